Background: an optimization exercise with open tools, aiming at small area, a short achievable clock period and few clock cycles per item. Do not read the settings as production practice.
At most, simulation tests tie the RTL to the original design; equivalence was not proved.
The runs stand in the order in which they began. Some may have run side by side, so a run need not build on the results above it, and the first need not be the original design.
Not every run is shown, and edits may drop behaviour that the tests do not exercise.
No functional check of the RTL was part of run 9.
Power is estimated from default activity; no workload was simulated.

File: design.v
package miss_pkg;
    localparam int NLINE_W    = 26;
    localparam int SET_W      = 6;
    localparam int TAG_W      = 20;
    localparam int WAY_W      = 2;
    localparam int BEATS      = 4;
    localparam int BEAT_W     = 2;
    localparam int DATA_W     = 64;
    localparam int ID_W       = 4;
    localparam int MSHR_N     = 4;
    localparam int MSHR_W     = 2;
    localparam int DATA_DEPTH = 8;
    localparam int META_DEPTH = 2;
    localparam int ALLOC_W    = NLINE_W + WAY_W + BEAT_W + 2 * ID_W + 1;
    localparam int DATA_AW    = $clog2(DATA_DEPTH);
    localparam int META_AW    = $clog2(META_DEPTH);
    typedef struct packed {
        logic [NLINE_W-1:0] nline;
        logic [WAY_W-1:0]   way;
        logic [BEAT_W-1:0]  word;
        logic [ID_W-1:0]    sid;
        logic [ID_W-1:0]    tid;
        logic               need_rsp;
    } miss_alloc_t;
    typedef struct packed {
        logic        valid;
        miss_alloc_t req;
    } mshr_entry_t;
    typedef struct packed {
        logic [NLINE_W-1:0] nline;
        logic [MSHR_W-1:0]  id;
    } mem_req_t;
    typedef struct packed {
        logic [DATA_W-1:0] data;
        logic [MSHR_W-1:0] id;
        logic              error;
        logic              last;
    } mem_resp_t;
    typedef struct packed {
        logic [MSHR_W-1:0] id;
        logic              error;
    } refill_meta_t;
    typedef struct packed {
        logic [SET_W-1:0]  set;
        logic [WAY_W-1:0]  way;
        logic [BEAT_W-1:0] beat;
        logic [DATA_W-1:0] data;
    } refill_wr_t;
    typedef struct packed {
        logic [SET_W-1:0] set;
        logic [WAY_W-1:0] way;
        logic             valid;
        logic [TAG_W-1:0] tag;
    } dir_entry_t;
    typedef struct packed {
        logic [DATA_W-1:0] data;
        logic [ID_W-1:0]   sid;
        logic [ID_W-1:0]   tid;
        logic              error;
    } core_rsp_t;
endpackage
`timescale 1ns/1ps
module miss_handler (
    input  logic                         clk_i,
    input  logic                         rst_ni,
    input  logic                         alloc_valid_i,
    input  logic [38:0]                  alloc_i,
    output logic                         alloc_ready_o,
    output logic                         mshr_full_o,
    output logic                         mem_req_valid_o,
    output logic [27:0]                  mem_req_o,
    input  logic                         mem_req_ready_i,
    input  logic                         mem_resp_valid_i,
    input  logic [67:0]                  mem_resp_i,
    output logic                         mem_resp_ready_o,
    output logic                         refill_req_o,
    input  logic                         refill_gnt_i,
    output logic                         refill_wr_valid_o,
    output logic [73:0]                  refill_wr_o,
    output logic                         dir_wr_valid_o,
    output logic [28:0]                  dir_wr_o,
    output logic                         core_rsp_valid_o,
    output logic [72:0]                  core_rsp_o,
    input  logic [miss_pkg::NLINE_W-1:0] check_nline_i,
    output logic                         check_hit_o,
    output logic                         mshr_empty_o
);
    localparam int N = miss_pkg::MSHR_N;
    miss_pkg::miss_alloc_t alloc_s;
    miss_pkg::mem_resp_t   resp_s;
    miss_pkg::refill_wr_t  wr_s;
    miss_pkg::dir_entry_t  dir_s;
    miss_pkg::core_rsp_t   rsp_s;
    assign alloc_s = alloc_i;
    assign resp_s  = mem_resp_i;
    logic [N-1:0]                  valid_q;
    logic [miss_pkg::NLINE_W-1:0]  nline_q [N];
    logic [miss_pkg::WAY_W-1:0]    way_q   [N];
    logic [miss_pkg::BEAT_W-1:0]   word_q  [N];
    logic [miss_pkg::ID_W-1:0]     sid_q   [N];
    logic [miss_pkg::ID_W-1:0]     tid_q   [N];
    logic [N-1:0]                  rsp_q;
    logic [miss_pkg::MSHR_W-1:0]   idx_q, idx_d;
    logic [N-1:0]                  valid_d;
    logic                          take, ret;
    logic [miss_pkg::MSHR_W-1:0]   rid;
    assign mshr_full_o  = &valid_q;
    assign mshr_empty_o = ~|valid_q;
    assign alloc_ready_o   = mem_req_ready_i && !mshr_full_o;
    assign mem_req_valid_o = alloc_valid_i && !mshr_full_o;
    assign mem_req_o       = {alloc_s.nline, idx_q};
    assign take            = alloc_valid_i && alloc_ready_o;
    always_comb begin
        check_hit_o = 1'b0;
        for (int i = 0; i < N; i++) begin
            if (valid_q[i] && (nline_q[i] == check_nline_i)) begin
                check_hit_o = 1'b1;
            end
        end
    end
    always_comb begin
        valid_d = valid_q;
        if (ret) begin
            valid_d[rid] = 1'b0;
        end
        if (take) begin
            valid_d[idx_q] = 1'b1;
        end
    end
    always_comb begin
        idx_d = idx_q;
        if (!(mem_req_valid_o && !mem_req_ready_i)) begin
            idx_d = '0;
            for (int i = N - 1; i >= 0; i--) begin
                if (!valid_d[i]) begin
                    idx_d = miss_pkg::MSHR_W'(i);
                end
            end
        end
    end
    always_ff @(posedge clk_i or negedge rst_ni) begin
        if (!rst_ni) begin
            valid_q <= '0;
            idx_q   <= '0;
        end else begin
            valid_q <= valid_d;
            idx_q   <= idx_d;
        end
    end
    always_ff @(posedge clk_i) begin
        for (int i = 0; i < N; i++) begin
            if (take && idx_q == miss_pkg::MSHR_W'(i)) begin
                nline_q[i] <= alloc_s.nline;
                way_q[i]   <= alloc_s.way;
                word_q[i]  <= alloc_s.word;
                sid_q[i]   <= alloc_s.sid;
                tid_q[i]   <= alloc_s.tid;
                rsp_q[i]   <= alloc_s.need_rsp;
            end
        end
    end
    logic [miss_pkg::BEAT_W-1:0] cnt_q;
    logic                        mid, fire;
    assign mid              = (cnt_q != '0);
    assign refill_req_o     = mem_resp_valid_i && !mid;
    assign mem_resp_ready_o = mid || refill_gnt_i;
    assign fire             = mem_resp_valid_i && mem_resp_ready_o;
    assign rid              = resp_s.id;
    assign ret              = fire && (cnt_q == miss_pkg::BEAT_W'(miss_pkg::BEATS - 1));
    always_ff @(posedge clk_i or negedge rst_ni) begin
        if (!rst_ni) begin
            cnt_q <= '0;
        end else if (fire) begin
            cnt_q <= cnt_q + 1'b1;
        end
    end
    assign refill_wr_valid_o = fire && !resp_s.error;
    assign wr_s.set  = nline_q[rid][miss_pkg::SET_W-1:0];
    assign wr_s.way  = way_q[rid];
    assign wr_s.beat = cnt_q;
    assign wr_s.data = resp_s.data;
    assign refill_wr_o = wr_s;
    assign dir_wr_valid_o = ret;
    assign dir_s.set   = nline_q[rid][miss_pkg::SET_W-1:0];
    assign dir_s.way   = way_q[rid];
    assign dir_s.valid = !resp_s.error;
    assign dir_s.tag   = nline_q[rid][miss_pkg::NLINE_W-1 -: miss_pkg::TAG_W];
    assign dir_wr_o    = dir_s;
    assign core_rsp_valid_o = fire && rsp_q[rid] && (cnt_q == word_q[rid]);
    assign rsp_s.data  = resp_s.data;
    assign rsp_s.sid   = sid_q[rid];
    assign rsp_s.tid   = tid_q[rid];
    assign rsp_s.error = resp_s.error;
    assign core_rsp_o  = rsp_s;
endmodule
File: run.sh
#!/bin/bash
# synth_recipe.tcl (not shown) runs the flow's synth.tcl, then flattens the netlist and writes it again
# the make line also repeats each setting of config.mk as NAME=value (left out here)
make -C /OpenROAD-flow-scripts/flow DESIGN_CONFIG=/design/flow/config.mk WORK_HOME=/design/flow/orfs CLKGATE_MAP_FILE= SYNTH_SCRIPT=/design/flow/synth_recipe.tcl finish
File: config.mk
export PLATFORM = sky130hd
export DESIGN_NAME = miss_handler
export DESIGN_NICKNAME = miss_handler
export VERILOG_FILES = /design/flow/design.v
export SDC_FILE = /design/flow/constraint.sdc
export NUM_CORES = 4
export LEC_CHECK = 0
export CAP_MARGIN = 20
export CORE_MARGIN = 2
export CORE_UTILIZATION = 40
export SLEW_MARGIN = 20
File: constraint.sdc
create_clock -name core_clock -period 4.5 [get_ports {clk_i}]
set_input_delay 0.9000 -clock core_clock [delete_from_list [all_inputs] [get_ports {clk_i}]]
set_output_delay 0.9000 -clock core_clock [all_outputs]
set_load 0.01 [all_outputs]
==> flow_summary.yaml, run 1 <==
route:
  vias_per_cell: 5.264
  drt-initial-drc-count: 258
  drc: 0
  wl_um: 23440
  vias: 4580
  dr.pass1.iters: 5
  ant_nets: 0
  wl_per_cell_um: 26.94
global_routing:
  overflow: 0
  grt_use_total: 0.2072
  grt_pass1_wl_um: 32440
  grt_max_degree: 41
  antenna_found_initial: 0
  grt_pass1_vias: 4783
critical_path:
  critPathLaunchType: "primary input"
  cp-startpoint: "check_nline_i[5]"
  critPathKind: "primary input to primary output"
  rrSetupSlack_ps: 2200
  critPathArrivalTime_ps: 3130
  cp_max_fo: 4
  rr_startpoint: "valid_q[3]"
  cp.required_ps: 3600
  endpoint_kind: "primary output"
finish:
  final_core_util: 0.4671
  n_antenna_cell: 0
  multiInputGateArea_um2: 2322
  num-fill-cells: 1865
  drive_gt1_frac: 0.1529
  final_cell_mix: "clkdlybuf4s50_1, edfxtp_1, xnor2_1, xor2_1, mux4_2"
  nets: 723
  stdcell_area_um2: 9788
  layout_commonest_cell: "clkdlybuf4s50_1"
  area_delta_synth_final_pct: 14.72
  register_area_um2: 4885
sta:
  finalHoldViolCount: 0
  clock_skew_ps: 7.584
  min_period_over_period: 0.8962
  max_freq_mhz: 247.9
  final_max_slew_viol_count: 0
  worstMarginPinSlew_ps: 670.7
  relSlewSlack: 0.5528
  setup_viol: 0
  rsz0062_at_grt: "no"
  finalSetupTns_ps: 0
  min_period_ps: 4033
place:
  place_congestion: 0.8448
  placed_cell_area_um2: 9238
  portBuffers: 159
  dp_hpwl_um: 18170
yosys:
  synth_top_cell_by_area: "edfxtp_1"
  syn-num-nets: 718
  yosysUniqueCellTypes: 28
  yosys_warnings: 6
  synth_seq_cells: 164
  synth_area_leaders: "edfxtp_1, buf_4, mux4_2"
  synth_top_cell_area_share: 0.5491
  syn_area_um2: 8532
  seq_area_frac_synth: 0.5725
  synth_cells: 577
  syn_area_per_cell_um2: 14.79
die:
  core_um2: 20960
  start_util: 0.4072
  die_w_um: 150.0
  ioPinCount: 353
  die_y_um: 150.0
  rows: 53
  dieArea_um2: 22510
clock_network:
  cts_tree: "built"
  holdBufCountCts: 0
  cts_buffers: 17
  cts_resized: 0
  clock_path_buffers: 2
  cts_setup_buffers: 0
  htreeDepth: 4
  root_buffer: "clkbuf_16"
  cts.sink_count: 164
  clk_pin_slew_ps: 60
  insertion_delay_ps: 430
status:
  status: "complete, no violations"
pwr:
  powerDensity_nw_per_um2: 429.9
  irDropWorstVdd_mv: 0.2581
  leakage_nw: 3.165
min_path:
  hp-class: "register to register"
  worstHoldStart: "cnt_q[0]"
flow_run:
  cap_violations: 0
logic make-up (layout without fill, tap and decap cells):
group | after synthesis | count (layout) | synth area share
AOI/OAI and AO/OA | 9 | 9 | 0.008946
and+or+nand+nor | 63 | 63 | 0.04253
DFF | 164 | 164 | 0.5725
adders and majority gates | 2 | 2 | 0.002933
xor gates and xnor gates | 107 | 107 | 0.1098
buffers and inverters | 192 | 210 | 0.1590
muxes | 40 | 40 | 0.1043
Yosys cell counts:
cell,instances
o41a_1,1
xor2_1,44
nor3_1,6
a21oi_2,1
nand2_1,5
inv_1,6
buf_2,4
nor2b_1,2
mux4_2,39
nor4_1,14
o21ai_1,1
o41ai_2,1
nand4_1,24
mux2_2,1
and2b_1,1
clkbuf_1,10
edfxtp_1,156
a21oi_1,2
ha_1,2
o31ai_1,1
nor2_1,4
buf_4,168
inv_2,4
nand3_1,2
and2_1,5
dfrtp_1,8
o41ai_1,2
xnor2_1,63
power breakdown:
part           internal [mW]  switching, mW  leakage, nW  total (mW)
clock network          0.725          0.617        0.267        1.34
registers               1.87          0.117         1.51        1.98
logic                  0.433          0.448         1.39       0.881
total                   3.03           1.18         3.16        4.21
registers in the layout, summed over array words and instances (netlist names):
name	count
nline_q	104
word_q	8
sid_q	16
idx_q	2
rsp_q	4
valid_q	4
tid_q	16
cnt_q	2
way_q	8
layout make-up:
type | count | area share
multi-input combinational | 221 | 0.2372
clock buffer | 19 | 0.04423
sequential | 164 | 0.4990
clock inverter | 13 | 0.01202
timing repair buffer | 168 | 0.1685
inverter | 10 | 0.003835
tap | 275 | 0.03515
routing by layer:
layer  routed length, µm  GRT usage
met1                8391     0.2369
met2               11650     0.3441
met3                3007     0.1058
met4                 322    0.04953
met5                  66    0.02273
metrics by stage:
| step | cells | setup slack (ps) | hold WS [ps] | power (mW) |
|---|---|---|---|---|
| 2_1_floorplan | 577 | 620.1 | 543.5 | 2.565 |
| 6_report | 870 | 466.9 | 556.5 | 4.208 |
| 3_3_place_gp | 838 | 455.5 | 527.5 | 2.895 |
| 5_1_grt | 870 | 372.6 | 585.5 | 4.366 |
| 4_1_cts | 870 | 464.9 | 563.2 | 4.245 |
| 3_5_place_dp | 838 | 469.4 | 545.1 | 2.905 |
worst max-delay path, stage by stage:
cell             delay (ps)
clkdlybuf4s50_1         530
xnor2_1                 340
nand4_1                 140
nor4_1                  380
nand4_1                 130
nand4_1                 150
clkdlybuf4s50_1         560
worst paths after layout:
kind                                  endpoint  depth (start not counted)
worst max-delay path               check_hit_o                          7
worst min-delay path                  cnt_q[0]                          1
worst max register to register  nline_q[1][22]                          5
worst min register to register        cnt_q[0]                          1
max in group asynchronous             idx_q[1]                          1
min in group asynchronous             cnt_q[1]                          1
Testbench counts, summed over its fixed seeds: cycles 9,977, items 2,400.
==> run 2, diff against run 1 <==
--- a/config.mk
+++ b/config.mk
@@ -8,4 +8,5 @@
 export CAP_MARGIN = 20
 export CORE_MARGIN = 2
 export CORE_UTILIZATION = 40
+export SETUP_SLACK_MARGIN = 1.5
 export SLEW_MARGIN = 20
==> flow_summary.yaml, run 2 <==
clock_network:
  clock_path_buffers: 2
  htreeDepth: 4
  clk_pin_slew_ps: 60
  holdBufCountCts: 0
  cts_buffers: 17
  cts.sink_count: 164
  insertion_delay_ps: 420
  root_buffer: "clkbuf_16"
  cts_tree: "built"
pwr:
  pwr-share-clk: 0.310
  seqPwrFrac: 0.475
  p_comb_frac: 0.216
  irDropWorstVdd_mv: 0.2083
  p_sw_mw: 1.188
  intPower_mw: 3.019
  sw_frac_of_total: 0.2825
  total_power_mw: 4.207
  powerDensity_nw_per_um2: 410.8
  leakage_nw: 3.642
min_path:
  hold_path_depth: 1
  worstHoldStart: "cnt_q[0]"
  hp-class: "register to register"
  min_to: "cnt_q[0]"
yosys:
  async_reset_ff_frac: 0.04878
  syn-num-nets: 718
  yosys_warnings: 6
  yosysUniqueCellTypes: 28
  synth_compound_area_frac: 0.008946
  synthXorXnorAreaFrac: 0.1098
  synth-adder-area-share: 0.002933
  synthTopCellsByCount: "buf_4, edfxtp_1, xnor2_1"
  synth_area_leaders: "edfxtp_1, buf_4, mux4_2"
  synth_comb_area_leader: "buffers and inverters"
  synth_most_common_cell: "buf_4"
  synth_seq_cells: 164
  seq_area_frac_synth: 0.5725
  synth_top_cell_by_area: "edfxtp_1"
  synthMuxAreaShare: 0.1043
  synth_edf_count: 156
  synth_top_cell_area_share: 0.5491
  synthFlopType: "edfxtp_1"
  synth_cells: 577
  synth_simple_gate_area_frac: 0.04253
  syn_area_um2: 8532
  syn_area_per_cell_um2: 14.79
route:
  wl_um: 23750
  dr.pass1.iters: 5
  drt-initial-drc-count: 351
  drc: 0
  ant_nets: 0
  wl_per_cell_um: 27.01
  vias_per_cell: 5.292
  vias: 4652
finish:
  drive_gt1_frac: 0.2930
  nets: 732
  regMostFlops: "nline_q"
  layout_commonest_cell: "edfxtp_1"
  largest_register_ffs: 104
  final_cell_mix: "edfxtp_1, clkdlybuf4s50_1, dlygate4sd2_1, xor2_1, mux4_2"
  area_delta_synth_final_pct: 20.05
  stdcell_area_um2: 10240
  top_regs: "nline_q (104), sid_q (16), tid_q (16)"
  n_antenna_cell: 0
die:
  dieArea_um2: 22510
  start_util: 0.4072
  die_w_um: 150.0
  die_y_um: 150.0
  ioPinCount: 353
  rows: 53
  core_um2: 20960
place:
  placed_cell_area_um2: 9235
  post-place-ws_ps: 459.7
  dp_hpwl_um: 17530
  portBuffers: 159
  place_congestion: 0.8458
critical_path:
  critPathKind: "primary input to primary output"
  rr_startpoint: "valid_q[1]"
  worstReg2RegEnd: "nline_q[1][17]"
  cp.required_ps: 3600
  cp_max_fo: 4
  endpoint_kind: "primary output"
  critPathArrivalTime_ps: 2150
  cp-startpoint: "check_nline_i[10]"
  rrSetupSlack_ps: 2260
  ff2ff_path_depth: 5
  critPathLaunchType: "primary input"
sta:
  final_max_slew_viol_count: 0
  min_period_ps: 3049
  hold_slack_ps: 568.1
  fin_ws_ps: 1451
  finalHoldViolCount: 0
  setup_viol: 0
  relSlewSlack: 0.5526
  rsz0062_at_grt: "yes"
  clock_skew_ps: 4.495
  min_period_over_period: 0.6776
  worstMarginPinSlew_ps: 671.1
  max_freq_mhz: 328.0
  finalSetupTns_ps: 0
global_routing:
  grt_pass1_vias: 4808
  grt_max_degree: 41
  grt_use_total: 0.2090
  grt_pass1_wl_um: 32640
  overflow: 0
  antenna_found_initial: 0
flow_run:
  cap_violations: 0
status:
  status: "complete, no violations"
==> run 2: what timing repair did <==
| action | 4_1_cts | 5_1_grt |
|---|---|---|
| setup endpoints to repair | 52 | 24 |
| gates resized for setup | 161 | 104 |
| hold endpoints to repair | 0 | 0 |
| setup buffers | 6 | 1 |
| cloned | 3 | 1 |
| pin swaps | 25 | 27 |
==> run 2: worst max-delay path by stage <==
| stage | end | slack (ps) | cells after the start |
|---|---|---|---|
| after floorplan | refill_wr_o[67] | 1460 | 5 |
| after global placement | check_hit_o | 470 | 7 |
| after detailed placement | check_hit_o | 460 | 7 |
| after CTS | check_hit_o | 1320 | 7 |
| after global routing | check_hit_o | 1360 | 7 |
| final | check_hit_o | 1450 | 7 |
==> run 2: power groups by stage <==
stage                     sequential, mW  clock [mW]  combinational (mW)
after floorplan                     1.99           0               0.579
after global placement              2.01           0               0.885
after detailed placement            2.02           0               0.885
after CTS                           1.99        1.33               0.891
after global routing                2.01        1.39               0.974
final                               2.00        1.30               0.907
==> run 2: logic make-up (layout without fill, tap and decap cells) <==
| group | count (synthesis) | count (layout) |
|---|---|---|
| AOI/OAI and AO/OA | 9 | 9 |
| and+or+nand+nor | 63 | 63 |
| muxes | 40 | 40 |
| adders and majority gates | 2 | 2 |
| buffers and inverters | 192 | 219 |
| xor gates and xnor gates | 107 | 107 |
| DFF | 164 | 164 |
==> run 2: layout make-up <==
cell class                      instances  area (µm²)
Clock buffer                           18       429.2
Timing Repair Buffer                  177        1730
Sequential cell                       164        4885
Clock inverter                         14       102.6
Multi-Input combinational cell        221        2714
Fill cell                            1844       10710
Tap cell                              275       344.1
Inverter                               10       37.54
==> run 2: metrics by stage <==
step           utilization  cells
3_3_place_gp        0.4407    836
4_1_cts             0.4813    877
3_5_place_dp        0.4407    836
6_report            0.4888    879
2_1_floorplan            -    577
5_1_grt             0.4888    879
==> run 2: layer usage <==
metal / global-route usage / vias up / share of wire
met5: 0.01364 / - / 0.0019
met4: 0.05660 / 2 / 0.016
met3: 0.09451 / 34 / 0.12
met2: 0.3571 / 348 / 0.51
met1: 0.2364 / 2277 / 0.35
li1: - / 1991 / -
==> run 2: critical path, cell delays in order <==
cell and delay, ps:
buf_2 160, xnor2_2 220, nand4_1 140, nor4_2 290
nand4_1 120, nand4_1 150, buf_2 150
==> run 3, diff against run 2 <==
--- a/config.mk
+++ b/config.mk
@@ -8,5 +8,5 @@
 export CAP_MARGIN = 20
 export CORE_MARGIN = 2
 export CORE_UTILIZATION = 40
-export SETUP_SLACK_MARGIN = 1.5
+export SETUP_SLACK_MARGIN = 2.0
 export SLEW_MARGIN = 20
==> flow_summary.yaml, run 3 <==
pwr:
  leakage_nw: 3.915
  total_power_mw: 4.576
  intPower_mw: 3.316
  seqPwrFrac: 0.437
  powerDensity_nw_per_um2: 423.8
  sw_frac_of_total: 0.2754
  p_sw_mw: 1.260
  p_comb_frac: 0.239
  irDropWorstVdd_mv: 0.3131
  pwr-share-clk: 0.324
finish:
  regMostFlops: "nline_q"
  top_regs: "nline_q (104), sid_q (16), tid_q (16)"
  largest_register_ffs: 104
  final_cell_mix: "edfxtp_1, buf_6, dlygate4sd2_1, xor2_1, mux4_2"
  drive_gt1_frac: 0.4480
  nets: 753
  layout_commonest_cell: "edfxtp_1"
  n_antenna_cell: 0
  area_delta_synth_final_pct: 26.54
  stdcell_area_um2: 10800
sta:
  setup_viol: 0
  relSlewSlack: 0.4670
  rsz0062_at_grt: "yes"
  hold_slack_ps: 610.3
  max_freq_mhz: 334.4
  finalSetupTns_ps: 0
  final_max_slew_viol_count: 0
  finalHoldViolCount: 0
  worstMarginPinSlew_ps: 797.6
  min_period_ps: 2991
  clock_skew_ps: 6.411
  min_period_over_period: 0.6646
yosys:
  yosysUniqueCellTypes: 28
  synthFlopType: "edfxtp_1"
  yosys_warnings: 6
  synth_comb_area_leader: "buffers and inverters"
  synthXorXnorAreaFrac: 0.1098
  syn_area_per_cell_um2: 14.79
  synth_simple_gate_area_frac: 0.04253
  synth_top_cell_area_share: 0.5491
  synth_top_cell_by_area: "edfxtp_1"
  async_reset_ff_frac: 0.04878
  synth_compound_area_frac: 0.008946
  synthMuxAreaShare: 0.1043
  synth_most_common_cell: "buf_4"
  syn_area_um2: 8532
  synth-adder-area-share: 0.002933
  seq_area_frac_synth: 0.5725
  synthTopCellsByCount: "buf_4, edfxtp_1, xnor2_1"
  synth_edf_count: 156
  syn-num-nets: 718
  synth_cells: 577
  synth_seq_cells: 164
  synth_area_leaders: "edfxtp_1, buf_4, mux4_2"
die:
  die_w_um: 150.0
  core_um2: 20960
  ioPinCount: 353
  die_y_um: 150.0
  start_util: 0.4072
  dieArea_um2: 22510
  rows: 53
global_routing:
  overflow: 0
  grt_use_total: 0.2208
  grt_pass1_vias: 5006
  grt_pass1_wl_um: 34570
  antenna_found_initial: 1
  grt_max_degree: 40
min_path:
  hp-class: "register to register"
  hold_path_depth: 2
  worstHoldStart: "cnt_q[0]"
  min_to: "cnt_q[0]"
critical_path:
  cp.required_ps: 3600
  cp_common_cell: "nand4_1"
  critPathKind: "primary input to primary output"
  worstReg2RegEnd: "nline_q[2][11]"
  worstPathCellList: "buf_12, xnor2_4, nand4_1, nor4_2, nand4_1, nand4_1, buf_2"
  rr_startpoint: "valid_q[2]"
  cp_max_fo: 4
  crit_slowest_cell: "nor4_2"
  critPathArrivalTime_ps: 2090
  rrSetupSlack_ps: 2210
  critPathLaunchType: "primary input"
  endpoint_kind: "primary output"
  slowest_delay_ps: 340
  ff2ff_path_depth: 6
place:
  placed_cell_area_um2: 9316
  portBuffers: 159
  dp_hpwl_um: 18480
  place_congestion: 0.8005
route:
  wl_um: 25100
  wl_per_cell_um: 27.89
  vias_per_cell: 5.320
  dr.pass1.iters: 4
  drt-initial-drc-count: 332
  drc: 0
  ant_nets: 0
  vias: 4788
clock_network:
  root_buffer: "clkbuf_16"
  cts_tree: "built"
  holdBufCountCts: 0
  cts.sink_count: 164
  insertion_delay_ps: 410
  cts_buffers: 17
  clock_path_buffers: 2
  htreeDepth: 4
  clk_pin_slew_ps: 60
flow_run:
  cap_violations: 0
status:
  status: "complete, no violations"
==> run 3: cells by family after synthesis <==
family                   after synthesis
multiplexers                          40
buffers and inverters                192
AO/OA/AOI/OAI                          9
AND/OR/NAND/NOR                       63
flip-flops                           164
adder cells (fa/ha/maj)                2
XOR/XNOR                             107
==> run 3: repair_timing <==
action                                  CTS  global route
hold endpoints to repair                  0             0
setup buffers                            19             6
gates resized for setup                 554            47
gates cloned                              3             0
endpoints found under the setup margin  166            51
pin swaps                                44            12
==> run 3: worst max-delay path: cells and delay by family <==
kind / cells / cell delay, ps
XOR/XNOR: 1 / 190
buffers and inverters: 2 / 270
AND/OR/NAND/NOR: 4 / 740
==> run 3: worst max-delay path by stage <==
stage / endpoint / slack [ps] / startpoint
finish: check_hit_o / 1510 / check_nline_i[24]
global route: check_hit_o / 1420 / check_nline_i[5]
CTS: check_hit_o / 1520 / check_nline_i[24]
detailed placement: check_hit_o / 490 / check_nline_i[24]
global placement: check_hit_o / 490 / check_nline_i[24]
floorplan: idx_q[1] / 1550 / alloc_valid_i
==> run 3: cell type report <==
class / instances / area [µm²]
sequential: 164 / 4891
multi-input combinational: 221 / 2841
tap: 275 / 344.1
timing repair buffer: 198 / 2077
inverter: 10 / 37.54
fill: 1775 / 10160
clock inverter: 14 / 176.4
clock buffer: 18 / 429.2
==> run 3: through the flow <==
stage          utilization  cells  worst slack (ps)
2_1_floorplan            -    577              1554
3_3_place_gp        0.4446    840             493.0
3_5_place_dp        0.4446    840             488.6
4_1_cts             0.5050    894              1516
5_1_grt             0.5152    900              1425
6_report            0.5152    900              1509
==> run 3: power groups by stage <==
stage          logic [mW]  registers [mW]  clock network, mW
2_1_floorplan       0.603            1.99                  0
3_3_place_gp        0.901            2.01                  0
6_report             1.09            2.00               1.48
5_1_grt              1.16            2.02               1.57
4_1_cts              1.04            2.00               1.50
3_5_place_dp        0.908            2.03                  0
==> run 3: layer usage <==
metal	global-route usage	share of wire	vias to the layer above
li1	-	-	2015
met1	0.2601	0.37	2403
met3	0.1034	0.12	22
met5	0.03182	0.0040	-
met2	0.3655	0.49	342
met4	0.05047	0.015	6
==> run 4, diff against run 3 <==
--- a/config.mk
+++ b/config.mk
@@ -8,5 +8,5 @@
 export CAP_MARGIN = 20
 export CORE_MARGIN = 2
 export CORE_UTILIZATION = 40
-export SETUP_SLACK_MARGIN = 2.0
+export SETUP_SLACK_MARGIN = 1.0
 export SLEW_MARGIN = 20
==> flow_summary.yaml, run 4 <==
status:
  status: "complete, no violations"
yosys:
  synthTopCellsByCount: "buf_4, edfxtp_1, xnor2_1"
  synth_edf_count: 156
  synth_seq_cells: 164
  async_reset_ff_frac: 0.04878
  synth_cells: 577
  syn_area_um2: 8532
  yosys_warnings: 6
  seq_area_frac_synth: 0.5725
  synth_most_common_cell: "buf_4"
  yosysUniqueCellTypes: 28
  synth_area_leaders: "edfxtp_1, buf_4, mux4_2"
  syn-num-nets: 718
  syn_area_per_cell_um2: 14.79
  synth_top_cell_by_area: "edfxtp_1"
  synth_top_cell_area_share: 0.5491
  synthFlopType: "edfxtp_1"
die:
  core_um2: 20960
  ioPinCount: 353
  die_y_um: 150.0
  dieArea_um2: 22510
  die_w_um: 150.0
  start_util: 0.4072
  rows: 53
critical_path:
  endpoint_kind: "primary output"
  rrSetupSlack_ps: 2300
  worstReg2RegEnd: "idx_q[1]"
  ff2ff_path_depth: 6
  cp_max_fo: 4
  critPathArrivalTime_ps: 2470
  critPathLaunchType: "primary input"
  critPathKind: "primary input to primary output"
  rr_startpoint: "valid_q[3]"
  cp.required_ps: 3600
sta:
  max_freq_mhz: 297.1
  finalSetupTns_ps: 0
  worstMarginPinSlew_ps: 672.6
  clock_skew_ps: 7.485
  min_period_over_period: 0.7481
  setup_viol: 0
  final_max_slew_viol_count: 0
  rsz0062_at_grt: "no"
  fin_ws_ps: 1134
  min_period_ps: 3366
  finalHoldViolCount: 0
  relSlewSlack: 0.5516
pwr:
  leakage_nw: 3.359
  total_power_mw: 4.384
  irDropWorstVdd_mv: 0.2381
  powerDensity_nw_per_um2: 436.7
route:
  vias: 4563
  drc: 0
  ant_nets: 0
  wl_um: 23070
  dr.pass1.iters: 4
  vias_per_cell: 5.245
  drt-initial-drc-count: 273
  wl_per_cell_um: 26.51
place:
  post-place-ws_ps: 475.3
  dp_hpwl_um: 17300
  portBuffers: 159
  place_congestion: 0.8637
  placed_cell_area_um2: 9248
global_routing:
  grt_pass1_vias: 4826
  grt_pass1_wl_um: 32440
  antenna_found_initial: 2
  grt_use_total: 0.2057
  overflow: 0
  grt_max_degree: 41
clock_network:
  cts.sink_count: 164
  htreeDepth: 4
  cts_buffers: 17
  root_buffer: "clkbuf_16"
  cts_tree: "built"
  clk_pin_slew_ps: 60
  insertion_delay_ps: 420
  cts_setup_buffers: 0
  clock_path_buffers: 2
finish:
  register_area_um2: 4885
  drive_gt1_frac: 0.1855
  num-fill-cells: 1845
  nets: 722
  final_cell_mix: "edfxtp_1, clkdlybuf4s50_1, xnor2_1, xor2_1, mux4_2"
  layout_commonest_cell: "edfxtp_1"
  largest_register_ffs: 104
  stdcell_area_um2: 10040
  area_delta_synth_final_pct: 17.69
  regMostFlops: "nline_q"
  top_regs: "nline_q (104), sid_q (16), tid_q (16)"
  multiInputGateArea_um2: 2466
min_path:
  hp-class: "register to register"
  worstHoldStart: "cnt_q[0]"
  min_to: "cnt_q[0]"
  hold_path_depth: 1
flow_run:
  cap_violations: 0
## run 4: cell count changes in the layout (fill, tap and decap cells not counted), sizes merged, moves of 2 or more
cell           previous run  this run
clkdlybuf4s15            16         2
clkbuf                   20        18
diode                     0         2
clkdlybuf4s50            18       129
buf                     116         9
dlygate4sd2              45        25
inv                      15        12
clkinv                    3         5
## run 4: worst max-delay path by stage
stage | from | end | slack (ps) | cells after the start
floorplan | alloc_valid_i | idx_q[1] | 1150 | 6
global placement | check_nline_i[15] | check_hit_o | 450 | 7
detailed placement | check_nline_i[15] | check_hit_o | 480 | 7
CTS | mem_resp_i[2] | core_rsp_valid_o | 1040 | 5
global route | check_nline_i[15] | check_hit_o | 1000 | 7
finish | check_nline_i[3] | check_hit_o | 1130 | 7
## run 4: cell families (layout without fill, tap and decap cells)
logic type | count (synthesis) | count (layout) | synth area share
AOI/OAI and AO/OA | 9 | 9 | 0.008946
xor gates and xnor gates | 107 | 107 | 0.1098
adders and majority gates | 2 | 2 | 0.002933
buffers and inverters | 192 | 208 | 0.1590
DFF | 164 | 164 | 0.5725
muxes | 40 | 40 | 0.1043
other | 0 | 2 | 0
and+or+nand+nor | 63 | 63 | 0.04253
## run 4: worst max-delay path: stages
cell and delay (ps):
dlygate4sd2_1 330, xnor2_2 280, nand4_1 160, nor4_2 240, nand4_1 110, nand4_1 150, dlygate4sd2_1 280
## run 4: where the power goes
part           internal, mW  total [mW]  switching [mW]
combinational         0.444       0.897           0.453
sequential             1.87        1.99           0.123
clock                 0.925        1.50           0.571
total                  3.24        4.38            1.15
## run 4: timing repair
action | in CTS | in global routing
gates resized for setup | 57 | 1
hold buffers | 0 | 0
endpoints found under the hold margin | 0 | 0
gates cloned | 1 | 0
pin swaps | 3 | 0
setup endpoints to repair | 36 | 1
## run 4: metrics by stage
step	hold WS, ps	cells	utilization
4_1_cts	551.7	868	0.4788
2_1_floorplan	543.5	577	-
3_3_place_gp	512.6	836	0.4413
5_1_grt	583.2	869	0.4790
3_5_place_dp	542.3	836	0.4413
6_report	547.7	870	0.4792
## run 4: cell type report
cell class	count	share of cell area
diodes	2	0.0004984
clock buffers	18	0.04274
clock inverters	13	0.01819
inverters	10	0.003738
multi-input cells	221	0.2456
flip-flops and latches	164	0.4865
well taps	275	0.03427
repair buffers	167	0.1685
## run 4: metal layers
metal,global-route usage,share of wire
met1,0.2372,0.36
met2,0.3434,0.50
met3,0.1058,0.13
met4,0.04434,0.0086
met5,0,0
==> run 5, diff against run 4 <==
--- a/config.mk
+++ b/config.mk
@@ -5,8 +5,9 @@
 export SDC_FILE = /design/flow/constraint.sdc
 export NUM_CORES = 4
 export LEC_CHECK = 0
+export ABC_CLOCK_PERIOD_IN_PS = 2000
 export CAP_MARGIN = 20
 export CORE_MARGIN = 2
 export CORE_UTILIZATION = 40
-export SETUP_SLACK_MARGIN = 1.0
+export SETUP_SLACK_MARGIN = 1.5
 export SLEW_MARGIN = 20
==> flow_summary.yaml, run 5 <==
route:
  ant_nets: 0
  dr.pass1.iters: 5
  vias: 4652
  drt-initial-drc-count: 351
  wl_um: 23750
  wl_per_cell_um: 27.01
  drc: 0
  vias_per_cell: 5.292
sta:
  rsz0062_at_grt: "yes"
  min_period_ps: 3049
  clock_skew_ps: 4.495
  min_period_over_period: 0.6776
  finalSetupTns_ps: 0
  final_max_slew_viol_count: 0
  hold_slack_ps: 568.1
  finalHoldViolCount: 0
  worstMarginPinSlew_ps: 671.1
  relSlewSlack: 0.5526
  fin_ws_ps: 1451
  setup_viol: 0
  max_freq_mhz: 328.0
die:
  ioPinCount: 353
  rows: 53
  die_y_um: 150.0
  core_um2: 20960
  dieArea_um2: 22510
  start_util: 0.4072
  die_w_um: 150.0
critical_path:
  worstPathCellList: "buf_2, xnor2_2, nand4_1, nor4_2, nand4_1, nand4_1, buf_2"
  crit_slowest_cell: "nor4_2"
  critPathArrivalTime_ps: 2150
  rr_startpoint: "valid_q[1]"
  slowest_delay_ps: 290
  crit_family: "simple AND/OR/NAND/NOR gates"
  cp_max_fo: 4
  cp-startpoint: "check_nline_i[10]"
  cp.required_ps: 3600
  cp_common_cell: "nand4_1"
  cp_num_buf_inv: 2
  critPathKind: "primary input to primary output"
  critPathLaunchType: "primary input"
  endpoint_kind: "primary output"
clock_network:
  insertion_delay_ps: 420
  cts_buffers: 17
  root_buffer: "clkbuf_16"
  htreeDepth: 4
  clock_path_buffers: 2
  cts_tree: "built"
  cts.sink_count: 164
  clk_pin_slew_ps: 60
yosys:
  seq_area_frac_synth: 0.5725
  synth_cells: 577
  synth_area_leaders: "edfxtp_1, buf_4, mux4_2"
  synthTopCellsByCount: "buf_4, edfxtp_1, xnor2_1"
  synth_top_cell_area_share: 0.5491
  yosys_warnings: 6
  syn_area_um2: 8532
  synth_seq_cells: 164
  yosysUniqueCellTypes: 28
  synth_most_common_cell: "buf_4"
  async_reset_ff_frac: 0.04878
  syn_area_per_cell_um2: 14.79
  synthFlopType: "edfxtp_1"
  synth_edf_count: 156
  syn-num-nets: 718
  synth_top_cell_by_area: "edfxtp_1"
global_routing:
  grt_pass1_vias: 4808
  grt_use_total: 0.2090
  antenna_found_initial: 0
  overflow: 0
  grt_max_degree: 41
  grt_pass1_wl_um: 32640
finish:
  final_cell_mix: "edfxtp_1, clkdlybuf4s50_1, dlygate4sd2_1, xor2_1, mux4_2"
  n_antenna_cell: 0
  num-fill-cells: 1844
  top_regs: "nline_q (104), sid_q (16), tid_q (16)"
  regMostFlops: "nline_q"
  largest_register_ffs: 104
  stdcell_area_um2: 10240
  layout_commonest_cell: "edfxtp_1"
  nets: 732
  area_delta_synth_final_pct: 20.05
  drive_gt1_frac: 0.2930
flow_run:
  cap_violations: 0
pwr:
  total_power_mw: 4.207
  leakage_nw: 3.642
  powerDensity_nw_per_um2: 410.8
  irDropWorstVdd_mv: 0.2083
place:
  portBuffers: 159
  placed_cell_area_um2: 9235
  place_congestion: 0.8458
  dp_hpwl_um: 17530
  post-place-ws_ps: 459.7
status:
  status: "complete, no violations"
min_path:
  hp-class: "register to register"
  worstHoldStart: "cnt_q[0]"
==> run 5: cell counts after synthesis <==
No cell type changed its count.
==> run 5: timing repair <==
action | CTS | global route
setup buffers | 6 | 1
gates cloned | 3 | 1
setup endpoints to repair | 52 | 24
pin swaps | 25 | 27
gates resized for setup | 161 | 104
hold buffers | 0 | 0
==> run 5: cell families after synthesis <==
kind of cell | Yosys count | synth area share
AOI/OAI and AO/OA | 9 | 0.008946
xor gates and xnor gates | 107 | 0.1098
adders and majority gates | 2 | 0.002933
buffers and inverters | 192 | 0.1590
DFF | 164 | 0.5725
muxes | 40 | 0.1043
and+or+nand+nor | 63 | 0.04253
==> run 5: where the power goes <==
group / internal, mW / switching, mW
registers: 1.87 / 0.129
clock network: 0.709 / 0.593
logic: 0.441 / 0.466
==> run 5: cell type report <==
type / instances / area [µm²] / share of cell area
multi-input combinational: 221 / 2714 / 0.2650
timing repair buffer: 177 / 1730 / 0.1689
clock inverter: 14 / 102.6 / 0.01002
inverter: 10 / 37.54 / 0.003665
tap: 275 / 344.1 / 0.03359
sequential: 164 / 4885 / 0.4769
clock buffer: 18 / 429.2 / 0.04190
==> run 5: worst register-to-register path, delay by kind of cell, from the launching register on <==
family	cells	cell delay, ps
simple gates	3	780
flops	1	430
buf+inv	2	630
==> run 5: metal layers <==
metal | GRT usage | vias to the layer above | wire (µm)
met5 | 0.01364 | - | 46
met4 | 0.05660 | 2 | 386
met2 | 0.3571 | 348 | 12100
met3 | 0.09451 | 34 | 2916
met1 | 0.2364 | 2277 | 8290
li1 | - | 1991 | -
==> run 5: worst paths after layout <==
| path | endpoint | slack, ps | cells past startpoint |
|---|---|---|---|
| max in group asynchronous | idx_q[1] | 3440 | 1 |
| min in group asynchronous | cnt_q[0] | 770 | 1 |
| hold / removal | cnt_q[0] | 570 | 1 |
| hold reg to reg | cnt_q[0] | 570 | 1 |
| setup reg to reg | nline_q[1][17] | 2260 | 5 |
| setup / recovery | check_hit_o | 1450 | 7 |
==> run 5: per-stage QoR <==
step                      utilization  instances
final                          0.4888        879
after global routing           0.4888        879
after CTS                      0.4813        877
after detailed placement       0.4407        836
after global placement         0.4407        836
after floorplan                     -        577
==> run 6, diff against run 5 <==
==> flow/run.sh (new file) <==
#!/bin/bash
# Standard layout, with the port buffers made from plain buffers instead of
# the delay cells ORFS picks for sky130hd, and delay cells kept out of repair.
set -euo pipefail
cat >> config.mk <<'MK'
export BUFFER_PORTS_ARGS = -buffer_cell sky130_fd_sc_hd__buf_2
export DONT_USE_CELLS = sky130_fd_sc_hd__clkdlybuf4s15_1 sky130_fd_sc_hd__clkdlybuf4s15_2 sky130_fd_sc_hd__clkdlybuf4s18_1 sky130_fd_sc_hd__clkdlybuf4s18_2 sky130_fd_sc_hd__clkdlybuf4s25_1 sky130_fd_sc_hd__clkdlybuf4s25_2 sky130_fd_sc_hd__clkdlybuf4s50_1 sky130_fd_sc_hd__clkdlybuf4s50_2 sky130_fd_sc_hd__dlygate4sd1_1 sky130_fd_sc_hd__dlygate4sd2_1 sky130_fd_sc_hd__dlygate4sd3_1 sky130_fd_sc_hd__dlymetal6s2s_1 sky130_fd_sc_hd__dlymetal6s4s_1 sky130_fd_sc_hd__dlymetal6s6s_1
MK
bash standard.sh > standard.log 2>&1
==> standard.sh (new file) <==
#!/bin/bash
# synth_recipe.tcl (not shown) runs the flow's synth.tcl, then flattens the netlist and writes it again
# the make line also repeats each setting of config.mk as NAME=value (left out here)
make -C /OpenROAD-flow-scripts/flow DESIGN_CONFIG=/design/flow/config.mk WORK_HOME=/design/flow/orfs CLKGATE_MAP_FILE= SYNTH_SCRIPT=/design/flow/synth_recipe.tcl "${@:-finish}"
--- a/config.mk
+++ b/config.mk
@@ -5,9 +5,10 @@
 export SDC_FILE = /design/flow/constraint.sdc
 export NUM_CORES = 4
 export LEC_CHECK = 0
-export ABC_CLOCK_PERIOD_IN_PS = 2000
 export CAP_MARGIN = 20
 export CORE_MARGIN = 2
 export CORE_UTILIZATION = 40
 export SETUP_SLACK_MARGIN = 1.5
 export SLEW_MARGIN = 20
+export BUFFER_PORTS_ARGS = -buffer_cell sky130_fd_sc_hd__buf_2
+export DONT_USE_CELLS = sky130_fd_sc_hd__clkdlybuf4s15_1 sky130_fd_sc_hd__clkdlybuf4s15_2 sky130_fd_sc_hd__clkdlybuf4s18_1 sky130_fd_sc_hd__clkdlybuf4s18_2 sky130_fd_sc_hd__clkdlybuf4s25_1 sky130_fd_sc_hd__clkdlybuf4s25_2 sky130_fd_sc_hd__clkdlybuf4s50_1 sky130_fd_sc_hd__clkdlybuf4s50_2 sky130_fd_sc_hd__dlygate4sd1_1 sky130_fd_sc_hd__dlygate4sd2_1 sky130_fd_sc_hd__dlygate4sd3_1 sky130_fd_sc_hd__dlymetal6s2s_1 sky130_fd_sc_hd__dlymetal6s4s_1 sky130_fd_sc_hd__dlymetal6s6s_1
removed: run.sh
==> flow_summary.yaml, run 6 <==
yosys:
  synth_area_leaders: "edfxtp_1, buf_4, mux4_2"
  seq_area_frac_synth: 0.5725
  syn_area_per_cell_um2: 14.79
  synthTopCellsByCount: "buf_4, edfxtp_1, xnor2_1"
  syn-num-nets: 718
  synth_top_cell_by_area: "edfxtp_1"
  yosysUniqueCellTypes: 28
  synth_seq_cells: 164
  synth_cells: 577
  synth_most_common_cell: "buf_4"
  synth_top_cell_area_share: 0.5491
  async_reset_ff_frac: 0.04878
  syn_area_um2: 8532
  synth_edf_count: 156
  yosys_warnings: 6
  synthFlopType: "edfxtp_1"
min_path:
  hp-class: "primary input to asynchronous set/reset pin"
sta:
  min_period_ps: 3038
  final_max_slew_viol_count: 0
  rsz0062_at_grt: "yes"
  relSlewSlack: 0.4463
  finalSetupTns_ps: 0
  hold_slack_ps: 302.5
  finalHoldViolCount: 0
  max_freq_mhz: 329.2
  min_period_over_period: 0.6750
  worstMarginPinSlew_ps: 830.6
  setup_viol: 0
  clock_skew_ps: 8.386
flow_run:
  cap_violations: 0
status:
  status: "complete, no violations"
clock_network:
  cts.sink_count: 164
  holdBufCountCts: 0
  cts_tree: "built"
  root_buffer: "clkbuf_16"
  clock_path_buffers: 2
  cts_buffers: 17
  insertion_delay_ps: 430
  clk_pin_slew_ps: 70
  htreeDepth: 4
route:
  drc: 0
  dr.pass1.iters: 6
  vias_per_cell: 5.279
  drt-initial-drc-count: 289
  vias: 4598
  wl_per_cell_um: 26.52
  wl_um: 23100
  ant_nets: 0
critical_path:
  cp_num_buf_inv: 2
  critPathLaunchType: "primary input"
  cp.required_ps: 3600
  endpoint_kind: "primary output"
  cp_common_cell: "nand4_1"
  worstPathCellList: "buf_6, xnor2_2, nand4_1, nor4_2, nand4_1, nand4_1, buf_2"
  crit_family: "simple AND/OR/NAND/NOR gates"
  critPathKind: "primary input to primary output"
  cp_max_fo: 4
  critPathArrivalTime_ps: 2140
  slowest_delay_ps: 320
  crit_slowest_cell: "nor4_2"
global_routing:
  antenna_found_initial: 3
  grt_pass1_vias: 4765
  grt_use_total: 0.2067
  grt_max_degree: 41
  overflow: 0
  grt_pass1_wl_um: 32360
die:
  start_util: 0.4072
  rows: 53
  die_w_um: 150.0
  core_um2: 20960
  die_y_um: 150.0
  dieArea_um2: 22510
  ioPinCount: 353
finish:
  num-fill-cells: 1910
  register_area_um2: 4885
  area_delta_synth_final_pct: 10.40
  layout_commonest_cell: "edfxtp_1"
  multiInputGateArea_um2: 2619
  largest_register_ffs: 104
  layoutNonFillerInstCount: 871
  nets: 723
  final_core_util: 0.4495
  regMostFlops: "nline_q"
  drive_gt1_frac: 0.4706
  final_cell_mix: "edfxtp_1, buf_2, xor2_1, mux4_2, xnor2_1"
  top_regs: "nline_q (104), sid_q (16), tid_q (16)"
pwr:
  seqPwrFrac: 0.483
  irDropWorstVdd_mv: 0.2801
  leakage_nw: 3.377
  total_power_mw: 4.124
  powerDensity_nw_per_um2: 437.8
  pwr-share-clk: 0.324
  sw_frac_of_total: 0.2904
  intPower_mw: 2.926
  p_sw_mw: 1.198
  p_comb_frac: 0.193
place:
  place_congestion: 0.8089
  dp_hpwl_um: 17570
  portBuffers: 159
  place_inst: 835
run 6: changes by cell type in the layout (fill, tap and decap cells not counted), moves of 3 or more:
cell             before  now
buf_16                5    2
buf_2                11  149
buf_4                15    4
buf_6                 3    8
clkbuf_2              9    0
clkdlybuf4s50_1      73    0
dlygate4sd2_1        47    0
dlymetal6s2s_1        7    0
xnor2_1              22   37
xnor2_2              38   20
xnor2_4               3    6
run 6: final cells by class:
cell class	count	share of cell area
Sequential cell	164	0.5186
Multi-Input combinational cell	221	0.2780
Timing Repair Buffer	168	0.1044
Clock buffer	17	0.04516
Tap cell	275	0.03653
Clock inverter	15	0.01302
Inverter	10	0.003985
Antenna cell	1	0.0002657
run 6: cell families after synthesis:
kind of cell,count (synthesis),share of synthesized area
compound gates,9,0.008946
xor+xnor,107,0.1098
fa+ha+maj,2,0.002933
buf+inv,192,0.1590
flops,164,0.5725
mux,40,0.1043
simple gates,63,0.04253
run 6: timing repair:
item	CTS	global route
setup buffers	3	0
endpoints found under the setup margin	46	3
gates resized for setup	60	7
gates cloned	0	0
pin swaps	22	1
run 6: per-layer routing:
metal	part of all wire	global-route usage
met1	0.34	0.2223
met2	0.51	0.3493
met3	0.13	0.1137
met4	0.018	0.05896
met5	0.0029	0.01364
run 6: power groups by stage:
stage          Combinational (mW)  Sequential [mW]  Clock [mW]
2_1_floorplan               0.579             1.99           0
3_3_place_gp                0.754             2.00           0
3_5_place_dp                0.761             2.02           0
4_1_cts                     0.806             1.99        1.37
5_1_grt                     0.860             2.01        1.42
6_report                    0.794             1.99        1.34
run 6: metrics by stage:
step | worst slack (ps) | cell area [µm²]
6_report | 1462 | 9419
5_1_grt | 1411 | 9417
4_1_cts | 1480 | 9371
3_5_place_dp | 905.1 | 8441
3_3_place_gp | 913.8 | 8441
2_1_floorplan | 1457 | 8563
run 6: final timing paths:
check                                  from             to  slack [ps]  depth (start not counted)
max                        check_nline_i[0]    check_hit_o        1460                          7
min                                  rst_ni       cnt_q[0]         300                          1
max reg2reg                      valid_q[1]  nline_q[1][3]        1950                          5
min reg2reg                        cnt_q[0]       cnt_q[0]         570                          1
max in group asynchronous            rst_ni     valid_q[2]        4020                          1
min in group core_clock            cnt_q[0]       cnt_q[0]         570                          1
==> run 7, diff against run 6 <==
==> run.sh (new file) <==
#!/bin/bash
# synth_recipe.tcl (not shown) runs the flow's synth.tcl, then flattens the netlist and writes it again
# the make line also repeats each setting of config.mk as NAME=value (left out here)
make -C /OpenROAD-flow-scripts/flow DESIGN_CONFIG=/design/flow/config.mk WORK_HOME=/design/flow/orfs CLKGATE_MAP_FILE= SYNTH_SCRIPT=/design/flow/synth_recipe.tcl finish
==> config.mk (replaced) <==
export PLATFORM = sky130hd
export DESIGN_NAME = miss_handler
export DESIGN_NICKNAME = miss_handler
export VERILOG_FILES = /design/flow/design.v
export SDC_FILE = /design/flow/constraint.sdc
export NUM_CORES = 4
export LEC_CHECK = 0
export CAP_MARGIN = 20
export CORE_MARGIN = 2
export CORE_UTILIZATION = 60
export SETUP_SLACK_MARGIN = 1.5
export SLEW_MARGIN = 20
removed: flow/run.sh
removed: standard.sh
==> flow_summary.yaml, run 7 <==
global_routing:
  gr-usage-met3: 0.1928
  grt_pass1_vias: 4756
  antenna_found_initial: 0
  grt_max_degree: 41
  grt_pass1_wl_um: 31830
  grt_use_total: 0.3079
  met1_usage: 0.3736
  use_met2: 0.4701
  grt.busiest_layer: "met2"
  overflow: 0
route:
  drt-initial-drc-count: 487
  wl_um: 23390
  ant_nets: 0
  drc: 0
  wl_per_cell_um: 29.95
  vias_per_cell: 6.131
  dr.pass1.iters: 6
  vias: 4788
place:
  dp_hpwl_um: 16940
  place_congestion: 0.8965
  placed_cell_area_um2: 9124
  portBuffers: 159
die:
  rows: 43
  dieArea_um2: 15190
  die_w_um: 123.2
  die_y_um: 123.2
  ioPinCount: 353
  start_util: 0.6147
  core_um2: 13880
yosys:
  synth_top_cell_by_area: "edfxtp_1"
  synth_simple_gate_area_frac: 0.04253
  synth_compound_area_frac: 0.008946
  yosysUniqueCellTypes: 28
  async_reset_ff_frac: 0.04878
  synthTopCellsByCount: "buf_4, edfxtp_1, xnor2_1"
  syn_area_per_cell_um2: 14.79
  seq_area_frac_synth: 0.5725
  synth-adder-area-share: 0.002933
  syn_area_um2: 8532
  synth_comb_area_leader: "buffers and inverters"
  syn-num-nets: 718
  synth_area_leaders: "edfxtp_1, buf_4, mux4_2"
  synth_most_common_cell: "buf_4"
  synth_top_cell_area_share: 0.5491
  synth_edf_count: 156
  synthFlopType: "edfxtp_1"
  synth_seq_cells: 164
  synthXorXnorAreaFrac: 0.1098
  yosys_warnings: 6
  synth_cells: 577
  synthMuxAreaShare: 0.1043
clock_network:
  clk_pin_slew_ps: 60
  cts.sink_count: 164
  clock_path_buffers: 2
  holdBufCountCts: 0
  cts_tree: "built"
  insertion_delay_ps: 420
  htreeDepth: 4
  cts_buffers: 17
  root_buffer: "clkbuf_16"
min_path:
  hp-class: "register to register"
  min_to: "cnt_q[0]"
  hold_path_depth: 1
  worstHoldStart: "cnt_q[0]"
critical_path:
  worstReg2RegEnd: "idx_q[1]"
  cp_max_fo: 4
  crit_cells: 7
  critPathKind: "primary input to primary output"
  cp_num_buf_inv: 2
  crit_family: "simple AND/OR/NAND/NOR gates"
  rr_startpoint: "valid_q[1]"
  endpoint_kind: "primary output"
  ff2ff_path_depth: 6
  cp_common_cell: "nand4_1"
  worstPathCellList: "buf_2, xnor2_2, nand4_1, nor4_2, nand4_1, nand4_1, buf_2"
  critPathArrivalTime_ps: 2160
  slowest_delay_ps: 290
  crit_slowest_cell: "nor4_2"
  cp.required_ps: 3600
  rrSetupSlack_ps: 2310
  critPathLaunchType: "primary input"
finish:
  largest_register_ffs: 104
  area_delta_synth_final_pct: 19.27
  n_antenna_cell: 0
  final_cell_mix: "edfxtp_1, clkdlybuf4s50_1, dlygate4sd2_1, xor2_1, mux4_2"
  layout_commonest_cell: "edfxtp_1"
  regMostFlops: "nline_q"
  drive_gt1_frac: 0.2978
  top_regs: "nline_q (104), sid_q (16), tid_q (16)"
  stdcell_area_um2: 10180
  nets: 729
sta:
  rsz0062_at_grt: "yes"
  min_period_ps: 3063
  final_max_slew_viol_count: 0
  worstMarginPinSlew_ps: 667.6
  hold_slack_ps: 579.4
  clock_skew_ps: 4.306
  finalSetupTns_ps: 0
  max_freq_mhz: 326.5
  setup_viol: 0
  finalHoldViolCount: 0
  relSlewSlack: 0.5549
  min_period_over_period: 0.6807
pwr:
  p_comb_frac: 0.204
  leakage_nw: 3.637
  sw_frac_of_total: 0.2748
  irDropWorstVdd_mv: 0.3755
  powerDensity_nw_per_um2: 433.2
  pwr-share-clk: 0.342
  p_sw_mw: 1.212
  seqPwrFrac: 0.455
  total_power_mw: 4.408
  intPower_mw: 3.197
flow_run:
  cap_violations: 0
status:
  status: "complete, no violations"
[run 7: cell counts after synthesis]
No cell type changed its count.
[run 7: how the worst max path moves through the flow]
stage,from,end,slack [ps]
after floorplan,mem_resp_i[2],refill_wr_o[67],1460
after global placement,check_nline_i[3],check_hit_o,510
after detailed placement,check_nline_i[3],check_hit_o,510
after CTS,check_nline_i[12],check_hit_o,1300
after global routing,check_nline_i[5],check_hit_o,1380
final,check_nline_i[7],check_hit_o,1440
[run 7: power groups by stage]
| stage | Sequential, mW | Clock, mW | Combinational [mW] |
|---|---|---|---|
| 6_report | 2.00 | 1.51 | 0.898 |
| 2_1_floorplan | 1.99 | 0 | 0.579 |
| 4_1_cts | 1.99 | 1.52 | 0.869 |
| 3_5_place_dp | 2.02 | 0 | 0.870 |
| 3_3_place_gp | 2.01 | 0 | 0.872 |
| 5_1_grt | 2.02 | 1.59 | 0.958 |
[run 7: cell type report]
cell class              instances  area, µm²
flip-flops and latches        164       4885
fillers                       897       3705
multi-input cells             221       2753
repair buffers                174       1655
clock buffers                  17      425.4
well taps                     180      225.2
clock inverters                15      195.2
inverters                      10      37.54
[run 7: through the flow]
step	utilization	worst slack [ps]	std cells
CTS	0.7190	1296	777
global route	0.7331	1382	781
global placement	0.6573	508.0	742
finish	0.7331	1437	781
floorplan	-	1457	577
detailed placement	0.6573	508.7	742
[run 7: routing by layer]
layer | part of all wire | vias up
met5 | 0.0039 | -
met4 | 0.0087 | 4
met3 | 0.16 | 22
met2 | 0.48 | 390
met1 | 0.35 | 2392
li1 | - | 1980
[run 7: kinds of logic after synthesis]
kind of cell / after synthesis
mux: 40
buf+inv: 192
flops: 164
xor+xnor: 107
simple gates: 63
fa+ha+maj: 2
compound gates: 9
[run 7: what timing repair did]
item,CTS,global route
endpoints found under the hold margin,0,0
pin swaps,13,36
setup buffers,2,3
gates cloned,1,1
endpoints found under the setup margin,51,10
gates resized for setup,154,108
[run 7: worst register-to-register path, delay by kind of cell, from the launching register on]
| kind | cells | cell delay [ps] |
|---|---|---|
| buf+inv | 2 | 670 |
| compound gates | 2 | 560 |
| flops | 1 | 430 |
| simple gates | 2 | 410 |
==> run 8, diff against run 7 <==
==> flow/run.sh (new file) <==
#!/bin/bash
# Standard layout, with the port buffers made from plain buffers instead of
# the delay cells ORFS picks for sky130hd, and delay cells kept out of repair.
set -euo pipefail
cat >> config.mk <<'MK'
export BUFFER_PORTS_ARGS = -buffer_cell sky130_fd_sc_hd__buf_1
export DONT_USE_CELLS = sky130_fd_sc_hd__clkdlybuf4s15_1 sky130_fd_sc_hd__clkdlybuf4s15_2 sky130_fd_sc_hd__clkdlybuf4s18_1 sky130_fd_sc_hd__clkdlybuf4s18_2 sky130_fd_sc_hd__clkdlybuf4s25_1 sky130_fd_sc_hd__clkdlybuf4s25_2 sky130_fd_sc_hd__clkdlybuf4s50_1 sky130_fd_sc_hd__clkdlybuf4s50_2 sky130_fd_sc_hd__dlygate4sd1_1 sky130_fd_sc_hd__dlygate4sd2_1 sky130_fd_sc_hd__dlygate4sd3_1 sky130_fd_sc_hd__dlymetal6s2s_1 sky130_fd_sc_hd__dlymetal6s4s_1 sky130_fd_sc_hd__dlymetal6s6s_1
MK
bash standard.sh > standard.log 2>&1
==> standard.sh (new file) <==
#!/bin/bash
# synth_recipe.tcl (not shown) runs the flow's synth.tcl, then flattens the netlist and writes it again
# the make line also repeats each setting of config.mk as NAME=value (left out here)
make -C /OpenROAD-flow-scripts/flow DESIGN_CONFIG=/design/flow/config.mk WORK_HOME=/design/flow/orfs CLKGATE_MAP_FILE= SYNTH_SCRIPT=/design/flow/synth_recipe.tcl "${@:-finish}"
--- a/config.mk
+++ b/config.mk
@@ -7,6 +7,8 @@
 export LEC_CHECK = 0
 export CAP_MARGIN = 20
 export CORE_MARGIN = 2
-export CORE_UTILIZATION = 60
+export CORE_UTILIZATION = 40
 export SETUP_SLACK_MARGIN = 1.5
 export SLEW_MARGIN = 20
+export BUFFER_PORTS_ARGS = -buffer_cell sky130_fd_sc_hd__buf_1
+export DONT_USE_CELLS = sky130_fd_sc_hd__clkdlybuf4s15_1 sky130_fd_sc_hd__clkdlybuf4s15_2 sky130_fd_sc_hd__clkdlybuf4s18_1 sky130_fd_sc_hd__clkdlybuf4s18_2 sky130_fd_sc_hd__clkdlybuf4s25_1 sky130_fd_sc_hd__clkdlybuf4s25_2 sky130_fd_sc_hd__clkdlybuf4s50_1 sky130_fd_sc_hd__clkdlybuf4s50_2 sky130_fd_sc_hd__dlygate4sd1_1 sky130_fd_sc_hd__dlygate4sd2_1 sky130_fd_sc_hd__dlygate4sd3_1 sky130_fd_sc_hd__dlymetal6s2s_1 sky130_fd_sc_hd__dlymetal6s4s_1 sky130_fd_sc_hd__dlymetal6s6s_1
removed: run.sh
==> flow_summary.yaml, run 8 <==
critical_path:
  rr_startpoint: "valid_q[3]"
  cp_common_cell: "nand4_1"
  worstPathCellList: "buf_6, xnor2_4, nand4_1, nor4_2, nand4_1, nand4_1, buf_2"
  cp_num_buf_inv: 2
  critPathKind: "primary input to primary output"
  cp.required_ps: 3600
  critPathLaunchType: "primary input"
  endpoint_kind: "primary output"
  cp_max_fo: 4
  slowest_delay_ps: 350
  crit_slowest_cell: "nor4_2"
  crit_family: "simple AND/OR/NAND/NOR gates"
  cp-startpoint: "check_nline_i[5]"
  critPathArrivalTime_ps: 2130
die:
  die_y_um: 150.0
  ioPinCount: 353
  start_util: 0.4072
  core_um2: 20960
  die_w_um: 150.0
  rows: 53
  dieArea_um2: 22510
sta:
  finalHoldViolCount: 0
  worstMarginPinSlew_ps: 668.4
  relSlewSlack: 0.5510
  setup_viol: 0
  final_max_slew_viol_count: 0
  max_freq_mhz: 330.2
  min_period_over_period: 0.6730
  fin_ws_ps: 1472
  rsz0062_at_grt: "yes"
  finalSetupTns_ps: 0
  clock_skew_ps: 7.520
  min_period_ps: 3028
pwr:
  leakage_nw: 3.031
  powerDensity_nw_per_um2: 446.7
  total_power_mw: 4.177
  irDropWorstVdd_mv: 0.2526
clock_network:
  cts_buffers: 17
  cts.sink_count: 164
  clk_pin_slew_ps: 60
  holdBufCountCts: 0
  clock_path_buffers: 2
  cts_tree: "built"
  htreeDepth: 4
  root_buffer: "clkbuf_16"
  insertion_delay_ps: 430
finish:
  final_cell_mix: "edfxtp_1, buf_1, xor2_1, xnor2_1, mux4_2"
  largest_register_ffs: 104
  top_regs: "nline_q (104), sid_q (16), tid_q (16)"
  layoutNonFillerInstCount: 872
  nets: 726
  layout_commonest_cell: "edfxtp_1"
  area_delta_synth_final_pct: 9.606
  stdcell_area_um2: 9351
  drive_gt1_frac: 0.2450
  regMostFlops: "nline_q"
yosys:
  synth_edf_count: 156
  synth_simple_gate_area_frac: 0.04253
  synth_top_cell_area_share: 0.5491
  yosysUniqueCellTypes: 28
  syn-num-nets: 718
  syn_area_per_cell_um2: 14.79
  synthMuxAreaShare: 0.1043
  syn_area_um2: 8532
  synthFlopType: "edfxtp_1"
  synth-adder-area-share: 0.002933
  synth_compound_area_frac: 0.008946
  synth_comb_area_leader: "buffers and inverters"
  synth_top_cell_by_area: "edfxtp_1"
  seq_area_frac_synth: 0.5725
  async_reset_ff_frac: 0.04878
  synth_most_common_cell: "buf_4"
  synthXorXnorAreaFrac: 0.1098
  synth_seq_cells: 164
  synth_area_leaders: "edfxtp_1, buf_4, mux4_2"
  synthTopCellsByCount: "buf_4, edfxtp_1, xnor2_1"
  yosys_warnings: 6
  synth_cells: 577
route:
  wl_um: 23340
  dr.pass1.iters: 4
  vias: 4559
  wl_per_cell_um: 26.76
  vias_per_cell: 5.228
  drt-initial-drc-count: 273
  drc: 0
  ant_nets: 0
place:
  place_inst: 835
  portBuffers: 159
  post-place-ws_ps: 1002
  place_congestion: 0.8014
  dp_hpwl_um: 17640
  placed_cell_area_um2: 8237
global_routing:
  met1_usage: 0.2277
  antenna_found_initial: 1
  grt_max_degree: 34
  grt_pass1_vias: 4689
  grt.busiest_layer: "met2"
  grt_use_total: 0.2054
  use_met2: 0.3436
  gr-usage-met3: 0.1110
  overflow: 0
  grt_pass1_wl_um: 32020
status:
  status: "complete, no violations"
min_path:
  hp-class: "primary input to asynchronous set/reset pin"
flow_run:
  cap_violations: 0
run 8: cell count changes in the layout (fill, tap and decap cells not counted), sizes merged:
cell,before,now
dlymetal6s2s,3,0
inv,17,10
clkinvlp,2,4
diode,0,1
dlygate4sd2,45,0
clkdlybuf4s15,2,0
buf,31,165
clkinv,3,4
clkbuf,32,25
clkdlybuf4s50,78,0
run 8: metal layers:
| metal | part of all wire | routed length (µm) | vias to the layer above |
|---|---|---|---|
| met5 | 0.0020 | 46 | - |
| met3 | 0.13 | 3111 | 23 |
| met2 | 0.50 | 11780 | 325 |
| met4 | 0.013 | 297 | 2 |
| met1 | 0.35 | 8101 | 2252 |
| li1 | - | - | 1957 |
run 8: final cells by class:
class	count	area, µm²
fillers	1930	11600
flip-flops and latches	164	4885
multi-input cells	221	2634
repair buffers	171	878.3
clock buffers	19	432.9
well taps	275	344.1
clock inverters	11	137.6
inverters	10	37.54
diodes	1	2.502
run 8: logic make-up (layout without fill, tap and decap cells):
kind of cell / after synthesis / after routing
flops: 164 / 164
other cells: 0 / 1
mux: 40 / 40
xor+xnor: 107 / 107
simple gates: 63 / 63
buf+inv: 192 / 211
fa+ha+maj: 2 / 2
compound gates: 9 / 9
run 8: final timing paths:
path | cells past startpoint | endpoint | slack (ps)
min | 1 | cnt_q[0] | 390
min in group core_clock | 1 | cnt_q[0] | 530
min reg2reg | 1 | cnt_q[0] | 530
max reg2reg | 5 | tid_q[1][3] | 2090
max | 7 | check_hit_o | 1470
max in group asynchronous | 1 | valid_q[0] | 3790
run 8: report_power, final:
part | internal (mW) | total [mW] | switching (mW)
Sequential | 1.87 | 1.99 | 0.125
Clock | 0.858 | 1.41 | 0.553
Combinational | 0.315 | 0.773 | 0.458
run 8: metrics by stage:
| stage | hold slack, ps | util |
|---|---|---|
| after floorplan | 543.5 | - |
| after global placement | 508.8 | 0.3931 |
| after detailed placement | 528.4 | 0.3931 |
| after CTS | 385.7 | 0.4314 |
| after global routing | 411.7 | 0.4461 |
| final | 388.4 | 0.4463 |
run 8: timing repair:
action / CTS / global route
endpoints found under the setup margin: 38 / 2
pin swaps: 7 / 28
setup buffers: 1 / 4
cloned: 1 / 0
resized for setup: 53 / 63
==> run 9, diff against run 8 <==
--- a/design.v
+++ b/design.v
@@ -174,22 +174,45 @@
             cnt_q <= cnt_q + 1'b1;
         end
     end
+    logic [N-1:0]                 rsel;
+    logic [miss_pkg::NLINE_W-1:0] r_nline;
+    logic [miss_pkg::WAY_W-1:0]   r_way;
+    logic [miss_pkg::BEAT_W-1:0]  r_word;
+    logic [miss_pkg::ID_W-1:0]    r_sid, r_tid;
+    logic                         r_rsp;
+    always_comb begin
+        r_nline = '0;
+        r_way   = '0;
+        r_word  = '0;
+        r_sid   = '0;
+        r_tid   = '0;
+        r_rsp   = 1'b0;
+        for (int i = 0; i < N; i++) begin
+            rsel[i] = (rid == miss_pkg::MSHR_W'(i));
+            r_nline = r_nline | ({miss_pkg::NLINE_W{rsel[i]}} & nline_q[i]);
+            r_way   = r_way   | ({miss_pkg::WAY_W{rsel[i]}}   & way_q[i]);
+            r_word  = r_word  | ({miss_pkg::BEAT_W{rsel[i]}}  & word_q[i]);
+            r_sid   = r_sid   | ({miss_pkg::ID_W{rsel[i]}}    & sid_q[i]);
+            r_tid   = r_tid   | ({miss_pkg::ID_W{rsel[i]}}    & tid_q[i]);
+            r_rsp   = r_rsp   | (rsel[i] & rsp_q[i]);
+        end
+    end
     assign refill_wr_valid_o = fire && !resp_s.error;
-    assign wr_s.set  = nline_q[rid][miss_pkg::SET_W-1:0];
-    assign wr_s.way  = way_q[rid];
+    assign wr_s.set  = r_nline[miss_pkg::SET_W-1:0];
+    assign wr_s.way  = r_way;
     assign wr_s.beat = cnt_q;
     assign wr_s.data = resp_s.data;
     assign refill_wr_o = wr_s;
     assign dir_wr_valid_o = ret;
-    assign dir_s.set   = nline_q[rid][miss_pkg::SET_W-1:0];
-    assign dir_s.way   = way_q[rid];
+    assign dir_s.set   = r_nline[miss_pkg::SET_W-1:0];
+    assign dir_s.way   = r_way;
     assign dir_s.valid = !resp_s.error;
-    assign dir_s.tag   = nline_q[rid][miss_pkg::NLINE_W-1 -: miss_pkg::TAG_W];
+    assign dir_s.tag   = r_nline[miss_pkg::NLINE_W-1 -: miss_pkg::TAG_W];
     assign dir_wr_o    = dir_s;
-    assign core_rsp_valid_o = fire && rsp_q[rid] && (cnt_q == word_q[rid]);
+    assign core_rsp_valid_o = fire && r_rsp && (cnt_q == r_word);
     assign rsp_s.data  = resp_s.data;
-    assign rsp_s.sid   = sid_q[rid];
-    assign rsp_s.tid   = tid_q[rid];
+    assign rsp_s.sid   = r_sid;
+    assign rsp_s.tid   = r_tid;
     assign rsp_s.error = resp_s.error;
     assign core_rsp_o  = rsp_s;
 endmodule
==> flow/run.sh (replaced) <==
#!/bin/bash
# Standard layout, with the port buffers made from plain buffers instead of
# the delay cells ORFS picks for sky130hd, and delay cells kept out of repair.
set -euo pipefail
cat >> config.mk <<'MK'
export BUFFER_PORTS_ARGS = -buffer_cell sky130_fd_sc_hd__buf_2
export DONT_USE_CELLS = sky130_fd_sc_hd__clkdlybuf4s15_1 sky130_fd_sc_hd__clkdlybuf4s15_2 sky130_fd_sc_hd__clkdlybuf4s18_1 sky130_fd_sc_hd__clkdlybuf4s18_2 sky130_fd_sc_hd__clkdlybuf4s25_1 sky130_fd_sc_hd__clkdlybuf4s25_2 sky130_fd_sc_hd__clkdlybuf4s50_1 sky130_fd_sc_hd__clkdlybuf4s50_2 sky130_fd_sc_hd__dlygate4sd1_1 sky130_fd_sc_hd__dlygate4sd2_1 sky130_fd_sc_hd__dlygate4sd3_1 sky130_fd_sc_hd__dlymetal6s2s_1 sky130_fd_sc_hd__dlymetal6s4s_1 sky130_fd_sc_hd__dlymetal6s6s_1
MK
bash standard.sh > standard.log 2>&1
--- a/config.mk
+++ b/config.mk
@@ -8,7 +8,8 @@
 export CAP_MARGIN = 20
 export CORE_MARGIN = 2
 export CORE_UTILIZATION = 40
+export CTS_BUF_LIST = sky130_fd_sc_hd__clkbuf_8
 export SETUP_SLACK_MARGIN = 1.5
 export SLEW_MARGIN = 20
-export BUFFER_PORTS_ARGS = -buffer_cell sky130_fd_sc_hd__buf_1
+export BUFFER_PORTS_ARGS = -buffer_cell sky130_fd_sc_hd__buf_2
 export DONT_USE_CELLS = sky130_fd_sc_hd__clkdlybuf4s15_1 sky130_fd_sc_hd__clkdlybuf4s15_2 sky130_fd_sc_hd__clkdlybuf4s18_1 sky130_fd_sc_hd__clkdlybuf4s18_2 sky130_fd_sc_hd__clkdlybuf4s25_1 sky130_fd_sc_hd__clkdlybuf4s25_2 sky130_fd_sc_hd__clkdlybuf4s50_1 sky130_fd_sc_hd__clkdlybuf4s50_2 sky130_fd_sc_hd__dlygate4sd1_1 sky130_fd_sc_hd__dlygate4sd2_1 sky130_fd_sc_hd__dlygate4sd3_1 sky130_fd_sc_hd__dlymetal6s2s_1 sky130_fd_sc_hd__dlymetal6s4s_1 sky130_fd_sc_hd__dlymetal6s6s_1
==> flow_summary.yaml, run 9 <==
yosys:
  syn-num-nets: 718
  synth_comb_area_leader: "buffers and inverters"
  yosys_warnings: 6
  synth_edf_count: 156
  synth_area_leaders: "edfxtp_1, buf_4, mux4_2"
  synth_cells: 577
  seq_area_frac_synth: 0.5721
  synth_simple_gate_area_frac: 0.04323
  async_reset_ff_frac: 0.04878
  synth_seq_cells: 164
  synth-adder-area-share: 0.002931
  syn_area_per_cell_um2: 14.80
  syn_area_um2: 8538
  synth_top_cell_area_share: 0.5487
  synth_top_cell_by_area: "edfxtp_1"
  synthTopCellsByCount: "buf_4, edfxtp_1, xnor2_1"
  synth_most_common_cell: "buf_4"
  synth_compound_area_frac: 0.008939
  synthFlopType: "edfxtp_1"
  synthXorXnorAreaFrac: 0.1098
  synthMuxAreaShare: 0.1042
  yosysUniqueCellTypes: 29
critical_path:
  cp-endpoint: "check_hit_o"
  critPathArrivalTime_ps: 2220
  rr_startpoint: "valid_q[0]"
  cp_max_fo: 4
  cp-startpoint: "check_nline_i[3]"
  crit_slowest_cell: "nor4_2"
  cp.required_ps: 3600
  rrSetupSlack_ps: 2080
  worstPathCellList: "buf_2, xnor2_1, nand4_1, nor4_2, nand4_1, nand4_1, buf_2"
  worstReg2RegEnd: "nline_q[1][22]"
  critPathKind: "primary input to primary output"
  ff2ff_path_depth: 5
  critPathLaunchType: "primary input"
  slowest_delay_ps: 380
  endpoint_kind: "primary output"
  cp_common_cell: "nand4_1"
sta:
  setup_viol: 0
  fin_ws_ps: 1380
  relSlewSlack: 0.5558
  hold_slack_ps: 267.5
  worstMarginPinSlew_ps: 666.4
  final_max_slew_viol_count: 0
  min_period_over_period: 0.6932
  max_freq_mhz: 320.6
  min_period_ps: 3120
  finalHoldViolCount: 0
  finalSetupTns_ps: 0
  rsz0062_at_grt: "yes"
  clock_skew_ps: 12.46
global_routing:
  overflow: 0
  grt_max_degree: 41
  grt_pass1_vias: 4786
  antenna_found_initial: 3
  grt_pass1_wl_um: 32210
  grt_use_total: 0.2052
finish:
  largest_register_ffs: 104
  drive_gt1_frac: 0.4706
  layout_commonest_cell: "edfxtp_1"
  area_delta_synth_final_pct: 8.089
  final_core_util: 0.4404
  final_cell_mix: "edfxtp_1, buf_2, xor2_1, mux4_2, xnor2_1"
  top_regs: "nline_q (104), sid_q (16), tid_q (16)"
  nets: 723
  regMostFlops: "nline_q"
die:
  rows: 53
  die_y_um: 150.1
  dieArea_um2: 22530
  die_w_um: 150.1
  ioPinCount: 353
  core_um2: 20960
  start_util: 0.4075
clock_network:
  cts_tree: "built"
  cts.sink_count: 164
  clock_path_buffers: 2
  cts_buffers: 17
  insertion_delay_ps: 460
  htreeDepth: 4
  root_buffer: "clkbuf_8"
  clk_pin_slew_ps: 100
  holdBufCountCts: 0
min_path:
  hp-class: "primary input to asynchronous set/reset pin"
route:
  vias_per_cell: 5.183
  dr.pass1.iters: 4
  drc: 0
  vias: 4525
  drt-initial-drc-count: 308
  ant_nets: 0
  wl_per_cell_um: 26.47
  wl_um: 23110
pwr:
  leakage_nw: 3.323
  irDropWorstVdd_mv: 0.3574
  powerDensity_nw_per_um2: 418.6
place:
  place_congestion: 0.8523
  post-place-ws_ps: 954.8
  dp_hpwl_um: 17630
  portBuffers: 159
flow_run:
  cap_violations: 0
status:
  status: "complete, no violations"
## run 9: repair_timing
item / CTS / global route
endpoints found under the setup margin: 45 / 4
resized for setup: 60 / 3
pin swaps: 20 / 2
cloned: 0 / 0
setup buffers: 2 / 0
## run 9: logic make-up after synthesis
kind of cell | Yosys count
xor+xnor | 107
flops | 164
fa+ha+maj | 2
buf+inv | 192
simple gates | 63
compound gates | 9
mux | 40
## run 9: metrics by stage
| step | area (µm²) | power (mW) | instances |
|---|---|---|---|
| final | 9229 | 3.864 | 873 |
| after global routing | 9224 | 4.035 | 871 |
| after global placement | 8441 | 2.744 | 836 |
| after detailed placement | 8441 | 2.759 | 836 |
| after floorplan | 8567 | 2.572 | 577 |
| after CTS | 9210 | 3.899 | 870 |
## run 9: metal layers
metal,track usage,wire length [µm],vias to the layer above
met5,0.02727,46,-
met4,0.06226,447,2
met3,0.1233,3162,29
met2,0.3384,11550,310
met1,0.2189,7911,2224
li1,-,-,1960
## run 9: layout make-up
cell class | count | area [µm²]
Multi-Input combinational cell | 221 | 2581
Inverter | 10 | 37.54
Sequential cell | 164 | 4885
Antenna cell | 3 | 7.507
Tap cell | 275 | 344.1
Clock inverter | 15 | 173.9
Fill cell | 1930 | 11730
Clock buffer | 17 | 234.0
Timing Repair Buffer | 168 | 965.9
## run 9: where the power goes
group	internal (mW)	switching, mW
sequential	1.86	0.120
clock	0.477	0.621
combinational	0.338	0.442
## run 9: worst min-delay path by stage
| stage | end | slack, ps | cells after the start |
|---|---|---|---|
| after global routing | idx_q[1] | 240 | 1 |
| after global placement | cnt_q[0] | 510 | 1 |
| after CTS | cnt_q[0] | 250 | 1 |
| final | idx_q[1] | 270 | 1 |
| after detailed placement | cnt_q[0] | 530 | 1 |
| after floorplan | valid_q[0] | 540 | 2 |
## run 9: critical path, delay by kind of cell
family                 cells  cell delay (ps)
buffers and inverters      2              300
AND/OR/NAND/NOR            4              870
XOR/XNOR                   1              150
==> run 10, diff against run 9 <==
--- a/design.v
+++ b/design.v
@@ -174,45 +174,22 @@
             cnt_q <= cnt_q + 1'b1;
         end
     end
-    logic [N-1:0]                 rsel;
-    logic [miss_pkg::NLINE_W-1:0] r_nline;
-    logic [miss_pkg::WAY_W-1:0]   r_way;
-    logic [miss_pkg::BEAT_W-1:0]  r_word;
-    logic [miss_pkg::ID_W-1:0]    r_sid, r_tid;
-    logic                         r_rsp;
-    always_comb begin
-        r_nline = '0;
-        r_way   = '0;
-        r_word  = '0;
-        r_sid   = '0;
-        r_tid   = '0;
-        r_rsp   = 1'b0;
-        for (int i = 0; i < N; i++) begin
-            rsel[i] = (rid == miss_pkg::MSHR_W'(i));
-            r_nline = r_nline | ({miss_pkg::NLINE_W{rsel[i]}} & nline_q[i]);
-            r_way   = r_way   | ({miss_pkg::WAY_W{rsel[i]}}   & way_q[i]);
-            r_word  = r_word  | ({miss_pkg::BEAT_W{rsel[i]}}  & word_q[i]);
-            r_sid   = r_sid   | ({miss_pkg::ID_W{rsel[i]}}    & sid_q[i]);
-            r_tid   = r_tid   | ({miss_pkg::ID_W{rsel[i]}}    & tid_q[i]);
-            r_rsp   = r_rsp   | (rsel[i] & rsp_q[i]);
-        end
-    end
     assign refill_wr_valid_o = fire && !resp_s.error;
-    assign wr_s.set  = r_nline[miss_pkg::SET_W-1:0];
-    assign wr_s.way  = r_way;
+    assign wr_s.set  = nline_q[rid][miss_pkg::SET_W-1:0];
+    assign wr_s.way  = way_q[rid];
     assign wr_s.beat = cnt_q;
     assign wr_s.data = resp_s.data;
     assign refill_wr_o = wr_s;
     assign dir_wr_valid_o = ret;
-    assign dir_s.set   = r_nline[miss_pkg::SET_W-1:0];
-    assign dir_s.way   = r_way;
+    assign dir_s.set   = nline_q[rid][miss_pkg::SET_W-1:0];
+    assign dir_s.way   = way_q[rid];
     assign dir_s.valid = !resp_s.error;
-    assign dir_s.tag   = r_nline[miss_pkg::NLINE_W-1 -: miss_pkg::TAG_W];
+    assign dir_s.tag   = nline_q[rid][miss_pkg::NLINE_W-1 -: miss_pkg::TAG_W];
     assign dir_wr_o    = dir_s;
-    assign core_rsp_valid_o = fire && r_rsp && (cnt_q == r_word);
+    assign core_rsp_valid_o = fire && rsp_q[rid] && (cnt_q == word_q[rid]);
     assign rsp_s.data  = resp_s.data;
-    assign rsp_s.sid   = r_sid;
-    assign rsp_s.tid   = r_tid;
+    assign rsp_s.sid   = sid_q[rid];
+    assign rsp_s.tid   = tid_q[rid];
     assign rsp_s.error = resp_s.error;
     assign core_rsp_o  = rsp_s;
 endmodule
==> flow/run.sh (replaced) <==
#!/bin/bash
# Standard layout, with the port buffers made from plain buffers instead of
# the delay cells ORFS picks for sky130hd, and delay cells kept out of repair.
set -euo pipefail
cat >> config.mk <<'MK'
export BUFFER_PORTS_ARGS = -buffer_cell sky130_fd_sc_hd__buf_1
export DONT_USE_CELLS = sky130_fd_sc_hd__clkdlybuf4s15_1 sky130_fd_sc_hd__clkdlybuf4s15_2 sky130_fd_sc_hd__clkdlybuf4s18_1 sky130_fd_sc_hd__clkdlybuf4s18_2 sky130_fd_sc_hd__clkdlybuf4s25_1 sky130_fd_sc_hd__clkdlybuf4s25_2 sky130_fd_sc_hd__clkdlybuf4s50_1 sky130_fd_sc_hd__clkdlybuf4s50_2 sky130_fd_sc_hd__dlygate4sd1_1 sky130_fd_sc_hd__dlygate4sd2_1 sky130_fd_sc_hd__dlygate4sd3_1 sky130_fd_sc_hd__dlymetal6s2s_1 sky130_fd_sc_hd__dlymetal6s4s_1 sky130_fd_sc_hd__dlymetal6s6s_1
MK
bash standard.sh > standard.log 2>&1
--- a/config.mk
+++ b/config.mk
@@ -9,7 +9,7 @@
 export CORE_MARGIN = 2
 export CORE_UTILIZATION = 40
 export CTS_BUF_LIST = sky130_fd_sc_hd__clkbuf_8
-export SETUP_SLACK_MARGIN = 1.5
+export SETUP_SLACK_MARGIN = 1.75
 export SLEW_MARGIN = 20
-export BUFFER_PORTS_ARGS = -buffer_cell sky130_fd_sc_hd__buf_2
+export BUFFER_PORTS_ARGS = -buffer_cell sky130_fd_sc_hd__buf_1
 export DONT_USE_CELLS = sky130_fd_sc_hd__clkdlybuf4s15_1 sky130_fd_sc_hd__clkdlybuf4s15_2 sky130_fd_sc_hd__clkdlybuf4s18_1 sky130_fd_sc_hd__clkdlybuf4s18_2 sky130_fd_sc_hd__clkdlybuf4s25_1 sky130_fd_sc_hd__clkdlybuf4s25_2 sky130_fd_sc_hd__clkdlybuf4s50_1 sky130_fd_sc_hd__clkdlybuf4s50_2 sky130_fd_sc_hd__dlygate4sd1_1 sky130_fd_sc_hd__dlygate4sd2_1 sky130_fd_sc_hd__dlygate4sd3_1 sky130_fd_sc_hd__dlymetal6s2s_1 sky130_fd_sc_hd__dlymetal6s4s_1 sky130_fd_sc_hd__dlymetal6s6s_1
==> flow_summary.yaml, run 10 <==
status:
  status: "complete, no violations"
sta:
  finalHoldViolCount: 0
  clock_skew_ps: 14.51
  rsz0062_at_grt: "yes"
  finalSetupTns_ps: 0
  relSlewSlack: 0.5267
  setup_viol: 0
  worstMarginPinSlew_ps: 709.9
  min_period_over_period: 0.6750
  final_max_slew_viol_count: 0
  min_period_ps: 3038
  max_freq_mhz: 329.2
clock_network:
  cts.sink_count: 164
  htreeDepth: 4
  root_buffer: "clkbuf_8"
  clock_path_buffers: 2
  holdBufCountCts: 0
  cts_tree: "built"
  cts_buffers: 17
  insertion_delay_ps: 460
  clk_pin_slew_ps: 90
route:
  dr_wl_met2_um: 12980
  top_layer_used: "met4"
  wl_per_cell_um: 28.51
  wl_um: 25230
  wl_met1_um: 8329
  route.met3.wl_um: 3344
  dr.pass1.iters: 4
  ant_nets: 0
  vias: 4638
  vias_per_cell: 5.241
  drc: 0
  drt-initial-drc-count: 265
yosys:
  syn_area_per_cell_um2: 14.79
  syn_area_um2: 8532
  synth_top_cell_by_area: "edfxtp_1"
  synth_edf_count: 156
  synthFlopType: "edfxtp_1"
  synth_area_leaders: "edfxtp_1, buf_4, mux4_2"
  yosys_warnings: 6
  synth_top_cell_area_share: 0.5491
  synth_seq_cells: 164
  synthTopCellsByCount: "buf_4, edfxtp_1, xnor2_1"
  async_reset_ff_frac: 0.04878
  yosysUniqueCellTypes: 28
  synth_cells: 577
  synth_most_common_cell: "buf_4"
  seq_area_frac_synth: 0.5725
  syn-num-nets: 718
global_routing:
  grt_max_degree: 41
  grt_use_total: 0.2224
  overflow: 0
  grt_pass1_wl_um: 34440
  antenna_found_initial: 2
  grt_pass1_vias: 4938
die:
  ioPinCount: 353
  die_w_um: 150.0
  start_util: 0.4072
  dieArea_um2: 22510
  rows: 53
  die_y_um: 150.0
  core_um2: 20960
critical_path:
  cp.required_ps: 3600
  critPathKind: "primary input to primary output"
  endpoint_kind: "primary output"
  cp_max_fo: 4
  critPathArrivalTime_ps: 2140
  critPathLaunchType: "primary input"
finish:
  nets: 737
  register_area_um2: 4885
  drive_gt1_frac: 0.3306
  area_delta_synth_final_pct: 12.20
  multiInputGateArea_um2: 2698
  regMostFlops: "nline_q"
  num-fill-cells: 1870
  layout_commonest_cell: "edfxtp_1"
  layoutNonFillerInstCount: 885
  stdcell_area_um2: 9573
  final_core_util: 0.4568
  largest_register_ffs: 104
  final_cell_mix: "edfxtp_1, buf_1, xor2_1, mux4_2, xnor2_1"
  top_regs: "nline_q (104), sid_q (16), tid_q (16)"
flow_run:
  cap_violations: 0
place:
  place_congestion: 0.8582
  place_inst: 837
  placed_cell_area_um2: 8269
  dp_hpwl_um: 18750
  portBuffers: 159
min_path:
  hp-class: "primary input to asynchronous set/reset pin"
pwr:
  irDropWorstVdd_mv: 0.2583
  leakage_nw: 3.207
  powerDensity_nw_per_um2: 410.5
  total_power_mw: 3.929
==> run 10: cell types whose count changed in the layout (fill, tap and decap cells not counted), sizes merged <==
cell	before	now
clkbuf	18	41
inv	23	12
buf	167	158
clkinv	0	4
clkinvlp	1	5
bufinv	1	3
diode	3	2
==> run 10: stage by stage <==
step                      worst slack [ps]  hold WS [ps]
after global routing                  1383         359.1
after detailed placement             995.5         538.1
after CTS                             1489         341.3
after floorplan                       1526         544.2
final                                 1462         371.0
after global placement                1004         517.9
==> run 10: cell type report <==
| cell class | count | share of cell area |
|---|---|---|
| sequential | 164 | 0.5103 |
| multi-input combinational | 221 | 0.2818 |
| timing repair buffer | 182 | 0.1257 |
| tap | 275 | 0.03594 |
| clock buffer | 17 | 0.02444 |
| clock inverter | 14 | 0.01738 |
| inverter | 10 | 0.003921 |
| antenna | 2 | 0.0005228 |
==> run 10: worst paths after layout <==
path / cells past startpoint / to / start / slack, ps
max: 7 / check_hit_o / check_nline_i[0] / 1460
min: 1 / cnt_q[1] / rst_ni / 370
max reg2reg: 5 / nline_q[1][9] / valid_q[3] / 2030
min reg2reg: 2 / cnt_q[0] / cnt_q[0] / 670
max in group asynchronous: 1 / valid_q[2] / rst_ni / 3780
min in group core_clock: 2 / cnt_q[0] / cnt_q[0] / 670
==> run 10: cell families after synthesis <==
logic type / after synthesis / share of synthesized area
simple gates: 63 / 0.04253
compound gates: 9 / 0.008946
xor+xnor: 107 / 0.1098
mux: 40 / 0.1043
flops: 164 / 0.5725
buf+inv: 192 / 0.1590
fa+ha+maj: 2 / 0.002933
==> run 10: what timing repair did <==
action                     CTS  global route
gates cloned                 4             1
hold endpoints to repair     0             0
resized for setup          142            49
setup endpoints to repair   47            41
pin swaps                   20             3
setup buffers                7             3
==> run 10: worst max-delay path, stage by stage <==
cell and delay [ps]:
buf_2 150, xnor2_1 240, nand4_1 220, nor4_2 190, nand4_1 120, nand4_1 160
buf_2 160
==> run 10: power by group <==
part | switching (mW) | internal (mW) | leakage [nW]
combinational | 0.489 | 0.371 | 1.51
clock | 0.535 | 0.541 | 0.192
sequential | 0.127 | 1.87 | 1.51
==> run 10: per-layer routing <==
layer,vias up,GRT usage
li1,1986,-
met1,2284,0.2301
met2,329,0.3836
met3,39,0.1259
met4,0,0.06698
met5,-,0
Testbench counts for the RTL of run 10, summed over its fixed seeds: cycles 9,977, items 2,400.
==> run 11, diff against run 10 <==
==> flow/run.sh (replaced) <==
#!/bin/bash
# Standard layout, with the port buffers made from plain buffers instead of
# the delay cells ORFS picks for sky130hd, and delay cells kept out of repair.
set -euo pipefail
cat >> config.mk <<'MK'
export BUFFER_PORTS_ARGS = -buffer_cell sky130_fd_sc_hd__buf_2
export DONT_USE_CELLS = sky130_fd_sc_hd__clkdlybuf4s15_1 sky130_fd_sc_hd__clkdlybuf4s15_2 sky130_fd_sc_hd__clkdlybuf4s18_1 sky130_fd_sc_hd__clkdlybuf4s18_2 sky130_fd_sc_hd__clkdlybuf4s25_1 sky130_fd_sc_hd__clkdlybuf4s25_2 sky130_fd_sc_hd__clkdlybuf4s50_1 sky130_fd_sc_hd__clkdlybuf4s50_2 sky130_fd_sc_hd__dlygate4sd1_1 sky130_fd_sc_hd__dlygate4sd2_1 sky130_fd_sc_hd__dlygate4sd3_1 sky130_fd_sc_hd__dlymetal6s2s_1 sky130_fd_sc_hd__dlymetal6s4s_1 sky130_fd_sc_hd__dlymetal6s6s_1
MK
bash standard.sh > standard.log 2>&1
--- a/config.mk
+++ b/config.mk
@@ -9,7 +9,7 @@
 export CORE_MARGIN = 2
 export CORE_UTILIZATION = 40
 export CTS_BUF_LIST = sky130_fd_sc_hd__clkbuf_8
-export SETUP_SLACK_MARGIN = 1.75
+export SETUP_SLACK_MARGIN = 1.5
 export SLEW_MARGIN = 20
-export BUFFER_PORTS_ARGS = -buffer_cell sky130_fd_sc_hd__buf_1
+export BUFFER_PORTS_ARGS = -buffer_cell sky130_fd_sc_hd__buf_2
 export DONT_USE_CELLS = sky130_fd_sc_hd__clkdlybuf4s15_1 sky130_fd_sc_hd__clkdlybuf4s15_2 sky130_fd_sc_hd__clkdlybuf4s18_1 sky130_fd_sc_hd__clkdlybuf4s18_2 sky130_fd_sc_hd__clkdlybuf4s25_1 sky130_fd_sc_hd__clkdlybuf4s25_2 sky130_fd_sc_hd__clkdlybuf4s50_1 sky130_fd_sc_hd__clkdlybuf4s50_2 sky130_fd_sc_hd__dlygate4sd1_1 sky130_fd_sc_hd__dlygate4sd2_1 sky130_fd_sc_hd__dlygate4sd3_1 sky130_fd_sc_hd__dlymetal6s2s_1 sky130_fd_sc_hd__dlymetal6s4s_1 sky130_fd_sc_hd__dlymetal6s6s_1
==> flow_summary.yaml, run 11 <==
critical_path:
  worstPathCellList: "buf_6, xnor2_2, nand4_1, nor4_2, nand4_1, nand4_1, buf_2"
  cp_max_fo: 4
  endpoint_kind: "primary output"
  crit_family: "simple AND/OR/NAND/NOR gates"
  cp_common_cell: "nand4_1"
  cp.required_ps: 3600
  critPathArrivalTime_ps: 2140
  crit_slowest_cell: "nor4_2"
  cp_num_buf_inv: 2
  critPathLaunchType: "primary input"
  critPathKind: "primary input to primary output"
  slowest_delay_ps: 320
place:
  dp_hpwl_um: 17570
  portBuffers: 159
  post-place-ws_ps: 905.1
  place_inst: 835
  placed_cell_area_um2: 8441
  place_congestion: 0.8089
yosys:
  synth_top_cell_area_share: 0.5491
  synthFlopType: "edfxtp_1"
  synthTopCellsByCount: "buf_4, edfxtp_1, xnor2_1"
  seq_area_frac_synth: 0.5725
  yosysUniqueCellTypes: 28
  syn-num-nets: 718
  synth_top_cell_by_area: "edfxtp_1"
  yosys_warnings: 6
  synth_seq_cells: 164
  syn_area_per_cell_um2: 14.79
  synth_edf_count: 156
  async_reset_ff_frac: 0.04878
  synth_area_leaders: "edfxtp_1, buf_4, mux4_2"
  synth_most_common_cell: "buf_4"
  synth_cells: 577
  syn_area_um2: 8532
pwr:
  powerDensity_nw_per_um2: 406.1
  leakage_nw: 3.295
  total_power_mw: 3.752
  irDropWorstVdd_mv: 0.2973
global_routing:
  grt_max_degree: 41
  grt_pass1_vias: 4766
  grt_use_total: 0.2064
  grt_pass1_wl_um: 32420
  antenna_found_initial: 3
  overflow: 0
sta:
  clock_skew_ps: 12.25
  relSlewSlack: 0.4374
  rsz0062_at_grt: "yes"
  min_period_ps: 3038
  setup_viol: 0
  min_period_over_period: 0.6751
  max_freq_mhz: 329.2
  worstMarginPinSlew_ps: 843.9
  finalSetupTns_ps: 0
  final_max_slew_viol_count: 0
  fin_ws_ps: 1462
  finalHoldViolCount: 0
route:
  vias_per_cell: 5.263
  drt-initial-drc-count: 265
  drc: 0
  ant_nets: 0
  dr.pass1.iters: 4
  wl_per_cell_um: 26.52
  wl_um: 23150
  vias: 4595
clock_network:
  holdBufCountCts: 0
  cts_tree: "built"
  root_buffer: "clkbuf_8"
  cts.sink_count: 164
  clock_path_buffers: 2
  insertion_delay_ps: 460
  clk_pin_slew_ps: 90
  cts_buffers: 17
  htreeDepth: 4
finish:
  drive_gt1_frac: 0.4690
  final_cell_mix: "edfxtp_1, buf_2, xor2_1, mux4_2, xnor2_1"
  stdcell_area_um2: 9240
  top_regs: "nline_q (104), sid_q (16), tid_q (16)"
  largest_register_ffs: 104
  layout_commonest_cell: "edfxtp_1"
  area_delta_synth_final_pct: 8.300
  nets: 725
  num-fill-cells: 1926
  layoutNonFillerInstCount: 873
  regMostFlops: "nline_q"
die:
  dieArea_um2: 22510
  rows: 53
  ioPinCount: 353
  die_y_um: 150.0
  core_um2: 20960
  start_util: 0.4072
  die_w_um: 150.0
flow_run:
  cap_violations: 0
status:
  status: "complete, no violations"
min_path:
  hp-class: "primary input to asynchronous set/reset pin"
## run 11: repair_timing
item	in CTS	in global routing
gates resized for setup	62	3
endpoints found under the hold margin	0	0
endpoints found under the setup margin	46	3
setup buffers	4	0
pin swaps	22	0
gates cloned	1	0
## run 11: cell type report
cell class,instances,area [µm²],area share
diodes,1,2.502,0.0002708
clock buffers,17,234.0,0.02532
clock inverters,15,122.6,0.01327
inverters,10,37.54,0.004062
multi-input cells,221,2592,0.2806
flip-flops and latches,164,4885,0.5286
well taps,275,344.1,0.03724
repair buffers,170,1022,0.1106
## run 11: kinds of logic after synthesis
group / share of synthesized area
xor+xnor: 0.1098
flops: 0.5725
mux: 0.1043
simple gates: 0.04253
compound gates: 0.008946
buf+inv: 0.1590
fa+ha+maj: 0.002933
## run 11: layer usage
| layer | global-route usage | vias up | share of wire |
|---|---|---|---|
| li1 | - | 1961 | - |
| met1 | 0.2251 | 2263 | 0.34 |
| met2 | 0.3470 | 330 | 0.51 |
| met3 | 0.1110 | 35 | 0.13 |
| met4 | 0.05991 | 6 | 0.016 |
| met5 | 0.01364 | - | 0.0029 |
## run 11: through the flow
stage,hold slack (ps),util
2_1_floorplan,543.5,-
4_1_cts,226.5,0.4401
3_3_place_gp,507.5,0.4028
3_5_place_dp,559.8,0.4028
5_1_grt,241.2,0.4408
6_report,266.7,0.4409
## run 11: worst paths after layout
| kind | from | end | slack (ps) | depth (start not counted) |
|---|---|---|---|---|
| worst max register to register | valid_q[1] | nline_q[1][13] | 1940 | 5 |
| worst min-delay path | rst_ni | cnt_q[0] | 270 | 1 |
| max in group asynchronous | rst_ni | valid_q[1] | 4050 | 1 |
| min in group core_clock | cnt_q[0] | cnt_q[0] | 570 | 1 |
| worst max-delay path | check_nline_i[0] | check_hit_o | 1460 | 7 |
| worst min register to register | cnt_q[0] | cnt_q[0] | 570 | 1 |
## run 11: power by group
group / total [mW] / switching, mW / internal, mW
registers: 1.99 / 0.123 / 1.87
clock network: 0.968 / 0.574 / 0.394
logic: 0.796 / 0.455 / 0.341
total: 3.75 / 1.15 / 2.60
==> run 12, diff against run 11 <==
--- a/flow/run.sh
+++ b/flow/run.sh
@@ -5,5 +5,6 @@
 cat >> config.mk <<'MK'
 export BUFFER_PORTS_ARGS = -buffer_cell sky130_fd_sc_hd__buf_2
 export DONT_USE_CELLS = sky130_fd_sc_hd__clkdlybuf4s15_1 sky130_fd_sc_hd__clkdlybuf4s15_2 sky130_fd_sc_hd__clkdlybuf4s18_1 sky130_fd_sc_hd__clkdlybuf4s18_2 sky130_fd_sc_hd__clkdlybuf4s25_1 sky130_fd_sc_hd__clkdlybuf4s25_2 sky130_fd_sc_hd__clkdlybuf4s50_1 sky130_fd_sc_hd__clkdlybuf4s50_2 sky130_fd_sc_hd__dlygate4sd1_1 sky130_fd_sc_hd__dlygate4sd2_1 sky130_fd_sc_hd__dlygate4sd3_1 sky130_fd_sc_hd__dlymetal6s2s_1 sky130_fd_sc_hd__dlymetal6s4s_1 sky130_fd_sc_hd__dlymetal6s6s_1
+export RECOVER_POWER = 100
 MK
 bash standard.sh > standard.log 2>&1
--- a/config.mk
+++ b/config.mk
@@ -13,3 +13,4 @@
 export SLEW_MARGIN = 20
 export BUFFER_PORTS_ARGS = -buffer_cell sky130_fd_sc_hd__buf_2
 export DONT_USE_CELLS = sky130_fd_sc_hd__clkdlybuf4s15_1 sky130_fd_sc_hd__clkdlybuf4s15_2 sky130_fd_sc_hd__clkdlybuf4s18_1 sky130_fd_sc_hd__clkdlybuf4s18_2 sky130_fd_sc_hd__clkdlybuf4s25_1 sky130_fd_sc_hd__clkdlybuf4s25_2 sky130_fd_sc_hd__clkdlybuf4s50_1 sky130_fd_sc_hd__clkdlybuf4s50_2 sky130_fd_sc_hd__dlygate4sd1_1 sky130_fd_sc_hd__dlygate4sd2_1 sky130_fd_sc_hd__dlygate4sd3_1 sky130_fd_sc_hd__dlymetal6s2s_1 sky130_fd_sc_hd__dlymetal6s4s_1 sky130_fd_sc_hd__dlymetal6s6s_1
+export RECOVER_POWER = 100
==> flow_summary.yaml, run 12 <==
route:
  drt-initial-drc-count: 269
  wl_um: 23140
  drc: 0
  wl_per_cell_um: 26.50
  vias: 4599
  ant_nets: 0
  vias_per_cell: 5.268
  dr.pass1.iters: 4
yosys:
  synth_cells: 577
  synth_top_cell_by_area: "edfxtp_1"
  syn_area_um2: 8532
  yosysUniqueCellTypes: 28
  synth_seq_cells: 164
  synthFlopType: "edfxtp_1"
  yosys_warnings: 6
  seq_area_frac_synth: 0.5725
  syn-num-nets: 718
  synth_edf_count: 156
  async_reset_ff_frac: 0.04878
  synth_most_common_cell: "buf_4"
  synth_top_cell_area_share: 0.5491
  syn_area_per_cell_um2: 14.79
  synthTopCellsByCount: "buf_4, edfxtp_1, xnor2_1"
  synth_area_leaders: "edfxtp_1, buf_4, mux4_2"
pwr:
  seqPwrFrac: 0.537
  leakage_nw: 2.933
  p_comb_frac: 0.203
  powerDensity_nw_per_um2: 410.2
  p_sw_mw: 1.139
  intPower_mw: 2.564
  sw_frac_of_total: 0.3076
  irDropWorstVdd_mv: 0.3000
  pwr-share-clk: 0.261
global_routing:
  antenna_found_initial: 3
  overflow: 0
  grt_use_total: 0.2064
  grt_pass1_wl_um: 32420
  grt_pass1_vias: 4766
  grt_max_degree: 41
finish:
  area_delta_synth_final_pct: 5.778
  num-fill-cells: 1995
  nets: 725
  drive_gt1_frac: 0.2546
  largest_register_ffs: 104
  register_area_um2: 4885
  regMostFlops: "nline_q"
  multiInputGateArea_um2: 2556
  layout_commonest_cell: "edfxtp_1"
  layoutNonFillerInstCount: 873
  final_cell_mix: "edfxtp_1, clkbuf_1, xor2_1, xnor2_1, mux4_2"
  top_regs: "nline_q (104), sid_q (16), tid_q (16)"
critical_path:
  critPathLaunchType: "primary input"
  cp_num_buf_inv: 3
  crit_family: "buffers and inverters"
  worstReg2RegEnd: "tid_q[2][3]"
  cp.required_ps: 3600
  slowest_delay_ps: 820
  critPathArrivalTime_ps: 2670
  rrSetupSlack_ps: 1070
  endpoint_kind: "primary output"
  crit_slowest_cell: "clkbuf_1"
  worstPathCellList: "buf_16, clkbuf_1, mux4_2, buf_2"
  critPathKind: "primary input to primary output"
  rr_startpoint: "valid_q[1]"
  ff2ff_path_depth: 4
  cp_max_fo: 12
sta:
  finalSetupTns_ps: 0
  min_period_over_period: 0.7930
  worstMarginPinSlew_ps: 2794
  clock_skew_ps: 14.57
  finalHoldViolCount: 0
  final_max_slew_viol_count: 40
  min_period_ps: 3569
  relSlewSlack: -0.8623
  rsz0062_at_grt: "yes"
  max_freq_mhz: 280.2
  setup_viol: 0
clock_network:
  cts.sink_count: 164
  cts_tree: "built"
  clk_pin_slew_ps: 100
  holdBufCountCts: 0
  htreeDepth: 4
  cts_buffers: 17
  insertion_delay_ps: 460
  root_buffer: "clkbuf_8"
  clock_path_buffers: 2
status:
  so.violations: "capacitance limit, slew limit"
  status: "failed layout checks"
die:
  die_y_um: 150.0
  dieArea_um2: 22510
  core_um2: 20960
  ioPinCount: 353
  die_w_um: 150.0
  start_util: 0.4072
  rows: 53
place:
  place_inst: 835
  dp_hpwl_um: 17570
  place_congestion: 0.8089
  portBuffers: 159
flow_run:
  cap_violations: 1
min_path:
  hp-class: "primary input to asynchronous set/reset pin"
==> run 12: power groups by stage <==
stage | combinational (mW) | sequential (mW) | clock (mW)
detailed placement | 0.761 | 2.02 | 0
floorplan | 0.579 | 1.99 | 0
finish | 0.750 | 1.99 | 0.965
CTS | 0.811 | 1.99 | 0.997
global placement | 0.754 | 2.00 | 0
global route | 0.816 | 2.01 | 1.05
==> run 12: metrics by stage <==
stage	hold WS (ps)	total power, mW	cell area [µm²]	worst slack, ps	util
global route	345.8	3.875	9022	754.2	0.4306
CTS	226.5	3.796	9223	1480	0.4401
finish	343.4	3.702	9025	931.4	0.4307
global placement	507.5	2.758	8441	913.8	0.4028
detailed placement	559.8	2.778	8441	905.1	0.4028
floorplan	543.5	2.571	8563	1457	-
==> run 12: cell type report <==
| type | count | share of cell area |
|---|---|---|
| antenna | 1 | 0.0002773 |
| clock buffer | 17 | 0.02593 |
| clock inverter | 15 | 0.01359 |
| inverter | 10 | 0.004159 |
| multi-input combinational | 221 | 0.2832 |
| sequential | 164 | 0.5412 |
| tap | 275 | 0.03813 |
| timing repair buffer | 170 | 0.09344 |
==> run 12: layer usage <==
layer  share of wire  wire length [µm]  global-route usage  vias to the layer above
li1                -                 -                   -                     1967
met5          0.0029                67             0.01364                        -
met2            0.51             11750              0.3470                      317
met3            0.12              2828              0.1110                       31
met4           0.015               353             0.05991                        6
met1            0.35              8138              0.2251                     2278
==> run 12: repair_timing <==
item / in CTS / in global routing
setup endpoints to repair: 46 / 3
setup buffers: 4 / 0
hold endpoints to repair: 0 / 0
resized for setup: 62 / 3
pin swaps: 22 / 0
cloned: 1 / 0
==> run 12: kinds of logic (layout without fill, tap and decap cells) <==
logic type / count (synthesis) / after routing / share of synthesized area
AOI/OAI and AO/OA: 9 / 9 / 0.008946
xor gates and xnor gates: 107 / 107 / 0.1098
adders and majority gates: 2 / 2 / 0.002933
buffers and inverters: 192 / 212 / 0.1590
DFF: 164 / 164 / 0.5725
muxes: 40 / 40 / 0.1043
other: 0 / 1 / 0
and+or+nand+nor: 63 / 63 / 0.04253
==> run 12: worst max path at each step <==
stage | slack, ps | start | depth (start not counted) | end
2_1_floorplan | 1460 | mem_resp_i[2] | 5 | refill_wr_o[67]
3_3_place_gp | 910 | mem_resp_i[2] | 4 | dir_wr_o[23]
3_5_place_dp | 910 | mem_resp_i[2] | 4 | dir_wr_o[12]
4_1_cts | 1480 | check_nline_i[9] | 7 | check_hit_o
5_1_grt | 750 | mem_resp_i[2] | 4 | dir_wr_o[9]
6_report | 930 | mem_resp_i[2] | 4 | dir_wr_o[12]
==> run 12: worst register-to-register path, cell delays in order (launching register included) <==
cell and delay [ps]:
dfrtp_1 440, nand4_1 220, nand4_1 210, nor2_4 110, clkbuf_1 1980
==> run 13, diff against run 12 <==
--- a/flow/run.sh
+++ b/flow/run.sh
@@ -5,6 +5,6 @@
 cat >> config.mk <<'MK'
 export BUFFER_PORTS_ARGS = -buffer_cell sky130_fd_sc_hd__buf_2
 export DONT_USE_CELLS = sky130_fd_sc_hd__clkdlybuf4s15_1 sky130_fd_sc_hd__clkdlybuf4s15_2 sky130_fd_sc_hd__clkdlybuf4s18_1 sky130_fd_sc_hd__clkdlybuf4s18_2 sky130_fd_sc_hd__clkdlybuf4s25_1 sky130_fd_sc_hd__clkdlybuf4s25_2 sky130_fd_sc_hd__clkdlybuf4s50_1 sky130_fd_sc_hd__clkdlybuf4s50_2 sky130_fd_sc_hd__dlygate4sd1_1 sky130_fd_sc_hd__dlygate4sd2_1 sky130_fd_sc_hd__dlygate4sd3_1 sky130_fd_sc_hd__dlymetal6s2s_1 sky130_fd_sc_hd__dlymetal6s4s_1 sky130_fd_sc_hd__dlymetal6s6s_1
-export RECOVER_POWER = 100
+
 MK
 bash standard.sh > standard.log 2>&1
--- a/config.mk
+++ b/config.mk
@@ -9,8 +9,9 @@
 export CORE_MARGIN = 2
 export CORE_UTILIZATION = 40
 export CTS_BUF_LIST = sky130_fd_sc_hd__clkbuf_8
+export CTS_CLUSTER_SIZE = 30
 export SETUP_SLACK_MARGIN = 1.5
 export SLEW_MARGIN = 20
 export BUFFER_PORTS_ARGS = -buffer_cell sky130_fd_sc_hd__buf_2
 export DONT_USE_CELLS = sky130_fd_sc_hd__clkdlybuf4s15_1 sky130_fd_sc_hd__clkdlybuf4s15_2 sky130_fd_sc_hd__clkdlybuf4s18_1 sky130_fd_sc_hd__clkdlybuf4s18_2 sky130_fd_sc_hd__clkdlybuf4s25_1 sky130_fd_sc_hd__clkdlybuf4s25_2 sky130_fd_sc_hd__clkdlybuf4s50_1 sky130_fd_sc_hd__clkdlybuf4s50_2 sky130_fd_sc_hd__dlygate4sd1_1 sky130_fd_sc_hd__dlygate4sd2_1 sky130_fd_sc_hd__dlygate4sd3_1 sky130_fd_sc_hd__dlymetal6s2s_1 sky130_fd_sc_hd__dlymetal6s4s_1 sky130_fd_sc_hd__dlymetal6s6s_1
-export RECOVER_POWER = 100
+
==> flow_summary.yaml, run 13 <==
status:
  status: "complete, no violations"
yosys:
  synth_edf_count: 156
  synthFlopType: "edfxtp_1"
  async_reset_ff_frac: 0.04878
  synth_area_leaders: "edfxtp_1, buf_4, mux4_2"
  synth_top_cell_area_share: 0.5491
  synth_cells: 577
  yosys_warnings: 6
  yosysUniqueCellTypes: 28
  synth_most_common_cell: "buf_4"
  seq_area_frac_synth: 0.5725
  syn_area_per_cell_um2: 14.79
  syn_area_um2: 8532
  synth_top_cell_by_area: "edfxtp_1"
  synthTopCellsByCount: "buf_4, edfxtp_1, xnor2_1"
  synth_seq_cells: 164
  syn-num-nets: 718
die:
  die_y_um: 150.0
  rows: 53
  die_w_um: 150.0
  core_um2: 20960
  ioPinCount: 353
  dieArea_um2: 22510
  start_util: 0.4072
place:
  post-place-ws_ps: 905.1
  portBuffers: 159
  dp_hpwl_um: 17570
  place_congestion: 0.8089
pwr:
  leakage_nw: 3.295
  irDropWorstVdd_mv: 0.2973
  powerDensity_nw_per_um2: 406.1
finish:
  layout_commonest_cell: "edfxtp_1"
  num-fill-cells: 1926
  largest_register_ffs: 104
  top_regs: "nline_q (104), sid_q (16), tid_q (16)"
  area_delta_synth_final_pct: 8.300
  drive_gt1_frac: 0.4690
  nets: 725
  final_core_util: 0.4409
  final_cell_mix: "edfxtp_1, buf_2, xor2_1, mux4_2, xnor2_1"
  regMostFlops: "nline_q"
route:
  drt-initial-drc-count: 265
  dr.pass1.iters: 4
  wl_per_cell_um: 26.52
  vias_per_cell: 5.263
  drc: 0
  wl_um: 23150
  vias: 4595
  ant_nets: 0
global_routing:
  grt_pass1_wl_um: 32420
  met1_usage: 0.2251
  gr-usage-met3: 0.1110
  grt_use_total: 0.2064
  overflow: 0
  grt_max_degree: 41
  antenna_found_initial: 3
  use_met2: 0.3470
  grt.busiest_layer: "met2"
  grt_pass1_vias: 4766
sta:
  fin_ws_ps: 1462
  worstMarginPinSlew_ps: 843.9
  hold_slack_ps: 266.7
  rsz0062_at_grt: "yes"
  finalHoldViolCount: 0
  final_max_slew_viol_count: 0
  min_period_ps: 3038
  clock_skew_ps: 12.25
  relSlewSlack: 0.4374
  max_freq_mhz: 329.2
  min_period_over_period: 0.6751
  finalSetupTns_ps: 0
  setup_viol: 0
clock_network:
  root_buffer: "clkbuf_8"
  insertion_delay_ps: 460
  holdBufCountCts: 0
  clock_path_buffers: 2
  htreeDepth: 4
  cts_buffers: 17
  clk_pin_slew_ps: 90
  cts_tree: "built"
  cts.sink_count: 164
critical_path:
  critPathKind: "primary input to primary output"
  critPathArrivalTime_ps: 2140
  cp_max_fo: 4
  cp.required_ps: 3600
  endpoint_kind: "primary output"
  critPathLaunchType: "primary input"
flow_run:
  cap_violations: 0
min_path:
  hp-class: "primary input to asynchronous set/reset pin"
==> run 13: metrics by stage <==
stage | instances | area (µm²) | total power [mW]
6_report | 873 | 9240 | 3.752
5_1_grt | 872 | 9238 | 3.922
4_1_cts | 872 | 9223 | 3.796
3_5_place_dp | 835 | 8441 | 2.778
3_3_place_gp | 835 | 8441 | 2.758
2_1_floorplan | 577 | 8563 | 2.571
==> run 13: timing repair <==
action / CTS / global route
pin swaps: 22 / 0
setup buffers: 4 / 0
endpoints found under the setup margin: 46 / 3
endpoints found under the hold margin: 0 / 0
cloned: 1 / 0
gates resized for setup: 62 / 3
==> run 13: path summary, 6_finish.rpt <==
| check | cells past startpoint | end | startpoint | slack, ps |
|---|---|---|---|---|
| setup / recovery | 7 | check_hit_o | check_nline_i[0] | 1460 |
| hold / removal | 1 | cnt_q[0] | rst_ni | 270 |
| setup reg to reg | 5 | nline_q[1][13] | valid_q[1] | 1940 |
| hold reg to reg | 1 | cnt_q[0] | cnt_q[0] | 570 |
| max in group asynchronous | 1 | valid_q[1] | rst_ni | 4050 |
| min in group core_clock | 1 | cnt_q[0] | cnt_q[0] | 570 |
==> run 13: logic make-up after synthesis <==
group | count (synthesis) | share of synthesized area
buffers and inverters | 192 | 0.1590
DFF | 164 | 0.5725
xor gates and xnor gates | 107 | 0.1098
and+or+nand+nor | 63 | 0.04253
muxes | 40 | 0.1043
AOI/OAI and AO/OA | 9 | 0.008946
adders and majority gates | 2 | 0.002933
==> run 13: critical path, stage by stage <==
cell	delay [ps]
buf_6	120
xnor2_2	170
nand4_1	180
nor4_2	320
nand4_1	120
nand4_1	170
buf_2	160
==> run 13: layer usage <==
| layer | vias up | wire (µm) |
|---|---|---|
| met5 | - | 67 |
| met4 | 6 | 366 |
| met3 | 35 | 3041 |
| met2 | 330 | 11840 |
| met1 | 2263 | 7833 |
| li1 | 1961 | - |
==> run 13: final cells by class <==
class | count | area, µm² | area share
multi-input cells | 221 | 2592 | 0.2806
well taps | 275 | 344.1 | 0.03724
clock inverters | 15 | 122.6 | 0.01327
repair buffers | 170 | 1022 | 0.1106
diodes | 1 | 2.502 | 0.0002708
inverters | 10 | 37.54 | 0.004062
clock buffers | 17 | 234.0 | 0.02532
flip-flops and latches | 164 | 4885 | 0.5286
==> run 13: where the power goes <==
part	switching (mW)	internal (mW)	total [mW]
clock network	0.574	0.394	0.968
registers	0.123	1.87	1.99
logic	0.455	0.341	0.796
==> run 14, diff against run 13 <==
--- a/config.mk
+++ b/config.mk
@@ -5,11 +5,11 @@
 export SDC_FILE = /design/flow/constraint.sdc
 export NUM_CORES = 4
 export LEC_CHECK = 0
+export ABC_AREA = 1
 export CAP_MARGIN = 20
 export CORE_MARGIN = 2
 export CORE_UTILIZATION = 40
 export CTS_BUF_LIST = sky130_fd_sc_hd__clkbuf_8
-export CTS_CLUSTER_SIZE = 30
 export SETUP_SLACK_MARGIN = 1.5
 export SLEW_MARGIN = 20
 export BUFFER_PORTS_ARGS = -buffer_cell sky130_fd_sc_hd__buf_2
==> flow_summary.yaml, run 14 <==
yosys:
  synth_cells: 1028
  syn_area_per_cell_um2: 8.917
  async_reset_ff_frac: 0.04878
  yosys_warnings: 6
  yosysUniqueCellTypes: 28
  synth_top_cell_area_share: 0.5111
  synthFlopType: "edfxtp_1"
  synth_area_leaders: "edfxtp_1, nand2_1, buf_4"
  synth_edf_count: 156
  syn-num-nets: 1169
  synth_seq_cells: 164
  syn_area_um2: 9166
  seq_area_frac_synth: 0.5329
  synth_top_cell_by_area: "edfxtp_1"
  synth_most_common_cell: "nand2_1"
  synthTopCellsByCount: "nand2_1, buf_4, edfxtp_1"
global_routing:
  grt_use_total: 0.2362
  overflow: 0
  grt_pass1_wl_um: 40230
  grt_max_degree: 40
  antenna_found_initial: 2
  grt_pass1_vias: 6352
critical_path:
  cp.required_ps: 3600
  critPathArrivalTime_ps: 2140
  endpoint_kind: "primary output"
  cp_max_fo: 4
  ff2ff_path_depth: 6
  critPathLaunchType: "primary input"
  rr_startpoint: "valid_q[3]"
  critPathKind: "primary input to primary output"
  cp-startpoint: "check_nline_i[19]"
sta:
  clock_skew_ps: 14.59
  worstMarginPinSlew_ps: 882.6
  rsz0062_at_grt: "yes"
  min_period_over_period: 0.6752
  final_max_slew_viol_count: 0
  relSlewSlack: 0.4116
  setup_viol: 0
  finalHoldViolCount: 0
  max_freq_mhz: 329.1
  hold_slack_ps: 257.6
  fin_ws_ps: 1462
  min_period_ps: 3039
  finalSetupTns_ps: 0
clock_network:
  root_buffer: "clkbuf_8"
  clk_pin_slew_ps: 110
  cts_tree: "built"
  insertion_delay_ps: 470
  htreeDepth: 4
  holdBufCountCts: 0
  cts.sink_count: 164
  clock_path_buffers: 2
  cts_buffers: 17
finish:
  num-fill-cells: 2240
  regMostFlops: "nline_q"
  multiInputGateArea_um2: 2570
  largest_register_ffs: 104
  final_cell_mix: "nand2_1, buf_2, edfxtp_1, inv_1, nor2_1"
  layout_commonest_cell: "nand2_1"
  drive_gt1_frac: 0.2224
  register_area_um2: 4885
  stdcell_area_um2: 9764
  top_regs: "nline_q (104), sid_q (16), tid_q (16)"
  nets: 1198
  area_delta_synth_final_pct: 6.525
status:
  status: "complete, no violations"
die:
  start_util: 0.4061
  core_um2: 22570
  ioPinCount: 353
  dieArea_um2: 24140
  die_w_um: 155.4
  die_y_um: 155.4
  rows: 55
route:
  wl_per_cell_um: 21.87
  ant_nets: 0
  drc: 0
  vias_per_cell: 4.963
  drt-initial-drc-count: 497
  wl_um: 29660
  vias: 6730
  dr.pass1.iters: 5
place:
  post-place-ws_ps: 1050
  portBuffers: 159
  placed_cell_area_um2: 9086
  dp_hpwl_um: 22370
  place_congestion: 0.9002
pwr:
  powerDensity_nw_per_um2: 401.6
  irDropWorstVdd_mv: 0.1695
  leakage_nw: 4.362
min_path:
  hp-class: "primary input to asynchronous set/reset pin"
flow_run:
  cap_violations: 0
-- run 14: cell count changes after synthesis, sizes merged, moves of 37 or more --
cell,delta
mux4,-39
xor2,-37
nor2,+73
xnor2,-47
o21ai,+37
inv,+115
nand2,+352
-- run 14: path summary, 6_finish.rpt --
check,to,slack (ps)
max,check_hit_o,1460
min,valid_q[0],260
max reg2reg,nline_q[2][6],2110
min reg2reg,idx_q[1],580
max in group asynchronous,valid_q[2],4060
min in group core_clock,idx_q[1],580
-- run 14: final cells by class --
class,count,area share
sequential,164,0.5003
multi-input combinational,561,0.2632
timing repair buffer,187,0.1033
inverter,125,0.05036
tap,285,0.03652
clock buffer,17,0.02396
clock inverter,15,0.02127
timing repair inverter,1,0.0008970
antenna,1,0.0002563
-- run 14: repair_timing --
item                                    4_1_cts  5_1_grt
gates resized for setup                      16       26
pin swaps                                     2       14
setup buffers                                11        6
cloned                                        0        1
endpoints found under the setup margin       46       25
-- run 14: where the power goes --
part | internal (mW) | switching (mW)
clock network | 0.488 | 0.653
registers | 1.86 | 0.0949
logic | 0.267 | 0.555
-- run 14: per-stage QoR --
stage	instances	util	power (mW)
3_5_place_dp	1305	0.4026	2.781
4_1_cts	1348	0.4272	3.924
2_1_floorplan	1028	-	2.562
6_report	1356	0.4326	3.922
3_3_place_gp	1305	0.4026	2.772
5_1_grt	1355	0.4325	4.099
-- run 14: layer usage --
metal | track usage | up-vias | wire (µm)
met4 | 0.09961 | 4 | 1041
li1 | - | 3185 | -
met5 | 0.01035 | - | 46
met1 | 0.2626 | 3113 | 10800
met3 | 0.1097 | 58 | 3590
met2 | 0.3898 | 370 | 14180
-- run 14: critical path, stage by stage --
cell      delay (ps)
buf_2            130
a21boi_0         340
nand2_1          100
nor2_1           140
nand3_1          120
nor2_1           110
nor2_1            40
nand2_1          110
buf_2            150
-- run 14: cells by family (layout without fill, tap and decap cells) --
| family | after synthesis | after routing | synth area share |
|---|---|---|---|
| xor gates and xnor gates | 23 | 23 | 0.02198 |
| and+or+nand+nor | 461 | 461 | 0.1972 |
| AOI/OAI and AO/OA | 75 | 75 | 0.05173 |
| DFF | 164 | 164 | 0.5329 |
| buffers and inverters | 303 | 345 | 0.1934 |
| adders and majority gates | 2 | 2 | 0.002730 |
| other | 0 | 1 | 0 |
==> run 15, diff against run 14 <==
--- a/config.mk
+++ b/config.mk
@@ -5,11 +5,11 @@
 export SDC_FILE = /design/flow/constraint.sdc
 export NUM_CORES = 4
 export LEC_CHECK = 0
-export ABC_AREA = 1
 export CAP_MARGIN = 20
 export CORE_MARGIN = 2
-export CORE_UTILIZATION = 40
+export CORE_UTILIZATION = 65
 export CTS_BUF_LIST = sky130_fd_sc_hd__clkbuf_8
+export PLACE_DENSITY = 0.8
 export SETUP_SLACK_MARGIN = 1.5
 export SLEW_MARGIN = 20
 export BUFFER_PORTS_ARGS = -buffer_cell sky130_fd_sc_hd__buf_2
==> flow_summary.yaml, run 15 <==
status:
  status: "complete, no violations"
die:
  rows: 41
  core_um2: 12720
  ioPinCount: 353
  start_util: 0.6706
  die_y_um: 118.6
  dieArea_um2: 14060
  die_w_um: 118.6
critical_path:
  worstReg2RegEnd: "nline_q[0][7]"
  cp.required_ps: 3600
  endpoint_kind: "primary output"
  rrSetupSlack_ps: 2130
  rr_startpoint: "valid_q[1]"
  ff2ff_path_depth: 4
  critPathKind: "primary input to primary output"
  critPathLaunchType: "primary input"
  cp_max_fo: 4
  critPathArrivalTime_ps: 2240
clock_network:
  clock_path_buffers: 2
  clk_pin_slew_ps: 80
  cts.sink_count: 164
  cts_tree: "built"
  cts_buffers: 17
  htreeDepth: 4
  insertion_delay_ps: 450
  root_buffer: "clkbuf_8"
yosys:
  syn_area_um2: 8532
  syn_area_per_cell_um2: 14.79
  async_reset_ff_frac: 0.04878
  synth_top_cell_by_area: "edfxtp_1"
  synth_most_common_cell: "buf_4"
  synth_top_cell_area_share: 0.5491
  synthFlopType: "edfxtp_1"
  yosysUniqueCellTypes: 28
  synth_area_leaders: "edfxtp_1, buf_4, mux4_2"
  yosys_warnings: 6
  synth_cells: 577
  synth_seq_cells: 164
  syn-num-nets: 718
  synth_edf_count: 156
  seq_area_frac_synth: 0.5725
  synthTopCellsByCount: "buf_4, edfxtp_1, xnor2_1"
sta:
  rsz0062_at_grt: "yes"
  relSlewSlack: 0.2487
  finalHoldViolCount: 0
  finalSetupTns_ps: 0
  final_max_slew_viol_count: 0
  min_period_ps: 3142
  worstMarginPinSlew_ps: 1127
  fin_ws_ps: 1358
  setup_viol: 0
  min_period_over_period: 0.6982
  max_freq_mhz: 318.3
  clock_skew_ps: 10.96
global_routing:
  antenna_found_initial: 0
  overflow: 0
  grt_pass1_vias: 4739
  grt_use_total: 0.3200
  grt_max_degree: 40
  grt_pass1_wl_um: 31370
route:
  wl_um: 22510
  wl_per_cell_um: 29.38
  dr.pass1.iters: 5
  vias_per_cell: 6.172
  drc: 0
  ant_nets: 0
  vias: 4728
  drt-initial-drc-count: 472
finish:
  regMostFlops: "nline_q"
  n_antenna_cell: 0
  layout_commonest_cell: "edfxtp_1"
  area_delta_synth_final_pct: 6.936
  register_area_um2: 4885
  stdcell_area_um2: 9124
  final_cell_mix: "edfxtp_1, buf_2, xor2_1, mux4_2, xnor2_1"
  largest_register_ffs: 104
  drive_gt1_frac: 0.4663
  final_core_util: 0.7172
  multiInputGateArea_um2: 2649
  nets: 722
  top_regs: "nline_q (104), sid_q (16), tid_q (16)"
  num-fill-cells: 821
place:
  placed_cell_area_um2: 8303
  post-place-ws_ps: 898.3
  place_congestion: 0.9255
  portBuffers: 159
  dp_hpwl_um: 16990
min_path:
  hp-class: "primary input to asynchronous set/reset pin"
pwr:
  leakage_nw: 3.313
  irDropWorstVdd_mv: 0.2707
  total_power_mw: 3.675
  powerDensity_nw_per_um2: 402.7
flow_run:
  cap_violations: 0
==> run 15: cell types whose count changed in the layout (fill, tap and decap cells not counted), sizes merged, moves of 16 or more <==
cell	delta
o2111ai	-16
inv	-118
xnor2	+47
buf	-21
mux4	+39
xor2	+37
nor2	-73
nand2	-352
o21ai	-37
==> run 15: kinds of logic after synthesis <==
| family | synth area share |
|---|---|
| XOR/XNOR | 0.1098 |
| multiplexers | 0.1043 |
| AO/OA/AOI/OAI | 0.008946 |
| AND/OR/NAND/NOR | 0.04253 |
| buffers and inverters | 0.1590 |
| adder cells (fa/ha/maj) | 0.002933 |
| flip-flops | 0.5725 |
==> run 15: power breakdown <==
group,total (mW),switching [mW],internal [mW],leakage (nW)
logic,0.792,0.444,0.348,1.65
registers,1.99,0.128,1.87,1.51
clock network,0.888,0.517,0.371,0.157
==> run 15: worst max-delay path, stage by stage <==
cell     delay [ps]
buf_2           140
xnor2_1         270
nand4_1         130
nor4_1          350
nand4_1         130
nand4_1         160
buf_2           160
==> run 15: stage by stage <==
step	cells	hold WS, ps
floorplan	577	543.5
global placement	732	509.3
detailed placement	732	516.5
CTS	766	264.6
global route	766	267.3
finish	766	275.7
==> run 15: how the worst max path moves through the flow <==
stage | cells after the start | to | from | slack (ps)
after floorplan | 5 | refill_wr_o[67] | mem_resp_i[2] | 1460
after global placement | 4 | refill_wr_o[71] | mem_resp_i[2] | 900
after detailed placement | 4 | refill_wr_o[71] | mem_resp_i[2] | 900
after CTS | 7 | check_hit_o | check_nline_i[20] | 1500
after global routing | 6 | check_hit_o | nline_q[1][16] | 1420
final | 7 | check_hit_o | check_nline_i[2] | 1360
==> run 15: metal layers <==
metal | GRT usage | vias to the layer above | wire [µm]
met3 | 0.2640 | 47 | 4539
met4 | 0.08185 | 2 | 514
met2 | 0.4652 | 431 | 10250
met5 | 0.03676 | - | 44
li1 | - | 1954 | -
met1 | 0.3571 | 2294 | 7155
==> run 15: repair_timing <==
action                                  CTS  global route
pin swaps                                18            14
setup buffers                             0             0
gates resized for setup                  47            25
endpoints found under the setup margin   46             3
gates cloned                              2             0
hold buffers                              0             0
==> run 15: layout make-up <==
class | instances | area share
Clock inverter | 15 | 0.01042
Clock buffer | 17 | 0.02564
Tap cell | 172 | 0.02359
Timing Repair Buffer | 167 | 0.1105
Inverter | 10 | 0.004114
Sequential cell | 164 | 0.5354
Multi-Input combinational cell | 221 | 0.2903
==> run 16, diff against run 15 <==
==> flow/run.sh (replaced) <==
#!/bin/bash
# Standard synthesis, then its combinational logic re-mapped by ABC for delay
# (flip-flops untouched), then the standard layout from that netlist, with
# plain buffers on the ports and delay cells kept out of repair.
set -euo pipefail
DELAY=800
cat >> config.mk <<'MK'
export BUFFER_PORTS_ARGS = -buffer_cell sky130_fd_sc_hd__buf_2
export DONT_USE_CELLS = sky130_fd_sc_hd__clkdlybuf4s15_1 sky130_fd_sc_hd__clkdlybuf4s15_2 sky130_fd_sc_hd__clkdlybuf4s18_1 sky130_fd_sc_hd__clkdlybuf4s18_2 sky130_fd_sc_hd__clkdlybuf4s25_1 sky130_fd_sc_hd__clkdlybuf4s25_2 sky130_fd_sc_hd__clkdlybuf4s50_1 sky130_fd_sc_hd__clkdlybuf4s50_2 sky130_fd_sc_hd__dlygate4sd1_1 sky130_fd_sc_hd__dlygate4sd2_1 sky130_fd_sc_hd__dlygate4sd3_1 sky130_fd_sc_hd__dlymetal6s2s_1 sky130_fd_sc_hd__dlymetal6s4s_1 sky130_fd_sc_hd__dlymetal6s6s_1
MK
bash standard.sh synth > standard_synth.log 2>&1
R=orfs/results/$FLOW_PLATFORM/miss_handler/base
LIB=$FLOW_HOME/platforms/$FLOW_PLATFORM/lib/sky130_fd_sc_hd__tt_025C_1v80.lib
YOSYS=$FLOW_HOME/../tools/install/yosys/bin/yosys
[ -x "$YOSYS" ] || YOSYS=yosys
cp $R/1_2_yosys.v $R/1_2_yosys_standard.v
sed -e "s#{LIB}#$LIB#g" -e "s#{NET_IN}#$R/1_2_yosys_standard.v#" -e "s#{NET_OUT}#$R/1_2_yosys.v#" \
    -e "s#{TOP}#$FLOW_TOP#g" -e "s#{DELAY}#$DELAY#" flow/remap.ys > remap_run.ys
"$YOSYS" -l remap.log remap_run.ys > /dev/null 2>&1
touch $R/1_2_yosys.v
bash standard.sh > standard.log 2>&1
==> flow/remap.ys (new file) <==
# Re-map the combinational logic of the standard synthesis for delay.
# The flip-flops stay as the standard synthesis made them (same cells, same names).
read_liberty -ignore_miss_func {LIB}
read_verilog {NET_IN}
hierarchy -top {TOP}
blackbox *__df* *__edf*
flatten -noscopeinfo
hierarchy -top {TOP}
opt -purge
abc -liberty {LIB} -dont_use *lpflow* -dont_use *probe* -dont_use *dlygate* -dont_use *clkdlybuf* -dont_use *dlymetal* -D {DELAY}
opt_clean -purge
read_liberty -lib -ignore_redef {LIB}
hilomap -singleton -hicell sky130_fd_sc_hd__conb_1 HI -locell sky130_fd_sc_hd__conb_1 LO
insbuf -buf sky130_fd_sc_hd__buf_4 A X
check -assert -mapped
stat -liberty {LIB}
write_verilog -noattr -nohex -nodec {NET_OUT}
--- a/config.mk
+++ b/config.mk
@@ -7,11 +7,9 @@
 export LEC_CHECK = 0
 export CAP_MARGIN = 20
 export CORE_MARGIN = 2
-export CORE_UTILIZATION = 65
+export CORE_UTILIZATION = 40
 export CTS_BUF_LIST = sky130_fd_sc_hd__clkbuf_8
-export PLACE_DENSITY = 0.8
 export SETUP_SLACK_MARGIN = 1.5
 export SLEW_MARGIN = 20
 export BUFFER_PORTS_ARGS = -buffer_cell sky130_fd_sc_hd__buf_2
 export DONT_USE_CELLS = sky130_fd_sc_hd__clkdlybuf4s15_1 sky130_fd_sc_hd__clkdlybuf4s15_2 sky130_fd_sc_hd__clkdlybuf4s18_1 sky130_fd_sc_hd__clkdlybuf4s18_2 sky130_fd_sc_hd__clkdlybuf4s25_1 sky130_fd_sc_hd__clkdlybuf4s25_2 sky130_fd_sc_hd__clkdlybuf4s50_1 sky130_fd_sc_hd__clkdlybuf4s50_2 sky130_fd_sc_hd__dlygate4sd1_1 sky130_fd_sc_hd__dlygate4sd2_1 sky130_fd_sc_hd__dlygate4sd3_1 sky130_fd_sc_hd__dlymetal6s2s_1 sky130_fd_sc_hd__dlymetal6s4s_1 sky130_fd_sc_hd__dlymetal6s6s_1
-
==> flow_summary.yaml, run 16 <==
place:
  place_congestion: 0.8929
  dp_hpwl_um: 20390
  portBuffers: 159
  post-place-ws_ps: 1051
critical_path:
  crit_slowest_cell: "nor4_2"
  cp.required_ps: 3600
  slowest_delay_ps: 310
  rrSetupSlack_ps: 1860
  cp_max_fo: 7
  ff2ff_path_depth: 4
  rr_startpoint: "valid_q[0]"
  critPathKind: "primary input to primary output"
  worstReg2RegEnd: "nline_q[1][20]"
  cp_common_cell: "nand4_1"
  critPathLaunchType: "primary input"
  endpoint_kind: "primary output"
  critPathArrivalTime_ps: 2260
  worstPathCellList: "buf_4, nor2b_4, a2111o_1, nor4_2, nand4_1, nand4_1, buf_2"
sta:
  clock_skew_ps: 15.15
  rsz0062_at_grt: "yes"
  fin_ws_ps: 1344
  max_freq_mhz: 316.9
  min_period_over_period: 0.7013
  min_period_ps: 3156
  final_max_slew_viol_count: 0
  finalSetupTns_ps: 0
  finalHoldViolCount: 0
  worstMarginPinSlew_ps: 1009
  relSlewSlack: 0.3245
  setup_viol: 0
route:
  vias_per_cell: 5.658
  wl_um: 29110
  ant_nets: 0
  drt-initial-drc-count: 676
  drc: 0
  wl_per_cell_um: 27.91
  vias: 5901
  dr.pass1.iters: 9
global_routing:
  grt_max_degree: 41
  use_met2: 0.4025
  gr-usage-met3: 0.1104
  grt_pass1_wl_um: 39300
  antenna_found_initial: 0
  met1_usage: 0.2919
  grt_use_total: 0.2446
  grt_pass1_vias: 5685
  grt.busiest_layer: "met2"
  overflow: 0
pwr:
  total_power_mw: 3.756
  powerDensity_nw_per_um2: 388.5
  leakage_nw: 3.600
  irDropWorstVdd_mv: 0.2685
finish:
  final_core_util: 0.4614
  final_cell_mix: "edfxtp_1, buf_2, nand2_1, nand2b_1, a222oi_1"
  layout_commonest_cell: "edfxtp_1"
  top_regs: "nline_q (104), sid_q (16), tid_q (16)"
  drive_gt1_frac: 0.3546
  num-fill-cells: 1947
  largest_register_ffs: 104
  nets: 895
  regMostFlops: "nline_q"
  area_delta_synth_final_pct: 13.43
die:
  ioPinCount: 353
  core_um2: 20960
  dieArea_um2: 22490
  start_util: 0.4067
  die_y_um: 150.0
  rows: 53
  die_w_um: 150.0
clock_network:
  cts.sink_count: 164
  insertion_delay_ps: 460
  cts_tree: "built"
  root_buffer: "clkbuf_8"
  htreeDepth: 4
  cts_buffers: 17
  clk_pin_slew_ps: 90
  holdBufCountCts: 0
  clock_path_buffers: 2
yosys:
  syn-num-nets: 836
  syn_area_per_cell_um2: 12.23
  synth_cells: 697
  yosys_warnings: 6
  syn_area_um2: 8523
min_path:
  hp-class: "primary input to asynchronous set/reset pin"
status:
  status: "complete, no violations"
flow_run:
  cap_violations: 0
-- run 16: cell count changes in the layout (fill, tap and decap cells not counted), sizes merged, moves of 19 or more --
| cell | delta |
|---|---|
| buf | +31 |
| nand2 | +82 |
| xnor2 | -41 |
| a222oi | +39 |
| xor2 | -29 |
| nand2b | +51 |
| nor2b | +33 |
| mux4 | -39 |
| clkinv | +19 |
-- run 16: cell type report --
class	instances	area, µm²	area share
flip-flops and latches	164	4885	0.5052
multi-input cells	345	2596	0.2685
repair buffers	204	1365	0.1412
well taps	275	344.1	0.03559
clock buffers	17	234.0	0.02420
clock inverters	13	123.9	0.01281
inverters	24	117.6	0.01217
diodes	1	2.502	0.0002588
-- run 16: worst max path at each step --
stage	start	to	slack, ps
after global routing	check_nline_i[20]	check_hit_o	1290
after detailed placement	mem_resp_i[3]	refill_wr_o[73]	1050
final	check_nline_i[17]	check_hit_o	1340
after global placement	mem_resp_i[3]	dir_wr_o[28]	1070
after CTS	check_nline_i[10]	check_hit_o	1360
after floorplan	mem_req_ready_i	idx_q[1]	1460
-- run 16: repair_timing --
| action | CTS | global route |
|---|---|---|
| pin swaps | 30 | 44 |
| cloned | 2 | 9 |
| setup buffers | 15 | 12 |
| setup endpoints to repair | 46 | 44 |
| gates resized for setup | 71 | 42 |
-- run 16: where the power goes --
group | leakage (nW) | internal, mW | switching, mW
Combinational | 1.91 | 0.306 | 0.454
Clock | 0.182 | 0.439 | 0.560
Sequential | 1.51 | 1.86 | 0.139
Total | 3.60 | 2.60 | 1.15
-- run 16: routing by layer --
layer / part of all wire / routed length [µm]
met1: 0.36 / 10520
met4: 0.015 / 438
met5: 0.0022 / 63
met2: 0.49 / 14340
met3: 0.13 / 3747
-- run 16: metrics by stage --
step,instance area (µm²),hold slack (ps),std cells
final,9668,268.0,1043
after global routing,9666,251.1,1042
after CTS,9306,241.9,1021
after detailed placement,8559,599.7,974
after global placement,8559,583.3,974
after floorplan,8600,508.2,697
-- run 16: worst max-delay path, delay by kind of cell --
| kind | cells | cell delay [ps] |
|---|---|---|
| AND/OR/NAND/NOR | 4 | 750 |
| buffers and inverters | 2 | 310 |
| AO/OA/AOI/OAI | 1 | 300 |
==> run 17, diff against run 16 <==
==> flow/run.sh (replaced) <==
#!/bin/bash
# Standard layout, with the port buffers made from plain buffers instead of
# the delay cells ORFS picks for sky130hd, and delay cells kept out of repair.
set -euo pipefail
cat >> config.mk <<'MK'
export BUFFER_PORTS_ARGS = -buffer_cell sky130_fd_sc_hd__buf_2
export DONT_USE_CELLS = sky130_fd_sc_hd__clkdlybuf4s15_1 sky130_fd_sc_hd__clkdlybuf4s15_2 sky130_fd_sc_hd__clkdlybuf4s18_1 sky130_fd_sc_hd__clkdlybuf4s18_2 sky130_fd_sc_hd__clkdlybuf4s25_1 sky130_fd_sc_hd__clkdlybuf4s25_2 sky130_fd_sc_hd__clkdlybuf4s50_1 sky130_fd_sc_hd__clkdlybuf4s50_2 sky130_fd_sc_hd__dlygate4sd1_1 sky130_fd_sc_hd__dlygate4sd2_1 sky130_fd_sc_hd__dlygate4sd3_1 sky130_fd_sc_hd__dlymetal6s2s_1 sky130_fd_sc_hd__dlymetal6s4s_1 sky130_fd_sc_hd__dlymetal6s6s_1

MK
bash standard.sh > standard.log 2>&1
--- a/config.mk
+++ b/config.mk
@@ -8,8 +8,11 @@
 export CAP_MARGIN = 20
 export CORE_MARGIN = 2
 export CORE_UTILIZATION = 40
-export CTS_BUF_LIST = sky130_fd_sc_hd__clkbuf_8
+export CTS_BUF_LIST = sky130_fd_sc_hd__clkbuf_16
+export CTS_CLUSTER_DIAMETER = 150
+export CTS_CLUSTER_SIZE = 50
 export SETUP_SLACK_MARGIN = 1.5
 export SLEW_MARGIN = 20
 export BUFFER_PORTS_ARGS = -buffer_cell sky130_fd_sc_hd__buf_2
 export DONT_USE_CELLS = sky130_fd_sc_hd__clkdlybuf4s15_1 sky130_fd_sc_hd__clkdlybuf4s15_2 sky130_fd_sc_hd__clkdlybuf4s18_1 sky130_fd_sc_hd__clkdlybuf4s18_2 sky130_fd_sc_hd__clkdlybuf4s25_1 sky130_fd_sc_hd__clkdlybuf4s25_2 sky130_fd_sc_hd__clkdlybuf4s50_1 sky130_fd_sc_hd__clkdlybuf4s50_2 sky130_fd_sc_hd__dlygate4sd1_1 sky130_fd_sc_hd__dlygate4sd2_1 sky130_fd_sc_hd__dlygate4sd3_1 sky130_fd_sc_hd__dlymetal6s2s_1 sky130_fd_sc_hd__dlymetal6s4s_1 sky130_fd_sc_hd__dlymetal6s6s_1
+
removed: flow/remap.ys
==> flow_summary.yaml, run 17 <==
status:
  status: "complete, no violations"
sta:
  clock_skew_ps: 8.386
  final_max_slew_viol_count: 0
  finalSetupTns_ps: 0
  relSlewSlack: 0.4463
  min_period_over_period: 0.6750
  worstMarginPinSlew_ps: 830.6
  finalHoldViolCount: 0
  max_freq_mhz: 329.2
  min_period_ps: 3038
  rsz0062_at_grt: "yes"
  setup_viol: 0
yosys:
  synth_most_common_cell: "buf_4"
  seq_area_frac_synth: 0.5725
  synthTopCellsByCount: "buf_4, edfxtp_1, xnor2_1"
  synth_top_cell_area_share: 0.5491
  syn_area_um2: 8532
  yosysUniqueCellTypes: 28
  synth_area_leaders: "edfxtp_1, buf_4, mux4_2"
  async_reset_ff_frac: 0.04878
  yosys_warnings: 6
  syn_area_per_cell_um2: 14.79
  synth_seq_cells: 164
  synth_edf_count: 156
  synthFlopType: "edfxtp_1"
  synth_cells: 577
  synth_top_cell_by_area: "edfxtp_1"
  syn-num-nets: 718
place:
  portBuffers: 159
  placed_cell_area_um2: 8441
  place_congestion: 0.8089
  dp_hpwl_um: 17570
finish:
  regMostFlops: "nline_q"
  drive_gt1_frac: 0.4706
  final_cell_mix: "edfxtp_1, buf_2, xor2_1, mux4_2, xnor2_1"
  num-fill-cells: 1910
  top_regs: "nline_q (104), sid_q (16), tid_q (16)"
  nets: 723
  layout_commonest_cell: "edfxtp_1"
  stdcell_area_um2: 9419
  area_delta_synth_final_pct: 10.40
  largest_register_ffs: 104
route:
  wl_per_cell_um: 26.52
  dr.pass1.iters: 6
  wl_um: 23100
  drc: 0
  vias: 4598
  ant_nets: 0
  vias_per_cell: 5.279
  drt-initial-drc-count: 289
clock_network:
  cts_buffers: 17
  insertion_delay_ps: 430
  clock_path_buffers: 2
  holdBufCountCts: 0
  root_buffer: "clkbuf_16"
  cts.sink_count: 164
  cts_tree: "built"
  clk_pin_slew_ps: 70
  htreeDepth: 4
die:
  die_w_um: 150.0
  core_um2: 20960
  rows: 53
  die_y_um: 150.0
  dieArea_um2: 22510
  ioPinCount: 353
  start_util: 0.4072
global_routing:
  overflow: 0
  grt_pass1_vias: 4765
  grt_use_total: 0.2067
  antenna_found_initial: 3
  grt_pass1_wl_um: 32360
  grt_max_degree: 41
flow_run:
  cap_violations: 0
critical_path:
  cp_common_cell: "nand4_1"
  critPathKind: "primary input to primary output"
  endpoint_kind: "primary output"
  rrSetupSlack_ps: 1950
  slowest_delay_ps: 320
  cp.required_ps: 3600
  cp_max_fo: 4
  critPathArrivalTime_ps: 2140
  crit_slowest_cell: "nor4_2"
  worstPathCellList: "buf_6, xnor2_2, nand4_1, nor4_2, nand4_1, nand4_1, buf_2"
  critPathLaunchType: "primary input"
pwr:
  leakage_nw: 3.377
  irDropWorstVdd_mv: 0.2801
  powerDensity_nw_per_um2: 437.8
min_path:
  hp-class: "primary input to asynchronous set/reset pin"
## run 17: where the power goes
part	switching, mW	internal (mW)
sequential	0.124	1.87
clock	0.620	0.718
combinational	0.454	0.340
total	1.20	2.93
## run 17: stage by stage
| stage | power, mW | hold slack (ps) | utilization | setup slack (ps) | cells |
|---|---|---|---|---|---|
| floorplan | 2.571 | 543.5 | - | 1457 | 577 |
| global placement | 2.758 | 507.5 | 0.4028 | 913.8 | 835 |
| detailed placement | 2.778 | 559.8 | 0.4028 | 905.1 | 835 |
| CTS | 4.167 | 280.0 | 0.4472 | 1480 | 870 |
| global route | 4.293 | 296.8 | 0.4494 | 1411 | 870 |
| finish | 4.124 | 302.5 | 0.4495 | 1462 | 871 |
## run 17: repair_timing
action,in CTS,in global routing
pin swaps,22,1
setup buffers,3,0
resized for setup,60,7
setup endpoints to repair,46,3
endpoints found under the hold margin,0,0
## run 17: cell type report
| cell class | count | area, µm² | share of cell area |
|---|---|---|---|
| Timing Repair Buffer | 168 | 983.4 | 0.1044 |
| Sequential cell | 164 | 4885 | 0.5186 |
| Clock inverter | 15 | 122.6 | 0.01302 |
| Multi-Input combinational cell | 221 | 2619 | 0.2780 |
| Inverter | 10 | 37.54 | 0.003985 |
| Clock buffer | 17 | 425.4 | 0.04516 |
| Antenna cell | 1 | 2.502 | 0.0002657 |
| Tap cell | 275 | 344.1 | 0.03653 |
## run 17: worst max-delay path, delay by kind of cell
family / cells / cell delay [ps]
AND/OR/NAND/NOR: 4 / 790
buffers and inverters: 2 / 280
XOR/XNOR: 1 / 170
## run 17: worst paths after layout
check,to,cells past startpoint,start
max in group asynchronous,valid_q[2],1,rst_ni
min reg2reg,cnt_q[0],1,cnt_q[0]
max reg2reg,nline_q[1][3],5,valid_q[1]
max,check_hit_o,7,check_nline_i[0]
min in group core_clock,cnt_q[0],1,cnt_q[0]
min,cnt_q[0],1,rst_ni
## run 17: per-layer routing
| layer | vias to the layer above | track usage | share of wire |
|---|---|---|---|
| met2 | 340 | 0.3493 | 0.51 |
| met1 | 2245 | 0.2223 | 0.34 |
| li1 | 1970 | - | - |
| met3 | 37 | 0.1137 | 0.13 |
| met4 | 6 | 0.05896 | 0.018 |
| met5 | - | 0.01364 | 0.0029 |
## run 17: kinds of logic after synthesis
logic type,after synthesis,share of synthesized area
fa+ha+maj,2,0.002933
simple gates,63,0.04253
mux,40,0.1043
compound gates,9,0.008946
buf+inv,192,0.1590
xor+xnor,107,0.1098
flops,164,0.5725
==> run 18, diff against run 17 <==
--- a/config.mk
+++ b/config.mk
@@ -8,9 +8,9 @@
 export CAP_MARGIN = 20
 export CORE_MARGIN = 2
 export CORE_UTILIZATION = 40
-export CTS_BUF_LIST = sky130_fd_sc_hd__clkbuf_16
-export CTS_CLUSTER_DIAMETER = 150
-export CTS_CLUSTER_SIZE = 50
+export CTS_BUF_LIST = sky130_fd_sc_hd__clkbuf_8
+export CTS_CLUSTER_DIAMETER = 120
+export CTS_CLUSTER_SIZE = 40
 export SETUP_SLACK_MARGIN = 1.5
 export SLEW_MARGIN = 20
 export BUFFER_PORTS_ARGS = -buffer_cell sky130_fd_sc_hd__buf_2
==> flow_summary.yaml, run 18 <==
status:
  status: "complete, no violations"
place:
  place_congestion: 0.8089
  dp_hpwl_um: 17570
  portBuffers: 159
  post-place-ws_ps: 905.1
clock_network:
  root_buffer: "clkbuf_8"
  cts.sink_count: 164
  cts_buffers: 17
  clk_pin_slew_ps: 90
  htreeDepth: 4
  clock_path_buffers: 2
  insertion_delay_ps: 460
  cts_tree: "built"
  holdBufCountCts: 0
global_routing:
  grt_use_total: 0.2064
  antenna_found_initial: 3
  overflow: 0
  grt_pass1_vias: 4766
  grt_pass1_wl_um: 32420
  grt_max_degree: 41
yosys:
  syn_area_per_cell_um2: 14.79
  syn-num-nets: 718
  synth_area_leaders: "edfxtp_1, buf_4, mux4_2"
  syn_area_um2: 8532
  async_reset_ff_frac: 0.04878
  yosysUniqueCellTypes: 28
  synth_seq_cells: 164
  synth_top_cell_by_area: "edfxtp_1"
  yosys_warnings: 6
  synth_most_common_cell: "buf_4"
  synth_top_cell_area_share: 0.5491
  synth_cells: 577
  synthFlopType: "edfxtp_1"
  synth_edf_count: 156
  synthTopCellsByCount: "buf_4, edfxtp_1, xnor2_1"
  seq_area_frac_synth: 0.5725
die:
  die_y_um: 150.0
  core_um2: 20960
  start_util: 0.4072
  die_w_um: 150.0
  ioPinCount: 353
  rows: 53
  dieArea_um2: 22510
finish:
  area_delta_synth_final_pct: 8.300
  regMostFlops: "nline_q"
  drive_gt1_frac: 0.4690
  largest_register_ffs: 104
  nets: 725
  num-fill-cells: 1926
  layout_commonest_cell: "edfxtp_1"
  final_cell_mix: "edfxtp_1, buf_2, xor2_1, mux4_2, xnor2_1"
  top_regs: "nline_q (104), sid_q (16), tid_q (16)"
route:
  vias: 4595
  wl_per_cell_um: 26.52
  ant_nets: 0
  drt-initial-drc-count: 265
  vias_per_cell: 5.263
  wl_um: 23150
  dr.pass1.iters: 4
  drc: 0
sta:
  min_period_over_period: 0.6751
  finalHoldViolCount: 0
  clock_skew_ps: 12.25
  finalSetupTns_ps: 0
  min_period_ps: 3038
  setup_viol: 0
  relSlewSlack: 0.4374
  worstMarginPinSlew_ps: 843.9
  fin_ws_ps: 1462
  max_freq_mhz: 329.2
  final_max_slew_viol_count: 0
  rsz0062_at_grt: "yes"
critical_path:
  critPathKind: "primary input to primary output"
  worstPathCellList: "buf_6, xnor2_2, nand4_1, nor4_2, nand4_1, nand4_1, buf_2"
  endpoint_kind: "primary output"
  cp_common_cell: "nand4_1"
  critPathLaunchType: "primary input"
  crit_slowest_cell: "nor4_2"
  critPathArrivalTime_ps: 2140
  slowest_delay_ps: 320
  cp.required_ps: 3600
  cp_max_fo: 4
pwr:
  irDropWorstVdd_mv: 0.2973
  leakage_nw: 3.295
  powerDensity_nw_per_um2: 406.1
min_path:
  hp-class: "primary input to asynchronous set/reset pin"
flow_run:
  cap_violations: 0
## run 18: changes by cell type in the layout (fill, tap and decap cells not counted), sizes merged
cell	change
buf	+2
## run 18: layer usage
layer | up-vias | GRT usage | routed length, µm
met5 | - | 0.01364 | 67
met4 | 6 | 0.05991 | 366
met3 | 35 | 0.1110 | 3041
met2 | 330 | 0.3470 | 11840
met1 | 2263 | 0.2251 | 7833
li1 | 1961 | - | -
## run 18: path summary, 6_finish.rpt
path | start | to | slack [ps] | cells after the start
max in group asynchronous | rst_ni | valid_q[1] | 4050 | 1
hold / removal | rst_ni | cnt_q[0] | 270 | 1
hold reg to reg | cnt_q[0] | cnt_q[0] | 570 | 1
setup reg to reg | valid_q[1] | nline_q[1][13] | 1940 | 5
setup / recovery | check_nline_i[0] | check_hit_o | 1460 | 7
min in group core_clock | cnt_q[0] | cnt_q[0] | 570 | 1
## run 18: worst max-delay path, delay by kind of cell
family	cells	cell delay, ps
buffers and inverters	2	280
XOR/XNOR	1	170
AND/OR/NAND/NOR	4	790
## run 18: stage by stage
| step | utilization | total power, mW | hold slack, ps | cells | cell area [µm²] |
|---|---|---|---|---|---|
| global route | 0.4408 | 3.922 | 241.2 | 872 | 9238 |
| finish | 0.4409 | 3.752 | 266.7 | 873 | 9240 |
| detailed placement | 0.4028 | 2.778 | 559.8 | 835 | 8441 |
| CTS | 0.4401 | 3.796 | 226.5 | 872 | 9223 |
| global placement | 0.4028 | 2.758 | 507.5 | 835 | 8441 |
| floorplan | - | 2.571 | 543.5 | 577 | 8563 |
## run 18: power by group
| group | switching [mW] | internal (mW) |
|---|---|---|
| clock network | 0.574 | 0.394 |
| registers | 0.123 | 1.87 |
| logic | 0.455 | 0.341 |
## run 18: repair_timing
item / 4_1_cts / 5_1_grt
gates resized for setup: 62 / 3
endpoints found under the setup margin: 46 / 3
setup buffers: 4 / 0
cloned: 1 / 0
pin swaps: 22 / 0
## run 18: layout make-up
cell class                 count  area (µm²)  share of cell area
sequential                   164        4885              0.5286
multi-input combinational    221        2592              0.2806
timing repair buffer         170        1022              0.1106
tap                          275       344.1             0.03724
clock buffer                  17       234.0             0.02532
clock inverter                15       122.6             0.01327
inverter                      10       37.54            0.004062
antenna                        1       2.502           0.0002708
## run 18: logic make-up (layout without fill, tap and decap cells)
logic type / Yosys count / count (layout) / synth area share
multiplexers: 40 / 40 / 0.1043
other: 0 / 1 / 0
AND/OR/NAND/NOR: 63 / 63 / 0.04253
flip-flops: 164 / 164 / 0.5725
buffers and inverters: 192 / 212 / 0.1590
AO/OA/AOI/OAI: 9 / 9 / 0.008946
XOR/XNOR: 107 / 107 / 0.1098
adder cells (fa/ha/maj): 2 / 2 / 0.002933
==> run 19, diff against run 18 <==
--- a/design.v
+++ b/design.v
@@ -186,7 +186,11 @@
     assign dir_s.valid = !resp_s.error;
     assign dir_s.tag   = nline_q[rid][miss_pkg::NLINE_W-1 -: miss_pkg::TAG_W];
     assign dir_wr_o    = dir_s;
-    assign core_rsp_valid_o = fire && rsp_q[rid] && (cnt_q == word_q[rid]);
+    logic [N-1:0] word_now;
+    for (genvar g = 0; g < N; g++) begin : g_word
+        assign word_now[g] = rsp_q[g] && (word_q[g] == cnt_q);
+    end
+    assign core_rsp_valid_o = fire && word_now[rid];
     assign rsp_s.data  = resp_s.data;
     assign rsp_s.sid   = sid_q[rid];
     assign rsp_s.tid   = tid_q[rid];
--- a/flow/run.sh
+++ b/flow/run.sh
@@ -5,6 +5,5 @@
 cat >> config.mk <<'MK'
 export BUFFER_PORTS_ARGS = -buffer_cell sky130_fd_sc_hd__buf_2
 export DONT_USE_CELLS = sky130_fd_sc_hd__clkdlybuf4s15_1 sky130_fd_sc_hd__clkdlybuf4s15_2 sky130_fd_sc_hd__clkdlybuf4s18_1 sky130_fd_sc_hd__clkdlybuf4s18_2 sky130_fd_sc_hd__clkdlybuf4s25_1 sky130_fd_sc_hd__clkdlybuf4s25_2 sky130_fd_sc_hd__clkdlybuf4s50_1 sky130_fd_sc_hd__clkdlybuf4s50_2 sky130_fd_sc_hd__dlygate4sd1_1 sky130_fd_sc_hd__dlygate4sd2_1 sky130_fd_sc_hd__dlygate4sd3_1 sky130_fd_sc_hd__dlymetal6s2s_1 sky130_fd_sc_hd__dlymetal6s4s_1 sky130_fd_sc_hd__dlymetal6s6s_1
-
 MK
 bash standard.sh > standard.log 2>&1
--- a/config.mk
+++ b/config.mk
@@ -9,10 +9,7 @@
 export CORE_MARGIN = 2
 export CORE_UTILIZATION = 40
 export CTS_BUF_LIST = sky130_fd_sc_hd__clkbuf_8
-export CTS_CLUSTER_DIAMETER = 120
-export CTS_CLUSTER_SIZE = 40
 export SETUP_SLACK_MARGIN = 1.5
 export SLEW_MARGIN = 20
 export BUFFER_PORTS_ARGS = -buffer_cell sky130_fd_sc_hd__buf_2
 export DONT_USE_CELLS = sky130_fd_sc_hd__clkdlybuf4s15_1 sky130_fd_sc_hd__clkdlybuf4s15_2 sky130_fd_sc_hd__clkdlybuf4s18_1 sky130_fd_sc_hd__clkdlybuf4s18_2 sky130_fd_sc_hd__clkdlybuf4s25_1 sky130_fd_sc_hd__clkdlybuf4s25_2 sky130_fd_sc_hd__clkdlybuf4s50_1 sky130_fd_sc_hd__clkdlybuf4s50_2 sky130_fd_sc_hd__dlygate4sd1_1 sky130_fd_sc_hd__dlygate4sd2_1 sky130_fd_sc_hd__dlygate4sd3_1 sky130_fd_sc_hd__dlymetal6s2s_1 sky130_fd_sc_hd__dlymetal6s4s_1 sky130_fd_sc_hd__dlymetal6s6s_1
-
==> flow_summary.yaml, run 19 <==
yosys:
  syn_area_per_cell_um2: 14.55
  synth_top_cell_area_share: 0.5476
  synth_seq_cells: 164
  synth_edf_count: 156
  synthFlopType: "edfxtp_1"
  synth_simple_gate_area_frac: 0.04505
  async_reset_ff_frac: 0.04878
  syn_area_um2: 8554
  yosys_warnings: 6
  synth_most_common_cell: "buf_4"
  synth_top_cell_by_area: "edfxtp_1"
  synth-adder-area-share: 0.002925
  syn-num-nets: 729
  synthXorXnorAreaFrac: 0.1136
  synthMuxAreaShare: 0.09609
  yosysUniqueCellTypes: 32
  synth_comb_area_leader: "buffers and inverters"
  synth_cells: 588
  seq_area_frac_synth: 0.5710
  synth_area_leaders: "edfxtp_1, buf_4, mux4_2"
  synthTopCellsByCount: "buf_4, edfxtp_1, xnor2_1"
  synth_compound_area_frac: 0.01229
clock_network:
  cts_tree: "built"
  root_buffer: "clkbuf_8"
  cts.sink_count: 164
  holdBufCountCts: 0
  cts_buffers: 17
  htreeDepth: 4
  clk_pin_slew_ps: 90
  insertion_delay_ps: 460
  clock_path_buffers: 2
finish:
  largest_register_ffs: 104
  final_core_util: 0.4461
  layoutNonFillerInstCount: 883
  layout_commonest_cell: "edfxtp_1"
  top_regs: "nline_q (104), sid_q (16), tid_q (16)"
  area_delta_synth_final_pct: 9.624
  multiInputGateArea_um2: 2709
  num-fill-cells: 1878
  final_cell_mix: "edfxtp_1, buf_2, xor2_1, mux4_2, xnor2_1"
  nets: 734
  regMostFlops: "nline_q"
  drive_gt1_frac: 0.4686
  register_area_um2: 4886
critical_path:
  endpoint_kind: "primary output"
  critPathKind: "primary input to primary output"
  cp_max_fo: 4
  critPathLaunchType: "primary input"
  cp_num_buf_inv: 2
  worstPathCellList: "buf_2, xnor2_1, nand4_1, nor4_2, nand4_1, nand4_1, buf_2"
  slowest_delay_ps: 370
  rrSetupSlack_ps: 2130
  ff2ff_path_depth: 5
  cp_common_cell: "nand4_1"
  crit_family: "simple AND/OR/NAND/NOR gates"
  cp.required_ps: 3600
  critPathArrivalTime_ps: 2240
  crit_slowest_cell: "nor4_2"
  worstReg2RegEnd: "nline_q[1][17]"
  rr_startpoint: "valid_q[1]"
sta:
  rsz0062_at_grt: "yes"
  relSlewSlack: 0.3118
  min_period_over_period: 0.6980
  setup_viol: 0
  worstMarginPinSlew_ps: 1025
  finalSetupTns_ps: 0
  clock_skew_ps: 8.070
  min_period_ps: 3141
  finalHoldViolCount: 0
  hold_slack_ps: 267.0
  final_max_slew_viol_count: 0
  max_freq_mhz: 318.4
route:
  wl_um: 23710
  drc: 0
  wl_per_cell_um: 26.85
  vias_per_cell: 5.200
  vias: 4592
  drt-initial-drc-count: 304
  dr.pass1.iters: 5
  ant_nets: 0
place:
  place_congestion: 0.8081
  dp_hpwl_um: 18220
  portBuffers: 159
  place_inst: 847
global_routing:
  antenna_found_initial: 3
  grt_use_total: 0.2074
  grt_pass1_wl_um: 32490
  grt_max_degree: 40
  grt_pass1_vias: 4789
  overflow: 0
die:
  start_util: 0.4069
  ioPinCount: 353
  die_y_um: 150.2
  core_um2: 21020
  die_w_um: 150.2
  rows: 53
  dieArea_um2: 22570
pwr:
  irDropWorstVdd_mv: 0.2007
  leakage_nw: 3.352
  powerDensity_nw_per_um2: 411.2
min_path:
  hp-class: "primary input to asynchronous set/reset pin"
status:
  status: "complete, no violations"
flow_run:
  cap_violations: 0
==> run 19: cell count changes after synthesis, moves of 2 or more <==
cell / delta
xnor2_1: +4
buf_4: -2
inv_1: +3
buf_1: +2
mux4_2: -3
o221ai_1: +2
==> run 19: repair_timing <==
action	in CTS	in global routing
gates resized for setup	57	24
gates cloned	1	0
setup buffers	1	0
endpoints found under the setup margin	47	4
pin swaps	13	13
==> run 19: per-layer routing <==
metal,up-vias,track usage,part of all wire
met1,2260,0.2194,0.34
met4,0,0.05943,0.016
li1,1998,-,-
met5,-,0.01364,0
met3,33,0.1155,0.13
met2,301,0.3541,0.51
==> run 19: how the worst max path moves through the flow <==
stage                             to        startpoint  depth (start not counted)
CTS                      check_hit_o  check_nline_i[0]                          7
floorplan            refill_wr_o[73]     mem_resp_i[2]                          4
global route             check_hit_o  check_nline_i[4]                          7
detailed placement  core_rsp_valid_o     mem_resp_i[2]                          8
global placement    core_rsp_valid_o     mem_resp_i[2]                          8
finish                   check_hit_o  check_nline_i[5]                          7
==> run 19: cell families after synthesis <==
| kind of cell | count (synthesis) |
|---|---|
| and+or+nand+nor | 66 |
| adders and majority gates | 2 |
| muxes | 37 |
| buffers and inverters | 195 |
| AOI/OAI and AO/OA | 13 |
| xor gates and xnor gates | 111 |
| DFF | 164 |
==> run 19: layout make-up <==
| type | count | area share |
|---|---|---|
| Antenna cell | 2 | 0.0005337 |
| Clock buffer | 17 | 0.02495 |
| Clock inverter | 15 | 0.01601 |
| Inverter | 12 | 0.004803 |
| Multi-Input combinational cell | 229 | 0.2889 |
| Sequential cell | 164 | 0.5210 |
| Tap cell | 275 | 0.03669 |
| Timing Repair Buffer | 169 | 0.1071 |
==> run 19: through the flow <==
step / worst slack [ps] / area, µm² / power, mW
2_1_floorplan: 1555 / 8574 / 2.609
3_3_place_gp: 1056 / 8473 / 2.787
5_1_grt: 1336 / 9373 / 4.026
3_5_place_dp: 1021 / 8473 / 2.809
6_report: 1359 / 9378 / 3.856
4_1_cts: 1392 / 9234 / 3.879
==> run 19: power by group <==
part / internal [mW] / leakage (nW) / switching, mW
registers: 1.87 / 1.51 / 0.143
logic: 0.368 / 1.66 / 0.458
clock network: 0.451 / 0.186 / 0.571
total: 2.68 / 3.35 / 1.17
Testbench counts for the RTL of run 19, summed over its fixed seeds: cycles 9,977, items 2,400.
==> run 20, diff against run 19 <==
==> flow/run.sh (replaced) <==
#!/bin/bash
# Standard layout, with the port buffers made from plain buffers instead of
# the delay cells ORFS picks for sky130hd, and delay cells kept out of repair.
set -euo pipefail
cat >> config.mk <<'MK'
export BUFFER_PORTS_ARGS = -buffer_cell sky130_fd_sc_hd__buf_1
export DONT_USE_CELLS = sky130_fd_sc_hd__clkdlybuf4s15_1 sky130_fd_sc_hd__clkdlybuf4s15_2 sky130_fd_sc_hd__clkdlybuf4s18_1 sky130_fd_sc_hd__clkdlybuf4s18_2 sky130_fd_sc_hd__clkdlybuf4s25_1 sky130_fd_sc_hd__clkdlybuf4s25_2 sky130_fd_sc_hd__clkdlybuf4s50_1 sky130_fd_sc_hd__clkdlybuf4s50_2 sky130_fd_sc_hd__dlygate4sd1_1 sky130_fd_sc_hd__dlygate4sd2_1 sky130_fd_sc_hd__dlygate4sd3_1 sky130_fd_sc_hd__dlymetal6s2s_1 sky130_fd_sc_hd__dlymetal6s4s_1 sky130_fd_sc_hd__dlymetal6s6s_1
MK
bash standard.sh > standard.log 2>&1
--- a/config.mk
+++ b/config.mk
@@ -11,5 +11,5 @@
 export CTS_BUF_LIST = sky130_fd_sc_hd__clkbuf_8
 export SETUP_SLACK_MARGIN = 1.5
 export SLEW_MARGIN = 20
-export BUFFER_PORTS_ARGS = -buffer_cell sky130_fd_sc_hd__buf_2
+export BUFFER_PORTS_ARGS = -buffer_cell sky130_fd_sc_hd__buf_1
 export DONT_USE_CELLS = sky130_fd_sc_hd__clkdlybuf4s15_1 sky130_fd_sc_hd__clkdlybuf4s15_2 sky130_fd_sc_hd__clkdlybuf4s18_1 sky130_fd_sc_hd__clkdlybuf4s18_2 sky130_fd_sc_hd__clkdlybuf4s25_1 sky130_fd_sc_hd__clkdlybuf4s25_2 sky130_fd_sc_hd__clkdlybuf4s50_1 sky130_fd_sc_hd__clkdlybuf4s50_2 sky130_fd_sc_hd__dlygate4sd1_1 sky130_fd_sc_hd__dlygate4sd2_1 sky130_fd_sc_hd__dlygate4sd3_1 sky130_fd_sc_hd__dlymetal6s2s_1 sky130_fd_sc_hd__dlymetal6s4s_1 sky130_fd_sc_hd__dlymetal6s6s_1
==> flow_summary.yaml, run 20 <==
global_routing:
  grt_max_degree: 40
  grt_pass1_wl_um: 32710
  antenna_found_initial: 3
  grt_use_total: 0.2097
  overflow: 0
  grt_pass1_vias: 4816
sta:
  rsz0062_at_grt: "yes"
  finalSetupTns_ps: 0
  min_period_over_period: 0.6963
  finalHoldViolCount: 0
  clock_skew_ps: 13.41
  max_freq_mhz: 319.2
  final_max_slew_viol_count: 0
  worstMarginPinSlew_ps: 1079
  min_period_ps: 3133
  setup_viol: 0
  relSlewSlack: 0.2752
  hold_slack_ps: 351.0
die:
  die_w_um: 150.2
  rows: 53
  ioPinCount: 353
  die_y_um: 150.2
  start_util: 0.4069
  core_um2: 21020
  dieArea_um2: 22570
finish:
  top_regs: "nline_q (104), sid_q (16), tid_q (16)"
  layoutNonFillerInstCount: 886
  final_core_util: 0.4360
  final_cell_mix: "edfxtp_1, buf_1, xor2_1, xnor2_1, mux4_2"
  drive_gt1_frac: 0.2418
  nets: 736
  largest_register_ffs: 104
  area_delta_synth_final_pct: 7.138
  layout_commonest_cell: "edfxtp_1"
  regMostFlops: "nline_q"
critical_path:
  cp.required_ps: 3600
  crit_family: "simple AND/OR/NAND/NOR gates"
  critPathArrivalTime_ps: 2230
  cp_common_cell: "nand4_1"
  worstPathCellList: "buf_2, xnor2_1, nand4_1, nor4_1, nand4_1, nand4_1, buf_2"
  cp_max_fo: 4
  slowest_delay_ps: 310
  ff2ff_path_depth: 4
  critPathKind: "primary input to primary output"
  cp_num_buf_inv: 2
  crit_cells: 7
  critPathLaunchType: "primary input"
  endpoint_kind: "primary output"
  crit_slowest_cell: "nor4_1"
yosys:
  yosysUniqueCellTypes: 32
  seq_area_frac_synth: 0.5710
  syn-num-nets: 729
  synth_top_cell_area_share: 0.5476
  async_reset_ff_frac: 0.04878
  synth_cells: 588
  synthTopCellsByCount: "buf_4, edfxtp_1, xnor2_1"
  synth_top_cell_by_area: "edfxtp_1"
  yosys_warnings: 6
  syn_area_um2: 8554
  synth_edf_count: 156
  synth_most_common_cell: "buf_4"
  syn_area_per_cell_um2: 14.55
  synth_area_leaders: "edfxtp_1, buf_4, mux4_2"
  synth_seq_cells: 164
  synthFlopType: "edfxtp_1"
flow_run:
  cap_violations: 0
clock_network:
  holdBufCountCts: 0
  clk_pin_slew_ps: 90
  cts_tree: "built"
  root_buffer: "clkbuf_8"
  insertion_delay_ps: 460
  cts_buffers: 17
  htreeDepth: 4
  cts.sink_count: 164
  clock_path_buffers: 2
route:
  drc: 0
  ant_nets: 0
  drt-initial-drc-count: 356
  vias: 4547
  wl_um: 23970
  dr.pass1.iters: 4
  vias_per_cell: 5.132
  wl_per_cell_um: 27.06
place:
  place_congestion: 0.8259
  dp_hpwl_um: 17970
  place_inst: 846
  portBuffers: 159
status:
  status: "complete, no violations"
min_path:
  hp-class: "primary input to asynchronous set/reset pin"
pwr:
  total_power_mw: 3.902
  powerDensity_nw_per_um2: 425.7
  leakage_nw: 2.980
  irDropWorstVdd_mv: 0.1974
run 20: cell type report:
cell class	count	area (µm²)
fillers	1866	11860
flip-flops and latches	164	4886
multi-input cells	229	2633
repair buffers	171	837.1
well taps	275	344.1
clock buffers	17	234.0
clock inverters	15	176.4
inverters	12	47.55
diodes	3	7.507
run 20: path summary, 6_finish.rpt:
kind | startpoint | to | slack (ps)
min | rst_ni | cnt_q[1] | 350
min reg2reg | cnt_q[0] | cnt_q[0] | 620
max reg2reg | valid_q[3] | nline_q[0][24] | 2020
min in group core_clock | cnt_q[0] | cnt_q[0] | 620
max | check_nline_i[2] | check_hit_o | 1370
max in group asynchronous | rst_ni | cnt_q[0] | 3810
run 20: routing by layer:
layer	share of wire	GRT usage
met1	0.34	0.2238
met2	0.51	0.3553
met3	0.14	0.1221
met4	0.013	0.05283
met5	0	0.01364
run 20: what timing repair did:
item | 4_1_cts | 5_1_grt
pin swaps | 14 | 16
cloned | 2 | 0
hold endpoints to repair | 0 | 0
setup endpoints to repair | 46 | 3
setup buffers | 1 | 2
gates resized for setup | 65 | 29
run 20: kinds of logic (layout without fill, tap and decap cells):
kind of cell	Yosys count	count (layout)	share of synthesized area
compound gates	13	13	0.01229
other cells	0	3	0
mux	37	37	0.09609
buf+inv	195	215	0.1590
fa+ha+maj	2	2	0.002925
xor+xnor	111	111	0.1136
simple gates	66	66	0.04505
flops	164	164	0.5710
run 20: stage by stage:
| stage | instance area (µm²) | setup WS, ps |
|---|---|---|
| floorplan | 8574 | 1555 |
| global placement | 8277 | 1067 |
| detailed placement | 8277 | 1090 |
| CTS | 9019 | 1359 |
| global route | 9158 | 1280 |
| finish | 9165 | 1367 |
run 20: power by group:
group | internal, mW | leakage [nW] | switching (mW) | total (mW)
logic | 0.330 | 1.27 | 0.460 | 0.791
clock network | 0.554 | 0.207 | 0.547 | 1.10
registers | 1.87 | 1.51 | 0.145 | 2.01
==> run 21, diff against run 20 <==
==> flow/run.sh (replaced) <==
#!/bin/bash
# Standard layout, with the port buffers made from plain buffers instead of
# the delay cells ORFS picks for sky130hd, and delay cells kept out of repair.
set -euo pipefail
cat >> config.mk <<'MK'
export BUFFER_PORTS_ARGS = -buffer_cell sky130_fd_sc_hd__buf_2
export DONT_USE_CELLS = sky130_fd_sc_hd__clkdlybuf4s15_1 sky130_fd_sc_hd__clkdlybuf4s15_2 sky130_fd_sc_hd__clkdlybuf4s18_1 sky130_fd_sc_hd__clkdlybuf4s18_2 sky130_fd_sc_hd__clkdlybuf4s25_1 sky130_fd_sc_hd__clkdlybuf4s25_2 sky130_fd_sc_hd__clkdlybuf4s50_1 sky130_fd_sc_hd__clkdlybuf4s50_2 sky130_fd_sc_hd__dlygate4sd1_1 sky130_fd_sc_hd__dlygate4sd2_1 sky130_fd_sc_hd__dlygate4sd3_1 sky130_fd_sc_hd__dlymetal6s2s_1 sky130_fd_sc_hd__dlymetal6s4s_1 sky130_fd_sc_hd__dlymetal6s6s_1

MK
bash standard.sh MATCH_CELL_FOOTPRINT=0 finish > standard.log 2>&1
--- a/config.mk
+++ b/config.mk
@@ -11,5 +11,6 @@
 export CTS_BUF_LIST = sky130_fd_sc_hd__clkbuf_8
 export SETUP_SLACK_MARGIN = 1.5
 export SLEW_MARGIN = 20
-export BUFFER_PORTS_ARGS = -buffer_cell sky130_fd_sc_hd__buf_1
+export BUFFER_PORTS_ARGS = -buffer_cell sky130_fd_sc_hd__buf_2
 export DONT_USE_CELLS = sky130_fd_sc_hd__clkdlybuf4s15_1 sky130_fd_sc_hd__clkdlybuf4s15_2 sky130_fd_sc_hd__clkdlybuf4s18_1 sky130_fd_sc_hd__clkdlybuf4s18_2 sky130_fd_sc_hd__clkdlybuf4s25_1 sky130_fd_sc_hd__clkdlybuf4s25_2 sky130_fd_sc_hd__clkdlybuf4s50_1 sky130_fd_sc_hd__clkdlybuf4s50_2 sky130_fd_sc_hd__dlygate4sd1_1 sky130_fd_sc_hd__dlygate4sd2_1 sky130_fd_sc_hd__dlygate4sd3_1 sky130_fd_sc_hd__dlymetal6s2s_1 sky130_fd_sc_hd__dlymetal6s4s_1 sky130_fd_sc_hd__dlymetal6s6s_1
+
==> flow_summary.yaml, run 21 <==
die:
  start_util: 0.4069
  ioPinCount: 353
  rows: 53
  die_y_um: 150.2
  die_w_um: 150.2
  core_um2: 21020
  dieArea_um2: 22570
critical_path:
  critPathLaunchType: "primary input"
  endpoint_kind: "primary output"
  cp.required_ps: 3600
  crit_slowest_cell: "nor4_2"
  ff2ff_path_depth: 5
  cp_max_fo: 4
  cp-startpoint: "check_nline_i[4]"
  critPathArrivalTime_ps: 2210
  critPathKind: "primary input to primary output"
  worstPathCellList: "buf_6, xnor2_4, nand4_1, nor4_2, nand4_1, nand4_1, buf_2"
  crit_family: "simple AND/OR/NAND/NOR gates"
  cp_num_buf_inv: 2
  rrSetupSlack_ps: 2120
  worstReg2RegEnd: "way_q[1][1]"
  slowest_delay_ps: 370
  cp_common_cell: "nand4_1"
  rr_startpoint: "valid_q[1]"
finish:
  nets: 735
  final_cell_mix: "edfxtp_1, buf_2, xor2_1, mux4_2, xnor2_1"
  regMostFlops: "nline_q"
  final_core_util: 0.4499
  area_delta_synth_final_pct: 10.56
  drive_gt1_frac: 0.4778
  top_regs: "nline_q (104), sid_q (16), tid_q (16)"
  largest_register_ffs: 104
  layout_commonest_cell: "edfxtp_1"
  num-fill-cells: 1875
sta:
  rsz0062_at_grt: "yes"
  final_max_slew_viol_count: 0
  finalHoldViolCount: 0
  worstMarginPinSlew_ps: 1016
  min_period_ps: 3106
  max_freq_mhz: 321.9
  finalSetupTns_ps: 0
  clock_skew_ps: 9.419
  fin_ws_ps: 1394
  setup_viol: 0
  relSlewSlack: 0.3175
  min_period_over_period: 0.6903
yosys:
  yosysUniqueCellTypes: 32
  seq_area_frac_synth: 0.5710
  synth_top_cell_area_share: 0.5476
  synth_most_common_cell: "buf_4"
  synthTopCellsByCount: "buf_4, edfxtp_1, xnor2_1"
  async_reset_ff_frac: 0.04878
  synthFlopType: "edfxtp_1"
  synth_top_cell_by_area: "edfxtp_1"
  synth_seq_cells: 164
  yosys_warnings: 6
  syn_area_per_cell_um2: 14.55
  synth_cells: 588
  synth_area_leaders: "edfxtp_1, buf_4, mux4_2"
  syn_area_um2: 8554
  syn-num-nets: 729
  synth_edf_count: 156
clock_network:
  htreeDepth: 4
  holdBufCountCts: 0
  root_buffer: "clkbuf_8"
  cts_tree: "built"
  clk_pin_slew_ps: 90
  cts.sink_count: 164
  insertion_delay_ps: 460
  cts_buffers: 17
  clock_path_buffers: 2
status:
  status: "complete, no violations"
min_path:
  hp-class: "primary input to asynchronous set/reset pin"
route:
  wl_per_cell_um: 26.97
  dr.pass1.iters: 4
  ant_nets: 0
  drc: 0
  drt-initial-drc-count: 272
  vias: 4613
  vias_per_cell: 5.218
  wl_um: 23840
global_routing:
  overflow: 0
  grt_max_degree: 40
  grt_pass1_vias: 4801
  antenna_found_initial: 2
  grt_pass1_wl_um: 32490
  grt_use_total: 0.2073
place:
  dp_hpwl_um: 18220
  post-place-ws_ps: 1021
  place_congestion: 0.8081
  portBuffers: 159
pwr:
  leakage_nw: 3.395
  irDropWorstVdd_mv: 0.2021
  powerDensity_nw_per_um2: 409.1
  total_power_mw: 3.869
flow_run:
  cap_violations: 0
-- run 21: worst max-delay path by stage --
stage,endpoint,slack [ps],cells after the start
after floorplan,refill_wr_o[73],1560,4
after global placement,core_rsp_valid_o,1060,8
after detailed placement,core_rsp_valid_o,1020,8
after CTS,check_hit_o,1390,7
after global routing,check_hit_o,1320,7
final,check_hit_o,1390,7
-- run 21: what timing repair did --
item,4_1_cts,5_1_grt
setup buffers,1,1
pin swaps,19,18
hold endpoints to repair,0,0
setup endpoints to repair,47,5
gates resized for setup,69,38
gates cloned,1,0
-- run 21: power by group --
group	internal (mW)	leakage [nW]	switching [mW]
Clock	0.451	0.186	0.573
Sequential	1.87	1.51	0.146
Combinational	0.374	1.70	0.459
Total	2.69	3.40	1.18
-- run 21: logic make-up (layout without fill, tap and decap cells) --
| kind of cell | count (synthesis) | count (layout) | share of synthesized area |
|---|---|---|---|
| flops | 164 | 164 | 0.5710 |
| mux | 37 | 37 | 0.09609 |
| fa+ha+maj | 2 | 2 | 0.002925 |
| other cells | 0 | 2 | 0 |
| buf+inv | 195 | 214 | 0.1590 |
| simple gates | 66 | 66 | 0.04505 |
| compound gates | 13 | 13 | 0.01229 |
| xor+xnor | 111 | 111 | 0.1136 |
-- run 21: final cells by class --
| cell class | instances | area (µm²) | area share |
|---|---|---|---|
| inverter | 12 | 45.04 | 0.004763 |
| clock inverter | 15 | 150.1 | 0.01588 |
| timing repair buffer | 170 | 1028 | 0.1087 |
| antenna | 2 | 5.005 | 0.0005292 |
| sequential | 164 | 4886 | 0.5166 |
| multi-input combinational | 229 | 2765 | 0.2924 |
| tap | 275 | 344.1 | 0.03638 |
| clock buffer | 17 | 234.0 | 0.02474 |
-- run 21: routing by layer --
metal,part of all wire,up-vias,global-route usage
li1,-,1997,-
met1,0.33,2259,0.2188
met2,0.51,322,0.3546
met3,0.14,35,0.1155
met4,0.017,0,0.05943
met5,0,-,0.01364
-- run 21: stage by stage --
| stage | cells | hold WS [ps] | cell area [µm²] |
|---|---|---|---|
| 2_1_floorplan | 588 | 561.5 | 8574 |
| 3_3_place_gp | 847 | 628.3 | 8473 |
| 3_5_place_dp | 847 | 625.5 | 8473 |
| 4_1_cts | 881 | 238.6 | 9261 |
| 5_1_grt | 882 | 252.2 | 9453 |
| 6_report | 884 | 266.5 | 9458 |
==> run 22, diff against run 21 <==
==> flow/run.sh (replaced) <==
#!/bin/bash
# Standard synthesis, then its combinational logic re-mapped by ABC without the
# slow 4-input mux/NOR/OR cells (flip-flops untouched), then the standard layout
# from that netlist, with plain buffers on the ports, delay cells kept out of
# repair and sizing not held to each cell's footprint.
set -euo pipefail
cat >> config.mk <<'MK'
export BUFFER_PORTS_ARGS = -buffer_cell sky130_fd_sc_hd__buf_2
export DONT_USE_CELLS = sky130_fd_sc_hd__clkdlybuf4s15_1 sky130_fd_sc_hd__clkdlybuf4s15_2 sky130_fd_sc_hd__clkdlybuf4s18_1 sky130_fd_sc_hd__clkdlybuf4s18_2 sky130_fd_sc_hd__clkdlybuf4s25_1 sky130_fd_sc_hd__clkdlybuf4s25_2 sky130_fd_sc_hd__clkdlybuf4s50_1 sky130_fd_sc_hd__clkdlybuf4s50_2 sky130_fd_sc_hd__dlygate4sd1_1 sky130_fd_sc_hd__dlygate4sd2_1 sky130_fd_sc_hd__dlygate4sd3_1 sky130_fd_sc_hd__dlymetal6s2s_1 sky130_fd_sc_hd__dlymetal6s4s_1 sky130_fd_sc_hd__dlymetal6s6s_1
MK
bash standard.sh synth > standard_synth.log 2>&1
R=orfs/results/$FLOW_PLATFORM/miss_handler/base
LIB=$FLOW_HOME/platforms/$FLOW_PLATFORM/lib/sky130_fd_sc_hd__tt_025C_1v80.lib
YOSYS=$FLOW_HOME/../tools/install/yosys/bin/yosys
[ -x "$YOSYS" ] || YOSYS=yosys
cp $R/1_2_yosys.v $R/1_2_yosys_standard.v
printf 'set_driving_cell sky130_fd_sc_hd__buf_1\nset_load 5\n' > abc_remap.constr
sed -e "s#{LIB}#$LIB#g" -e "s#{NET_IN}#$R/1_2_yosys_standard.v#" -e "s#{NET_OUT}#$R/1_2_yosys.v#" \
    -e "s#{TOP}#$FLOW_TOP#g" -e "s#{SCRIPT}#$FLOW_HOME/scripts/abc_speed.script#" \
    -e "s#{CONSTR}#abc_remap.constr#" flow/remap.ys > remap_run.ys
"$YOSYS" -l remap.log remap_run.ys > /dev/null 2>&1
touch $R/1_2_yosys.v
bash standard.sh MATCH_CELL_FOOTPRINT=0 finish > standard.log 2>&1
==> flow/remap.ys (new file) <==
# Re-map the combinational logic of the standard synthesis with ORFS's ABC speed
# script, without the slow 4-input mux, NOR and OR cells.
# The flip-flops stay as the standard synthesis made them (same cells, same names).
read_liberty -ignore_miss_func {LIB}
read_verilog {NET_IN}
hierarchy -top {TOP}
blackbox *__df* *__edf*
flatten -noscopeinfo
hierarchy -top {TOP}
opt -purge
abc -script {SCRIPT} -liberty {LIB} -constr {CONSTR} -dont_use *lpflow* -dont_use *probe* -dont_use *dlygate* -dont_use *clkdlybuf* -dont_use *dlymetal* -dont_use sky130_fd_sc_hd__mux4_1 -dont_use sky130_fd_sc_hd__mux4_2 -dont_use sky130_fd_sc_hd__mux4_4 -dont_use sky130_fd_sc_hd__nor4_1 -dont_use sky130_fd_sc_hd__nor4_2 -dont_use sky130_fd_sc_hd__nor4_4 -dont_use sky130_fd_sc_hd__nor4b_1 -dont_use sky130_fd_sc_hd__nor4b_2 -dont_use sky130_fd_sc_hd__nor4b_4 -dont_use sky130_fd_sc_hd__nor4bb_1 -dont_use sky130_fd_sc_hd__nor4bb_2 -dont_use sky130_fd_sc_hd__nor4bb_4 -dont_use sky130_fd_sc_hd__or4_1 -dont_use sky130_fd_sc_hd__or4_2 -dont_use sky130_fd_sc_hd__or4_4 -dont_use sky130_fd_sc_hd__or4b_1 -dont_use sky130_fd_sc_hd__or4b_2 -dont_use sky130_fd_sc_hd__or4b_4 -dont_use sky130_fd_sc_hd__or4bb_1 -dont_use sky130_fd_sc_hd__or4bb_2 -dont_use sky130_fd_sc_hd__or4bb_4 -D 4.5
opt_clean -purge
read_liberty -lib -ignore_redef {LIB}
hilomap -singleton -hicell sky130_fd_sc_hd__conb_1 HI -locell sky130_fd_sc_hd__conb_1 LO
insbuf -buf sky130_fd_sc_hd__buf_4 A X
check -assert -mapped
stat -liberty {LIB}
write_verilog -noattr -nohex -nodec {NET_OUT}
--- a/config.mk
+++ b/config.mk
@@ -9,8 +9,7 @@
 export CORE_MARGIN = 2
 export CORE_UTILIZATION = 40
 export CTS_BUF_LIST = sky130_fd_sc_hd__clkbuf_8
-export SETUP_SLACK_MARGIN = 1.5
+export SETUP_SLACK_MARGIN = 1.8
 export SLEW_MARGIN = 20
 export BUFFER_PORTS_ARGS = -buffer_cell sky130_fd_sc_hd__buf_2
 export DONT_USE_CELLS = sky130_fd_sc_hd__clkdlybuf4s15_1 sky130_fd_sc_hd__clkdlybuf4s15_2 sky130_fd_sc_hd__clkdlybuf4s18_1 sky130_fd_sc_hd__clkdlybuf4s18_2 sky130_fd_sc_hd__clkdlybuf4s25_1 sky130_fd_sc_hd__clkdlybuf4s25_2 sky130_fd_sc_hd__clkdlybuf4s50_1 sky130_fd_sc_hd__clkdlybuf4s50_2 sky130_fd_sc_hd__dlygate4sd1_1 sky130_fd_sc_hd__dlygate4sd2_1 sky130_fd_sc_hd__dlygate4sd3_1 sky130_fd_sc_hd__dlymetal6s2s_1 sky130_fd_sc_hd__dlymetal6s4s_1 sky130_fd_sc_hd__dlymetal6s6s_1
-
==> flow_summary.yaml, run 22 <==
status:
  status: "complete, no violations"
finish:
  layout_commonest_cell: "edfxtp_1"
  top_regs: "nline_q (104), sid_q (16), tid_q (16)"
  largest_register_ffs: 104
  layoutNonFillerInstCount: 1015
  area_delta_synth_final_pct: 15.88
  final_cell_mix: "edfxtp_1, buf_2, xnor2_2, xnor2_1, mux2i_1"
  nets: 860
  stdcell_area_um2: 10400
  regMostFlops: "nline_q"
  drive_gt1_frac: 0.4638
  final_core_util: 0.4750
die:
  core_um2: 21890
  ioPinCount: 353
  rows: 54
  dieArea_um2: 23650
  start_util: 0.4099
  die_w_um: 153.8
  die_y_um: 153.8
sta:
  setup_viol: 0
  rsz0062_at_grt: "yes"
  final_max_slew_viol_count: 0
  min_period_over_period: 0.6560
  finalHoldViolCount: 0
  min_period_ps: 2952
  worstMarginPinSlew_ps: 881.0
  max_freq_mhz: 338.7
  finalSetupTns_ps: 0
  clock_skew_ps: 12.43
  relSlewSlack: 0.4112
clock_network:
  holdBufCountCts: 0
  cts.sink_count: 164
  root_buffer: "clkbuf_8"
  clk_pin_slew_ps: 90
  cts_tree: "built"
  htreeDepth: 4
  cts_buffers: 17
  clock_path_buffers: 2
  insertion_delay_ps: 450
place:
  portBuffers: 159
  placed_cell_area_um2: 8831
  place_congestion: 0.8561
  place_inst: 968
  dp_hpwl_um: 18740
global_routing:
  antenna_found_initial: 2
  overflow: 0
  grt_use_total: 0.2181
  grt_pass1_vias: 5620
  grt_pass1_wl_um: 37230
  grt_max_degree: 41
critical_path:
  critPathArrivalTime_ps: 2050
  critPathKind: "primary input to primary output"
  cp_max_fo: 4
  critPathLaunchType: "primary input"
  endpoint_kind: "primary output"
  rr_startpoint: "valid_q[3]"
  cp-startpoint: "check_nline_i[0]"
  cp.required_ps: 3600
route:
  route.met3.wl_um: 2746
  wl_met1_um: 9782
  ant_nets: 0
  top_layer_used: "met4"
  wl_per_cell_um: 26.38
  drt-initial-drc-count: 360
  wl_um: 26780
  vias_per_cell: 5.306
  dr_wl_met2_um: 13480
  dr.pass1.iters: 5
  vias: 5386
  drc: 0
yosys:
  syn-num-nets: 875
  syn_area_per_cell_um2: 12.19
  synth_cells: 736
  syn_area_um2: 8972
  yosys_warnings: 6
flow_run:
  cap_violations: 0
pwr:
  powerDensity_nw_per_um2: 391.1
  total_power_mw: 4.067
  leakage_nw: 3.773
  irDropWorstVdd_mv: 0.1939
min_path:
  hp-class: "primary input to asynchronous set/reset pin"
[run 22: worst max-delay path, stage by stage]
cell     delay (ps)
buf_2           140
xnor2_1         260
nand4_1         120
nor2_1          170
nand3_1         100
nand4_1         190
buf_2           170
[run 22: routing by layer]
metal / vias up / global-route usage
met5: - / 0.01863
met4: 0 / 0.08606
met3: 45 / 0.09216
met2: 296 / 0.3676
met1: 2647 / 0.2438
li1: 2398 / -
[run 22: final timing paths]
kind,endpoint,slack [ps],depth (start not counted)
worst min-delay path,cnt_q[1],280,1
min in group core_clock,tid_q[1][3],660,1
max in group asynchronous,cnt_q[0],4040,1
worst min register to register,valid_q[0],670,1
worst max register to register,nline_q[2][0],2150,4
worst max-delay path,check_hit_o,1550,7
[run 22: what timing repair did]
item                                    CTS  global route
cloned                                    6             3
gates resized for setup                 104            77
hold endpoints to repair                  0             0
pin swaps                                30            28
endpoints found under the setup margin   46            17
setup buffers                             3             2
[run 22: cell type report]
type	instances	area, µm²
Antenna cell	2	5.005
Clock buffer	17	234.0
Clock inverter	14	165.2
Fill cell	1976	11490
Inverter	10	37.54
Multi-Input combinational cell	346	3443
Sequential cell	164	4887
Tap cell	280	350.3
Timing Repair Buffer	182	1275
[run 22: where the power goes]
| part | leakage [nW] | switching, mW | internal (mW) | total [mW] |
|---|---|---|---|---|
| clock network | 0.195 | 0.542 | 0.542 | 1.08 |
| logic | 2.07 | 0.518 | 0.426 | 0.944 |
| registers | 1.51 | 0.173 | 1.87 | 2.04 |
[run 22: per-stage QoR]
stage	worst slack [ps]	hold WS, ps
floorplan	1525	557.2
global placement	1143	639.9
detailed placement	1072	646.7
CTS	1598	250.8
global route	1550	259.4
finish	1548	275.9
==> run 23, diff against run 22 <==
--- a/config.mk
+++ b/config.mk
@@ -9,7 +9,7 @@
 export CORE_MARGIN = 2
 export CORE_UTILIZATION = 40
 export CTS_BUF_LIST = sky130_fd_sc_hd__clkbuf_8
-export SETUP_SLACK_MARGIN = 1.8
+export SETUP_SLACK_MARGIN = 2.1
 export SLEW_MARGIN = 20
 export BUFFER_PORTS_ARGS = -buffer_cell sky130_fd_sc_hd__buf_2
 export DONT_USE_CELLS = sky130_fd_sc_hd__clkdlybuf4s15_1 sky130_fd_sc_hd__clkdlybuf4s15_2 sky130_fd_sc_hd__clkdlybuf4s18_1 sky130_fd_sc_hd__clkdlybuf4s18_2 sky130_fd_sc_hd__clkdlybuf4s25_1 sky130_fd_sc_hd__clkdlybuf4s25_2 sky130_fd_sc_hd__clkdlybuf4s50_1 sky130_fd_sc_hd__clkdlybuf4s50_2 sky130_fd_sc_hd__dlygate4sd1_1 sky130_fd_sc_hd__dlygate4sd2_1 sky130_fd_sc_hd__dlygate4sd3_1 sky130_fd_sc_hd__dlymetal6s2s_1 sky130_fd_sc_hd__dlymetal6s4s_1 sky130_fd_sc_hd__dlymetal6s6s_1
==> flow_summary.yaml, run 23 <==
sta:
  min_period_over_period: 0.6569
  min_period_ps: 2956
  worstMarginPinSlew_ps: 736.3
  final_max_slew_viol_count: 0
  max_freq_mhz: 338.3
  finalSetupTns_ps: 0
  finalHoldViolCount: 0
  rsz0062_at_grt: "yes"
  setup_viol: 0
  relSlewSlack: 0.5092
  clock_skew_ps: 13.04
place:
  place_congestion: 0.8035
  placed_cell_area_um2: 8890
  dp_hpwl_um: 18800
  portBuffers: 159
clock_network:
  cts.sink_count: 164
  root_buffer: "clkbuf_8"
  clock_path_buffers: 2
  insertion_delay_ps: 460
  holdBufCountCts: 0
  cts_buffers: 17
  htreeDepth: 4
  clk_pin_slew_ps: 90
  cts_tree: "built"
critical_path:
  cp.required_ps: 3600
  critPathArrivalTime_ps: 2060
  endpoint_kind: "primary output"
  critPathKind: "primary input to primary output"
  critPathLaunchType: "primary input"
  cp_max_fo: 4
pwr:
  sw_frac_of_total: 0.3077
  irDropWorstVdd_mv: 0.1957
  seqPwrFrac: 0.475
  p_sw_mw: 1.313
  leakage_nw: 3.911
  p_comb_frac: 0.257
  intPower_mw: 2.955
  pwr-share-clk: 0.268
  powerDensity_nw_per_um2: 391.2
global_routing:
  grt_max_degree: 41
  antenna_found_initial: 2
  overflow: 0
  grt_pass1_wl_um: 40490
  grt_pass1_vias: 5875
  grt_use_total: 0.2369
finish:
  nets: 894
  layout_commonest_cell: "edfxtp_1"
  final_cell_mix: "edfxtp_1, buf_2, xnor2_1, xnor2_2, nand4_1"
  stdcell_area_um2: 10910
  top_regs: "nline_q (104), sid_q (16), tid_q (16)"
  area_delta_synth_final_pct: 21.60
  regMostFlops: "nline_q"
  drive_gt1_frac: 0.5091
  largest_register_ffs: 104
yosys:
  syn-num-nets: 875
  yosys_warnings: 6
  syn_area_per_cell_um2: 12.19
  synth_cells: 736
  syn_area_um2: 8972
die:
  die_w_um: 153.8
  dieArea_um2: 23650
  start_util: 0.4099
  rows: 54
  core_um2: 21890
  die_y_um: 153.8
  ioPinCount: 353
route:
  wl_per_cell_um: 27.25
  drc: 0
  drt-initial-drc-count: 328
  wl_um: 28590
  ant_nets: 0
  vias_per_cell: 5.370
  dr.pass1.iters: 5
  vias: 5633
min_path:
  hp-class: "primary input to asynchronous set/reset pin"
status:
  status: "complete, no violations"
flow_run:
  cap_violations: 0
run 23: through the flow:
stage          hold WS (ps)  worst slack, ps  utilization  instances  total power, mW
2_1_floorplan         557.2             1848            -        736            2.712
3_3_place_gp          657.7             1143       0.4061        967            2.827
3_5_place_dp          677.3             1114       0.4061        967            2.844
4_1_cts               254.5             1600       0.4798       1040            4.176
5_1_grt               253.3             1541       0.4983       1048            4.445
6_report              280.5             1544       0.4984       1049            4.268
run 23: worst max-delay path, cell delays in order:
cell and delay [ps]:
buf_12 110, xnor2_2 150, nand4_1 230, nor3_2 230
nand3_1 120, nand4_1 140, buf_2 160
run 23: worst paths after layout:
path / endpoint / slack [ps] / cells past startpoint / start
hold reg to reg: valid_q[0] / 630 / 2 / valid_q[0]
setup / recovery: check_hit_o / 1540 / 7 / check_nline_i[11]
hold / removal: cnt_q[0] / 280 / 1 / rst_ni
setup reg to reg: nline_q[2][0] / 2290 / 6 / valid_q[1]
max in group asynchronous: valid_q[3] / 4020 / 1 / rst_ni
min in group core_clock: valid_q[0] / 630 / 2 / valid_q[0]
run 23: final cells by class:
| type | count | area [µm²] |
|---|---|---|
| flip-flops and latches | 164 | 4892 |
| clock buffers | 17 | 234.0 |
| fillers | 1917 | 10980 |
| repair buffers | 216 | 1738 |
| well taps | 280 | 350.3 |
| clock inverters | 15 | 193.9 |
| inverters | 10 | 40.04 |
| multi-input cells | 346 | 3460 |
| diodes | 1 | 2.502 |
run 23: what timing repair did:
action,in CTS,in global routing
setup buffers,23,8
gates cloned,18,0
gates resized for setup,162,87
pin swaps,55,15
endpoints found under the setup margin,53,54
run 23: power groups by stage:
stage,combinational (mW),sequential [mW],clock [mW]
after detailed placement,0.790,2.05,0
after global placement,0.778,2.05,0
after floorplan,0.722,1.99,0
after global routing,1.17,2.05,1.23
after CTS,0.993,2.02,1.16
final,1.10,2.03,1.14
run 23: per-layer routing:
| layer | vias to the layer above | global-route usage | wire length [µm] |
|---|---|---|---|
| met3 | 27 | 0.09808 | 2910 |
| li1 | 2466 | - | - |
| met2 | 339 | 0.4250 | 15110 |
| met5 | - | 0.01449 | 11 |
| met4 | 2 | 0.05592 | 345 |
| met1 | 2799 | 0.2601 | 10210 |
==> run 24, diff against run 23 <==
--- a/config.mk
+++ b/config.mk
@@ -9,7 +9,7 @@
 export CORE_MARGIN = 2
 export CORE_UTILIZATION = 40
 export CTS_BUF_LIST = sky130_fd_sc_hd__clkbuf_8
-export SETUP_SLACK_MARGIN = 2.1
+export SETUP_SLACK_MARGIN = 1.5
 export SLEW_MARGIN = 20
 export BUFFER_PORTS_ARGS = -buffer_cell sky130_fd_sc_hd__buf_2
 export DONT_USE_CELLS = sky130_fd_sc_hd__clkdlybuf4s15_1 sky130_fd_sc_hd__clkdlybuf4s15_2 sky130_fd_sc_hd__clkdlybuf4s18_1 sky130_fd_sc_hd__clkdlybuf4s18_2 sky130_fd_sc_hd__clkdlybuf4s25_1 sky130_fd_sc_hd__clkdlybuf4s25_2 sky130_fd_sc_hd__clkdlybuf4s50_1 sky130_fd_sc_hd__clkdlybuf4s50_2 sky130_fd_sc_hd__dlygate4sd1_1 sky130_fd_sc_hd__dlygate4sd2_1 sky130_fd_sc_hd__dlygate4sd3_1 sky130_fd_sc_hd__dlymetal6s2s_1 sky130_fd_sc_hd__dlymetal6s4s_1 sky130_fd_sc_hd__dlymetal6s6s_1
==> flow_summary.yaml, run 24 <==
finish:
  nets: 846
  stdcell_area_um2: 9290
  largest_register_ffs: 104
  final_core_util: 0.4244
  regMostFlops: "nline_q"
  num-fill-cells: 2085
  top_regs: "nline_q (104), sid_q (16), tid_q (16)"
  drive_gt1_frac: 0.3250
  layoutNonFillerInstCount: 1002
  final_cell_mix: "buf_2, edfxtp_1, xnor2_1, a21oi_1"
  area_delta_synth_final_pct: 3.542
critical_path:
  critPathKind: "primary input to primary output"
  worstReg2RegEnd: "nline_q[0][14]"
  endpoint_kind: "primary output"
  rrSetupSlack_ps: 2100
  critPathArrivalTime_ps: 2060
  critPathLaunchType: "primary input"
  cp-startpoint: "check_nline_i[10]"
  ff2ff_path_depth: 4
  cp_max_fo: 4
  rr_startpoint: "valid_q[3]"
  cp.required_ps: 3600
sta:
  hold_slack_ps: 290.8
  max_freq_mhz: 338.4
  clock_skew_ps: 10.43
  rsz0062_at_grt: "no"
  final_max_slew_viol_count: 0
  worstMarginPinSlew_ps: 1010
  finalSetupTns_ps: 0
  finalHoldViolCount: 0
  setup_viol: 0
  relSlewSlack: 0.3244
  min_period_ps: 2955
  min_period_over_period: 0.6568
global_routing:
  antenna_found_initial: 2
  grt_pass1_wl_um: 34870
  grt_pass1_vias: 5254
  grt_max_degree: 60
  overflow: 0
  grt_use_total: 0.2007
die:
  die_y_um: 153.8
  start_util: 0.4099
  ioPinCount: 353
  rows: 54
  die_w_um: 153.8
  core_um2: 21890
  dieArea_um2: 23650
status:
  status: "complete, no violations"
clock_network:
  clock_path_buffers: 2
  cts_tree: "built"
  cts_buffers: 17
  holdBufCountCts: 0
  cts.sink_count: 164
  root_buffer: "clkbuf_8"
  insertion_delay_ps: 440
  htreeDepth: 4
  clk_pin_slew_ps: 90
pwr:
  p_sw_mw: 1.166
  leakage_nw: 3.266
  powerDensity_nw_per_um2: 401.9
  seqPwrFrac: 0.541
  p_comb_frac: 0.208
  irDropWorstVdd_mv: 0.1605
  sw_frac_of_total: 0.3124
  pwr-share-clk: 0.251
  intPower_mw: 2.567
route:
  wl_per_cell_um: 24.10
  vias: 5164
  drc: 0
  drt-initial-drc-count: 327
  wl_um: 24150
  vias_per_cell: 5.154
  ant_nets: 0
  dr.pass1.iters: 4
place:
  place_inst: 968
  portBuffers: 159
  dp_hpwl_um: 18400
  placed_cell_area_um2: 8751
  place_congestion: 0.8218
flow_run:
  cap_violations: 0
yosys:
  syn-num-nets: 875
  syn_area_per_cell_um2: 12.19
  synth_cells: 736
  syn_area_um2: 8972
  yosys_warnings: 6
min_path:
  hp-class: "primary input to asynchronous set/reset pin"
run 24: cell count changes in the layout (fill, tap and decap cells not counted), moves of 11 or more:
cell,before,now
a211oi_1,4,36
nor2b_1,12,36
a211oi_2,23,0
a21oi_1,16,38
a21oi_2,23,1
buf_6,24,5
nor2b_4,17,0
xnor2_1,78,94
clkbuf_16,13,0
xnor2_2,30,17
buf_2,145,156
run 24: what timing repair did:
| action | 4_1_cts | 5_1_grt |
|---|---|---|
| pin swaps | 0 | 8 |
| hold endpoints to repair | 0 | 0 |
| setup buffers | 0 | 0 |
| endpoints found under the setup margin | 46 | 21 |
| gates resized for setup | 15 | 24 |
run 24: worst max path at each step:
stage	endpoint
2_1_floorplan	nline_q[0][0]
3_3_place_gp	core_rsp_o[7]
6_report	check_hit_o
4_1_cts	dir_wr_o[26]
5_1_grt	check_hit_o
3_5_place_dp	core_rsp_o[7]
run 24: power by group through the flow:
stage / combinational (mW) / sequential [mW] / clock (mW)
after global placement: 0.760 / 2.05 / 0
after floorplan: 0.674 / 1.99 / 0
after global routing: 0.847 / 2.04 / 1.03
final: 0.777 / 2.02 / 0.937
after CTS: 0.778 / 2.02 / 0.967
after detailed placement: 0.768 / 2.05 / 0
run 24: critical path, cell delays in order:
cell	delay, ps
buf_2	140
xnor2_2	280
nand4_1	180
nor3_2	180
nand3_1	90
nand4_1	130
buf_2	150
run 24: metal layers:
| metal | global-route usage | vias to the layer above | routed length [µm] |
|---|---|---|---|
| li1 | - | 2366 | - |
| met4 | 0.04412 | 0 | 201 |
| met3 | 0.1003 | 16 | 2857 |
| met5 | 0 | - | 0 |
| met1 | 0.2258 | 2478 | 8934 |
| met2 | 0.3433 | 304 | 12160 |
run 24: area by class of cell:
class | count | area (µm²) | area share
tap | 280 | 350.3 | 0.03771
timing repair buffer | 168 | 913.4 | 0.09832
sequential | 164 | 4886 | 0.5259
inverter | 10 | 37.54 | 0.004040
multi-input combinational | 346 | 2756 | 0.2967
clock inverter | 15 | 107.6 | 0.01158
antenna | 2 | 5.005 | 0.0005387
clock buffer | 17 | 234.0 | 0.02519
run 24: through the flow:
step,total power [mW],worst slack [ps]
after floorplan,2.659,1525
after global placement,2.808,936.6
after detailed placement,2.822,873.2
after CTS,3.767,1504
after global routing,3.920,1502
final,3.734,1545
==> run 25, diff against run 24 <==
--- a/config.mk
+++ b/config.mk
@@ -9,7 +9,7 @@
 export CORE_MARGIN = 2
 export CORE_UTILIZATION = 40
 export CTS_BUF_LIST = sky130_fd_sc_hd__clkbuf_8
-export SETUP_SLACK_MARGIN = 1.5
+export SETUP_SLACK_MARGIN = 1.6
 export SLEW_MARGIN = 20
 export BUFFER_PORTS_ARGS = -buffer_cell sky130_fd_sc_hd__buf_2
 export DONT_USE_CELLS = sky130_fd_sc_hd__clkdlybuf4s15_1 sky130_fd_sc_hd__clkdlybuf4s15_2 sky130_fd_sc_hd__clkdlybuf4s18_1 sky130_fd_sc_hd__clkdlybuf4s18_2 sky130_fd_sc_hd__clkdlybuf4s25_1 sky130_fd_sc_hd__clkdlybuf4s25_2 sky130_fd_sc_hd__clkdlybuf4s50_1 sky130_fd_sc_hd__clkdlybuf4s50_2 sky130_fd_sc_hd__dlygate4sd1_1 sky130_fd_sc_hd__dlygate4sd2_1 sky130_fd_sc_hd__dlygate4sd3_1 sky130_fd_sc_hd__dlymetal6s2s_1 sky130_fd_sc_hd__dlymetal6s4s_1 sky130_fd_sc_hd__dlymetal6s6s_1
==> flow_summary.yaml, run 25 <==
clock_network:
  clk_pin_slew_ps: 100
  htreeDepth: 4
  cts.sink_count: 164
  insertion_delay_ps: 450
  clock_path_buffers: 2
  cts_tree: "built"
  holdBufCountCts: 0
  cts_buffers: 17
  root_buffer: "clkbuf_8"
sta:
  worstMarginPinSlew_ps: 711.7
  finalHoldViolCount: 0
  setup_viol: 0
  min_period_over_period: 0.6408
  final_max_slew_viol_count: 0
  rsz0062_at_grt: "yes"
  max_freq_mhz: 346.8
  clock_skew_ps: 18.30
  min_period_ps: 2884
  hold_slack_ps: 279.4
  relSlewSlack: 0.5255
  finalSetupTns_ps: 0
  fin_ws_ps: 1616
finish:
  register_area_um2: 4886
  num-fill-cells: 2040
  final_cell_mix: "edfxtp_1, buf_2, xnor2_1, a21oi_1"
  multiInputGateArea_um2: 3064
  final_core_util: 0.4446
  stdcell_area_um2: 9732
  top_regs: "nline_q (104), sid_q (16), tid_q (16)"
  layoutNonFillerInstCount: 1007
  regMostFlops: "nline_q"
  layout_commonest_cell: "edfxtp_1"
  area_delta_synth_final_pct: 8.465
  largest_register_ffs: 104
  drive_gt1_frac: 0.3623
  nets: 852
critical_path:
  cp_num_buf_inv: 2
  cp.required_ps: 3600
  rrSetupSlack_ps: 2220
  endpoint_kind: "primary output"
  worstReg2RegEnd: "nline_q[2][0]"
  critPathKind: "primary input to primary output"
  rr_startpoint: "valid_q[3]"
  slowest_delay_ps: 200
  ff2ff_path_depth: 4
  crit_family: "simple AND/OR/NAND/NOR gates"
  critPathArrivalTime_ps: 1980
  worstPathCellList: "clkbuf_4, xnor2_1, nand4_1, nor3_2, nand3_1, nand4_1, buf_2"
  cp_max_fo: 4
  critPathLaunchType: "primary input"
  cp_common_cell: "nand4_1"
  crit_slowest_cell: "nand4_1"
min_path:
  hp-class: "primary input to asynchronous set/reset pin"
route:
  dr.pass1.iters: 4
  vias: 5275
  vias_per_cell: 5.238
  wl_um: 25380
  ant_nets: 0
  drt-initial-drc-count: 271
  wl_per_cell_um: 25.20
  drc: 0
die:
  die_y_um: 153.8
  rows: 54
  die_w_um: 153.8
  start_util: 0.4099
  core_um2: 21890
  ioPinCount: 353
  dieArea_um2: 23650
global_routing:
  grt_use_total: 0.2065
  grt.busiest_layer: "met2"
  grt_pass1_wl_um: 35590
  gr-usage-met3: 0.09667
  met1_usage: 0.2254
  use_met2: 0.3513
  grt_pass1_vias: 5500
  grt_max_degree: 62
  overflow: 0
  antenna_found_initial: 1
pwr:
  powerDensity_nw_per_um2: 405.0
  total_power_mw: 3.941
  irDropWorstVdd_mv: 0.1791
  leakage_nw: 3.497
yosys:
  syn_area_um2: 8972
  syn-num-nets: 875
  syn_area_per_cell_um2: 12.19
  synth_cells: 736
  yosys_warnings: 6
status:
  status: "complete, no violations"
place:
  placed_cell_area_um2: 8752
  dp_hpwl_um: 18830
  place_inst: 969
  portBuffers: 159
  place_congestion: 0.8520
  post-place-ws_ps: 1014
flow_run:
  cap_violations: 0
==> run 25: cell count changes in the layout (fill, tap and decap cells not counted), moves of 3 or more <==
cell,previous run,this run
bufinv_16,0,3
clkinv_2,3,0
buf_4,4,7
buf_2,156,148
clkbuf_4,0,3
clkinv_4,5,0
buf_6,5,9
xnor2_2,17,35
xnor2_4,0,8
inv_1,9,14
xnor2_1,94,68
==> run 25: layer usage <==
metal	share of wire	wire [µm]	vias up
li1	-	-	2388
met1	0.35	8864	2554
met2	0.51	12900	288
met3	0.11	2784	43
met4	0.032	801	2
met5	0.0011	27	-
==> run 25: report_power, final <==
part | total [mW] | switching, mW | internal [mW] | leakage (nW)
combinational | 0.853 | 0.487 | 0.366 | 1.79
clock | 1.06 | 0.522 | 0.534 | 0.205
sequential | 2.03 | 0.167 | 1.86 | 1.51
==> run 25: layout make-up <==
class                   instances  share of cell area
repair buffers                174              0.1034
diodes                          1           0.0002571
inverters                      10            0.003857
clock buffers                  17             0.02404
well taps                     280             0.03600
multi-input cells             346              0.3149
clock inverters                15             0.01556
flip-flops and latches        164              0.5021
==> run 25: what timing repair did <==
| action | 4_1_cts | 5_1_grt |
|---|---|---|
| pin swaps | 13 | 27 |
| gates resized for setup | 58 | 44 |
| setup buffers | 0 | 4 |
| setup endpoints to repair | 46 | 24 |
| cloned | 0 | 1 |
==> run 25: worst max-delay path by stage <==
stage                      start          endpoint  slack [ps]  cells past startpoint
2_1_floorplan    mem_req_ready_i     nline_q[0][0]        1530                      2
3_3_place_gp       mem_resp_i[2]      dir_wr_o[15]        1040                      6
3_5_place_dp       mem_resp_i[2]      dir_wr_o[15]        1010                      6
4_1_cts            mem_resp_i[2]      dir_wr_o[15]        1590                      6
5_1_grt            mem_resp_i[2]  core_rsp_valid_o        1560                      6
6_report       check_nline_i[10]       check_hit_o        1620                      7
==> run 26, diff against run 25 <==
--- a/flow/run.sh
+++ b/flow/run.sh
@@ -5,7 +5,7 @@
 # repair and sizing not held to each cell's footprint.
 set -euo pipefail
 cat >> config.mk <<'MK'
-export BUFFER_PORTS_ARGS = -buffer_cell sky130_fd_sc_hd__buf_2
+export BUFFER_PORTS_ARGS = -buffer_cell sky130_fd_sc_hd__buf_1
 export DONT_USE_CELLS = sky130_fd_sc_hd__clkdlybuf4s15_1 sky130_fd_sc_hd__clkdlybuf4s15_2 sky130_fd_sc_hd__clkdlybuf4s18_1 sky130_fd_sc_hd__clkdlybuf4s18_2 sky130_fd_sc_hd__clkdlybuf4s25_1 sky130_fd_sc_hd__clkdlybuf4s25_2 sky130_fd_sc_hd__clkdlybuf4s50_1 sky130_fd_sc_hd__clkdlybuf4s50_2 sky130_fd_sc_hd__dlygate4sd1_1 sky130_fd_sc_hd__dlygate4sd2_1 sky130_fd_sc_hd__dlygate4sd3_1 sky130_fd_sc_hd__dlymetal6s2s_1 sky130_fd_sc_hd__dlymetal6s4s_1 sky130_fd_sc_hd__dlymetal6s6s_1
 MK
 bash standard.sh synth > standard_synth.log 2>&1
--- a/config.mk
+++ b/config.mk
@@ -9,7 +9,7 @@
 export CORE_MARGIN = 2
 export CORE_UTILIZATION = 40
 export CTS_BUF_LIST = sky130_fd_sc_hd__clkbuf_8
-export SETUP_SLACK_MARGIN = 1.6
+export SETUP_SLACK_MARGIN = 1.5
 export SLEW_MARGIN = 20
-export BUFFER_PORTS_ARGS = -buffer_cell sky130_fd_sc_hd__buf_2
+export BUFFER_PORTS_ARGS = -buffer_cell sky130_fd_sc_hd__buf_1
 export DONT_USE_CELLS = sky130_fd_sc_hd__clkdlybuf4s15_1 sky130_fd_sc_hd__clkdlybuf4s15_2 sky130_fd_sc_hd__clkdlybuf4s18_1 sky130_fd_sc_hd__clkdlybuf4s18_2 sky130_fd_sc_hd__clkdlybuf4s25_1 sky130_fd_sc_hd__clkdlybuf4s25_2 sky130_fd_sc_hd__clkdlybuf4s50_1 sky130_fd_sc_hd__clkdlybuf4s50_2 sky130_fd_sc_hd__dlygate4sd1_1 sky130_fd_sc_hd__dlygate4sd2_1 sky130_fd_sc_hd__dlygate4sd3_1 sky130_fd_sc_hd__dlymetal6s2s_1 sky130_fd_sc_hd__dlymetal6s4s_1 sky130_fd_sc_hd__dlymetal6s6s_1
==> flow_summary.yaml, run 26 <==
sta:
  worstMarginPinSlew_ps: 728.2
  relSlewSlack: 0.5146
  clock_skew_ps: 19.97
  finalHoldViolCount: 0
  finalSetupTns_ps: 0
  fin_ws_ps: 1575
  setup_viol: 0
  max_freq_mhz: 341.9
  rsz0062_at_grt: "no"
  hold_slack_ps: 364.3
  min_period_ps: 2925
  min_period_over_period: 0.6500
  final_max_slew_viol_count: 0
yosys:
  syn-num-nets: 875
  yosys_warnings: 6
  syn_area_um2: 8972
  syn_area_per_cell_um2: 12.19
  synth_cells: 736
finish:
  area_delta_synth_final_pct: 4.002
  drive_gt1_frac: 0.1609
  regMostFlops: "nline_q"
  final_core_util: 0.4263
  layout_commonest_cell: "edfxtp_1"
  largest_register_ffs: 104
  layoutNonFillerInstCount: 1001
  top_regs: "nline_q (104), sid_q (16), tid_q (16)"
  final_cell_mix: "edfxtp_1, buf_1, xnor2_1, a21oi_1"
  nets: 847
  n_antenna_cell: 0
  stdcell_area_um2: 9331
die:
  dieArea_um2: 23650
  die_w_um: 153.8
  core_um2: 21890
  ioPinCount: 353
  start_util: 0.4099
  rows: 54
  die_y_um: 153.8
global_routing:
  grt_use_total: 0.1998
  grt_max_degree: 56
  grt_pass1_wl_um: 34170
  grt_pass1_vias: 5051
  antenna_found_initial: 0
  overflow: 0
place:
  place_congestion: 0.8119
  placed_cell_area_um2: 8559
  place_inst: 969
  portBuffers: 159
  post-place-ws_ps: 1077
  dp_hpwl_um: 17950
critical_path:
  critPathArrivalTime_ps: 2020
  critPathLaunchType: "primary input"
  cp-startpoint: "check_nline_i[12]"
  cp.required_ps: 3600
  endpoint_kind: "primary output"
  critPathKind: "primary input to primary output"
  rr_startpoint: "valid_q[3]"
  cp_max_fo: 4
route:
  drc: 0
  drt-initial-drc-count: 340
  vias: 5149
  ant_nets: 0
  wl_per_cell_um: 23.96
  vias_per_cell: 5.144
  wl_um: 23990
  dr.pass1.iters: 4
clock_network:
  htreeDepth: 4
  cts_tree: "built"
  clock_path_buffers: 2
  clk_pin_slew_ps: 90
  cts.sink_count: 164
  insertion_delay_ps: 450
  cts_buffers: 17
  root_buffer: "clkbuf_8"
pwr:
  powerDensity_nw_per_um2: 414.8
  leakage_nw: 3.015
  total_power_mw: 3.871
  irDropWorstVdd_mv: 0.1589
min_path:
  hp-class: "primary input to asynchronous set/reset pin"
flow_run:
  cap_violations: 0
status:
  status: "complete, no violations"
[run 26: report_power, final]
group          switching, mW  internal, mW  leakage (nW)
Clock                  0.540         0.542         0.197
Combinational          0.459         0.303          1.31
Sequential             0.163          1.86          1.51
Total                   1.16          2.71          3.02
[run 26: path summary, 6_finish.rpt]
check                           endpoint  slack [ps]  cells after the start
min reg2reg                     cnt_q[1]         650                      1
max reg2reg                nline_q[2][3]        2270                      4
max in group asynchronous       cnt_q[1]        3790                      1
min in group core_clock         cnt_q[1]         650                      1
min                             cnt_q[0]         360                      1
max                          check_hit_o        1580                      7
[run 26: layer usage]
| layer | global-route usage | share of wire | vias to the layer above |
|---|---|---|---|
| met2 | 0.3325 | 0.49 | 311 |
| met4 | 0.04718 | 0.014 | 0 |
| met5 | 0 | 0 | - |
| met1 | 0.2324 | 0.38 | 2453 |
| li1 | - | - | 2363 |
| met3 | 0.09865 | 0.12 | 22 |
[run 26: area by class of cell]
cell class	instances	area [µm²]
multi-input combinational	346	2902
fill	2094	12560
clock inverter	15	163.9
clock buffer	17	234.0
inverter	10	37.54
sequential	164	4886
timing repair buffer	169	758.2
tap	280	350.3
[run 26: critical path, cell delays in order]
cell      delay, ps
clkbuf_2        140
xnor2_1         310
nand4_1         150
nor2_1          140
nand3_1          90
nand4_1         140
buf_2           150
[run 26: timing repair]
action | in CTS | in global routing
setup endpoints to repair | 46 | 23
hold buffers | 0 | 0
pin swaps | 3 | 15
resized for setup | 35 | 61
gates cloned | 0 | 0
setup buffers | 0 | 0
==> run 27, diff against run 26 <==
--- a/flow/run.sh
+++ b/flow/run.sh
@@ -5,7 +5,7 @@
 # repair and sizing not held to each cell's footprint.
 set -euo pipefail
 cat >> config.mk <<'MK'
-export BUFFER_PORTS_ARGS = -buffer_cell sky130_fd_sc_hd__buf_1
+export BUFFER_PORTS_ARGS = -buffer_cell sky130_fd_sc_hd__buf_2
 export DONT_USE_CELLS = sky130_fd_sc_hd__clkdlybuf4s15_1 sky130_fd_sc_hd__clkdlybuf4s15_2 sky130_fd_sc_hd__clkdlybuf4s18_1 sky130_fd_sc_hd__clkdlybuf4s18_2 sky130_fd_sc_hd__clkdlybuf4s25_1 sky130_fd_sc_hd__clkdlybuf4s25_2 sky130_fd_sc_hd__clkdlybuf4s50_1 sky130_fd_sc_hd__clkdlybuf4s50_2 sky130_fd_sc_hd__dlygate4sd1_1 sky130_fd_sc_hd__dlygate4sd2_1 sky130_fd_sc_hd__dlygate4sd3_1 sky130_fd_sc_hd__dlymetal6s2s_1 sky130_fd_sc_hd__dlymetal6s4s_1 sky130_fd_sc_hd__dlymetal6s6s_1
 MK
 bash standard.sh synth > standard_synth.log 2>&1
--- a/config.mk
+++ b/config.mk
@@ -7,9 +7,10 @@
 export LEC_CHECK = 0
 export CAP_MARGIN = 20
 export CORE_MARGIN = 2
-export CORE_UTILIZATION = 40
+export CORE_UTILIZATION = 70
 export CTS_BUF_LIST = sky130_fd_sc_hd__clkbuf_8
+export PLACE_DENSITY = 0.8
 export SETUP_SLACK_MARGIN = 1.5
 export SLEW_MARGIN = 20
-export BUFFER_PORTS_ARGS = -buffer_cell sky130_fd_sc_hd__buf_1
+export BUFFER_PORTS_ARGS = -buffer_cell sky130_fd_sc_hd__buf_2
 export DONT_USE_CELLS = sky130_fd_sc_hd__clkdlybuf4s15_1 sky130_fd_sc_hd__clkdlybuf4s15_2 sky130_fd_sc_hd__clkdlybuf4s18_1 sky130_fd_sc_hd__clkdlybuf4s18_2 sky130_fd_sc_hd__clkdlybuf4s25_1 sky130_fd_sc_hd__clkdlybuf4s25_2 sky130_fd_sc_hd__clkdlybuf4s50_1 sky130_fd_sc_hd__clkdlybuf4s50_2 sky130_fd_sc_hd__dlygate4sd1_1 sky130_fd_sc_hd__dlygate4sd2_1 sky130_fd_sc_hd__dlygate4sd3_1 sky130_fd_sc_hd__dlymetal6s2s_1 sky130_fd_sc_hd__dlymetal6s4s_1 sky130_fd_sc_hd__dlymetal6s6s_1
==> flow_summary.yaml, run 27 <==
place:
  dp_hpwl_um: 19090
  place_congestion: 0.9584
  portBuffers: 159
  post-place-ws_ps: 1164
sta:
  finalHoldViolCount: 0
  finalSetupTns_ps: 0
  relSlewSlack: 0.5167
  fin_ws_ps: 1523
  min_period_ps: 2977
  max_freq_mhz: 335.9
  setup_viol: 0
  worstMarginPinSlew_ps: 723.3
  min_period_over_period: 0.6615
  clock_skew_ps: 9.136
  rsz0062_at_grt: "no"
  final_max_slew_viol_count: 0
critical_path:
  cp-startpoint: "check_nline_i[20]"
  critPathLaunchType: "primary input"
  rrSetupSlack_ps: 2280
  critPathArrivalTime_ps: 2080
  ff2ff_path_depth: 3
  cp-endpoint: "check_hit_o"
  endpoint_kind: "primary output"
  cp.required_ps: 3600
  rr_startpoint: "idx_q[0]"
  worstReg2RegEnd: "tid_q[3][3]"
  critPathKind: "primary input to primary output"
  cp_max_fo: 4
global_routing:
  grt_pass1_vias: 5305
  grt_pass1_wl_um: 34210
  antenna_found_initial: 0
  grt_max_degree: 51
  overflow: 0
  grt_use_total: 0.3624
die:
  start_util: 0.7139
  dieArea_um2: 13740
  die_y_um: 117.2
  rows: 41
  ioPinCount: 353
  core_um2: 12570
  die_w_um: 117.2
finish:
  top_regs: "nline_q (104), sid_q (16), tid_q (16)"
  final_cell_mix: "buf_2, edfxtp_1, xnor2_1, a21oi_1"
  regMostFlops: "nline_q"
  layout_commonest_cell: "buf_2"
  largest_register_ffs: 104
  nets: 845
  area_delta_synth_final_pct: 1.143
  drive_gt1_frac: 0.3008
  num-fill-cells: 843
clock_network:
  clk_pin_slew_ps: 70
  holdBufCountCts: 0
  cts.sink_count: 164
  insertion_delay_ps: 460
  clock_path_buffers: 2
  root_buffer: "clkbuf_8"
  cts_tree: "built"
  cts_buffers: 17
  htreeDepth: 4
pwr:
  leakage_nw: 3.207
  powerDensity_nw_per_um2: 410.1
  irDropWorstVdd_mv: 0.2523
route:
  wl_um: 25100
  ant_nets: 0
  wl_per_cell_um: 28.17
  vias_per_cell: 6.135
  vias: 5466
  dr.pass1.iters: 5
  drc: 0
  drt-initial-drc-count: 492
yosys:
  syn_area_um2: 8972
  syn_area_per_cell_um2: 12.19
  yosys_warnings: 6
  synth_cells: 736
  syn-num-nets: 875
status:
  status: "complete, no violations"
min_path:
  hp-class: "primary input to asynchronous set/reset pin"
flow_run:
  cap_violations: 0
==> run 27: power by group <==
part	total [mW]	internal (mW)	switching, mW
registers	2.02	1.86	0.157
logic	0.781	0.320	0.462
clock network	0.920	0.418	0.502
total	3.72	2.60	1.12
==> run 27: worst min-delay path by stage <==
stage	startpoint	end	slack, ps	cells after the start
finish	rst_ni	cnt_q[0]	290	1
global route	rst_ni	cnt_q[0]	280	1
CTS	rst_ni	cnt_q[0]	270	1
detailed placement	valid_q[0]	valid_q[0]	680	2
global placement	idx_q[1]	valid_q[0]	660	1
floorplan	valid_q[3]	valid_q[3]	560	2
==> run 27: final cells by class <==
type | count | area [µm²] | area share
diodes | 1 | 2.502 | 0.0002757
clock buffers | 17 | 234.0 | 0.02578
clock inverters | 14 | 95.09 | 0.01048
inverters | 10 | 37.54 | 0.004136
multi-input cells | 346 | 2681 | 0.2955
flip-flops and latches | 164 | 4886 | 0.5384
well taps | 172 | 215.2 | 0.02371
repair buffers | 167 | 923.4 | 0.1018
==> run 27: routing by layer <==
layer  vias up  wire length [µm]  GRT usage
li1       2370                 -          -
met1      2606              8278     0.4030
met2       417             11220     0.5192
met3        67              4607     0.2760
met4         6               802     0.1341
met5         -               194     0.1185
==> run 27: metrics by stage <==
step	instance area, µm²	std cells	hold WS (ps)	power [mW]	utilization
final	9075	891	291.2	3.722	0.7221
after global routing	9072	890	275.1	3.864	0.7219
after CTS	8979	889	273.0	3.709	0.7144
after detailed placement	8612	858	675.5	2.805	0.6852
after global placement	8612	858	659.6	2.776	0.6852
after floorplan	8982	736	557.2	2.659	-
==> run 27: repair_timing <==
item | in CTS | in global routing
pin swaps | 1 | 5
setup endpoints to repair | 36 | 12
resized for setup | 9 | 12
setup buffers | 0 | 0
==> run 27: critical path, stage by stage <==
cell      delay (ps)
clkbuf_4         160
xnor2_4          170
nand4_1          230
nor3_2           250
nand3_1          100
nand4_1          110
buf_2            150
==> run 28, diff against run 27 <==
--- a/flow/run.sh
+++ b/flow/run.sh
@@ -5,7 +5,7 @@
 # repair and sizing not held to each cell's footprint.
 set -euo pipefail
 cat >> config.mk <<'MK'
-export BUFFER_PORTS_ARGS = -buffer_cell sky130_fd_sc_hd__buf_2
+export BUFFER_PORTS_ARGS = -buffer_cell sky130_fd_sc_hd__buf_1
 export DONT_USE_CELLS = sky130_fd_sc_hd__clkdlybuf4s15_1 sky130_fd_sc_hd__clkdlybuf4s15_2 sky130_fd_sc_hd__clkdlybuf4s18_1 sky130_fd_sc_hd__clkdlybuf4s18_2 sky130_fd_sc_hd__clkdlybuf4s25_1 sky130_fd_sc_hd__clkdlybuf4s25_2 sky130_fd_sc_hd__clkdlybuf4s50_1 sky130_fd_sc_hd__clkdlybuf4s50_2 sky130_fd_sc_hd__dlygate4sd1_1 sky130_fd_sc_hd__dlygate4sd2_1 sky130_fd_sc_hd__dlygate4sd3_1 sky130_fd_sc_hd__dlymetal6s2s_1 sky130_fd_sc_hd__dlymetal6s4s_1 sky130_fd_sc_hd__dlymetal6s6s_1
 MK
 bash standard.sh synth > standard_synth.log 2>&1
--- a/config.mk
+++ b/config.mk
@@ -12,5 +12,5 @@
 export PLACE_DENSITY = 0.8
 export SETUP_SLACK_MARGIN = 1.5
 export SLEW_MARGIN = 20
-export BUFFER_PORTS_ARGS = -buffer_cell sky130_fd_sc_hd__buf_2
+export BUFFER_PORTS_ARGS = -buffer_cell sky130_fd_sc_hd__buf_1
 export DONT_USE_CELLS = sky130_fd_sc_hd__clkdlybuf4s15_1 sky130_fd_sc_hd__clkdlybuf4s15_2 sky130_fd_sc_hd__clkdlybuf4s18_1 sky130_fd_sc_hd__clkdlybuf4s18_2 sky130_fd_sc_hd__clkdlybuf4s25_1 sky130_fd_sc_hd__clkdlybuf4s25_2 sky130_fd_sc_hd__clkdlybuf4s50_1 sky130_fd_sc_hd__clkdlybuf4s50_2 sky130_fd_sc_hd__dlygate4sd1_1 sky130_fd_sc_hd__dlygate4sd2_1 sky130_fd_sc_hd__dlygate4sd3_1 sky130_fd_sc_hd__dlymetal6s2s_1 sky130_fd_sc_hd__dlymetal6s4s_1 sky130_fd_sc_hd__dlymetal6s6s_1
==> flow_summary.yaml, run 28 <==
status:
  status: "complete, no violations"
pwr:
  irDropWorstVdd_mv: 0.2724
  leakage_nw: 2.891
  powerDensity_nw_per_um2: 420.3
route:
  vias: 5528
  drt-initial-drc-count: 536
  wl_per_cell_um: 28.43
  dr.pass1.iters: 5
  drc: 0
  ant_nets: 0
  wl_um: 25330
  vias_per_cell: 6.204
sta:
  finalHoldViolCount: 0
  finalSetupTns_ps: 0
  worstMarginPinSlew_ps: 820.7
  hold_slack_ps: 384.9
  relSlewSlack: 0.4516
  final_max_slew_viol_count: 0
  min_period_over_period: 0.6693
  max_freq_mhz: 332.0
  clock_skew_ps: 15.75
  rsz0062_at_grt: "yes"
  min_period_ps: 3012
  setup_viol: 0
clock_network:
  clk_pin_slew_ps: 100
  htreeDepth: 4
  insertion_delay_ps: 450
  clock_path_buffers: 2
  root_buffer: "clkbuf_8"
  cts_buffers: 17
  holdBufCountCts: 0
  cts.sink_count: 164
  cts_tree: "built"
yosys:
  yosys_warnings: 6
  syn-num-nets: 875
  syn_area_um2: 8972
  syn_area_per_cell_um2: 12.19
  synth_cells: 736
global_routing:
  grt_use_total: 0.3581
  antenna_found_initial: 0
  overflow: 0
  grt_pass1_vias: 5252
  grt_pass1_wl_um: 33990
  grt_max_degree: 59
critical_path:
  critPathKind: "primary input to primary output"
  critPathLaunchType: "primary input"
  cp_max_fo: 4
  endpoint_kind: "primary output"
  cp.required_ps: 3600
  critPathArrivalTime_ps: 2110
finish:
  num-fill-cells: 843
  nets: 845
  multiInputGateArea_um2: 2744
  layoutNonFillerInstCount: 891
  largest_register_ffs: 104
  area_delta_synth_final_pct: 0.7809
  stdcell_area_um2: 9042
  top_regs: "nline_q (104), sid_q (16), tid_q (16)"
  n_antenna_cell: 0
  register_area_um2: 4886
  drive_gt1_frac: 0.1280
  layout_commonest_cell: "edfxtp_1"
  final_cell_mix: "edfxtp_1, buf_1, xnor2_1, a21oi_1"
  regMostFlops: "nline_q"
min_path:
  hp-class: "primary input to asynchronous set/reset pin"
die:
  dieArea_um2: 13740
  start_util: 0.7139
  die_y_um: 117.2
  core_um2: 12570
  ioPinCount: 353
  rows: 41
  die_w_um: 117.2
place:
  place_inst: 857
  placed_cell_area_um2: 8416
  portBuffers: 159
  place_congestion: 0.9431
  dp_hpwl_um: 18680
flow_run:
  cap_violations: 0
run 28: metal layers:
| layer | track usage | vias to the layer above | routed length (µm) |
|---|---|---|---|
| li1 | - | 2364 | - |
| met1 | 0.4284 | 2639 | 8612 |
| met2 | 0.5100 | 464 | 11200 |
| met3 | 0.2492 | 55 | 4690 |
| met4 | 0.1067 | 6 | 625 |
| met5 | 0.1222 | - | 197 |
run 28: critical path, stage by stage:
cell and delay [ps]:
clkbuf_2 150, xnor2_2 210, nand4_1 190, nor3_1 220
nand3_1 110, nand4_1 170, clkbuf_2 160
run 28: report_power, final:
part           internal [mW]  total (mW)  leakage [nW]  switching [mW]
Combinational          0.292       0.754          1.20           0.462
Sequential              1.86        2.02          1.51           0.157
Clock                  0.453        1.03         0.188           0.573
Total                   2.61        3.80          2.89            1.19
run 28: final timing paths:
check	start	endpoint	slack, ps	depth (start not counted)
max in group asynchronous	rst_ni	cnt_q[1]	3740	1
hold / removal	rst_ni	valid_q[0]	380	1
setup reg to reg	valid_q[3]	way_q[0][1]	2230	4
min in group core_clock	cnt_q[1]	cnt_q[1]	670	1
setup / recovery	check_nline_i[20]	check_hit_o	1490	7
hold reg to reg	cnt_q[1]	cnt_q[1]	670	1
run 28: area by class of cell:
class / instances / area share
Clock buffer: 17 / 0.02588
Clock inverter: 15 / 0.01619
Inverter: 10 / 0.004151
Multi-Input combinational cell: 346 / 0.3034
Sequential cell: 164 / 0.5403
Tap cell: 172 / 0.02380
Timing Repair Buffer: 167 / 0.08620
run 28: timing repair:
action,4_1_cts,5_1_grt
endpoints found under the hold margin,0,0
resized for setup,28,22
setup buffers,0,0
pin swaps,2,3
endpoints found under the setup margin,46,7
gates cloned,1,1
run 28: through the flow:
stage          power [mW]    util  worst slack (ps)
3_5_place_dp        2.767  0.6696              1007
6_report            3.800  0.7195              1488
5_1_grt             3.943  0.7195              1459
2_1_floorplan       2.659       -              1525
3_3_place_gp        2.742  0.6696              1057
4_1_cts             3.780  0.7103              1506
==> run 29, diff against run 28 <==
--- a/flow/run.sh
+++ b/flow/run.sh
@@ -5,7 +5,7 @@
 # repair and sizing not held to each cell's footprint.
 set -euo pipefail
 cat >> config.mk <<'MK'
-export BUFFER_PORTS_ARGS = -buffer_cell sky130_fd_sc_hd__buf_1
+export BUFFER_PORTS_ARGS = -buffer_cell sky130_fd_sc_hd__buf_2
 export DONT_USE_CELLS = sky130_fd_sc_hd__clkdlybuf4s15_1 sky130_fd_sc_hd__clkdlybuf4s15_2 sky130_fd_sc_hd__clkdlybuf4s18_1 sky130_fd_sc_hd__clkdlybuf4s18_2 sky130_fd_sc_hd__clkdlybuf4s25_1 sky130_fd_sc_hd__clkdlybuf4s25_2 sky130_fd_sc_hd__clkdlybuf4s50_1 sky130_fd_sc_hd__clkdlybuf4s50_2 sky130_fd_sc_hd__dlygate4sd1_1 sky130_fd_sc_hd__dlygate4sd2_1 sky130_fd_sc_hd__dlygate4sd3_1 sky130_fd_sc_hd__dlymetal6s2s_1 sky130_fd_sc_hd__dlymetal6s4s_1 sky130_fd_sc_hd__dlymetal6s6s_1
 MK
 bash standard.sh synth > standard_synth.log 2>&1
--- a/config.mk
+++ b/config.mk
@@ -7,10 +7,10 @@
 export LEC_CHECK = 0
 export CAP_MARGIN = 20
 export CORE_MARGIN = 2
-export CORE_UTILIZATION = 70
+export CORE_UTILIZATION = 60
 export CTS_BUF_LIST = sky130_fd_sc_hd__clkbuf_8
-export PLACE_DENSITY = 0.8
+export PLACE_DENSITY = 0.7
 export SETUP_SLACK_MARGIN = 1.5
 export SLEW_MARGIN = 20
-export BUFFER_PORTS_ARGS = -buffer_cell sky130_fd_sc_hd__buf_1
+export BUFFER_PORTS_ARGS = -buffer_cell sky130_fd_sc_hd__buf_2
 export DONT_USE_CELLS = sky130_fd_sc_hd__clkdlybuf4s15_1 sky130_fd_sc_hd__clkdlybuf4s15_2 sky130_fd_sc_hd__clkdlybuf4s18_1 sky130_fd_sc_hd__clkdlybuf4s18_2 sky130_fd_sc_hd__clkdlybuf4s25_1 sky130_fd_sc_hd__clkdlybuf4s25_2 sky130_fd_sc_hd__clkdlybuf4s50_1 sky130_fd_sc_hd__clkdlybuf4s50_2 sky130_fd_sc_hd__dlygate4sd1_1 sky130_fd_sc_hd__dlygate4sd2_1 sky130_fd_sc_hd__dlygate4sd3_1 sky130_fd_sc_hd__dlymetal6s2s_1 sky130_fd_sc_hd__dlymetal6s4s_1 sky130_fd_sc_hd__dlymetal6s6s_1
==> flow_summary.yaml, run 29 <==
critical_path:
  worstPathCellList: "clkbuf_4, buf_6, a211oi_1, a21oi_1, buf_2"
  critPathArrivalTime_ps: 2050
  slowest_delay_ps: 320
  cp_max_fo: 23
  critPathKind: "primary input to primary output"
  cp-endpoint: "refill_wr_o[70]"
  worstReg2RegEnd: "word_q[2][0]"
  endpoint_kind: "primary output"
  rr_startpoint: "valid_q[3]"
  cp.required_ps: 3600
  critPathLaunchType: "primary input"
  crit_slowest_cell: "a21oi_1"
  rrSetupSlack_ps: 2170
  ff2ff_path_depth: 4
  cp-startpoint: "mem_resp_i[3]"
place:
  portBuffers: 159
  dp_hpwl_um: 17710
  place_congestion: 0.8820
  post-place-ws_ps: 1055
status:
  status: "complete, no violations"
clock_network:
  root_buffer: "clkbuf_8"
  clock_path_buffers: 2
  cts_buffers: 17
  htreeDepth: 4
  cts_tree: "built"
  cts.sink_count: 164
  clk_pin_slew_ps: 80
  insertion_delay_ps: 460
sta:
  setup_viol: 0
  finalSetupTns_ps: 0
  min_period_ps: 2955
  hold_slack_ps: 277.6
  worstMarginPinSlew_ps: 810.1
  min_period_over_period: 0.6567
  final_max_slew_viol_count: 0
  max_freq_mhz: 338.4
  rsz0062_at_grt: "yes"
  clock_skew_ps: 13.01
  fin_ws_ps: 1545
  finalHoldViolCount: 0
  relSlewSlack: 0.4587
global_routing:
  grt_use_total: 0.2944
  grt_pass1_wl_um: 33650
  grt_pass1_vias: 5139
  grt_max_degree: 65
  antenna_found_initial: 0
  overflow: 0
route:
  drt-initial-drc-count: 384
  wl_per_cell_um: 25.98
  ant_nets: 0
  dr.pass1.iters: 5
  vias_per_cell: 5.834
  wl_um: 23440
  drc: 0
  vias: 5262
finish:
  nets: 845
  n_antenna_cell: 0
  layout_commonest_cell: "buf_2"
  area_delta_synth_final_pct: 1.632
  final_cell_mix: "buf_2, edfxtp_1, xnor2_1, a21oi_1"
  top_regs: "nline_q (104), sid_q (16), tid_q (16)"
  drive_gt1_frac: 0.3036
  regMostFlops: "nline_q"
  largest_register_ffs: 104
pwr:
  total_power_mw: 3.750
  leakage_nw: 3.226
  irDropWorstVdd_mv: 0.2135
  powerDensity_nw_per_um2: 411.2
flow_run:
  cap_violations: 0
die:
  die_w_um: 126.3
  die_y_um: 126.3
  ioPinCount: 353
  core_um2: 14590
  start_util: 0.6150
  rows: 44
  dieArea_um2: 15950
yosys:
  syn_area_per_cell_um2: 12.19
  synth_cells: 736
  yosys_warnings: 6
  syn_area_um2: 8972
  syn-num-nets: 875
min_path:
  hp-class: "primary input to asynchronous set/reset pin"
run 29: repair_timing:
item	4_1_cts	5_1_grt
endpoints found under the setup margin	46	18
setup buffers	0	0
pin swaps	0	3
hold buffers	0	0
resized for setup	11	15
run 29: worst max-delay path, delay by kind of cell:
kind	cells	cell delay, ps
buf+inv	3	750
compound gates	2	390
run 29: worst min-delay path by stage:
stage                           from         end  cells after the start
after floorplan           valid_q[3]  valid_q[3]                      2
after global placement      idx_q[1]  valid_q[0]                      1
after detailed placement    idx_q[1]  valid_q[0]                      1
after CTS                     rst_ni    cnt_q[0]                      1
after global routing          rst_ni    cnt_q[0]                      1
final                         rst_ni    cnt_q[0]                      1
run 29: per-layer routing:
layer,vias to the layer above,share of wire,global-route usage
li1,2362,-,-
met3,32,0.14,0.1793
met5,-,0.0041,0.08669
met1,2536,0.38,0.3610
met2,328,0.46,0.4358
met4,4,0.013,0.07434
run 29: cell type report:
| cell class | count | area, µm² |
|---|---|---|
| Clock buffer | 17 | 234.0 |
| Clock inverter | 14 | 123.9 |
| Fill cell | 1132 | 5470 |
| Inverter | 10 | 37.54 |
| Multi-Input combinational cell | 346 | 2696 |
| Sequential cell | 164 | 4885 |
| Tap cell | 184 | 230.2 |
| Timing Repair Buffer | 167 | 912.1 |
run 29: where the power goes:
| part | switching (mW) | total [mW] | internal (mW) | leakage [nW] |
|---|---|---|---|---|
| clock | 0.499 | 0.974 | 0.475 | 0.184 |
| combinational | 0.446 | 0.760 | 0.315 | 1.54 |
| sequential | 0.153 | 2.02 | 1.86 | 1.51 |
run 29: through the flow:
step	utilization	instance area, µm²	std cells
after global routing	0.6250	9119	902
after CTS	0.6189	9029	902
after global placement	0.5913	8626	871
final	0.6250	9119	902
after floorplan	-	8982	736
after detailed placement	0.5913	8626	871
==> run 30, diff against run 29 <==
--- a/config.mk
+++ b/config.mk
@@ -7,10 +7,11 @@
 export LEC_CHECK = 0
 export CAP_MARGIN = 20
 export CORE_MARGIN = 2
-export CORE_UTILIZATION = 60
+export CORE_UTILIZATION = 70
 export CTS_BUF_LIST = sky130_fd_sc_hd__clkbuf_8
-export PLACE_DENSITY = 0.7
+export PLACE_DENSITY = 0.8
 export SETUP_SLACK_MARGIN = 1.5
 export SLEW_MARGIN = 20
+export TNS_END_PERCENT = 30
 export BUFFER_PORTS_ARGS = -buffer_cell sky130_fd_sc_hd__buf_2
 export DONT_USE_CELLS = sky130_fd_sc_hd__clkdlybuf4s15_1 sky130_fd_sc_hd__clkdlybuf4s15_2 sky130_fd_sc_hd__clkdlybuf4s18_1 sky130_fd_sc_hd__clkdlybuf4s18_2 sky130_fd_sc_hd__clkdlybuf4s25_1 sky130_fd_sc_hd__clkdlybuf4s25_2 sky130_fd_sc_hd__clkdlybuf4s50_1 sky130_fd_sc_hd__clkdlybuf4s50_2 sky130_fd_sc_hd__dlygate4sd1_1 sky130_fd_sc_hd__dlygate4sd2_1 sky130_fd_sc_hd__dlygate4sd3_1 sky130_fd_sc_hd__dlymetal6s2s_1 sky130_fd_sc_hd__dlymetal6s4s_1 sky130_fd_sc_hd__dlymetal6s6s_1
==> flow_summary.yaml, run 30 <==
finish:
  largest_register_ffs: 104
  layoutNonFillerInstCount: 887
  top_regs: "nline_q (104), sid_q (16), tid_q (16)"
  stdcell_area_um2: 9146
  area_delta_synth_final_pct: 1.938
  nets: 844
  regMostFlops: "nline_q"
  layout_commonest_cell: "buf_2"
  final_core_util: 0.7277
  drive_gt1_frac: 0.3035
  n_antenna_cell: 0
  final_cell_mix: "buf_2, edfxtp_1, xnor2_1, a21oi_1"
flow_run:
  cap_violations: 0
place:
  place_inst: 858
  dp_hpwl_um: 18510
  post-place-ws_ps: 1091
  portBuffers: 159
  place_congestion: 0.9285
  placed_cell_area_um2: 8605
critical_path:
  slowest_delay_ps: 280
  cp_max_fo: 58
  rr_startpoint: "valid_q[3]"
  rrSetupSlack_ps: 2180
  cp_common_cell: "buf_16"
  critPathArrivalTime_ps: 2080
  worstPathCellList: "buf_16, buf_16, nor2b_1, a211oi_1, a21oi_1, buf_2"
  critPathKind: "primary input to primary output"
  crit_slowest_cell: "buf_16"
  cp-startpoint: "mem_resp_i[2]"
  endpoint_kind: "primary output"
  critPathLaunchType: "primary input"
  cp.required_ps: 3600
clock_network:
  htreeDepth: 4
  cts.sink_count: 164
  clk_pin_slew_ps: 80
  clock_path_buffers: 2
  cts_tree: "built"
  root_buffer: "clkbuf_8"
  cts_setup_buffers: 0
  insertion_delay_ps: 470
  holdBufCountCts: 0
  cts_buffers: 17
die:
  ioPinCount: 353
  die_y_um: 117.2
  core_um2: 12570
  rows: 41
  start_util: 0.7139
  dieArea_um2: 13740
  die_w_um: 117.2
yosys:
  synth_cells: 736
  yosys_warnings: 6
  syn_area_per_cell_um2: 12.19
  syn-num-nets: 875
  syn_area_um2: 8972
pwr:
  total_power_mw: 4.007
  powerDensity_nw_per_um2: 438.1
  leakage_nw: 3.252
  irDropWorstVdd_mv: 0.2959
sta:
  clock_skew_ps: 10.98
  fin_ws_ps: 1517
  finalHoldViolCount: 0
  relSlewSlack: 0.2696
  final_max_slew_viol_count: 0
  rsz0062_at_grt: "yes"
  hold_slack_ps: 265.3
  min_period_ps: 2983
  max_freq_mhz: 335.3
  worstMarginPinSlew_ps: 1096
  finalSetupTns_ps: 0
  setup_viol: 0
  min_period_over_period: 0.6628
min_path:
  hp-class: "primary input to asynchronous set/reset pin"
global_routing:
  overflow: 0
  antenna_found_initial: 0
  grt_max_degree: 59
  grt_use_total: 0.3628
  grt_pass1_wl_um: 34260
  grt_pass1_vias: 5422
route:
  ant_nets: 0
  drt-initial-drc-count: 554
  vias_per_cell: 6.236
  wl_per_cell_um: 28.05
  drc: 0
  dr.pass1.iters: 5
  vias: 5531
  wl_um: 24880
status:
  status: "complete, no violations"
[run 30: cell types whose count changed in the layout (fill, tap and decap cells not counted), moves of 2 or more]
| cell | change |
|---|---|
| xnor2_1 | +2 |
| inv_1 | -3 |
| clkinv_2 | +2 |
| bufinv_16 | +4 |
| clkinv_1 | -2 |
| buf_6 | -2 |
| clkinvlp_4 | -3 |
[run 30: timing repair]
action / 4_1_cts / 5_1_grt
pin swaps: 0 / 1
gates cloned: 0 / 0
endpoints found under the setup margin: 46 / 19
resized for setup: 8 / 13
[run 30: layout make-up]
| class | instances | area (µm²) |
|---|---|---|
| Inverter | 10 | 37.54 |
| Clock inverter | 12 | 212.7 |
| Clock buffer | 17 | 234.0 |
| Tap cell | 172 | 215.2 |
| Sequential cell | 164 | 4886 |
| Fill cell | 820 | 3422 |
| Timing Repair Buffer | 166 | 899.6 |
| Multi-Input combinational cell | 346 | 2661 |
[run 30: final timing paths]
path,endpoint,depth (start not counted)
worst max-delay path,dir_wr_o[13],6
worst min-delay path,cnt_q[0],1
worst max register to register,nline_q[2][9],4
worst min register to register,cnt_q[1],1
max in group asynchronous,cnt_q[1],1
min in group core_clock,sid_q[0][1],1
[run 30: worst max-delay path: cells and delay by family]
family          cells  cell delay (ps)
buf+inv             3              690
compound gates      2              370
simple gates        1               90
[run 30: power breakdown]
group,total (mW),switching [mW],internal [mW]
Clock,1.21,0.510,0.701
Combinational,0.769,0.458,0.311
Sequential,2.03,0.163,1.87
[run 30: metal layers]
metal / GRT usage / up-vias / share of wire
li1: - / 2354 / -
met1: 0.4246 / 2672 / 0.34
met2: 0.5418 / 447 / 0.46
met3: 0.2307 / 54 / 0.17
met4: 0.1176 / 4 / 0.023
met5: 0.09259 / - / 0.0051
==> run 31, diff against run 30 <==
--- a/config.mk
+++ b/config.mk
@@ -12,6 +12,6 @@
 export PLACE_DENSITY = 0.8
 export SETUP_SLACK_MARGIN = 1.5
 export SLEW_MARGIN = 20
-export TNS_END_PERCENT = 30
+export TNS_END_PERCENT = 5
 export BUFFER_PORTS_ARGS = -buffer_cell sky130_fd_sc_hd__buf_2
 export DONT_USE_CELLS = sky130_fd_sc_hd__clkdlybuf4s15_1 sky130_fd_sc_hd__clkdlybuf4s15_2 sky130_fd_sc_hd__clkdlybuf4s18_1 sky130_fd_sc_hd__clkdlybuf4s18_2 sky130_fd_sc_hd__clkdlybuf4s25_1 sky130_fd_sc_hd__clkdlybuf4s25_2 sky130_fd_sc_hd__clkdlybuf4s50_1 sky130_fd_sc_hd__clkdlybuf4s50_2 sky130_fd_sc_hd__dlygate4sd1_1 sky130_fd_sc_hd__dlygate4sd2_1 sky130_fd_sc_hd__dlygate4sd3_1 sky130_fd_sc_hd__dlymetal6s2s_1 sky130_fd_sc_hd__dlymetal6s4s_1 sky130_fd_sc_hd__dlymetal6s6s_1
==> flow_summary.yaml, run 31 <==
critical_path:
  cp.required_ps: 3600
  critPathKind: "primary input to primary output"
  cp_max_fo: 58
  crit_slowest_cell: "buf_16"
  endpoint_kind: "primary output"
  critPathArrivalTime_ps: 2100
  slowest_delay_ps: 280
  critPathLaunchType: "primary input"
  worstPathCellList: "buf_12, buf_16, nor2b_1, a211oi_1, a21oi_1, buf_2"
place:
  dp_hpwl_um: 18510
  post-place-ws_ps: 1091
  portBuffers: 159
  place_congestion: 0.9285
sta:
  clock_skew_ps: 10.77
  worstMarginPinSlew_ps: 1119
  rsz0062_at_grt: "yes"
  finalHoldViolCount: 0
  fin_ws_ps: 1503
  setup_viol: 0
  relSlewSlack: 0.2539
  finalSetupTns_ps: 0
  min_period_over_period: 0.6661
  min_period_ps: 2997
  max_freq_mhz: 333.6
  final_max_slew_viol_count: 0
finish:
  final_cell_mix: "buf_2, edfxtp_1, xnor2_1, a21oi_1"
  top_regs: "nline_q (104), sid_q (16), tid_q (16)"
  regMostFlops: "nline_q"
  layout_commonest_cell: "buf_2"
  largest_register_ffs: 104
  drive_gt1_frac: 0.2993
  area_delta_synth_final_pct: 1.604
  n_antenna_cell: 0
  nets: 844
global_routing:
  grt_max_degree: 59
  grt_pass1_wl_um: 34260
  antenna_found_initial: 0
  overflow: 0
  grt_use_total: 0.3628
  grt_pass1_vias: 5422
clock_network:
  holdBufCountCts: 0
  cts_tree: "built"
  root_buffer: "clkbuf_8"
  htreeDepth: 4
  cts_setup_buffers: 0
  clock_path_buffers: 2
  clk_pin_slew_ps: 80
  insertion_delay_ps: 460
  cts_buffers: 17
  cts_resized: 8
  cts.sink_count: 164
die:
  rows: 41
  die_w_um: 117.2
  core_um2: 12570
  dieArea_um2: 13740
  ioPinCount: 353
  start_util: 0.7139
  die_y_um: 117.2
yosys:
  syn-num-nets: 875
  syn_area_um2: 8972
  yosys_warnings: 6
  synth_cells: 736
  syn_area_per_cell_um2: 12.19
pwr:
  leakage_nw: 3.232
  irDropWorstVdd_mv: 0.2963
  powerDensity_nw_per_um2: 439.1
route:
  vias_per_cell: 6.212
  wl_per_cell_um: 27.93
  drt-initial-drc-count: 484
  vias: 5510
  wl_um: 24780
  dr.pass1.iters: 5
  ant_nets: 0
  drc: 0
flow_run:
  cap_violations: 0
status:
  status: "complete, no violations"
min_path:
  hp-class: "primary input to asynchronous set/reset pin"
## run 31: routing by layer
metal / wire length (µm) / global-route usage / part of all wire / vias to the layer above
met2: 11380 / 0.5418 / 0.46 / 432
li1: - / - / - / 2356
met4: 618 / 0.1176 / 0.025 / 4
met5: 125 / 0.09259 / 0.0050 / -
met3: 4343 / 0.2307 / 0.18 / 49
met1: 8305 / 0.4246 / 0.34 / 2669
## run 31: final cells by class
type | count | area, µm²
Sequential cell | 164 | 4886
Clock inverter | 12 | 212.7
Clock buffer | 17 | 234.0
Inverter | 10 | 37.54
Tap cell | 172 | 215.2
Timing Repair Buffer | 166 | 892.1
Multi-Input combinational cell | 346 | 2639
Fill cell | 821 | 3452
## run 31: where the power goes
part	internal (mW)	switching, mW
clock	0.701	0.510
combinational	0.308	0.456
sequential	1.87	0.163
## run 31: path summary, 6_finish.rpt
kind	slack, ps	to	startpoint	cells past startpoint
worst max-delay path	1500	dir_wr_o[13]	mem_resp_i[2]	6
worst min-delay path	270	cnt_q[0]	rst_ni	1
worst max register to register	2170	nline_q[2][4]	valid_q[3]	4
worst min register to register	660	cnt_q[1]	cnt_q[1]	1
max in group asynchronous	4040	cnt_q[1]	rst_ni	1
min in group core_clock	640	sid_q[0][1]	alloc_i[6]	1
## run 31: through the flow
stage | cells | total power [mW] | hold WS [ps] | instance area (µm²) | utilization
after floorplan | 736 | 2.659 | 557.2 | 8977 | -
after global placement | 858 | 2.776 | 658.8 | 8605 | 0.6846
after detailed placement | 858 | 2.803 | 659.2 | 8605 | 0.6846
after CTS | 887 | 3.998 | 251.9 | 9072 | 0.7219
after global routing | 887 | 4.144 | 260.2 | 9116 | 0.7253
final | 887 | 4.003 | 268.2 | 9116 | 0.7253
## run 31: worst max-delay path: cells and delay by family
family,cells,cell delay (ps)
compound gates,2,370
buf+inv,3,700
simple gates,1,90
==> run 32, diff against run 31 <==
--- a/flow/run.sh
+++ b/flow/run.sh
@@ -7,6 +7,7 @@
 cat >> config.mk <<'MK'
 export BUFFER_PORTS_ARGS = -buffer_cell sky130_fd_sc_hd__buf_2
 export DONT_USE_CELLS = sky130_fd_sc_hd__clkdlybuf4s15_1 sky130_fd_sc_hd__clkdlybuf4s15_2 sky130_fd_sc_hd__clkdlybuf4s18_1 sky130_fd_sc_hd__clkdlybuf4s18_2 sky130_fd_sc_hd__clkdlybuf4s25_1 sky130_fd_sc_hd__clkdlybuf4s25_2 sky130_fd_sc_hd__clkdlybuf4s50_1 sky130_fd_sc_hd__clkdlybuf4s50_2 sky130_fd_sc_hd__dlygate4sd1_1 sky130_fd_sc_hd__dlygate4sd2_1 sky130_fd_sc_hd__dlygate4sd3_1 sky130_fd_sc_hd__dlymetal6s2s_1 sky130_fd_sc_hd__dlymetal6s4s_1 sky130_fd_sc_hd__dlymetal6s6s_1
+export CTS_ARGS = -sink_clustering_enable -repair_clock_nets -buf_list sky130_fd_sc_hd__clkbuf_8 -dont_use_dummy_load
 MK
 bash standard.sh synth > standard_synth.log 2>&1
 R=orfs/results/$FLOW_PLATFORM/miss_handler/base
--- a/config.mk
+++ b/config.mk
@@ -12,6 +12,6 @@
 export PLACE_DENSITY = 0.8
 export SETUP_SLACK_MARGIN = 1.5
 export SLEW_MARGIN = 20
-export TNS_END_PERCENT = 5
 export BUFFER_PORTS_ARGS = -buffer_cell sky130_fd_sc_hd__buf_2
 export DONT_USE_CELLS = sky130_fd_sc_hd__clkdlybuf4s15_1 sky130_fd_sc_hd__clkdlybuf4s15_2 sky130_fd_sc_hd__clkdlybuf4s18_1 sky130_fd_sc_hd__clkdlybuf4s18_2 sky130_fd_sc_hd__clkdlybuf4s25_1 sky130_fd_sc_hd__clkdlybuf4s25_2 sky130_fd_sc_hd__clkdlybuf4s50_1 sky130_fd_sc_hd__clkdlybuf4s50_2 sky130_fd_sc_hd__dlygate4sd1_1 sky130_fd_sc_hd__dlygate4sd2_1 sky130_fd_sc_hd__dlygate4sd3_1 sky130_fd_sc_hd__dlymetal6s2s_1 sky130_fd_sc_hd__dlymetal6s4s_1 sky130_fd_sc_hd__dlymetal6s6s_1
+export CTS_ARGS = -sink_clustering_enable -repair_clock_nets -buf_list sky130_fd_sc_hd__clkbuf_8 -dont_use_dummy_load
==> flow_summary.yaml, run 32 <==
status:
  status: "complete, no violations"
pwr:
  leakage_nw: 3.133
  total_power_mw: 3.561
  powerDensity_nw_per_um2: 398.9
  irDropWorstVdd_mv: 0.2459
clock_network:
  insertion_delay_ps: 450
  htreeDepth: 4
  cts_buffers: 17
  root_buffer: "clkbuf_8"
  cts_tree: "built"
  holdBufCountCts: 0
  cts.sink_count: 164
  clock_path_buffers: 2
  clk_pin_slew_ps: 60
yosys:
  syn_area_per_cell_um2: 12.19
  synth_cells: 736
  yosys_warnings: 6
  syn-num-nets: 875
  syn_area_um2: 8972
sta:
  max_freq_mhz: 334.7
  clock_skew_ps: 20.87
  finalHoldViolCount: 0
  min_period_over_period: 0.6639
  min_period_ps: 2987
  fin_ws_ps: 1513
  rsz0062_at_grt: "yes"
  finalSetupTns_ps: 0
  relSlewSlack: 0.2165
  worstMarginPinSlew_ps: 1175
  setup_viol: 0
  final_max_slew_viol_count: 0
route:
  drt-initial-drc-count: 526
  ant_nets: 0
  wl_per_cell_um: 28.51
  wl_um: 24970
  dr.pass1.iters: 5
  vias_per_cell: 6.166
  drc: 0
  vias: 5401
global_routing:
  grt_use_total: 0.3594
  grt_max_degree: 51
  gr-usage-met3: 0.2631
  overflow: 0
  grt.busiest_layer: "met2"
  grt_pass1_vias: 5289
  antenna_found_initial: 0
  met1_usage: 0.4047
  use_met2: 0.5215
  grt_pass1_wl_um: 34090
finish:
  area_delta_synth_final_pct: -0.5160
  final_cell_mix: "buf_2, edfxtp_1, xnor2_1, a21oi_1"
  layoutNonFillerInstCount: 876
  final_core_util: 0.7102
  largest_register_ffs: 104
  nets: 844
  drive_gt1_frac: 0.2902
  top_regs: "nline_q (104), sid_q (16), tid_q (16)"
  layout_commonest_cell: "buf_2"
  regMostFlops: "nline_q"
die:
  dieArea_um2: 13740
  core_um2: 12570
  ioPinCount: 353
  die_w_um: 117.2
  rows: 41
  die_y_um: 117.2
  start_util: 0.7139
place:
  place_inst: 858
  dp_hpwl_um: 19090
  portBuffers: 159
  place_congestion: 0.9584
  post-place-ws_ps: 1164
min_path:
  hp-class: "primary input to asynchronous set/reset pin"
critical_path:
  critPathLaunchType: "primary input"
  endpoint_kind: "primary output"
  cp.required_ps: 3600
  critPathArrivalTime_ps: 2090
  cp_max_fo: 4
  critPathKind: "primary input to primary output"
flow_run:
  cap_violations: 0
-- run 32: final cells by class --
| class | count | area (µm²) |
|---|---|---|
| Clock buffer | 17 | 234.0 |
| Antenna cell | 1 | 2.502 |
| Tap cell | 172 | 215.2 |
| Multi-Input combinational cell | 346 | 2658 |
| Fill cell | 868 | 3642 |
| Inverter | 10 | 37.54 |
| Timing Repair Buffer | 166 | 893.4 |
| Sequential cell | 164 | 4886 |
-- run 32: where the power goes --
group / internal [mW] / switching, mW
Clock: 0.333 / 0.437
Sequential: 1.87 / 0.157
Combinational: 0.310 / 0.457
-- run 32: what timing repair did --
action	4_1_cts	5_1_grt
pin swaps	1	4
resized for setup	9	7
setup endpoints to repair	36	11
setup buffers	0	0
-- run 32: worst max-delay path, cell delays in order --
cell,delay [ps]
buf_2,150
xnor2_2,190
nand4_1,230
nor3_2,250
nand3_1,90
nand4_1,120
buf_2,150
-- run 32: routing by layer --
layer	vias up	part of all wire
li1	2347	-
met1	2573	0.34
met2	405	0.44
met3	72	0.18
met4	4	0.031
met5	-	0.0047
-- run 32: worst paths after layout --
check	from	to	slack, ps	depth (start not counted)
hold / removal	rst_ni	idx_q[0]	320	1
setup reg to reg	valid_q[3]	nline_q[0][4]	2180	4
setup / recovery	check_nline_i[20]	check_hit_o	1510	7
max in group asynchronous	rst_ni	cnt_q[1]	3980	1
hold reg to reg	cnt_q[1]	cnt_q[1]	650	1
min in group core_clock	cnt_q[1]	cnt_q[1]	650	1
-- run 32: metrics by stage --
step           cell area [µm²]  hold WS, ps
2_1_floorplan             8982        557.2
3_3_place_gp              8612        659.6
3_5_place_dp              8612        675.5
4_1_cts                   8884        295.7
5_1_grt                   8924        303.3
6_report                  8926        317.5
==> run 33, diff against run 32 <==
--- a/flow/run.sh
+++ b/flow/run.sh
@@ -7,7 +7,7 @@
 cat >> config.mk <<'MK'
 export BUFFER_PORTS_ARGS = -buffer_cell sky130_fd_sc_hd__buf_2
 export DONT_USE_CELLS = sky130_fd_sc_hd__clkdlybuf4s15_1 sky130_fd_sc_hd__clkdlybuf4s15_2 sky130_fd_sc_hd__clkdlybuf4s18_1 sky130_fd_sc_hd__clkdlybuf4s18_2 sky130_fd_sc_hd__clkdlybuf4s25_1 sky130_fd_sc_hd__clkdlybuf4s25_2 sky130_fd_sc_hd__clkdlybuf4s50_1 sky130_fd_sc_hd__clkdlybuf4s50_2 sky130_fd_sc_hd__dlygate4sd1_1 sky130_fd_sc_hd__dlygate4sd2_1 sky130_fd_sc_hd__dlygate4sd3_1 sky130_fd_sc_hd__dlymetal6s2s_1 sky130_fd_sc_hd__dlymetal6s4s_1 sky130_fd_sc_hd__dlymetal6s6s_1
-export CTS_ARGS = -sink_clustering_enable -repair_clock_nets -buf_list sky130_fd_sc_hd__clkbuf_8 -dont_use_dummy_load
+export CTS_ARGS = -sink_clustering_enable -repair_clock_nets -buf_list sky130_fd_sc_hd__clkbuf_8 -dont_use_dummy_load -sink_clustering_size 30 -sink_clustering_max_diameter 100
 MK
 bash standard.sh synth > standard_synth.log 2>&1
 R=orfs/results/$FLOW_PLATFORM/miss_handler/base
--- a/config.mk
+++ b/config.mk
@@ -14,4 +14,4 @@
 export SLEW_MARGIN = 20
 export BUFFER_PORTS_ARGS = -buffer_cell sky130_fd_sc_hd__buf_2
 export DONT_USE_CELLS = sky130_fd_sc_hd__clkdlybuf4s15_1 sky130_fd_sc_hd__clkdlybuf4s15_2 sky130_fd_sc_hd__clkdlybuf4s18_1 sky130_fd_sc_hd__clkdlybuf4s18_2 sky130_fd_sc_hd__clkdlybuf4s25_1 sky130_fd_sc_hd__clkdlybuf4s25_2 sky130_fd_sc_hd__clkdlybuf4s50_1 sky130_fd_sc_hd__clkdlybuf4s50_2 sky130_fd_sc_hd__dlygate4sd1_1 sky130_fd_sc_hd__dlygate4sd2_1 sky130_fd_sc_hd__dlygate4sd3_1 sky130_fd_sc_hd__dlymetal6s2s_1 sky130_fd_sc_hd__dlymetal6s4s_1 sky130_fd_sc_hd__dlymetal6s6s_1
-export CTS_ARGS = -sink_clustering_enable -repair_clock_nets -buf_list sky130_fd_sc_hd__clkbuf_8 -dont_use_dummy_load
+export CTS_ARGS = -sink_clustering_enable -repair_clock_nets -buf_list sky130_fd_sc_hd__clkbuf_8 -dont_use_dummy_load -sink_clustering_size 30 -sink_clustering_max_diameter 100
==> flow_summary.yaml, run 33 <==
status:
  status: "complete, no violations"
global_routing:
  grt_pass1_vias: 5289
  use_met2: 0.5215
  gr-usage-met3: 0.2631
  grt_pass1_wl_um: 34090
  overflow: 0
  grt.busiest_layer: "met2"
  met1_usage: 0.4047
  grt_use_total: 0.3594
  grt_max_degree: 51
  antenna_found_initial: 0
sta:
  worstMarginPinSlew_ps: 1175
  finalHoldViolCount: 0
  max_freq_mhz: 334.7
  min_period_ps: 2987
  rsz0062_at_grt: "yes"
  relSlewSlack: 0.2165
  finalSetupTns_ps: 0
  clock_skew_ps: 20.87
  setup_viol: 0
  final_max_slew_viol_count: 0
  min_period_over_period: 0.6639
critical_path:
  cp.required_ps: 3600
  worstPathCellList: "buf_2, xnor2_2, nand4_1, nor3_2, nand3_1, nand4_1, buf_2"
  critPathLaunchType: "primary input"
  rrSetupSlack_ps: 2180
  critPathKind: "primary input to primary output"
  endpoint_kind: "primary output"
  cp_max_fo: 4
  slowest_delay_ps: 250
  crit_slowest_cell: "nor3_2"
  critPathArrivalTime_ps: 2090
die:
  die_y_um: 117.2
  rows: 41
  start_util: 0.7139
  dieArea_um2: 13740
  ioPinCount: 353
  core_um2: 12570
  die_w_um: 117.2
place:
  dp_hpwl_um: 19090
  place_inst: 858
  portBuffers: 159
  place_congestion: 0.9584
clock_network:
  holdBufCountCts: 0
  clk_pin_slew_ps: 60
  insertion_delay_ps: 450
  cts_tree: "built"
  clock_path_buffers: 2
  cts_buffers: 17
  htreeDepth: 4
  cts_setup_buffers: 0
  root_buffer: "clkbuf_8"
  cts.sink_count: 164
pwr:
  leakage_nw: 3.133
  total_power_mw: 3.561
  powerDensity_nw_per_um2: 398.9
  irDropWorstVdd_mv: 0.2459
finish:
  area_delta_synth_final_pct: -0.5160
  largest_register_ffs: 104
  num-fill-cells: 868
  layout_commonest_cell: "buf_2"
  drive_gt1_frac: 0.2902
  top_regs: "nline_q (104), sid_q (16), tid_q (16)"
  final_cell_mix: "buf_2, edfxtp_1, xnor2_1, a21oi_1"
  nets: 844
  regMostFlops: "nline_q"
  layoutNonFillerInstCount: 876
route:
  vias_per_cell: 6.166
  wl_um: 24970
  dr.pass1.iters: 5
  ant_nets: 0
  vias: 5401
  drc: 0
  wl_per_cell_um: 28.51
  drt-initial-drc-count: 526
yosys:
  syn_area_per_cell_um2: 12.19
  synth_cells: 736
  yosys_warnings: 6
  syn_area_um2: 8972
  syn-num-nets: 875
flow_run:
  cap_violations: 0
min_path:
  hp-class: "primary input to asynchronous set/reset pin"
[run 33: worst paths after layout]
kind	cells past startpoint	startpoint	to
setup / recovery	7	check_nline_i[20]	check_hit_o
hold / removal	1	rst_ni	idx_q[0]
setup reg to reg	4	valid_q[3]	nline_q[0][4]
hold reg to reg	1	cnt_q[1]	cnt_q[1]
max in group asynchronous	1	rst_ni	cnt_q[1]
min in group core_clock	1	cnt_q[1]	cnt_q[1]
[run 33: worst max-delay path, delay by kind of cell]
family / cells / cell delay, ps
xor gates and xnor gates: 1 / 190
and+or+nand+nor: 4 / 690
buffers and inverters: 2 / 300
[run 33: power by group]
group / internal, mW / total, mW / switching, mW / leakage, nW
combinational: 0.310 / 0.768 / 0.457 / 1.50
clock: 0.333 / 0.770 / 0.437 / 0.122
sequential: 1.87 / 2.02 / 0.157 / 1.51
total: 2.51 / 3.56 / 1.05 / 3.13
[run 33: area by class of cell]
cell class / instances / area, µm² / share of cell area
timing repair buffer: 166 / 893.4 / 0.1001
sequential: 164 / 4886 / 0.5474
inverter: 10 / 37.54 / 0.004205
clock buffer: 17 / 234.0 / 0.02621
multi-input combinational: 346 / 2658 / 0.2977
tap: 172 / 215.2 / 0.02411
antenna: 1 / 2.502 / 0.0002803
[run 33: routing by layer]
| layer | up-vias | routed length (µm) |
|---|---|---|
| met5 | - | 118 |
| met4 | 4 | 772 |
| met3 | 72 | 4552 |
| met2 | 405 | 11040 |
| met1 | 2573 | 8486 |
| li1 | 2347 | - |
[run 33: metrics by stage]
stage / worst slack [ps] / hold slack [ps] / utilization / cell area (µm²)
floorplan: 1525 / 557.2 / - / 8982
global placement: 1202 / 659.6 / 0.6852 / 8612
detailed placement: 1164 / 675.5 / 0.6852 / 8612
CTS: 1512 / 295.7 / 0.7068 / 8884
global route: 1467 / 303.3 / 0.7100 / 8924
finish: 1513 / 317.5 / 0.7102 / 8926
[run 33: what timing repair did]
| item | in CTS | in global routing |
|---|---|---|
| resized for setup | 9 | 7 |
| setup endpoints to repair | 36 | 11 |
| pin swaps | 1 | 4 |
==> run 34, diff against run 33 <==
--- a/flow/run.sh
+++ b/flow/run.sh
@@ -7,7 +7,7 @@
 cat >> config.mk <<'MK'
 export BUFFER_PORTS_ARGS = -buffer_cell sky130_fd_sc_hd__buf_2
 export DONT_USE_CELLS = sky130_fd_sc_hd__clkdlybuf4s15_1 sky130_fd_sc_hd__clkdlybuf4s15_2 sky130_fd_sc_hd__clkdlybuf4s18_1 sky130_fd_sc_hd__clkdlybuf4s18_2 sky130_fd_sc_hd__clkdlybuf4s25_1 sky130_fd_sc_hd__clkdlybuf4s25_2 sky130_fd_sc_hd__clkdlybuf4s50_1 sky130_fd_sc_hd__clkdlybuf4s50_2 sky130_fd_sc_hd__dlygate4sd1_1 sky130_fd_sc_hd__dlygate4sd2_1 sky130_fd_sc_hd__dlygate4sd3_1 sky130_fd_sc_hd__dlymetal6s2s_1 sky130_fd_sc_hd__dlymetal6s4s_1 sky130_fd_sc_hd__dlymetal6s6s_1
-export CTS_ARGS = -sink_clustering_enable -repair_clock_nets -buf_list sky130_fd_sc_hd__clkbuf_8 -dont_use_dummy_load -sink_clustering_size 30 -sink_clustering_max_diameter 100
+export CTS_ARGS = -sink_clustering_enable -repair_clock_nets -buf_list sky130_fd_sc_hd__clkbuf_8 -dont_use_dummy_load -sink_buffer_max_cap_derate 0.3
 MK
 bash standard.sh synth > standard_synth.log 2>&1
 R=orfs/results/$FLOW_PLATFORM/miss_handler/base
--- a/config.mk
+++ b/config.mk
@@ -14,4 +14,4 @@
 export SLEW_MARGIN = 20
 export BUFFER_PORTS_ARGS = -buffer_cell sky130_fd_sc_hd__buf_2
 export DONT_USE_CELLS = sky130_fd_sc_hd__clkdlybuf4s15_1 sky130_fd_sc_hd__clkdlybuf4s15_2 sky130_fd_sc_hd__clkdlybuf4s18_1 sky130_fd_sc_hd__clkdlybuf4s18_2 sky130_fd_sc_hd__clkdlybuf4s25_1 sky130_fd_sc_hd__clkdlybuf4s25_2 sky130_fd_sc_hd__clkdlybuf4s50_1 sky130_fd_sc_hd__clkdlybuf4s50_2 sky130_fd_sc_hd__dlygate4sd1_1 sky130_fd_sc_hd__dlygate4sd2_1 sky130_fd_sc_hd__dlygate4sd3_1 sky130_fd_sc_hd__dlymetal6s2s_1 sky130_fd_sc_hd__dlymetal6s4s_1 sky130_fd_sc_hd__dlymetal6s6s_1
-export CTS_ARGS = -sink_clustering_enable -repair_clock_nets -buf_list sky130_fd_sc_hd__clkbuf_8 -dont_use_dummy_load -sink_clustering_size 30 -sink_clustering_max_diameter 100
+export CTS_ARGS = -sink_clustering_enable -repair_clock_nets -buf_list sky130_fd_sc_hd__clkbuf_8 -dont_use_dummy_load -sink_buffer_max_cap_derate 0.3
==> flow_summary.yaml, run 34 <==
global_routing:
  antenna_found_initial: 0
  overflow: 0
  grt_pass1_vias: 5289
  grt_max_degree: 51
  grt_use_total: 0.3594
  grt_pass1_wl_um: 34090
clock_network:
  htreeDepth: 4
  cts_buffers: 17
  clock_path_buffers: 2
  clk_pin_slew_ps: 60
  cts_setup_buffers: 0
  holdBufCountCts: 0
  root_buffer: "clkbuf_8"
  insertion_delay_ps: 450
  cts.sink_count: 164
  cts_tree: "built"
sta:
  relSlewSlack: 0.2165
  rsz0062_at_grt: "yes"
  min_period_ps: 2987
  finalSetupTns_ps: 0
  final_max_slew_viol_count: 0
  setup_viol: 0
  finalHoldViolCount: 0
  min_period_over_period: 0.6639
  worstMarginPinSlew_ps: 1175
  clock_skew_ps: 20.87
  max_freq_mhz: 334.7
finish:
  final_core_util: 0.7102
  num-fill-cells: 868
  nets: 844
  layout_commonest_cell: "buf_2"
  top_regs: "nline_q (104), sid_q (16), tid_q (16)"
  area_delta_synth_final_pct: -0.5160
  drive_gt1_frac: 0.2902
  regMostFlops: "nline_q"
  largest_register_ffs: 104
  final_cell_mix: "buf_2, edfxtp_1, xnor2_1, a21oi_1"
min_path:
  hp-class: "primary input to asynchronous set/reset pin"
critical_path:
  cp_max_fo: 4
  slowest_delay_ps: 250
  endpoint_kind: "primary output"
  crit_slowest_cell: "nor3_2"
  critPathKind: "primary input to primary output"
  worstPathCellList: "buf_2, xnor2_2, nand4_1, nor3_2, nand3_1, nand4_1, buf_2"
  rr_startpoint: "valid_q[3]"
  cp.required_ps: 3600
  cp-startpoint: "check_nline_i[20]"
  critPathLaunchType: "primary input"
  critPathArrivalTime_ps: 2090
yosys:
  syn_area_per_cell_um2: 12.19
  syn-num-nets: 875
  syn_area_um2: 8972
  yosys_warnings: 6
  synth_cells: 736
die:
  die_w_um: 117.2
  core_um2: 12570
  rows: 41
  start_util: 0.7139
  dieArea_um2: 13740
  ioPinCount: 353
  die_y_um: 117.2
route:
  drt-initial-drc-count: 526
  wl_um: 24970
  drc: 0
  vias_per_cell: 6.166
  wl_per_cell_um: 28.51
  ant_nets: 0
  vias: 5401
  dr.pass1.iters: 5
place:
  dp_hpwl_um: 19090
  place_congestion: 0.9584
  portBuffers: 159
status:
  status: "complete, no violations"
pwr:
  leakage_nw: 3.133
  powerDensity_nw_per_um2: 398.9
  irDropWorstVdd_mv: 0.2459
flow_run:
  cap_violations: 0
run 34: critical path: cells and delay by family:
family / cells / cell delay, ps
xor+xnor: 1 / 190
simple gates: 4 / 690
buf+inv: 2 / 300
run 34: final cells by class:
class / count / area (µm²) / area share
Timing Repair Buffer: 166 / 893.4 / 0.1001
Inverter: 10 / 37.54 / 0.004205
Sequential cell: 164 / 4886 / 0.5474
Clock buffer: 17 / 234.0 / 0.02621
Tap cell: 172 / 215.2 / 0.02411
Antenna cell: 1 / 2.502 / 0.0002803
Multi-Input combinational cell: 346 / 2658 / 0.2977
run 34: metal layers:
layer	up-vias	track usage	wire length, µm	share of wire
met5	-	0.1185	118	0.0047
met4	4	0.1247	772	0.031
met2	405	0.5215	11040	0.44
li1	2347	-	-	-
met1	2573	0.4047	8486	0.34
met3	72	0.2631	4552	0.18
run 34: power by group:
| part | leakage (nW) | switching, mW | total, mW | internal [mW] |
|---|---|---|---|---|
| combinational | 1.50 | 0.457 | 0.768 | 0.310 |
| clock | 0.122 | 0.437 | 0.770 | 0.333 |
| sequential | 1.51 | 0.157 | 2.02 | 1.87 |
| total | 3.13 | 1.05 | 3.56 | 2.51 |
run 34: repair_timing:
action	4_1_cts	5_1_grt
gates resized for setup	9	7
pin swaps	1	4
setup endpoints to repair	36	11
hold endpoints to repair	0	0
run 34: final timing paths:
kind,end,slack [ps],cells after the start
worst min-delay path,idx_q[0],320,1
worst min register to register,cnt_q[1],650,1
worst max register to register,nline_q[0][4],2180,4
max in group asynchronous,cnt_q[1],3980,1
worst max-delay path,check_hit_o,1510,7
min in group core_clock,cnt_q[1],650,1
run 34: metrics by stage:
step / cell area, µm² / setup WS [ps] / hold WS, ps / instances / power (mW)
detailed placement: 8612 / 1164 / 675.5 / 858 / 2.805
global placement: 8612 / 1202 / 659.6 / 858 / 2.776
global route: 8924 / 1467 / 303.3 / 875 / 3.694
floorplan: 8982 / 1525 / 557.2 / 736 / 2.659
CTS: 8884 / 1512 / 295.7 / 875 / 3.557
finish: 8926 / 1513 / 317.5 / 876 / 3.561
==> run 35, diff against run 34 <==
--- a/flow/run.sh
+++ b/flow/run.sh
@@ -7,7 +7,7 @@
 cat >> config.mk <<'MK'
 export BUFFER_PORTS_ARGS = -buffer_cell sky130_fd_sc_hd__buf_2
 export DONT_USE_CELLS = sky130_fd_sc_hd__clkdlybuf4s15_1 sky130_fd_sc_hd__clkdlybuf4s15_2 sky130_fd_sc_hd__clkdlybuf4s18_1 sky130_fd_sc_hd__clkdlybuf4s18_2 sky130_fd_sc_hd__clkdlybuf4s25_1 sky130_fd_sc_hd__clkdlybuf4s25_2 sky130_fd_sc_hd__clkdlybuf4s50_1 sky130_fd_sc_hd__clkdlybuf4s50_2 sky130_fd_sc_hd__dlygate4sd1_1 sky130_fd_sc_hd__dlygate4sd2_1 sky130_fd_sc_hd__dlygate4sd3_1 sky130_fd_sc_hd__dlymetal6s2s_1 sky130_fd_sc_hd__dlymetal6s4s_1 sky130_fd_sc_hd__dlymetal6s6s_1
-export CTS_ARGS = -sink_clustering_enable -repair_clock_nets -buf_list sky130_fd_sc_hd__clkbuf_8 -dont_use_dummy_load -sink_buffer_max_cap_derate 0.3
+export CTS_ARGS = -sink_clustering_enable -repair_clock_nets -buf_list sky130_fd_sc_hd__clkbuf_8 -dont_use_dummy_load -sink_buffer_max_cap_derate 1.0
 MK
 bash standard.sh synth > standard_synth.log 2>&1
 R=orfs/results/$FLOW_PLATFORM/miss_handler/base
--- a/config.mk
+++ b/config.mk
@@ -14,4 +14,4 @@
 export SLEW_MARGIN = 20
 export BUFFER_PORTS_ARGS = -buffer_cell sky130_fd_sc_hd__buf_2
 export DONT_USE_CELLS = sky130_fd_sc_hd__clkdlybuf4s15_1 sky130_fd_sc_hd__clkdlybuf4s15_2 sky130_fd_sc_hd__clkdlybuf4s18_1 sky130_fd_sc_hd__clkdlybuf4s18_2 sky130_fd_sc_hd__clkdlybuf4s25_1 sky130_fd_sc_hd__clkdlybuf4s25_2 sky130_fd_sc_hd__clkdlybuf4s50_1 sky130_fd_sc_hd__clkdlybuf4s50_2 sky130_fd_sc_hd__dlygate4sd1_1 sky130_fd_sc_hd__dlygate4sd2_1 sky130_fd_sc_hd__dlygate4sd3_1 sky130_fd_sc_hd__dlymetal6s2s_1 sky130_fd_sc_hd__dlymetal6s4s_1 sky130_fd_sc_hd__dlymetal6s6s_1
-export CTS_ARGS = -sink_clustering_enable -repair_clock_nets -buf_list sky130_fd_sc_hd__clkbuf_8 -dont_use_dummy_load -sink_buffer_max_cap_derate 0.3
+export CTS_ARGS = -sink_clustering_enable -repair_clock_nets -buf_list sky130_fd_sc_hd__clkbuf_8 -dont_use_dummy_load -sink_buffer_max_cap_derate 1.0
==> flow_summary.yaml, run 35 <==
status:
  status: "complete, no violations"
critical_path:
  critPathKind: "primary input to primary output"
  cp_max_fo: 4
  cp.required_ps: 3600
  rr_startpoint: "valid_q[3]"
  worstPathCellList: "buf_2, xnor2_2, nand4_1, nor3_2, nand3_1, nand4_1, buf_2"
  ff2ff_path_depth: 4
  endpoint_kind: "primary output"
  critPathArrivalTime_ps: 2090
  critPathLaunchType: "primary input"
  crit_slowest_cell: "nor3_2"
  slowest_delay_ps: 250
  cp-startpoint: "check_nline_i[20]"
place:
  dp_hpwl_um: 19090
  post-place-ws_ps: 1164
  place_congestion: 0.9584
  portBuffers: 159
route:
  drt-initial-drc-count: 526
  wl_um: 24970
  ant_nets: 0
  drc: 0
  vias: 5401
  dr.pass1.iters: 5
  wl_per_cell_um: 28.51
  vias_per_cell: 6.166
finish:
  final_cell_mix: "buf_2, edfxtp_1, xnor2_1, a21oi_1"
  nets: 844
  layout_commonest_cell: "buf_2"
  drive_gt1_frac: 0.2902
  largest_register_ffs: 104
  area_delta_synth_final_pct: -0.5160
  regMostFlops: "nline_q"
  top_regs: "nline_q (104), sid_q (16), tid_q (16)"
clock_network:
  insertion_delay_ps: 450
  cts_buffers: 17
  root_buffer: "clkbuf_8"
  cts.sink_count: 164
  cts_tree: "built"
  cts_setup_buffers: 0
  clock_path_buffers: 2
  holdBufCountCts: 0
  clk_pin_slew_ps: 60
  htreeDepth: 4
sta:
  finalHoldViolCount: 0
  rsz0062_at_grt: "yes"
  hold_slack_ps: 317.5
  min_period_ps: 2987
  min_period_over_period: 0.6639
  max_freq_mhz: 334.7
  worstMarginPinSlew_ps: 1175
  clock_skew_ps: 20.87
  final_max_slew_viol_count: 0
  relSlewSlack: 0.2165
  fin_ws_ps: 1513
  finalSetupTns_ps: 0
  setup_viol: 0
die:
  start_util: 0.7139
  ioPinCount: 353
  dieArea_um2: 13740
  rows: 41
  die_w_um: 117.2
  die_y_um: 117.2
  core_um2: 12570
yosys:
  syn_area_per_cell_um2: 12.19
  synth_cells: 736
  syn_area_um2: 8972
  syn-num-nets: 875
  yosys_warnings: 6
global_routing:
  overflow: 0
  grt_pass1_wl_um: 34090
  antenna_found_initial: 0
  grt_use_total: 0.3594
  grt_pass1_vias: 5289
  grt_max_degree: 51
flow_run:
  cap_violations: 0
pwr:
  leakage_nw: 3.133
  powerDensity_nw_per_um2: 398.9
  irDropWorstVdd_mv: 0.2459
min_path:
  hp-class: "primary input to asynchronous set/reset pin"
-- run 35: worst paths after layout --
path                                  to  slack [ps]
min                             idx_q[0]         320
max in group asynchronous       cnt_q[1]        3980
max                          check_hit_o        1510
min in group core_clock         cnt_q[1]         650
min reg2reg                     cnt_q[1]         650
max reg2reg                nline_q[0][4]        2180
-- run 35: report_power, final --
part           total (mW)  internal (mW)  switching (mW)
Sequential           2.02           1.87           0.157
Combinational       0.768          0.310           0.457
Clock               0.770          0.333           0.437
-- run 35: repair_timing --
| action | CTS | global route |
|---|---|---|
| pin swaps | 1 | 4 |
| hold endpoints to repair | 0 | 0 |
| setup endpoints to repair | 36 | 11 |
| gates resized for setup | 9 | 7 |
-- run 35: per-stage QoR --
stage,cells,util,power [mW],instance area [µm²]
2_1_floorplan,736,-,2.659,8982
3_3_place_gp,858,0.6852,2.776,8612
3_5_place_dp,858,0.6852,2.805,8612
4_1_cts,875,0.7068,3.557,8884
5_1_grt,875,0.7100,3.694,8924
6_report,876,0.7102,3.561,8926
-- run 35: critical path: cells and delay by family --
family	cells	cell delay [ps]
buf+inv	2	300
xor+xnor	1	190
simple gates	4	690
-- run 35: final cells by class --
class | instances | area [µm²]
inverter | 10 | 37.54
tap | 172 | 215.2
timing repair buffer | 166 | 893.4
antenna | 1 | 2.502
sequential | 164 | 4886
multi-input combinational | 346 | 2658
fill | 868 | 3642
clock buffer | 17 | 234.0
-- run 35: per-layer routing --
| metal | track usage | wire [µm] |
|---|---|---|
| met1 | 0.4047 | 8486 |
| met2 | 0.5215 | 11040 |
| met3 | 0.2631 | 4552 |
| met4 | 0.1247 | 772 |
| met5 | 0.1185 | 118 |
==> run 36, diff against run 35 <==
--- a/flow/run.sh
+++ b/flow/run.sh
@@ -7,7 +7,7 @@
 cat >> config.mk <<'MK'
 export BUFFER_PORTS_ARGS = -buffer_cell sky130_fd_sc_hd__buf_2
 export DONT_USE_CELLS = sky130_fd_sc_hd__clkdlybuf4s15_1 sky130_fd_sc_hd__clkdlybuf4s15_2 sky130_fd_sc_hd__clkdlybuf4s18_1 sky130_fd_sc_hd__clkdlybuf4s18_2 sky130_fd_sc_hd__clkdlybuf4s25_1 sky130_fd_sc_hd__clkdlybuf4s25_2 sky130_fd_sc_hd__clkdlybuf4s50_1 sky130_fd_sc_hd__clkdlybuf4s50_2 sky130_fd_sc_hd__dlygate4sd1_1 sky130_fd_sc_hd__dlygate4sd2_1 sky130_fd_sc_hd__dlygate4sd3_1 sky130_fd_sc_hd__dlymetal6s2s_1 sky130_fd_sc_hd__dlymetal6s4s_1 sky130_fd_sc_hd__dlymetal6s6s_1
-export CTS_ARGS = -sink_clustering_enable -repair_clock_nets -buf_list sky130_fd_sc_hd__clkbuf_8 -dont_use_dummy_load -sink_buffer_max_cap_derate 1.0
+export CTS_ARGS = -sink_clustering_enable -repair_clock_nets -buf_list sky130_fd_sc_hd__clkbuf_8 -dont_use_dummy_load
 MK
 bash standard.sh synth > standard_synth.log 2>&1
 R=orfs/results/$FLOW_PLATFORM/miss_handler/base
==> flow/remap.ys (replaced) <==
# Re-map the combinational logic of the standard synthesis with ORFS's ABC speed
# script, without the slow 4-input NOR and OR cells.
# The flip-flops stay as the standard synthesis made them (same cells, same names).
read_liberty -ignore_miss_func {LIB}
read_verilog {NET_IN}
hierarchy -top {TOP}
blackbox *__df* *__edf*
flatten -noscopeinfo
hierarchy -top {TOP}
opt -purge
abc -script {SCRIPT} -liberty {LIB} -constr {CONSTR} -dont_use *lpflow* -dont_use *probe* -dont_use *dlygate* -dont_use *clkdlybuf* -dont_use *dlymetal* -dont_use sky130_fd_sc_hd__nor4_1 -dont_use sky130_fd_sc_hd__nor4_2 -dont_use sky130_fd_sc_hd__nor4_4 -dont_use sky130_fd_sc_hd__nor4b_1 -dont_use sky130_fd_sc_hd__nor4b_2 -dont_use sky130_fd_sc_hd__nor4b_4 -dont_use sky130_fd_sc_hd__nor4bb_1 -dont_use sky130_fd_sc_hd__nor4bb_2 -dont_use sky130_fd_sc_hd__nor4bb_4 -dont_use sky130_fd_sc_hd__or4_1 -dont_use sky130_fd_sc_hd__or4_2 -dont_use sky130_fd_sc_hd__or4_4 -dont_use sky130_fd_sc_hd__or4b_1 -dont_use sky130_fd_sc_hd__or4b_2 -dont_use sky130_fd_sc_hd__or4b_4 -dont_use sky130_fd_sc_hd__or4bb_1 -dont_use sky130_fd_sc_hd__or4bb_2 -dont_use sky130_fd_sc_hd__or4bb_4 -D 4.5
opt_clean -purge
read_liberty -lib -ignore_redef {LIB}
hilomap -singleton -hicell sky130_fd_sc_hd__conb_1 HI -locell sky130_fd_sc_hd__conb_1 LO
insbuf -buf sky130_fd_sc_hd__buf_4 A X
check -assert -mapped
stat -liberty {LIB}
write_verilog -noattr -nohex -nodec {NET_OUT}
--- a/config.mk
+++ b/config.mk
@@ -14,4 +14,4 @@
 export SLEW_MARGIN = 20
 export BUFFER_PORTS_ARGS = -buffer_cell sky130_fd_sc_hd__buf_2
 export DONT_USE_CELLS = sky130_fd_sc_hd__clkdlybuf4s15_1 sky130_fd_sc_hd__clkdlybuf4s15_2 sky130_fd_sc_hd__clkdlybuf4s18_1 sky130_fd_sc_hd__clkdlybuf4s18_2 sky130_fd_sc_hd__clkdlybuf4s25_1 sky130_fd_sc_hd__clkdlybuf4s25_2 sky130_fd_sc_hd__clkdlybuf4s50_1 sky130_fd_sc_hd__clkdlybuf4s50_2 sky130_fd_sc_hd__dlygate4sd1_1 sky130_fd_sc_hd__dlygate4sd2_1 sky130_fd_sc_hd__dlygate4sd3_1 sky130_fd_sc_hd__dlymetal6s2s_1 sky130_fd_sc_hd__dlymetal6s4s_1 sky130_fd_sc_hd__dlymetal6s6s_1
-export CTS_ARGS = -sink_clustering_enable -repair_clock_nets -buf_list sky130_fd_sc_hd__clkbuf_8 -dont_use_dummy_load -sink_buffer_max_cap_derate 1.0
+export CTS_ARGS = -sink_clustering_enable -repair_clock_nets -buf_list sky130_fd_sc_hd__clkbuf_8 -dont_use_dummy_load
==> flow_summary.yaml, run 36 <==
sta:
  clock_skew_ps: 27.09
  setup_viol: 0
  min_period_ps: 2962
  worstMarginPinSlew_ps: 1112
  finalSetupTns_ps: 0
  finalHoldViolCount: 0
  rsz0062_at_grt: "yes"
  relSlewSlack: 0.2590
  max_freq_mhz: 337.6
  final_max_slew_viol_count: 0
  min_period_over_period: 0.6583
flow_run:
  cap_violations: 0
yosys:
  synth_cells: 616
  yosys_warnings: 6
  syn_area_per_cell_um2: 14.12
  syn_area_um2: 8697
  syn-num-nets: 755
finish:
  layoutNonFillerInstCount: 773
  regMostFlops: "nline_q"
  stdcell_area_um2: 8742
  layout_commonest_cell: "buf_2"
  num-fill-cells: 774
  final_core_util: 0.7248
  final_cell_mix: "buf_2, edfxtp_1, xnor2_1, mux4_2, nand4_1"
  largest_register_ffs: 104
  top_regs: "nline_q (104), sid_q (16), tid_q (16)"
  nets: 745
  area_delta_synth_final_pct: 0.5179
  drive_gt1_frac: 0.4007
die:
  die_y_um: 115.5
  rows: 40
  start_util: 0.7211
  ioPinCount: 353
  core_um2: 12060
  dieArea_um2: 13330
  die_w_um: 115.5
place:
  portBuffers: 159
  place_inst: 747
  place_congestion: 0.9181
  placed_cell_area_um2: 8367
  dp_hpwl_um: 17680
critical_path:
  rr_startpoint: "valid_q[0]"
  cp_max_fo: 16
  endpoint_kind: "primary output"
  slowest_delay_ps: 220
  critPathLaunchType: "primary input"
  critPathArrivalTime_ps: 2060
  worstPathCellList: "buf_12, clkbuf_16, nand3b_1, o221ai_2, a21oi_1, nor3_1, buf_2"
  critPathKind: "primary input to primary output"
  cp.required_ps: 3600
  crit_slowest_cell: "nand3b_1"
  cp-startpoint: "mem_resp_i[2]"
route:
  drt-initial-drc-count: 504
  ant_nets: 0
  vias: 4829
  wl_per_cell_um: 29.74
  wl_um: 22990
  dr.pass1.iters: 7
  drc: 0
  vias_per_cell: 6.247
global_routing:
  grt_pass1_wl_um: 31490
  grt_pass1_vias: 4731
  overflow: 0
  grt_use_total: 0.3471
  antenna_found_initial: 1
  grt_max_degree: 40
clock_network:
  insertion_delay_ps: 450
  clk_pin_slew_ps: 60
  cts.sink_count: 164
  cts_buffers: 17
  cts_tree: "built"
  htreeDepth: 4
  root_buffer: "clkbuf_8"
  clock_path_buffers: 2
pwr:
  irDropWorstVdd_mv: 0.2995
  powerDensity_nw_per_um2: 404.4
  leakage_nw: 3.011
status:
  status: "complete, no violations"
min_path:
  hp-class: "primary input to asynchronous set/reset pin"
run 36: changes by cell type in the layout (fill, tap and decap cells not counted), sizes merged:
cell	delta
nor2b	-36
mux2i	-36
clkbuf	+1
a21oi	-36
a211oi	-36
mux4	+36
buf	+8
run 36: path summary, 6_finish.rpt:
| check | end | slack (ps) | depth (start not counted) |
|---|---|---|---|
| min | cnt_q[0] | 300 | 1 |
| max reg2reg | nline_q[0][7] | 2250 | 4 |
| max | core_rsp_valid_o | 1540 | 7 |
| min reg2reg | valid_q[3] | 630 | 2 |
| max in group asynchronous | valid_q[2] | 4020 | 1 |
| min in group core_clock | valid_q[3] | 630 | 2 |
run 36: repair_timing:
| action | in CTS | in global routing |
|---|---|---|
| gates resized for setup | 11 | 7 |
| hold buffers | 0 | 0 |
| setup buffers | 1 | 6 |
| gates cloned | 1 | 0 |
| endpoints found under the setup margin | 38 | 10 |
| pin swaps | 0 | 1 |
run 36: final cells by class:
type,count,area [µm²],area share
Antenna cell,1,2.502,0.0002862
Clock buffer,17,234.0,0.02676
Inverter,10,38.79,0.004437
Multi-Input combinational cell,238,2416,0.2764
Sequential cell,164,4885,0.5588
Tap cell,168,210.2,0.02404
Timing Repair Buffer,175,955.9,0.1093
run 36: critical path: cells and delay by family:
kind	cells	cell delay (ps)
AND/OR/NAND/NOR	2	390
buffers and inverters	3	490
AO/OA/AOI/OAI	2	280
run 36: where the power goes:
part	total (mW)	internal, mW	switching [mW]
Clock	0.767	0.333	0.434
Sequential	2.01	1.87	0.149
Combinational	0.753	0.330	0.424
Total	3.53	2.53	1.01
run 36: metal layers:
metal | part of all wire | vias to the layer above | track usage
met2 | 0.45 | 399 | 0.4932
met3 | 0.18 | 40 | 0.2442
li1 | - | 1999 | -
met5 | 0.0056 | - | 0.08519
met1 | 0.35 | 2387 | 0.4212
met4 | 0.016 | 4 | 0.1020
run 36: stage by stage:
step / power (mW) / hold slack [ps] / setup WS (ps)
2_1_floorplan: 2.650 / 557.2 / 1511
3_5_place_dp: 2.781 / 624.8 / 1068
5_1_grt: 3.662 / 295.7 / 1483
6_report: 3.535 / 300.1 / 1538
3_3_place_gp: 2.759 / 615.9 / 1105
4_1_cts: 3.540 / 281.8 / 1499
==> run 37, diff against run 36 <==
--- a/flow/run.sh
+++ b/flow/run.sh
@@ -5,7 +5,7 @@
 # repair and sizing not held to each cell's footprint.
 set -euo pipefail
 cat >> config.mk <<'MK'
-export BUFFER_PORTS_ARGS = -buffer_cell sky130_fd_sc_hd__buf_2
+export BUFFER_PORTS_ARGS = -buffer_cell sky130_fd_sc_hd__buf_1
 export DONT_USE_CELLS = sky130_fd_sc_hd__clkdlybuf4s15_1 sky130_fd_sc_hd__clkdlybuf4s15_2 sky130_fd_sc_hd__clkdlybuf4s18_1 sky130_fd_sc_hd__clkdlybuf4s18_2 sky130_fd_sc_hd__clkdlybuf4s25_1 sky130_fd_sc_hd__clkdlybuf4s25_2 sky130_fd_sc_hd__clkdlybuf4s50_1 sky130_fd_sc_hd__clkdlybuf4s50_2 sky130_fd_sc_hd__dlygate4sd1_1 sky130_fd_sc_hd__dlygate4sd2_1 sky130_fd_sc_hd__dlygate4sd3_1 sky130_fd_sc_hd__dlymetal6s2s_1 sky130_fd_sc_hd__dlymetal6s4s_1 sky130_fd_sc_hd__dlymetal6s6s_1
 export CTS_ARGS = -sink_clustering_enable -repair_clock_nets -buf_list sky130_fd_sc_hd__clkbuf_8 -dont_use_dummy_load
 MK
--- a/config.mk
+++ b/config.mk
@@ -12,6 +12,6 @@
 export PLACE_DENSITY = 0.8
 export SETUP_SLACK_MARGIN = 1.5
 export SLEW_MARGIN = 20
-export BUFFER_PORTS_ARGS = -buffer_cell sky130_fd_sc_hd__buf_2
+export BUFFER_PORTS_ARGS = -buffer_cell sky130_fd_sc_hd__buf_1
 export DONT_USE_CELLS = sky130_fd_sc_hd__clkdlybuf4s15_1 sky130_fd_sc_hd__clkdlybuf4s15_2 sky130_fd_sc_hd__clkdlybuf4s18_1 sky130_fd_sc_hd__clkdlybuf4s18_2 sky130_fd_sc_hd__clkdlybuf4s25_1 sky130_fd_sc_hd__clkdlybuf4s25_2 sky130_fd_sc_hd__clkdlybuf4s50_1 sky130_fd_sc_hd__clkdlybuf4s50_2 sky130_fd_sc_hd__dlygate4sd1_1 sky130_fd_sc_hd__dlygate4sd2_1 sky130_fd_sc_hd__dlygate4sd3_1 sky130_fd_sc_hd__dlymetal6s2s_1 sky130_fd_sc_hd__dlymetal6s4s_1 sky130_fd_sc_hd__dlymetal6s6s_1
 export CTS_ARGS = -sink_clustering_enable -repair_clock_nets -buf_list sky130_fd_sc_hd__clkbuf_8 -dont_use_dummy_load
==> flow_summary.yaml, run 37 <==
sta:
  finalHoldViolCount: 0
  setup_viol: 0
  worstMarginPinSlew_ps: 936.6
  rsz0062_at_grt: "yes"
  max_freq_mhz: 339.8
  clock_skew_ps: 15.50
  finalSetupTns_ps: 0
  final_max_slew_viol_count: 0
  hold_slack_ps: 373.8
  min_period_ps: 2943
  relSlewSlack: 0.3736
  min_period_over_period: 0.6540
route:
  wl_per_cell_um: 30.37
  ant_nets: 0
  vias_per_cell: 6.192
  drc: 0
  dr.pass1.iters: 5
  drt-initial-drc-count: 523
  wl_um: 23200
  vias: 4731
clock_network:
  clk_pin_slew_ps: 80
  cts_setup_buffers: 0
  clock_path_buffers: 2
  insertion_delay_ps: 460
  cts_buffers: 17
  root_buffer: "clkbuf_8"
  htreeDepth: 4
  holdBufCountCts: 0
  cts_tree: "built"
  cts.sink_count: 164
critical_path:
  cp_common_cell: "nand4_1"
  endpoint_kind: "primary output"
  cp.required_ps: 3600
  cp-startpoint: "check_nline_i[8]"
  slowest_delay_ps: 220
  worstPathCellList: "clkbuf_2, xnor2_2, nand4_1, nor3_1, nand3_1, nand4_1, buf_1"
  cp_max_fo: 4
  critPathLaunchType: "primary input"
  ff2ff_path_depth: 4
  rr_startpoint: "valid_q[0]"
  critPathArrivalTime_ps: 2040
  cp_num_buf_inv: 2
  critPathKind: "primary input to primary output"
  rrSetupSlack_ps: 2190
  crit_family: "simple AND/OR/NAND/NOR gates"
  worstReg2RegEnd: "nline_q[0][9]"
  crit_slowest_cell: "xnor2_2"
global_routing:
  grt_use_total: 0.3506
  overflow: 0
  antenna_found_initial: 0
  grt_max_degree: 28
  grt_pass1_vias: 4611
  grt_pass1_wl_um: 31400
die:
  core_um2: 12060
  die_y_um: 115.5
  rows: 40
  die_w_um: 115.5
  ioPinCount: 353
  dieArea_um2: 13330
  start_util: 0.7211
yosys:
  syn_area_per_cell_um2: 14.12
  synth_cells: 616
  syn-num-nets: 755
  syn_area_um2: 8697
  yosys_warnings: 6
pwr:
  p_sw_mw: 1.024
  pwr-share-clk: 0.220
  total_power_mw: 3.520
  powerDensity_nw_per_um2: 411.5
  p_comb_frac: 0.206
  irDropWorstVdd_mv: 0.3238
  seqPwrFrac: 0.573
  sw_frac_of_total: 0.2909
  intPower_mw: 2.496
  leakage_nw: 2.624
place:
  dp_hpwl_um: 18060
  portBuffers: 159
  place_inst: 747
  place_congestion: 0.9247
finish:
  area_delta_synth_final_pct: -1.654
  top_regs: "nline_q (104), sid_q (16), tid_q (16)"
  nets: 737
  final_cell_mix: "edfxtp_1, buf_1, xnor2_1, mux4_2, nand4_1"
  largest_register_ffs: 104
  multiInputGateArea_um2: 2460
  drive_gt1_frac: 0.1762
  num-fill-cells: 807
  n_antenna_cell: 0
  register_area_um2: 4886
  layoutNonFillerInstCount: 764
  layout_commonest_cell: "edfxtp_1"
  final_core_util: 0.7091
  regMostFlops: "nline_q"
flow_run:
  cap_violations: 0
status:
  status: "complete, no violations"
min_path:
  hp-class: "primary input to asynchronous set/reset pin"
==> run 37: worst max path at each step <==
stage,end,slack [ps],depth (start not counted)
after detailed placement,dir_wr_o[6],1020,4
after global routing,core_rsp_valid_o,1490,6
after CTS,check_hit_o,1500,7
final,check_hit_o,1560,7
after global placement,dir_wr_o[6],1040,4
after floorplan,refill_wr_o[67],1510,4
==> run 37: power by group through the flow <==
stage | clock network, mW | logic, mW | registers [mW]
floorplan | 0 | 0.665 | 1.98
global placement | 0 | 0.698 | 2.03
detailed placement | 0 | 0.706 | 2.04
CTS | 0.788 | 0.714 | 2.01
global route | 0.843 | 0.778 | 2.03
finish | 0.775 | 0.726 | 2.02
==> run 37: worst register-to-register path, cell delays in order (launching register included) <==
cell     delay (ps)
dfrtp_1         470
nand4_4         190
nand3_1         170
nor3_4          750
buf_6           380
==> run 37: routing by layer <==
layer	global-route usage	vias up	wire length (µm)
li1	-	1987	-
met1	0.4263	2266	7984
met2	0.4784	422	10180
met3	0.2688	52	4395
met4	0.1076	4	504
met5	0.08519	-	130
==> run 37: area by class of cell <==
class,instances,share of cell area
inverter,10,0.004535
timing repair buffer,167,0.08470
sequential,164,0.5712
clock buffer,17,0.02736
multi-input combinational,238,0.2876
tap,168,0.02458
==> run 37: stage by stage <==
stage                     instance area (µm²)  worst slack (ps)
after floorplan                          8707              1511
after global placement                   8173              1036
after detailed placement                 8173              1020
after CTS                                8451              1500
after global routing                     8553              1493
final                                    8553              1557
==> run 37: timing repair <==
action | CTS | global route
setup endpoints to repair | 46 | 21
gates resized for setup | 17 | 30
pin swaps | 0 | 1
==> run 38, diff against run 37 <==
--- a/config.mk
+++ b/config.mk
@@ -10,7 +10,7 @@
 export CORE_UTILIZATION = 70
 export CTS_BUF_LIST = sky130_fd_sc_hd__clkbuf_8
 export PLACE_DENSITY = 0.8
-export SETUP_SLACK_MARGIN = 1.5
+export SETUP_SLACK_MARGIN = 1.6
 export SLEW_MARGIN = 20
 export BUFFER_PORTS_ARGS = -buffer_cell sky130_fd_sc_hd__buf_1
 export DONT_USE_CELLS = sky130_fd_sc_hd__clkdlybuf4s15_1 sky130_fd_sc_hd__clkdlybuf4s15_2 sky130_fd_sc_hd__clkdlybuf4s18_1 sky130_fd_sc_hd__clkdlybuf4s18_2 sky130_fd_sc_hd__clkdlybuf4s25_1 sky130_fd_sc_hd__clkdlybuf4s25_2 sky130_fd_sc_hd__clkdlybuf4s50_1 sky130_fd_sc_hd__clkdlybuf4s50_2 sky130_fd_sc_hd__dlygate4sd1_1 sky130_fd_sc_hd__dlygate4sd2_1 sky130_fd_sc_hd__dlygate4sd3_1 sky130_fd_sc_hd__dlymetal6s2s_1 sky130_fd_sc_hd__dlymetal6s4s_1 sky130_fd_sc_hd__dlymetal6s6s_1
==> flow_summary.yaml, run 38 <==
clock_network:
  root_buffer: "clkbuf_8"
  holdBufCountCts: 0
  clk_pin_slew_ps: 80
  cts.sink_count: 164
  insertion_delay_ps: 470
  cts_tree: "built"
  cts_buffers: 17
  htreeDepth: 4
  clock_path_buffers: 2
route:
  vias_per_cell: 6.324
  vias: 4863
  ant_nets: 0
  drt-initial-drc-count: 514
  drc: 0
  wl_um: 23650
  dr.pass1.iters: 5
  wl_per_cell_um: 30.76
critical_path:
  critPathLaunchType: "primary input"
  critPathKind: "primary input to primary output"
  worstReg2RegEnd: "word_q[0][0]"
  worstPathCellList: "clkbuf_2, xnor2_1, nand4_1, nor3_1, nand3_1, nand4_1, clkbuf_2"
  cp_num_buf_inv: 2
  ff2ff_path_depth: 4
  rr_startpoint: "valid_q[0]"
  critPathArrivalTime_ps: 2010
  crit_slowest_cell: "xnor2_1"
  cp-startpoint: "check_nline_i[5]"
  cp_max_fo: 4
  cp.required_ps: 3600
  crit_family: "simple AND/OR/NAND/NOR gates"
  rrSetupSlack_ps: 2180
  slowest_delay_ps: 220
  endpoint_kind: "primary output"
yosys:
  syn_area_um2: 8697
  syn-num-nets: 755
  yosys_warnings: 6
  syn_area_per_cell_um2: 14.12
  synth_cells: 616
finish:
  regMostFlops: "nline_q"
  layoutNonFillerInstCount: 769
  nets: 741
  final_cell_mix: "edfxtp_1, buf_1, xnor2_1, mux4_2, nand4_1"
  area_delta_synth_final_pct: -0.1007
  register_area_um2: 4886
  num-fill-cells: 783
  layout_commonest_cell: "edfxtp_1"
  multiInputGateArea_um2: 2525
  top_regs: "nline_q (104), sid_q (16), tid_q (16)"
  largest_register_ffs: 104
  drive_gt1_frac: 0.2033
global_routing:
  grt_max_degree: 28
  grt_pass1_wl_um: 31570
  overflow: 0
  grt_use_total: 0.3523
  grt_pass1_vias: 4628
  antenna_found_initial: 0
sta:
  min_period_ps: 2910
  relSlewSlack: 0.3676
  rsz0062_at_grt: "yes"
  finalSetupTns_ps: 0
  worstMarginPinSlew_ps: 945.5
  min_period_over_period: 0.6466
  final_max_slew_viol_count: 0
  hold_slack_ps: 355.3
  max_freq_mhz: 343.7
  setup_viol: 0
  finalHoldViolCount: 0
  clock_skew_ps: 16.69
place:
  portBuffers: 159
  place_inst: 747
  dp_hpwl_um: 18060
  place_congestion: 0.9247
die:
  die_y_um: 115.5
  start_util: 0.7211
  ioPinCount: 353
  die_w_um: 115.5
  core_um2: 12060
  rows: 40
  dieArea_um2: 13330
min_path:
  hp-class: "primary input to asynchronous set/reset pin"
pwr:
  irDropWorstVdd_mv: 0.3092
  leakage_nw: 2.709
  powerDensity_nw_per_um2: 409.1
status:
  status: "complete, no violations"
flow_run:
  cap_violations: 0
==> run 38: final cells by class <==
class | instances | share of cell area
multi-input combinational | 238 | 0.2906
clock buffer | 17 | 0.02693
tap | 168 | 0.02419
sequential | 164 | 0.5624
timing repair buffer | 171 | 0.09116
inverter | 10 | 0.004464
antenna | 1 | 0.0002880
==> run 38: worst max-delay path by stage <==
| stage | endpoint | slack [ps] | cells after the start |
|---|---|---|---|
| 2_1_floorplan | refill_wr_o[67] | 1510 | 4 |
| 3_3_place_gp | dir_wr_o[6] | 1040 | 4 |
| 3_5_place_dp | dir_wr_o[6] | 1020 | 4 |
| 4_1_cts | check_hit_o | 1600 | 7 |
| 5_1_grt | check_hit_o | 1520 | 7 |
| 6_report | check_hit_o | 1590 | 7 |
==> run 38: power breakdown <==
| group | switching [mW] | total [mW] | leakage, nW | internal (mW) |
|---|---|---|---|---|
| Combinational | 0.447 | 0.761 | 1.08 | 0.314 |
| Clock | 0.447 | 0.780 | 0.122 | 0.333 |
| Sequential | 0.149 | 2.01 | 1.51 | 1.87 |
| Total | 1.04 | 3.55 | 2.71 | 2.51 |
==> run 38: worst reg2reg max path, cell delays in order (launching register included) <==
cell	delay (ps)
dfrtp_1	480
nand4_4	190
nand3_1	170
nor3_4	760
buf_6	380
==> run 38: per-stage QoR <==
stage | area [µm²] | setup WS, ps | util | total power [mW]
after detailed placement | 8173 | 1020 | 0.6776 | 2.750
after floorplan | 8707 | 1511 | - | 2.650
after CTS | 8551 | 1600 | 0.7089 | 3.527
after global placement | 8173 | 1036 | 0.6776 | 2.728
final | 8688 | 1590 | 0.7203 | 3.555
after global routing | 8686 | 1515 | 0.7201 | 3.679
==> run 38: metal layers <==
layer	vias to the layer above	part of all wire	track usage
met5	-	0.0044	0.07407
met4	4	0.024	0.1092
met3	60	0.20	0.2767
met2	478	0.45	0.4858
met1	2322	0.33	0.4199
li1	1999	-	-
==> run 38: what timing repair did <==
action | in CTS | in global routing
pin swaps | 2 | 5
setup buffers | 0 | 3
hold endpoints to repair | 0 | 0
resized for setup | 48 | 21
cloned | 0 | 1
endpoints found under the setup margin | 46 | 10
==> run 39, diff against run 38 <==
--- a/config.mk
+++ b/config.mk
@@ -10,7 +10,7 @@
 export CORE_UTILIZATION = 70
 export CTS_BUF_LIST = sky130_fd_sc_hd__clkbuf_8
 export PLACE_DENSITY = 0.8
-export SETUP_SLACK_MARGIN = 1.6
+export SETUP_SLACK_MARGIN = 1.4
 export SLEW_MARGIN = 20
 export BUFFER_PORTS_ARGS = -buffer_cell sky130_fd_sc_hd__buf_1
 export DONT_USE_CELLS = sky130_fd_sc_hd__clkdlybuf4s15_1 sky130_fd_sc_hd__clkdlybuf4s15_2 sky130_fd_sc_hd__clkdlybuf4s18_1 sky130_fd_sc_hd__clkdlybuf4s18_2 sky130_fd_sc_hd__clkdlybuf4s25_1 sky130_fd_sc_hd__clkdlybuf4s25_2 sky130_fd_sc_hd__clkdlybuf4s50_1 sky130_fd_sc_hd__clkdlybuf4s50_2 sky130_fd_sc_hd__dlygate4sd1_1 sky130_fd_sc_hd__dlygate4sd2_1 sky130_fd_sc_hd__dlygate4sd3_1 sky130_fd_sc_hd__dlymetal6s2s_1 sky130_fd_sc_hd__dlymetal6s4s_1 sky130_fd_sc_hd__dlymetal6s6s_1
==> flow_summary.yaml, run 39 <==
finish:
  top_regs: "nline_q (104), sid_q (16), tid_q (16)"
  largest_register_ffs: 104
  layout_commonest_cell: "buf_1"
  area_delta_synth_final_pct: -2.647
  num-fill-cells: 805
  regMostFlops: "nline_q"
  nets: 738
  drive_gt1_frac: 0.1340
  final_cell_mix: "buf_1, edfxtp_1, xnor2_1, mux4_2, nand4_1"
critical_path:
  critPathLaunchType: "primary input"
  cp.required_ps: 3600
  endpoint_kind: "primary output"
  critPathArrivalTime_ps: 2130
  cp_max_fo: 4
  critPathKind: "primary input to primary output"
clock_network:
  cts_tree: "built"
  clk_pin_slew_ps: 70
  holdBufCountCts: 0
  root_buffer: "clkbuf_8"
  clock_path_buffers: 2
  cts_setup_buffers: 0
  cts_buffers: 17
  cts.sink_count: 164
  htreeDepth: 4
  insertion_delay_ps: 460
place:
  post-place-ws_ps: 1016
  dp_hpwl_um: 17660
  portBuffers: 159
  place_congestion: 0.8677
sta:
  setup_viol: 0
  final_max_slew_viol_count: 0
  relSlewSlack: 0.3885
  finalHoldViolCount: 0
  worstMarginPinSlew_ps: 914.3
  min_period_over_period: 0.6741
  fin_ws_ps: 1466
  max_freq_mhz: 329.6
  rsz0062_at_grt: "yes"
  finalSetupTns_ps: 0
  min_period_ps: 3034
  clock_skew_ps: 25.25
global_routing:
  grt.busiest_layer: "met2"
  grt_use_total: 0.3497
  grt_pass1_vias: 4737
  grt_pass1_wl_um: 31460
  gr-usage-met3: 0.2448
  grt_max_degree: 28
  overflow: 0
  use_met2: 0.4850
  met1_usage: 0.4318
  antenna_found_initial: 1
die:
  core_um2: 12060
  rows: 40
  dieArea_um2: 13330
  die_y_um: 115.5
  ioPinCount: 353
  die_w_um: 115.5
  start_util: 0.7211
yosys:
  synth_cells: 616
  syn_area_um2: 8697
  yosys_warnings: 6
  syn_area_per_cell_um2: 14.12
  syn-num-nets: 755
pwr:
  powerDensity_nw_per_um2: 415.4
  irDropWorstVdd_mv: 0.3498
  leakage_nw: 2.530
route:
  drt-initial-drc-count: 500
  vias_per_cell: 6.270
  vias: 4803
  dr.pass1.iters: 5
  wl_per_cell_um: 29.93
  drc: 0
  wl_um: 22930
  ant_nets: 0
flow_run:
  cap_violations: 0
status:
  status: "complete, no violations"
min_path:
  hp-class: "primary input to asynchronous set/reset pin"
==> run 39: cell types whose count changed in the layout (fill, tap and decap cells not counted), sizes merged <==
cell	before	now
clkbuf	40	19
buf	148	166
==> run 39: timing repair <==
item                       in CTS  in global routing
gates resized for setup        13                  3
cloned                          1                  0
setup endpoints to repair      41                  4
==> run 39: layout make-up <==
cell class	instances	area, µm²	share of cell area
well taps	168	210.2	0.02483
inverters	10	38.79	0.004581
flip-flops and latches	164	4886	0.5771
repair buffers	168	706.9	0.08349
clock buffers	17	234.0	0.02763
multi-input cells	238	2389	0.2821
diodes	1	2.502	0.0002956
==> run 39: path summary, 6_finish.rpt <==
check                      cells past startpoint  slack, ps             to              start
max in group asynchronous                      1       3760       cnt_q[1]             rst_ni
hold / removal                                 1        380     valid_q[0]             rst_ni
hold reg to reg                                2        630     valid_q[3]         valid_q[3]
setup / recovery                               7       1470    check_hit_o  check_nline_i[21]
min in group core_clock                        2        630     valid_q[3]         valid_q[3]
setup reg to reg                               4       2180  nline_q[0][0]         valid_q[0]
==> run 39: where the power goes <==
group	internal, mW	switching (mW)
logic	0.290	0.434
clock network	0.333	0.448
registers	1.86	0.147
==> run 39: per-stage QoR <==
stage / util / total power [mW] / cell area [µm²] / hold slack (ps) / cells
after floorplan: - / 2.650 / 8705 / 557.2 / 616
after global placement: 0.6775 / 2.734 / 8172 / 606.9 / 747
after detailed placement: 0.6775 / 2.754 / 8172 / 602.4 / 747
after CTS: 0.7007 / 3.520 / 8452 / 359.5 / 765
after global routing: 0.7018 / 3.644 / 8464 / 378.7 / 765
final: 0.7020 / 3.517 / 8467 / 378.8 / 766
==> run 39: worst max-delay path: stages <==
cell and delay, ps:
buf_1 250, xnor2_1 200, nand3_1 140, nor3_1 220, nand3_1 100, nand4_1 140
buf_1 170
==> run 39: per-layer routing <==
metal | routed length [µm] | up-vias
li1 | - | 1991
met1 | 7927 | 2368
met2 | 10250 | 401
met3 | 4122 | 37
met4 | 445 | 6
met5 | 185 | -
==> run 40, diff against run 39 <==
--- a/config.mk
+++ b/config.mk
@@ -7,10 +7,10 @@
 export LEC_CHECK = 0
 export CAP_MARGIN = 20
 export CORE_MARGIN = 2
-export CORE_UTILIZATION = 70
+export CORE_UTILIZATION = 80
 export CTS_BUF_LIST = sky130_fd_sc_hd__clkbuf_8
-export PLACE_DENSITY = 0.8
-export SETUP_SLACK_MARGIN = 1.4
+export PLACE_DENSITY = 0.85
+export SETUP_SLACK_MARGIN = 1.5
 export SLEW_MARGIN = 20
 export BUFFER_PORTS_ARGS = -buffer_cell sky130_fd_sc_hd__buf_1
 export DONT_USE_CELLS = sky130_fd_sc_hd__clkdlybuf4s15_1 sky130_fd_sc_hd__clkdlybuf4s15_2 sky130_fd_sc_hd__clkdlybuf4s18_1 sky130_fd_sc_hd__clkdlybuf4s18_2 sky130_fd_sc_hd__clkdlybuf4s25_1 sky130_fd_sc_hd__clkdlybuf4s25_2 sky130_fd_sc_hd__clkdlybuf4s50_1 sky130_fd_sc_hd__clkdlybuf4s50_2 sky130_fd_sc_hd__dlygate4sd1_1 sky130_fd_sc_hd__dlygate4sd2_1 sky130_fd_sc_hd__dlygate4sd3_1 sky130_fd_sc_hd__dlymetal6s2s_1 sky130_fd_sc_hd__dlymetal6s4s_1 sky130_fd_sc_hd__dlymetal6s6s_1
==> flow_summary.yaml, run 40 <==
finish:
  largest_register_ffs: 104
  regMostFlops: "nline_q"
  final_cell_mix: "edfxtp_1, buf_1, xnor2_1, mux4_2, nand4_1"
  layout_commonest_cell: "edfxtp_1"
  nets: 736
  area_delta_synth_final_pct: -2.518
  drive_gt1_frac: 0.1714
  top_regs: "nline_q (104), sid_q (16), tid_q (16)"
yosys:
  syn_area_per_cell_um2: 14.12
  yosys_warnings: 6
  synth_cells: 616
  syn_area_um2: 8697
  syn-num-nets: 755
critical_path:
  cp_num_buf_inv: 2
  cp.required_ps: 3600
  cp_max_fo: 4
  endpoint_kind: "primary output"
  crit_family: "simple AND/OR/NAND/NOR gates"
  critPathLaunchType: "primary input"
  worstPathCellList: "buf_1, xnor2_1, nand4_1, nor2_1, nand3_1, nand4_1, buf_1"
  slowest_delay_ps: 240
  crit_slowest_cell: "buf_1"
  critPathKind: "primary input to primary output"
  critPathArrivalTime_ps: 2070
global_routing:
  grt_pass1_vias: 4657
  grt_pass1_wl_um: 30820
  grt_use_total: 0.3935
  overflow: 0
  grt_max_degree: 40
  antenna_found_initial: 1
die:
  core_um2: 10750
  rows: 38
  die_w_um: 108.3
  ioPinCount: 353
  start_util: 0.8094
  dieArea_um2: 11720
  die_y_um: 108.3
flow_run:
  cap_violations: 0
clock_network:
  clock_path_buffers: 2
  clk_pin_slew_ps: 70
  cts_buffers: 17
  cts.sink_count: 164
  htreeDepth: 4
  cts_setup_buffers: 0
  insertion_delay_ps: 430
  root_buffer: "clkbuf_8"
  cts_tree: "built"
place:
  post-place-ws_ps: 1048
  dp_hpwl_um: 17600
  place_congestion: 0.9381
  portBuffers: 159
pwr:
  powerDensity_nw_per_um2: 414.2
  seqPwrFrac: 0.575
  p_comb_frac: 0.206
  intPower_mw: 2.492
  pwr-share-clk: 0.219
  leakage_nw: 2.597
  total_power_mw: 3.512
  sw_frac_of_total: 0.2904
  p_sw_mw: 1.020
  irDropWorstVdd_mv: 0.2981
status:
  status: "complete, no violations"
route:
  drc: 0
  vias: 4893
  vias_per_cell: 6.648
  wl_per_cell_um: 30.87
  drt-initial-drc-count: 612
  dr.pass1.iters: 5
  ant_nets: 0
  wl_um: 22720
sta:
  worstMarginPinSlew_ps: 1074
  final_max_slew_viol_count: 0
  setup_viol: 0
  max_freq_mhz: 337.1
  relSlewSlack: 0.2840
  finalHoldViolCount: 0
  rsz0062_at_grt: "yes"
  finalSetupTns_ps: 0
  min_period_over_period: 0.6592
  min_period_ps: 2966
  clock_skew_ps: 19.36
  fin_ws_ps: 1534
min_path:
  hp-class: "primary input to asynchronous set/reset pin"
==> run 40: cell count changes in the layout (fill, tap and decap cells not counted), sizes merged <==
cell / change
clkbuf: +14
buf: -16
==> run 40: stage by stage <==
| step | area [µm²] | std cells | hold WS (ps) | utilization |
|---|---|---|---|---|
| after global routing | 8478 | 736 | 387.3 | 0.7890 |
| after CTS | 8407 | 735 | 386.8 | 0.7824 |
| after detailed placement | 8133 | 718 | 623.3 | 0.7569 |
| after floorplan | 8707 | 616 | 557.2 | - |
| after global placement | 8133 | 718 | 611.5 | 0.7569 |
| final | 8478 | 736 | 381.6 | 0.7890 |
==> run 40: worst register-to-register path: stages, from the launching register on <==
cell     delay [ps]
dfrtp_1         480
nand4_4         180
nand4_1         200
nor2_4          610
buf_4           450
==> run 40: path summary, 6_finish.rpt <==
path / to / depth (start not counted) / start / slack [ps]
min in group core_clock: valid_q[3] / 2 / valid_q[3] / 660
setup reg to reg: nline_q[2][0] / 4 / valid_q[0] / 2230
hold reg to reg: valid_q[3] / 2 / valid_q[3] / 660
setup / recovery: check_hit_o / 7 / check_nline_i[13] / 1530
hold / removal: cnt_q[0] / 1 / rst_ni / 380
max in group asynchronous: cnt_q[1] / 1 / rst_ni / 3780
==> run 40: layout make-up <==
cell class	instances	area, µm²
repair buffers	166	705.7
multi-input cells	238	2436
clock buffers	17	234.0
flip-flops and latches	164	4886
fillers	627	2267
diodes	1	2.502
inverters	10	38.79
well taps	140	175.2
==> run 40: metal layers <==
layer	vias to the layer above	global-route usage	routed length, µm
li1	1978	-	-
met3	70	0.3315	4864
met2	465	0.5180	9691
met5	-	0.1429	179
met4	6	0.1264	633
met1	2374	0.4694	7352
==> run 40: power by group through the flow <==
| stage | Combinational, mW | Sequential [mW] | Clock [mW] |
|---|---|---|---|
| after global placement | 0.695 | 2.03 | 0 |
| after global routing | 0.772 | 2.03 | 0.828 |
| after detailed placement | 0.701 | 2.05 | 0 |
| final | 0.725 | 2.02 | 0.768 |
| after CTS | 0.710 | 2.01 | 0.774 |
| after floorplan | 0.665 | 1.98 | 0 |
==> run 40: repair_timing <==
action,4_1_cts,5_1_grt
resized for setup,16,22
hold buffers,0,0
endpoints found under the setup margin,46,11
cloned,0,0
==> run 41, diff against run 40 <==
--- a/flow/run.sh
+++ b/flow/run.sh
@@ -7,7 +7,7 @@
 cat >> config.mk <<'MK'
 export BUFFER_PORTS_ARGS = -buffer_cell sky130_fd_sc_hd__buf_1
 export DONT_USE_CELLS = sky130_fd_sc_hd__clkdlybuf4s15_1 sky130_fd_sc_hd__clkdlybuf4s15_2 sky130_fd_sc_hd__clkdlybuf4s18_1 sky130_fd_sc_hd__clkdlybuf4s18_2 sky130_fd_sc_hd__clkdlybuf4s25_1 sky130_fd_sc_hd__clkdlybuf4s25_2 sky130_fd_sc_hd__clkdlybuf4s50_1 sky130_fd_sc_hd__clkdlybuf4s50_2 sky130_fd_sc_hd__dlygate4sd1_1 sky130_fd_sc_hd__dlygate4sd2_1 sky130_fd_sc_hd__dlygate4sd3_1 sky130_fd_sc_hd__dlymetal6s2s_1 sky130_fd_sc_hd__dlymetal6s4s_1 sky130_fd_sc_hd__dlymetal6s6s_1
-export CTS_ARGS = -sink_clustering_enable -repair_clock_nets -buf_list sky130_fd_sc_hd__clkbuf_8 -dont_use_dummy_load
+export CTS_ARGS = -sink_clustering_enable -repair_clock_nets -buf_list sky130_fd_sc_hd__clkbuf_16 -dont_use_dummy_load
 MK
 bash standard.sh synth > standard_synth.log 2>&1
 R=orfs/results/$FLOW_PLATFORM/miss_handler/base
==> config.mk (replaced) <==
export PLATFORM = sky130hd
export DESIGN_NAME = miss_handler
export DESIGN_NICKNAME = miss_handler
export VERILOG_FILES = /design/flow/design.v
export SDC_FILE = /design/flow/constraint.sdc
export NUM_CORES = 4
export LEC_CHECK = 0
export CAP_MARGIN = 20
export CORE_MARGIN = 2
export CORE_UTILIZATION = 70
export CTS_BUF_LIST = sky130_fd_sc_hd__clkbuf_8
export PLACE_DENSITY = 0.8
export SETUP_SLACK_MARGIN = 1.5
export SLEW_MARGIN = 20
export BUFFER_PORTS_ARGS = -buffer_cell sky130_fd_sc_hd__buf_1
export DONT_USE_CELLS = sky130_fd_sc_hd__clkdlybuf4s15_1 sky130_fd_sc_hd__clkdlybuf4s15_2 sky130_fd_sc_hd__clkdlybuf4s18_1 sky130_fd_sc_hd__clkdlybuf4s18_2 sky130_fd_sc_hd__clkdlybuf4s25_1 sky130_fd_sc_hd__clkdlybuf4s25_2 sky130_fd_sc_hd__clkdlybuf4s50_1 sky130_fd_sc_hd__clkdlybuf4s50_2 sky130_fd_sc_hd__dlygate4sd1_1 sky130_fd_sc_hd__dlygate4sd2_1 sky130_fd_sc_hd__dlygate4sd3_1 sky130_fd_sc_hd__dlymetal6s2s_1 sky130_fd_sc_hd__dlymetal6s4s_1 sky130_fd_sc_hd__dlymetal6s6s_1
export CTS_ARGS = -sink_clustering_enable -repair_clock_nets -buf_list sky130_fd_sc_hd__clkbuf_16 -dont_use_dummy_load
==> flow_summary.yaml, run 41 <==
yosys:
  syn_area_um2: 8697
  syn-num-nets: 755
  syn_area_per_cell_um2: 14.12
  synth_cells: 616
  yosys_warnings: 6
place:
  place_congestion: 0.9247
  dp_hpwl_um: 18060
  post-place-ws_ps: 1020
  portBuffers: 159
finish:
  largest_register_ffs: 104
  area_delta_synth_final_pct: -0.07187
  multiInputGateArea_um2: 2419
  num-fill-cells: 771
  register_area_um2: 4886
  final_cell_mix: "edfxtp_1, buf_1, xnor2_1, mux4_2, nand4_1"
  nets: 737
  n_antenna_cell: 0
  layout_commonest_cell: "edfxtp_1"
  top_regs: "nline_q (104), sid_q (16), tid_q (16)"
  regMostFlops: "nline_q"
  drive_gt1_frac: 0.1527
global_routing:
  grt_pass1_wl_um: 32320
  antenna_found_initial: 0
  overflow: 0
  grt_pass1_vias: 4720
  grt_use_total: 0.3588
  grt_max_degree: 28
route:
  vias_per_cell: 6.352
  dr.pass1.iters: 7
  drc: 0
  wl_um: 23810
  wl_per_cell_um: 31.17
  drt-initial-drc-count: 422
  ant_nets: 0
  vias: 4853
pwr:
  intPower_mw: 2.815
  p_sw_mw: 1.081
  pwr-share-clk: 0.295
  seqPwrFrac: 0.519
  irDropWorstVdd_mv: 0.3498
  p_comb_frac: 0.186
  sw_frac_of_total: 0.2775
  powerDensity_nw_per_um2: 448.3
  leakage_nw: 2.658
critical_path:
  cp_max_fo: 4
  critPathArrivalTime_ps: 2080
  critPathLaunchType: "primary input"
  cp.required_ps: 3600
  rrSetupSlack_ps: 2190
  critPathKind: "primary input to primary output"
  endpoint_kind: "primary output"
sta:
  max_freq_mhz: 336.0
  clock_skew_ps: 11.43
  finalSetupTns_ps: 0
  finalHoldViolCount: 0
  relSlewSlack: 0.3797
  rsz0062_at_grt: "yes"
  min_period_ps: 2976
  fin_ws_ps: 1524
  setup_viol: 0
  final_max_slew_viol_count: 0
  worstMarginPinSlew_ps: 927.4
  min_period_over_period: 0.6613
clock_network:
  clk_pin_slew_ps: 60
  clock_path_buffers: 2
  cts_setup_buffers: 0
  cts.sink_count: 164
  cts_buffers: 17
  insertion_delay_ps: 430
  root_buffer: "clkbuf_16"
  cts_tree: "built"
  htreeDepth: 4
min_path:
  hp-class: "primary input to asynchronous set/reset pin"
die:
  dieArea_um2: 13330
  die_w_um: 115.5
  ioPinCount: 353
  die_y_um: 115.5
  start_util: 0.7211
  rows: 40
  core_um2: 12060
status:
  status: "complete, no violations"
flow_run:
  cap_violations: 0
-- run 41: critical path: stages --
cell	delay [ps]
buf_1	260
xnor2_1	170
nand3_1	120
nor3_1	210
nand3_1	110
nand4_1	130
buf_1	170
-- run 41: area by class of cell --
| type | count | area share |
|---|---|---|
| well taps | 168 | 0.02419 |
| repair buffers | 167 | 0.08192 |
| flip-flops and latches | 164 | 0.5622 |
| inverters | 10 | 0.004463 |
| multi-input cells | 238 | 0.2783 |
| clock buffers | 17 | 0.04895 |
-- run 41: routing by layer --
layer / GRT usage / wire length [µm]
met1: 0.4239 / 7946
met5: 0.1333 / 217
met3: 0.2725 / 4476
met2: 0.5018 / 10630
met4: 0.1052 / 540
-- run 41: final timing paths --
kind                                        start        endpoint  cells past startpoint
worst min-delay path                       rst_ni      valid_q[3]                      1
min in group core_clock                valid_q[3]      valid_q[3]                      2
worst min register to register         valid_q[3]      valid_q[3]                      2
max in group asynchronous                  rst_ni        cnt_q[1]                      1
worst max-delay path            check_nline_i[21]     check_hit_o                      7
worst max register to register         valid_q[0]  nline_q[0][18]                      4
-- run 41: power by group through the flow --
stage | clock network [mW] | logic (mW) | registers, mW
after floorplan | 0 | 0.665 | 1.98
after global placement | 0 | 0.698 | 2.03
after detailed placement | 0 | 0.706 | 2.04
after CTS | 1.16 | 0.716 | 2.02
after global routing | 1.21 | 0.774 | 2.04
final | 1.15 | 0.725 | 2.02
-- run 41: metrics by stage --
stage | area [µm²] | util | instances | total power [mW] | hold WS (ps)
finish | 8691 | 0.7205 | 764 | 3.896 | 407.6
floorplan | 8707 | - | 616 | 2.650 | 557.2
global placement | 8173 | 0.6776 | 747 | 2.728 | 609.0
detailed placement | 8173 | 0.6776 | 747 | 2.750 | 614.7
global route | 8691 | 0.7205 | 764 | 4.017 | 423.3
CTS | 8642 | 0.7165 | 764 | 3.888 | 400.2
-- run 41: what timing repair did --
item,in CTS,in global routing
endpoints found under the setup margin,46,24
gates resized for setup,17,15
pin swaps,0,0
hold buffers,0,0
==> run 42, diff against run 41 <==
--- a/flow/run.sh
+++ b/flow/run.sh
@@ -7,7 +7,7 @@
 cat >> config.mk <<'MK'
 export BUFFER_PORTS_ARGS = -buffer_cell sky130_fd_sc_hd__buf_1
 export DONT_USE_CELLS = sky130_fd_sc_hd__clkdlybuf4s15_1 sky130_fd_sc_hd__clkdlybuf4s15_2 sky130_fd_sc_hd__clkdlybuf4s18_1 sky130_fd_sc_hd__clkdlybuf4s18_2 sky130_fd_sc_hd__clkdlybuf4s25_1 sky130_fd_sc_hd__clkdlybuf4s25_2 sky130_fd_sc_hd__clkdlybuf4s50_1 sky130_fd_sc_hd__clkdlybuf4s50_2 sky130_fd_sc_hd__dlygate4sd1_1 sky130_fd_sc_hd__dlygate4sd2_1 sky130_fd_sc_hd__dlygate4sd3_1 sky130_fd_sc_hd__dlymetal6s2s_1 sky130_fd_sc_hd__dlymetal6s4s_1 sky130_fd_sc_hd__dlymetal6s6s_1
-export CTS_ARGS = -sink_clustering_enable -repair_clock_nets -buf_list sky130_fd_sc_hd__clkbuf_16 -dont_use_dummy_load
+export CTS_ARGS = -sink_clustering_enable -repair_clock_nets -buf_list "sky130_fd_sc_hd__clkbuf_4 sky130_fd_sc_hd__clkbuf_8" -dont_use_dummy_load
 MK
 bash standard.sh synth > standard_synth.log 2>&1
 R=orfs/results/$FLOW_PLATFORM/miss_handler/base
--- a/config.mk
+++ b/config.mk
@@ -14,4 +14,4 @@
 export SLEW_MARGIN = 20
 export BUFFER_PORTS_ARGS = -buffer_cell sky130_fd_sc_hd__buf_1
 export DONT_USE_CELLS = sky130_fd_sc_hd__clkdlybuf4s15_1 sky130_fd_sc_hd__clkdlybuf4s15_2 sky130_fd_sc_hd__clkdlybuf4s18_1 sky130_fd_sc_hd__clkdlybuf4s18_2 sky130_fd_sc_hd__clkdlybuf4s25_1 sky130_fd_sc_hd__clkdlybuf4s25_2 sky130_fd_sc_hd__clkdlybuf4s50_1 sky130_fd_sc_hd__clkdlybuf4s50_2 sky130_fd_sc_hd__dlygate4sd1_1 sky130_fd_sc_hd__dlygate4sd2_1 sky130_fd_sc_hd__dlygate4sd3_1 sky130_fd_sc_hd__dlymetal6s2s_1 sky130_fd_sc_hd__dlymetal6s4s_1 sky130_fd_sc_hd__dlymetal6s6s_1
-export CTS_ARGS = -sink_clustering_enable -repair_clock_nets -buf_list sky130_fd_sc_hd__clkbuf_16 -dont_use_dummy_load
+export CTS_ARGS = -sink_clustering_enable -repair_clock_nets -buf_list "sky130_fd_sc_hd__clkbuf_4 sky130_fd_sc_hd__clkbuf_8" -dont_use_dummy_load
==> flow_summary.yaml, run 42 <==
clock_network:
  cts.sink_count: 164
  root_buffer: "clkbuf_8"
  cts_buffers: 17
  htreeDepth: 4
  clock_path_buffers: 2
  insertion_delay_ps: 460
  clk_pin_slew_ps: 80
  cts_tree: "built"
pwr:
  total_power_mw: 3.520
  leakage_nw: 2.624
  irDropWorstVdd_mv: 0.3238
  powerDensity_nw_per_um2: 411.5
flow_run:
  cap_violations: 0
yosys:
  syn_area_um2: 8697
  syn_area_per_cell_um2: 14.12
  synth_cells: 616
  yosys_warnings: 6
  syn-num-nets: 755
global_routing:
  grt_max_degree: 28
  antenna_found_initial: 0
  grt_pass1_vias: 4611
  grt_use_total: 0.3506
  overflow: 0
  grt_pass1_wl_um: 31400
sta:
  clock_skew_ps: 15.50
  worstMarginPinSlew_ps: 936.6
  final_max_slew_viol_count: 0
  max_freq_mhz: 339.8
  fin_ws_ps: 1557
  hold_slack_ps: 373.8
  rsz0062_at_grt: "yes"
  min_period_over_period: 0.6540
  relSlewSlack: 0.3736
  finalHoldViolCount: 0
  setup_viol: 0
  finalSetupTns_ps: 0
  min_period_ps: 2943
finish:
  largest_register_ffs: 104
  final_cell_mix: "edfxtp_1, buf_1, xnor2_1, mux4_2, nand4_1"
  area_delta_synth_final_pct: -1.654
  num-fill-cells: 807
  layout_commonest_cell: "edfxtp_1"
  regMostFlops: "nline_q"
  n_antenna_cell: 0
  drive_gt1_frac: 0.1762
  stdcell_area_um2: 8553
  nets: 737
  top_regs: "nline_q (104), sid_q (16), tid_q (16)"
route:
  wl_um: 23200
  vias_per_cell: 6.192
  wl_per_cell_um: 30.37
  dr.pass1.iters: 5
  drc: 0
  vias: 4731
  ant_nets: 0
  drt-initial-drc-count: 523
die:
  start_util: 0.7211
  rows: 40
  core_um2: 12060
  dieArea_um2: 13330
  die_y_um: 115.5
  ioPinCount: 353
  die_w_um: 115.5
critical_path:
  critPathLaunchType: "primary input"
  crit_slowest_cell: "xnor2_2"
  slowest_delay_ps: 220
  worstPathCellList: "clkbuf_2, xnor2_2, nand4_1, nor3_1, nand3_1, nand4_1, buf_1"
  cp_num_buf_inv: 2
  cp_common_cell: "nand4_1"
  crit_family: "simple AND/OR/NAND/NOR gates"
  critPathArrivalTime_ps: 2040
  endpoint_kind: "primary output"
  cp.required_ps: 3600
  critPathKind: "primary input to primary output"
  cp_max_fo: 4
place:
  portBuffers: 159
  dp_hpwl_um: 18060
  placed_cell_area_um2: 8173
  post-place-ws_ps: 1020
  place_congestion: 0.9247
status:
  status: "complete, no violations"
min_path:
  hp-class: "primary input to asynchronous set/reset pin"
run 42: final timing paths:
path,slack [ps],start,cells after the start,end
hold / removal,370,rst_ni,1,valid_q[3]
setup reg to reg,2190,valid_q[0],4,nline_q[0][9]
hold reg to reg,640,valid_q[3],2,valid_q[3]
setup / recovery,1560,check_nline_i[8],7,check_hit_o
min in group core_clock,640,valid_q[3],2,valid_q[3]
max in group asynchronous,3760,rst_ni,1,cnt_q[1]
run 42: layout make-up:
class,count,area [µm²],share of cell area
timing repair buffer,167,724.4,0.08470
tap,168,210.2,0.02458
clock buffer,17,234.0,0.02736
sequential,164,4886,0.5712
inverter,10,38.79,0.004535
multi-input combinational,238,2460,0.2876
run 42: report_power, final:
| group | switching (mW) | internal (mW) |
|---|---|---|
| sequential | 0.153 | 1.87 |
| combinational | 0.428 | 0.298 |
| clock | 0.443 | 0.333 |
run 42: routing by layer:
layer	vias up	track usage	wire length (µm)
li1	1987	-	-
met1	2266	0.4263	7984
met2	422	0.4784	10180
met3	52	0.2688	4395
met4	4	0.1076	504
met5	-	0.08519	130
run 42: repair_timing:
action	in CTS	in global routing
hold buffers	0	0
setup buffers	0	0
setup endpoints to repair	46	21
gates resized for setup	17	30
pin swaps	0	1
endpoints found under the hold margin	0	0
run 42: metrics by stage:
stage	cells	utilization
CTS	764	0.7006
global placement	747	0.6776
finish	764	0.7091
detailed placement	747	0.6776
floorplan	616	-
global route	764	0.7091

[re-timing with driven ports]
No port has a modelled driver above. Below, the same layouts with a new extraction and two added sets of constraints.
Step 1: set_driving_cell puts a clkbuf_16 on clk_i and a buf_2 on each other input, an assumption about the parent block.
Step 2 adds t to the input delays and takes it off the output delays; t is the mean of the earliest and latest rising clock arrival at the registers after step 1. Input paths then give back, and output paths get back, about the clock's delay inside the block.
Three values: ideal, step 1, step 2; two values: the first two.
run | t, ns | slack for setup (ns) | latest minus earliest clock arrival (ns)
run 1 | 0.462 | 0.467 / 0.443 / 0.443 | 0.009 / 0.009
run 2 | 0.462 | 1.451 / 1.406 / 1.406 | 0.007 / 0.007
run 3 | 0.449 | 1.509 / 1.438 / 1.438 | 0.007 / 0.007
run 4 | 0.455 | 1.134 / 1.057 / 1.057 | 0.009 / 0.009
run 5 | 0.462 | 1.451 / 1.406 / 1.406 | 0.007 / 0.007
run 6 | 0.470 | 1.462 / 1.411 / 1.411 | 0.012 / 0.012
run 7 | 0.463 | 1.437 / 1.412 / 1.412 | 0.008 / 0.007
run 8 | 0.463 | 1.472 / 1.425 / 1.425 | 0.008 / 0.008
run 9 | 0.491 | 1.380 / 1.278 / 1.278 | 0.012 / 0.013
run 10 | 0.489 | 1.462 / 1.403 / 1.403 | 0.015 / 0.014
run 11 | 0.492 | 1.462 / 1.427 / 1.427 | 0.012 / 0.013
run 12 | 0.494 | 0.931 / 0.832 / 0.705 | 0.015 / 0.016
run 13 | 0.492 | 1.462 / 1.427 / 1.427 | 0.012 / 0.013
run 14 | 0.508 | 1.461 / 1.425 / 1.425 | 0.018 / 0.019
run 15 | 0.484 | 1.358 / 1.329 / 1.329 | 0.012 / 0.012
run 16 | 0.491 | 1.344 / 1.279 / 1.279 | 0.015 / 0.015
run 17 | 0.470 | 1.462 / 1.411 / 1.411 | 0.012 / 0.012
run 18 | 0.492 | 1.462 / 1.427 / 1.427 | 0.012 / 0.013
run 19 | 0.489 | 1.359 / 1.317 / 1.317 | 0.015 / 0.015
run 20 | 0.487 | 1.367 / 1.327 / 1.327 | 0.013 / 0.014
run 21 | 0.491 | 1.394 / 1.351 / 1.351 | 0.015 / 0.015
run 22 | 0.482 | 1.548 / 1.518 / 1.518 | 0.013 / 0.012
run 23 | 0.493 | 1.544 / 1.458 / 1.458 | 0.015 / 0.016
run 24 | 0.473 | 1.545 / 1.495 / 1.495 | 0.015 / 0.015
run 25 | 0.474 | 1.616 / 1.532 / 1.532 | 0.019 / 0.020
run 26 | 0.478 | 1.575 / 1.538 / 1.538 | 0.020 / 0.019
run 27 | 0.489 | 1.523 / 1.494 / 1.494 | 0.013 / 0.013
run 28 | 0.478 | 1.488 / 1.439 / 1.439 | 0.015 / 0.016
run 29 | 0.492 | 1.545 / 1.492 / 1.492 | 0.013 / 0.013
run 30 | 0.502 | 1.517 / 1.429 / 1.429 | 0.011 / 0.012
run 31 | 0.499 | 1.503 / 1.436 / 1.436 | 0.013 / 0.013
run 32 | 0.473 | 1.513 / 1.484 / 1.484 | 0.032 / 0.031
run 33 | 0.473 | 1.513 / 1.484 / 1.484 | 0.032 / 0.031
run 34 | 0.473 | 1.513 / 1.484 / 1.484 | 0.032 / 0.031
run 35 | 0.473 | 1.513 / 1.484 / 1.484 | 0.032 / 0.031
run 36 | 0.475 | 1.538 / 1.457 / 1.457 | 0.027 / 0.028
run 37 | 0.487 | 1.557 / 1.518 / 1.518 | 0.023 / 0.023
run 38 | 0.492 | 1.590 / 1.543 / 1.543 | 0.024 / 0.025
run 39 | 0.476 | 1.466 / 1.430 / 1.430 | 0.025 / 0.026
run 40 | 0.464 | 1.534 / 1.491 / 1.491 | 0.030 / 0.030
run 41 | 0.463 | 1.524 / 1.478 / 1.478 | 0.017 / 0.018
run 42 | 0.487 | 1.557 / 1.518 / 1.518 | 0.023 / 0.023
For run 12, which loses most, drivers alone change the setup slack by -0.099 ns; drivers and shift together by -0.226 ns.
